Context: an optimization exercise on an open-source flow, tuned for small area. The choices shown serve that exercise and are no tape-out recipe. RTL that was checked went through simulation tests only; none was proved equivalent to the original. The runs stand in the order in which they began. Some may have run side by side, so a run need not build on the results above it, and the first need not be the original design. The series may have gaps, and a smaller design here may also do less where the tests do not look. Function not checked in runs 16, 18, 19 and 24 to 29: the RTL went through the layout flow alone. Power figures rest on the tool's default switching activity, not on a simulated workload.

**run.sh**
```bash
#!/bin/bash
# synth_recipe.tcl (not shown) runs the flow's synth.tcl, then flattens the netlist and writes it again
# the make line also repeats each setting of config.mk as NAME=value (left out here)
make -C /OpenROAD-flow-scripts/flow DESIGN_CONFIG=/design/flow/config.mk WORK_HOME=/design/flow/orfs CLKGATE_MAP_FILE= SYNTH_SCRIPT=/design/flow/synth_recipe.tcl finish
```
**config.mk**
```make
export PLATFORM = sky130hd
export DESIGN_NAME = bus_checker
export DESIGN_NICKNAME = bus_checker
export VERILOG_FILES = /design/flow/design.v
export SDC_FILE = /design/flow/constraint.sdc
export NUM_CORES = 4
export LEC_CHECK = 0
export CAP_MARGIN = 20
export CORE_MARGIN = 2
export CORE_UTILIZATION = 40
export SLEW_MARGIN = 20
```
**constraint.sdc**
```tcl
create_clock -name core_clock -period 10.0 [get_ports {clk}]
set_input_delay 2.0000 -clock core_clock [delete_from_list [all_inputs] [get_ports {clk}]]
set_output_delay 2.0000 -clock core_clock [all_outputs]
set_load 0.01 [all_outputs]
```
**design.v**
```verilog
package bus_checker_pkg;
   localparam int ID_W      = 8;
   localparam int MAX_PKT_W = 64;
   localparam int MAX_TS_W  = 64;
   typedef enum logic [1:0] {
      RES_PASS     = 2'd0,
      RES_NO_MATCH = 2'd1,
      RES_MISROUTE = 2'd2,
      RES_BAD_ID   = 2'd3
   } res_code_e;
   typedef struct packed {
      logic [ID_W-1:0]      src;
      logic [MAX_PKT_W-1:0] data;
      logic [MAX_TS_W-1:0]  ts;
      logic                 valid;
   } entry_t;
endpackage
module bus_checker_sb #(
   parameter int DRVRS   = 4,
   parameter int PCKG_SZ = 16,
   parameter int DEPTH   = 16,
   parameter int TS_W    = 16,
   localparam int SW = $clog2(DRVRS),
   localparam int IW = $clog2(DEPTH),
   localparam int CW = $clog2(DEPTH + 1)
) (
   input  logic               clk_i,
   input  logic               rst_ni,
   input  logic               push_i,
   input  logic [SW-1:0]      push_src_i,
   input  logic [PCKG_SZ-1:0] push_data_i,
   input  logic [TS_W-1:0]    push_ts_i,
   input  logic               srch_i,
   input  logic [SW-1:0]      srch_dst_i,
   input  logic [PCKG_SZ-1:0] srch_data_i,
   output logic               hit_o,
   output logic               misroute_o,
   output logic [IW-1:0]      hit_idx_o,
   output logic [SW-1:0]      hit_src_o,
   output logic [TS_W-1:0]    hit_ts_o,
   output logic [CW-1:0]      count_o
);
   localparam int ID_W      = bus_checker_pkg::ID_W;
   localparam int MAX_PKT_W = bus_checker_pkg::MAX_PKT_W;
   localparam int MAX_TS_W  = bus_checker_pkg::MAX_TS_W;
   logic [DEPTH-1:0][ID_W-1:0]      src_q, src_d;
   logic [DEPTH-1:0][MAX_PKT_W-1:0] data_q, data_d;
   logic [DEPTH-1:0][MAX_TS_W-1:0]  ts_q, ts_d;
   logic [DEPTH-1:0]                valid_q, valid_d;
   logic [CW-1:0]    count_q, count_d, count_kept;
   logic [DEPTH-1:0] match;
   logic             found, dst_ok, remove;
   always_comb begin
      match = '0;
      for (int i = 0; i < DEPTH; i++)
         match[i] = valid_q[i] && (data_q[i] == MAX_PKT_W'(srch_data_i));
   end
   always_comb begin
      hit_idx_o = '0;
      for (int i = DEPTH - 1; i >= 0; i--)
         if (match[i]) hit_idx_o = IW'(i);
   end
   assign found      = |match;
   assign dst_ok     = srch_data_i[PCKG_SZ-1 -: ID_W] == ID_W'(srch_dst_i);
   assign hit_o      = found && dst_ok;
   assign misroute_o = found && !dst_ok;
   assign hit_src_o  = SW'(src_q[hit_idx_o]);
   assign hit_ts_o   = TS_W'(ts_q[hit_idx_o]);
   assign remove     = srch_i && hit_o;
   assign count_o    = count_q;
   assign count_kept = count_q - CW'(remove);
   always_comb begin
      for (int i = 0; i < DEPTH - 1; i++) begin
         if (remove && i >= hit_idx_o) begin
            src_d[i]   = src_q[i + 1];
            data_d[i]  = data_q[i + 1];
            ts_d[i]    = ts_q[i + 1];
            valid_d[i] = valid_q[i + 1];
         end else begin
            src_d[i]   = src_q[i];
            data_d[i]  = data_q[i];
            ts_d[i]    = ts_q[i];
            valid_d[i] = valid_q[i];
         end
      end
      src_d[DEPTH-1]   = remove ? '0 : src_q[DEPTH-1];
      data_d[DEPTH-1]  = remove ? '0 : data_q[DEPTH-1];
      ts_d[DEPTH-1]    = remove ? '0 : ts_q[DEPTH-1];
      valid_d[DEPTH-1] = remove ? 1'b0 : valid_q[DEPTH-1];
      for (int i = 0; i < DEPTH; i++)
         if (push_i && i == count_kept) begin
            src_d[i]   = ID_W'(push_src_i);
            data_d[i]  = MAX_PKT_W'(push_data_i);
            ts_d[i]    = MAX_TS_W'(push_ts_i);
            valid_d[i] = 1'b1;
         end
      count_d = count_kept + CW'(push_i);
   end
   always_ff @(posedge clk_i or negedge rst_ni) begin
      if (!rst_ni) begin
         count_q <= '0;
         src_q   <= '0;
         data_q  <= '0;
         ts_q    <= '0;
         valid_q <= '0;
      end else begin
         count_q <= count_d;
         src_q   <= src_d;
         data_q  <= data_d;
         ts_q    <= ts_d;
         valid_q <= valid_d;
      end
   end
endmodule
module bus_checker
#(
   parameter int DRVRS   = 4,
   parameter int PCKG_SZ = 16,
   parameter int DEPTH   = 16,
   parameter int TS_W    = 16,
   localparam int SW = $clog2(DRVRS),
   localparam int IW = $clog2(DEPTH),
   localparam int CW = $clog2(DEPTH + 1)
) (
   input  logic               clk,
   input  logic               rst_n,
   input  logic               drv_valid,
   output logic               drv_ready,
   input  logic [SW-1:0]      drv_src,
   input  logic [PCKG_SZ-1:0] drv_data,
   input  logic               mon_valid,
   input  logic [SW-1:0]      mon_dst,
   input  logic [PCKG_SZ-1:0] mon_data,
   output logic               res_valid,
   output logic [1:0]         res_code,
   output logic [SW-1:0]      res_src,
   output logic [PCKG_SZ-1:0] res_data,
   output logic [TS_W-1:0]    res_latency,
   output logic [CW-1:0]      pending,
   output logic [15:0]        pass_cnt,
   output logic [15:0]        fail_cnt
);
   logic [TS_W-1:0]    now_q;
   logic               accept, bad_id, push;
   logic               sb_hit, sb_misroute;
   logic [IW-1:0]      sb_hit_idx;
   logic [SW-1:0]      sb_src;
   logic [TS_W-1:0]    sb_ts;
   logic               res_valid_q, res_valid_d;
   bus_checker_pkg::res_code_e res_code_q, res_code_d;
   logic [SW-1:0]      res_src_q, res_src_d;
   logic [PCKG_SZ-1:0] res_data_q, res_data_d;
   logic [TS_W-1:0]    res_lat_q, res_lat_d;
   logic [15:0]        pass_q, pass_d, fail_q, fail_d;
   logic [1:0]         fail_inc;
   logic [16:0]        fail_sum;
   assign drv_ready = pending < CW'(DEPTH);
   assign accept    = drv_valid && drv_ready;
   assign bad_id    = accept && (drv_data[PCKG_SZ-1 -: bus_checker_pkg::ID_W] >= bus_checker_pkg::ID_W'(DRVRS));
   assign push      = accept && !bad_id;
   bus_checker_sb #(
      .DRVRS   (DRVRS),
      .PCKG_SZ (PCKG_SZ),
      .DEPTH   (DEPTH),
      .TS_W    (TS_W)
   ) u_sb (
      .clk_i       (clk),
      .rst_ni      (rst_n),
      .push_i      (push),
      .push_src_i  (drv_src),
      .push_data_i (drv_data),
      .push_ts_i   (now_q),
      .srch_i      (mon_valid),
      .srch_dst_i  (mon_dst),
      .srch_data_i (mon_data),
      .hit_o       (sb_hit),
      .misroute_o  (sb_misroute),
      .hit_idx_o   (sb_hit_idx),
      .hit_src_o   (sb_src),
      .hit_ts_o    (sb_ts),
      .count_o     (pending)
   );
   always_comb begin
      res_valid_d = 1'b0;
      res_code_d  = bus_checker_pkg::RES_PASS;
      res_src_d   = '0;
      res_data_d  = '0;
      res_lat_d   = '0;
      if (mon_valid) begin
         res_valid_d = 1'b1;
         res_data_d  = mon_data;
         if (sb_hit) begin
            res_src_d = sb_src;
            res_lat_d = now_q - sb_ts;
         end else begin
            res_code_d = sb_misroute ? bus_checker_pkg::RES_MISROUTE : bus_checker_pkg::RES_NO_MATCH;
         end
      end else if (bad_id) begin
         res_valid_d = 1'b1;
         res_code_d  = bus_checker_pkg::RES_BAD_ID;
         res_data_d  = drv_data;
      end
   end
   always_comb begin
      pass_d = pass_q;
      if (mon_valid && sb_hit && pass_q != 16'hFFFF) pass_d = pass_q + 16'd1;
      fail_inc = {1'b0, mon_valid && !sb_hit} + {1'b0, bad_id};
      fail_sum = {1'b0, fail_q} + 17'(fail_inc);
      fail_d   = fail_sum[16] ? 16'hFFFF : fail_sum[15:0];
   end
   always_ff @(posedge clk or negedge rst_n) begin
      if (!rst_n) begin
         now_q       <= '0;
         res_valid_q <= 1'b0;
         res_code_q  <= bus_checker_pkg::RES_PASS;
         res_src_q   <= '0;
         res_data_q  <= '0;
         res_lat_q   <= '0;
         pass_q      <= '0;
         fail_q      <= '0;
      end else begin
         now_q       <= now_q + TS_W'(1);
         res_valid_q <= res_valid_d;
         res_code_q  <= res_code_d;
         res_src_q   <= res_src_d;
         res_data_q  <= res_data_d;
         res_lat_q   <= res_lat_d;
         pass_q      <= pass_d;
         fail_q      <= fail_d;
      end
   end
   assign res_valid   = res_valid_q;
   assign res_code    = res_code_q;
   assign res_src     = res_src_q;
   assign res_data    = res_data_q;
   assign res_latency = res_lat_q;
   assign pass_cnt    = pass_q;
   assign fail_cnt    = fail_q;
endmodule
```
==> metrics list, run 1 <==
- The flow ran to the end and the layout has no timing, DRC or antenna violations.
- In the global route stage, overall resource usage came out at 27.66%.
- The synthesized design contains 0 enable-type register cells.
* Share of synthesized registers carrying an async set or reset: 100.0%
- For this run, global-route usage on met2 was measured as roughly 45%.
- The HPWL after detailed placement is approximately 90,000 um.
* Pins Over Slew Limit: 0
* Placement Rows: 110
* Area inside the core boundary: between 90,000 and 100,000 um2
- Path category of the worst min-delay check: reg -> reg
* Count of nets after finishing: 4,034
- The worst pin sits at a relative slew slack of 30.46%.
- Timing would allow up to 112.6 MHz.
- The final layout contains routed wiring with a total length of 129,800 um.
* Detail Route Antenna Nets: 0
- Clock tree synthesis inserted a total of 78 buffers.
- Setup repair after global routing missed its margin: false
- Cells with a size suffix above 1 make up 7.698% of the layout.
* Pre-CTS setup slack: about 700 ps
- Vias per cell: 5.786
* Input/output buffers: around 110
- After global routing, the most crowded layer is met2.
* Number of synthesized register bits: 650
* Met3 Use GR: under 10%
* Die area: 93,470 um2
* Number of distinct library cell variants in the gate-level netlist after synthesis: 90
* Clock latency reported for the late side of the worst-skew pair: 650 ps
* Net count of the mapped netlist: 4,041
- Psw: 1551 uW
- Number of violations reported at the end of detailed-routing iteration 0: 3,249
* Seq pwr share: approximately 44%
- For this run, global-route usage on met1 was measured as 36.62%.
* Sort of element at the end of the critical path: register
* Routed via count: 30,109
* Worst Path Arrival: 9400 ps
* Routed len/inst: 24.94 um
- Entering global routing, the biggest net connects 170 pins.
- After clock tree synthesis, the setup repair step added 0 buffers.
* Maximum clock skew at final layout: 23.32 ps
- P per Cell Area: 150.5 nW/um2
* Sequential element share of the synthesized area: ~45%
- Of the available clock period, the critical path in the final layout requires approximately nine tenths.
- Dominant delay contributor by cell family on the critical path: compound AO/OA/AOI/OAI gates
- At the pin with the least slew margin, the transition time is around 1000 ps.
- Avg Inst Size Synth: 9.159 um2
- Remaining DRCs: 0
- Clock tree from TritonCTS: built
- The cell area that synthesis handed to floorplanning was 36,420 um2.
- The critical path contains buffers and inverters numbering 4 combined.
* # resized after CTS: 0
- RD Place Congestion: 0.9639
- The cell that appears most often on the critical path is sky130_fd_sc_hd__a21oi_1.
- Largest incremental delay on the critical path: 930 ps
- Global-route wire length before repair: 195,800 um
* Combinational fraction of design power: about 7.0%
* Part of the power in the clock network: 48.8%
- Min setup slack post-route: between 1000 and 1500 ps
* Accumulated negative setup slack: 0 ps
- Gate count of the mapped netlist: 3,976
- YS warnings: 2
- After layout, the minimum clock period comes to around 8900 ps.
- From left edge to right edge, the die measures around 310 um.
- 1st-pass router iterations: 6
- Clock tree synthesis found a total of 650 sinks.
- Most used flip-flop cell after synthesis: sky130_fd_sc_hd__dfrtp_1
* Switching share of power: 24.85%
* Setup Crit Path Kind: in -> reg
* Vertical die dimension: 305.7 um
* Type of element launching the critical path: input port
* Depth of the CTS H-tree: 3
- Number of failing hold endpoints at the final stage: 0
- Static leakage power: 0.01806 uW
- The number of global-route vias before repair came to 29,694.
* Setup violators final: 0
- The initial antenna violation count came to 4.
* Buffer type at the clock tree root: sky130_fd_sc_hd__clkbuf_16
* Maximum clock path buffer count: 3
* Cell with the biggest individual delay on the critical path: sky130_fd_sc_hd__clkdlybuf4s50_1
- Total congestion overflow after global routing: 0
- Highest net fanout along the worst path: 18
- Maximum ir drop on the vdd rail: 0.1044 mV
- For this configuration, the core starts out at a cell density of 40.40%.
- Area growth from synthesis to layout: 13.94%
* Internal: 4692 uW
- Max_cap viols: 0
* Cts hold-fix bufs: 0
* Worst endpoint required time: about 11,000 ps
- Clock-pin slew was measured on the worst setup and hold paths at 60 ps.
* Ports placed on the boundary: around 120
## cells by family after synthesis
| logic type | share of synthesized area [%] |
|---|---|
| mux | 12.81 |
| compound gates | 11.94 |
| fa+ha+maj | 0.9002 |
| xor+xnor | 7.356 |
| buf+inv | 4.415 |
| simple gates | 17.91 |
| flops | 44.66 |
## power groups by stage
stage | Sequential, uW | Combinational [uW] | Clock [uW]
floorplan | 2790 | 210 | 0
global placement | 2800 | 436 | 0
detailed placement | 2800 | 440 | 0
CTS | 2760 | 442 | 3090
global route | 2760 | 479 | 3200
finish | 2760 | 438 | 3050
## cells in the final DEF, fill, tap and decap left out, types with 14 or more instances in the layout
master / n
sky130_fd_sc_hd__a211oi_1: 52
sky130_fd_sc_hd__a21oi_1: 187
sky130_fd_sc_hd__a31oi_1: 82
sky130_fd_sc_hd__and3_1: 23
sky130_fd_sc_hd__buf_12: 18
sky130_fd_sc_hd__buf_4: 83
sky130_fd_sc_hd__clkbuf_16: 81
sky130_fd_sc_hd__clkdlybuf4s50_1: 113
sky130_fd_sc_hd__clkinv_2: 17
sky130_fd_sc_hd__dfrtp_1: 650
sky130_fd_sc_hd__ha_1: 23
sky130_fd_sc_hd__inv_1: 51
sky130_fd_sc_hd__mux2i_1: 456
sky130_fd_sc_hd__nand2_1: 724
sky130_fd_sc_hd__nand3_1: 73
sky130_fd_sc_hd__nand4_1: 49
sky130_fd_sc_hd__nor2_1: 289
sky130_fd_sc_hd__nor2_4: 15
sky130_fd_sc_hd__nor2b_1: 54
sky130_fd_sc_hd__nor3_1: 20
sky130_fd_sc_hd__nor4_1: 27
sky130_fd_sc_hd__o211ai_1: 14
sky130_fd_sc_hd__o21ai_0: 210
sky130_fd_sc_hd__o21ai_1: 125
sky130_fd_sc_hd__or4_1: 37
sky130_fd_sc_hd__xnor2_1: 153
sky130_fd_sc_hd__xor2_1: 151
## path summary, 6_finish.rpt
check	slack, ps	endpoint	cells past startpoint	from
worst max-delay path	1120	res_lat_q[15]	30	mon_data[0]
worst min-delay path	490	pass_q[15]	1	pass_q[15]
worst max register to register	3160	res_lat_q[15]	27	u_sb.data_q[713]
worst min register to register	490	pass_q[15]	1	pass_q[15]
max in group asynchronous	6540	pass_q[6]	3	rst_n
min in group asynchronous	1280	u_sb.data_q[841]	1	rst_n
## per-stage QoR
| stage | util (%) | total power, uW | instances | instance area (um2) | hold slack, ps |
|---|---|---|---|---|---|
| after detailed placement | 43.03 | 3244 | 5065 | 38790 | 483.5 |
| after CTS | 46.03 | 6289 | 5203 | 41490 | 498.3 |
| after global placement | 43.03 | 3240 | 5065 | 38790 | 480.6 |
| final | 46.03 | 6243 | 5204 | 41490 | 494.5 |
| after floorplan | - | 3003 | 3976 | 36420 | 472.2 |
| after global routing | 46.03 | 6440 | 5204 | 41490 | 514.1 |
## cells in the mapped netlist (all sizes together), types with 4 or more instances
cell type / n / share of area [%]
mux2i: 456 / 13
o41ai: 6 / 0.14
nand2: 731 / 7.6
nor3: 22 / 0.33
ha: 23 / 0.79
a41oi: 4 / 0.096
and4b: 5 / 0.14
nor2: 307 / 3.2
nor4: 28 / 0.50
and4: 11 / 0.26
clkbuf: 193 / 2.0
or2: 13 / 0.22
xor2: 151 / 3.6
a21boi: 5 / 0.13
a21oi: 189 / 2.6
buf: 109 / 1.9
nor4b: 13 / 0.35
xnor2: 154 / 3.7
a32oi: 13 / 0.31
nand4: 49 / 0.84
nand3: 77 / 1.1
o21ai: 337 / 4.7
a31oi: 83 / 1.4
o22a: 12 / 0.29
nor2b: 55 / 0.97
o22ai: 6 / 0.10
a21o: 5 / 0.10
and2: 6 / 0.10
dfrtp: 650 / 45
o211ai: 16 / 0.38
and3: 24 / 0.41
nor3b: 10 / 0.23
or4b: 10 / 0.27
nand2b: 11 / 0.21
a211oi: 52 / 1.1
mux2: 9 / 0.28
inv: 52 / 0.54
or4: 38 / 0.79
## per-layer routing
metal	routed length, um	part of all wire (%)
met2	60200	46
met4	6440	5.0
met3	8265	6.4
met5	0	0
met1	54860	42
## state kept, by name, summed over array words and instances, names as in the netlist, 2 cells and up
| register | flops |
|---|---|
| res_data_q | 16 |
| pass_q | 16 |
| res_src_q | 2 |
| res_lat_q | 16 |
| res_code_q | 2 |
| u_sb.ts_q | 256 |
| u_sb.count_q | 5 |
| now_q | 16 |
| u_sb.data_q | 256 |
| u_sb.valid_q | 16 |
| u_sb.src_q | 32 |
| fail_q | 16 |
## final cells by class
cell class,instances,area (um2)
repair buffers,215,2130
diodes,1,2.502
inverters,52,195.2
well taps,1176,1471
multi-input cells,2972,18730
clock inverters,35,462.9
flip-flops and latches,650,16270
clock buffers,103,2240
fillers,8546,48650
==> inputs of run 2 (changes only) <==
==> design.v (replaced) <==
package bus_checker_pkg;
   localparam int ID_W = 8;
   typedef enum logic [1:0] {
      RES_PASS     = 2'd0,
      RES_NO_MATCH = 2'd1,
      RES_MISROUTE = 2'd2,
      RES_BAD_ID   = 2'd3
   } res_code_e;
endpackage
module bus_checker_sb #(
   parameter int DEPTH = 16,
   parameter int KW    = 10,
   parameter int SW    = 2,
   parameter int TS_W  = 16,
   localparam int CW = $clog2(DEPTH + 1)
) (
   input  logic            clk_i,
   input  logic            rst_ni,
   input  logic            push_i,
   input  logic [SW-1:0]   push_src_i,
   input  logic [KW-1:0]   push_key_i,
   input  logic [TS_W-1:0] push_ts_i,
   input  logic            srch_i,
   input  logic            srch_ok_i,    
   input  logic [KW-1:0]   srch_key_i,
   input  logic            dst_ok_i,
   output logic            found_o,
   output logic            remove_o,
   output logic [SW-1:0]   hit_src_o,
   output logic [TS_W-1:0] hit_ts_o,
   output logic [CW-1:0]   count_o
);
   logic [DEPTH-1:0][KW-1:0]   key_q;
   logic [DEPTH-1:0][SW-1:0]   src_q;
   logic [DEPTH-1:0][TS_W-1:0] ts_q;
   logic [DEPTH-1:0]           valid_q;
   logic [CW-1:0]              count_q;
   logic [DEPTH-1:0] match, match_pre, hole_pre, first, shift;
   logic             remove;
   always_comb begin
      for (int i = 0; i < DEPTH; i++)
         match[i] = valid_q[i] && (key_q[i] == srch_key_i);
      match_pre[0] = match[0];
      hole_pre[0]  = !valid_q[0];
      first[0]     = match[0];
      for (int i = 1; i < DEPTH; i++) begin
         match_pre[i] = match_pre[i-1] | match[i];
         hole_pre[i]  = hole_pre[i-1] | !valid_q[i];
         first[i]     = match[i] & !match_pre[i-1];
      end
   end
   assign found_o  = srch_ok_i && match_pre[DEPTH-1];
   assign remove   = srch_i && found_o && dst_ok_i;
   assign remove_o = remove;
   assign count_o  = count_q;
   assign shift = remove ? match_pre : hole_pre;
   always_comb begin
      hit_src_o = '0;
      hit_ts_o  = '0;
      for (int i = 0; i < DEPTH; i++) begin
         hit_src_o = hit_src_o | (src_q[i] & {SW{first[i]}});
         hit_ts_o  = hit_ts_o  | (ts_q[i]  & {TS_W{first[i]}});
      end
   end
   always_ff @(posedge clk_i or negedge rst_ni) begin
      if (!rst_ni) begin
         valid_q <= '0;
         count_q <= '0;
      end else begin
         for (int i = 0; i < DEPTH - 1; i++)
            if (shift[i]) valid_q[i] <= valid_q[i+1];
         if (shift[DEPTH-1]) valid_q[DEPTH-1] <= push_i;
         count_q <= count_q + CW'(push_i) - CW'(remove);
      end
   end
   always_ff @(posedge clk_i) begin
      for (int i = 0; i < DEPTH - 1; i++)
         if (shift[i]) begin
            key_q[i] <= key_q[i+1];
            src_q[i] <= src_q[i+1];
            ts_q[i]  <= ts_q[i+1];
         end
      if (shift[DEPTH-1]) begin
         key_q[DEPTH-1] <= push_key_i;
         src_q[DEPTH-1] <= push_src_i;
         ts_q[DEPTH-1]  <= push_ts_i;
      end
   end
endmodule
module bus_checker
#(
   parameter int DRVRS   = 4,
   parameter int PCKG_SZ = 16,
   parameter int DEPTH   = 16,
   parameter int TS_W    = 16,
   localparam int SW = $clog2(DRVRS),
   localparam int IW = $clog2(DEPTH),
   localparam int CW = $clog2(DEPTH + 1)
) (
   input  logic               clk,
   input  logic               rst_n,
   input  logic               drv_valid,
   output logic               drv_ready,
   input  logic [SW-1:0]      drv_src,
   input  logic [PCKG_SZ-1:0] drv_data,
   input  logic               mon_valid,
   input  logic [SW-1:0]      mon_dst,
   input  logic [PCKG_SZ-1:0] mon_data,
   output logic               res_valid,
   output logic [1:0]         res_code,
   output logic [SW-1:0]      res_src,
   output logic [PCKG_SZ-1:0] res_data,
   output logic [TS_W-1:0]    res_latency,
   output logic [CW-1:0]      pending,
   output logic [15:0]        pass_cnt,
   output logic [15:0]        fail_cnt
);
   localparam int ID_W = bus_checker_pkg::ID_W;
   localparam int KW   = PCKG_SZ - ID_W + SW;
   logic [TS_W-1:0]    now_q;
   logic               accept, bad_id, push;
   logic               sb_found, sb_remove, dst_ok;
   logic [SW-1:0]      sb_src;
   logic [TS_W-1:0]    sb_ts;
   logic               res_valid_q;
   logic [1:0]         res_code_q, res_code_d;
   logic [SW-1:0]      res_src_q;
   logic [PCKG_SZ-1:0] res_data_q;
   logic [TS_W-1:0]    res_lat_q;
   logic [15:0]        pass_q, fail_q, fail_d;
   logic               mon_fail;
   logic [16:0]        fail_sum;
   assign drv_ready = !pending[CW-1];
   assign accept    = drv_valid && drv_ready;
   assign bad_id    = accept && (drv_data[PCKG_SZ-1 -: ID_W-SW] != '0);
   assign push      = accept && !bad_id;
   assign dst_ok    = mon_data[PCKG_SZ-ID_W +: SW] == mon_dst;
   bus_checker_sb #(
      .DEPTH (DEPTH),
      .KW    (KW),
      .SW    (SW),
      .TS_W  (TS_W)
   ) u_sb (
      .clk_i      (clk),
      .rst_ni     (rst_n),
      .push_i     (push),
      .push_src_i (drv_src),
      .push_key_i (drv_data[KW-1:0]),
      .push_ts_i  (now_q),
      .srch_i     (mon_valid),
      .srch_ok_i  (mon_data[PCKG_SZ-1 -: ID_W-SW] == '0),
      .srch_key_i (mon_data[KW-1:0]),
      .dst_ok_i   (dst_ok),
      .found_o    (sb_found),
      .remove_o   (sb_remove),
      .hit_src_o  (sb_src),
      .hit_ts_o   (sb_ts),
      .count_o    (pending)
   );
   always_comb begin
      if (!mon_valid)     res_code_d = bus_checker_pkg::RES_BAD_ID;
      else if (sb_remove) res_code_d = bus_checker_pkg::RES_PASS;
      else if (sb_found)  res_code_d = bus_checker_pkg::RES_MISROUTE;
      else                res_code_d = bus_checker_pkg::RES_NO_MATCH;
   end
   assign mon_fail = mon_valid && !sb_remove;
   assign fail_sum = {1'b0, fail_q} + 17'(mon_fail) + 17'(bad_id);
   assign fail_d   = fail_sum[16] ? 16'hFFFF : fail_sum[15:0];
   always_ff @(posedge clk or negedge rst_n) begin
      if (!rst_n) begin
         now_q       <= '0;
         res_valid_q <= 1'b0;
         pass_q      <= '0;
         fail_q      <= '0;
      end else begin
         now_q       <= now_q + TS_W'(1);
         res_valid_q <= mon_valid || bad_id;
         if (sb_remove && pass_q != 16'hFFFF) pass_q <= pass_q + 16'd1;
         fail_q      <= fail_d;
      end
   end
   always_ff @(posedge clk) begin
      res_code_q <= res_code_d;
      res_src_q  <= sb_remove ? sb_src : '0;
      res_data_q <= mon_valid ? mon_data : drv_data;
      res_lat_q  <= sb_remove ? now_q - sb_ts : '0;
   end
   assign res_valid   = res_valid_q;
   assign res_code    = res_code_q;
   assign res_src     = res_src_q;
   assign res_data    = res_data_q;
   assign res_latency = res_lat_q;
   assign pass_cnt    = pass_q;
   assign fail_cnt    = fail_q;
endmodule
==> metrics list, run 2 <==
* Parity-gate share of the synthesized area counting xor and xnor cells: 8.108% (+0.75 points)
- Via count of the first global-routing pass: 13,914 (-53%)
- The post-route antenna net violation count was 0 (unchanged).
* Clock latency reported for the late side of the worst-skew pair: 610 ps (-40 ps)
- Total Wirelength: 49,770 um (-62%)
- Synthesized-area fraction occupied by ao, oa, aoi and oai cells: 6.433% (-5.5 points)
- Share of cells above drive strength 1: 9.432% (+1.7 points)
- The required arrival time at the worst endpoint is 10,480 ps (-40 ps).
* Cell count after placement: 2,463 (-51%)
- Number of synthesized register bits: 554 (-15%)
- Least-Margin Pin Slew: 979.7 ps (-63.32 ps)
- Max_cap viols: 0 (unchanged)
- The total inserted antenna cells is 0 (-1).
- Global-route wire length before repair: 79,010 um (-60%)
* RD Place Congestion: 0.7962 (-17%)
- The multiplexer fraction of the synthesized cell area was 1.017% (-12 points).
- P per Cell Area: 188.6 nW/um2 (+25%)
- Most common cell after layout, fill and taps aside: sky130_fd_sc_hd__edfxtp_1
- Pre-CTS setup slack: 1587 ps (+904.8 ps)
- Number of failing hold endpoints at the final stage: 0 (unchanged)
- Depth of the CTS H-tree: 2 (-1)
- CTS buffer count: 57 (-27%)
- The static leakage came to 0.009587 uW (-47%).
- The largest registers in the layout are u_sb.ts_q (256), u_sb.key_q (160), u_sb.src_q (32).
* Highest net fanout along the worst path: 19 (+1)
* Buffers inserted by post-CTS timing repair: 0 (unchanged)
- In the layout the commonest cells are sky130_fd_sc_hd__edfxtp_1 (448), sky130_fd_sc_hd__xnor2_1 (195), sky130_fd_sc_hd__nand2_1 (140), sky130_fd_sc_hd__clkdlybuf4s50_1 (113), sky130_fd_sc_hd__nand3_1 (105).
* Input/output buffers: 114 (unchanged)
- Net count of the mapped netlist: 1,690 (-58%)
- Worst Path Arrival: 8290 ps (-1110 ps)
* Buffer type at the clock tree root: sky130_fd_sc_hd__clkbuf_16
- The worst relative slew slack came to 34.68% (+4.2 points).
* Number of violations reported at the end of detailed-routing iteration 0: 974 (-70%)
* # resized after CTS: 0 (unchanged)
- The worst setup path is launched from an input port.
* Sort of element at the end of the critical path: register
- Most instantiated cells after synthesis: sky130_fd_sc_hd__edfxtp_1 (448), sky130_fd_sc_hd__xnor2_1 (195), sky130_fd_sc_hd__nand2_1 (140)
- The smallest setup slack after layout was 2195 ps (+1074 ps).
- The proportion of synthesized flip-flops having asynchronous set or reset was 12.64% (-87 points).
- Among all flip-flop cells after synthesis, the most frequent one is sky130_fd_sc_hd__edfxtp_1.
* Most frequent cell after synthesis: sky130_fd_sc_hd__edfxtp_1
* Routed via count: 13,346 (-56%)
- The warning count from the yosys run came to 2 (unchanged).
- Min Tclk post-route: 7805 ps (-1074 ps)
* Die width: 243.8 um (-20%)
- The simple-gate portion of the synthesized area came to 11.62% (-6.3 points).
- Outcome: finished clean
* Final HPWL from detailed placement: 36,620 um (-58%)
* Maximum clock path buffer count: 3 (unchanged)
* EDFF count, synth: 448 (+448)
- Largest register by flop count: u_sb.ts_q
- The global route total overflow came to 0 (unchanged).
* Cts hold-fix bufs: 0 (unchanged)
* Area inside the core boundary: 56,600 um2 (-37%)
* Arithmetic-cell share of the synthesized area counting full adders, half adders and majority gates: 1.512% (+0.61 points)
* Clock tree from TritonCTS: built
- Top cells by area in the synthesized netlist: sky130_fd_sc_hd__edfxtp_1 (58%), sky130_fd_sc_hd__dfrtp_1 (7.6%), sky130_fd_sc_hd__xnor2_1 (7.4%), sky130_fd_sc_hd__dfxtp_1 (3.1%), sky130_fd_sc_hd__nand2_1 (2.3%)
* Gate count of the mapped netlist: 1,624 (-59%)
- Number of distinct library cell variants in the gate-level netlist after synthesis: 71 (-21%)
* Ports placed on the boundary: 115 (unchanged)
- Register clock-pin slew on the reported worst setup and hold paths: 60 ps (about the same)
- The total standard cell area after synthesis came to 23,010 um2 (-37%).
- The worst hold path belongs to the class reg -> reg.
- The die span in y was 243.8 um (-20%).
* CTS sink cnt: 554 (-15%)
- The setup-violating endpoint count in the final report came to 0 (unchanged).
- Of all cell types, the one taking the most synthesized area is sky130_fd_sc_hd__edfxtp_1.
- The final worst clock skew is 14.79 ps (-8.522 ps).
- Starting utilization of the core area: 40.65% (+0.25 points)
- Die area: 59,460 um2 (-36%)
* Number of antenna violations at the first check in global routing: 0 (-4)
- Number of standard cells in the final layout excluding fillers: 2,569 (-51%)
- The critical path is of the in -> reg type.
* Count of nets after finishing: 1,832 (-55%)
- The post-detailed-route wirelength per cell came to 19.37 um (-22%).
- The number of cell rows is 87 (-21%).
- The register with the most flip-flops in the layout has 256 of them.
- Avg Inst Size Synth: 14.17 um2 (+55%)
- The area share of the largest cell type after synthesis was 58.47% (+14 points).
- The final period utilization came to 78.05% (-11 points).
- Pins Over Slew Limit: 0 (unchanged)
* Sequential element share of the synthesized area: 69.21% (+25 points)
- Max Fclk: 128.1 MHz (+14%)
- The count of filler cells inserted in the layout was 4,950 (-42%).
- Setup repair after global routing left no endpoint under its margin.
- The maximum vdd drop was 0.1323 mV (+27%).
* Area growth from synthesis to layout: 16.70%
- The number of remaining DRC errors is 0 (unchanged).
- Combinational family with the most area after synthesis: simple AND/OR/NAND/NOR gates
* Pin count of the biggest net entering global routing: 71 (-58%)
- Vias per cell: 5.195 (-10%)
- 1st-pass router iterations: 6 (unchanged)
- The combined global-route utilization of all metal layers is 16.94% (-11 points).
- Accumulated negative setup slack: 0 ps (unchanged)
run 2: changes by cell type in the layout (fill, tap and decap cells not counted), moves of 49 or more:
cell | before | now
sky130_fd_sc_hd__o21ai_0 | 210 | 23
sky130_fd_sc_hd__xor2_1 | 151 | 18
sky130_fd_sc_hd__edfxtp_1 | 0 | 448
sky130_fd_sc_hd__o21ai_1 | 125 | 1
sky130_fd_sc_hd__a211oi_1 | 52 | 3
sky130_fd_sc_hd__a31oi_1 | 82 | 5
sky130_fd_sc_hd__a21oi_1 | 187 | 48
sky130_fd_sc_hd__nor2_1 | 289 | 56
sky130_fd_sc_hd__mux2i_1 | 456 | 2
sky130_fd_sc_hd__nand2_1 | 724 | 140
sky130_fd_sc_hd__buf_4 | 83 | 34
sky130_fd_sc_hd__dfrtp_1 | 650 | 70
run 2: where the power goes:
part	leakage, uW	internal (uW)	total [uW]	switching (uW)
Combinational	0.00275	168	338	170
Sequential	0.00596	2600	2680	74.8
Clock	0.000880	1180	2050	865
run 2: layout make-up:
class | count | area [um2] | share of cell area [%]
clock inverters | 22 | 136.4 | 0.5079
flip-flops and latches | 554 | 15930 | 59.31
well taps | 756 | 945.9 | 3.523
multi-input cells | 981 | 6683 | 24.89
repair buffers | 147 | 1386 | 5.163
clock buffers | 84 | 1682 | 6.263
inverters | 25 | 93.84 | 0.3495
run 2: stage by stage:
step / cell area [um2] / hold WS [ps] / total power, uW / utilization [%]
after CTS: 26850 / 441.0 / 5124 / 47.44
after global routing: 26850 / 452.9 / 5250 / 47.44
after floorplan: 23010 / 417.4 / 2908 / -
final: 26850 / 440.0 / 5063 / 47.44
after detailed placement: 25030 / 431.3 / 3063 / 44.23
after global placement: 25030 / 422.6 / 3049 / 44.23
run 2: per-layer routing:
metal  up-vias  part of all wire (%)  wire length (um)  global-route usage [%]
met4         0                   1.9               930                   4.053
li1       6407                     -                 -                       -
met2       340                    47             23210                   27.67
met3        71                   6.8              3382                   4.693
met1      6528                    45             22250                   22.43
met5         -                     0                 0                       0
run 2: path summary, 6_finish.rpt:
check                                from  depth (start not counted)               to  slack [ps]
setup / recovery              mon_data[5]                         24    res_lat_q[14]        2200
hold / removal             u_sb.src_q[11]                          0    u_sb.src_q[9]         440
setup reg to reg           u_sb.key_q[14]                         22    res_lat_q[15]        3970
hold reg to reg            u_sb.src_q[11]                          0    u_sb.src_q[9]         440
max in group asynchronous           rst_n                          1  u_sb.valid_q[1]        7810
min in group asynchronous           rst_n                          1        pass_q[7]        1540
run 2: logic make-up after synthesis:
logic type	count (synthesis)
DFF	554
and+or+nand+nor	515
xor gates and xnor gates	213
AOI/OAI and AO/OA	206
buffers and inverters	89
adders and majority gates	26
muxes	21
run 2: critical path, stage by stage:
cell                              delay (ps)
sky130_fd_sc_hd__clkdlybuf4s50_1         550
sky130_fd_sc_hd__buf_4                   330
sky130_fd_sc_hd__xnor2_1                 170
sky130_fd_sc_hd__nand4_2                 160
sky130_fd_sc_hd__nor3_4                  720
sky130_fd_sc_hd__nor4b_4                 180
sky130_fd_sc_hd__nand3b_4                300
sky130_fd_sc_hd__nor2_2                  120
sky130_fd_sc_hd__and2_1                  360
sky130_fd_sc_hd__a22o_1                  330
sky130_fd_sc_hd__a221oi_1                230
sky130_fd_sc_hd__nand3_1                 160
sky130_fd_sc_hd__ha_1                    260
sky130_fd_sc_hd__fa_1                    430
sky130_fd_sc_hd__nor2b_1                 180
sky130_fd_sc_hd__o21ai_0                 130
sky130_fd_sc_hd__a21boi_0                250
sky130_fd_sc_hd__o21ai_0                 180
sky130_fd_sc_hd__a211oi_1                390
sky130_fd_sc_hd__nor3_1                  140
sky130_fd_sc_hd__o41ai_1                 340
sky130_fd_sc_hd__a21oi_1                 120
sky130_fd_sc_hd__xor2_1                  160
sky130_fd_sc_hd__nor2_1                   50
==> inputs of run 3 (changes only) <==
--- a/config.mk
+++ b/config.mk
@@ -7,5 +7,6 @@
 export LEC_CHECK = 0
 export CAP_MARGIN = 20
 export CORE_MARGIN = 2
-export CORE_UTILIZATION = 40
+export CORE_UTILIZATION = 60
+export CTS_BUF_LIST = sky130_fd_sc_hd__clkbuf_4 sky130_fd_sc_hd__clkbuf_8
 export SLEW_MARGIN = 20
==> metrics list, run 3 <==
* Starting utilization of the core area: 60.94% (+20 points)
- Number of synthesized register bits: 554 (unchanged)
- The commonest cells after synthesis are sky130_fd_sc_hd__edfxtp_1 (448), sky130_fd_sc_hd__xnor2_1 (195), sky130_fd_sc_hd__nand2_1 (140).
- Basic-gate share of the synthesized area counting and, or, nand and nor cells: 11.62% (unchanged)
* Chain of cells forming the critical path: clkdlybuf4s50_1 -> xnor2_1 -> nand4_1 -> nor3_1 -> nand3b_4 -> or2_1 -> nor3b_4 -> buf_4 -> a22o_1 -> a221oi_1 -> nand3_1 -> ha_1 -> fa_1 -> nor2b_1 -> o21ai_0 -> a21boi_0 -> o21ai_0 -> a211oi_1 -> nor3_1 -> o41ai_1 -> a21oi_1 -> xor2_1 -> nor2_1
- Setup repair after global routing left no endpoint under its margin.
* Parity-gate share of the synthesized area counting xor and xnor cells: 8.108% (unchanged)
- The total standard cell area after synthesis came to 23,010 um2 (unchanged).
- The number of cell rows was 71 (-18%).
* Number of failing hold endpoints at the final stage: 0 (unchanged)
- Final HPWL from detailed placement: 34,710 um (-5.2%)
- Synthesized-area fraction occupied by ao, oa, aoi and oai cells: 6.433% (unchanged)
- Buffer type at the clock tree root: sky130_fd_sc_hd__clkbuf_8
- Combinational family with the most area after synthesis: simple AND/OR/NAND/NOR gates
- Ports placed on the boundary: 115 (unchanged)
- The worst setup path is of the in -> reg kind.
* Gate count of the mapped netlist: 1,624 (unchanged)
* Least-Margin Pin Slew: 1087 ps (+107.1 ps)
- The maximum vdd drop came to 0.1366 mV (+3.2%).
* CTS sink cnt: 554 (unchanged)
- The total via count in the routed design came to 13,714 (+2.8%).
* Vertical die dimension: 199.8 um (-18%)
- Detail Route Antenna Nets: 0 (unchanged)
- Crit share post-route: 80.27% (+2.2 points)
* Via count of the first global-routing pass: 13,888 (-0.19%)
- Most used flip-flop cell after synthesis: sky130_fd_sc_hd__edfxtp_1
- Clock tree from TritonCTS: built
- The count of buffers inserted at the top-level ports came to 114 (unchanged).
- The required arrival time at the worst endpoint is 10,500 ps (+20 ps).
- Max Fclk: 124.6 MHz (-2.8%)
- The final worst clock skew came to 27.54 ps (+12.74 ps).
- The combined global-route utilization of all metal layers came to 24.84% (+7.9 points).
* Avg Inst Size Synth: 14.17 um2 (unchanged)
* Worst Path Arrival: 8530 ps (+240 ps)
* Area inside the core boundary: 37,760 um2 (-33%)
- In the final layout, the registers with the most flip-flops are u_sb.ts_q (256), u_sb.key_q (160), u_sb.src_q (32).
- Path category of the worst min-delay check: reg -> reg
- The synthesized-area fraction occupied by adder cells is 1.512% (unchanged).
* 1st-pass router iterations: 7 (+1)
- The final max-slew violation count came to 0 (unchanged).
* Internal: 3774 uW (-4.5%)
- Largest register by flop count: u_sb.ts_q
- Switching share of power: 22.54% (+0.62 points)
* Max_cap viols: 0 (unchanged)
- Highest net fanout along the worst path: 18 (-1)
- Cts hold-fix bufs: 0 (unchanged)
- Synth area leader: sky130_fd_sc_hd__edfxtp_1
* Flip-flop count of the largest register, all copies and words added: 256 (unchanged)
- Remaining DRCs: 0 (unchanged)
- Static leakage power: 0.009633 uW (+0.47%)
* # resized after CTS: 0 (unchanged)
- Cell count after placement: 2,218 (-9.9%)
- Register clock-pin slew on the reported worst setup and hold paths: 60 ps (about the same)
* Largest incremental delay on the critical path: 1180 ps (+460 ps)
* Global-route wire length before repair: 75,410 um (-4.6%)
- Seq pwr share: 54.9% (+2.0 points)
- Routed len/inst: 20.02 um (+3.4%)
- Type of element launching the critical path: input port
- WHS: 433.7 ps (-6.327 ps)
- Total congestion overflow after global routing: 0 (unchanged)
- The multiplexer fraction of the synthesized cell area came to 1.017% (unchanged).
* Share of the synthesized area in the top cell type: 58.47% (unchanged)
* Min Tclk post-route: 8027 ps (+222.5 ps)
* Combinational fraction of design power: 6.8% (about the same)
* Net count of the mapped netlist: 1,690 (unchanged)
* EDFF count, synth: 448 (unchanged)
- RD Place Congestion: 0.8475 (+6.4%)
- The power density over the cells was 184.4 nW/um2 (-2.2%).
* Clock latency reported for the late side of the worst-skew pair: 650 ps (+40 ps)
- The share of total power in the clock network was 38.3% (-2.2 points).
- Die width: 199.8 um (-18%)
- Accumulated negative setup slack: 0 ps (unchanged)
- Psw: 1098 uW (-1.1%)
- The routed wire length is 47,740 um (-4.1%).
* Most common cell after layout, fill and taps aside: sky130_fd_sc_hd__edfxtp_1
* Share of synthesized registers carrying an async set or reset: 12.64% (unchanged)
* Area growth from synthesis to layout: 14.82%
- The detailed router's first-iteration violation count is 891 (-8.5%).
- The buffer levels on the longest clock path was 3 (unchanged).
- Number of standard cells in the final layout excluding fillers: 2,384 (-7.2%)
- Number of antenna violations at the first check in global routing: 0 (unchanged)
- Count of nets after finishing: 1,864 (+1.7%)
* Most frequent cell after synthesis: sky130_fd_sc_hd__edfxtp_1
- The total power draw came to 4872 uW (-3.8%).
* YS warnings: 2 (unchanged)
- The run finished with no timing, DRC or antenna violations.
- Worst slew slack as a fraction of its limit: 27.32% (-7.4 points)
* Sort of element at the end of the critical path: register
- CTS buffer count: 89 (+56%)
- The setup-violating endpoint count in the final report was 0 (unchanged).
- By area the synthesized netlist is led by sky130_fd_sc_hd__edfxtp_1 (58%), sky130_fd_sc_hd__dfrtp_1 (7.6%), sky130_fd_sc_hd__xnor2_1 (7.4%), sky130_fd_sc_hd__dfxtp_1 (3.1%), sky130_fd_sc_hd__nand2_1 (2.3%).
* Sequential element share of the synthesized area: 69.21% (unchanged)
- The largest net degree at the start of global routing is 66 (-7.0%).
- The share of final-layout standard cells stronger than drive strength 1 was 12.87% (+3.4 points).
- Buffers inserted by post-CTS timing repair: 0 (unchanged)
- Number of distinct library cell variants in the gate-level netlist after synthesis: 71 (unchanged)
- Antenna cells: 0 (unchanged)
- The total number of H-tree levels came to 3 (+1).
- For this design, the slowest cell found on the critical path is sky130_fd_sc_hd__clkdlybuf4s50_1.
- The area enclosed by the die boundary is 39,930 um2 (-33%).
* Vias per cell: 5.753 (+11%)
- Top library cells by usage in the layout, fill and taps aside: sky130_fd_sc_hd__edfxtp_1 (448), sky130_fd_sc_hd__xnor2_1 (195), sky130_fd_sc_hd__nand2_1 (140), sky130_fd_sc_hd__clkdlybuf4s50_1 (107), sky130_fd_sc_hd__nand3_1 (105)
==> run 3: power by group through the flow <==
stage	combinational (uW)	sequential [uW]	clock, uW
2_1_floorplan	193	2720	0
4_1_cts	335	2680	1920
3_3_place_gp	327	2710	0
6_report	329	2680	1870
5_1_grt	365	2690	2020
3_5_place_dp	333	2720	0
==> run 3: path summary, 6_finish.rpt <==
path,slack [ps],start,depth (start not counted),endpoint
setup / recovery,1970,mon_data[6],23,res_lat_q[14]
hold / removal,430,u_sb.src_q[30],0,u_sb.src_q[28]
setup reg to reg,4080,u_sb.key_q[48],22,res_lat_q[14]
hold reg to reg,430,u_sb.src_q[30],0,u_sb.src_q[28]
max in group asynchronous,7710,rst_n,2,now_q[14]
min in group asynchronous,1180,rst_n,1,u_sb.valid_q[3]
==> run 3: critical path, delay by kind of cell <==
kind	cells	cell delay [ps]
and+or+nand+nor	9	2120
AOI/OAI and AO/OA	8	1970
buffers and inverters	2	1390
adders and majority gates	2	670
xor gates and xnor gates	2	350
==> run 3: logic make-up after synthesis <==
| kind of cell | Yosys count |
|---|---|
| buf+inv | 89 |
| xor+xnor | 213 |
| fa+ha+maj | 26 |
| compound gates | 206 |
| simple gates | 515 |
| mux | 21 |
| flops | 554 |
==> run 3: per-layer routing <==
metal / vias to the layer above / GRT usage [%] / routed length (um)
li1: 6478 / - / -
met1: 6814 / 33.40 / 20610
met2: 350 / 40.79 / 23260
met5: - / 0 / 0
met3: 72 / 5.679 / 2901
met4: 0 / 7.462 / 969
==> run 3: final cells by class <==
| type | count | area (um2) |
|---|---|---|
| repair buffers | 147 | 1356 |
| multi-input cells | 981 | 6675 |
| flip-flops and latches | 554 | 15930 |
| clock buffers | 132 | 1567 |
| well taps | 511 | 639.4 |
| inverters | 25 | 93.84 |
| fillers | 2670 | 11340 |
| clock inverters | 34 | 162.7 |
==> run 3: metrics by stage <==
step / cell area, um2 / setup slack, ps / utilization, %
after floorplan: 23010 / 3414 / -
after CTS: 26440 / 1997 / 70.03
final: 26420 / 1973 / 69.98
after global routing: 26420 / 1317 / 69.98
after detailed placement: 24710 / 1321 / 65.45
after global placement: 24720 / 1536 / 65.47
==> inputs of run 4 (changes only) <==
--- a/config.mk
+++ b/config.mk
@@ -7,6 +7,8 @@
 export LEC_CHECK = 0
 export CAP_MARGIN = 20
 export CORE_MARGIN = 2
-export CORE_UTILIZATION = 60
-export CTS_BUF_LIST = sky130_fd_sc_hd__clkbuf_4 sky130_fd_sc_hd__clkbuf_8
+export CORE_UTILIZATION = 40
+export CTS_BUF_LIST = sky130_fd_sc_hd__clkbuf_8
+export CTS_CLUSTER_DIAMETER = 50
+export CTS_CLUSTER_SIZE = 16
 export SLEW_MARGIN = 20
==> metrics list, run 4 <==
* R2R cell count: 22 (unchanged)
* Clock tree from TritonCTS: built
- Final HPWL from detailed placement: 36,620 um (+5.5%)
- The final hold violation count is 0 (unchanged).
* Top cells by area in the synthesized netlist: sky130_fd_sc_hd__edfxtp_1 (58%), sky130_fd_sc_hd__dfrtp_1 (7.6%), sky130_fd_sc_hd__xnor2_1 (7.4%), sky130_fd_sc_hd__dfxtp_1 (3.1%), sky130_fd_sc_hd__nand2_1 (2.3%)
- The top-level I/O count was 115 (unchanged).
- Min Tclk post-route: 7755 ps (-272.4 ps)
- The power density over the cells is 171.4 nW/um2 (-7.0%).
- The area share of the largest cell type after synthesis came to 58.47% (unchanged).
- The combined global-route utilization of all metal layers came to 16.85% (-8.0 points).
- The startpoint identified for the worst hold timing path is u_sb.ts_q[42].
- Area growth from synthesis to layout: 13.78%
* EDFF count, synth: 448 (unchanged)
- The library cells used most frequently in the layout, excluding fill and tap cells, are sky130_fd_sc_hd__edfxtp_1 (448), sky130_fd_sc_hd__xnor2_1 (195), sky130_fd_sc_hd__nand2_1 (140), sky130_fd_sc_hd__clkdlybuf4s50_1 (113), sky130_fd_sc_hd__nand3_1 (105).
- The endpoint identified for the worst register-to-register timing path is res_lat_q[15].
- The setup-violating endpoint count in the final report came to 0 (unchanged).
- Routed len/inst: 19.41 um (-3.1%)
- Seq pwr share: 59.5% (+4.6 points)
- Crit share post-route: 77.55% (-2.7 points)
- The total instance count after detailed placement was 2,463 (+11%).
- Maximum clock path buffer count: 3 (unchanged)
* Most frequent cell after synthesis: sky130_fd_sc_hd__edfxtp_1
* Vertical die dimension: 243.8 um (+22%)
* Sort of element at the end of the critical path: register
- Number of antenna violations at the first check in global routing: 0 (unchanged)
* Static leakage power: 0.009312 uW (-3.3%)
* Net count of the mapped netlist: 1,690 (unchanged)
* Clock latency reported for the late side of the worst-skew pair: 670 ps (+20 ps)
- The area enclosed by the die boundary was 59,460 um2 (+49%).
- Register clock-pin slew on the reported worst setup and hold paths: 100 ps (+40 ps)
- The worst relative slew slack was 35.91% (+8.6 points).
* Worst Hold Path EP: u_sb.ts_q[26]
- Maximum ir drop on the vdd rail: 0.1340 mV (-1.9%)
- Total Wirelength: 49,590 um (+3.9%)
- The internal power consumption came to 3420 uW (-9.4%).
- Pin count of the biggest net entering global routing: 71 (+7.6%)
- The average footprint of a synthesized cell came to 14.17 um2 (unchanged).
- 1st-pass router iterations: 5 (-2)
- Accumulated negative setup slack: 0 ps (unchanged)
- Least-Margin Pin Slew: 959.2 ps (-127.6 ps)
- Buffers inserted by post-CTS timing repair: 0 (unchanged)
- The post-detailed-route via-to-cell ratio is 5.210 (-9.4%).
- Remaining DRCs: 0 (unchanged)
- Die width: 243.8 um (+22%)
- Psw: 1069 uW (-2.7%)
- The number of cell rows is 87 (+23%).
- The count of nets after finishing came to 1,827 (-2.0%).
- The total core area came to 56,600 um2 (+50%).
- Part of the power in the clock network: 32.9% (-5.4 points)
* Pins Over Slew Limit: 0 (unchanged)
* R2r setup slk: 4010 ps (-70 ps)
- YS warnings: 2 (unchanged)
- The power share of the combinational group came to 7.5% (+0.7 points).
- The placement-stage cell area was 25,030 um2 (+1.3%).
- Flip-flop count of the largest register, all copies and words added: 256 (unchanged)
* Type of element launching the critical path: input port
* Number of standard cells in the final layout excluding fillers: 2,555 (+7.2%)
* RD Place Congestion: 0.7962 (-6.1%)
* Cts hold-fix bufs: 0 (unchanged)
- Setup Crit Path Kind: in -> reg
* Input/output buffers: 114 (unchanged)
* Largest registers: u_sb.ts_q (256), u_sb.key_q (160), u_sb.src_q (32)
- The post-route antenna net violation count was 0 (unchanged).
- Number of violations reported at the end of detailed-routing iteration 0: 912 (+2.4%)
- The global route total overflow was 0 (unchanged).
* Number of distinct library cell variants in the gate-level netlist after synthesis: 71 (unchanged)
- # resized after CTS: 0 (unchanged)
- The sequential element share of the synthesized area came to 69.21% (unchanged).
- The number of max-capacitance violations reported came to 0 (unchanged).
* Outcome: finished clean
- The switching part of the total power is 23.81% (+1.3 points).
- Via count of the first global-routing pass: 13,731 (-1.1%)
* Buffer type at the clock tree root: sky130_fd_sc_hd__clkbuf_8
- The required arrival time at the worst endpoint came to 10,550 ps (+50 ps).
- Routed via count: 13,311 (-2.9%)
- More flip-flops sit in one register than any other, and that register is u_sb.ts_q.
- Maximum clock skew at final layout: 38.08 ps (+10.55 ps)
* Path category of the worst min-delay check: reg -> reg
- Global-route wire length before repair: 78,350 um (+3.9%)
- The total non-filler cell area in the finished layout came to 26,180 um2 (-0.90%).
* Number of synthesized register bits: 554 (unchanged)
* Most used flip-flop cell after synthesis: sky130_fd_sc_hd__edfxtp_1
- The critical-path maximum fanout is 19 (+1).
* Most common cell after layout, fill and taps aside: sky130_fd_sc_hd__edfxtp_1
- Post-Syn Area: 23,010 um2 (unchanged)
- CTS sink cnt: 554 (unchanged)
* CTS buffer count: 51 (-43%)
* Depth of the CTS H-tree: 2 (-1)
- Share of cells above drive strength 1: 9.511% (-3.4 points)
- The initial standard-cell utilization of the core was 40.65% (-20 points).
- Setup repair after global routing missed its margin: false
- The post-synthesis instance total is 1,624 (unchanged).
- Max Fclk: 129.0 MHz (+3.5%)
- Share of synthesized registers carrying an async set or reset: 12.64% (unchanged)
- In this run the critical register-to-register path is launched from u_sb.key_q[14].
* Worst Setup SP: mon_data[5]
- Synth area leader: sky130_fd_sc_hd__edfxtp_1
* Most instantiated cells after synthesis: sky130_fd_sc_hd__edfxtp_1 (448), sky130_fd_sc_hd__xnor2_1 (195), sky130_fd_sc_hd__nand2_1 (140)
- Worst Path Arrival: 8300 ps (-230 ps)
- Worst hold path depth: 0 (unchanged)
[run 4: power by group through the flow]
stage | Sequential [uW] | Clock, uW | Combinational, uW
2_1_floorplan | 2720 | 0 | 193
3_3_place_gp | 2720 | 0 | 332
3_5_place_dp | 2720 | 0 | 341
4_1_cts | 2670 | 1520 | 343
5_1_grt | 2690 | 1620 | 372
6_report | 2670 | 1480 | 338
[run 4: logic make-up after synthesis]
group	count (synthesis)	synth area share, %
buf+inv	89	2.104
fa+ha+maj	26	1.512
xor+xnor	213	8.108
compound gates	206	6.433
mux	21	1.017
simple gates	515	11.61
flops	554	69.21
[run 4: layout make-up]
| type | count | area (um2) |
|---|---|---|
| flip-flops and latches | 554 | 15930 |
| fillers | 5036 | 30420 |
| inverters | 25 | 93.84 |
| clock buffers | 53 | 729.5 |
| clock inverters | 37 | 386.6 |
| diodes | 1 | 2.502 |
| well taps | 756 | 945.9 |
| multi-input cells | 981 | 6683 |
| repair buffers | 148 | 1414 |
[run 4: critical path, cell delays in order]
cell and delay (ps):
sky130_fd_sc_hd__clkdlybuf4s50_1 550, sky130_fd_sc_hd__buf_4 330, sky130_fd_sc_hd__xnor2_1 170, sky130_fd_sc_hd__nand4_2 150, sky130_fd_sc_hd__nor3_4 730, sky130_fd_sc_hd__nor4b_4 170
sky130_fd_sc_hd__nand3b_4 310, sky130_fd_sc_hd__nor2_2 120, sky130_fd_sc_hd__and2_1 350, sky130_fd_sc_hd__a22o_1 340, sky130_fd_sc_hd__a221oi_1 240, sky130_fd_sc_hd__nand3_1 160
sky130_fd_sc_hd__ha_1 260, sky130_fd_sc_hd__fa_1 430, sky130_fd_sc_hd__nor2b_1 180, sky130_fd_sc_hd__o21ai_0 130, sky130_fd_sc_hd__a21boi_0 250, sky130_fd_sc_hd__o21ai_0 180
sky130_fd_sc_hd__a211oi_1 390, sky130_fd_sc_hd__nor3_1 140, sky130_fd_sc_hd__o41ai_1 340, sky130_fd_sc_hd__a21oi_1 120, sky130_fd_sc_hd__xor2_1 160, sky130_fd_sc_hd__nor2_1 50
[run 4: routing by layer]
| layer | routed length (um) | vias up | share of wire, % | GRT usage, % |
|---|---|---|---|---|
| li1 | - | 6372 | - | - |
| met1 | 22440 | 6585 | 45 | 22.47 |
| met2 | 23100 | 296 | 47 | 27.40 |
| met3 | 3188 | 58 | 6.4 | 4.627 |
| met4 | 862 | 0 | 1.7 | 3.928 |
| met5 | 0 | - | 0 | 0 |
[run 4: worst max path at each step]
stage,slack [ps],to
2_1_floorplan,3410,res_lat_q[14]
3_3_place_gp,1710,res_lat_q[15]
3_5_place_dp,1590,res_lat_q[15]
4_1_cts,2270,res_lat_q[14]
5_1_grt,1660,res_lat_q[14]
6_report,2250,res_lat_q[14]
[run 4: per-stage QoR]
step | power, uW | util [%] | setup slack (ps) | hold WS (ps)
final | 4488 | 46.25 | 2245 | 449.5
after global routing | 4675 | 46.25 | 1656 | 461.2
after CTS | 4539 | 46.20 | 2274 | 444.5
after detailed placement | 3063 | 44.23 | 1587 | 431.3
after global placement | 3049 | 44.23 | 1705 | 422.6
after floorplan | 2908 | - | 3414 | 417.4
==> inputs of run 5 (changes only) <==
--- a/config.mk
+++ b/config.mk
@@ -8,7 +8,7 @@
 export CAP_MARGIN = 20
 export CORE_MARGIN = 2
 export CORE_UTILIZATION = 40
-export CTS_BUF_LIST = sky130_fd_sc_hd__clkbuf_8
-export CTS_CLUSTER_DIAMETER = 50
-export CTS_CLUSTER_SIZE = 16
+export CTS_BUF_LIST = sky130_fd_sc_hd__clkbuf_16
+export CTS_CLUSTER_DIAMETER = 60
+export CTS_CLUSTER_SIZE = 20
 export SLEW_MARGIN = 20
==> metrics list, run 5 <==
- In the layout the commonest cells are sky130_fd_sc_hd__edfxtp_1 (448), sky130_fd_sc_hd__xnor2_1 (195), sky130_fd_sc_hd__nand2_1 (140), sky130_fd_sc_hd__clkdlybuf4s50_1 (113), sky130_fd_sc_hd__nand3_1 (105).
* Number of failing hold endpoints at the final stage: 0 (unchanged)
- Gate count of the mapped netlist: 1,624 (unchanged)
- The detailed router's first-iteration violation count was 951 (+4.3%).
* Total global routing track utilization: 16.84% (about the same)
- The count of filler cells inserted in the layout is 5,011 (-0.50%).
- The die span in y was 243.8 um (unchanged).
- The arrival time reported for the critical path endpoint is 8360 ps (+60 ps).
* Area taken by flip-flops and latches: 15,930 um2 (unchanged)
* Input/output buffers: 114 (unchanged)
* Total congestion overflow after global routing: 0 (unchanged)
- # resized after CTS: 0 (unchanged)
- The slew at the pin closest to its max-slew limit was 935.4 ps (-23.86 ps).
- The area occupied by multi-input gates was 6683 um2 (unchanged).
* Depth of the CTS H-tree: 2 (unchanged)
- The share of total power in the clock network came to 36.4% (+3.5 points).
- Antenna cells: 0 (-1)
- The area enclosed by the die boundary is 59,460 um2 (unchanged).
- The tightest min-delay check is of the reg -> reg type.
- Most frequent cell after synthesis: sky130_fd_sc_hd__edfxtp_1
- Pin count of the biggest net entering global routing: 71 (unchanged)
- The cell sitting at the root of the clock tree is a sky130_fd_sc_hd__clkbuf_16.
- Die width: 243.8 um (unchanged)
- Vias per cell: 5.219 (+0.18%)
- Maximum clock skew at final layout: 37.48 ps (-0.6045 ps)
* Crit share post-route: 78.94% (+1.4 points)
* Number of antenna violations at the first check in global routing: 0 (unchanged)
* Final HPWL from detailed placement: 36,620 um (unchanged)
- TritonCTS built the clock tree.
* Max Fclk: 126.7 MHz (-1.8%)
- The number of flip-flops in the largest register is 256 (unchanged).
- The required arrival time at the worst endpoint is 10,470 ps (-80 ps).
* Via count of the first global-routing pass: 13,691 (-0.29%)
* Global-route wire length before repair: 78,340 um (about the same)
* Worst slew slack as a fraction of its limit: 37.50% (+1.6 points)
- Sequential element share of the synthesized area: 69.21% (unchanged)
- The static leakage came to 0.009405 uW (+1.0%).
- Min setup slack post-route: 2106 ps (-139.2 ps)
- Internal: 3649 uW (+6.7%)
- The final setup TNS was 0 ps (unchanged).
- The warning count from the yosys run was 2 (unchanged).
- Count of nets after finishing: 1,816 (-0.60%)
- Placement Rows: 87 (unchanged)
- The total nets after synthesis was 1,690 (unchanged).
- The power density over the cells is 179.0 nW/um2 (+4.4%).
- Most used flip-flop cell after synthesis: sky130_fd_sc_hd__edfxtp_1
- Sorting the synthesized cells by how often they occur yields sky130_fd_sc_hd__edfxtp_1 (448), sky130_fd_sc_hd__xnor2_1 (195), sky130_fd_sc_hd__nand2_1 (140).
* Switching share of power: 22.87% (-0.94 points)
* Most common cell after layout, fill and taps aside: sky130_fd_sc_hd__edfxtp_1
- The power share of the combinational group is 7.2% (-0.3 points).
* Setup Crit Path Kind: in -> reg
- The share of final-layout standard cells stronger than drive strength 1 is 8.666% (-0.84 points).
* Largest registers: u_sb.ts_q (256), u_sb.key_q (160), u_sb.src_q (32)
- Share of the synthesized area in the top cell type: 58.47% (unchanged)
* Area growth from synthesis to layout: 14.87%
- The post-detailed-route wirelength per cell is 19.53 um (+0.60%).
* Remaining DRCs: 0 (unchanged)
- Total Wirelength: 49,460 um (-0.26%)
- The count of flip-flops with a built-in enable after synthesis came to 448 (unchanged).
- Detail Route Antenna Nets: 0 (unchanged)
- The number of buffers created by CTS was 40 (-22%).
* 1st-pass router iterations: 5 (unchanged)
- Register clock-pin slew on the reported worst setup and hold paths: 80 ps (-20 ps)
- Setup repair after global routing left no endpoint under its margin.
- CTS sink cnt: 554 (unchanged)
- Highest net fanout along the worst path: 19 (unchanged)
* Maximum ir drop on the vdd rail: 0.1306 mV (-2.5%)
- RD Place Congestion: 0.7962 (unchanged)
* Post-Syn Area: 23,010 um2 (unchanged)
* Min Tclk post-route: 7894 ps (+139.2 ps)
- Synth area leader: sky130_fd_sc_hd__edfxtp_1
- Pins Over Slew Limit: 0 (unchanged)
- Type of element launching the critical path: input port
* Maximum clock path buffer count: 3 (unchanged)
* Buffers inserted by post-CTS timing repair: 0 (unchanged)
- Sort of element at the end of the critical path: register
- Ports placed on the boundary: 115 (unchanged)
- Outcome: finished clean
- The setup-violating endpoint count in the final report is 0 (unchanged).
- Starting utilization of the core area: 40.65% (unchanged)
- The switching power total was 1082 uW (+1.2%).
- The total via count in the routed design was 13,220 (-0.68%).
- Top cells by area in the synthesized netlist: sky130_fd_sc_hd__edfxtp_1 (58%), sky130_fd_sc_hd__dfrtp_1 (7.6%), sky130_fd_sc_hd__xnor2_1 (7.4%), sky130_fd_sc_hd__dfxtp_1 (3.1%), sky130_fd_sc_hd__nand2_1 (2.3%)
- The number of unique standard cell types used by synthesis is 71 (unchanged).
* Pre-CTS setup slack: 1587 ps (unchanged)
- Share of synthesized registers carrying an async set or reset: 12.64% (unchanged)
- Avg Inst Size Synth: 14.17 um2 (unchanged)
- Largest register by flop count: u_sb.ts_q
* Area inside the core boundary: 56,600 um2 (unchanged)
* Number of synthesized register bits: 554 (unchanged)
* Seq pwr share: 56.5% (-3.0 points)
* Max_cap viols: 0 (unchanged)
* Clock latency reported for the late side of the worst-skew pair: 590 ps (-80 ps)
- Cts hold-fix bufs: 0 (unchanged)
[run 5: critical path, stage by stage]
cell                              delay (ps)
sky130_fd_sc_hd__clkdlybuf4s50_1         550
sky130_fd_sc_hd__buf_4                   330
sky130_fd_sc_hd__xnor2_1                 170
sky130_fd_sc_hd__nand4_2                 160
sky130_fd_sc_hd__nor3_4                  720
sky130_fd_sc_hd__nor4b_4                 170
sky130_fd_sc_hd__nand3b_4                300
sky130_fd_sc_hd__nor2_2                  120
sky130_fd_sc_hd__and2_1                  350
sky130_fd_sc_hd__a22o_1                  340
sky130_fd_sc_hd__a221oi_1                250
sky130_fd_sc_hd__nand3_1                 160
sky130_fd_sc_hd__ha_1                    260
sky130_fd_sc_hd__fa_1                    420
sky130_fd_sc_hd__nor2b_1                 180
sky130_fd_sc_hd__o21ai_0                 140
sky130_fd_sc_hd__a21boi_0                290
sky130_fd_sc_hd__o21ai_0                 190
sky130_fd_sc_hd__a211oi_1                400
sky130_fd_sc_hd__nor3_1                  140
sky130_fd_sc_hd__o41ai_1                 340
sky130_fd_sc_hd__a21oi_1                 120
sky130_fd_sc_hd__xor2_1                  160
sky130_fd_sc_hd__nor2_1                   60
[run 5: area by class of cell]
class / instances / share of cell area (%)
multi-input cells: 981 / 25.28
flip-flops and latches: 554 / 60.25
clock inverters: 26 / 1.108
well taps: 756 / 3.579
repair buffers: 148 / 5.349
clock buffers: 43 / 4.071
inverters: 25 / 0.3550
[run 5: per-layer routing]
layer / vias up / global-route usage (%) / part of all wire [%]
li1: 6349 / - / -
met1: 6490 / 22.57 / 45
met2: 322 / 27.61 / 47
met3: 59 / 3.833 / 6.2
met4: 0 / 4.430 / 2.0
met5: - / 0 / 0
[run 5: logic make-up after synthesis]
group / synth area share [%]
AOI/OAI and AO/OA: 6.433
xor gates and xnor gates: 8.108
adders and majority gates: 1.512
buffers and inverters: 2.104
DFF: 69.21
muxes: 1.017
and+or+nand+nor: 11.61
[run 5: path summary, 6_finish.rpt]
check,from,to,slack (ps),depth (start not counted)
min in group asynchronous,rst_n,now_q[14],1290,1
max in group asynchronous,rst_n,u_sb.valid_q[1],8120,2
min,u_sb.ts_q[28],u_sb.ts_q[12],440,0
min reg2reg,u_sb.ts_q[28],u_sb.ts_q[12],440,0
max,mon_data[5],res_lat_q[14],2110,24
max reg2reg,u_sb.key_q[25],res_lat_q[14],3960,22
[run 5: per-stage QoR]
| stage | total power, uW | hold WS (ps) | cell area [um2] | utilization, % | instances |
|---|---|---|---|---|---|
| after CTS | 4790 | 441.8 | 26400 | 46.64 | 2532 |
| after detailed placement | 3063 | 431.3 | 25030 | 44.23 | 2463 |
| final | 4731 | 442.4 | 26430 | 46.69 | 2533 |
| after floorplan | 2908 | 417.4 | 23010 | - | 1624 |
| after global placement | 3049 | 422.6 | 25030 | 44.23 | 2463 |
| after global routing | 4910 | 458.4 | 26430 | 46.69 | 2533 |
[run 5: power by group through the flow]
| stage | combinational, uW | sequential, uW | clock [uW] |
|---|---|---|---|
| floorplan | 193 | 2720 | 0 |
| global placement | 332 | 2720 | 0 |
| detailed placement | 341 | 2720 | 0 |
| CTS | 343 | 2670 | 1770 |
| global route | 372 | 2690 | 1850 |
| finish | 339 | 2670 | 1720 |
==> inputs of run 6 (changes only) <==
==> flow/run.sh (new file) <==
#!/bin/bash
# Standard layout with three changes: plain buf_1 port buffers (the resizer still
# upsizes them where needed), no CTS dummy loads, and larger clkbuf_8 leaf clusters.
set -euo pipefail
bash standard.sh \
  "BUFFER_PORTS_ARGS=-buffer_cell sky130_fd_sc_hd__buf_1" \
  "CTS_ARGS=-sink_clustering_enable -repair_clock_nets -dont_use_dummy_load -buf_list sky130_fd_sc_hd__clkbuf_8 -sink_clustering_size 16 -sink_clustering_max_diameter 50" \
  finish > standard_flow.log 2>&1
==> standard.sh (new file) <==
#!/bin/bash
# synth_recipe.tcl (not shown) runs the flow's synth.tcl, then flattens the netlist and writes it again
# the make line also repeats each setting of config.mk as NAME=value (left out here)
make -C /OpenROAD-flow-scripts/flow DESIGN_CONFIG=/design/flow/config.mk WORK_HOME=/design/flow/orfs CLKGATE_MAP_FILE= SYNTH_SCRIPT=/design/flow/synth_recipe.tcl "${@:-finish}"
--- a/config.mk
+++ b/config.mk
@@ -8,7 +8,4 @@
 export CAP_MARGIN = 20
 export CORE_MARGIN = 2
 export CORE_UTILIZATION = 40
-export CTS_BUF_LIST = sky130_fd_sc_hd__clkbuf_16
-export CTS_CLUSTER_DIAMETER = 60
-export CTS_CLUSTER_SIZE = 20
 export SLEW_MARGIN = 20
removed: run.sh
==> metrics list, run 6 <==
* Top cells by area in the synthesized netlist: sky130_fd_sc_hd__edfxtp_1 (58%), sky130_fd_sc_hd__dfrtp_1 (7.6%), sky130_fd_sc_hd__xnor2_1 (7.4%), sky130_fd_sc_hd__dfxtp_1 (3.1%), sky130_fd_sc_hd__nand2_1 (2.3%)
* Max_cap viols: 0 (unchanged)
- The total instance count after detailed placement is 2,464 (+0.041%).
- The internal power consumption came to 3172 uW (-13%).
- Highest net fanout along the worst path: 20 (+1)
* Psw: 940.7 uW (-13%)
* Combinational family with the most area after synthesis: simple AND/OR/NAND/NOR gates
* Max Fclk: 131.2 MHz (+3.6%)
* Total congestion overflow after global routing: 0 (unchanged)
- The area taken by flip-flops and latches is 15,930 um2 (unchanged).
- The total power draw was 4113 uW (-13%).
- u_sb.ts_q holds more flip-flops than any other register.
- Number of standard cells in the final layout excluding fillers: 2,517 (-0.63%)
- STA classifies the critical path startpoint as an input port.
* Multiplexer share of the synthesized area: 1.017% (unchanged)
- The initial antenna violation count is 1 (+1).
- Chain of cells forming the critical path: buf_1 -> xnor2_1 -> nand4_1 -> nor3_2 -> buf_4 -> nor4b_4 -> nand3b_4 -> or2_1 -> nor3_4 -> a221oi_1 -> and3_1 -> ha_1 -> nor2b_1 -> o31a_1 -> o311ai_0 -> nand4_1 -> a31oi_1 -> nor2b_1 -> o21a_1 -> o41a_1 -> a21o_1 -> a21oi_1
* Synth area leader: sky130_fd_sc_hd__edfxtp_1
- Remaining DRCs: 0 (unchanged)
- The number of global-route vias before repair came to 13,681 (-0.073%).
- TritonCTS built the clock tree.
- Die width: 243.8 um (unchanged)
- The final max-slew violation count came to 0 (unchanged).
* Gate count of the mapped netlist: 1,624 (unchanged)
- The CTS sink count is 554 (unchanged).
- Combinational fraction of design power: 7.0% (-0.2 points)
- Share of the synthesized area in the top cell type: 58.47% (unchanged)
* Share of synthesized registers carrying an async set or reset: 12.64% (unchanged)
* Basic-gate share of the synthesized area counting and, or, nand and nor cells: 11.62% (unchanged)
- The die span in y came to 243.8 um (unchanged).
- Maximum ir drop on the vdd rail: 0.1182 mV (-9.5%)
- The post-detailed-route via-to-cell ratio is 5.290 (+1.4%).
- Final HPWL from detailed placement: 36,190 um (-1.2%)
- The smallest setup slack after layout is 2379 ps (+273.1 ps).
- Ports placed on the boundary: 115 (unchanged)
- CTS buffer count: 51 (+28%)
- Most common cell after layout, fill and taps aside: sky130_fd_sc_hd__edfxtp_1
- The synthesized-area fraction occupied by adder cells is 1.512% (unchanged).
- Detail Route Antenna Nets: 0 (unchanged)
- Most instantiated cells after synthesis: sky130_fd_sc_hd__edfxtp_1 (448), sky130_fd_sc_hd__xnor2_1 (195), sky130_fd_sc_hd__nand2_1 (140)
- Worst slew slack as a fraction of its limit: 35.91% (-1.6 points)
- Routed via count: 13,314 (+0.71%)
- Global-route wire length before repair: 76,470 um (-2.4%)
- Setup repair after global routing missed its margin: false
- Net count of the mapped netlist: 1,690 (unchanged)
* P per Cell Area: 164.1 nW/um2 (-8.3%)
- The warning count from the yosys run is 2 (unchanged).
* Cts hold-fix bufs: 0 (unchanged)
- Cell with the biggest individual delay on the critical path: sky130_fd_sc_hd__nor3_4
- The total core area is 56,600 um2 (unchanged).
- Setup violators final: 0 (unchanged)
- Number of distinct library cell variants in the gate-level netlist after synthesis: 71 (unchanged)
- Share of cells above drive strength 1: 8.125% (-0.54 points)
* # resized after CTS: 0 (unchanged)
- The setup slack after placement was 1701 ps (+114.5 ps).
* Placement Rows: 87 (unchanged)
- Number of violations reported at the end of detailed-routing iteration 0: 843 (-11%)
- Routed len/inst: 19.30 um (-1.2%)
* Synthesized-area fraction occupied by ao, oa, aoi and oai cells: 6.433% (unchanged)
- The count of filler cells inserted in the layout is 5,123 (+2.2%).
- Seq pwr share: 65.0% (+8.5 points)
* Number of failing hold endpoints at the final stage: 0 (unchanged)
* Starting utilization of the core area: 40.65% (unchanged)
* Maximum clock skew at final layout: 71.89 ps (+34.41 ps)
* Least-Margin Pin Slew: 961.3 ps (+25.96 ps)
- Buffers inserted by post-CTS timing repair: 0 (unchanged)
- The count of buffers inserted at the top-level ports was 114 (unchanged).
- By startpoint and endpoint, the worst setup path is classified as in -> reg.
- RD Place Congestion: 0.8247 (+3.6%)
- Static leakage power: 0.008807 uW (-6.4%)
* Sequential element share of the synthesized area: 69.21% (unchanged)
- The root buffer cell chosen for the clock tree is sky130_fd_sc_hd__clkbuf_8.
- Switching share of power: 22.87% (about the same)
* Parity-gate share of the synthesized area counting xor and xnor cells: 8.108% (unchanged)
- The clock slew seen by the registers of the worst setup and hold paths was 100 ps (+20 ps).
- The top cell types in the final layout, fill and taps aside, are sky130_fd_sc_hd__edfxtp_1 (448), sky130_fd_sc_hd__xnor2_1 (195), sky130_fd_sc_hd__nand2_1 (140), sky130_fd_sc_hd__buf_1 (113), sky130_fd_sc_hd__nand3_1 (105).
* Depth of the CTS H-tree: 2 (unchanged)
* Clock latency reported for the late side of the worst-skew pair: 660 ps (+70 ps)
- Outcome: finished clean
* Largest incremental delay on the critical path: 690 ps (-30 ps)
- Worst endpoint required time: 10,570 ps (+100 ps)
- 1st-pass router iterations: 5 (unchanged)
- The final setup TNS is 0 ps (unchanged).
- The final period demand of the worst path was 7621 ps (-273.1 ps).
* Total global routing track utilization: 16.31% (-0.53 points)
* Area growth from synthesis to layout: 8.939%
* Pin count of the biggest net entering global routing: 71 (unchanged)
- The final period utilization came to 76.21% (-2.7 points).
* Most used flip-flop cell after synthesis: sky130_fd_sc_hd__edfxtp_1
* Maximum clock path buffer count: 3 (unchanged)
- The count of state elements after synthesis came to 554 (unchanged).
* Flip-flop count of the largest register, all copies and words added: 256 (unchanged)
- Part of the power in the clock network: 28.1% (-8.3 points)
- The routed wire length was 48,580 um (-1.8%).
* Path category of the worst min-delay check: reg -> reg
* Die area: 59,460 um2 (unchanged)
- Post-Syn Area: 23,010 um2 (unchanged)
- In the post-synthesis netlist, the cell with the most instances is sky130_fd_sc_hd__edfxtp_1.
* Sort of element at the end of the critical path: register
- The count of flip-flops with a built-in enable after synthesis was 448 (unchanged).
- The area occupied by multi-input gates is 6683 um2 (unchanged).
- Worst Path Arrival: 8190 ps (-170 ps)
* Avg Inst Size Synth: 14.17 um2 (unchanged)
* Largest registers: u_sb.ts_q (256), u_sb.key_q (160), u_sb.src_q (32)
* Count of nets after finishing: 1,828 (+0.66%)
- The core occupancy in the finished layout is 44.28% (-2.4 points).
## run 6: power groups by stage
| stage | clock [uW] | combinational [uW] | sequential (uW) |
|---|---|---|---|
| 3_5_place_dp | 0 | 291 | 2720 |
| 5_1_grt | 1280 | 319 | 2680 |
| 2_1_floorplan | 0 | 193 | 2720 |
| 6_report | 1150 | 287 | 2670 |
| 3_3_place_gp | 0 | 283 | 2720 |
| 4_1_cts | 1200 | 292 | 2670 |
## run 6: layer usage
| metal | vias to the layer above | wire, um | GRT usage (%) |
|---|---|---|---|
| li1 | 6336 | - | - |
| met1 | 6555 | 21920 | 22.03 |
| met2 | 357 | 22660 | 26.41 |
| met3 | 66 | 3163 | 3.811 |
| met4 | 0 | 844 | 4.466 |
| met5 | - | 0 | 0 |
## run 6: cell type report
class,count,share of cell area (%)
sequential,554,63.53
multi-input combinational,981,26.66
tap,756,3.774
timing repair buffer,149,2.850
clock buffer,51,2.800
inverter,25,0.3744
antenna,1,0.009983
## run 6: critical path, delay by kind of cell
family / cells / cell delay [ps]
compound gates: 8 / 2120
buf+inv: 2 / 800
xor+xnor: 1 / 170
simple gates: 10 / 2790
fa+ha+maj: 1 / 280
## run 6: logic make-up (layout without fill, tap and decap cells)
logic type	Yosys count	in the layout
compound gates	206	206
xor+xnor	213	213
fa+ha+maj	26	26
buf+inv	89	225
flops	554	554
mux	21	21
other cells	0	1
simple gates	515	515
## run 6: metrics by stage
stage | hold WS, ps | area, um2
6_report | 423.3 | 25070
5_1_grt | 437.3 | 25070
4_1_cts | 422.0 | 25040
3_5_place_dp | 432.3 | 24330
3_3_place_gp | 422.8 | 24330
2_1_floorplan | 417.4 | 23010
## run 6: worst paths after layout
kind / start / end / slack, ps / depth (start not counted)
max: mon_data[0] / res_lat_q[15] / 2380 / 22
min: u_sb.ts_q[79] / u_sb.ts_q[63] / 420 / 0
max reg2reg: u_sb.key_q[14] / res_lat_q[15] / 3840 / 21
min reg2reg: u_sb.ts_q[79] / u_sb.ts_q[63] / 420 / 0
max in group asynchronous: rst_n / u_sb.count_q[2] / 7730 / 2
min in group asynchronous: rst_n / pass_q[5] / 1600 / 2
==> inputs of run 7 (changes only) <==
==> flow/run.sh (replaced) <==
#!/bin/bash
# Standard layout with two changes: plain buf_1 port buffers (the resizer still
# upsizes them where needed) and no CTS dummy loads.
set -euo pipefail
bash standard.sh \
  "BUFFER_PORTS_ARGS=-buffer_cell sky130_fd_sc_hd__buf_1" \
  "CTS_ARGS=-sink_clustering_enable -repair_clock_nets -dont_use_dummy_load" \
  finish > standard_flow.log 2>&1
==> metrics list, run 7 <==
- The total core area is 56,600 um2 (unchanged).
- The post-route antenna net violation count is 0 (unchanged).
- The number of unique standard cell types used by synthesis came to 71 (unchanged).
- Highest metal layer with signal wires: met4
* Launch instance of the worst min-delay path: u_sb.ts_q[187]
- RD Place Congestion: 0.8247 (unchanged)
- The most used flip-flop cell after synthesis is sky130_fd_sc_hd__edfxtp_1.
- Maximum clock path buffer count: 3 (unchanged)
- The most critical setup path has its startpoint at mon_data[0].
- The area enclosed by the die boundary was 59,460 um2 (unchanged).
* Placement Rows: 87 (unchanged)
- Global-route wire length before repair: 76,780 um (+0.40%)
- The number of remaining DRC errors was 0 (unchanged).
- Register clock-pin slew on the reported worst setup and hold paths: 60 ps (-40 ps)
* Routed via count: 13,422 (+0.81%)
- Vertical die dimension: 243.8 um (unchanged)
* Input/output buffers: 114 (unchanged)
* Die width: 243.8 um (unchanged)
- TritonCTS built the clock tree.
- The total inserted antenna cells came to 0 (-1).
- Flip-flop count of the largest register, all copies and words added: 256 (unchanged)
- Area growth from synthesis to layout: 11.97%
- The combined global-route utilization of all metal layers came to 16.37% (+0.062 points).
- # resized after CTS: 0 (unchanged)
* Number of standard cells in the final layout excluding fillers: 2,521 (+0.16%)
- The final max-slew violation count was 0 (unchanged).
- Area after detailed placement: 24,330 um2 (unchanged)
- Min Tclk post-route: 7715 ps (+94.71 ps)
- Static leakage power: 0.009131 uW (+3.7%)
* Setup Crit Path Kind: in -> reg
- Share of cells above drive strength 1: 8.385% (+0.26 points)
* Max_cap viols: 0 (unchanged)
- The global route total overflow is 0 (unchanged).
- The count of state elements after synthesis came to 554 (unchanged).
- Most common cell after layout, fill and taps aside: sky130_fd_sc_hd__edfxtp_1
- Most frequent cell after synthesis: sky130_fd_sc_hd__edfxtp_1
* Metal1 wirelength: 22,100 um (+0.82%)
* Cts hold-fix bufs: 0 (unchanged)
- The sequential element share of the synthesized area came to 69.21% (unchanged).
* Number of violations reported at the end of detailed-routing iteration 0: 851 (+0.95%)
- In this run the clock root is driven by a sky130_fd_sc_hd__clkbuf_16.
- WL met3: 3143 um (-0.63%)
* Starting utilization of the core area: 40.65% (unchanged)
- The flow ran to the end and the layout has no timing, DRC or antenna violations.
- The slew at the pin closest to its max-slew limit was 963.6 ps (+2.270 ps).
- Sort of element at the end of the critical path: register
* Gate count of the mapped netlist: 1,624 (unchanged)
- The startpoint identified for the worst register-to-register timing path is u_sb.key_q[14].
* EDFF count, synth: 448 (unchanged)
- 1st-pass router iterations: 6 (+1)
- The final setup TNS was 0 ps (unchanged).
- The number of global-route vias before repair was 13,632 (-0.36%).
- Vias per cell: 5.324 (+0.65%)
* Util after Layout: 45.52% (+1.2 points)
- Top cells by area in the synthesized netlist: sky130_fd_sc_hd__edfxtp_1 (58%), sky130_fd_sc_hd__dfrtp_1 (7.6%), sky130_fd_sc_hd__xnor2_1 (7.4%), sky130_fd_sc_hd__dfxtp_1 (3.1%), sky130_fd_sc_hd__nand2_1 (2.3%)
- Synth area leader: sky130_fd_sc_hd__edfxtp_1
- Net count of the mapped netlist: 1,690 (unchanged)
* Pwr Total: 4716 uW (+15%)
* Count of nets after finishing: 1,833 (+0.27%)
- The largest registers in the layout are u_sb.ts_q (256), u_sb.key_q (160), u_sb.src_q (32).
- The warning count from the yosys run is 2 (unchanged).
- Highest net fanout along the worst path: 20 (unchanged)
- The total non-filler cell area in the finished layout is 25,760 um2 (+2.8%).
- The total number of H-tree levels is 2 (unchanged).
- Avg Inst Size Synth: 14.17 um2 (unchanged)
* Worst endpoint required time: 10,500 ps (-70 ps)
* Setup repair after global routing missed its margin: false
- The worst setup path is launched from an input port.
- The worst relative slew slack was 35.76% (-0.15 points).
- The top-level I/O count came to 115 (unchanged).
* Maximum clock skew at final layout: 23.52 ps (-48.37 ps)
- The top cell types in the final layout, fill and taps aside, are sky130_fd_sc_hd__edfxtp_1 (448), sky130_fd_sc_hd__xnor2_1 (195), sky130_fd_sc_hd__nand2_1 (140), sky130_fd_sc_hd__buf_1 (113), sky130_fd_sc_hd__nand3_1 (105).
* Worst Path Arrival: 8210 ps (+20 ps)
- By count the netlist is led by sky130_fd_sc_hd__edfxtp_1 (448), sky130_fd_sc_hd__xnor2_1 (195), sky130_fd_sc_hd__nand2_1 (140).
- Number of failing hold endpoints at the final stage: 0 (unchanged)
* Post-Syn Area: 23,010 um2 (unchanged)
- Final HPWL from detailed placement: 36,190 um (unchanged)
- Total Wirelength: 48,850 um (+0.55%)
- Max Fclk: 129.6 MHz (-1.2%)
* Path category of the worst min-delay check: reg -> reg
- The post-detailed-route wirelength per cell came to 19.38 um (+0.39%).
- CTS sink cnt: 554 (unchanged)
* P per Cell Area: 183.0 nW/um2 (+12%)
- The maximum vdd drop is 0.1341 mV (+13%).
- Largest register by flop count: u_sb.ts_q
- CTS buffer count: 56 (+9.8%)
- Share of the synthesized area in the top cell type: 58.47% (unchanged)
* Number of antenna violations at the first check in global routing: 0 (-1)
* Share of synthesized registers carrying an async set or reset: 12.64% (unchanged)
- Clock latency reported for the late side of the worst-skew pair: 590 ps (-70 ps)
- Cell count after placement: 2,464 (unchanged)
- Buffers inserted by post-CTS timing repair: 0 (unchanged)
- Setup violators final: 0 (unchanged)
- Crit share post-route: 77.15% (+0.95 points)
- Met2 wire len: 22,720 um (+0.28%)
- Pin count of the biggest net entering global routing: 71 (unchanged)
## run 7: cell counts after synthesis
No cell type changed its count.
## run 7: final cells by class
class,count,area (um2)
inverter,25,93.84
sequential,554,15930
timing repair buffer,149,714.4
fill,5048,30840
multi-input combinational,981,6683
tap,756,945.9
clock buffer,56,1401
## run 7: stage by stage
stage	hold slack, ps	setup slack [ps]
global placement	422.8	1823
floorplan	417.4	3414
detailed placement	432.3	1701
CTS	429.8	2279
finish	436.3	2285
global route	445.2	1719
## run 7: cell families (layout without fill, tap and decap cells)
kind of cell | count (synthesis) | count (layout) | synth area share (%)
flops | 554 | 554 | 69.21
simple gates | 515 | 515 | 11.61
xor+xnor | 213 | 213 | 8.108
compound gates | 206 | 206 | 6.433
buf+inv | 89 | 230 | 2.104
fa+ha+maj | 26 | 26 | 1.512
mux | 21 | 21 | 1.017
## run 7: report_power, final
| part | internal [uW] | total, uW | switching, uW |
|---|---|---|---|
| clock | 975 | 1750 | 777 |
| sequential | 2600 | 2680 | 73.8 |
| combinational | 121 | 287 | 166 |
## run 7: final timing paths
path,depth (start not counted),slack [ps],endpoint
min in group asynchronous,2,1680,pass_q[6]
max reg2reg,21,3830,res_lat_q[15]
max,22,2280,res_lat_q[15]
max in group asynchronous,2,7700,u_sb.valid_q[13]
min reg2reg,0,440,u_sb.ts_q[171]
min,0,440,u_sb.ts_q[171]
## run 7: worst max-delay path: stages
cell,delay (ps)
sky130_fd_sc_hd__buf_1,610
sky130_fd_sc_hd__xnor2_1,170
sky130_fd_sc_hd__nand4_1,180
sky130_fd_sc_hd__nor3_2,60
sky130_fd_sc_hd__buf_4,210
sky130_fd_sc_hd__nor4b_4,450
sky130_fd_sc_hd__nand3b_4,350
sky130_fd_sc_hd__or2_1,460
sky130_fd_sc_hd__nor3_4,700
sky130_fd_sc_hd__a221oi_1,260
sky130_fd_sc_hd__and3_1,230
sky130_fd_sc_hd__ha_1,280
sky130_fd_sc_hd__nor2b_1,150
sky130_fd_sc_hd__o31a_1,270
sky130_fd_sc_hd__o311ai_0,460
sky130_fd_sc_hd__nand4_1,150
sky130_fd_sc_hd__a31oi_1,290
sky130_fd_sc_hd__nor2b_1,70
sky130_fd_sc_hd__o21a_1,180
sky130_fd_sc_hd__o41a_1,340
sky130_fd_sc_hd__a21o_1,170
sky130_fd_sc_hd__a21oi_1,150
## run 7: routing by layer
metal | vias up | global-route usage, %
li1 | 6355 | -
met1 | 6612 | 22.48
met2 | 385 | 26.35
met3 | 70 | 3.591
met4 | 0 | 4.286
met5 | - | 0
==> inputs of run 8 (changes only) <==
==> design.v (replaced) <==
package bus_checker_pkg;
   localparam int ID_W = 8;
   typedef enum logic [1:0] {
      RES_PASS     = 2'd0,
      RES_NO_MATCH = 2'd1,
      RES_MISROUTE = 2'd2,
      RES_BAD_ID   = 2'd3
   } res_code_e;
endpackage
module bus_checker_sb #(
   parameter int DEPTH = 16,
   parameter int KW    = 10
) (
   input  logic [DEPTH-1:0][KW-1:0] key_i,
   input  logic [DEPTH-1:0]         valid_i,
   input  logic [KW-1:0]            srch_key_i,
   input  logic                     srch_ok_i,   
   input  logic                     srch_i,
   input  logic                     dst_ok_i,
   output logic [DEPTH-1:0]         first_o,     
   output logic [DEPTH-1:0]         shift_o,     
   output logic                     found_o,
   output logic                     remove_o
);
   logic [DEPTH-1:0] match, match_pre, hole_pre;
   always_comb begin
      for (int i = 0; i < DEPTH; i++)
         match[i] = valid_i[i] && (key_i[i] == srch_key_i);
      match_pre[0] = match[0];
      hole_pre[0]  = !valid_i[0];
      first_o[0]   = match[0];
      for (int i = 1; i < DEPTH; i++) begin
         match_pre[i] = match_pre[i-1] | match[i];
         hole_pre[i]  = hole_pre[i-1] | !valid_i[i];
         first_o[i]   = match[i] & !match_pre[i-1];
      end
   end
   assign found_o  = srch_ok_i && match_pre[DEPTH-1];
   assign remove_o = srch_i && found_o && dst_ok_i;
   assign shift_o  = remove_o ? match_pre : hole_pre;
endmodule
module bus_checker_rd #(
   parameter int DEPTH = 16,
   parameter int W     = 18
) (
   input  logic [DEPTH-1:0]        sel_i,
   input  logic [DEPTH-1:0][W-1:0] data_i,
   output logic [W-1:0]            data_o
);
   always_comb begin
      data_o = '0;
      for (int i = 0; i < DEPTH; i++)
         data_o = data_o | (data_i[i] & {W{sel_i[i]}});
   end
endmodule
module bus_checker
#(
   parameter int DRVRS   = 4,
   parameter int PCKG_SZ = 16,
   parameter int DEPTH   = 16,
   parameter int TS_W    = 16,
   localparam int SW = $clog2(DRVRS),
   localparam int IW = $clog2(DEPTH),
   localparam int CW = $clog2(DEPTH + 1)
) (
   input  logic               clk,
   input  logic               rst_n,
   input  logic               drv_valid,
   output logic               drv_ready,
   input  logic [SW-1:0]      drv_src,
   input  logic [PCKG_SZ-1:0] drv_data,
   input  logic               mon_valid,
   input  logic [SW-1:0]      mon_dst,
   input  logic [PCKG_SZ-1:0] mon_data,
   output logic               res_valid,
   output logic [1:0]         res_code,
   output logic [SW-1:0]      res_src,
   output logic [PCKG_SZ-1:0] res_data,
   output logic [TS_W-1:0]    res_latency,
   output logic [CW-1:0]      pending,
   output logic [15:0]        pass_cnt,
   output logic [15:0]        fail_cnt
);
   localparam int ID_W = bus_checker_pkg::ID_W;
   localparam int KW   = PCKG_SZ - ID_W + SW;
   logic [DEPTH-1:0][KW-1:0]   key_q;
   logic [DEPTH-1:0][SW-1:0]   src_q;
   logic [DEPTH-1:0][TS_W-1:0] ts_q;
   logic [DEPTH-1:0]           valid_q;
   logic [CW-1:0]              count_q;
   logic [DEPTH-1:0] first, shift;
   logic [DEPTH-1:0][SW+TS_W-1:0] rd_data;
   logic [SW-1:0]      hit_src;
   logic [TS_W-1:0]    hit_ts;
   logic               found, remove;
   logic [TS_W-1:0]    now_q;
   logic               accept, bad_id, push, dst_ok;
   logic               res_valid_q;
   logic [1:0]         res_code_q, res_code_d;
   logic [SW-1:0]      res_src_q;
   logic [PCKG_SZ-1:0] res_data_q;
   logic [TS_W-1:0]    res_lat_q;
   logic [15:0]        pass_q, fail_q, fail_d;
   logic               mon_fail;
   logic [16:0]        fail_sum;
   assign drv_ready = !count_q[CW-1];
   assign accept    = drv_valid && drv_ready;
   assign bad_id    = accept && (drv_data[PCKG_SZ-1 -: ID_W-SW] != '0);
   assign push      = accept && !bad_id;
   assign dst_ok    = mon_data[PCKG_SZ-ID_W +: SW] == mon_dst;
   bus_checker_sb #(
      .DEPTH (DEPTH),
      .KW    (KW)
   ) u_srch (
      .key_i      (key_q),
      .valid_i    (valid_q),
      .srch_key_i (mon_data[KW-1:0]),
      .srch_ok_i  (mon_data[PCKG_SZ-1 -: ID_W-SW] == '0),
      .srch_i     (mon_valid),
      .dst_ok_i   (dst_ok),
      .first_o    (first),
      .shift_o    (shift),
      .found_o    (found),
      .remove_o   (remove)
   );
   always_comb
      for (int i = 0; i < DEPTH; i++)
         rd_data[i] = {src_q[i], ts_q[i]};
   bus_checker_rd #(
      .DEPTH (DEPTH),
      .W     (SW + TS_W)
   ) u_rd (
      .sel_i  (first),
      .data_i (rd_data),
      .data_o ({hit_src, hit_ts})
   );
   always_ff @(posedge clk or negedge rst_n) begin
      if (!rst_n) begin
         valid_q <= '0;
         count_q <= '0;
      end else begin
         for (int i = 0; i < DEPTH - 1; i++)
            if (shift[i]) valid_q[i] <= valid_q[i+1];
         if (shift[DEPTH-1]) valid_q[DEPTH-1] <= push;
         count_q <= count_q + CW'(push) - CW'(remove);
      end
   end
   always_ff @(posedge clk) begin
      for (int i = 0; i < DEPTH - 1; i++)
         if (shift[i]) begin
            key_q[i] <= key_q[i+1];
            src_q[i] <= src_q[i+1];
            ts_q[i]  <= ts_q[i+1];
         end
      if (shift[DEPTH-1]) begin
         key_q[DEPTH-1] <= drv_data[KW-1:0];
         src_q[DEPTH-1] <= drv_src;
         ts_q[DEPTH-1]  <= now_q;
      end
   end
   always_comb begin
      if (!mon_valid)  res_code_d = bus_checker_pkg::RES_BAD_ID;
      else if (remove) res_code_d = bus_checker_pkg::RES_PASS;
      else if (found)  res_code_d = bus_checker_pkg::RES_MISROUTE;
      else             res_code_d = bus_checker_pkg::RES_NO_MATCH;
   end
   assign mon_fail = mon_valid && !remove;
   assign fail_sum = {1'b0, fail_q} + 17'(mon_fail) + 17'(bad_id);
   assign fail_d   = fail_sum[16] ? 16'hFFFF : fail_sum[15:0];
   always_ff @(posedge clk or negedge rst_n) begin
      if (!rst_n) begin
         now_q       <= '0;
         res_valid_q <= 1'b0;
         pass_q      <= '0;
         fail_q      <= '0;
      end else begin
         now_q       <= now_q + TS_W'(1);
         res_valid_q <= mon_valid || bad_id;
         if (remove && pass_q != 16'hFFFF) pass_q <= pass_q + 16'd1;
         fail_q      <= fail_d;
      end
   end
   always_ff @(posedge clk) begin
      res_code_q <= res_code_d;
      res_src_q  <= remove ? hit_src : '0;
      res_data_q <= mon_valid ? mon_data : drv_data;
      res_lat_q  <= remove ? now_q - hit_ts : '0;
   end
   assign pending     = count_q;
   assign res_valid   = res_valid_q;
   assign res_code    = res_code_q;
   assign res_src     = res_src_q;
   assign res_data    = res_data_q;
   assign res_latency = res_lat_q;
   assign pass_cnt    = pass_q;
   assign fail_cnt    = fail_q;
endmodule
==> flow/run.sh (replaced) <==
#!/bin/bash
# Standard layout with three changes: plain buf_1 port buffers (the resizer still
# upsizes them where needed), no CTS dummy loads, and larger clkbuf_8 leaf clusters.
set -euo pipefail
bash standard.sh \
  "BUFFER_PORTS_ARGS=-buffer_cell sky130_fd_sc_hd__buf_1" \
  "CTS_ARGS=-sink_clustering_enable -repair_clock_nets -dont_use_dummy_load -buf_list sky130_fd_sc_hd__clkbuf_8 -sink_clustering_size 16 -sink_clustering_max_diameter 50" \
  finish > standard_flow.log 2>&1
--- a/config.mk
+++ b/config.mk
@@ -9,3 +9,4 @@
 export CORE_MARGIN = 2
 export CORE_UTILIZATION = 40
 export SLEW_MARGIN = 20
+export SYNTH_HIERARCHICAL = 1
==> metrics list, run 8 <==
- Outcome: finished clean
- The arrival time reported for the critical path endpoint was 7320 ps (-890 ps).
* Buffer type at the clock tree root: sky130_fd_sc_hd__clkbuf_8
- Post-Syn Area: 22,720 um2 (-1.3%)
* Number of synthesized register bits: 554 (unchanged)
- The routed wire length is 53,070 um (+8.7%).
- The worst setup path is of the in -> reg kind.
- Arithmetic-cell share of the synthesized area counting full adders, half adders and majority gates: 1.531% (+0.019 points)
- The share of final-layout standard cells stronger than drive strength 1 was 9.663% (+1.3 points).
- Largest registers: ts_q (256), key_q (160), src_q (32)
* Synth area leader: sky130_fd_sc_hd__edfxtp_1
* Detail Route Antenna Nets: 0 (unchanged)
- The switching power total was 896.0 uW (-12%).
* RD Place Congestion: 0.8268 (+0.25%)
* Chain of cells forming the critical path: buf_1 -> buf_4 -> xnor2_1 -> nand4_1 -> nor3_1 -> nor4_4 -> nand4_4 -> nor3_1 -> and2_1 -> a22o_1 -> a221oi_1 -> nand4_1 -> inv_1 -> ha_1 -> nand2_1 -> or3_1 -> a211oi_1 -> a311oi_1 -> mux2i_1
- Accumulated negative setup slack: 0 ps (unchanged)
- The switching part of the total power was 22.34% (+0.77 points).
- The final hold violation count is 0 (unchanged).
- The count of filler cells inserted in the layout is 5,083 (+0.69%).
* Pins Over Slew Limit: 0 (unchanged)
- Area taken by flip-flops and latches: 15,930 um2 (unchanged)
* Maximum clock path buffer count: 3 (unchanged)
* Vias per cell: 5.531 (+3.9%)
* Ports placed on the boundary: 115 (unchanged)
- The first-pass GRT wire length was 81,210 um (+5.8%).
- The met2 capacity usage during global routing was 31.49% (+5.1 points).
- The total core area is 56,280 um2 (-0.58%).
- Number of violations reported at the end of detailed-routing iteration 0: 1,081 (+27%)
- The longest individual stage delay on the worst path was 920 ps (+220 ps).
- The share of total power in the clock network came to 29.4% (-7.8 points).
- Maximum clock skew at final layout: 86.05 ps (+62.52 ps)
- CTS buffer count: 52 (-7.1%)
- The detailed-routing iteration count for the pre-antenna-repair pass was 5 (-1).
- Net count of the mapped netlist: 1,502 (-11%)
- The count of flip-flops with a built-in enable after synthesis came to 448 (unchanged).
- Static leakage power: 0.008975 uW (-1.7%)
- Top cells by area in the synthesized netlist: sky130_fd_sc_hd__edfxtp_1 (59%), sky130_fd_sc_hd__dfrtp_1 (7.7%), sky130_fd_sc_hd__xnor2_1 (7.3%), sky130_fd_sc_hd__dfxtp_1 (3.2%), sky130_fd_sc_hd__a22o_1 (2.8%)
- The area occupied by multi-input gates was 6170 um2 (-7.7%).
- Die area: 58,720 um2 (-1.2%)
- The worst setup path is launched from an input port.
- Relative to the synthesized area, the layout overhead comes to 8.129%.
* P per Cell Area: 163.3 nW/um2 (-11%)
- Min setup slack post-route: 3167 ps (+882.7 ps)
- The post-synthesis instance total came to 1,436 (-12%).
- The number of cell rows came to 87 (unchanged).
- Most instantiated cells after synthesis: sky130_fd_sc_hd__edfxtp_1 (448), sky130_fd_sc_hd__xnor2_1 (190), sky130_fd_sc_hd__a22o_1 (72)
- Clock latency reported for the late side of the worst-skew pair: 690 ps (+100 ps)
* Synthesized-area fraction occupied by ao, oa, aoi and oai cells: 7.517% (+1.1 points)
* Starting utilization of the core area: 40.37% (-0.28 points)
- The count of nets after finishing was 1,641 (-10%).
- Setup violators final: 0 (unchanged)
* Worst slew slack as a fraction of its limit: 22.07% (-14 points)
- YS warnings: 9 (+7)
- CTS sink cnt: 554 (unchanged)
* Crit share post-route: 68.33% (-8.8 points)
* Combinational family with the most area after synthesis: XOR/XNOR gates
- Largest register by flop count: ts_q
* Routed via count: 12,887 (-4.0%)
* Internal: 3115 uW (-16%)
- The most used flip-flop cell after synthesis is sky130_fd_sc_hd__edfxtp_1.
- Met1 GRT Util: 22.62% (+0.14 points)
* Parity-gate share of the synthesized area counting xor and xnor cells: 8.019% (-0.089 points)
- STA classifies the critical path endpoint as a register.
* Total global routing track utilization: 18.04% (+1.7 points)
* Final HPWL from detailed placement: 34,040 um (-5.9%)
- Worst endpoint required time: 10,480 ps (-20 ps)
- Setup repair after global routing missed its margin: false
- The multiplexer fraction of the synthesized cell area is 2.407% (+1.4 points).
- TritonCTS built the clock tree.
* Highest net fanout along the worst path: 18 (-10%)
* Basic-gate share of the synthesized area counting and, or, nand and nor cells: 7.110% (-4.5 points)
* Number of distinct library cell variants in the gate-level netlist after synthesis: 64 (-9.9%)
- Number of antenna violations at the first check in global routing: 1 (+1)
- In the layout the commonest cells are sky130_fd_sc_hd__edfxtp_1 (448), sky130_fd_sc_hd__xnor2_1 (190), sky130_fd_sc_hd__buf_1 (113), sky130_fd_sc_hd__a22o_1 (72), sky130_fd_sc_hd__a221oi_1 (71).
* Register clock-pin slew on the reported worst setup and hold paths: 90 ps (+30 ps)
- Max_cap viols: 0 (unchanged)
- Combinational fraction of design power: 5.8% (-0.3 points)
- The setup slack after placement came to 2539 ps (+838.0 ps).
- Maximum ir drop on the vdd rail: 0.1050 mV (-22%)
- The slowest stage of the critical path is the sky130_fd_sc_hd__and2_1 cell.
- Input/output buffers: 114 (unchanged)
- The die width came to 242.3 um (-0.62%).
- Seq pwr share: 64.8% (+8.0 points)
- Min Tclk post-route: 6833 ps (-882.7 ps)
- The post-cts resize count is 0 (unchanged).
- The global route total overflow was 0 (unchanged).
- The slew at the pin closest to its max-slew limit was 1169 ps (+205.4 ps).
- Cts hold-fix bufs: 0 (unchanged)
- Depth of the CTS H-tree: 2 (unchanged)
- Flip-flop count of the largest register, all copies and words added: 256 (unchanged)
* Max Fclk: 146.4 MHz (+13%)
- Remaining DRCs: 0 (unchanged)
* Buffers inserted by post-CTS timing repair: 0 (unchanged)
* Routed len/inst: 22.78 um (+18%)
* Share of the synthesized area in the top cell type: 59.21% (+0.75 points)
* Most common cell after layout, fill and taps aside: sky130_fd_sc_hd__edfxtp_1
- The min-delay analysis places its worst path in the category reg -> reg.
- Via count of the first global-routing pass: 13,553 (-0.58%)
- The met3 usage is 2.947% (-0.64 points).
* Busiest metal layer after global routing: met2
* Pin count of the biggest net entering global routing: 56 (-21%)
- Sequential element share of the synthesized area: 70.10% (+0.88 points)
* Most frequent cell after synthesis: sky130_fd_sc_hd__edfxtp_1
- Vertical die dimension: 242.3 um (-0.62%)
* Share of synthesized registers carrying an async set or reset: 12.64% (unchanged)
- The average footprint of a synthesized cell is 15.82 um2 (+12%).
==> run 8: power groups by stage <==
| stage | sequential (uW) | clock (uW) | combinational [uW] |
|---|---|---|---|
| after global routing | 2610 | 1290 | 264 |
| final | 2600 | 1180 | 233 |
| after floorplan | 2650 | 0 | 163 |
| after global placement | 2650 | 0 | 234 |
| after CTS | 2600 | 1220 | 238 |
| after detailed placement | 2650 | 0 | 238 |
==> run 8: stage by stage <==
step | instances | instance area, um2 | util, % | total power [uW] | hold WS (ps)
finish | 2330 | 24570 | 43.65 | 4011 | 422.1
detailed placement | 2277 | 23840 | 42.37 | 2887 | 434.9
floorplan | 1436 | 22720 | - | 2814 | 426.7
global placement | 2277 | 23840 | 42.37 | 2881 | 431.3
global route | 2330 | 24570 | 43.65 | 4160 | 435.5
CTS | 2329 | 24560 | 43.64 | 4054 | 423.3
==> run 8: cell families (layout without fill, tap and decap cells) <==
kind of cell,count (synthesis),count (layout)
flops,554,554
simple gates,291,291
compound gates,212,212
xor+xnor,208,208
buf+inv,96,233
mux,49,49
fa+ha+maj,26,26
other cells,0,1
==> run 8: layer usage <==
layer  share of wire, %  vias up
met5                  0        -
met4                3.0        0
met3                6.8      111
met2                 50      494
met1                 40     6496
li1                   -     5786
==> run 8: final timing paths <==
| kind | startpoint | end | slack, ps | depth (start not counted) |
|---|---|---|---|---|
| setup reg to reg | key_q[28] | res_lat_q[14] | 4970 | 17 |
| setup / recovery | mon_data[5] | res_lat_q[14] | 3170 | 19 |
| max in group asynchronous | rst_n | fail_q[7] | 7710 | 2 |
| min in group asynchronous | rst_n | valid_q[2] | 1230 | 1 |
| hold / removal | ts_q[128] | ts_q[112] | 420 | 0 |
| hold reg to reg | ts_q[128] | ts_q[112] | 420 | 0 |
==> run 8: worst max-delay path, delay by kind of cell <==
family	cells	cell delay, ps
simple gates	9	2910
compound gates	4	710
mux	1	130
fa+ha+maj	1	380
buf+inv	3	1020
xor+xnor	1	120
==> run 8: layout make-up <==
| cell class | count | area share [%] |
|---|---|---|
| tap | 756 | 3.850 |
| inverter | 34 | 0.5195 |
| antenna | 1 | 0.01019 |
| sequential | 554 | 64.83 |
| timing repair buffer | 147 | 2.766 |
| clock buffer | 52 | 2.913 |
| multi-input combinational | 786 | 25.11 |
==> inputs of run 9 (changes only) <==
==> flow/run.sh (replaced) <==
#!/bin/bash
# Standard layout with three changes: plain buf_1 port buffers (the resizer still
# upsizes them where needed), no CTS dummy loads, and larger clkbuf_8 leaf clusters.
set -euo pipefail
bash standard.sh \
  "BUFFER_PORTS_ARGS=-buffer_cell sky130_fd_sc_hd__buf_1" \
  "CTS_ARGS=-sink_clustering_enable -repair_clock_nets -dont_use_dummy_load -buf_list sky130_fd_sc_hd__clkbuf_4 -sink_clustering_size 10 -sink_clustering_max_diameter 40" \
  finish > standard_flow.log 2>&1
==> metrics list, run 9 <==
* Sort of element at the end of the critical path: register
- Least-Margin Pin Slew: 1166 ps (-2.923 ps)
- The area share of the largest cell type after synthesis is 59.21% (unchanged).
- EDFF count, synth: 448 (unchanged)
* Most instantiated cells after synthesis: sky130_fd_sc_hd__edfxtp_1 (448), sky130_fd_sc_hd__xnor2_1 (190), sky130_fd_sc_hd__a22o_1 (72)
- The number of unique standard cell types used by synthesis is 64 (unchanged).
* YS warnings: 9 (unchanged)
* Total global routing track utilization: 18.32% (+0.28 points)
- Count of nets after finishing: 1,669 (+1.7%)
- Final non-filler cell area: 24,450 um2 (-0.47%)
* Vias per cell: 5.556 (+0.45%)
- The flow ran to the end and the layout has no timing, DRC or antenna violations.
- Pin count of the biggest net entering global routing: 56 (unchanged)
* Max Fclk: 148.6 MHz (+1.5%)
- Min setup slack post-route: 3269 ps (+101.3 ps)
- The number of flip-flops in the largest register is 256 (unchanged).
- Part of the power in the clock network: 27.9% (-1.5 points)
- Register clock-pin slew on the reported worst setup and hold paths: 100 ps (about the same)
- Total congestion overflow after global routing: 0 (unchanged)
- Pins Over Slew Limit: 0 (unchanged)
* Multi-input combinational cell area: 6170 um2 (unchanged)
- The area taken by flip-flops and latches came to 15,930 um2 (unchanged).
- Sequential element share of the synthesized area: 70.10% (unchanged)
- Global-route wire length before repair: 82,210 um (+1.2%)
* Most frequent cell after synthesis: sky130_fd_sc_hd__edfxtp_1
- In the layout the commonest cells are sky130_fd_sc_hd__edfxtp_1 (448), sky130_fd_sc_hd__xnor2_1 (190), sky130_fd_sc_hd__buf_1 (113), sky130_fd_sc_hd__clkbuf_4 (81), sky130_fd_sc_hd__a22o_1 (72).
- The CTS sink count was 554 (unchanged).
- The post-cts resize count was 0 (unchanged).
* Setup repair after global routing missed its margin: false
- Setup violators final: 0 (unchanged)
- The area enclosed by the die boundary was 58,720 um2 (unchanged).
* Maximum ir drop on the vdd rail: 0.1142 mV (+8.8%)
- The core occupancy in the finished layout came to 43.45% (-0.20 points).
- Path category of the worst min-delay check: reg -> reg
* Type of element launching the critical path: input port
* Starting utilization of the core area: 40.37% (unchanged)
- Combinational fraction of design power: 5.9% (about the same)
- The worst relative slew slack came to 22.26% (+0.19 points).
- The detailed router's first-iteration violation count was 1,106 (+2.3%).
* CTS buffer count: 80 (+54%)
* Accumulated negative setup slack: 0 ps (unchanged)
- Crit share post-route: 67.31% (-1.0 points)
- The total instance count after detailed placement came to 2,277 (unchanged).
- Most common cell after layout, fill and taps aside: sky130_fd_sc_hd__edfxtp_1
- Clock latency reported for the late side of the worst-skew pair: 830 ps (+140 ps)
* RD Place Congestion: 0.8268 (unchanged)
- Maximum clock path buffer count: 3 (unchanged)
- Largest registers: ts_q (256), key_q (160), src_q (32)
- The static leakage was 0.008970 uW (about the same).
- Area inside the core boundary: 56,280 um2 (unchanged)
* Internal: 3021 uW (-3.0%)
- More flip-flops sit in one register than any other, and that register is ts_q.
* Min Tclk post-route: 6731 ps (-101.3 ps)
- The switching power total was 905.3 uW (+1.0%).
- The number of max-capacitance violations reported came to 0 (unchanged).
* Most used flip-flop cell after synthesis: sky130_fd_sc_hd__edfxtp_1
- The post-detailed-route wirelength per cell is 22.74 um (-0.16%).
- The total number of H-tree levels is 3 (+1).
- Area growth from synthesis to layout: 7.622%
* Cts hold-fix bufs: 0 (unchanged)
- The total half-perimeter wirelength after legalization and detailed placement is 34,040 um (unchanged).
- The count of state elements after synthesis was 554 (unchanged).
- The detailed-routing iteration count for the pre-antenna-repair pass is 5 (unchanged).
- The setup path with the least slack is of type in -> reg.
- Maximum clock skew at final layout: 103.8 ps (+17.77 ps)
- The post-route antenna net violation count is 0 (unchanged).
- The average footprint of a synthesized cell came to 15.82 um2 (unchanged).
* Input/output buffers: 114 (unchanged)
- Via count of the first global-routing pass: 13,739 (+1.4%)
- The top-level I/O count was 115 (unchanged).
- Worst endpoint required time: 10,710 ps (+230 ps)
- Buffer type at the clock tree root: sky130_fd_sc_hd__clkbuf_4
- Share of synthesized registers carrying an async set or reset: 12.64% (unchanged)
- The critical-path maximum fanout was 18 (unchanged).
- Number of antenna violations at the first check in global routing: 1 (unchanged)
- Buffers inserted by post-CTS timing repair: 0 (unchanged)
- Clock tree from TritonCTS: built
- The power density over the cells came to 160.6 nW/um2 (-1.7%).
- The count of filler cells inserted in the layout is 5,098 (+0.30%).
- Switching share of power: 23.06% (+0.72 points)
- Total Wirelength: 53,630 um (+1.0%)
* Vertical die dimension: 242.3 um (unchanged)
- Worst Path Arrival: 7450 ps (+130 ps)
- Net count of the mapped netlist: 1,502 (unchanged)
- The total standard cell area after synthesis is 22,720 um2 (unchanged).
- The setup slack after placement was 2539 ps (unchanged).
* Placement Rows: 87 (unchanged)
* Remaining DRCs: 0 (unchanged)
- The number of non-filler instances in the completed layout was 2,358 (+1.2%).
- The sequential power share came to 66.2% (+1.4 points).
* Gate count of the mapped netlist: 1,436 (unchanged)
- Synth area leader: sky130_fd_sc_hd__edfxtp_1
- The share of final-layout standard cells stronger than drive strength 1 was 11.24% (+1.6 points).
- The die width is 242.3 um (unchanged).
- The total via count in the routed design is 13,100 (+1.7%).
* Area after detailed placement: 23,840 um2 (unchanged)
* Number of failing hold endpoints at the final stage: 0 (unchanged)
- Top cells by area in the synthesized netlist: sky130_fd_sc_hd__edfxtp_1 (59%), sky130_fd_sc_hd__dfrtp_1 (7.7%), sky130_fd_sc_hd__xnor2_1 (7.3%), sky130_fd_sc_hd__dfxtp_1 (3.2%), sky130_fd_sc_hd__a22o_1 (2.8%)
==> run 9: changes by cell type in the layout (fill, tap and decap cells not counted) <==
cell	before	now
sky130_fd_sc_hd__clkbuf_8	52	0
sky130_fd_sc_hd__clkbuf_4	1	81
==> run 9: layout make-up <==
type                            instances  area share [%]
Antenna cell                            1         0.01023
Tap cell                              756           3.869
Timing Repair Buffer                  147           2.779
Inverter                               34          0.5220
Clock buffer                           80           2.456
Sequential cell                       554           65.13
Multi-Input combinational cell        786           25.23
==> run 9: kinds of logic (layout without fill, tap and decap cells) <==
logic type      Yosys count  after routing  share of synthesized area, %
flops                   554            554                         70.10
simple gates            291            291                         7.110
compound gates          212            212                         7.517
xor+xnor                208            208                         8.019
buf+inv                  96            261                         3.321
mux                      49             49                         2.407
fa+ha+maj                26             26                         1.531
other cells               0              1                             0
==> run 9: worst paths after layout <==
check                       startpoint            end  slack, ps  cells past startpoint
hold reg to reg              ts_q[145]      ts_q[129]        420                      0
hold / removal               ts_q[145]      ts_q[129]        420                      0
setup / recovery           mon_data[5]  res_lat_q[15]       3270                     19
setup reg to reg             key_q[26]  res_lat_q[15]       4940                     17
min in group asynchronous        rst_n     valid_q[6]       1070                      1
max in group asynchronous        rst_n      fail_q[1]       7800                      2
==> run 9: power by group through the flow <==
| stage | Sequential, uW | Combinational [uW] | Clock [uW] |
|---|---|---|---|
| 3_3_place_gp | 2650 | 234 | 0 |
| 4_1_cts | 2600 | 238 | 1140 |
| 6_report | 2600 | 233 | 1090 |
| 3_5_place_dp | 2650 | 238 | 0 |
| 2_1_floorplan | 2650 | 163 | 0 |
| 5_1_grt | 2610 | 264 | 1230 |
==> run 9: stage by stage <==
stage / hold WS (ps) / power, uW
6_report: 416.8 / 3926
3_3_place_gp: 431.3 / 2881
2_1_floorplan: 426.7 / 2814
4_1_cts: 410.7 / 3977
3_5_place_dp: 434.9 / 2887
5_1_grt: 422.1 / 4102
==> run 9: worst max-delay path: stages <==
cell                       delay, ps
sky130_fd_sc_hd__buf_1           620
sky130_fd_sc_hd__buf_4           320
sky130_fd_sc_hd__xnor2_1         120
sky130_fd_sc_hd__nand4_1         100
sky130_fd_sc_hd__nor3_1           90
sky130_fd_sc_hd__nor4_4          440
sky130_fd_sc_hd__nand4_4         300
sky130_fd_sc_hd__nor3_1          400
sky130_fd_sc_hd__and2_1          950
sky130_fd_sc_hd__a22o_1          250
sky130_fd_sc_hd__a221oi_1         50
sky130_fd_sc_hd__nand4_1         130
sky130_fd_sc_hd__inv_1           100
sky130_fd_sc_hd__ha_1            360
sky130_fd_sc_hd__a21oi_1         250
sky130_fd_sc_hd__o21ai_0         220
sky130_fd_sc_hd__a21o_1          220
sky130_fd_sc_hd__or3_1           350
sky130_fd_sc_hd__a21oi_1         150
==> run 9: layer usage <==
layer / share of wire, % / track usage [%]
met1: 41 / 22.95
met2: 50 / 31.68
met3: 6.7 / 3.456
met4: 2.4 / 6.554
met5: 0 / 0
==> inputs of run 10 (changes only) <==
==> flow/run.sh (replaced) <==
#!/bin/bash
# Standard layout with three changes: plain buf_1 port buffers (the resizer still
# upsizes them where needed), no CTS dummy loads, and larger clkbuf_8 leaf clusters.
set -euo pipefail
bash standard.sh \
  "BUFFER_PORTS_ARGS=-buffer_cell sky130_fd_sc_hd__buf_1" \
  "CTS_ARGS=-sink_clustering_enable -repair_clock_nets -dont_use_dummy_load -buf_list sky130_fd_sc_hd__clkbuf_4 -sink_clustering_size 12 -sink_clustering_max_diameter 30" \
  finish > standard_flow.log 2>&1
==> metrics list, run 10 <==
* Outcome: finished clean
* Min Tclk post-route: 6683 ps (-48.44 ps)
- The warning count from the yosys run was 9 (unchanged).
* Most frequent cell after synthesis: sky130_fd_sc_hd__edfxtp_1
- Total Wirelength: 53,440 um (-0.34%)
- Traced cell by cell, the critical path runs through buf_1 -> buf_4 -> xnor2_1 -> nand4_1 -> nor3_1 -> nor4_4 -> nand4_4 -> nor3_1 -> and2_1 -> a22o_1 -> a221oi_1 -> nand4_1 -> inv_1 -> ha_1 -> nand2_1 -> or3_1 -> a211oi_1 -> a311oi_1 -> mux2i_1.
* Largest incremental delay on the critical path: 920 ps (-30 ps)
- The critical-path maximum fanout came to 18 (unchanged).
- The tree is rooted in a sky130_fd_sc_hd__clkbuf_4.
* Maximum ir drop on the vdd rail: 0.1066 mV (-6.7%)
- The top-level I/O count came to 115 (unchanged).
- Most common cell after layout, fill and taps aside: sky130_fd_sc_hd__edfxtp_1
- The number of max-capacitance violations reported came to 0 (unchanged).
* Net count of the mapped netlist: 1,502 (unchanged)
- After synthesis, the cell types taking the most area are sky130_fd_sc_hd__edfxtp_1 (59%), sky130_fd_sc_hd__dfrtp_1 (7.7%), sky130_fd_sc_hd__xnor2_1 (7.3%), sky130_fd_sc_hd__dfxtp_1 (3.2%), sky130_fd_sc_hd__a22o_1 (2.8%).
- The total standard cell area after synthesis came to 22,720 um2 (unchanged).
- Met2 wire len: 26,750 um (-0.50%)
- Clock tree from TritonCTS: built
* Number of synthesized register bits: 554 (unchanged)
- Count of nets after finishing: 1,695 (+1.6%)
* Final HPWL from detailed placement: 34,040 um (unchanged)
- The post-detailed-route wirelength per cell came to 22.42 um (-1.4%).
* Clock latency reported for the late side of the worst-skew pair: 860 ps (+30 ps)
- Number of violations reported at the end of detailed-routing iteration 0: 1,036 (-6.3%)
* Pins Over Slew Limit: 0 (unchanged)
* Avg Inst Size Synth: 15.82 um2 (unchanged)
- Arithmetic-cell share of the synthesized area counting full adders, half adders and majority gates: 1.531% (unchanged)
- The path class of the tightest hold or removal check is reg -> reg.
- The initial standard-cell utilization of the core is 40.37% (unchanged).
* Combinational family with the most area after synthesis: XOR/XNOR gates
- The setup path with the least slack is of type in -> reg.
- Parity-gate share of the synthesized area counting xor and xnor cells: 8.019% (unchanged)
- Synthesized-area fraction occupied by ao, oa, aoi and oai cells: 7.517% (unchanged)
- The area enclosed by the die boundary is 58,720 um2 (unchanged).
- Depth of the CTS H-tree: 3 (unchanged)
- The setup-violating endpoint count in the final report was 0 (unchanged).
* 1st-pass router iterations: 5 (unchanged)
- The worst hold margin was 414.7 ps (-2.122 ps).
- Input/output buffers: 114 (unchanged)
* Gate count of the mapped netlist: 1,436 (unchanged)
* Number of antenna violations at the first check in global routing: 1 (unchanged)
- Buffers inserted by post-CTS timing repair: 0 (unchanged)
- The buffer levels on the longest clock path is 3 (unchanged).
* Sequential element share of the synthesized area: 70.10% (unchanged)
* Synth area leader: sky130_fd_sc_hd__edfxtp_1
- The number of global-route vias before repair is 13,981 (+1.8%).
- Cell with the biggest individual delay on the critical path: sky130_fd_sc_hd__and2_1
- The final setup TNS came to 0 ps (unchanged).
- The CTS sink count was 554 (unchanged).
* Cts hold-fix bufs: 0 (unchanged)
- Register clock-pin slew on the reported worst setup and hold paths: 80 ps (-20 ps)
* Placement Rows: 87 (unchanged)
- Least-Margin Pin Slew: 1166 ps (+0.1483 ps)
- Vertical die dimension: 242.3 um (unchanged)
- The die width was 242.3 um (unchanged).
- Vias per cell: 5.571 (+0.28%)
* Max Fclk: 149.6 MHz (+0.72%)
* Flip-flop count of the largest register, all copies and words added: 256 (unchanged)
- The area share of the largest cell type after synthesis was 59.21% (unchanged).
* Area growth from synthesis to layout: 8.481%
* Crit share post-route: 66.83% (-0.48 points)
* Worst slew slack as a fraction of its limit: 22.25% (about the same)
- The largest net degree at the start of global routing was 56 (unchanged).
- The length of routed wiring on met1 is 21,440 um (-1.9%).
* Basic-gate share of the synthesized area counting and, or, nand and nor cells: 7.110% (unchanged)
* Sort of element at the end of the critical path: register
* Routed via count: 13,282 (+1.4%)
* Pwr Total: 4063 uW (+3.5%)
- Largest register by flop count: ts_q
- Multiplexer share of the synthesized area: 2.407% (unchanged)
* CTS buffer count: 106 (+33%)
* Worst endpoint required time: 10,660 ps (-50 ps)
* Share of cells above drive strength 1: 12.66% (+1.4 points)
- The largest registers in the layout are ts_q (256), key_q (160), src_q (32).
* WL met3: 3720 um (+2.8%)
- Total congestion overflow after global routing: 0 (unchanged)
* Detail Route Antenna Nets: 0 (unchanged)
- After detailed routing, no signal wire sits above met4.
* # resized after CTS: 0 (unchanged)
- The combined global-route utilization of all metal layers is 18.26% (-0.058 points).
- The number of remaining DRC errors was 0 (unchanged).
* Most instantiated cells after synthesis: sky130_fd_sc_hd__edfxtp_1 (448), sky130_fd_sc_hd__xnor2_1 (190), sky130_fd_sc_hd__a22o_1 (72)
- The proportion of synthesized flip-flops having asynchronous set or reset was 12.64% (unchanged).
- Area inside the core boundary: 56,280 um2 (unchanged)
* Setup repair after global routing missed its margin: false
- Most used flip-flop cell after synthesis: sky130_fd_sc_hd__edfxtp_1
- RD Place Congestion: 0.8268 (unchanged)
- The final hold violation count is 0 (unchanged).
* Worst Path Arrival: 7340 ps (-110 ps)
- The number of unique standard cell types used by synthesis was 64 (unchanged).
- The count of flip-flops with a built-in enable after synthesis was 448 (unchanged).
* Maximum clock skew at final layout: 102.1 ps (-1.712 ps)
- The static leakage was 0.009089 uW (+1.3%).
* P per Cell Area: 164.8 nW/um2 (+2.7%)
* Type of element launching the critical path: input port
- Global-route wire length before repair: 82,000 um (-0.26%)
* Top library cells by usage in the layout, fill and taps aside: sky130_fd_sc_hd__edfxtp_1 (448), sky130_fd_sc_hd__xnor2_1 (190), sky130_fd_sc_hd__buf_1 (113), sky130_fd_sc_hd__clkbuf_4 (107), sky130_fd_sc_hd__a22o_1 (72)
run 10: cell families after synthesis:
family	after synthesis
buf+inv	96
fa+ha+maj	26
compound gates	212
mux	49
xor+xnor	208
simple gates	291
flops	554
run 10: final cells by class:
type | count | area, um2
diodes | 1 | 2.502
clock buffers | 106 | 795.8
fillers | 5090 | 31630
inverters | 34 | 127.6
multi-input cells | 786 | 6170
flip-flops and latches | 554 | 15930
well taps | 756 | 945.9
repair buffers | 147 | 679.4
run 10: per-stage QoR:
step	std cells	util [%]	setup WS (ps)	cell area [um2]
after global routing	2384	43.79	3024	24650
after CTS	2383	43.78	3395	24640
after detailed placement	2277	42.37	2539	23840
final	2384	43.79	3317	24650
after floorplan	1436	-	4223	22720
after global placement	2277	42.37	2658	23840
run 10: worst paths after layout:
check	from	to	slack, ps	cells after the start
max reg2reg	key_q[28]	res_lat_q[14]	4960	17
max in group asynchronous	rst_n	res_valid_q	7850	2
max	mon_data[5]	res_lat_q[14]	3320	19
min reg2reg	ts_q[185]	ts_q[169]	410	0
min in group asynchronous	rst_n	valid_q[6]	1070	1
min	ts_q[185]	ts_q[169]	410	0
run 10: power by group:
group          internal, uW  switching, uW  total, uW
clock                   480            749       1230
sequential             2550           54.6       2600
combinational           109            124        233
total                  3130            928       4060
run 10: layer usage:
layer  vias to the layer above  track usage (%)
li1                       5937                -
met3                       120            3.556
met1                      6656            22.45
met4                         0            7.516
met2                       569            31.53
met5                         -                0
run 10: worst max-delay path: cells and delay by family:
kind | cells | cell delay [ps]
mux | 1 | 140
fa+ha+maj | 1 | 380
xor+xnor | 1 | 120
buf+inv | 3 | 1020
simple gates | 9 | 2930
compound gates | 4 | 700
==> inputs of run 11 (changes only) <==
==> flow/run.sh (replaced) <==
#!/bin/bash
# Standard layout with three changes: plain buf_1 port buffers (the resizer still
# upsizes them where needed), no CTS dummy loads, and larger clkbuf_8 leaf clusters.
set -euo pipefail
bash standard.sh \
  "BUFFER_PORTS_ARGS=-buffer_cell sky130_fd_sc_hd__buf_1" \
  "CTS_ARGS=-sink_clustering_enable -repair_clock_nets -dont_use_dummy_load -buf_list {sky130_fd_sc_hd__clkbuf_2 sky130_fd_sc_hd__clkbuf_4} -sink_clustering_size 8 -sink_clustering_max_diameter 30" \
  finish > standard_flow.log 2>&1
==> metrics list, run 11 <==
- The total core area was 56,280 um2 (unchanged).
- The total half-perimeter wirelength after legalization and detailed placement came to 34,040 um (unchanged).
- More flip-flops sit in one register than any other, and that register is ts_q.
* Part of the power in the clock network: 30.3% (about the same)
- By area the synthesized netlist is led by sky130_fd_sc_hd__edfxtp_1 (59%), sky130_fd_sc_hd__dfrtp_1 (7.7%), sky130_fd_sc_hd__xnor2_1 (7.3%), sky130_fd_sc_hd__dfxtp_1 (3.2%), sky130_fd_sc_hd__a22o_1 (2.8%).
- The post-route antenna net violation count is 0 (unchanged).
- Worst hold path depth: 0 (unchanged)
* Worst slew slack as a fraction of its limit: 21.04% (-1.2 points)
* Ports placed on the boundary: 115 (unchanged)
- Via count of the first global-routing pass: 13,994 (+0.093%)
* Max_cap viols: 0 (unchanged)
- The final hold violation count came to 0 (unchanged).
* Pins Over Slew Limit: 0 (unchanged)
* Crit share post-route: 66.85% (about the same)
- Type of element launching the critical path: input port
- Top library cells by usage in the layout, fill and taps aside: sky130_fd_sc_hd__edfxtp_1 (448), sky130_fd_sc_hd__xnor2_1 (190), sky130_fd_sc_hd__buf_1 (113), sky130_fd_sc_hd__clkbuf_4 (108), sky130_fd_sc_hd__a22o_1 (72)
- Multi-input combinational cell area: 6170 um2 (unchanged)
- WHS: 426.4 ps (+11.72 ps)
- Clock tree from TritonCTS: built
- The biggest area contributor in the post-synthesis netlist is sky130_fd_sc_hd__edfxtp_1.
- Seq pwr share: 63.9% (about the same)
- Buffers inserted by post-CTS timing repair: 0 (unchanged)
- RD Place Congestion: 0.8268 (unchanged)
- Net count of the mapped netlist: 1,502 (unchanged)
- The first-pass GRT wire length is 82,140 um (+0.18%).
- The count of state elements after synthesis was 554 (unchanged).
* Gate count of the mapped netlist: 1,436 (unchanged)
- Avg Inst Size Synth: 15.82 um2 (unchanged)
- Depth of the CTS H-tree: 3 (unchanged)
* Input/output buffers: 114 (unchanged)
- Largest registers: ts_q (256), key_q (160), src_q (32)
* Combinational fraction of design power: 5.7% (about the same)
- The fmax is 149.6 MHz (about the same).
* Fill cell count: 5,082 (-0.16%)
- The detailed-routing iteration count for the pre-antenna-repair pass is 6 (+1).
- The final setup TNS was 0 ps (unchanged).
* Share of synthesized registers carrying an async set or reset: 12.64% (unchanged)
- The depth of the most critical reg-to-reg path came to 17 (unchanged).
- The commonest cells after synthesis are sky130_fd_sc_hd__edfxtp_1 (448), sky130_fd_sc_hd__xnor2_1 (190), sky130_fd_sc_hd__a22o_1 (72).
- Psw: 928.7 uW (about the same)
- Number of distinct library cell variants in the gate-level netlist after synthesis: 64 (unchanged)
- For hold timing, the worst endpoint is src_q[5].
* Remaining DRCs: 0 (unchanged)
- Area growth from synthesis to layout: 8.514% (about the same)
- Area taken by flip-flops and latches: 15,930 um2 (unchanged)
- Maximum clock path buffer count: 3 (unchanged)
* P per Cell Area: 165.0 nW/um2 (+0.10%)
- Register clock-pin slew on the reported worst setup and hold paths: 90 ps (about the same)
- Routed via count: 13,245 (-0.28%)
* Cts hold-fix bufs: 0 (unchanged)
- The arrival time reported for the critical path endpoint came to 7330 ps (about the same).
* Total global routing track utilization: 18.28% (+0.019 points)
- The routed wire length is 53,580 um (+0.26%).
- Most common cell after layout, fill and taps aside: sky130_fd_sc_hd__edfxtp_1
- The final period demand of the worst path is 6685 ps (+2.490 ps).
* Setup repair after global routing missed its margin: false
* Sequential element share of the synthesized area: 70.10% (unchanged)
- Starting utilization of the core area: 40.37% (unchanged)
- Worst endpoint required time: 10,640 ps (-20 ps)
* Die area: 58,720 um2 (unchanged)
- In this run the critical register-to-register path is captured at res_lat_q[14].
- The switching part of the total power was 22.83% (about the same).
* R2r setup slk: 4940 ps (-20 ps)
- The post-detailed-route wirelength per cell came to 22.47 um (+0.22%).
- The tree is rooted in a sky130_fd_sc_hd__clkbuf_4.
* Internal: 3139 uW (+0.15%)
- The number of flip-flops in the largest register was 256 (unchanged).
- The maximum vdd drop came to 0.1069 mV (+0.29%).
- Share of the synthesized area in the top cell type: 59.21% (unchanged)
- Most frequent cell after synthesis: sky130_fd_sc_hd__edfxtp_1
- Startpoint of the worst-slack reg-to-reg timing path: key_q[28]
- The number of cell rows came to 87 (unchanged).
* EDFF count, synth: 448 (unchanged)
- Vias per cell: 5.553 (-0.32%)
- Worst Setup SP: mon_data[5]
- Maximum clock skew at final layout: 90.00 ps (-12.11 ps)
- Post-Syn Area: 22,720 um2 (unchanged)
* Util after Layout: 43.81% (about the same)
* Static leakage power: 0.009094 uW (about the same)
- CTS sink cnt: 554 (unchanged)
- Setup violators final: 0 (unchanged)
- The warning count from the yosys run was 9 (unchanged).
- The worst setup path is captured at a register.
- Die width: 242.3 um (unchanged)
* Least-Margin Pin Slew: 1184 ps (+18.13 ps)
- For this run, the leading register cell type out of synthesis is sky130_fd_sc_hd__edfxtp_1.
- Pin count of the biggest net entering global routing: 56 (unchanged)
- The count of nets after finishing was 1,696 (+0.059%).
* Vertical die dimension: 242.3 um (unchanged)
- The startpoint identified for the worst hold timing path is src_q[7].
- Clock latency reported for the late side of the worst-skew pair: 850 ps (about the same)
- Setup Crit Path Kind: in -> reg
* Path category of the worst min-delay check: reg -> reg
- The number of buffers created by CTS was 107 (+0.94%).
- Number of violations reported at the end of detailed-routing iteration 0: 1,090 (+5.2%)
- The critical-path maximum fanout is 18 (unchanged).
- # resized after CTS: 0 (unchanged)
- Number of antenna violations at the first check in global routing: 1 (unchanged)
- Total congestion overflow after global routing: 0 (unchanged)
- Outcome: finished clean
- The share of final-layout standard cells stronger than drive strength 1 was 12.71% (+0.054 points).
-- run 11: cell counts after synthesis --
Identical to the previous run, type by type.
-- run 11: kinds of logic after synthesis --
logic type                 share of synthesized area, %
muxes                                             2.407
and+or+nand+nor                                   7.110
buffers and inverters                             3.321
adders and majority gates                         1.531
DFF                                               70.10
xor gates and xnor gates                          8.019
AOI/OAI and AO/OA                                 7.517
-- run 11: how the worst max path moves through the flow --
stage	to	slack (ps)
2_1_floorplan	valid_q[10]	4220
3_3_place_gp	res_lat_q[12]	2660
3_5_place_dp	res_lat_q[15]	2540
4_1_cts	res_lat_q[14]	3400
5_1_grt	res_lat_q[14]	3040
6_report	res_lat_q[14]	3310
-- run 11: power groups by stage --
stage	Clock [uW]	Sequential (uW)	Combinational, uW
3_3_place_gp	0	2650	234
3_5_place_dp	0	2650	238
5_1_grt	1380	2610	264
6_report	1230	2600	233
4_1_cts	1290	2600	238
2_1_floorplan	0	2650	163
-- run 11: through the flow --
stage	area, um2	power (uW)	cells	setup slack (ps)
CTS	24650	4125	2384	3399
global route	24650	4251	2385	3037
floorplan	22720	2814	1436	4223
global placement	23840	2881	2277	2658
finish	24650	4068	2385	3315
detailed placement	23840	2887	2277	2539
-- run 11: cell type report --
type                    count  area share [%]
multi-input cells         786           25.03
diodes                      1         0.01015
clock buffers             107           3.258
inverters                  34          0.5177
flip-flops and latches    554           64.60
well taps                 756           3.837
repair buffers            147           2.756
-- run 11: metal layers --
layer	global-route usage (%)	part of all wire, %
met3	3.622	7.2
met4	7.389	2.8
met5	0	0
met2	31.53	50
met1	22.51	40
-- run 11: worst max-delay path: stages --
cell                       delay, ps
sky130_fd_sc_hd__buf_1           610
sky130_fd_sc_hd__buf_4           310
sky130_fd_sc_hd__xnor2_1         120
sky130_fd_sc_hd__nand4_1         100
sky130_fd_sc_hd__nor3_1           90
sky130_fd_sc_hd__nor4_4          430
sky130_fd_sc_hd__nand4_4         300
sky130_fd_sc_hd__nor3_1          410
sky130_fd_sc_hd__and2_1          930
sky130_fd_sc_hd__a22o_1          240
sky130_fd_sc_hd__a221oi_1         50
sky130_fd_sc_hd__nand4_1         150
sky130_fd_sc_hd__inv_1            80
sky130_fd_sc_hd__ha_1            380
sky130_fd_sc_hd__nand2_1         130
sky130_fd_sc_hd__or3_1           390
sky130_fd_sc_hd__a211oi_1        310
sky130_fd_sc_hd__a311oi_1        110
sky130_fd_sc_hd__mux2i_1         140
==> inputs of run 12 (changes only) <==
--- a/design.v
+++ b/design.v
@@ -14,30 +14,21 @@
    input  logic [DEPTH-1:0][KW-1:0] key_i,
    input  logic [DEPTH-1:0]         valid_i,
    input  logic [KW-1:0]            srch_key_i,
-   input  logic                     srch_ok_i,   
-   input  logic                     srch_i,
-   input  logic                     dst_ok_i,
    output logic [DEPTH-1:0]         first_o,     
-   output logic [DEPTH-1:0]         shift_o,     
-   output logic                     found_o,
-   output logic                     remove_o
+   output logic                     any_o
 );
-   logic [DEPTH-1:0] match, match_pre, hole_pre;
+   logic [DEPTH-1:0] match, match_pre;
    always_comb begin
       for (int i = 0; i < DEPTH; i++)
          match[i] = valid_i[i] && (key_i[i] == srch_key_i);
       match_pre[0] = match[0];
-      hole_pre[0]  = !valid_i[0];
       first_o[0]   = match[0];
       for (int i = 1; i < DEPTH; i++) begin
          match_pre[i] = match_pre[i-1] | match[i];
-         hole_pre[i]  = hole_pre[i-1] | !valid_i[i];
          first_o[i]   = match[i] & !match_pre[i-1];
       end
    end
-   assign found_o  = srch_ok_i && match_pre[DEPTH-1];
-   assign remove_o = srch_i && found_o && dst_ok_i;
-   assign shift_o  = remove_o ? match_pre : hole_pre;
+   assign any_o = match_pre[DEPTH-1];
 endmodule
 module bus_checker_rd #(
    parameter int DEPTH = 16,
@@ -86,20 +77,20 @@
    logic [DEPTH-1:0][KW-1:0]   key_q;
    logic [DEPTH-1:0][SW-1:0]   src_q;
    logic [DEPTH-1:0][TS_W-1:0] ts_q;
-   logic [DEPTH-1:0]           valid_q;
+   logic [DEPTH-1:0]           valid_q, kept, hole_pre;
+   logic [DEPTH:0]             shift;
    logic [CW-1:0]              count_q;
-   logic [DEPTH-1:0] first, shift;
+   logic [IW-1:0]              rd_idx_q, rd_idx_d;
+   logic [DEPTH-1:0] first, rd_sel;
    logic [DEPTH-1:0][SW+TS_W-1:0] rd_data;
-   logic [SW-1:0]      hit_src;
-   logic [TS_W-1:0]    hit_ts;
-   logic               found, remove;
+   logic [SW-1:0]      rd_src;
+   logic [TS_W-1:0]    rd_ts;
+   logic               any, found, remove, rd_en;
    logic [TS_W-1:0]    now_q;
    logic               accept, bad_id, push, dst_ok;
    logic               res_valid_q;
    logic [1:0]         res_code_q, res_code_d;
-   logic [SW-1:0]      res_src_q;
    logic [PCKG_SZ-1:0] res_data_q;
-   logic [TS_W-1:0]    res_lat_q;
    logic [15:0]        pass_q, fail_q, fail_d;
    logic               mon_fail;
    logic [16:0]        fail_sum;
@@ -115,48 +106,48 @@
       .key_i      (key_q),
       .valid_i    (valid_q),
       .srch_key_i (mon_data[KW-1:0]),
-      .srch_ok_i  (mon_data[PCKG_SZ-1 -: ID_W-SW] == '0),
-      .srch_i     (mon_valid),
-      .dst_ok_i   (dst_ok),
       .first_o    (first),
-      .shift_o    (shift),
-      .found_o    (found),
-      .remove_o   (remove)
+      .any_o      (any)
    );
-   always_comb
-      for (int i = 0; i < DEPTH; i++)
-         rd_data[i] = {src_q[i], ts_q[i]};
-   bus_checker_rd #(
-      .DEPTH (DEPTH),
-      .W     (SW + TS_W)
-   ) u_rd (
-      .sel_i  (first),
-      .data_i (rd_data),
-      .data_o ({hit_src, hit_ts})
-   );
+   assign found  = (mon_data[PCKG_SZ-1 -: ID_W-SW] == '0) && any;
+   assign remove = mon_valid && found && dst_ok;
+   always_comb begin
+      hole_pre[0] = !valid_q[0];
+      for (int i = 1; i < DEPTH; i++)
+         hole_pre[i] = hole_pre[i-1] | !valid_q[i];
+      shift = {hole_pre, 1'b0};
+      for (int i = 0; i < DEPTH; i++)
+         kept[i] = valid_q[i] && !(remove && first[i]);
+      rd_idx_d = '0;
+      for (int i = 0; i < DEPTH; i++)
+         if (first[i]) rd_idx_d = shift[i] ? IW'(i - 1) : IW'(i);
+   end
    always_ff @(posedge clk or negedge rst_n) begin
       if (!rst_n) begin
          valid_q <= '0;
          count_q <= '0;
       end else begin
          for (int i = 0; i < DEPTH - 1; i++)
-            if (shift[i]) valid_q[i] <= valid_q[i+1];
-         if (shift[DEPTH-1]) valid_q[DEPTH-1] <= push;
+            if (shift[i+1]) valid_q[i] <= kept[i+1];
+            else            valid_q[i] <= kept[i];
+         if (shift[DEPTH]) valid_q[DEPTH-1] <= push;
+         else              valid_q[DEPTH-1] <= kept[DEPTH-1];
          count_q <= count_q + CW'(push) - CW'(remove);
       end
    end
    always_ff @(posedge clk) begin
       for (int i = 0; i < DEPTH - 1; i++)
-         if (shift[i]) begin
+         if (shift[i+1]) begin
             key_q[i] <= key_q[i+1];
             src_q[i] <= src_q[i+1];
             ts_q[i]  <= ts_q[i+1];
          end
-      if (shift[DEPTH-1]) begin
+      if (shift[DEPTH]) begin
          key_q[DEPTH-1] <= drv_data[KW-1:0];
          src_q[DEPTH-1] <= drv_src;
          ts_q[DEPTH-1]  <= now_q;
       end
+      rd_idx_q <= rd_idx_d;
    end
    always_comb begin
       if (!mon_valid)  res_code_d = bus_checker_pkg::RES_BAD_ID;
@@ -182,16 +173,29 @@
    end
    always_ff @(posedge clk) begin
       res_code_q <= res_code_d;
-      res_src_q  <= remove ? hit_src : '0;
       res_data_q <= mon_valid ? mon_data : drv_data;
-      res_lat_q  <= remove ? now_q - hit_ts : '0;
-   end
+   end
+   always_comb
+      for (int i = 0; i < DEPTH; i++)
+         rd_data[i] = {src_q[i], ts_q[i]};
+   assign rd_en = res_code_q == bus_checker_pkg::RES_PASS;
+   always_comb
+      for (int i = 0; i < DEPTH; i++)
+         rd_sel[i] = rd_en && rd_idx_q == IW'(i);
+   bus_checker_rd #(
+      .DEPTH (DEPTH),
+      .W     (SW + TS_W)
+   ) u_rd (
+      .sel_i  (rd_sel),
+      .data_i (rd_data),
+      .data_o ({rd_src, rd_ts})
+   );
+   assign res_src     = rd_src;
+   assign res_latency = rd_en ? now_q + ~rd_ts : '0;
    assign pending     = count_q;
    assign res_valid   = res_valid_q;
    assign res_code    = res_code_q;
-   assign res_src     = res_src_q;
    assign res_data    = res_data_q;
-   assign res_latency = res_lat_q;
    assign pass_cnt    = pass_q;
    assign fail_cnt    = fail_q;
 endmodule
==> flow/run.sh (replaced) <==
#!/bin/bash
# Standard layout with three changes: plain buf_1 port buffers (the resizer still
# upsizes them where needed), no CTS dummy loads, and larger clkbuf_8 leaf clusters.
set -euo pipefail
bash standard.sh \
  "BUFFER_PORTS_ARGS=-buffer_cell sky130_fd_sc_hd__buf_1" \
  "CTS_ARGS=-sink_clustering_enable -repair_clock_nets -dont_use_dummy_load -buf_list sky130_fd_sc_hd__clkbuf_8 -sink_clustering_size 16 -sink_clustering_max_diameter 50" \
  finish > standard_flow.log 2>&1
==> metrics list, run 12 <==
- Outcome: finished clean
- Worst Setup SP: res_code_q[1]
- The global route total overflow is 0 (unchanged).
- CTS sink cnt: 540 (-2.5%)
* RD Place Congestion: 0.8419 (+1.8%)
- The sequential element share of the synthesized area came to 69.28% (-0.81 points).
* Input/output buffers: 114 (unchanged)
- The setup-violating endpoint count in the final report was 0 (unchanged).
- Worst Path Arrival: 5700 ps (-1630 ps)
- The total non-filler cell area in the finished layout was 24,390 um2 (-1.1%).
- Accumulated negative setup slack: 0 ps (unchanged)
- The largest registers in the layout are ts_q (256), key_q (160), src_q (32).
* Routed via count: 13,134 (-0.84%)
- The number of flip-flops in the largest register is 256 (unchanged).
- The clock latency on the worst-skew pair came to 660 ps (-190 ps).
- The library cells used most frequently in the layout, excluding fill and tap cells, are sky130_fd_sc_hd__edfxtp_1 (448), sky130_fd_sc_hd__xnor2_1 (194), sky130_fd_sc_hd__buf_1 (113), sky130_fd_sc_hd__a22o_1 (72), sky130_fd_sc_hd__a221oi_1 (71).
- The post-detailed-route wirelength per cell is 22.79 um (+1.4%).
* Switching share of power: 22.65% (-0.18 points)
- The post-detailed-route via-to-cell ratio is 5.539 (-0.25%).
* Type of element launching the critical path: register
* Util after Layout: 43.50% (-0.30 points)
- The combined global-route utilization of all metal layers came to 18.40% (+0.11 points).
* Global-route wire length before repair: 81,850 um (-0.35%)
- Arithmetic-cell share of the synthesized area counting full adders, half adders and majority gates: 1.540% (+0.0093 points)
* Number of failing hold endpoints at the final stage: 0 (unchanged)
* Ports placed on the boundary: 115 (unchanged)
- The depth of the most critical reg-to-reg path was 18 (+1).
- The number of non-filler instances in the completed layout is 2,371 (-0.59%).
- Total Wirelength: 54,030 um (+0.84%)
* EDFF count, synth: 448 (unchanged)
- Detail Route Antenna Nets: 0 (unchanged)
- The met3 usage was 5.039% (+1.4 points).
* CTS buffer count: 46 (-57%)
- Static leakage power: 0.008442 uW (-7.2%)
- Startpoint of the worst-slack reg-to-reg timing path: key_q[63]
- Most common cell after layout, fill and taps aside: sky130_fd_sc_hd__edfxtp_1
- Synth area leader: sky130_fd_sc_hd__edfxtp_1
- The slew at the pin closest to its max-slew limit was 944.3 ps (-240.0 ps).
- Setup Crit Path Kind: reg -> out
- Count of nets after finishing: 1,683 (-0.77%)
- YS warnings: 9 (unchanged)
- Launch instance of the worst min-delay path: src_q[4]
- The die span in y came to 241.6 um (-0.30%).
- Die width: 241.6 um (-0.30%)
- Share of the synthesized area in the top cell type: 59.57% (+0.36 points)
* Parity-gate share of the synthesized area counting xor and xnor cells: 8.378% (+0.36 points)
- The fraction of the mapped netlist area in compound gates is 8.034% (+0.52 points).
- Compared with the post-synthesis result, the final layout area differs by 8.001%.
* Via count of the first global-routing pass: 13,380 (-4.4%)
* Buffers inserted by post-CTS timing repair: 0 (unchanged)
- Placement Rows: 87 (unchanged)
* Met1 GRT Util: 23.73% (+1.2 points)
* Seq pwr share: 65.5% (+1.6 points)
* Share of synthesized registers carrying an async set or reset: 12.96% (+0.33 points)
- Most used flip-flop cell after synthesis: sky130_fd_sc_hd__edfxtp_1
* Buffer type at the clock tree root: sky130_fd_sc_hd__clkbuf_8
- Number of distinct library cell variants in the gate-level netlist after synthesis: 76 (+19%)
- Combinational family with the most area after synthesis: XOR/XNOR gates
* R2r setup slk: 5520 ps (+580 ps)
- Basic-gate share of the synthesized area counting and, or, nand and nor cells: 7.901% (+0.79 points)
- Multiplexer share of the synthesized area: 1.435% (-0.97 points)
- Area inside the core boundary: 56,060 um2 (-0.39%)
- The worst hold margin was 382.2 ps (-44.23 ps).
- The cell count of the worst hold path was 0 (unchanged).
- The required arrival time at the worst endpoint was 8000 ps (-2640 ps).
- Number of synthesized register bits: 540 (-2.5%)
- The total inserted antenna cells is 0 (-1).
* Number of violations reported at the end of detailed-routing iteration 0: 1,202 (+10%)
* Post-Syn Area: 22,580 um2 (-0.61%)
- The average footprint of a synthesized cell is 15.28 um2 (-3.4%).
- Top cells by area in the synthesized netlist: sky130_fd_sc_hd__edfxtp_1 (60%), sky130_fd_sc_hd__dfrtp_1 (7.8%), sky130_fd_sc_hd__xnor2_1 (7.5%), sky130_fd_sc_hd__a22o_1 (2.8%), sky130_fd_sc_hd__a221oi_1 (2.8%)
* # resized after CTS: 0 (unchanged)
- The fmax is 129.8 MHz (-13%).
* Pins Over Slew Limit: 0 (unchanged)
* Worst Hold Path EP: src_q[2]
* P per Cell Area: 159.6 nW/um2 (-3.3%)
- Die area: 58,370 um2 (-0.60%)
- Endpoint of the lowest-slack register-to-register path: fail_q[7]
* Max_cap viols: 0 (unchanged)
* Cts hold-fix bufs: 0 (unchanged)
- Setup repair after global routing missed its margin: false
- Cell count after placement: 2,324 (+2.1%)
- The total nets after synthesis is 1,544 (+2.8%).
- Pin count of the biggest net entering global routing: 59 (+5.4%)
- Path category of the worst min-delay check: reg -> reg
* Maximum clock skew at final layout: 76.74 ps (-13.26 ps)
- The maximum vdd drop was 0.1275 mV (+19%).
* Starting utilization of the core area: 40.28% (-0.089 points)
- Most instantiated cells after synthesis: sky130_fd_sc_hd__edfxtp_1 (448), sky130_fd_sc_hd__xnor2_1 (194), sky130_fd_sc_hd__a22o_1 (72)
- Sort of element at the end of the critical path: output port
* 1st-pass router iterations: 6 (unchanged)
- Final HPWL from detailed placement: 35,500 um (+4.3%)
- The most common cell in the synthesized netlist is sky130_fd_sc_hd__edfxtp_1.
- The share of total power in the clock network is 28.3% (-2.0 points).
* Remaining DRCs: 0 (unchanged)
* Largest register by flop count: ts_q
- The total number of H-tree levels is 2 (-1).
- Register clock-pin slew on the reported worst setup and hold paths: 100 ps (about the same)
* Area after detailed placement: 23,720 um2 (-0.51%)
* Crit share post-route: 77.05% (+10 points)
- The worst relative slew slack is 36.81% (+16 points).
- The post-synthesis instance total came to 1,478 (+2.9%).
- TritonCTS built the clock tree.
- The critical-path maximum fanout came to 16 (-2).
* Maximum clock path buffer count: 3 (unchanged)
- Combinational fraction of design power: 6.2% (+0.5 points)
- The initial antenna violation count is 0 (-1).
- Share of cells above drive strength 1: 8.669% (-4.0 points)
- Busiest metal layer after global routing: met2
- The internal power consumption was 3010 uW (-4.1%).
- Fill cell count: 4,971 (-2.2%)
- The switching power total was 881.5 uW (-5.1%).
* Met2 track demand over resource: 30.57% (-0.96 points)
- The final period demand of the worst path is 7705 ps (+1019 ps).
==> run 12: cell count changes after synthesis, moves of 8 or more <==
cell	change
sky130_fd_sc_hd__mux2_2	-19
sky130_fd_sc_hd__inv_1	+17
sky130_fd_sc_hd__nand4_1	-8
sky130_fd_sc_hd__dfxtp_1	-14
sky130_fd_sc_hd__nor3_1	+11
sky130_fd_sc_hd__nor2_1	+39
sky130_fd_sc_hd__buf_12	-9
==> run 12: layout make-up <==
cell class | instances | area [um2] | area share [%]
multi-input combinational | 821 | 6205 | 25.44
tap | 756 | 945.9 | 3.879
inverter | 54 | 207.7 | 0.8516
sequential | 540 | 15650 | 64.15
clock buffer | 46 | 633.1 | 2.596
timing repair buffer | 154 | 752.0 | 3.083
==> run 12: cells by family after synthesis <==
logic type,after synthesis
AOI/OAI and AO/OA,223
xor gates and xnor gates,216
adders and majority gates,26
buffers and inverters,117
DFF,540
muxes,30
and+or+nand+nor,326
==> run 12: how the worst max path moves through the flow <==
stage                            to  slack (ps)  depth (start not counted)
floorplan                fail_q[10]        4410                         22
global placement    res_latency[15]        3420                         17
detailed placement  res_latency[13]        3220                         17
CTS                 res_latency[13]        2480                         17
global route        res_latency[13]        2090                         17
finish              res_latency[13]        2300                         17
==> run 12: critical path, stage by stage, from the launching register on <==
cell,delay (ps)
sky130_fd_sc_hd__dfxtp_1,340
sky130_fd_sc_hd__or2_2,460
sky130_fd_sc_hd__or3_1,440
sky130_fd_sc_hd__nor2_1,750
sky130_fd_sc_hd__buf_4,390
sky130_fd_sc_hd__a22o_1,180
sky130_fd_sc_hd__a221oi_1,40
sky130_fd_sc_hd__nand4_1,160
sky130_fd_sc_hd__inv_1,60
sky130_fd_sc_hd__ha_1,330
sky130_fd_sc_hd__o21ai_0,170
sky130_fd_sc_hd__o211a_1,250
sky130_fd_sc_hd__a211oi_1,540
sky130_fd_sc_hd__o211ai_1,240
sky130_fd_sc_hd__a21boi_0,320
sky130_fd_sc_hd__xnor2_1,120
sky130_fd_sc_hd__nor2_1,100
sky130_fd_sc_hd__buf_1,160
==> run 12: per-layer routing <==
metal / wire length (um) / share of wire [%] / up-vias
li1: - / - / 5867
met1: 22170 / 41 / 6613
met2: 25920 / 48 / 566
met3: 4673 / 8.6 / 88
met4: 1267 / 2.3 / 0
met5: 0 / 0 / -
==> run 12: through the flow <==
stage | total power, uW | setup WS [ps]
global placement | 2834 | 3418
floorplan | 2755 | 4408
global route | 4045 | 2086
CTS | 3932 | 2478
detailed placement | 2843 | 3224
finish | 3892 | 2295
==> run 12: power groups by stage <==
| stage | registers [uW] | clock network, uW | logic (uW) |
|---|---|---|---|
| CTS | 2550 | 1140 | 246 |
| detailed placement | 2600 | 0 | 244 |
| finish | 2550 | 1100 | 242 |
| floorplan | 2600 | 0 | 158 |
| global placement | 2600 | 0 | 238 |
| global route | 2560 | 1220 | 268 |
==> inputs of run 13 (changes only) <==
--- a/config.mk
+++ b/config.mk
@@ -5,8 +5,8 @@
 export SDC_FILE = /design/flow/constraint.sdc
 export NUM_CORES = 4
 export LEC_CHECK = 0
-export CAP_MARGIN = 20
+export CAP_MARGIN = 0
 export CORE_MARGIN = 2
 export CORE_UTILIZATION = 40
-export SLEW_MARGIN = 20
+export SLEW_MARGIN = 0
 export SYNTH_HIERARCHICAL = 1
==> metrics list, run 13 <==
* Outcome: finished clean
* Global-route wire length before repair: 81,850 um (unchanged)
* Input/output buffers: 114 (unchanged)
* Area inside the core boundary: 56,060 um2 (unchanged)
- Most used flip-flop cell after synthesis: sky130_fd_sc_hd__edfxtp_1
* Number of synthesized register bits: 540 (unchanged)
- Antenna cells: 0 (unchanged)
- The tree is rooted in a sky130_fd_sc_hd__clkbuf_8.
- Die width: 241.6 um (unchanged)
- The total number of H-tree levels is 2 (unchanged).
* Area growth from synthesis to layout: 7.846%
- Clock latency reported for the late side of the worst-skew pair: 660 ps (about the same)
- The count of filler cells inserted in the layout is 4,976 (+0.10%).
- The final setup TNS is 0 ps (unchanged).
* Final HPWL from detailed placement: 35,500 um (unchanged)
- Crit share post-route: 76.52% (-0.52 points)
* Pre-CTS setup slack: 3224 ps (unchanged)
* Share of the synthesized area in the top cell type: 59.57% (unchanged)
- Placement Rows: 87 (unchanged)
- The register with the most flip-flops in the final layout is ts_q.
- Total global routing track utilization: 18.40% (unchanged)
- The total nets after synthesis came to 1,544 (unchanged).
- YS warnings: 9 (unchanged)
- The slew at the pin closest to its max-slew limit was 1115 ps (+171.0 ps).
- Area taken by flip-flops and latches: 15,650 um2 (unchanged)
- The synthesized-area fraction occupied by adder cells was 1.540% (unchanged).
- Routed len/inst: 22.80 um (about the same)
* Number of failing hold endpoints at the final stage: 0 (unchanged)
- Worst slew slack as a fraction of its limit: 25.56% (-11 points)
- The final max-slew violation count is 0 (unchanged).
* Launch instance of the worst min-delay path: src_q[4]
* Via count of the first global-routing pass: 13,380 (unchanged)
- The initial antenna violation count is 0 (unchanged).
- Area after detailed placement: 23,720 um2 (unchanged)
- The depth of the most critical reg-to-reg path was 18 (unchanged).
- Number of violations reported at the end of detailed-routing iteration 0: 1,140 (-5.2%)
* Total congestion overflow after global routing: 0 (unchanged)
* RD Place Congestion: 0.8419 (unchanged)
- Share of synthesized registers carrying an async set or reset: 12.96% (unchanged)
* Setup Crit Path Kind: reg -> out
- Number of distinct library cell variants in the gate-level netlist after synthesis: 76 (unchanged)
* Gate count of the mapped netlist: 1,478 (unchanged)
- Avg Inst Size Synth: 15.28 um2 (unchanged)
- Starting utilization of the core area: 40.28% (unchanged)
* Vertical die dimension: 241.6 um (unchanged)
- Leaving out fill and tap cells, the most frequent cell in the layout is sky130_fd_sc_hd__edfxtp_1.
- The most common cell in the synthesized netlist is sky130_fd_sc_hd__edfxtp_1.
- The largest net degree at the start of global routing is 59 (unchanged).
* Most instantiated cells after synthesis: sky130_fd_sc_hd__edfxtp_1 (448), sky130_fd_sc_hd__xnor2_1 (194), sky130_fd_sc_hd__a22o_1 (72)
- Worst Path Arrival: 5650 ps (-50 ps)
* Remaining DRCs: 0 (unchanged)
* Share of cells above drive strength 1: 8.612% (-0.057 points)
- Largest registers: ts_q (256), key_q (160), src_q (32)
- Min setup slack post-route: 2348 ps (+52.47 ps)
- Combinational family with the most area after synthesis: XOR/XNOR gates
- The static leakage is 0.008430 uW (-0.14%).
- Flip-flop count of the largest register, all copies and words added: 256 (unchanged)
* Vias per cell: 5.527 (-0.23%)
- Maximum clock skew at final layout: 76.18 ps (-0.5599 ps)
- The register-to-register setup slack is 5480 ps (-40 ps).
- Post-Syn Area: 22,580 um2 (unchanged)
* Min Tclk post-route: 7652 ps (-52.47 ps)
- Sort of element at the end of the critical path: output port
- The most critical setup path has its startpoint at res_code_q[1].
* Basic-gate share of the synthesized area counting and, or, nand and nor cells: 7.901% (unchanged)
- Routed via count: 13,098 (-0.27%)
* Maximum ir drop on the vdd rail: 0.1275 mV (about the same)
- The worst setup path is launched from a register.
* Die area: 58,370 um2 (unchanged)
* Synth area leader: sky130_fd_sc_hd__edfxtp_1
- Detail Route Antenna Nets: 0 (unchanged)
- The number of max-capacitance violations reported was 0 (unchanged).
- CTS sink cnt: 540 (unchanged)
* EDFF count, synth: 448 (unchanged)
* Highest net fanout along the worst path: 16 (unchanged)
* Top cells by area in the synthesized netlist: sky130_fd_sc_hd__edfxtp_1 (60%), sky130_fd_sc_hd__dfrtp_1 (7.8%), sky130_fd_sc_hd__xnor2_1 (7.5%), sky130_fd_sc_hd__a22o_1 (2.8%), sky130_fd_sc_hd__a221oi_1 (2.8%)
- Synthesized-area fraction occupied by ao, oa, aoi and oai cells: 8.034% (unchanged)
* Register clock-pin slew on the reported worst setup and hold paths: 100 ps (about the same)
- The sequential element share of the synthesized area came to 69.28% (unchanged).
- Final non-filler cell area: 24,350 um2 (-0.14%)
* Count of nets after finishing: 1,682 (-0.059%)
- The multiplexer fraction of the synthesized cell area is 1.435% (unchanged).
- Multi-input combinational cell area: 6197 um2 (-0.12%)
- Buffers inserted by post-CTS timing repair: 0 (unchanged)
* Parity-gate share of the synthesized area counting xor and xnor cells: 8.378% (unchanged)
- Top library cells by usage in the layout, fill and taps aside: sky130_fd_sc_hd__edfxtp_1 (448), sky130_fd_sc_hd__xnor2_1 (194), sky130_fd_sc_hd__buf_1 (113), sky130_fd_sc_hd__a22o_1 (72), sky130_fd_sc_hd__a221oi_1 (71)
* Setup violators final: 0 (unchanged)
* Ports placed on the boundary: 115 (unchanged)
* Endpoint of the lowest-slack register-to-register path: fail_q[7]
- The power density over the cells is 159.8 nW/um2 (+0.12%).
- 1st-pass router iterations: 5 (-1)
* Total Wirelength: 54,030 um (about the same)
- The path with the worst hold slack has its endpoint at src_q[2].
- Startpoint of the worst-slack reg-to-reg timing path: key_q[63]
- Worst endpoint required time: 8000 ps (about the same)
- TritonCTS built the clock tree.
- Worst hold path depth: 0 (unchanged)
* Util after Layout: 43.44% (-0.062 points)
* Path category of the worst min-delay check: reg -> reg
- Maximum clock path buffer count: 3 (unchanged)
- Cts hold-fix bufs: 0 (unchanged)
- The number of buffers created by CTS came to 46 (unchanged).
- Max Fclk: 130.7 MHz (+0.69%)
- # resized after CTS: 0 (unchanged)
- Setup repair after global routing left no endpoint under its margin.
==> run 13: cell count changes in the layout (fill, tap and decap cells not counted) <==
cell                      delta
sky130_fd_sc_hd__buf_16      -1
sky130_fd_sc_hd__nand3_2     +1
sky130_fd_sc_hd__nand3_4     -1
==> run 13: layer usage <==
layer | share of wire, % | track usage (%) | vias to the layer above | wire length, um
met5 | 0 | 0 | - | 0
met4 | 2.3 | 5.005 | 0 | 1262
met3 | 8.6 | 5.039 | 90 | 4621
met2 | 48 | 30.57 | 559 | 25880
met1 | 41 | 23.73 | 6590 | 22270
li1 | - | - | 5859 | -
==> run 13: worst max path at each step <==
stage / endpoint / slack, ps / cells past startpoint
global route: res_latency[13] / 2090 / 17
global placement: res_latency[15] / 3420 / 17
detailed placement: res_latency[13] / 3220 / 17
finish: res_latency[13] / 2350 / 17
floorplan: fail_q[10] / 4410 / 22
CTS: res_latency[13] / 2480 / 17
==> run 13: area by class of cell <==
cell class | instances | share of cell area [%]
Clock buffer | 46 | 2.600
Inverter | 54 | 0.8529
Multi-Input combinational cell | 821 | 25.45
Sequential cell | 540 | 64.24
Tap cell | 756 | 3.884
Timing Repair Buffer | 153 | 2.975
==> run 13: logic make-up after synthesis <==
kind of cell / count (synthesis)
xor+xnor: 216
buf+inv: 117
fa+ha+maj: 26
flops: 540
mux: 30
simple gates: 326
compound gates: 223
==> run 13: power by group <==
| part | switching, uW | internal (uW) | leakage, uW | total [uW] |
|---|---|---|---|---|
| clock | 688 | 412 | 0.000331 | 1100 |
| combinational | 138 | 103 | 0.00255 | 241 |
| sequential | 55.2 | 2500 | 0.00555 | 2550 |
| total | 881 | 3010 | 0.00843 | 3890 |
==> run 13: worst max-delay path, cell delays in order (launching register included) <==
cell	delay, ps
sky130_fd_sc_hd__dfxtp_1	340
sky130_fd_sc_hd__or2_2	460
sky130_fd_sc_hd__or3_1	440
sky130_fd_sc_hd__nor2_1	730
sky130_fd_sc_hd__buf_4	390
sky130_fd_sc_hd__a22o_1	180
sky130_fd_sc_hd__a221oi_1	40
sky130_fd_sc_hd__nand4_1	160
sky130_fd_sc_hd__inv_1	60
sky130_fd_sc_hd__ha_1	330
sky130_fd_sc_hd__o21ai_0	170
sky130_fd_sc_hd__o211a_1	250
sky130_fd_sc_hd__a211oi_1	540
sky130_fd_sc_hd__o211ai_1	240
sky130_fd_sc_hd__a21boi_0	290
sky130_fd_sc_hd__xnor2_1	110
sky130_fd_sc_hd__nor2_1	100
sky130_fd_sc_hd__buf_1	160
==> run 13: per-stage QoR <==
| stage | power (uW) | instances | hold slack (ps) |
|---|---|---|---|
| finish | 3891 | 2370 | 381.6 |
| floorplan | 2755 | 1478 | 426.7 |
| detailed placement | 2843 | 2324 | 435.2 |
| global placement | 2834 | 2324 | 428.9 |
| global route | 4044 | 2370 | 394.0 |
| CTS | 3932 | 2370 | 389.2 |
==> inputs of run 14 (changes only) <==
--- a/design.v
+++ b/design.v
@@ -93,7 +93,6 @@
    logic [PCKG_SZ-1:0] res_data_q;
    logic [15:0]        pass_q, fail_q, fail_d;
    logic               mon_fail;
-   logic [16:0]        fail_sum;
    assign drv_ready = !count_q[CW-1];
    assign accept    = drv_valid && drv_ready;
    assign bad_id    = accept && (drv_data[PCKG_SZ-1 -: ID_W-SW] != '0);
@@ -145,7 +144,7 @@
       if (shift[DEPTH]) begin
          key_q[DEPTH-1] <= drv_data[KW-1:0];
          src_q[DEPTH-1] <= drv_src;
-         ts_q[DEPTH-1]  <= now_q;
+         ts_q[DEPTH-1]  <= ~now_q;
       end
       rd_idx_q <= rd_idx_d;
    end
@@ -156,8 +155,30 @@
       else             res_code_d = bus_checker_pkg::RES_NO_MATCH;
    end
    assign mon_fail = mon_valid && !remove;
-   assign fail_sum = {1'b0, fail_q} + 17'(mon_fail) + 17'(bad_id);
-   assign fail_d   = fail_sum[16] ? 16'hFFFF : fail_sum[15:0];
+   logic [TS_W-1:0] now_d;
+   logic [TS_W:0]   now_c;
+   logic [15:0]     pass_d, fail_s;
+   logic [16:0]     pass_c, fail_c;
+   logic            pass_inc;
+   assign now_c[0] = 1'b1;
+   for (genvar i = 0; i < TS_W; i++) begin : g_now
+      assign now_d[i]   = now_q[i] ^ now_c[i];
+      assign now_c[i+1] = now_q[i] & now_c[i];
+   end
+   assign pass_inc  = remove && !(&pass_q);
+   assign pass_c[0] = pass_inc;
+   for (genvar i = 0; i < 16; i++) begin : g_pass
+      assign pass_d[i]   = pass_q[i] ^ pass_c[i];
+      assign pass_c[i+1] = pass_q[i] & pass_c[i];
+   end
+   assign fail_s[0]  = fail_q[0] ^ mon_fail ^ bad_id;
+   assign fail_c[0]  = 1'b0;
+   assign fail_c[1]  = (fail_q[0] & mon_fail) | (fail_q[0] & bad_id) | (mon_fail & bad_id);
+   for (genvar i = 1; i < 16; i++) begin : g_fail
+      assign fail_s[i]   = fail_q[i] ^ fail_c[i];
+      assign fail_c[i+1] = fail_q[i] & fail_c[i];
+   end
+   assign fail_d = fail_c[16] ? 16'hFFFF : fail_s;
    always_ff @(posedge clk or negedge rst_n) begin
       if (!rst_n) begin
          now_q       <= '0;
@@ -165,9 +186,9 @@
          pass_q      <= '0;
          fail_q      <= '0;
       end else begin
-         now_q       <= now_q + TS_W'(1);
+         now_q       <= now_d;
          res_valid_q <= mon_valid || bad_id;
-         if (remove && pass_q != 16'hFFFF) pass_q <= pass_q + 16'd1;
+         pass_q      <= pass_d;
          fail_q      <= fail_d;
       end
    end
@@ -190,8 +211,15 @@
       .data_i (rd_data),
       .data_o ({rd_src, rd_ts})
    );
+   logic [TS_W-1:0] lat_s;
+   logic [TS_W:0]   lat_c;
+   assign lat_c[0] = 1'b0;
+   for (genvar i = 0; i < TS_W; i++) begin : g_lat
+      assign lat_s[i]   = now_q[i] ^ rd_ts[i] ^ lat_c[i];
+      assign lat_c[i+1] = (now_q[i] & rd_ts[i]) | (lat_c[i] & (now_q[i] ^ rd_ts[i]));
+   end
    assign res_src     = rd_src;
-   assign res_latency = rd_en ? now_q + ~rd_ts : '0;
+   assign res_latency = rd_en ? lat_s : '0;
    assign pending     = count_q;
    assign res_valid   = res_valid_q;
    assign res_code    = res_code_q;
--- a/config.mk
+++ b/config.mk
@@ -5,8 +5,8 @@
 export SDC_FILE = /design/flow/constraint.sdc
 export NUM_CORES = 4
 export LEC_CHECK = 0
-export CAP_MARGIN = 0
+export CAP_MARGIN = 20
 export CORE_MARGIN = 2
 export CORE_UTILIZATION = 40
-export SLEW_MARGIN = 0
+export SLEW_MARGIN = 20
 export SYNTH_HIERARCHICAL = 1
==> metrics list, run 14 <==
- Outcome: finished clean
- R2r setup slk: 3550 ps (-1930 ps)
- The largest registers in the layout are ts_q (256), key_q (160), src_q (32).
* Ports placed on the boundary: 115 (unchanged)
- WHS: 404.3 ps (+22.66 ps)
- Net count of the mapped netlist: 1,470 (-4.8%)
- The count of flip-flops with a built-in enable after synthesis was 448 (unchanged).
- The number of flip-flops in the largest register was 256 (unchanged).
* Count of nets after finishing: 1,629 (-3.2%)
* 1st-pass router iterations: 5 (unchanged)
- Pins Over Slew Limit: 0 (unchanged)
- The number of unique standard cell types used by synthesis is 64 (-16%).
* Vias per cell: 5.618 (+1.7%)
* Worst endpoint required time: 8000 ps (about the same)
- The area growth from synthesis to layout is 9.010%.
- The routed wire length was 51,830 um (-4.1%).
- Top cells by area in the synthesized netlist: sky130_fd_sc_hd__edfxtp_1 (61%), sky130_fd_sc_hd__dfrtp_1 (7.9%), sky130_fd_sc_hd__xnor2_1 (6.6%), sky130_fd_sc_hd__a22o_1 (2.8%), sky130_fd_sc_hd__a221oi_1 (2.8%)
- Type of element launching the critical path: register
* Maximum clock path buffer count: 3 (unchanged)
- The critical-path maximum fanout was 4 (-12).
- The area share of the largest cell type after synthesis was 60.78% (+1.2 points).
- YS warnings: 9 (unchanged)
- Register clock-pin slew on the reported worst setup and hold paths: 100 ps (about the same)
* Max Fclk: 101.4 MHz (-22%)
* P per Cell Area: 160.5 nW/um2 (+0.46%)
- Most used flip-flop cell after synthesis: sky130_fd_sc_hd__edfxtp_1
* Input/output buffers: 114 (unchanged)
- Maximum clock skew at final layout: 68.12 ps (-8.057 ps)
- Cts hold-fix bufs: 0 (unchanged)
- The setup-violating endpoint count in the final report came to 0 (unchanged).
* Largest incremental delay on the critical path: 400 ps (-330 ps)
- Gate count of the mapped netlist: 1,365 (-7.6%)
* Most instantiated cells after synthesis: sky130_fd_sc_hd__edfxtp_1 (448), sky130_fd_sc_hd__xnor2_1 (166), sky130_fd_sc_hd__a22o_1 (72)
- The die width came to 239.2 um (-0.98%).
- RD Place Congestion: 0.8676 (+3.1%)
- Top library cells by usage in the layout, fill and taps aside: sky130_fd_sc_hd__edfxtp_1 (448), sky130_fd_sc_hd__xnor2_1 (166), sky130_fd_sc_hd__buf_1 (112), sky130_fd_sc_hd__a22o_1 (72), sky130_fd_sc_hd__a221oi_1 (71)
- The final hold violation count came to 0 (unchanged).
* Number of antenna violations at the first check in global routing: 1 (+1)
- The total half-perimeter wirelength after legalization and detailed placement was 35,060 um (-1.2%).
* Path category of the worst min-delay check: reg -> reg
* Min Tclk post-route: 9859 ps (+2207 ps)
- Clock tree synthesis selected as its root buffer the cell sky130_fd_sc_hd__clkbuf_8.
* Total global routing track utilization: 18.30% (-0.10 points)
* Static leakage power: 0.008397 uW (-0.40%)
- Cell with the biggest individual delay on the critical path: sky130_fd_sc_hd__or3_4
- Worst hold path depth: 0 (unchanged)
- Number of standard cells in the final layout excluding fillers: 2,226 (-6.1%)
- The die span in y came to 239.2 um (-0.98%).
- Die area: 57,240 um2 (-1.9%)
* Remaining DRCs: 0 (unchanged)
* Starting utilization of the core area: 40.34% (+0.054 points)
- Most common cell after layout, fill and taps aside: sky130_fd_sc_hd__edfxtp_1
* Area inside the core boundary: 54,880 um2 (-2.1%)
- Share of cells above drive strength 1: 11.24% (+2.6 points)
- Sequential element share of the synthesized area: 70.68% (+1.4 points)
- CTS buffer count: 49 (+6.5%)
- The average footprint of a synthesized cell was 16.22 um2 (+6.1%).
- The post-detailed-route wirelength per cell is 23.28 um (+2.1%).
- Share of synthesized registers carrying an async set or reset: 12.96% (unchanged)
- Launch instance of the worst min-delay path: ts_q[189]
- Clock latency reported for the late side of the worst-skew pair: 660 ps (about the same)
- Crit share post-route: 98.59% (+22 points)
* Worst Path Arrival: 7860 ps (+2210 ps)
- Sort of element at the end of the critical path: output port
- The count of state elements after synthesis came to 540 (unchanged).
- The count of filler cells inserted in the layout is 4,912 (-1.3%).
* Antenna cells: 0 (unchanged)
- Largest register by flop count: ts_q
- The global route total overflow came to 0 (unchanged).
* CTS sink cnt: 540 (unchanged)
- Cell count after placement: 2,176 (-6.4%)
- Max_cap viols: 0 (unchanged)
- Pwr Total: 3873 uW (-0.46%)
- The detailed router's first-iteration violation count came to 1,103 (-3.2%).
- The number of cell rows is 86 (-1.1%).
* Cell occurring most often along the worst timing path: sky130_fd_sc_hd__fa_2
- Routed via count: 12,506 (-4.5%)
- Maximum ir drop on the vdd rail: 0.1176 mV (-7.8%)
- Setup Crit Path Kind: reg -> out
- The first-pass GRT wire length came to 78,140 um (-4.5%).
- Worst slew slack as a fraction of its limit: 27.43% (+1.9 points)
- Detail Route Antenna Nets: 0 (unchanged)
- The biggest area contributor in the post-synthesis netlist is sky130_fd_sc_hd__edfxtp_1.
- The total standard cell area after synthesis was 22,130 um2 (-2.0%).
- In this run the critical register-to-register path is launched from key_q[66].
* Pin count of the biggest net entering global routing: 71 (+20%)
- R2R cell count: 29 (+11)
* Via count of the first global-routing pass: 13,054 (-2.4%)
* Setup repair after global routing missed its margin: true
* Worst Hold Path EP: ts_q[173]
- Clock tree from TritonCTS: built
- By instance count, the leading cell after synthesis is sky130_fd_sc_hd__edfxtp_1.
- The endpoint identified for the worst register-to-register timing path is fail_q[0].
* Least-Margin Pin Slew: 1087 ps (-28.03 ps)
- Depth of the CTS H-tree: 2 (unchanged)
- The core occupancy in the finished layout came to 43.97% (+0.53 points).
-- run 14: cell count changes after synthesis, moves of 9 or more --
cell                       change
sky130_fd_sc_hd__nand3_1      -21
sky130_fd_sc_hd__fa_1         +13
sky130_fd_sc_hd__xor2_1       -18
sky130_fd_sc_hd__a21oi_1      -12
sky130_fd_sc_hd__nor2_1       -23
sky130_fd_sc_hd__xnor2_1      -28
sky130_fd_sc_hd__ha_1         +26
sky130_fd_sc_hd__mux2i_1       -9
sky130_fd_sc_hd__nand2_1      -18
sky130_fd_sc_hd__nand2b_1     +15
-- run 14: layout make-up --
class / count / area [um2] / area share, %
repair buffers: 170 / 878.3 / 3.640
inverters: 57 / 214.0 / 0.8867
multi-input cells: 706 / 5837 / 24.19
clock buffers: 49 / 674.4 / 2.795
well taps: 704 / 880.8 / 3.651
flip-flops and latches: 540 / 15650 / 64.84
-- run 14: per-stage QoR --
| step | TNS [ps] | area, um2 | setup WS [ps] |
|---|---|---|---|
| 3_5_place_dp | 0 | 23360 | 108.9 |
| 5_1_grt | -148.6 | 24130 | -148.6 |
| 4_1_cts | -148.6 | 24090 | -148.6 |
| 6_report | 0 | 24130 | 140.7 |
| 2_1_floorplan | 0 | 22140 | 534.4 |
| 3_3_place_gp | 0 | 23360 | 91.60 |
-- run 14: routing by layer --
metal	part of all wire, %	GRT usage [%]	vias to the layer above	wire length [um]
li1	-	-	5515	-
met1	42	24.56	6353	21930
met2	47	29.66	548	24210
met3	8.9	4.760	88	4589
met4	2.1	4.716	2	1089
met5	0.023	0	-	12
-- run 14: worst max-delay path by stage --
stage | cells after the start | slack (ps) | start | endpoint
after floorplan | 29 | 530 | res_code_q[1] | res_latency[15]
after global placement | 28 | 90 | res_code_q[1] | res_latency[15]
after detailed placement | 28 | 110 | res_code_q[1] | res_latency[15]
after CTS | 28 | -150 | res_code_q[0] | res_latency[15]
after global routing | 28 | -150 | res_code_q[1] | res_latency[15]
final | 28 | 140 | res_code_q[1] | res_latency[15]
-- run 14: timing repair --
action,4_1_cts,5_1_grt
pin swaps,5,6
setup endpoints to repair,3,3
setup buffers,1,0
gates resized for setup,15,8
-- run 14: kinds of logic after synthesis --
family | share of synthesized area, %
simple gates | 6.670
flops | 70.68
mux | 1.074
compound gates | 7.168
xor+xnor | 6.727
buf+inv | 3.465
fa+ha+maj | 4.217
-- run 14: worst max-delay path, delay by kind of cell, from the launching register on --
| family | cells | cell delay, ps |
|---|---|---|
| adder cells (fa/ha/maj) | 15 | 5020 |
| XOR/XNOR | 2 | 320 |
| buffers and inverters | 4 | 330 |
| AO/OA/AOI/OAI | 2 | 190 |
| flip-flops | 1 | 320 |
| AND/OR/NAND/NOR | 5 | 1040 |
-- run 14: where the power goes --
group / leakage [uW] / internal, uW / switching (uW)
clock network: 0.000352 / 437 / 689
logic: 0.00266 / 101 / 132
registers: 0.00538 / 2480 / 38.1
total: 0.00840 / 3010 / 860
==> inputs of run 15 (changes only) <==
--- a/config.mk
+++ b/config.mk
@@ -9,4 +9,3 @@
 export CORE_MARGIN = 2
 export CORE_UTILIZATION = 40
 export SLEW_MARGIN = 20
-export SYNTH_HIERARCHICAL = 1
==> metrics list, run 15 <==
- The average footprint of a synthesized cell was 16.19 um2 (-0.14%).
- Setup repair after global routing could not meet its margin everywhere.
* Outcome: finished clean
- The top-level I/O count came to 115 (unchanged).
- Number of failing hold endpoints at the final stage: 0 (unchanged)
* Sort of element at the end of the critical path: output port
- Crit share post-route: 98.79% (+0.20 points)
* Number of violations reported at the end of detailed-routing iteration 0: 1,190 (+7.9%)
* Flip-flop count of the largest register, all copies and words added: 256 (unchanged)
* Most used flip-flop cell after synthesis: sky130_fd_sc_hd__edfxtp_1
- Share of cells above drive strength 1: 12.62% (+1.4 points)
* Fill cell count: 4,769 (-2.9%)
- The routed wire length came to 54,010 um (+4.2%).
* Max Fclk: 101.2 MHz (-0.20%)
- EDFF count, synth: 448 (unchanged)
* Pins Over Slew Limit: 0 (unchanged)
- The power density over the cells is 169.7 nW/um2 (+5.7%).
* Top cells by area in the synthesized netlist: sky130_fd_sc_hd__edfxtp_1 (62%), sky130_fd_sc_hd__dfrtp_1 (8.0%), sky130_fd_sc_hd__xnor2_1 (6.6%), sky130_fd_sc_hd__a221oi_1 (2.9%), sky130_fd_sc_hd__a22o_1 (2.8%)
- Via count of the first global-routing pass: 13,333 (+2.1%)
- Vias per cell: 5.687 (+1.2%)
- The maximum vdd drop came to 0.1018 mV (-13%).
- The critical-path maximum fanout was 5 (+1).
* Buffer type at the clock tree root: sky130_fd_sc_hd__clkbuf_8
* CTS sink cnt: 540 (unchanged)
- Total congestion overflow after global routing: 0 (unchanged)
- The kind of cell with the highest combined delay along the critical path is adder cells.
- Sequential element share of the synthesized area: 71.78% (+1.1 points)
* Least-Margin Pin Slew: 1040 ps (-47.32 ps)
- Detail Route Antenna Nets: 0 (unchanged)
* Most instantiated cells after synthesis: sky130_fd_sc_hd__edfxtp_1 (448), sky130_fd_sc_hd__xnor2_1 (165), sky130_fd_sc_hd__a221oi_1 (71)
* Most common cell after layout, fill and taps aside: sky130_fd_sc_hd__edfxtp_1
- The total standard cell area after synthesis was 21,800 um2 (-1.5%).
* Synth area leader: sky130_fd_sc_hd__edfxtp_1
- Final HPWL from detailed placement: 34,860 um (-0.56%)
* Area inside the core boundary: 53,810 um2 (-1.9%)
- The arrival time reported for the critical path endpoint came to 7880 ps (+20 ps).
* Routed len/inst: 24.27 um (+4.2%)
* Multi-input combinational cell area: 5803 um2 (-0.58%)
- The largest net degree at the start of global routing was 71 (unchanged).
* Area growth from synthesis to layout: 10.83%
- The combined global-route utilization of all metal layers was 19.46% (+1.2 points).
* Accumulated negative setup slack: 0 ps (unchanged)
- Gate count of the mapped netlist: 1,346 (-1.4%)
- The initial standard-cell utilization of the core was 40.50% (+0.17 points).
- Buffers inserted by post-CTS timing repair: 0 (-1)
- The total power draw was 4100 uW (+5.9%).
- The worst setup path is of the reg -> out kind.
* Remaining DRCs: 0 (unchanged)
- Largest incremental delay on the critical path: 440 ps (+40 ps)
- RD Place Congestion: 0.8545 (-1.5%)
- The area taken by flip-flops and latches is 15,660 um2 (about the same).
* Maximum clock skew at final layout: 78.35 ps (+10.23 ps)
* Placement Rows: 85 (-1.2%)
* Register clock-pin slew on the reported worst setup and hold paths: 100 ps (about the same)
- Largest register by flop count: ts_q
- The die width was 237.4 um (-0.76%).
- The clock latency on the worst-skew pair was 670 ps (about the same).
- Routed via count: 12,659 (+1.2%)
* Share of the synthesized area in the top cell type: 61.72% (+0.95 points)
- The total number of H-tree levels was 2 (unchanged).
- The setup-violating endpoint count in the final report was 0 (unchanged).
* Largest registers: ts_q (256), key_q (160), src_q (32)
- The number of unique standard cell types used by synthesis came to 57 (-11%).
- Maximum clock path buffer count: 3 (unchanged)
* 1st-pass router iterations: 5 (unchanged)
- Vertical die dimension: 237.4 um (-0.76%)
- The count of nets after finishing came to 1,636 (+0.43%).
- The worst relative slew slack came to 30.67% (+3.2 points).
* Static leakage power: 0.008362 uW (-0.41%)
- Clock tree from TritonCTS: built
* Most frequent cell after synthesis: sky130_fd_sc_hd__edfxtp_1
* Number of antenna violations at the first check in global routing: 1 (unchanged)
* Global-route wire length before repair: 81,790 um (+4.7%)
- In the layout the commonest cells are sky130_fd_sc_hd__edfxtp_1 (448), sky130_fd_sc_hd__xnor2_1 (165), sky130_fd_sc_hd__buf_1 (111), sky130_fd_sc_hd__buf_4 (73).
* Number of buffers and inverters on the critical path: 3 (-1)
- Type of element launching the critical path: register
- The path class of the tightest hold or removal check is reg -> reg.
- The count of buffers inserted at the top-level ports is 114 (unchanged).
* Die area: 56,370 um2 (-1.5%)
- The number of buffers created by CTS was 48 (-2.0%).
- The required arrival time at the worst endpoint is 8000 ps (about the same).
* Cell occurring most often along the worst timing path: sky130_fd_sc_hd__fa_2
- The number of hold buffers added after cts was 0 (unchanged).
- The count of state elements after synthesis is 540 (unchanged).
* Min Tclk post-route: 9879 ps (+19.80 ps)
- Share of synthesized registers carrying an async set or reset: 12.96% (unchanged)
- YS warnings: 3 (-6)
- Max_cap viols: 0 (unchanged)
- The total nets after synthesis is 1,451 (-1.3%).
- For this design, the slowest cell found on the critical path is sky130_fd_sc_hd__fa_2.
## run 15: changes by cell type in the layout (fill, tap and decap cells not counted), sizes merged, moves of 5 or more
cell | previous run | this run
buf | 169 | 187
nor3 | 26 | 31
and2 | 6 | 18
a31oi | 6 | 1
nor2 | 44 | 37
inv | 57 | 43
nand4 | 64 | 56
nand3 | 26 | 33
o211ai | 1 | 6
a21oi | 16 | 9
o21ai | 4 | 17
## run 15: worst reg2reg max path: stages, from the launching register on
cell,delay (ps)
sky130_fd_sc_hd__edfxtp_1,410
sky130_fd_sc_hd__xnor2_1,200
sky130_fd_sc_hd__nand4_1,140
sky130_fd_sc_hd__nor3_1,520
sky130_fd_sc_hd__or4_1,430
sky130_fd_sc_hd__nor4b_4,110
sky130_fd_sc_hd__nand2_2,130
sky130_fd_sc_hd__nand2_4,170
sky130_fd_sc_hd__nand2_1,150
sky130_fd_sc_hd__fa_1,170
sky130_fd_sc_hd__inv_1,40
sky130_fd_sc_hd__ha_1,170
sky130_fd_sc_hd__ha_1,180
sky130_fd_sc_hd__ha_1,190
sky130_fd_sc_hd__ha_1,190
sky130_fd_sc_hd__ha_1,180
sky130_fd_sc_hd__ha_1,180
sky130_fd_sc_hd__ha_1,180
sky130_fd_sc_hd__ha_1,180
sky130_fd_sc_hd__ha_1,180
sky130_fd_sc_hd__ha_1,180
sky130_fd_sc_hd__ha_1,170
sky130_fd_sc_hd__ha_1,180
sky130_fd_sc_hd__ha_1,190
sky130_fd_sc_hd__ha_1,190
sky130_fd_sc_hd__nand2_1,390
sky130_fd_sc_hd__nand2b_1,120
## run 15: per-stage QoR
stage	hold WS (ps)	instances	setup slack (ps)	area [um2]	utilization, %
6_report	429.1	2226	120.9	24160	44.89
3_3_place_gp	428.7	2177	-134.5	23380	43.44
2_1_floorplan	426.4	1346	32.89	21800	-
4_1_cts	429.3	2225	15.93	24090	44.77
5_1_grt	441.4	2226	-181.2	24160	44.89
3_5_place_dp	434.7	2177	-216.5	23380	43.44
## run 15: kinds of logic after synthesis
logic type                 count (synthesis)  share of synthesized area [%]
AOI/OAI and AO/OA                        196                          7.319
buffers and inverters                     97                          2.164
adders and majority gates                 65                          4.282
muxes                                     19                         0.9701
xor gates and xnor gates                 170                          6.831
and+or+nand+nor                          259                          6.653
DFF                                      540                          71.78
## run 15: metal layers
metal / vias up / share of wire (%) / global-route usage (%)
met2: 642 / 47 / 31.75
met1: 6411 / 42 / 26.12
met3: 101 / 8.3 / 3.461
li1: 5505 / - / -
met4: 0 / 2.8 / 7.376
met5: - / 0 / 0
## run 15: path summary, 6_finish.rpt
kind	from	slack [ps]	cells after the start	to
worst max-delay path	res_code_q[0]	120	27	res_latency[15]
worst min-delay path	ts_q[176]	430	0	ts_q[160]
worst max register to register	key_q[65]	4360	26	fail_q[10]
worst min register to register	ts_q[176]	430	0	ts_q[160]
max in group asynchronous	rst_n	7930	2	valid_q[14]
min in group asynchronous	rst_n	1500	2	valid_q[5]
## run 15: area by class of cell
cell class / instances / area share [%]
diodes: 1 / 0.01036
clock buffers: 48 / 2.735
inverters: 44 / 0.6837
multi-input cells: 709 / 24.02
flip-flops and latches: 540 / 64.81
well taps: 696 / 3.605
repair buffers: 188 / 4.138
## run 15: what timing repair did
action / 4_1_cts / 5_1_grt
gates resized for setup: 21 / 19
setup endpoints to repair: 4 / 2
pin swaps: 10 / 18
## run 15: where the power goes
part | internal [uW] | switching, uW | total [uW]
combinational | 125 | 209 | 334
sequential | 2570 | 73.8 | 2650
clock | 428 | 693 | 1120
total | 3120 | 976 | 4100
==> inputs of run 16 (changes only) <==
--- a/design.v
+++ b/design.v
@@ -80,8 +80,8 @@
    logic [DEPTH-1:0]           valid_q, kept, hole_pre;
    logic [DEPTH:0]             shift;
    logic [CW-1:0]              count_q;
-   logic [IW-1:0]              rd_idx_q, rd_idx_d;
-   logic [DEPTH-1:0] first, rd_sel;
+   logic [DEPTH-1:0]           rd_sel_q, rd_sel_d;
+   logic [DEPTH-1:0] first;
    logic [DEPTH-1:0][SW+TS_W-1:0] rd_data;
    logic [SW-1:0]      rd_src;
    logic [TS_W-1:0]    rd_ts;
@@ -117,9 +117,8 @@
       shift = {hole_pre, 1'b0};
       for (int i = 0; i < DEPTH; i++)
          kept[i] = valid_q[i] && !(remove && first[i]);
-      rd_idx_d = '0;
-      for (int i = 0; i < DEPTH; i++)
-         if (first[i]) rd_idx_d = shift[i] ? IW'(i - 1) : IW'(i);
+      for (int i = 0; i < DEPTH; i++)
+         rd_sel_d[i] = remove && (shift[i+1] ? first[(i + 1) % DEPTH] && i < DEPTH - 1 : first[i]);
    end
    always_ff @(posedge clk or negedge rst_n) begin
       if (!rst_n) begin
@@ -146,7 +145,7 @@
          src_q[DEPTH-1] <= drv_src;
          ts_q[DEPTH-1]  <= ~now_q;
       end
-      rd_idx_q <= rd_idx_d;
+      rd_sel_q <= rd_sel_d;
    end
    always_comb begin
       if (!mon_valid)  res_code_d = bus_checker_pkg::RES_BAD_ID;
@@ -200,14 +199,11 @@
       for (int i = 0; i < DEPTH; i++)
          rd_data[i] = {src_q[i], ts_q[i]};
    assign rd_en = res_code_q == bus_checker_pkg::RES_PASS;
-   always_comb
-      for (int i = 0; i < DEPTH; i++)
-         rd_sel[i] = rd_en && rd_idx_q == IW'(i);
    bus_checker_rd #(
       .DEPTH (DEPTH),
       .W     (SW + TS_W)
    ) u_rd (
-      .sel_i  (rd_sel),
+      .sel_i  (rd_sel_q),
       .data_i (rd_data),
       .data_o ({rd_src, rd_ts})
    );
==> metrics list, run 16 <==
- Min Tclk post-route: 9659 ps (-219.9 ps)
- The sequential element share of the synthesized area came to 71.98% (+0.20 points).
- The power density over the cells came to 162.2 nW/um2 (-4.4%).
- The slew at the pin closest to its max-slew limit was 975.6 ps (-64.40 ps).
- Number of violations reported at the end of detailed-routing iteration 0: 1,091 (-8.3%)
- The number of cell rows is 86 (+1.2%).
- The power share of the combinational group is 6.1% (-2.1 points).
- 1st-pass router iterations: 5 (unchanged)
- Largest register by flop count: ts_q
- Switching share of power: 22.30% (-1.5 points)
- Ranked by instance count, the synthesized netlist is headed by sky130_fd_sc_hd__edfxtp_1 (448), sky130_fd_sc_hd__xnor2_1 (167), sky130_fd_sc_hd__dfrtp_1 (70).
- Clock tree from TritonCTS: built
- Input/output buffers: 114 (unchanged)
- EDFF count, synth: 448 (unchanged)
- The final max-slew violation count came to 0 (unchanged).
- Psw: 874.9 uW (-10%)
* Maximum clock skew at final layout: 55.50 ps (-22.85 ps)
- The fmax was 103.5 MHz (+2.3%).
- Buffer type at the clock tree root: sky130_fd_sc_hd__clkbuf_8
- The placer congestion estimate is 0.8331 (-2.5%).
- Outcome: finished clean
- The static leakage is 0.008228 uW (-1.6%).
- Detail Route Antenna Nets: 0 (unchanged)
- The number of unique standard cell types used by synthesis came to 60 (+5.3%).
- Die width: 238.9 um (+0.61%)
* Final non-filler cell area: 24,180 um2 (+0.11%)
- Synth area leader: sky130_fd_sc_hd__edfxtp_1
- The share of final-layout standard cells stronger than drive strength 1 is 11.24% (-1.4 points).
* Register clock-pin slew on the reported worst setup and hold paths: 100 ps (about the same)
- The number of global-route vias before repair is 12,776 (-4.2%).
* Type of element launching the critical path: register
- Clock latency reported for the late side of the worst-skew pair: 650 ps (-20 ps)
- Gate count of the mapped netlist: 1,335 (-0.82%)
* Setup Crit Path Kind: reg -> out
- Area after detailed placement: 23,430 um2 (+0.21%)
- Ports placed on the boundary: 115 (unchanged)
- Vias per cell: 5.646 (-0.71%)
- Net count of the mapped netlist: 1,440 (-0.76%)
* Top library cells by usage in the layout, fill and taps aside: sky130_fd_sc_hd__edfxtp_1 (448), sky130_fd_sc_hd__xnor2_1 (167), sky130_fd_sc_hd__buf_1 (112), sky130_fd_sc_hd__dfrtp_1 (70), sky130_fd_sc_hd__a22o_1 (69)
- Avg Inst Size Synth: 16.53 um2 (+2.1%)
- Pre-CTS setup slack: 27.72 ps (+244.2 ps)
- The CTS sink count is 552 (+2.2%).
- In the final layout, the registers with the most flip-flops are ts_q (256), key_q (160), src_q (32).
* Depth of the CTS H-tree: 2 (unchanged)
- The critical-path maximum fanout came to 2 (-3).
- Area growth from synthesis to layout: 9.587%
- Worst slew slack as a fraction of its limit: 34.72% (+4.1 points)
- The area share of the largest cell type after synthesis was 60.96% (-0.76 points).
* Cts hold-fix bufs: 0 (unchanged)
- Max_cap viols: 0 (unchanged)
* Remaining DRCs: 0 (unchanged)
- Leaving out fill and tap cells, the most frequent cell in the layout is sky130_fd_sc_hd__edfxtp_1.
- Crit share post-route: 96.59% (-2.2 points)
* Antenna cells: 0 (-1)
* Worst endpoint required time: 8000 ps (about the same)
- Top cells by area in the synthesized netlist: sky130_fd_sc_hd__edfxtp_1 (61%), sky130_fd_sc_hd__dfrtp_1 (7.9%), sky130_fd_sc_hd__xnor2_1 (6.6%), sky130_fd_sc_hd__dfxtp_1 (3.1%), sky130_fd_sc_hd__ha_1 (2.8%)
- The global route total overflow is 0 (unchanged).
- The post-detailed-route wirelength per cell is 24.60 um (+1.4%).
- Number of synthesized register bits: 552 (+2.2%)
- The number of buffers created by CTS came to 48 (unchanged).
- The internal power consumption was 3049 uW (-2.4%).
* Setup violators final: 0 (unchanged)
* Maximum ir drop on the vdd rail: 0.1008 mV (-0.99%)
- The arrival time reported for the critical path endpoint came to 7660 ps (-220 ps).
- The warning count from the yosys run came to 3 (unchanged).
* Final HPWL from detailed placement: 35,940 um (+3.1%)
* Path category of the worst min-delay check: reg -> reg
- The die span in y was 238.9 um (+0.61%).
* Die area: 57,070 um2 (+1.2%)
- Min setup slack post-route: 340.9 ps (+219.9 ps)
- Maximum clock path buffer count: 3 (unchanged)
* Most used flip-flop cell after synthesis: sky130_fd_sc_hd__edfxtp_1
- Pin count of the biggest net entering global routing: 71 (unchanged)
* Starting utilization of the core area: 40.29% (-0.21 points)
- Flip-flop count of the largest register, all copies and words added: 256 (unchanged)
- The most common cell in the synthesized netlist is sky130_fd_sc_hd__edfxtp_1.
* Part of the power in the clock network: 28.8% (+1.5 points)
- Total global routing track utilization: 19.06% (-0.40 points)
- Number of failing hold endpoints at the final stage: 0 (unchanged)
* Number of antenna violations at the first check in global routing: 1 (unchanged)
* Fill cell count: 4,823 (+1.1%)
- Sort of element at the end of the critical path: output port
- Seq pwr share: 65.1% (+0.6 points)
* Routed via count: 12,411 (-2.0%)
- The total core area came to 54,770 um2 (+1.8%).
- The routed wire length was 54,080 um (+0.12%).
* Share of synthesized registers carrying an async set or reset: 12.68% (-0.28 points)
- Count of nets after finishing: 1,601 (-2.1%)
* Global-route wire length before repair: 80,070 um (-2.1%)
* Post-Syn Area: 22,070 um2 (+1.3%)
## run 16: cell type report
| cell class | instances | area (um2) | share of cell area (%) |
|---|---|---|---|
| clock buffer | 48 | 660.6 | 2.732 |
| timing repair buffer | 167 | 850.8 | 3.518 |
| inverter | 42 | 160.2 | 0.6622 |
| tap | 704 | 880.8 | 3.642 |
| multi-input combinational | 685 | 5747 | 23.76 |
| sequential | 552 | 15890 | 65.68 |
## run 16: through the flow
step	hold WS, ps	std cells	utilization (%)	setup TNS, ps	total power, uW
after floorplan	426.7	1335	-	0	2757
after global placement	429.0	2148	42.77	0	2837
after detailed placement	434.3	2148	42.77	0	2847
after CTS	441.9	2197	44.05	0	3969
after global routing	453.1	2198	44.16	-4.974	4080
final	445.2	2198	44.16	0	3924
## run 16: timing repair
action	4_1_cts	5_1_grt
setup buffers	1	0
cloned	0	0
gates resized for setup	13	7
pin swaps	1	16
endpoints found under the setup margin	3	1
## run 16: final timing paths
check                                start              end  slack [ps]  cells after the start
worst max-delay path             ts_q[112]  res_latency[15]         340                     24
worst min-delay path              ts_q[28]         ts_q[12]         450                      0
worst max register to register  key_q[106]        fail_q[6]        4180                     25
worst min register to register    ts_q[28]         ts_q[12]         450                      0
max in group asynchronous            rst_n       valid_q[1]        7990                      3
min in group asynchronous            rst_n        pass_q[7]        1350                      2
## run 16: cells by family after synthesis
| kind of cell | Yosys count | share of synthesized area, % |
|---|---|---|
| DFF | 552 | 71.98 |
| and+or+nand+nor | 248 | 6.951 |
| AOI/OAI and AO/OA | 184 | 6.889 |
| xor gates and xnor gates | 170 | 6.747 |
| buffers and inverters | 98 | 2.273 |
| adders and majority gates | 65 | 4.230 |
| muxes | 18 | 0.9298 |
## run 16: power by group through the flow
stage,Combinational (uW),Sequential [uW],Clock [uW]
2_1_floorplan,147,2610,0
4_1_cts,244,2550,1170
6_report,241,2550,1130
3_5_place_dp,242,2600,0
5_1_grt,269,2560,1250
3_3_place_gp,235,2600,0
## run 16: metal layers
layer | track usage [%] | wire [um] | vias up
met1 | 25.20 | 22230 | 6251
met4 | 6.155 | 1581 | 0
li1 | - | - | 5436
met3 | 4.596 | 4892 | 108
met2 | 31.06 | 25380 | 616
met5 | 0 | 0 | -
## run 16: critical path, cell delays in order, from the launching register on
cell	delay, ps
sky130_fd_sc_hd__edfxtp_1	410
sky130_fd_sc_hd__a22o_1	240
sky130_fd_sc_hd__a221oi_2	200
sky130_fd_sc_hd__nand4_1	170
sky130_fd_sc_hd__ha_2	230
sky130_fd_sc_hd__fa_2	370
sky130_fd_sc_hd__fa_2	360
sky130_fd_sc_hd__fa_2	410
sky130_fd_sc_hd__fa_2	410
sky130_fd_sc_hd__fa_2	350
sky130_fd_sc_hd__fa_2	370
sky130_fd_sc_hd__fa_2	350
sky130_fd_sc_hd__fa_2	400
sky130_fd_sc_hd__fa_2	360
sky130_fd_sc_hd__fa_2	350
sky130_fd_sc_hd__fa_2	370
sky130_fd_sc_hd__fa_2	360
sky130_fd_sc_hd__inv_2	60
sky130_fd_sc_hd__fa_2	190
sky130_fd_sc_hd__inv_1	50
sky130_fd_sc_hd__fa_1	390
sky130_fd_sc_hd__xor2_1	180
sky130_fd_sc_hd__xnor2_1	130
sky130_fd_sc_hd__nor3_1	160
sky130_fd_sc_hd__buf_2	150
==> inputs of run 17 (changes only) <==
--- a/design.v
+++ b/design.v
@@ -80,8 +80,8 @@
    logic [DEPTH-1:0]           valid_q, kept, hole_pre;
    logic [DEPTH:0]             shift;
    logic [CW-1:0]              count_q;
-   logic [DEPTH-1:0]           rd_sel_q, rd_sel_d;
-   logic [DEPTH-1:0] first;
+   logic [IW-1:0]              rd_idx_q, rd_idx_d;
+   logic [DEPTH-1:0] first, rd_sel;
    logic [DEPTH-1:0][SW+TS_W-1:0] rd_data;
    logic [SW-1:0]      rd_src;
    logic [TS_W-1:0]    rd_ts;
@@ -117,8 +117,9 @@
       shift = {hole_pre, 1'b0};
       for (int i = 0; i < DEPTH; i++)
          kept[i] = valid_q[i] && !(remove && first[i]);
-      for (int i = 0; i < DEPTH; i++)
-         rd_sel_d[i] = remove && (shift[i+1] ? first[(i + 1) % DEPTH] && i < DEPTH - 1 : first[i]);
+      rd_idx_d = '0;
+      for (int i = 0; i < DEPTH; i++)
+         if (first[i]) rd_idx_d = shift[i] ? IW'(i - 1) : IW'(i);
    end
    always_ff @(posedge clk or negedge rst_n) begin
       if (!rst_n) begin
@@ -145,7 +146,7 @@
          src_q[DEPTH-1] <= drv_src;
          ts_q[DEPTH-1]  <= ~now_q;
       end
-      rd_sel_q <= rd_sel_d;
+      rd_idx_q <= rd_idx_d;
    end
    always_comb begin
       if (!mon_valid)  res_code_d = bus_checker_pkg::RES_BAD_ID;
@@ -199,11 +200,14 @@
       for (int i = 0; i < DEPTH; i++)
          rd_data[i] = {src_q[i], ts_q[i]};
    assign rd_en = res_code_q == bus_checker_pkg::RES_PASS;
+   always_comb
+      for (int i = 0; i < DEPTH; i++)
+         rd_sel[i] = rd_en && rd_idx_q == IW'(i);
    bus_checker_rd #(
       .DEPTH (DEPTH),
       .W     (SW + TS_W)
    ) u_rd (
-      .sel_i  (rd_sel_q),
+      .sel_i  (rd_sel),
       .data_i (rd_data),
       .data_o ({rd_src, rd_ts})
    );
--- a/config.mk
+++ b/config.mk
@@ -7,5 +7,6 @@
 export LEC_CHECK = 0
 export CAP_MARGIN = 20
 export CORE_MARGIN = 2
-export CORE_UTILIZATION = 40
+export CORE_UTILIZATION = 65
 export SLEW_MARGIN = 20
+export SYNTH_HIERARCHICAL = 1
==> metrics list, run 17 <==
- The run finished with no timing, DRC or antenna violations.
- Net count of the mapped netlist: 1,470 (+2.1%)
- The total standard cell area after synthesis came to 22,130 um2 (+0.30%).
* Die area: 35,550 um2 (-38%)
* Number of antenna violations at the first check in global routing: 0 (-1)
- Combinational fraction of design power: 6.1% (about the same)
* Most frequent cell after synthesis: sky130_fd_sc_hd__edfxtp_1
* CTS buffer count: 45 (-6.3%)
- In this run the clock root is driven by a sky130_fd_sc_hd__clkbuf_8.
- The warning count from the yosys run came to 9 (+6).
* Max Fclk: 101.1 MHz (-2.3%)
* Sort of element at the end of the critical path: output port
* Worst endpoint required time: 8000 ps (about the same)
- The post-detailed-route wirelength per cell is 25.32 um (+2.9%).
* Worst hold path depth: 0 (unchanged)
- The number of hold buffers added after cts is 0 (unchanged).
- Sorting the synthesized cells by area gives the leading types as sky130_fd_sc_hd__edfxtp_1 (61%), sky130_fd_sc_hd__dfrtp_1 (7.9%), sky130_fd_sc_hd__xnor2_1 (6.6%), sky130_fd_sc_hd__a22o_1 (2.8%), sky130_fd_sc_hd__a221oi_1 (2.8%).
- Startpoint of the worst-slack reg-to-reg timing path: key_q[57]
- The share of final-layout standard cells stronger than drive strength 1 is 12.18% (+0.94 points).
- Count of nets after finishing: 1,634 (+2.1%)
- The switching power total came to 832.7 uW (-4.8%).
- Input/output buffers: 114 (unchanged)
- The longest individual stage delay on the worst path is 430 ps (+20 ps).
* WHS: 404.4 ps (-40.80 ps)
- The top-level I/O count came to 115 (unchanged).
- The average footprint of a synthesized cell came to 16.22 um2 (-1.9%).
- The smallest setup slack after layout was 111.4 ps (-229.4 ps).
* Most instantiated cells after synthesis: sky130_fd_sc_hd__edfxtp_1 (448), sky130_fd_sc_hd__xnor2_1 (166), sky130_fd_sc_hd__a22o_1 (72)
- Global-route wire length before repair: 75,610 um (-5.6%)
- Endpoint of the lowest-slack register-to-register path: fail_q[2]
- The total inserted antenna cells was 0 (unchanged).
* Switching share of power: 21.85% (-0.44 points)
- On the critical path, the stage with the largest delay is an instance of sky130_fd_sc_hd__or3_4.
- The largest net degree at the start of global routing came to 71 (unchanged).
* Crit share post-route: 98.89% (+2.3 points)
* Least-Margin Pin Slew: 968.2 ps (-7.406 ps)
- The sequential element share of the synthesized area came to 70.68% (-1.3 points).
- Detail Route Antenna Nets: 0 (unchanged)
* R2r setup slk: 3690 ps (-490 ps)
- The largest registers in the layout are ts_q (256), key_q (160), src_q (32).
- Maximum clock skew at final layout: 56.32 ps (+0.8224 ps)
- Highest net fanout along the worst path: 4 (+2)
- The count of state elements after synthesis was 540 (-2.2%).
- The worst hold path terminates at ts_q[157].
- The proportion of synthesized flip-flops having asynchronous set or reset is 12.96% (+0.28 points).
- Depth of the CTS H-tree: 2 (unchanged)
* Worst slew slack as a fraction of its limit: 35.46% (+0.73 points)
- The routed wire length was 50,010 um (-7.5%).
- Clock tree from TritonCTS: built
* 1st-pass router iterations: 5 (unchanged)
- Largest register by flop count: ts_q
* CTS sink cnt: 540 (-2.2%)
- The number of unique standard cell types used by synthesis is 64 (+6.7%).
* Total global routing track utilization: 28.71% (+9.7 points)
- P per Cell Area: 159.6 nW/um2 (-1.6%)
* Cell occurring most often along the worst timing path: sky130_fd_sc_hd__fa_2
- Internal: 2978 uW (-2.3%)
- The total via count in the routed design was 12,677 (+2.1%).
- Remaining DRCs: 0 (unchanged)
* Number of failing hold endpoints at the final stage: 0 (unchanged)
- Gate count of the mapped netlist: 1,365 (+2.2%)
* Die width: 188.5 um (-21%)
- Total congestion overflow after global routing: 0 (unchanged)
* Flip-flop count of the largest register, all copies and words added: 256 (unchanged)
- Seq pwr share: 65.9% (+0.8 points)
- Maximum ir drop on the vdd rail: 0.1609 mV (+60%)
- Maximum clock path buffer count: 3 (unchanged)
- The total power draw came to 3811 uW (-2.9%).
- Pins Over Slew Limit: 0 (unchanged)
* Setup Crit Path Kind: reg -> out
* Setup violators final: 0 (unchanged)
- The library cell used most frequently in the layout, excluding fill and tap cells, is sky130_fd_sc_hd__edfxtp_1.
- The number of cell rows was 67 (-22%).
* Launch instance of the worst min-delay path: ts_q[173]
- The total half-perimeter wirelength after legalization and detailed placement was 33,830 um (-5.9%).
- The placer congestion estimate is 0.9309 (+12%).
- The count of flip-flops with a built-in enable after synthesis came to 448 (unchanged).
- The arrival time reported for the critical path endpoint came to 7890 ps (+230 ps).
- Top library cells by usage in the layout, fill and taps aside: sky130_fd_sc_hd__edfxtp_1 (448), sky130_fd_sc_hd__xnor2_1 (165), sky130_fd_sc_hd__buf_1 (112), sky130_fd_sc_hd__a22o_1 (72), sky130_fd_sc_hd__a221oi_1 (71)
- The biggest area contributor in the post-synthesis netlist is sky130_fd_sc_hd__edfxtp_1.
* Part of the power in the clock network: 28.0% (-0.8 points)
* R2R cell count: 29 (+16%)
* Number of violations reported at the end of detailed-routing iteration 0: 1,396 (+28%)
- Path category of the worst min-delay check: reg -> reg
- Via count of the first global-routing pass: 12,834 (+0.45%)
- Starting utilization of the core area: 66.01% (+26 points)
- Most used flip-flop cell after synthesis: sky130_fd_sc_hd__edfxtp_1
* Vertical die dimension: 188.5 um (-21%)
- From synthesis to final layout, the design area changed by 7.857%.
- Min Tclk post-route: 9889 ps (+229.4 ps)
- Setup repair after global routing missed its margin: true
- Area inside the core boundary: 33,530 um2 (-39%)
- The static leakage was 0.008422 uW (+2.3%).
- The post-detailed-route via-to-cell ratio was 6.419 (+14%).
* Pre-CTS setup slack: -128.9 ps (-156.6 ps)
- Clock latency reported for the late side of the worst-skew pair: 630 ps (-20 ps)
- The number of max-capacitance violations reported came to 0 (unchanged).
- Share of the synthesized area in the top cell type: 60.78% (-0.18 points)
- Type of element launching the critical path: register
* Register clock-pin slew on the reported worst setup and hold paths: 100 ps (about the same)
==> run 17: changes by cell type after synthesis, moves of 8 or more <==
cell	before	now
sky130_fd_sc_hd__and2_1	18	6
sky130_fd_sc_hd__buf_2	0	8
sky130_fd_sc_hd__buf_6	13	26
sky130_fd_sc_hd__buf_8	1	10
sky130_fd_sc_hd__clkbuf_1	28	14
sky130_fd_sc_hd__dfxtp_1	34	22
sky130_fd_sc_hd__inv_1	39	56
sky130_fd_sc_hd__nor2_1	18	44
==> run 17: repair_timing <==
item	in CTS	in global routing
resized for setup	22	16
endpoints found under the setup margin	3	2
setup buffers	2	2
pin swaps	4	5
==> run 17: per-layer routing <==
metal | GRT usage [%] | up-vias | wire, um
li1 | - | 5536 | -
met1 | 41.42 | 6248 | 20220
met5 | 0 | - | 0
met4 | 7.422 | 0 | 1148
met2 | 44.73 | 802 | 23070
met3 | 6.929 | 91 | 5571
==> run 17: metrics by stage <==
step	instance area, um2	setup TNS, ps	utilization [%]	std cells
4_1_cts	23770	0	70.88	1971
3_3_place_gp	23060	-37.85	68.76	1924
2_1_floorplan	22140	0	-	1365
6_report	23870	0	71.20	1975
5_1_grt	23870	-148.8	71.20	1975
3_5_place_dp	23060	-128.9	68.76	1924
==> run 17: worst max-delay path, delay by kind of cell, from the launching register on <==
kind | cells | cell delay [ps]
fa+ha+maj | 15 | 4920
simple gates | 5 | 1090
buf+inv | 5 | 440
flops | 1 | 320
xor+xnor | 2 | 260
compound gates | 2 | 230
==> run 17: final cells by class <==
cell class / instances / area, um2
clock buffer: 45 / 619.3
inverter: 57 / 214.0
fill: 2190 / 9658
multi-input combinational: 706 / 5876
timing repair buffer: 179 / 959.7
sequential: 540 / 15650
tap: 448 / 560.5
==> run 17: worst max path at each step <==
stage,start,end,slack [ps]
after floorplan,res_code_q[1],res_latency[15],530
after global placement,res_code_q[1],res_latency[15],-40
after detailed placement,res_code_q[1],res_latency[15],-130
after CTS,res_code_q[1],res_latency[15],1
after global routing,res_code_q[1],res_latency[15],-150
final,res_code_q[1],res_latency[15],110
==> run 17: power by group through the flow <==
| stage | combinational [uW] | clock, uW | sequential, uW |
|---|---|---|---|
| after floorplan | 151 | 0 | 2570 |
| after global placement | 230 | 0 | 2560 |
| after detailed placement | 236 | 0 | 2560 |
| after CTS | 238 | 1090 | 2510 |
| after global routing | 263 | 1170 | 2520 |
| final | 234 | 1070 | 2510 |
==> run 17: logic make-up (layout without fill, tap and decap cells) <==
logic type / after synthesis / count (layout) / share of synthesized area (%)
DFF: 540 / 540 / 70.68
and+or+nand+nor: 259 / 259 / 6.670
AOI/OAI and AO/OA: 191 / 191 / 7.168
xor gates and xnor gates: 170 / 170 / 6.727
buffers and inverters: 119 / 281 / 3.465
adders and majority gates: 65 / 65 / 4.217
muxes: 21 / 21 / 1.074
==> inputs of run 18 (changes only) <==
--- a/design.v
+++ b/design.v
@@ -181,18 +181,17 @@
    assign fail_d = fail_c[16] ? 16'hFFFF : fail_s;
    always_ff @(posedge clk or negedge rst_n) begin
       if (!rst_n) begin
-         now_q       <= '0;
          res_valid_q <= 1'b0;
          pass_q      <= '0;
          fail_q      <= '0;
       end else begin
-         now_q       <= now_d;
          res_valid_q <= mon_valid || bad_id;
          pass_q      <= pass_d;
          fail_q      <= fail_d;
       end
    end
    always_ff @(posedge clk) begin
+      now_q      <= now_d;
       res_code_q <= res_code_d;
       res_data_q <= mon_valid ? mon_data : drv_data;
    end
@@ -211,15 +210,16 @@
       .data_i (rd_data),
       .data_o ({rd_src, rd_ts})
    );
-   logic [TS_W-1:0] lat_s;
+   logic [TS_W-1:0] lat_a, lat_s;
+   assign lat_a = now_q & {TS_W{rd_en}};
    logic [TS_W:0]   lat_c;
    assign lat_c[0] = 1'b0;
    for (genvar i = 0; i < TS_W; i++) begin : g_lat
-      assign lat_s[i]   = now_q[i] ^ rd_ts[i] ^ lat_c[i];
-      assign lat_c[i+1] = (now_q[i] & rd_ts[i]) | (lat_c[i] & (now_q[i] ^ rd_ts[i]));
+      assign lat_s[i]   = lat_a[i] ^ rd_ts[i] ^ lat_c[i];
+      assign lat_c[i+1] = (lat_a[i] & rd_ts[i]) | (lat_c[i] & (lat_a[i] ^ rd_ts[i]));
    end
    assign res_src     = rd_src;
-   assign res_latency = rd_en ? lat_s : '0;
+   assign res_latency = lat_s;
    assign pending     = count_q;
    assign res_valid   = res_valid_q;
    assign res_code    = res_code_q;
--- a/config.mk
+++ b/config.mk
@@ -7,6 +7,6 @@
 export LEC_CHECK = 0
 export CAP_MARGIN = 20
 export CORE_MARGIN = 2
-export CORE_UTILIZATION = 65
+export CORE_UTILIZATION = 40
 export SLEW_MARGIN = 20
 export SYNTH_HIERARCHICAL = 1
==> metrics list, run 18 <==
- Number of violations reported at the end of detailed-routing iteration 0: 1,187 (-15%)
- The power density over the cells is 162.3 nW/um2 (+1.7%).
* Starting utilization of the core area: 40.67% (-25 points)
- Die area: 56,930 um2 (+60%)
- The top-level I/O count was 115 (unchanged).
- Min Tclk post-route: 9913 ps (+24.52 ps)
- The required arrival time at the worst endpoint was 8000 ps (about the same).
- The number of global-route vias before repair came to 13,105 (+2.1%).
* EDFF count, synth: 448 (unchanged)
* Sequential element share of the synthesized area: 70.71% (about the same)
* Outcome: finished clean
* Number of standard cells in the final layout excluding fillers: 2,219 (+12%)
- The global route total overflow came to 0 (unchanged).
- The total nets after synthesis is 1,452 (-1.2%).
- Post-Syn Area: 22,010 um2 (-0.55%)
- The post-synthesis xor/xnor area fraction was 6.764% (+0.037 points).
- The maximum vdd drop is 0.1056 mV (-34%).
- The area share of the largest cell type after synthesis is 61.11% (+0.34 points).
- Count of nets after finishing: 1,628 (-0.37%)
* Multiplexer share of the synthesized area: 0.8639% (-0.21 points)
* Area inside the core boundary: 54,130 um2 (+61%)
- Combinational family with the most area after synthesis: compound AO/OA/AOI/OAI gates
* Vertical die dimension: 238.6 um (+27%)
- The warning count from the yosys run is 9 (unchanged).
- Register clock-pin slew on the reported worst setup and hold paths: 100 ps (about the same)
- Setup repair after global routing could not meet its margin everywhere.
- The fraction of the mapped netlist area in compound gates came to 7.525% (+0.36 points).
- The total instance count after detailed placement is 2,164 (+12%).
- Gate count of the mapped netlist: 1,347 (-1.3%)
- The final hold violation count is 0 (unchanged).
- The post-route antenna net violation count was 0 (unchanged).
- Accumulated negative setup slack: 0 ps (unchanged)
* Max_cap viols: 0 (unchanged)
- Among all cell types in the netlist, the one instantiated most often is sky130_fd_sc_hd__edfxtp_1.
- The count of buffers inserted at the top-level ports was 114 (unchanged).
* Avg Inst Size Synth: 16.34 um2 (+0.78%)
* Area after detailed placement: 23,310 um2 (+1.1%)
- The buffer levels on the longest clock path is 3 (unchanged).
- The share of final-layout standard cells stronger than drive strength 1 was 12.95% (+0.77 points).
* Flip-flop count of the largest register, all copies and words added: 256 (unchanged)
- The combined global-route utilization of all metal layers was 19.11% (-9.6 points).
- Highest net fanout along the worst path: 4 (unchanged)
- The first-pass GRT wire length came to 80,950 um (+7.1%).
- The largest registers in the layout are ts_q (256), key_q (160), src_q (32).
* Cell occurring most often along the worst timing path: sky130_fd_sc_hd__fa_2
- STA classifies the critical path endpoint as an output port.
* Cell with the biggest individual delay on the critical path: sky130_fd_sc_hd__fa_2
- The post-detailed-route wirelength per cell was 24.26 um (-4.2%).
- The routed wire length came to 53,820 um (+7.6%).
- The proportion of synthesized flip-flops having asynchronous set or reset came to 10.00% (-3.0 points).
* Remaining DRCs: 0 (unchanged)
- The total number of H-tree levels is 2 (unchanged).
- Most used flip-flop cell after synthesis: sky130_fd_sc_hd__edfxtp_1
* Maximum clock skew at final layout: 92.33 ps (+36.01 ps)
- Leaving out fill and tap cells, the most frequent cell in the layout is sky130_fd_sc_hd__edfxtp_1.
- The placer congestion estimate is 0.8558 (-8.1%).
- Static leakage power: 0.008647 uW (+2.7%)
- Largest register by flop count: ts_q
* Top library cells by usage in the layout, fill and taps aside: sky130_fd_sc_hd__edfxtp_1 (448), sky130_fd_sc_hd__xnor2_1 (165), sky130_fd_sc_hd__buf_1 (111), sky130_fd_sc_hd__a22o_1 (73), sky130_fd_sc_hd__buf_4 (73)
* Number of buffers and inverters on the critical path: 4 (-1)
- sky130_fd_sc_hd__edfxtp_1 takes more of the synthesized area than any other cell.
- The path class of the tightest hold or removal check is reg -> reg.
- The post-detailed-route via-to-cell ratio was 5.674 (-12%).
- The total via count in the routed design was 12,590 (-0.69%).
* Most instantiated cells after synthesis: sky130_fd_sc_hd__edfxtp_1 (448), sky130_fd_sc_hd__xnor2_1 (165), sky130_fd_sc_hd__a22o_1 (73)
* Worst slew slack as a fraction of its limit: 26.74% (-8.7 points)
- The final period utilization was 99.13% (+0.25 points).
- Clock latency reported for the late side of the worst-skew pair: 680 ps (+50 ps)
- The total non-filler cell area in the finished layout was 24,130 um2 (+1.1%).
- Pins Over Slew Limit: 0 (unchanged)
- The detailed-routing iteration count for the pre-antenna-repair pass was 5 (unchanged).
- Die width: 238.6 um (+27%)
- Number of distinct library cell variants in the gate-level netlist after synthesis: 64 (unchanged)
* Buffer type at the clock tree root: sky130_fd_sc_hd__clkbuf_8
* Final HPWL from detailed placement: 35,270 um (+4.2%)
* Least-Margin Pin Slew: 1071 ps (+103.0 ps)
* Setup Crit Path Kind: reg -> out
- The number of cell rows came to 85 (+27%).
- Number of antenna violations at the first check in global routing: 3 (+3)
* CTS sink cnt: 540 (unchanged)
* Basic-gate share of the synthesized area counting and, or, nand and nor cells: 6.468% (-0.20 points)
* Largest incremental delay on the critical path: 430 ps (about the same)
* Max Fclk: 100.9 MHz (-0.25%)
* Pin count of the biggest net entering global routing: 55 (-23%)
- TritonCTS built the clock tree.
* Worst Path Arrival: 7910 ps (+20 ps)
- From synthesis to final layout, the design area changed by 9.634%.
- The number of buffers created by CTS was 48 (+6.7%).
* Setup violators final: 0 (unchanged)
* Type of element launching the critical path: register
* Dominant delay contributor by cell family on the critical path: adder cells
- Cts hold-fix bufs: 0 (unchanged)
- Number of synthesized register bits: 540 (unchanged)
- Top cells by area in the synthesized netlist: sky130_fd_sc_hd__edfxtp_1 (61%), sky130_fd_sc_hd__xnor2_1 (6.6%), sky130_fd_sc_hd__dfrtp_1 (6.1%), sky130_fd_sc_hd__dfxtp_1 (3.5%), sky130_fd_sc_hd__a22o_1 (2.9%)
- Arithmetic-cell share of the synthesized area counting full adders, half adders and majority gates: 4.240% (+0.023 points)
-- run 18: changes by cell type after synthesis, sizes merged, moves of 4 or more --
cell and change:
buf +6, clkbuf -5, dfrtp -16, dfxtp +16
inv -9, nand3b +4, nor2 -17, nor3 +14
-- run 18: worst register-to-register path, delay by kind of cell (launching register included) --
family	cells	cell delay (ps)
simple gates	10	2730
xor+xnor	1	290
buf+inv	2	280
fa+ha+maj	15	2710
flops	1	420
-- run 18: cell type report --
cell class	count	area (um2)
Clock buffer	48	660.6
Fill cell	4781	30000
Antenna cell	2	5.005
Inverter	48	180.2
Multi-Input combinational cell	696	5816
Sequential cell	540	15570
Tap cell	696	870.8
Timing Repair Buffer	189	1033
-- run 18: cells by family after synthesis --
group,count (synthesis)
AO/OA/AOI/OAI,199
XOR/XNOR,170
adder cells (fa/ha/maj),65
buffers and inverters,111
flip-flops,540
multiplexers,17
AND/OR/NAND/NOR,245
-- run 18: per-stage QoR --
step           power, uW  setup slack [ps]  hold WS (ps)  util, %
2_1_floorplan       2761             267.4         389.4        -
3_3_place_gp        2842            -38.04         429.3    43.07
4_1_cts             3962            -50.45         406.5    44.40
5_1_grt             4066            -226.7         429.6    44.58
3_5_place_dp        2852            -130.1         433.9    43.07
6_report            3916             86.91         411.7    44.58
-- run 18: per-layer routing --
metal / vias to the layer above / track usage [%] / wire, um
met5: - / 0 / 19
met4: 2 / 6.894 / 1608
met3: 105 / 3.568 / 4108
met2: 559 / 31.04 / 25710
met1: 6400 / 25.74 / 22380
li1: 5524 / - / -
-- run 18: what timing repair did --
action	in CTS	in global routing
endpoints found under the setup margin	3	2
endpoints found under the hold margin	0	0
resized for setup	19	10
setup buffers	1	2
pin swaps	9	4
gates cloned	0	0
-- run 18: final timing paths --
kind / from / end / slack [ps] / cells after the start
worst max-delay path: res_code_q[1] / res_latency[15] / 90 / 27
worst min-delay path: ts_q[110] / ts_q[94] / 410 / 0
worst max register to register: key_q[97] / fail_q[5] / 3390 / 28
worst min register to register: ts_q[110] / ts_q[94] / 410 / 0
max in group asynchronous: rst_n / valid_q[2] / 7960 / 2
min in group asynchronous: rst_n / valid_q[10] / 1490 / 2
-- run 18: report_power, final --
group          leakage [uW]  total, uW  switching (uW)  internal, uW
logic               0.00279        243             140           103
registers           0.00551       2560            50.3          2510
clock network      0.000345       1120             689           428
==> inputs of run 19 (changes only) <==
--- a/design.v
+++ b/design.v
@@ -14,21 +14,30 @@
    input  logic [DEPTH-1:0][KW-1:0] key_i,
    input  logic [DEPTH-1:0]         valid_i,
    input  logic [KW-1:0]            srch_key_i,
+   input  logic                     srch_ok_i,   
+   input  logic                     srch_i,
+   input  logic                     dst_ok_i,
    output logic [DEPTH-1:0]         first_o,     
-   output logic                     any_o
+   output logic [DEPTH-1:0]         shift_o,     
+   output logic                     found_o,
+   output logic                     remove_o
 );
-   logic [DEPTH-1:0] match, match_pre;
+   logic [DEPTH-1:0] match, match_pre, hole_pre;
    always_comb begin
       for (int i = 0; i < DEPTH; i++)
          match[i] = valid_i[i] && (key_i[i] == srch_key_i);
       match_pre[0] = match[0];
+      hole_pre[0]  = !valid_i[0];
       first_o[0]   = match[0];
       for (int i = 1; i < DEPTH; i++) begin
          match_pre[i] = match_pre[i-1] | match[i];
+         hole_pre[i]  = hole_pre[i-1] | !valid_i[i];
          first_o[i]   = match[i] & !match_pre[i-1];
       end
    end
-   assign any_o = match_pre[DEPTH-1];
+   assign found_o  = srch_ok_i && match_pre[DEPTH-1];
+   assign remove_o = srch_i && found_o && dst_ok_i;
+   assign shift_o  = remove_o ? match_pre : hole_pre;
 endmodule
 module bus_checker_rd #(
    parameter int DEPTH = 16,
@@ -77,20 +86,20 @@
    logic [DEPTH-1:0][KW-1:0]   key_q;
    logic [DEPTH-1:0][SW-1:0]   src_q;
    logic [DEPTH-1:0][TS_W-1:0] ts_q;
-   logic [DEPTH-1:0]           valid_q, kept, hole_pre;
-   logic [DEPTH:0]             shift;
+   logic [DEPTH-1:0]           valid_q;
    logic [CW-1:0]              count_q;
-   logic [IW-1:0]              rd_idx_q, rd_idx_d;
-   logic [DEPTH-1:0] first, rd_sel;
+   logic [DEPTH-1:0] first, shift;
    logic [DEPTH-1:0][SW+TS_W-1:0] rd_data;
-   logic [SW-1:0]      rd_src;
-   logic [TS_W-1:0]    rd_ts;
-   logic               any, found, remove, rd_en;
+   logic [SW-1:0]      hit_src;
+   logic [TS_W-1:0]    hit_ts;
+   logic               found, remove;
    logic [TS_W-1:0]    now_q;
    logic               accept, bad_id, push, dst_ok;
    logic               res_valid_q;
    logic [1:0]         res_code_q, res_code_d;
+   logic [SW-1:0]      res_src_q;
    logic [PCKG_SZ-1:0] res_data_q;
+   logic [TS_W-1:0]    res_ts_q;
    logic [15:0]        pass_q, fail_q, fail_d;
    logic               mon_fail;
    assign drv_ready = !count_q[CW-1];
@@ -105,48 +114,48 @@
       .key_i      (key_q),
       .valid_i    (valid_q),
       .srch_key_i (mon_data[KW-1:0]),
+      .srch_ok_i  (mon_data[PCKG_SZ-1 -: ID_W-SW] == '0),
+      .srch_i     (mon_valid),
+      .dst_ok_i   (dst_ok),
       .first_o    (first),
-      .any_o      (any)
+      .shift_o    (shift),
+      .found_o    (found),
+      .remove_o   (remove)
    );
-   assign found  = (mon_data[PCKG_SZ-1 -: ID_W-SW] == '0) && any;
-   assign remove = mon_valid && found && dst_ok;
-   always_comb begin
-      hole_pre[0] = !valid_q[0];
-      for (int i = 1; i < DEPTH; i++)
-         hole_pre[i] = hole_pre[i-1] | !valid_q[i];
-      shift = {hole_pre, 1'b0};
+   always_comb
       for (int i = 0; i < DEPTH; i++)
-         kept[i] = valid_q[i] && !(remove && first[i]);
-      rd_idx_d = '0;
-      for (int i = 0; i < DEPTH; i++)
-         if (first[i]) rd_idx_d = shift[i] ? IW'(i - 1) : IW'(i);
-   end
+         rd_data[i] = {src_q[i], ts_q[i]};
+   bus_checker_rd #(
+      .DEPTH (DEPTH),
+      .W     (SW + TS_W)
+   ) u_rd (
+      .sel_i  (first),
+      .data_i (rd_data),
+      .data_o ({hit_src, hit_ts})
+   );
    always_ff @(posedge clk or negedge rst_n) begin
       if (!rst_n) begin
          valid_q <= '0;
          count_q <= '0;
       end else begin
          for (int i = 0; i < DEPTH - 1; i++)
-            if (shift[i+1]) valid_q[i] <= kept[i+1];
-            else            valid_q[i] <= kept[i];
-         if (shift[DEPTH]) valid_q[DEPTH-1] <= push;
-         else              valid_q[DEPTH-1] <= kept[DEPTH-1];
+            if (shift[i]) valid_q[i] <= valid_q[i+1];
+         if (shift[DEPTH-1]) valid_q[DEPTH-1] <= push;
          count_q <= count_q + CW'(push) - CW'(remove);
       end
    end
    always_ff @(posedge clk) begin
       for (int i = 0; i < DEPTH - 1; i++)
-         if (shift[i+1]) begin
+         if (shift[i]) begin
             key_q[i] <= key_q[i+1];
             src_q[i] <= src_q[i+1];
             ts_q[i]  <= ts_q[i+1];
          end
-      if (shift[DEPTH]) begin
+      if (shift[DEPTH-1]) begin
          key_q[DEPTH-1] <= drv_data[KW-1:0];
          src_q[DEPTH-1] <= drv_src;
          ts_q[DEPTH-1]  <= ~now_q;
       end
-      rd_idx_q <= rd_idx_d;
    end
    always_comb begin
       if (!mon_valid)  res_code_d = bus_checker_pkg::RES_BAD_ID;
@@ -193,36 +202,22 @@
    always_ff @(posedge clk) begin
       now_q      <= now_d;
       res_code_q <= res_code_d;
+      res_src_q  <= remove ? hit_src : '0;
+      res_ts_q   <= hit_ts;
       res_data_q <= mon_valid ? mon_data : drv_data;
    end
-   always_comb
-      for (int i = 0; i < DEPTH; i++)
-         rd_data[i] = {src_q[i], ts_q[i]};
-   assign rd_en = res_code_q == bus_checker_pkg::RES_PASS;
-   always_comb
-      for (int i = 0; i < DEPTH; i++)
-         rd_sel[i] = rd_en && rd_idx_q == IW'(i);
-   bus_checker_rd #(
-      .DEPTH (DEPTH),
-      .W     (SW + TS_W)
-   ) u_rd (
-      .sel_i  (rd_sel),
-      .data_i (rd_data),
-      .data_o ({rd_src, rd_ts})
-   );
-   logic [TS_W-1:0] lat_a, lat_s;
-   assign lat_a = now_q & {TS_W{rd_en}};
+   logic [TS_W-1:0] lat_s;
    logic [TS_W:0]   lat_c;
    assign lat_c[0] = 1'b0;
    for (genvar i = 0; i < TS_W; i++) begin : g_lat
-      assign lat_s[i]   = lat_a[i] ^ rd_ts[i] ^ lat_c[i];
-      assign lat_c[i+1] = (lat_a[i] & rd_ts[i]) | (lat_c[i] & (lat_a[i] ^ rd_ts[i]));
-   end
-   assign res_src     = rd_src;
-   assign res_latency = lat_s;
+      assign lat_s[i]   = now_q[i] ^ res_ts_q[i] ^ lat_c[i];
+      assign lat_c[i+1] = (now_q[i] & res_ts_q[i]) | (lat_c[i] & (now_q[i] ^ res_ts_q[i]));
+   end
+   assign res_latency = res_code_q == bus_checker_pkg::RES_PASS ? lat_s : '0;
    assign pending     = count_q;
    assign res_valid   = res_valid_q;
    assign res_code    = res_code_q;
+   assign res_src     = res_src_q;
    assign res_data    = res_data_q;
    assign pass_cnt    = pass_q;
    assign fail_cnt    = fail_q;
==> metrics list, run 19 <==
- The flow ran to the end and the layout has no timing, DRC or antenna violations.
- Most used flip-flop cell after synthesis: sky130_fd_sc_hd__edfxtp_1
* Min Tclk post-route: 9306 ps (-607.4 ps)
- The number of flip-flops in the largest register is 256 (unchanged).
- Synthesized-area fraction occupied by ao, oa, aoi and oai cells: 6.237% (-1.3 points)
* CTS sink cnt: 554 (+2.6%)
- Area growth from synthesis to layout: 8.535%
* Max Fclk: 107.5 MHz (+6.5%)
- Type of element launching the critical path: register
- The clock slew seen by the registers of the worst setup and hold paths came to 100 ps (about the same).
- Number of antenna violations at the first check in global routing: 0 (-3)
* Total global routing track utilization: 18.36% (-0.75 points)
* Starting utilization of the core area: 40.28% (-0.38 points)
- The final worst clock skew came to 84.32 ps (-8.015 ps).
- The first-pass GRT wire length is 77,520 um (-4.2%).
- The worst setup path is captured at an output port.
- The multiplexer fraction of the synthesized cell area was 2.128% (+1.3 points).
* Total Wirelength: 51,890 um (-3.6%)
- Cts hold-fix bufs: 0 (unchanged)
* Avg Inst Size Synth: 16.94 um2 (+3.7%)
- The warning count from the yosys run was 9 (unchanged).
* Share of cells above drive strength 1: 10.91% (-2.0 points)
- Pins Over Slew Limit: 0 (unchanged)
* WHS: 417.1 ps (+5.432 ps)
- The maximum vdd drop was 0.1432 mV (+36%).
* RD Place Congestion: 0.7836 (-8.4%)
- The area enclosed by the die boundary is 57,160 um2 (+0.42%).
- The slew at the pin closest to its max-slew limit came to 1128 ps (+57.12 ps).
* P per Cell Area: 165.3 nW/um2 (+1.9%)
- Static leakage power: 0.009217 uW (+6.6%)
- Most frequent cell after synthesis: sky130_fd_sc_hd__edfxtp_1
- The post-detailed-route wirelength per cell was 24.01 um (-1.0%).
- By area, the combinational part of the netlist is dominated by XOR/XNOR gates.
* Parity-gate share of the synthesized area counting xor and xnor cells: 6.735% (-0.029 points)
- Most common cell after layout, fill and taps aside: sky130_fd_sc_hd__edfxtp_1
* Top cells by area in the synthesized netlist: sky130_fd_sc_hd__edfxtp_1 (61%), sky130_fd_sc_hd__xnor2_1 (6.3%), sky130_fd_sc_hd__dfrtp_1 (6.1%), sky130_fd_sc_hd__dfxtp_1 (4.7%), sky130_fd_sc_hd__a22o_1 (2.9%)
- The synthesized-area fraction occupied by adder cells came to 4.222% (-0.018 points).
- Final HPWL from detailed placement: 33,280 um (-5.6%)
* Worst Path Arrival: 7310 ps (-600 ps)
* Number of violations reported at the end of detailed-routing iteration 0: 981 (-17%)
* Cell occurring most often along the worst timing path: sky130_fd_sc_hd__fa_1
- The post-CTS setup repair buffer count came to 0 (-1).
- The critical-path maximum fanout is 3 (-1).
- The area taken by flip-flops and latches is 15,850 um2 (+1.8%).
- The global route total overflow was 0 (unchanged).
* Via count of the first global-routing pass: 12,597 (-3.9%)
- Largest register by flop count: ts_q
* Util after Layout: 43.72% (-0.86 points)
- The largest registers in the layout are ts_q (256), key_q (160), src_q (32).
- The total core area was 54,880 um2 (+1.4%).
- The buffer levels on the longest clock path is 3 (unchanged).
* Crit share post-route: 93.06% (-6.1 points)
- Input/output buffers: 114 (unchanged)
- Accumulated negative setup slack: 0 ps (unchanged)
* Net count of the mapped netlist: 1,410 (-2.9%)
- The post-route antenna net violation count is 0 (unchanged).
* Number of synthesized register bits: 554 (+2.6%)
- The total non-filler cell area in the finished layout came to 23,990 um2 (-0.58%).
- The proportion of synthesized flip-flops having asynchronous set or reset was 9.747% (-0.25 points).
- The longest individual stage delay on the worst path is 470 ps (+40 ps).
- Vias per cell: 5.489 (-3.3%)
* Worst endpoint required time: 8000 ps (about the same)
* Path category of the worst min-delay check: reg -> reg
- The number of buffers created by CTS came to 48 (unchanged).
* Number of standard cells in the final layout excluding fillers: 2,161 (-2.6%)
- # resized after CTS: 0 (-19)
- The largest net degree at the start of global routing was 55 (unchanged).
- Cell with the biggest individual delay on the critical path: sky130_fd_sc_hd__fa_1
- Setup Crit Path Kind: reg -> out
* Setup violators final: 0 (unchanged)
* Placement Rows: 86 (+1.2%)
* Buffer type at the clock tree root: sky130_fd_sc_hd__clkbuf_8
* Basic-gate share of the synthesized area counting and, or, nand and nor cells: 5.382% (-1.1 points)
- The number of unique standard cell types used by synthesis came to 52 (-19%).
* Most instantiated cells after synthesis: sky130_fd_sc_hd__edfxtp_1 (448), sky130_fd_sc_hd__xnor2_1 (160), sky130_fd_sc_hd__a22o_1 (72)
* Chain of cells forming the critical path: ha_1 -> inv_1 -> fa_1 -> fa_1 -> fa_1 -> fa_1 -> fa_1 -> fa_1 -> fa_1 -> fa_1 -> fa_1 -> fa_1 -> fa_1 -> fa_1 -> inv_1 -> fa_1 -> inv_1 -> fa_1 -> xnor2_1 -> xnor2_1 -> nor2_1 -> buf_1
* Ports placed on the boundary: 115 (unchanged)
- Depth of the CTS H-tree: 2 (unchanged)
- The total instance count after detailed placement was 2,113 (-2.4%).
- The clock latency on the worst-skew pair came to 670 ps (about the same).
- The die span in y was 239.1 um (+0.21%).
- The number of remaining DRC errors was 0 (unchanged).
* Share of the synthesized area in the top cell type: 60.85% (-0.26 points)
- Antenna cells: 0 (-2)
- In the layout the commonest cells are sky130_fd_sc_hd__edfxtp_1 (448), sky130_fd_sc_hd__xnor2_1 (160), sky130_fd_sc_hd__buf_1 (113), sky130_fd_sc_hd__a22o_1 (72), sky130_fd_sc_hd__a221oi_1 (71).
- Sequential element share of the synthesized area: 71.67% (+0.97 points)
* Multi-input combinational cell area: 5587 um2 (-3.9%)
- Setup repair after global routing missed its margin: false
- Number of failing hold endpoints at the final stage: 0 (unchanged)
- The total via count in the routed design is 11,861 (-5.8%).
* Clock tree from TritonCTS: built
* Gate count of the mapped netlist: 1,305 (-3.1%)
- The placement-stage cell area came to 23,330 um2 (about the same).
* Die width: 239.1 um (+0.21%)
- The count of filler cells inserted in the layout is 4,852 (+1.5%).
* Count of nets after finishing: 1,564 (-3.9%)
- Synth area leader: sky130_fd_sc_hd__edfxtp_1
* 1st-pass router iterations: 5 (unchanged)
- The count of flip-flops with a built-in enable after synthesis is 448 (unchanged).
- The number of max-capacitance violations reported was 0 (unchanged).
- Post-Syn Area: 22,110 um2 (+0.43%)
- The worst relative slew slack was 24.78% (-2.0 points).
-- run 19: cell families after synthesis --
family | count (synthesis)
adders and majority gates | 65
AOI/OAI and AO/OA | 159
and+or+nand+nor | 207
DFF | 554
muxes | 42
buffers and inverters | 108
xor gates and xnor gates | 170
-- run 19: worst paths after layout --
path                            from         endpoint  slack, ps  cells after the start
max                         now_q[0]  res_latency[15]        690                     22
min                        ts_q[192]        ts_q[176]        420                      0
max reg2reg                key_q[27]       fail_q[14]       4120                     26
min reg2reg                ts_q[192]        ts_q[176]        420                      0
max in group asynchronous      rst_n       valid_q[3]       7990                      2
min in group asynchronous      rst_n       count_q[1]       1490                      2
-- run 19: final cells by class --
class	instances	share of cell area (%)
multi-input combinational	643	23.28
inverter	49	0.7665
timing repair buffer	163	3.489
clock buffer	48	2.753
sequential	554	66.04
tap	704	3.671
-- run 19: critical path: cells and delay by family (launching register included) --
family | cells | cell delay (ps)
and+or+nand+nor | 1 | 50
xor gates and xnor gates | 2 | 320
buffers and inverters | 4 | 340
DFF | 1 | 370
adders and majority gates | 15 | 5600
-- run 19: report_power, final --
group / internal (uW) / switching, uW
Combinational: 110 / 128
Clock: 429 / 709
Sequential: 2540 / 46.3
Total: 3080 / 883
-- run 19: per-layer routing --
layer / vias to the layer above / wire (um) / GRT usage (%) / share of wire (%)
met4: 0 / 1022 / 4.981 / 2.0
met2: 447 / 25600 / 31.65 / 49
met1: 6076 / 21410 / 23.46 / 41
met5: - / 0 / 0 / 0
met3: 74 / 3850 / 3.926 / 7.4
li1: 5264 / - / - / -
-- run 19: metrics by stage --
| stage | total power [uW] | setup slack (ps) |
|---|---|---|
| 2_1_floorplan | 2806 | 1930 |
| 3_3_place_gp | 2877 | 1454 |
| 3_5_place_dp | 2884 | 1375 |
| 4_1_cts | 4006 | 676.1 |
| 5_1_grt | 4111 | 383.9 |
| 6_report | 3967 | 694.3 |
==> inputs of run 20 (changes only) <==
--- a/design.v
+++ b/design.v
@@ -190,17 +190,18 @@
    assign fail_d = fail_c[16] ? 16'hFFFF : fail_s;
    always_ff @(posedge clk or negedge rst_n) begin
       if (!rst_n) begin
+         now_q       <= '0;
          res_valid_q <= 1'b0;
          pass_q      <= '0;
          fail_q      <= '0;
       end else begin
+         now_q       <= now_d;
          res_valid_q <= mon_valid || bad_id;
          pass_q      <= pass_d;
          fail_q      <= fail_d;
       end
    end
    always_ff @(posedge clk) begin
-      now_q      <= now_d;
       res_code_q <= res_code_d;
       res_src_q  <= remove ? hit_src : '0;
       res_ts_q   <= hit_ts;
==> metrics list, run 20 <==
* Net count of the mapped netlist: 1,410 (unchanged)
- Number of synthesized register bits: 554 (unchanged)
- Die area: 57,370 um2 (+0.36%)
* Max Fclk: 107.0 MHz (-0.47%)
* Worst Setup SP: now_q[0]
- The post-synthesis instance total came to 1,305 (unchanged).
- The initial antenna violation count came to 1 (+1).
* Accumulated negative setup slack: 0 ps (unchanged)
* Largest incremental delay on the critical path: 460 ps (about the same)
- The final worst clock skew is 67.09 ps (-17.23 ps).
- The post-route antenna net violation count is 0 (unchanged).
* Setup repair after global routing missed its margin: false
- The warning count from the yosys run came to 9 (unchanged).
* Number of distinct library cell variants in the gate-level netlist after synthesis: 52 (unchanged)
- The total standard cell area after synthesis was 22,190 um2 (+0.36%).
- Most instantiated cells after synthesis: sky130_fd_sc_hd__edfxtp_1 (448), sky130_fd_sc_hd__xnor2_1 (160), sky130_fd_sc_hd__a22o_1 (72)
- Synth area leader: sky130_fd_sc_hd__edfxtp_1
* Number of violations reported at the end of detailed-routing iteration 0: 973 (-0.82%)
* RD Place Congestion: 0.7798 (-0.48%)
- Pin count of the biggest net entering global routing: 71 (+29%)
- The slew at the pin closest to its max-slew limit was 1099 ps (-28.98 ps).
- The worst setup path is launched from a register.
* Avg Inst Size Synth: 17.00 um2 (+0.36%)
- Global-route wire length before repair: 75,270 um (-2.9%)
* Cell occurring most often along the worst timing path: sky130_fd_sc_hd__fa_1
* EDFF count, synth: 448 (unchanged)
- Remaining DRCs: 0 (unchanged)
- The critical-path maximum fanout is 3 (unchanged).
- P per Cell Area: 164.3 nW/um2 (-0.59%)
* Buffers inserted by post-CTS timing repair: 0 (unchanged)
- The initial standard-cell utilization of the core is 40.35% (+0.067 points).
- Number of buffers and inverters on the critical path: 4 (unchanged)
* Clock tree from TritonCTS: built
- Largest register by flop count: ts_q
- CTS sink cnt: 554 (unchanged)
- Multiplexer share of the synthesized area: 2.120% (-0.0077 points)
- Parity-gate share of the synthesized area counting xor and xnor cells: 6.711% (-0.024 points)
- Yosys instantiated no cell more often than sky130_fd_sc_hd__edfxtp_1.
- The area share of the largest cell type after synthesis came to 60.63% (-0.22 points).
- Maximum clock path buffer count: 3 (unchanged)
- Static leakage power: 0.008329 uW (-9.6%)
- Worst endpoint required time: 8000 ps (about the same)
- The final period demand of the worst path is 9349 ps (+43.55 ps).
- Register clock-pin slew on the reported worst setup and hold paths: 100 ps (about the same)
- Placement Rows: 86 (unchanged)
* Basic-gate share of the synthesized area counting and, or, nand and nor cells: 5.363% (-0.019 points)
- Final HPWL from detailed placement: 31,840 um (-4.3%)
- Largest registers: ts_q (256), key_q (160), src_q (32)
- Depth of the CTS H-tree: 2 (unchanged)
* Input/output buffers: 114 (unchanged)
- # resized after CTS: 0 (unchanged)
* Most common cell after layout, fill and taps aside: sky130_fd_sc_hd__edfxtp_1
- The setup-violating endpoint count in the final report is 0 (unchanged).
- Worst slew slack as a fraction of its limit: 26.71% (+1.9 points)
* Cell with the biggest individual delay on the critical path: sky130_fd_sc_hd__fa_1
- Dominant delay contributor by cell family on the critical path: adder cells
- CTS buffer count: 47 (-2.1%)
- Worst Path Arrival: 7350 ps (+40 ps)
* Vias per cell: 5.406 (-1.5%)
- Area growth from synthesis to layout: 8.290%
* Maximum ir drop on the vdd rail: 0.1167 mV (-19%)
- The total inserted antenna cells was 0 (unchanged).
- After synthesis, the largest family of logic cells by area is XOR/XNOR gates.
* Cts hold-fix bufs: 0 (unchanged)
- The proportion of synthesized flip-flops having asynchronous set or reset came to 12.64% (+2.9 points).
- Routed via count: 11,876 (+0.13%)
- Chain of cells forming the critical path: ha_1 -> inv_1 -> fa_1 -> fa_1 -> fa_1 -> fa_1 -> fa_1 -> fa_1 -> fa_1 -> fa_1 -> fa_1 -> fa_1 -> fa_1 -> fa_1 -> inv_1 -> fa_1 -> inv_1 -> fa_1 -> xnor2_1 -> xnor2_1 -> nor2_1 -> buf_1
- Sequential element share of the synthesized area: 71.78% (+0.10 points)
* Top cells by area in the synthesized netlist: sky130_fd_sc_hd__edfxtp_1 (61%), sky130_fd_sc_hd__dfrtp_1 (7.9%), sky130_fd_sc_hd__xnor2_1 (6.3%), sky130_fd_sc_hd__dfxtp_1 (3.2%), sky130_fd_sc_hd__a22o_1 (2.8%)
* Top library cells by usage in the layout, fill and taps aside: sky130_fd_sc_hd__edfxtp_1 (448), sky130_fd_sc_hd__xnor2_1 (160), sky130_fd_sc_hd__buf_1 (113), sky130_fd_sc_hd__a22o_1 (72), sky130_fd_sc_hd__a221oi_1 (71)
* Pins Over Slew Limit: 0 (unchanged)
- Fill cell count: 4,858 (+0.12%)
* WHS: 407.2 ps (-9.965 ps)
- Number of failing hold endpoints at the final stage: 0 (unchanged)
- Share of cells above drive strength 1: 10.35% (-0.56 points)
* Clock latency reported for the late side of the worst-skew pair: 650 ps (-20 ps)
- The cell sitting at the root of the clock tree is a sky130_fd_sc_hd__clkbuf_8.
- Synthesized-area fraction occupied by ao, oa, aoi and oai cells: 6.214% (-0.023 points)
* Number of standard cells in the final layout excluding fillers: 2,197 (+1.7%)
* R2r setup slk: 4180 ps (+60 ps)
- The die span in y is 239.5 um (+0.18%).
- Cell count after placement: 2,149 (+1.7%)
- Sort of element at the end of the critical path: output port
- Ports placed on the boundary: 115 (unchanged)
- The run finished with no timing, DRC or antenna violations.
* Total Wirelength: 50,570 um (-2.5%)
- The die width was 239.5 um (+0.18%).
* Arithmetic-cell share of the synthesized area counting full adders, half adders and majority gates: 4.207% (-0.015 points)
* Via count of the first global-routing pass: 12,403 (-1.5%)
- Total congestion overflow after global routing: 0 (unchanged)
* Count of nets after finishing: 1,556 (-0.51%)
- Launch instance of the worst min-delay path: key_q[153]
- The number of flip-flops in the largest register came to 256 (unchanged).
- Total global routing track utilization: 17.79% (-0.58 points)
- Crit share post-route: 93.49% (+0.44 points)
- The path class of the tightest hold or removal check is reg -> reg.
- The total core area came to 54,990 um2 (+0.20%).
* Max_cap viols: 0 (unchanged)
- The detailed-routing iteration count for the pre-antenna-repair pass came to 7 (+2).
* Most used flip-flop cell after synthesis: sky130_fd_sc_hd__edfxtp_1
- Startpoint of the worst-slack reg-to-reg timing path: key_q[14]
- Routed len/inst: 23.02 um (-4.1%)
- Setup Crit Path Kind: reg -> out
[run 20: cell types whose count changed after synthesis, sizes merged]
cell	change
dfrtp	+16
dfxtp	-16
[run 20: cells by family (layout without fill, tap and decap cells)]
logic type,after synthesis,in the layout
XOR/XNOR,170,170
AO/OA/AOI/OAI,159,159
AND/OR/NAND/NOR,207,207
adder cells (fa/ha/maj),65,65
buffers and inverters,108,252
flip-flops,554,554
multiplexers,42,42
[run 20: power by group]
group / switching (uW) / internal, uW / leakage, uW / total [uW]
logic: 130 / 110 / 0.00244 / 240
clock network: 699 / 420 / 0.000338 / 1120
registers: 44.5 / 2540 / 0.00555 / 2590
total: 874 / 3070 / 0.00833 / 3950
[run 20: area by class of cell]
type	instances	area [um2]	area share, %
multi-input combinational	643	5584	23.24
tap	748	935.9	3.895
clock buffer	47	646.9	2.692
timing repair buffer	156	750.7	3.125
inverter	49	183.9	0.7655
sequential	554	15930	66.28
[run 20: metrics by stage]
step / setup WS [ps] / total power, uW / util (%) / cell area [um2]
3_3_place_gp: 1378 / 2872 / 42.50 / 23370
6_report: 650.8 / 3949 / 43.70 / 24030
4_1_cts: 565.8 / 3997 / 43.68 / 24020
5_1_grt: 323.5 / 4103 / 43.70 / 24030
2_1_floorplan: 1914 / 2806 / - / 22190
3_5_place_dp: 1306 / 2885 / 42.50 / 23370
[run 20: final timing paths]
path                                    to  depth (start not counted)
setup reg to reg                 fail_q[7]                         28
setup / recovery           res_latency[15]                         22
max in group asynchronous       valid_q[8]                          1
hold / removal                  key_q[143]                          0
hold reg to reg                 key_q[143]                          0
min in group asynchronous        pass_q[1]                          1
[run 20: worst reg2reg max path: cells and delay by family, from the launching register on]
kind            cells  cell delay (ps)
flops               1              420
fa+ha+maj          15             2730
buf+inv             4              580
compound gates      1               80
xor+xnor            1              210
simple gates        7             1690
[run 20: metal layers]
metal | part of all wire [%] | wire length [um] | vias to the layer above | GRT usage (%)
met1 | 41 | 20860 | 6038 | 22.91
met3 | 7.7 | 3881 | 91 | 3.976
met2 | 48 | 24460 | 499 | 29.92
met4 | 2.7 | 1374 | 0 | 5.606
li1 | - | - | 5248 | -
met5 | 0 | 0 | - | 0
==> inputs of run 21 (changes only) <==
--- a/config.mk
+++ b/config.mk
@@ -8,5 +8,6 @@
 export CAP_MARGIN = 20
 export CORE_MARGIN = 2
 export CORE_UTILIZATION = 40
+export GPL_TIMING_DRIVEN = 0
 export SLEW_MARGIN = 20
 export SYNTH_HIERARCHICAL = 1
==> metrics list, run 21 <==
- The placer congestion estimate came to 0.7930 (+1.7%).
- The worst setup path is captured at an output port.
- The total number of H-tree levels came to 2 (unchanged).
- Buffers inserted by post-CTS timing repair: 0 (unchanged)
- The top-level I/O count is 115 (unchanged).
* Static leakage power: 0.008701 uW (+4.5%)
* Maximum ir drop on the vdd rail: 0.09359 mV (-20%)
- Top cells by area in the synthesized netlist: sky130_fd_sc_hd__edfxtp_1 (61%), sky130_fd_sc_hd__dfrtp_1 (7.9%), sky130_fd_sc_hd__xnor2_1 (6.3%), sky130_fd_sc_hd__dfxtp_1 (3.2%), sky130_fd_sc_hd__a22o_1 (2.8%)
- Endpoint of the lowest-slack register-to-register path: fail_q[11]
- Counting flops per register, the top entry is ts_q.
- Highest net fanout along the worst path: 3 (unchanged)
- The number of cell rows is 86 (unchanged).
- Share of synthesized registers carrying an async set or reset: 12.64% (unchanged)
- R2r setup slk: 3860 ps (-320 ps)
- The count of filler cells inserted in the layout was 4,817 (-0.84%).
* Die width: 239.5 um (unchanged)
- The area enclosed by the die boundary came to 57,370 um2 (unchanged).
* CTS buffer count: 51 (+8.5%)
- The largest net degree at the start of global routing was 30 (-58%).
- The warning count from the yosys run was 9 (unchanged).
* Path category of the worst min-delay check: reg -> reg
- EDFF count, synth: 448 (unchanged)
- Multi-input combinational cell area: 5584 um2 (unchanged)
* Max_cap viols: 0 (unchanged)
- The cell sitting at the root of the clock tree is a sky130_fd_sc_hd__clkbuf_8.
* Least-Margin Pin Slew: 1106 ps (+6.698 ps)
- The number of unique standard cell types used by synthesis was 52 (unchanged).
* Number of antenna violations at the first check in global routing: 0 (-1)
- CTS sink cnt: 554 (unchanged)
- The total nets after synthesis came to 1,410 (unchanged).
- The total half-perimeter wirelength after legalization and detailed placement came to 35,800 um (+12%).
* Outcome: finished clean
- The final setup TNS came to 0 ps (unchanged).
- Setup Crit Path Kind: reg -> out
* Share of the synthesized area in the top cell type: 60.63% (unchanged)
- The share of final-layout standard cells stronger than drive strength 1 was 12.01% (+1.7 points).
- Most common cell after layout, fill and taps aside: sky130_fd_sc_hd__edfxtp_1
- Most frequent cell after synthesis: sky130_fd_sc_hd__edfxtp_1
- Total Wirelength: 52,690 um (+4.2%)
- The buffer levels on the longest clock path was 3 (unchanged).
- The post-detailed-route wirelength per cell is 23.53 um (+2.2%).
- The arrival time reported for the critical path endpoint was 7540 ps (+190 ps).
- In the final layout, the registers with the most flip-flops are ts_q (256), key_q (160), src_q (32).
- The fmax was 104.8 MHz (-2.0%).
- Startpoint of the worst-slack reg-to-reg timing path: key_q[18]
* Maximum clock skew at final layout: 143.7 ps (+76.66 ps)
- Register clock-pin slew on the reported worst setup and hold paths: 100 ps (about the same)
- The total via count in the routed design came to 12,233 (+3.0%).
- R2R cell count: 29 (+3.6%)
- Vertical die dimension: 239.5 um (unchanged)
- The sequential element share of the synthesized area came to 71.78% (unchanged).
- Input/output buffers: 114 (unchanged)
- Starting utilization of the core area: 40.35% (unchanged)
- Most instantiated cells after synthesis: sky130_fd_sc_hd__edfxtp_1 (448), sky130_fd_sc_hd__xnor2_1 (160), sky130_fd_sc_hd__a22o_1 (72)
* Number of failing hold endpoints at the final stage: 0 (unchanged)
- Detail Route Antenna Nets: 0 (unchanged)
* Flip-flop count of the largest register, all copies and words added: 256 (unchanged)
* Gate count of the mapped netlist: 1,305 (unchanged)
* Setup repair after global routing missed its margin: false
* Total global routing track utilization: 18.49% (+0.70 points)
- The detailed router's first-iteration violation count was 1,167 (+20%).
- Clock latency reported for the late side of the worst-skew pair: 710 ps (+60 ps)
- The post-cts resize count is 0 (unchanged).
- Launch instance of the worst min-delay path: src_q[3]
- The worst relative slew slack is 26.26% (-0.45 points).
- The area taken by flip-flops and latches came to 15,930 um2 (unchanged).
* Pins Over Slew Limit: 0 (unchanged)
- The final period utilization came to 95.38% (+1.9 points).
- In the layout the commonest cells are sky130_fd_sc_hd__edfxtp_1 (448), sky130_fd_sc_hd__xnor2_1 (160), sky130_fd_sc_hd__buf_1 (115), sky130_fd_sc_hd__a22o_1 (72), sky130_fd_sc_hd__a221oi_1 (71).
- The total standard cell area after synthesis was 22,190 um2 (unchanged).
* Clock tree from TritonCTS: built
* P per Cell Area: 161.8 nW/um2 (-1.6%)
- The placement-stage cell area came to 24,100 um2 (+3.1%).
* Worst Hold Path EP: src_q[1]
* Count of nets after finishing: 1,598 (+2.7%)
* Type of element launching the critical path: register
* Avg Inst Size Synth: 17.00 um2 (unchanged)
- The total inserted antenna cells was 0 (unchanged).
- The count of state elements after synthesis came to 554 (unchanged).
- Most used flip-flop cell after synthesis: sky130_fd_sc_hd__edfxtp_1
- The global route total overflow came to 0 (unchanged).
- The number of hold buffers added after cts is 0 (unchanged).
- Worst endpoint required time: 8000 ps (about the same)
- Global-route wire length before repair: 77,650 um (+3.2%)
* 1st-pass router iterations: 5 (-2)
- Setup violators final: 0 (unchanged)
- Area growth from synthesis to layout: 11.79%
- The final period demand of the worst path is 9538 ps (+189.0 ps).
- The total non-filler cell area in the finished layout came to 24,800 um2 (+3.2%).
- Synth area leader: sky130_fd_sc_hd__edfxtp_1
- Area inside the core boundary: 54,990 um2 (unchanged)
* Via count of the first global-routing pass: 12,558 (+1.2%)
- The number of remaining DRC errors was 0 (unchanged).
* Vias per cell: 5.464 (+1.1%)
* Worst hold path depth: 0 (unchanged)
-- run 21: changes by cell type in the layout (fill, tap and decap cells not counted), moves of 4 or more --
cell	previous run	this run
sky130_fd_sc_hd__buf_4	42	0
sky130_fd_sc_hd__buf_6	1	28
sky130_fd_sc_hd__buf_2	0	12
sky130_fd_sc_hd__buf_12	0	11
sky130_fd_sc_hd__buf_8	0	11
sky130_fd_sc_hd__buf_16	0	9
sky130_fd_sc_hd__clkbuf_1	0	6
sky130_fd_sc_hd__clkbuf_8	47	51
-- run 21: final cells by class --
| cell class | instances | area share (%) |
|---|---|---|
| flip-flops and latches | 554 | 64.21 |
| inverters | 49 | 0.7415 |
| clock buffers | 51 | 2.830 |
| repair buffers | 135 | 3.450 |
| well taps | 748 | 3.773 |
| plain buffers | 59 | 2.487 |
| multi-input cells | 643 | 22.51 |
-- run 21: power breakdown --
part | internal (uW) | switching (uW)
Combinational | 119 | 133
Sequential | 2550 | 45.3
Clock | 453 | 717
Total | 3120 | 896
-- run 21: layer usage --
layer  vias to the layer above  wire, um  global-route usage (%)
met4                         0      1093                   5.322
met5                         -         0                       0
met1                      6216     21860                   24.86
met2                       583     25400                   30.60
li1                       5348         -                       -
met3                        86      4331                   3.527
-- run 21: cell families after synthesis --
kind of cell | synth area share [%]
buf+inv | 3.609
flops | 71.78
compound gates | 6.214
mux | 2.120
fa+ha+maj | 4.207
simple gates | 5.363
xor+xnor | 6.711
-- run 21: how the worst max path moves through the flow --
stage | startpoint | end | depth (start not counted)
after detailed placement | now_q[0] | res_latency[15] | 22
final | now_q[0] | res_latency[15] | 22
after CTS | now_q[0] | res_latency[15] | 22
after global placement | now_q[0] | res_latency[15] | 22
after floorplan | now_q[0] | res_latency[15] | 21
after global routing | now_q[0] | res_latency[15] | 22
-- run 21: through the flow --
step / setup WS, ps / std cells / utilization [%] / hold WS [ps] / power (uW)
2_1_floorplan: 1914 / 1305 / - / 426.7 / 2806
3_3_place_gp: 1274 / 2167 / 42.83 / 430.5 / 2886
3_5_place_dp: 1218 / 2188 / 43.83 / 434.5 / 2898
4_1_cts: 445.7 / 2239 / 45.11 / 384.5 / 4054
5_1_grt: 184.8 / 2239 / 45.11 / 390.7 / 4164
6_report: 461.7 / 2239 / 45.11 / 378.0 / 4013
-- run 21: worst max-delay path: stages (launching register included) --
cell and delay [ps]:
sky130_fd_sc_hd__dfrtp_1 390, sky130_fd_sc_hd__ha_1 150, sky130_fd_sc_hd__inv_1 40, sky130_fd_sc_hd__fa_1 400
sky130_fd_sc_hd__fa_1 410, sky130_fd_sc_hd__fa_1 440, sky130_fd_sc_hd__fa_1 470, sky130_fd_sc_hd__fa_1 440
sky130_fd_sc_hd__fa_1 440, sky130_fd_sc_hd__fa_1 420, sky130_fd_sc_hd__fa_1 440, sky130_fd_sc_hd__fa_1 420
sky130_fd_sc_hd__fa_1 390, sky130_fd_sc_hd__fa_1 380, sky130_fd_sc_hd__fa_1 380, sky130_fd_sc_hd__inv_1 80
sky130_fd_sc_hd__fa_1 150, sky130_fd_sc_hd__inv_1 40, sky130_fd_sc_hd__fa_1 400, sky130_fd_sc_hd__xnor2_1 160
sky130_fd_sc_hd__xnor2_1 130, sky130_fd_sc_hd__nor2_1 100, sky130_fd_sc_hd__buf_1 170
==> inputs of run 22 (changes only) <==
--- a/config.mk
+++ b/config.mk
@@ -8,6 +8,7 @@
 export CAP_MARGIN = 20
 export CORE_MARGIN = 2
 export CORE_UTILIZATION = 40
+export GPL_ROUTABILITY_DRIVEN = 0
 export GPL_TIMING_DRIVEN = 0
 export SLEW_MARGIN = 20
 export SYNTH_HIERARCHICAL = 1
==> metrics list, run 22 <==
- The flow ran to the end and the layout has no timing, DRC or antenna violations.
- The detailed router's first-iteration violation count was 1,167 (unchanged).
- The number of flip-flops in the largest register was 256 (unchanged).
* Routed len/inst: 23.53 um (unchanged)
* Worst endpoint required time: 8000 ps (about the same)
* Avg Inst Size Synth: 17.00 um2 (unchanged)
- Setup violators final: 0 (unchanged)
* Count of nets after finishing: 1,598 (unchanged)
* Static leakage power: 0.008701 uW (unchanged)
* Share of cells above drive strength 1: 12.01% (unchanged)
- The number of buffers created by CTS was 51 (unchanged).
- STA classifies the critical path endpoint as an output port.
- Fill cell count: 4,817 (unchanged)
* Maximum clock path buffer count: 3 (unchanged)
- Maximum ir drop on the vdd rail: 0.09359 mV (unchanged)
- The share of total power in the clock network was 29.2% (about the same).
- The total inserted antenna cells was 0 (unchanged).
- The first-pass GRT wire length was 77,650 um (unchanged).
- The internal power consumption was 3117 uW (unchanged).
* Max Fclk: 104.8 MHz (unchanged)
- Of all cell types, the one taking the most synthesized area is sky130_fd_sc_hd__edfxtp_1.
- The combined global-route utilization of all metal layers is 18.49% (unchanged).
- Total Wirelength: 52,690 um (unchanged)
- The power share of the combinational group is 6.3% (about the same).
* Worst Path Arrival: 7540 ps (about the same)
- Ranked by flip-flop count, first place goes to ts_q.
- The count of flip-flops with a built-in enable after synthesis was 448 (unchanged).
- The worst relative slew slack was 26.26% (unchanged).
* Min Tclk post-route: 9538 ps (unchanged)
* Vertical die dimension: 239.5 um (unchanged)
* Accumulated negative setup slack: 0 ps (unchanged)
* Most common cell after layout, fill and taps aside: sky130_fd_sc_hd__edfxtp_1
- The count of buffers inserted at the top-level ports is 114 (unchanged).
- The total via count in the routed design came to 12,233 (unchanged).
- Psw: 895.9 uW (unchanged)
- Cts hold-fix bufs: 0 (unchanged)
- The largest registers in the layout are ts_q (256), key_q (160), src_q (32).
- Die area: 57,370 um2 (unchanged)
- The detailed-routing iteration count for the pre-antenna-repair pass is 5 (unchanged).
- The post-synthesis to final-layout area growth was 11.79% (unchanged).
* Share of synthesized registers carrying an async set or reset: 12.64% (unchanged)
- The final hold violation count came to 0 (unchanged).
- The worst setup path is of the reg -> out kind.
- Maximum clock skew at final layout: 143.7 ps (unchanged)
- The count of state elements after synthesis came to 554 (unchanged).
- The critical-path maximum fanout was 3 (unchanged).
* Clock latency reported for the late side of the worst-skew pair: 710 ps (about the same)
- After synthesis, the most frequently instantiated cells are sky130_fd_sc_hd__edfxtp_1 (448), sky130_fd_sc_hd__xnor2_1 (160), sky130_fd_sc_hd__a22o_1 (72).
* Util after Layout: 45.11% (unchanged)
* YS warnings: 9 (unchanged)
- Tracing the worst setup path back leads to its startpoint at now_q[0].
- Clock tree from TritonCTS: built
* Buffers inserted by post-CTS timing repair: 0 (unchanged)
- Remaining DRCs: 0 (unchanged)
- Worst setup endpoint: res_latency[15]
- Buffer type at the clock tree root: sky130_fd_sc_hd__clkbuf_8
- CTS sink cnt: 554 (unchanged)
- Post-Syn Area: 22,190 um2 (unchanged)
- Sequential element share of the synthesized area: 71.78% (unchanged)
- Crit share post-route: 95.38% (unchanged)
- Depth of the CTS H-tree: 2 (unchanged)
* Register clock-pin slew on the reported worst setup and hold paths: 100 ps (about the same)
- The total nets after synthesis was 1,410 (unchanged).
* Placement Rows: 86 (unchanged)
- The top-level I/O count was 115 (unchanged).
- Number of distinct library cell variants in the gate-level netlist after synthesis: 52 (unchanged)
* Total congestion overflow after global routing: 0 (unchanged)
* Detail Route Antenna Nets: 0 (unchanged)
* Max_cap viols: 0 (unchanged)
- Via count of the first global-routing pass: 12,558 (unchanged)
- In the layout the commonest cells are sky130_fd_sc_hd__edfxtp_1 (448), sky130_fd_sc_hd__xnor2_1 (160), sky130_fd_sc_hd__buf_1 (115), sky130_fd_sc_hd__a22o_1 (72), sky130_fd_sc_hd__a221oi_1 (71).
- The most used flip-flop cell after synthesis is sky130_fd_sc_hd__edfxtp_1.
- Vias per cell: 5.464 (unchanged)
* Top cells by area in the synthesized netlist: sky130_fd_sc_hd__edfxtp_1 (61%), sky130_fd_sc_hd__dfrtp_1 (7.9%), sky130_fd_sc_hd__xnor2_1 (6.3%), sky130_fd_sc_hd__dfxtp_1 (3.2%), sky130_fd_sc_hd__a22o_1 (2.8%)
- The largest net degree at the start of global routing is 30 (unchanged).
- The total half-perimeter wirelength after legalization and detailed placement is 35,800 um (unchanged).
* Endpoint of the lowest-slack register-to-register path: fail_q[11]
* Path category of the worst min-delay check: reg -> reg
- Startpoint of the worst-slack reg-to-reg timing path: key_q[18]
* R2r setup slk: 3860 ps (about the same)
* Die width: 239.5 um (unchanged)
- The worst setup path is launched from a register.
* # resized after CTS: 0 (unchanged)
- Setup repair after global routing missed its margin: false
* WHS: 378.0 ps (unchanged)
- Starting utilization of the core area: 40.35% (unchanged)
- Number of antenna violations at the first check in global routing: 0 (unchanged)
* Least-Margin Pin Slew: 1106 ps (unchanged)
- The total core area came to 54,990 um2 (unchanged).
- Share of the synthesized area in the top cell type: 60.63% (unchanged)
* Pins Over Slew Limit: 0 (unchanged)
- P per Cell Area: 161.8 nW/um2 (unchanged)
* R2R cell count: 29 (unchanged)
- Seq pwr share: 64.6% (about the same)
- sky130_fd_sc_hd__edfxtp_1 is the most common cell in the netlist.
- Gate count of the mapped netlist: 1,305 (unchanged)
- The switching part of the total power came to 22.32% (unchanged).
==> run 22: cell counts in the layout (fill, tap and decap cells not counted) <==
No cell type changed its count.
==> run 22: per-layer routing <==
layer	routed length, um	global-route usage, %	share of wire [%]	up-vias
li1	-	-	-	5348
met1	21860	24.86	41	6216
met2	25400	30.60	48	583
met3	4331	3.527	8.2	86
met4	1093	5.322	2.1	0
met5	0	0	0	-
==> run 22: how the worst min path moves through the flow <==
stage / start / to / slack, ps / cells after the start
6_report: src_q[3] / src_q[1] / 380 / 0
5_1_grt: src_q[3] / src_q[1] / 390 / 0
4_1_cts: src_q[3] / src_q[1] / 380 / 0
3_5_place_dp: ts_q[105] / ts_q[89] / 430 / 0
3_3_place_gp: src_q[25] / src_q[23] / 430 / 0
2_1_floorplan: src_q[13] / src_q[11] / 430 / 0
==> run 22: cell type report <==
cell class / count / area (um2) / share of cell area [%]
timing repair buffer: 135 / 855.8 / 3.450
multi-input combinational: 643 / 5584 / 22.51
tap: 748 / 935.9 / 3.773
buffer: 59 / 616.8 / 2.487
inverter: 49 / 183.9 / 0.7415
clock buffer: 51 / 701.9 / 2.830
sequential: 554 / 15930 / 64.21
==> run 22: cell families (layout without fill, tap and decap cells) <==
kind of cell / Yosys count / in the layout / synth area share [%]
xor gates and xnor gates: 170 / 170 / 6.711
DFF: 554 / 554 / 71.78
muxes: 42 / 42 / 2.120
and+or+nand+nor: 207 / 207 / 5.363
AOI/OAI and AO/OA: 159 / 159 / 6.214
adders and majority gates: 65 / 65 / 4.207
buffers and inverters: 108 / 294 / 3.609
==> run 22: worst max-delay path, cell delays in order, from the launching register on <==
cell and delay, ps:
sky130_fd_sc_hd__dfrtp_1 390, sky130_fd_sc_hd__ha_1 150, sky130_fd_sc_hd__inv_1 40, sky130_fd_sc_hd__fa_1 400, sky130_fd_sc_hd__fa_1 410, sky130_fd_sc_hd__fa_1 440, sky130_fd_sc_hd__fa_1 470, sky130_fd_sc_hd__fa_1 440
sky130_fd_sc_hd__fa_1 440, sky130_fd_sc_hd__fa_1 420, sky130_fd_sc_hd__fa_1 440, sky130_fd_sc_hd__fa_1 420, sky130_fd_sc_hd__fa_1 390, sky130_fd_sc_hd__fa_1 380, sky130_fd_sc_hd__fa_1 380, sky130_fd_sc_hd__inv_1 80
sky130_fd_sc_hd__fa_1 150, sky130_fd_sc_hd__inv_1 40, sky130_fd_sc_hd__fa_1 400, sky130_fd_sc_hd__xnor2_1 160, sky130_fd_sc_hd__xnor2_1 130, sky130_fd_sc_hd__nor2_1 100, sky130_fd_sc_hd__buf_1 170
==> run 22: power by group through the flow <==
| stage | clock, uW | combinational, uW | sequential, uW |
|---|---|---|---|
| 6_report | 1170 | 252 | 2590 |
| 2_1_floorplan | 0 | 161 | 2650 |
| 3_5_place_dp | 0 | 256 | 2640 |
| 3_3_place_gp | 0 | 249 | 2640 |
| 5_1_grt | 1280 | 282 | 2600 |
| 4_1_cts | 1210 | 257 | 2590 |
==> run 22: metrics by stage <==
stage	area (um2)	setup WS, ps	std cells	power [uW]
2_1_floorplan	22190	1914	1305	2806
3_3_place_gp	23550	1274	2167	2886
3_5_place_dp	24100	1218	2188	2898
4_1_cts	24800	445.7	2239	4054
5_1_grt	24800	184.8	2239	4164
6_report	24800	461.7	2239	4013
==> inputs of run 23 (changes only) <==
==> flow/run.sh (replaced) <==
#!/bin/bash
# Standard layout with three changes: plain buf_1 port buffers (the resizer still
# upsizes them where needed), no CTS dummy loads, and larger clkbuf_8 leaf clusters.
set -euo pipefail
bash standard.sh \
  "BUFFER_PORTS_ARGS=-buffer_cell sky130_fd_sc_hd__buf_1" \
  "CTS_ARGS=-sink_clustering_enable -repair_clock_nets -dont_use_dummy_load -buf_list sky130_fd_sc_hd__clkbuf_4 -sink_clustering_size 10 -sink_clustering_max_diameter 40" \
  finish > standard_flow.log 2>&1
--- a/config.mk
+++ b/config.mk
@@ -8,7 +8,5 @@
 export CAP_MARGIN = 20
 export CORE_MARGIN = 2
 export CORE_UTILIZATION = 40
-export GPL_ROUTABILITY_DRIVEN = 0
-export GPL_TIMING_DRIVEN = 0
 export SLEW_MARGIN = 20
 export SYNTH_HIERARCHICAL = 1
==> metrics list, run 23 <==
- The total nets after synthesis was 1,410 (unchanged).
* Die area: 57,370 um2 (unchanged)
* Worst Setup SP: now_q[0]
- Count of nets after finishing: 1,585 (-0.81%)
- Vertical die dimension: 239.5 um (unchanged)
* Cell occurring most often along the worst timing path: sky130_fd_sc_hd__fa_1
* Final HPWL from detailed placement: 31,840 um (-11%)
- RD Place Congestion: roughly 0.78
* Most used flip-flop cell after synthesis: sky130_fd_sc_hd__edfxtp_1
- The fmax came to 104.9 MHz (about the same).
- Largest registers: ts_q (256), key_q (160), src_q (32)
* P per Cell Area: 162.5 nW/um2 (+0.44%)
- Share of the synthesized area in the top cell type: 60.63% (unchanged)
* Global-route wire length before repair: 75,810 um (-2.4%)
- The post-detailed-route via-to-cell ratio was 5.413 (-0.92%).
- The longest individual stage delay on the worst path was 460 ps (about the same).
- Buffer type at the clock tree root: sky130_fd_sc_hd__clkbuf_4
- The total via count in the routed design was 12,061 (-1.4%).
- Buffers inserted by post-CTS timing repair: 0 (unchanged)
- Pre-CTS setup slack: 1306 ps (+88.20 ps)
- The final hold violation count is 0 (unchanged).
- Highest net fanout along the worst path: 3 (unchanged)
* Met2 wire len: 24,490 um (-3.6%)
- Total global routing track utilization: 17.97% (-0.51 points)
* Metal1 wirelength: 20,750 um (-5.1%)
- The final worst clock skew came to 123.7 ps (-20.00 ps).
* WL met3: 4107 um (-5.2%)
* Worst setup endpoint: res_latency[15]
- The post-cts resize count is 0 (unchanged).
- The smallest setup slack after layout is 469.8 ps (+8.029 ps).
- Number of synthesized register bits: 554 (unchanged)
- The total standard cell area after synthesis is 22,190 um2 (unchanged).
- The number of cell rows was 86 (unchanged).
* Die width: 239.5 um (unchanged)
* Share of cells above drive strength 1: 12.11% (+0.11 points)
* Share of synthesized registers carrying an async set or reset: 12.64% (unchanged)
- The final period demand of the worst path came to 9530 ps (-8.029 ps).
- Depth of the CTS H-tree: 3 (+1)
- Pins Over Slew Limit: 0 (unchanged)
* Least-Margin Pin Slew: 1097 ps (-8.862 ps)
- Counting instances in the post-synthesis netlist gives the leading cell types as sky130_fd_sc_hd__edfxtp_1 (448), sky130_fd_sc_hd__xnor2_1 (160), sky130_fd_sc_hd__a22o_1 (72).
- The register-to-register setup slack was 4210 ps (+350 ps).
* Static leakage power: 0.008340 uW (-4.1%)
* Routed len/inst: 22.81 um (-3.1%)
- The initial standard-cell utilization of the core is 40.35% (unchanged).
- The global route total overflow came to 0 (unchanged).
- The final setup TNS was 0 ps (unchanged).
* Gate count of the mapped netlist: 1,305 (unchanged)
* Type of element launching the critical path: register
* EDFF count, synth: 448 (unchanged)
- Synth area leader: sky130_fd_sc_hd__edfxtp_1
- The total core area was 54,990 um2 (unchanged).
- The highest metal layer carrying signal wires in the routed design is met4.
* Register clock-pin slew on the reported worst setup and hold paths: 100 ps (about the same)
- Avg Inst Size Synth: 17.00 um2 (unchanged)
- Setup Crit Path Kind: reg -> out
- The worst relative slew slack came to 26.85% (+0.59 points).
- CTS sink cnt: 554 (unchanged)
- Worst Path Arrival: 7530 ps (about the same)
- Top library cells by usage in the layout, fill and taps aside: sky130_fd_sc_hd__edfxtp_1 (448), sky130_fd_sc_hd__xnor2_1 (160), sky130_fd_sc_hd__buf_1 (113), sky130_fd_sc_hd__clkbuf_4 (76), sky130_fd_sc_hd__a22o_1 (72)
* 1st-pass router iterations: 5 (unchanged)
- The library cell used most frequently in the layout, excluding fill and tap cells, is sky130_fd_sc_hd__edfxtp_1.
- The number of global-route vias before repair was 12,633 (+0.60%).
- Setup repair after global routing left no endpoint under its margin.
- The number of hold buffers added after cts came to 0 (unchanged).
* CTS buffer count: 76 (+49%)
* Outcome: finished clean
- Number of violations reported at the end of detailed-routing iteration 0: 961 (-18%)
* Clock latency reported for the late side of the worst-skew pair: 830 ps (+120 ps)
* Flip-flop count of the largest register, all copies and words added: 256 (unchanged)
- The setup-violating endpoint count in the final report was 0 (unchanged).
- Top cells by area in the synthesized netlist: sky130_fd_sc_hd__edfxtp_1 (61%), sky130_fd_sc_hd__dfrtp_1 (7.9%), sky130_fd_sc_hd__xnor2_1 (6.3%), sky130_fd_sc_hd__dfxtp_1 (3.2%), sky130_fd_sc_hd__a22o_1 (2.8%)
- The signal on the critical path passes through ha_1 -> inv_1 -> fa_1 -> fa_1 -> fa_1 -> fa_1 -> fa_1 -> fa_1 -> fa_1 -> fa_1 -> fa_1 -> fa_1 -> fa_1 -> fa_1 -> inv_1 -> fa_1 -> inv_1 -> fa_1 -> xnor2_1 -> xnor2_1 -> nor2_1 -> buf_1.
- The top-level I/O count came to 115 (unchanged).
- The worst register-to-register path ends at fail_q[7].
* Total Wirelength: 50,830 um (-3.5%)
- The worst hold path belongs to the class reg -> reg.
* Startpoint of the worst-slack reg-to-reg timing path: key_q[14]
- Pin count of the biggest net entering global routing: 71 (+140%)
- The number of max-capacitance violations reported came to 0 (unchanged).
- YS warnings: 9 (unchanged)
- TritonCTS built the clock tree.
* Maximum clock path buffer count: 3 (unchanged)
- Sort of element at the end of the critical path: output port
- The depth of the most critical reg-to-reg path was 28 (-3.4%).
* Area growth from synthesis to layout: 7.968%
- Maximum ir drop on the vdd rail: 0.1200 mV (+28%)
- Number of distinct library cell variants in the gate-level netlist after synthesis: 52 (unchanged)
- Cell with the biggest individual delay on the critical path: sky130_fd_sc_hd__fa_1
- Number of antenna violations at the first check in global routing: 1 (+1)
- Remaining DRCs: 0 (unchanged)
- The required arrival time at the worst endpoint was 8000 ps (about the same).
- Input/output buffers: 114 (unchanged)
- In the post-synthesis netlist, the cell with the most instances is sky130_fd_sc_hd__edfxtp_1.
- The sequential element share of the synthesized area is 71.78% (unchanged).
* Crit share post-route: 95.30% (about the same)
- Detail Route Antenna Nets: 0 (unchanged)
- Largest register by flop count: ts_q
[run 23: report_power, final]
group          switching, uW  internal, uW
clock network            714           350
logic                    130           110
registers               44.9          2540
[run 23: cell type report]
cell class / instances / area (um2)
well taps: 748 / 935.9
multi-input cells: 643 / 5584
inverters: 49 / 183.9
repair buffers: 156 / 750.7
flip-flops and latches: 554 / 15930
clock buffers: 76 / 570.5
diodes: 2 / 5.005
fillers: 4911 / 31030
[run 23: worst min path at each step]
stage               slack, ps  startpoint  cells past startpoint   endpoint
floorplan                 430   src_q[13]                      0  src_q[11]
global placement          430   ts_q[194]                      0  ts_q[178]
detailed placement        430   ts_q[131]                      0  ts_q[115]
CTS                       410    ts_q[63]                      0   ts_q[47]
global route              400    ts_q[17]                      0    ts_q[1]
finish                    390   ts_q[207]                      0  ts_q[191]
[run 23: logic make-up (layout without fill, tap and decap cells)]
logic type / Yosys count / in the layout / share of synthesized area [%]
flip-flops: 554 / 554 / 71.78
AND/OR/NAND/NOR: 207 / 207 / 5.363
XOR/XNOR: 170 / 170 / 6.711
AO/OA/AOI/OAI: 159 / 159 / 6.214
buffers and inverters: 108 / 281 / 3.609
adder cells (fa/ha/maj): 65 / 65 / 4.207
multiplexers: 42 / 42 / 2.120
other: 0 / 2 / 0
[run 23: through the flow]
step	instance area (um2)	hold WS [ps]	instances	total power (uW)	utilization (%)
3_3_place_gp	23370	430.3	2149	2872	42.50
4_1_cts	23940	409.5	2225	3941	43.54
6_report	23960	389.7	2228	3893	43.57
3_5_place_dp	23370	433.7	2149	2885	42.50
2_1_floorplan	22190	426.7	1305	2806	-
5_1_grt	23960	404.5	2228	4061	43.57
[run 23: routing by layer]
layer	vias to the layer above	track usage [%]
li1	5340	-
met1	6112	22.83
met2	510	29.82
met3	99	4.230
met4	0	7.008
met5	-	0
[run 23: critical path: cells and delay by family (launching register included)]
| family | cells | cell delay (ps) |
|---|---|---|
| DFF | 1 | 390 |
| xor gates and xnor gates | 2 | 340 |
| adders and majority gates | 15 | 5590 |
| buffers and inverters | 4 | 330 |
| and+or+nand+nor | 1 | 60 |
==> inputs of run 24 (changes only) <==
--- a/design.v
+++ b/design.v
@@ -23,9 +23,16 @@
    output logic                     remove_o
 );
    logic [DEPTH-1:0] match, match_pre, hole_pre;
+   bus_checker_cmp #(
+      .DEPTH (DEPTH),
+      .KW    (KW)
+   ) u_cmp (
+      .key_i      (key_i),
+      .valid_i    (valid_i),
+      .srch_key_i (srch_key_i),
+      .match_o    (match)
+   );
    always_comb begin
-      for (int i = 0; i < DEPTH; i++)
-         match[i] = valid_i[i] && (key_i[i] == srch_key_i);
       match_pre[0] = match[0];
       hole_pre[0]  = !valid_i[0];
       first_o[0]   = match[0];
@@ -52,6 +59,19 @@
       for (int i = 0; i < DEPTH; i++)
          data_o = data_o | (data_i[i] & {W{sel_i[i]}});
    end
+endmodule
+module bus_checker_cmp #(
+   parameter int DEPTH = 16,
+   parameter int KW    = 10
+) (
+   input  logic [DEPTH-1:0][KW-1:0] key_i,
+   input  logic [DEPTH-1:0]         valid_i,
+   input  logic [KW-1:0]            srch_key_i,
+   output logic [DEPTH-1:0]         match_o
+);
+   always_comb
+      for (int i = 0; i < DEPTH; i++)
+         match_o[i] = valid_i[i] && (key_i[i] == srch_key_i);
 endmodule
 module bus_checker
 #(
@@ -190,18 +210,17 @@
    assign fail_d = fail_c[16] ? 16'hFFFF : fail_s;
    always_ff @(posedge clk or negedge rst_n) begin
       if (!rst_n) begin
-         now_q       <= '0;
          res_valid_q <= 1'b0;
          pass_q      <= '0;
          fail_q      <= '0;
       end else begin
-         now_q       <= now_d;
          res_valid_q <= mon_valid || bad_id;
          pass_q      <= pass_d;
          fail_q      <= fail_d;
       end
    end
    always_ff @(posedge clk) begin
+      now_q      <= now_d;
       res_code_q <= res_code_d;
       res_src_q  <= remove ? hit_src : '0;
       res_ts_q   <= hit_ts;
==> metrics list, run 24 <==
- 1st-pass router iterations: 5 (unchanged)
- Setup violators final: 0 (unchanged)
- The static leakage was 0.009120 uW (+9.3%).
- The total half-perimeter wirelength after legalization and detailed placement is 31,730 um (-0.36%).
- The sequential element share of the synthesized area is 71.88% (+0.10 points).
- The power density over the cells came to 162.2 nW/um2 (-0.19%).
- Worst hold path depth: 0 (unchanged)
- Via count of the first global-routing pass: 12,567 (-0.52%)
* Detail Route Antenna Nets: 0 (unchanged)
* Number of distinct library cell variants in the gate-level netlist after synthesis: 50 (-3.8%)
- In this run the critical register-to-register path is captured at fail_q[8].
* Crit share post-route: 94.75% (-0.55 points)
* R2R cell count: 26 (-7.1%)
* Number of synthesized register bits: 554 (unchanged)
* Net count of the mapped netlist: 1,396 (-0.99%)
- Top library cells by usage in the layout, fill and taps aside: sky130_fd_sc_hd__edfxtp_1 (448), sky130_fd_sc_hd__xnor2_1 (165), sky130_fd_sc_hd__buf_1 (113), sky130_fd_sc_hd__a22o_1 (73)
- The post-detailed-route wirelength per cell is 23.67 um (+3.8%).
- The initial standard-cell utilization of the core was 40.25% (-0.10 points).
* Ports placed on the boundary: 115 (unchanged)
- The final hold violation count is 0 (unchanged).
- The library cell used most frequently in the layout, excluding fill and tap cells, is sky130_fd_sc_hd__edfxtp_1.
- The total via count in the routed design is 11,999 (-0.51%).
- Pwr Total: 3862 uW (-0.79%)
- The number of max-capacitance violations reported came to 0 (unchanged).
- The proportion of synthesized flip-flops having asynchronous set or reset came to 9.747% (-2.9 points).
* Max Fclk: 105.5 MHz (+0.58%)
- The slew at the pin closest to its max-slew limit was 1245 ps (+147.5 ps).
- Number of antenna violations at the first check in global routing: 1 (unchanged)
- Worst Path Arrival: 7470 ps (-60 ps)
* Clock tree from TritonCTS: built
* Pin count of the biggest net entering global routing: 55 (-23%)
* Avg Inst Size Synth: 17.08 um2 (+0.43%)
- Share of the synthesized area in the top cell type: 61.03% (+0.39 points)
- Pins Over Slew Limit: 0 (unchanged)
- Register clock-pin slew on the reported worst setup and hold paths: 90 ps (about the same)
- Launch instance of the worst min-delay path: ts_q[244]
* Input/output buffers: 114 (unchanged)
- The path with the worst hold slack has its endpoint at ts_q[228].
* Path category of the worst min-delay check: reg -> reg
- Most instantiated cells after synthesis: sky130_fd_sc_hd__edfxtp_1 (448), sky130_fd_sc_hd__xnor2_1 (165), sky130_fd_sc_hd__a22o_1 (73)
- The register with the most flip-flops in the final layout is ts_q.
- R2r setup slk: 4210 ps (about the same)
- The routed wire length was 51,210 um (+0.75%).
- The maximum vdd drop was 0.1200 mV (about the same).
* Most used flip-flop cell after synthesis: sky130_fd_sc_hd__edfxtp_1
- Die width: 238.8 um (-0.32%)
* Vertical die dimension: 238.8 um (-0.32%)
- The final setup TNS was 0 ps (unchanged).
- The final period demand of the worst path is 9475 ps (-55.36 ps).
- The placer congestion estimate came to 0.7625 (-2.2%).
- Synth area leader: sky130_fd_sc_hd__edfxtp_1
- Total congestion overflow after global routing: 0 (unchanged)
- Maximum clock skew at final layout: 114.4 ps (-9.316 ps)
- CTS sink cnt: 554 (unchanged)
- The post-cts resize count was 0 (unchanged).
- The number of buffers created by CTS came to 71 (-6.6%).
- Placement Rows: 86 (unchanged)
- Post-Syn Area: 22,040 um2 (-0.64%)
- The post-detailed-route via-to-cell ratio is 5.547 (+2.5%).
- The critical path is of the reg -> out type.
- Total global routing track utilization: 18.20% (+0.22 points)
- The worst relative slew slack was 17.02% (-9.8 points).
- Buffer type at the clock tree root: sky130_fd_sc_hd__clkbuf_4
- Setup repair after global routing missed its margin: false
- The number of flip-flops in the largest register came to 256 (unchanged).
* Gate count of the mapped netlist: 1,291 (-1.1%)
* Count of nets after finishing: 1,565 (-1.3%)
- sky130_fd_sc_hd__edfxtp_1 is the most common cell in the netlist.
- Worst endpoint required time: 8000 ps (about the same)
* Die area: 57,010 um2 (-0.63%)
- Buffers inserted by post-CTS timing repair: 0 (unchanged)
- Type of element launching the critical path: register
- Startpoint of the worst-slack reg-to-reg timing path: key_q[17]
- The detailed router's first-iteration violation count was 914 (-4.9%).
- EDFF count, synth: 448 (unchanged)
- Ranked by total cell area, the synthesized netlist is headed by sky130_fd_sc_hd__edfxtp_1 (61%), sky130_fd_sc_hd__xnor2_1 (6.6%), sky130_fd_sc_hd__dfrtp_1 (6.1%), sky130_fd_sc_hd__dfxtp_1 (4.7%), sky130_fd_sc_hd__a22o_1 (2.9%).
- The largest registers in the layout are ts_q (256), key_q (160), src_q (32).
* Global-route wire length before repair: 77,070 um (+1.7%)
- The total core area was 54,770 um2 (-0.39%).
* Outcome: finished clean
* Pre-CTS setup slack: 1341 ps (+34.59 ps)
- Depth of the CTS H-tree: 3 (unchanged)
- The post-synthesis to final-layout area growth came to 8.014% (about the same).
- YS warnings: 10 (+1)
* Sort of element at the end of the critical path: output port
* Clock latency reported for the late side of the worst-skew pair: 840 ps (about the same)
- The number of hold buffers added after cts came to 0 (unchanged).
* Share of cells above drive strength 1: 12.55% (+0.44 points)
- The critical-path maximum fanout was 3 (unchanged).
- Min setup slack post-route: 525.1 ps (+55.36 ps)
- The buffer levels on the longest clock path is 3 (unchanged).
- The number of remaining DRC errors came to 0 (unchanged).
==> run 24: cell count changes in the layout (fill, tap and decap cells not counted), moves of 9 or more <==
| cell | previous run | this run |
|---|---|---|
| sky130_fd_sc_hd__and2_1 | 7 | 16 |
| sky130_fd_sc_hd__nor3_2 | 2 | 14 |
| sky130_fd_sc_hd__nand4_1 | 66 | 57 |
| sky130_fd_sc_hd__or3_1 | 10 | 0 |
| sky130_fd_sc_hd__dfrtp_1 | 70 | 54 |
| sky130_fd_sc_hd__dfxtp_1 | 36 | 52 |
==> run 24: cells by family after synthesis <==
family / after synthesis / synth area share (%)
flip-flops: 554 / 71.88
AND/OR/NAND/NOR: 193 / 5.415
AO/OA/AOI/OAI: 163 / 6.374
adder cells (fa/ha/maj): 65 / 4.234
XOR/XNOR: 170 / 6.754
multiplexers: 40 / 1.998
buffers and inverters: 106 / 3.349
==> run 24: how the worst max path moves through the flow <==
stage | start | end | slack, ps | depth (start not counted)
floorplan | now_q[0] | res_latency[15] | 1930 | 21
global placement | now_q[0] | res_latency[15] | 1400 | 22
detailed placement | now_q[0] | res_latency[15] | 1340 | 22
CTS | now_q[0] | res_latency[15] | 450 | 22
global route | now_q[0] | res_latency[15] | 150 | 22
finish | now_q[0] | res_latency[15] | 530 | 22
==> run 24: metrics by stage <==
stage | utilization (%) | hold slack, ps | std cells | cell area [um2]
after CTS | 43.45 | 403.6 | 2161 | 23800
after detailed placement | 42.48 | 422.0 | 2090 | 23260
after global routing | 43.48 | 415.3 | 2163 | 23810
after global placement | 42.48 | 405.6 | 2090 | 23260
final | 43.48 | 402.4 | 2163 | 23810
after floorplan | - | 387.1 | 1291 | 22040
==> run 24: worst max-delay path, cell delays in order (launching register included) <==
cell,delay (ps)
sky130_fd_sc_hd__dfxtp_1,360
sky130_fd_sc_hd__ha_1,160
sky130_fd_sc_hd__inv_1,50
sky130_fd_sc_hd__fa_1,390
sky130_fd_sc_hd__fa_1,400
sky130_fd_sc_hd__fa_1,400
sky130_fd_sc_hd__fa_1,470
sky130_fd_sc_hd__fa_1,420
sky130_fd_sc_hd__fa_1,410
sky130_fd_sc_hd__fa_1,470
sky130_fd_sc_hd__fa_1,410
sky130_fd_sc_hd__fa_1,400
sky130_fd_sc_hd__fa_1,390
sky130_fd_sc_hd__fa_1,390
sky130_fd_sc_hd__fa_1,370
sky130_fd_sc_hd__inv_1,70
sky130_fd_sc_hd__fa_1,150
sky130_fd_sc_hd__inv_1,50
sky130_fd_sc_hd__fa_1,370
sky130_fd_sc_hd__xnor2_1,150
sky130_fd_sc_hd__xnor2_1,130
sky130_fd_sc_hd__nor2_1,130
sky130_fd_sc_hd__buf_1,170
==> run 24: routing by layer <==
| metal | wire length (um) | track usage, % |
|---|---|---|
| met1 | 20340 | 22.51 |
| met2 | 25600 | 30.92 |
| met3 | 4283 | 4.804 |
| met4 | 982 | 6.212 |
| met5 | 0 | 0 |
==> run 24: final cells by class <==
cell class | instances | area (um2)
Tap cell | 704 | 880.8
Antenna cell | 1 | 2.502
Fill cell | 4798 | 30960
Clock buffer | 71 | 533.0
Sequential cell | 554 | 15850
Multi-Input combinational cell | 631 | 5637
Timing Repair Buffer | 154 | 733.2
Inverter | 48 | 180.2
==> run 24: report_power, final <==
part           switching, uW  internal [uW]  total [uW]
sequential              47.4           2540        2590
combinational            120            108         227
clock                    715            328        1040
==> inputs of run 25 (changes only) <==
==> flow/run.sh (replaced) <==
#!/bin/bash
# Standard layout with three changes: plain buf_1 port buffers (the resizer still
# upsizes them where needed), no CTS dummy loads, and larger clkbuf_8 leaf clusters.
set -euo pipefail
bash standard.sh \
  "BUFFER_PORTS_ARGS=-buffer_cell sky130_fd_sc_hd__buf_1" \
  "CTS_ARGS=-sink_clustering_enable -repair_clock_nets -dont_use_dummy_load -buf_list sky130_fd_sc_hd__clkbuf_4 -sink_clustering_size 8 -sink_clustering_max_diameter 35" \
  finish > standard_flow.log 2>&1
==> metrics list, run 25 <==
- The largest registers in the layout are ts_q (256), key_q (160), src_q (32).
- Placement Rows: 86 (unchanged)
- Seq pwr share: 65.7% (-1.4 points)
* Total Wirelength: 51,210 um (about the same)
* Number of failing hold endpoints at the final stage: 0 (unchanged)
- Setup violators final: 0 (unchanged)
- The placer congestion estimate came to 0.7625 (unchanged).
- The detailed-routing iteration count for the pre-antenna-repair pass was 5 (unchanged).
- The largest net degree at the start of global routing came to 55 (unchanged).
- Maximum clock path buffer count: 3 (unchanged)
- The final worst clock skew was 69.56 ps (-44.88 ps).
* Share of synthesized registers carrying an async set or reset: 9.747% (unchanged)
- Accumulated negative setup slack: 0 ps (unchanged)
- Min Tclk post-route: 9501 ps (+26.51 ps)
- The final period utilization came to 95.01% (+0.27 points).
- The post-cts resize count came to 0 (unchanged).
- The detailed router's first-iteration violation count is 946 (+3.5%).
* P per Cell Area: 164.7 nW/um2 (+1.6%)
- Max Fclk: 105.2 MHz (-0.28%)
* Least-Margin Pin Slew: 1204 ps (-40.74 ps)
- The required arrival time at the worst endpoint is 8000 ps (about the same).
- Combinational fraction of design power: 5.8% (about the same)
* Final HPWL from detailed placement: 31,730 um (unchanged)
- Internal: 3051 uW (+2.4%)
* Pre-CTS setup slack: 1341 ps (unchanged)
- Cell count after placement: 2,090 (unchanged)
* Top library cells by usage in the layout, fill and taps aside: sky130_fd_sc_hd__edfxtp_1 (448), sky130_fd_sc_hd__xnor2_1 (165), sky130_fd_sc_hd__buf_1 (113), sky130_fd_sc_hd__clkbuf_4 (87), sky130_fd_sc_hd__a22o_1 (73)
- The final max-slew violation count was 0 (unchanged).
- The number of remaining DRC errors is 0 (unchanged).
- Routed len/inst: 23.50 um (-0.72%)
* Number of standard cells in the final layout excluding fillers: 2,179 (+0.74%)
- The worst relative slew slack came to 19.74% (+2.7 points).
- sky130_fd_sc_hd__edfxtp_1 is the most common cell in the netlist.
- The average footprint of a synthesized cell came to 17.08 um2 (unchanged).
- Detail Route Antenna Nets: 0 (unchanged)
- The post-CTS setup repair buffer count is 0 (unchanged).
- The number of unique standard cell types used by synthesis came to 50 (unchanged).
- R2r setup slk: 4220 ps (about the same)
* Share of the synthesized area in the top cell type: 61.03% (unchanged)
- Register clock-pin slew on the reported worst setup and hold paths: 90 ps (about the same)
- Setup repair after global routing left no endpoint under its margin.
* Vias per cell: 5.526 (-0.38%)
* Net count of the mapped netlist: 1,396 (unchanged)
* Clock latency reported for the late side of the worst-skew pair: 830 ps (about the same)
- Type of element launching the critical path: register
* Area inside the core boundary: 54,770 um2 (unchanged)
- Top cells by area in the synthesized netlist: sky130_fd_sc_hd__edfxtp_1 (61%), sky130_fd_sc_hd__xnor2_1 (6.6%), sky130_fd_sc_hd__dfrtp_1 (6.1%), sky130_fd_sc_hd__dfxtp_1 (4.7%), sky130_fd_sc_hd__a22o_1 (2.9%)
- The number of global-route vias before repair came to 12,695 (+1.0%).
- Most instantiated cells after synthesis: sky130_fd_sc_hd__edfxtp_1 (448), sky130_fd_sc_hd__xnor2_1 (165), sky130_fd_sc_hd__a22o_1 (73)
* Pwr Total: 3942 uW (+2.1%)
- The CTS sink count is 554 (unchanged).
- Max_cap viols: 0 (unchanged)
- The count of flip-flops with a built-in enable after synthesis came to 448 (unchanged).
- The combined global-route utilization of all metal layers came to 18.17% (-0.029 points).
- The area enclosed by the die boundary came to 57,010 um2 (unchanged).
- The number of buffers created by CTS came to 87 (+23%).
- Buffer type at the clock tree root: sky130_fd_sc_hd__clkbuf_4
- TritonCTS built the clock tree.
* Most used flip-flop cell after synthesis: sky130_fd_sc_hd__edfxtp_1
- The post-synthesis instance total is 1,291 (unchanged).
* Sequential element share of the synthesized area: 71.88% (unchanged)
* Cts hold-fix bufs: 0 (unchanged)
- Static leakage power: 0.009193 uW (+0.81%)
- The switching part of the total power is 22.62% (-0.23 points).
- The area growth from synthesis to layout is 8.559%.
- Synth area leader: sky130_fd_sc_hd__edfxtp_1
* Routed via count: 12,042 (+0.36%)
- Maximum ir drop on the vdd rail: 0.1353 mV (+13%)
* Psw: 891.8 uW (+1.1%)
- The share of total power in the clock network came to 28.5% (+1.5 points).
* YS warnings: 10 (unchanged)
- The tightest min-delay check is of the reg -> reg type.
- The number of flip-flops in the largest register is 256 (unchanged).
- Setup Crit Path Kind: reg -> out
* Most common cell after layout, fill and taps aside: sky130_fd_sc_hd__edfxtp_1
- Sort of element at the end of the critical path: output port
* Input/output buffers: 114 (unchanged)
- Starting utilization of the core area: 40.25% (unchanged)
* Die width: 238.8 um (unchanged)
* Count of nets after finishing: 1,581 (+1.0%)
- The first-pass GRT wire length is 76,980 um (-0.12%).
* Min setup slack post-route: 498.6 ps (-26.51 ps)
- Total congestion overflow after global routing: 0 (unchanged)
- The die span in y was 238.8 um (unchanged).
- The top-level I/O count is 115 (unchanged).
- Largest register by flop count: ts_q
- The share of final-layout standard cells stronger than drive strength 1 was 13.50% (+0.95 points).
* Number of synthesized register bits: 554 (unchanged)
- The run finished with no timing, DRC or antenna violations.
- Highest net fanout along the worst path: 3 (unchanged)
- The initial antenna violation count came to 1 (unchanged).
- Post-Syn Area: 22,040 um2 (unchanged)
- Depth of the CTS H-tree: 3 (unchanged)
- Worst Path Arrival: 7500 ps (+30 ps)
==> run 25: worst paths after layout <==
check                      cells after the start               to       from
max                                           22  res_latency[15]   now_q[0]
min                                            0         ts_q[37]   ts_q[53]
max reg2reg                                   26        fail_q[0]  key_q[17]
min reg2reg                                    0         ts_q[37]   ts_q[53]
max in group asynchronous                      2       valid_q[0]      rst_n
min in group asynchronous                      2       pass_q[11]      rst_n
==> run 25: final cells by class <==
cell class	instances	area, um2
diodes	1	2.502
inverters	48	180.2
clock buffers	87	653.1
multi-input cells	631	5637
flip-flops and latches	554	15850
repair buffers	154	733.2
fillers	4808	30840
well taps	704	880.8
==> run 25: logic make-up (layout without fill, tap and decap cells) <==
family                   Yosys count  in the layout  synth area share [%]
other                              0              1                     0
XOR/XNOR                         170            170                 6.754
adder cells (fa/ha/maj)           65             65                 4.234
flip-flops                       554            554                 71.88
AO/OA/AOI/OAI                    163            163                 6.374
buffers and inverters            106            289                 3.349
AND/OR/NAND/NOR                  193            193                 5.415
multiplexers                      40             40                 1.998
==> run 25: power by group through the flow <==
stage	Sequential (uW)	Combinational [uW]	Clock (uW)
2_1_floorplan	2650	155	0
3_3_place_gp	2640	225	0
3_5_place_dp	2640	231	0
4_1_cts	2590	233	1170
5_1_grt	2600	257	1250
6_report	2590	227	1120
==> run 25: per-layer routing <==
metal / vias to the layer above / share of wire (%) / track usage (%)
met5: - / 0.20 / 1.385
met4: 2 / 2.0 / 6.231
met3: 84 / 7.8 / 4.515
met2: 492 / 50 / 31.05
met1: 6150 / 40 / 22.36
li1: 5314 / - / -
==> run 25: metrics by stage <==
step / area, um2 / hold slack (ps) / utilization (%)
CTS: 23920 / 423.3 / 43.67
finish: 23930 / 417.9 / 43.69
floorplan: 22040 / 387.1 / -
global placement: 23260 / 405.6 / 42.48
detailed placement: 23260 / 422.0 / 42.48
global route: 23930 / 427.3 / 43.69
==> run 25: worst max-delay path: stages, from the launching register on <==
cell and delay (ps):
sky130_fd_sc_hd__dfxtp_1 360, sky130_fd_sc_hd__ha_1 160, sky130_fd_sc_hd__inv_1 50, sky130_fd_sc_hd__fa_1 390, sky130_fd_sc_hd__fa_1 400, sky130_fd_sc_hd__fa_1 400
sky130_fd_sc_hd__fa_1 470, sky130_fd_sc_hd__fa_1 420, sky130_fd_sc_hd__fa_1 410, sky130_fd_sc_hd__fa_1 460, sky130_fd_sc_hd__fa_1 410, sky130_fd_sc_hd__fa_1 400
sky130_fd_sc_hd__fa_1 390, sky130_fd_sc_hd__fa_1 390, sky130_fd_sc_hd__fa_1 370, sky130_fd_sc_hd__inv_1 70, sky130_fd_sc_hd__fa_1 150, sky130_fd_sc_hd__inv_1 50
sky130_fd_sc_hd__fa_1 370, sky130_fd_sc_hd__xnor2_1 150, sky130_fd_sc_hd__xnor2_1 130, sky130_fd_sc_hd__nor2_1 140, sky130_fd_sc_hd__buf_1 170
==> inputs of run 26 (changes only) <==
==> flow/run.sh (replaced) <==
#!/bin/bash
# Standard layout with three changes: plain buf_1 port buffers (the resizer still
# upsizes them where needed), no CTS dummy loads, and larger clkbuf_8 leaf clusters.
set -euo pipefail
bash standard.sh \
  "BUFFER_PORTS_ARGS=-buffer_cell sky130_fd_sc_hd__buf_1" \
  "CTS_ARGS=-sink_clustering_enable -repair_clock_nets -dont_use_dummy_load -buf_list {sky130_fd_sc_hd__clkbuf_4 sky130_fd_sc_hd__clkbuf_8} -sink_clustering_size 10 -sink_clustering_max_diameter 40" \
  finish > standard_flow.log 2>&1
==> metrics list, run 26 <==
* Depth of the CTS H-tree: 3 (unchanged)
- Global-route wire length before repair: 77,220 um (+0.32%)
- The count of buffers inserted at the top-level ports is 114 (unchanged).
- Area growth from synthesis to layout: 10.02%
- Largest register by flop count: ts_q
* Launch instance of the worst min-delay path: ts_q[244]
- The critical path goes through ha_1 -> inv_1 -> fa_1 -> fa_1 -> fa_1 -> fa_1 -> fa_1 -> fa_1 -> fa_1 -> fa_1 -> fa_1 -> fa_1 -> fa_1 -> fa_1 -> inv_1 -> fa_1 -> inv_1 -> fa_1 -> xnor2_1 -> xnor2_1 -> nor2_1 -> buf_1.
- The simple-gate portion of the synthesized area was 5.415% (unchanged).
- Cell with the biggest individual delay on the critical path: sky130_fd_sc_hd__fa_1
* Via count of the first global-routing pass: 12,643 (-0.41%)
* Accumulated negative setup slack: 0 ps (unchanged)
- Detail Route Antenna Nets: 0 (unchanged)
- TritonCTS built the clock tree.
- Worst Hold Path EP: ts_q[228]
- Maximum ir drop on the vdd rail: 0.1222 mV (-9.7%)
- Counting stages on the worst path, the most repeated cell is sky130_fd_sc_hd__fa_1.
- The largest registers in the layout are ts_q (256), key_q (160), src_q (32).
- Total global routing track utilization: 18.25% (+0.082 points)
- Number of distinct library cell variants in the gate-level netlist after synthesis: 50 (unchanged)
* Sort of element at the end of the critical path: output port
* Maximum clock path buffer count: 3 (unchanged)
- The final hold violation count is 0 (unchanged).
* Routed via count: 11,911 (-1.1%)
- The critical-path maximum fanout came to 3 (unchanged).
- The clock slew seen by the registers of the worst setup and hold paths is 60 ps (-30 ps).
- Total Wirelength: 51,340 um (+0.24%)
- Parity-gate share of the synthesized area counting xor and xnor cells: 6.754% (unchanged)
* Worst Path Arrival: 7320 ps (-180 ps)
- In the layout the commonest cells are sky130_fd_sc_hd__edfxtp_1 (448), sky130_fd_sc_hd__xnor2_1 (165), sky130_fd_sc_hd__buf_1 (113), sky130_fd_sc_hd__a22o_1 (73).
* Type of element launching the critical path: register
- Multiplexer share of the synthesized area: 1.998% (unchanged)
* Most frequent cell after synthesis: sky130_fd_sc_hd__edfxtp_1
- The number of remaining DRC errors was 0 (unchanged).
- The count of state elements after synthesis is 554 (unchanged).
* Total congestion overflow after global routing: 0 (unchanged)
* Number of violations reported at the end of detailed-routing iteration 0: 915 (-3.3%)
- Share of the synthesized area in the top cell type: 61.03% (unchanged)
* Max_cap viols: 0 (unchanged)
- Synth area leader: sky130_fd_sc_hd__edfxtp_1
- The final worst clock skew came to 63.23 ps (-6.323 ps).
- The total core area is 54,770 um2 (unchanged).
- Vertical die dimension: 238.8 um (unchanged)
- P per Cell Area: 173.6 nW/um2 (+5.4%)
- The final max-slew violation count is 0 (unchanged).
* RD Place Congestion: 0.7625 (unchanged)
- The sequential element share of the synthesized area was 71.88% (unchanged).
* # resized after CTS: 0 (unchanged)
- The met2 layer wire length in the routed design came to 25,800 um (+0.86%).
- The register-to-register setup slack came to 4240 ps (+20 ps).
* Number of buffers and inverters on the critical path: 4 (unchanged)
- Number of antenna violations at the first check in global routing: 0 (-1)
- Share of synthesized registers carrying an async set or reset: 9.747% (unchanged)
* Worst slew slack as a fraction of its limit: 21.40% (+1.7 points)
- The min-delay analysis places its worst path in the category reg -> reg.
- The number of cell rows is 86 (unchanged).
* YS warnings: 10 (unchanged)
- The CTS sink count came to 554 (unchanged).
- Highest metal layer with signal wires: met4
- The total standard cell area after synthesis was 22,040 um2 (unchanged).
* Arithmetic-cell share of the synthesized area counting full adders, half adders and majority gates: 4.234% (unchanged)
- Final HPWL from detailed placement: 31,730 um (unchanged)
- WL met3: 3998 um (-0.22%)
- The depth of the most critical reg-to-reg path came to 26 (unchanged).
- Top cells by area in the synthesized netlist: sky130_fd_sc_hd__edfxtp_1 (61%), sky130_fd_sc_hd__xnor2_1 (6.6%), sky130_fd_sc_hd__dfrtp_1 (6.1%), sky130_fd_sc_hd__dfxtp_1 (4.7%), sky130_fd_sc_hd__a22o_1 (2.9%)
* 1st-pass router iterations: 7 (+2)
* Count of nets after finishing: 1,565 (-1.0%)
- The worst setup path is of the reg -> out kind.
- Among all flip-flop cells after synthesis, the most frequent one is sky130_fd_sc_hd__edfxtp_1.
- The area enclosed by the die boundary is 57,010 um2 (unchanged).
- The die width came to 238.8 um (unchanged).
* Routed len/inst: 23.74 um (+1.0%)
* Ports placed on the boundary: 115 (unchanged)
- The fraction of the mapped netlist area in compound gates was 6.374% (unchanged).
* Endpoint of the lowest-slack register-to-register path: fail_q[0]
* Startpoint of the worst-slack reg-to-reg timing path: key_q[17]
* Vias per cell: 5.509 (-0.31%)
- The total nets after synthesis came to 1,396 (unchanged).
- Cell count after placement: 2,090 (unchanged)
- Dominant delay contributor by cell family on the critical path: adder cells
* Buffer type at the clock tree root: sky130_fd_sc_hd__clkbuf_8
- The length of routed wiring on met1 is 20,390 um (-0.50%).
- The number of buffers created by CTS was 71 (-18%).
* Max Fclk: 107.4 MHz (+2.0%)
* Most common cell after layout, fill and taps aside: sky130_fd_sc_hd__edfxtp_1
* Cts hold-fix bufs: 0 (unchanged)
- Setup repair after global routing left no endpoint under its margin.
* Outcome: finished clean
* Setup violators final: 0 (unchanged)
- The static leakage is 0.009304 uW (+1.2%).
- The number of flip-flops in the largest register is 256 (unchanged).
- Most instantiated cells after synthesis: sky130_fd_sc_hd__edfxtp_1 (448), sky130_fd_sc_hd__xnor2_1 (165), sky130_fd_sc_hd__a22o_1 (73)
- The clock latency on the worst-skew pair came to 650 ps (-180 ps).
- The post-synthesis instance total came to 1,291 (unchanged).
* Largest incremental delay on the critical path: 470 ps (about the same)
- Starting utilization of the core area: 40.25% (unchanged)
- The share of final-layout standard cells stronger than drive strength 1 came to 12.55% (-0.95 points).
* Crit share post-route: 93.15% (-1.9 points)
- Buffers inserted by post-CTS timing repair: 0 (unchanged)
- Pin count of the biggest net entering global routing: 55 (unchanged)
- EDFF count, synth: 448 (unchanged)
* Avg Inst Size Synth: 17.08 um2 (unchanged)
* Worst hold path depth: 0 (unchanged)
- Combinational family with the most area after synthesis: XOR/XNOR gates
- The total inserted antenna cells came to 0 (-1).
* Number of standard cells in the final layout excluding fillers: 2,162 (-0.78%)
- Least-Margin Pin Slew: 1179 ps (-24.85 ps)
* Worst endpoint required time: 8000 ps (about the same)
* Min Tclk post-route: 9315 ps (-186.3 ps)
## run 26: layout make-up
class / instances / area [um2]
multi-input cells: 631 / 5637
inverters: 48 / 180.2
repair buffers: 154 / 733.2
flip-flops and latches: 554 / 15850
clock buffers: 71 / 977.2
fillers: 4732 / 30520
well taps: 704 / 880.8
## run 26: how the worst max path moves through the flow
| stage | start | endpoint | depth (start not counted) |
|---|---|---|---|
| floorplan | now_q[0] | res_latency[15] | 21 |
| global placement | now_q[0] | res_latency[15] | 22 |
| detailed placement | now_q[0] | res_latency[15] | 22 |
| CTS | now_q[0] | res_latency[15] | 22 |
| global route | now_q[0] | res_latency[15] | 22 |
| finish | now_q[0] | res_latency[15] | 22 |
## run 26: layer usage
layer	global-route usage, %	up-vias
met5	0	-
met4	6.439	0
met3	4.792	83
met2	31.29	476
met1	22.26	6108
li1	-	5244
## run 26: where the power goes
part	switching (uW)	internal, uW
Clock	759	630
Combinational	120	108
Sequential	47.3	2550
Total	927	3280
## run 26: cell families after synthesis
group | count (synthesis)
buffers and inverters | 106
AOI/OAI and AO/OA | 163
DFF | 554
xor gates and xnor gates | 170
adders and majority gates | 65
muxes | 40
and+or+nand+nor | 193
## run 26: metrics by stage
stage / hold WS, ps / utilization (%) / worst slack (ps) / instance area (um2) / total power [uW]
floorplan: 387.1 / - / 1930 / 22040 / 2800
global placement: 405.6 / 42.48 / 1403 / 23260 / 2864
detailed placement: 422.0 / 42.48 / 1341 / 23260 / 2874
CTS: 423.6 / 44.26 / 658.0 / 24240 / 4258
global route: 431.9 / 44.28 / 351.1 / 24250 / 4374
finish: 420.2 / 44.28 / 684.9 / 24250 / 4211
==> inputs of run 27 (changes only) <==
--- a/design.v
+++ b/design.v
@@ -44,7 +44,7 @@
    end
    assign found_o  = srch_ok_i && match_pre[DEPTH-1];
    assign remove_o = srch_i && found_o && dst_ok_i;
-   assign shift_o  = remove_o ? match_pre : hole_pre;
+   assign shift_o  = hole_pre;
 endmodule
 module bus_checker_rd #(
    parameter int DEPTH = 16,
@@ -108,7 +108,8 @@
    logic [DEPTH-1:0][TS_W-1:0] ts_q;
    logic [DEPTH-1:0]           valid_q;
    logic [CW-1:0]              count_q;
-   logic [DEPTH-1:0] first, shift;
+   logic [DEPTH-1:0] first, shift, kept;
+   assign kept = valid_q & ~(first & {DEPTH{remove}});
    logic [DEPTH-1:0][SW+TS_W-1:0] rd_data;
    logic [SW-1:0]      hit_src;
    logic [TS_W-1:0]    hit_ts;
@@ -159,8 +160,8 @@
          count_q <= '0;
       end else begin
          for (int i = 0; i < DEPTH - 1; i++)
-            if (shift[i]) valid_q[i] <= valid_q[i+1];
-         if (shift[DEPTH-1]) valid_q[DEPTH-1] <= push;
+            valid_q[i] <= shift[i] ? kept[i+1] : kept[i];
+         valid_q[DEPTH-1] <= shift[DEPTH-1] ? push : kept[DEPTH-1];
          count_q <= count_q + CW'(push) - CW'(remove);
       end
    end
==> flow/run.sh (replaced) <==
#!/bin/bash
# Standard layout with three changes: plain buf_1 port buffers (the resizer still
# upsizes them where needed), no CTS dummy loads, and larger clkbuf_8 leaf clusters.
set -euo pipefail
bash standard.sh \
  "BUFFER_PORTS_ARGS=-buffer_cell sky130_fd_sc_hd__buf_1" \
  "CTS_ARGS=-sink_clustering_enable -repair_clock_nets -dont_use_dummy_load -buf_list sky130_fd_sc_hd__clkbuf_4 -sink_clustering_size 10 -sink_clustering_max_diameter 40" \
  finish > standard_flow.log 2>&1
==> metrics list, run 27 <==
- The post-cts resize count came to 0 (unchanged).
* Cts hold-fix bufs: 0 (unchanged)
- Vertical die dimension: 239.0 um (+0.10%)
- The number of unique standard cell types used by synthesis was 51 (+2.0%).
- The count of filler cells inserted in the layout came to 5,010 (+5.9%).
- Avg Inst Size Synth: 17.05 um2 (-0.18%)
* Global-route wire length before repair: 76,830 um (-0.51%)
* Most frequent cell after synthesis: sky130_fd_sc_hd__edfxtp_1
- Outcome: finished clean
- From synthesis to final layout, the design area changed by 8.082%.
* Most common cell after layout, fill and taps aside: sky130_fd_sc_hd__edfxtp_1
* Top library cells by usage in the layout, fill and taps aside: sky130_fd_sc_hd__edfxtp_1 (448), sky130_fd_sc_hd__xnor2_1 (165), sky130_fd_sc_hd__buf_1 (113), sky130_fd_sc_hd__clkbuf_4 (73), sky130_fd_sc_hd__a22o_1 (72)
- Register clock-pin slew on the reported worst setup and hold paths: 100 ps (+40 ps)
* Net count of the mapped netlist: 1,401 (+0.36%)
* Number of violations reported at the end of detailed-routing iteration 0: 921 (+0.66%)
- CTS sink cnt: 554 (unchanged)
- The number of flip-flops in the largest register was 256 (unchanged).
- Clock tree synthesis selected as its root buffer the cell sky130_fd_sc_hd__clkbuf_4.
- The critical-path maximum fanout is 3 (unchanged).
- Die area: 57,120 um2 (+0.21%)
- YS warnings: 10 (unchanged)
* Max_cap viols: 0 (unchanged)
* Static leakage power: 0.008135 uW (-13%)
- Top cells by area in the synthesized netlist: sky130_fd_sc_hd__edfxtp_1 (61%), sky130_fd_sc_hd__xnor2_1 (6.5%), sky130_fd_sc_hd__dfrtp_1 (6.1%), sky130_fd_sc_hd__dfxtp_1 (4.7%), sky130_fd_sc_hd__a22o_1 (2.9%)
- The commonest cells after synthesis are sky130_fd_sc_hd__edfxtp_1 (448), sky130_fd_sc_hd__xnor2_1 (165), sky130_fd_sc_hd__a22o_1 (72).
- Setup repair after global routing missed its margin: false
- Number of failing hold endpoints at the final stage: 0 (unchanged)
* WHS: 407.5 ps (-12.68 ps)
- The total core area is 54,880 um2 (+0.20%).
* Clock tree from TritonCTS: built
- Final HPWL from detailed placement: 31,830 um (+0.32%)
- Buffers inserted by post-CTS timing repair: 0 (unchanged)
* Worst slew slack as a fraction of its limit: 31.56% (+10 points)
* Max Fclk: 105.1 MHz (-2.1%)
* Setup Crit Path Kind: reg -> out
- Ranked by flip-flop count, first place goes to ts_q.
- For this run, the leading register cell type out of synthesis is sky130_fd_sc_hd__edfxtp_1.
* Number of synthesized register bits: 554 (unchanged)
- Worst Path Arrival: 7520 ps (+200 ps)
- The switching power total was 847.6 uW (-8.5%).
- Maximum clock path buffer count: 3 (unchanged)
- Maximum clock skew at final layout: 127.2 ps (+64.01 ps)
* CTS buffer count: 73 (+2.8%)
- Min Tclk post-route: 9517 ps (+202.0 ps)
* EDFF count, synth: 448 (unchanged)
- Share of synthesized registers carrying an async set or reset: 9.747% (unchanged)
- Switching share of power: 22.49% (+0.49 points)
* Number of antenna violations at the first check in global routing: 1 (+1)
- Clock latency reported for the late side of the worst-skew pair: 840 ps (+190 ps)
- The number of remaining DRC errors was 0 (unchanged).
* Largest registers: ts_q (256), key_q (160), src_q (32)
- Path category of the worst min-delay check: reg -> reg
* Detail Route Antenna Nets: 0 (unchanged)
* Vias per cell: 5.475 (-0.62%)
- The total via count in the routed design is 11,919 (+0.067%).
- The initial standard-cell utilization of the core is 40.26% (about the same).
* Worst endpoint required time: 8000 ps (about the same)
* Share of the synthesized area in the top cell type: 60.90% (-0.13 points)
- The post-synthesis xor/xnor area fraction is 6.740% (-0.014 points).
- By area, the combinational part of the netlist is dominated by XOR/XNOR gates.
- The power share of the combinational group came to 5.5% (about the same).
- The count of nets after finishing was 1,579 (+0.89%).
- Basic-gate share of the synthesized area counting and, or, nand and nor cells: 5.262% (-0.15 points)
- Routed len/inst: 23.28 um (-2.0%)
* Depth of the CTS H-tree: 3 (unchanged)
- Ports placed on the boundary: 115 (unchanged)
- The share of final-layout standard cells stronger than drive strength 1 was 11.14% (-1.4 points).
* R2r setup slk: 4200 ps (-40 ps)
- Setup violators final: 0 (unchanged)
- The number of global-route vias before repair is 12,777 (+1.1%).
* Least-Margin Pin Slew: 1025 ps (-153.6 ps)
- Input/output buffers: 114 (unchanged)
* Total congestion overflow after global routing: 0 (unchanged)
- Sort of element at the end of the critical path: output port
- The power density over the cells came to 157.8 nW/um2 (-9.1%).
- Total Wirelength: 50,680 um (-1.3%)
* RD Place Congestion: 0.7599 (-0.34%)
- Part of the power in the clock network: 27.7% (-5.3 points)
* Seq pwr share: 66.7% (+5.1 points)
* Pins Over Slew Limit: 0 (unchanged)
* Accumulated negative setup slack: 0 ps (unchanged)
* Post-Syn Area: 22,090 um2 (+0.21%)
* Synth area leader: sky130_fd_sc_hd__edfxtp_1
- The sequential element share of the synthesized area is 71.73% (-0.15 points).
- The total non-filler cell area in the finished layout came to 23,880 um2 (-1.6%).
- Gate count of the mapped netlist: 1,296 (+0.39%)
- Maximum ir drop on the vdd rail: 0.1222 mV (about the same)
* Placement Rows: 86 (unchanged)
- The multiplexer fraction of the synthesized cell area came to 2.305% (+0.31 points).
- The internal power consumption is 2921 uW (-11%).
- Total global routing track utilization: 18.10% (-0.15 points)
* Die width: 239.0 um (+0.10%)
* Type of element launching the critical path: register
* 1st-pass router iterations: 5 (-2)
- The largest net degree at the start of global routing was 55 (unchanged).
* Arithmetic-cell share of the synthesized area counting full adders, half adders and majority gates: 4.225% (-0.0089 points)
- The placement-stage cell area was 23,290 um2 (+0.12%).
- The fraction of the mapped netlist area in compound gates was 6.349% (-0.025 points).
- Crit share post-route: 95.17% (+2.0 points)
-- run 27: metal layers --
layer  wire (um)  GRT usage (%)  up-vias  share of wire (%)
met4         811          5.473        0                1.6
met2       24850          30.50      472                 49
met5           0              0        -                  0
li1            -              -     5297                  -
met3        3999          4.203       57                7.9
met1       21020          23.27     6093                 41
-- run 27: stage by stage --
stage / worst slack, ps / power [uW] / utilization [%] / cells
2_1_floorplan: 1930 / 2710 / - / 1296
3_3_place_gp: 1227 / 2769 / 42.41 / 2101
3_5_place_dp: 1189 / 2777 / 42.45 / 2102
4_1_cts: 279.9 / 3820 / 43.45 / 2175
5_1_grt: 104.6 / 3927 / 43.51 / 2177
6_report: 483.0 / 3769 / 43.51 / 2177
-- run 27: worst max-delay path, stage by stage (launching register included) --
cell and delay (ps):
sky130_fd_sc_hd__dfxtp_1 370, sky130_fd_sc_hd__ha_1 150, sky130_fd_sc_hd__inv_1 50, sky130_fd_sc_hd__fa_1 390, sky130_fd_sc_hd__fa_1 410, sky130_fd_sc_hd__fa_1 410, sky130_fd_sc_hd__fa_2 400, sky130_fd_sc_hd__fa_1 410
sky130_fd_sc_hd__fa_1 430, sky130_fd_sc_hd__fa_1 400, sky130_fd_sc_hd__fa_1 460, sky130_fd_sc_hd__fa_1 420, sky130_fd_sc_hd__fa_1 390, sky130_fd_sc_hd__fa_1 400, sky130_fd_sc_hd__fa_1 380, sky130_fd_sc_hd__inv_1 70
sky130_fd_sc_hd__fa_1 150, sky130_fd_sc_hd__inv_1 50, sky130_fd_sc_hd__fa_1 370, sky130_fd_sc_hd__xnor2_1 150, sky130_fd_sc_hd__xnor2_1 150, sky130_fd_sc_hd__nor2_2 160, sky130_fd_sc_hd__buf_1 170
-- run 27: cell type report --
| cell class | instances | area, um2 | area share, % |
|---|---|---|---|
| inverter | 52 | 195.2 | 0.8175 |
| tap | 704 | 880.8 | 3.689 |
| timing repair buffer | 162 | 814.5 | 3.411 |
| sequential | 554 | 15850 | 66.36 |
| antenna | 1 | 2.502 | 0.01048 |
| multi-input combinational | 631 | 5590 | 23.41 |
| clock buffer | 73 | 548.0 | 2.295 |
-- run 27: worst paths after layout --
path                                         to  startpoint  cells past startpoint
worst max-delay path            res_latency[15]    now_q[0]                     22
worst min-delay path                  ts_q[140]   ts_q[156]                      0
worst max register to register        fail_q[2]    key_q[9]                     27
worst min register to register        ts_q[140]   ts_q[156]                      0
max in group asynchronous             pass_q[9]       rst_n                      2
min in group asynchronous            valid_q[4]       rst_n                      2
-- run 27: logic make-up (layout without fill, tap and decap cells) --
kind of cell,Yosys count,after routing
other,0,1
AOI/OAI and AO/OA,168,168
muxes,47,47
buffers and inverters,111,287
adders and majority gates,65,65
and+or+nand+nor,181,181
DFF,554,554
xor gates and xnor gates,170,170
-- run 27: power groups by stage --
stage               registers, uW  clock network [uW]  logic, uW
floorplan                    2580                   0        133
global placement             2560                   0        205
detailed placement           2570                   0        211
CTS                          2510                1090        213
global route                 2520                1170        236
finish                       2510                1050        209
==> inputs of run 28 (changes only) <==
--- a/design.v
+++ b/design.v
@@ -44,7 +44,7 @@
    end
    assign found_o  = srch_ok_i && match_pre[DEPTH-1];
    assign remove_o = srch_i && found_o && dst_ok_i;
-   assign shift_o  = hole_pre;
+   assign shift_o  = remove_o ? match_pre : hole_pre;
 endmodule
 module bus_checker_rd #(
    parameter int DEPTH = 16,
@@ -108,8 +108,7 @@
    logic [DEPTH-1:0][TS_W-1:0] ts_q;
    logic [DEPTH-1:0]           valid_q;
    logic [CW-1:0]              count_q;
-   logic [DEPTH-1:0] first, shift, kept;
-   assign kept = valid_q & ~(first & {DEPTH{remove}});
+   logic [DEPTH-1:0] first, shift;
    logic [DEPTH-1:0][SW+TS_W-1:0] rd_data;
    logic [SW-1:0]      hit_src;
    logic [TS_W-1:0]    hit_ts;
@@ -160,8 +159,8 @@
          count_q <= '0;
       end else begin
          for (int i = 0; i < DEPTH - 1; i++)
-            valid_q[i] <= shift[i] ? kept[i+1] : kept[i];
-         valid_q[DEPTH-1] <= shift[DEPTH-1] ? push : kept[DEPTH-1];
+            if (shift[i]) valid_q[i] <= valid_q[i+1];
+         if (shift[DEPTH-1]) valid_q[DEPTH-1] <= push;
          count_q <= count_q + CW'(push) - CW'(remove);
       end
    end
==> flow/run.sh (replaced) <==
#!/bin/bash
# Standard layout with three changes: plain buf_1 port buffers (the resizer still
# upsizes them where needed), no CTS dummy loads, and larger clkbuf_8 leaf clusters.
set -euo pipefail
bash standard.sh \
  "BUFFER_PORTS_ARGS=-buffer_cell sky130_fd_sc_hd__buf_1" \
  "CTS_ARGS=-sink_clustering_enable -repair_clock_nets -dont_use_dummy_load -buf_list sky130_fd_sc_hd__clkbuf_4 -sink_clustering_size 10 -sink_clustering_max_diameter 30" \
  finish > standard_flow.log 2>&1
==> metrics list, run 28 <==
- The final worst clock skew came to 104.2 ps (-23.01 ps).
- Sequential element share of the synthesized area: 71.88% (+0.15 points)
- Final HPWL from detailed placement: 31,730 um (-0.32%)
- The largest net degree at the start of global routing is 55 (unchanged).
- The initial antenna violation count was 1 (unchanged).
* Input/output buffers: 114 (unchanged)
* Via count of the first global-routing pass: 12,744 (-0.26%)
- Least-Margin Pin Slew: 1202 ps (+176.1 ps)
* Crit share post-route: 95.27% (+0.10 points)
* Avg Inst Size Synth: 17.08 um2 (+0.18%)
- Cts hold-fix bufs: 0 (unchanged)
* Worst endpoint required time: 8000 ps (about the same)
- The die width was 238.8 um (-0.10%).
- Leaving out fill and tap cells, the most frequent cell in the layout is sky130_fd_sc_hd__edfxtp_1.
- Total congestion overflow after global routing: 0 (unchanged)
* Buffers inserted by post-CTS timing repair: 0 (unchanged)
- Share of synthesized registers carrying an async set or reset: 9.747% (unchanged)
- The worst setup path is launched from a register.
- Grouping stages by cell kind, the critical path spends the most delay in adder cells.
- CTS buffer count: 94 (+29%)
* # resized after CTS: 0 (unchanged)
- The number of remaining DRC errors was 0 (unchanged).
- For this run, the leading register cell type out of synthesis is sky130_fd_sc_hd__edfxtp_1.
- Ranked by total cell area, the synthesized netlist is headed by sky130_fd_sc_hd__edfxtp_1 (61%), sky130_fd_sc_hd__xnor2_1 (6.6%), sky130_fd_sc_hd__dfrtp_1 (6.1%), sky130_fd_sc_hd__dfxtp_1 (4.7%), sky130_fd_sc_hd__a22o_1 (2.9%).
- Share of cells above drive strength 1: 13.91% (+2.8 points)
* Static leakage power: 0.009226 uW (+13%)
* Total Wirelength: 51,000 um (+0.63%)
* Largest incremental delay on the critical path: 470 ps (about the same)
- Gate count of the mapped netlist: 1,291 (-0.39%)
- Routed via count: 12,034 (+0.96%)
* Placement Rows: 86 (unchanged)
* Die area: 57,010 um2 (-0.20%)
- The setup-violating endpoint count in the final report was 0 (unchanged).
- The warning count from the yosys run is 10 (unchanged).
- Number of failing hold endpoints at the final stage: 0 (unchanged)
* Vias per cell: 5.505 (+0.55%)
- Global-route wire length before repair: 76,790 um (about the same)
- Min Tclk post-route: 9527 ps (+10.25 ps)
* Setup repair after global routing missed its margin: false
- The register with the most flip-flops in the final layout is ts_q.
- RD Place Congestion: 0.7625 (+0.34%)
- The total core area came to 54,770 um2 (-0.20%).
- Number of buffers and inverters on the critical path: 4 (unchanged)
* Clock latency reported for the late side of the worst-skew pair: 840 ps (about the same)
* Accumulated negative setup slack: 0 ps (unchanged)
- Worst Path Arrival: 7530 ps (about the same)
- Number of synthesized register bits: 554 (unchanged)
- Maximum clock path buffer count: 3 (unchanged)
* Part of the power in the clock network: 29.0% (+1.3 points)
- Number of distinct library cell variants in the gate-level netlist after synthesis: 50 (-2.0%)
* Top library cells by usage in the layout, fill and taps aside: sky130_fd_sc_hd__edfxtp_1 (448), sky130_fd_sc_hd__xnor2_1 (165), sky130_fd_sc_hd__buf_1 (113), sky130_fd_sc_hd__clkbuf_4 (94), sky130_fd_sc_hd__a22o_1 (73)
- The biggest area contributor in the post-synthesis netlist is sky130_fd_sc_hd__edfxtp_1.
- Chain of cells forming the critical path: ha_1 -> inv_1 -> fa_1 -> fa_1 -> fa_1 -> fa_1 -> fa_1 -> fa_1 -> fa_1 -> fa_1 -> fa_1 -> fa_1 -> fa_1 -> fa_1 -> inv_1 -> fa_1 -> inv_1 -> fa_1 -> xnor2_1 -> xnor2_1 -> nor2_1 -> buf_1
- Starting utilization of the core area: 40.25% (about the same)
- Among the stages of the critical path, the cell type that occurs most often is sky130_fd_sc_hd__fa_1.
- Switching share of power: 22.40% (-0.091 points)
* Share of the synthesized area in the top cell type: 61.03% (+0.13 points)
* Sort of element at the end of the critical path: output port
* Total global routing track utilization: 18.11% (about the same)
* Register clock-pin slew on the reported worst setup and hold paths: 90 ps (about the same)
* Pins Over Slew Limit: 0 (unchanged)
* Cell with the biggest individual delay on the critical path: sky130_fd_sc_hd__fa_1
* 1st-pass router iterations: 5 (unchanged)
- The total instance count after detailed placement was 2,090 (-0.57%).
- The number of non-filler instances in the completed layout was 2,186 (+0.41%).
- The run finished with no timing, DRC or antenna violations.
- EDFF count, synth: 448 (unchanged)
* Seq pwr share: 65.3% (-1.4 points)
- Worst slew slack as a fraction of its limit: 19.90% (-12 points)
* Vertical die dimension: 238.8 um (-0.10%)
- The number of flip-flops in the largest register was 256 (unchanged).
* P per Cell Area: 165.6 nW/um2 (+4.9%)
* Clock tree from TritonCTS: built
- The most common cell in the synthesized netlist is sky130_fd_sc_hd__edfxtp_1.
- Net count of the mapped netlist: 1,396 (-0.36%)
* Buffer type at the clock tree root: sky130_fd_sc_hd__clkbuf_4
- Combinational fraction of design power: 5.7% (+0.2 points)
- The total number of H-tree levels was 3 (unchanged).
- The top-level I/O count is 115 (unchanged).
- The total power draw is 3971 uW (+5.4%).
- After synthesis, the most frequently instantiated cells are sky130_fd_sc_hd__edfxtp_1 (448), sky130_fd_sc_hd__xnor2_1 (165), sky130_fd_sc_hd__a22o_1 (73).
* Area growth from synthesis to layout: 8.798%
- Largest registers: ts_q (256), key_q (160), src_q (32)
* Setup Crit Path Kind: reg -> out
- Maximum ir drop on the vdd rail: 0.1330 mV (+8.8%)
- The critical-path maximum fanout is 3 (unchanged).
- Path category of the worst min-delay check: reg -> reg
- Max_cap viols: 0 (unchanged)
- Internal: 3082 uW (+5.5%)
* Psw: 889.5 uW (+4.9%)
- The CTS sink count is 554 (unchanged).
- The fmax came to 105.0 MHz (-0.11%).
* Post-Syn Area: 22,040 um2 (-0.21%)
- The post-detailed-route wirelength per cell was 23.33 um (+0.22%).
- Count of nets after finishing: 1,588 (+0.57%)
- Detail Route Antenna Nets: 0 (unchanged)
* Number of violations reported at the end of detailed-routing iteration 0: 879 (-4.6%)
[run 28: cell count changes after synthesis, moves of 3 or more]
cell                      delta
sky130_fd_sc_hd__nand3_1     -3
sky130_fd_sc_hd__inv_2       -3
sky130_fd_sc_hd__o21ai_0     +4
sky130_fd_sc_hd__nor3_1      +6
sky130_fd_sc_hd__buf_2       -3
sky130_fd_sc_hd__a21oi_1    -13
sky130_fd_sc_hd__mux2_2     +32
sky130_fd_sc_hd__mux2_1     -31
sky130_fd_sc_hd__and2_1     +11
sky130_fd_sc_hd__nor2_1      +4
sky130_fd_sc_hd__mux2i_1     -8
sky130_fd_sc_hd__nor3b_1     -3
[run 28: worst paths after layout]
path,slack [ps],start,endpoint,cells after the start
worst max-delay path,470,now_q[0],res_latency[15],22
worst min-delay path,410,ts_q[53],ts_q[37],0
worst max register to register,4200,key_q[17],fail_q[11],26
worst min register to register,410,ts_q[53],ts_q[37],0
max in group asynchronous,8150,rst_n,valid_q[1],2
min in group asynchronous,1330,rst_n,pass_q[1],2
[run 28: final cells by class]
| cell class | instances | area, um2 |
|---|---|---|
| clock buffer | 94 | 705.7 |
| multi-input combinational | 631 | 5637 |
| sequential | 554 | 15850 |
| inverter | 48 | 180.2 |
| timing repair buffer | 154 | 733.2 |
| antenna | 1 | 2.502 |
| tap | 704 | 880.8 |
| fill | 4809 | 30790 |
[run 28: worst register-to-register path, cell delays in order (launching register included)]
cell and delay (ps):
sky130_fd_sc_hd__edfxtp_1 410, sky130_fd_sc_hd__xnor2_1 190, sky130_fd_sc_hd__nand4_1 130, sky130_fd_sc_hd__nor3_2 480, sky130_fd_sc_hd__nor4_4 170, sky130_fd_sc_hd__and3_4 250, sky130_fd_sc_hd__a21o_4 340, sky130_fd_sc_hd__inv_1 260
sky130_fd_sc_hd__nand2b_1 160, sky130_fd_sc_hd__fa_1 160, sky130_fd_sc_hd__inv_1 40, sky130_fd_sc_hd__ha_1 170, sky130_fd_sc_hd__ha_1 180, sky130_fd_sc_hd__ha_1 180, sky130_fd_sc_hd__ha_1 190, sky130_fd_sc_hd__ha_1 190
sky130_fd_sc_hd__ha_1 180, sky130_fd_sc_hd__ha_1 180, sky130_fd_sc_hd__ha_1 170, sky130_fd_sc_hd__ha_1 180, sky130_fd_sc_hd__ha_1 180, sky130_fd_sc_hd__ha_1 170, sky130_fd_sc_hd__ha_1 190, sky130_fd_sc_hd__ha_1 190
sky130_fd_sc_hd__ha_1 180, sky130_fd_sc_hd__nand2_1 390, sky130_fd_sc_hd__nand2b_1 100
[run 28: logic make-up (layout without fill, tap and decap cells)]
logic type / Yosys count / count (layout) / share of synthesized area [%]
simple gates: 193 / 193 / 5.415
buf+inv: 106 / 296 / 3.349
xor+xnor: 170 / 170 / 6.754
flops: 554 / 554 / 71.88
mux: 40 / 40 / 1.998
fa+ha+maj: 65 / 65 / 4.234
compound gates: 163 / 163 / 6.374
other cells: 0 / 1 / 0
[run 28: per-layer routing]
layer  vias to the layer above  part of all wire [%]  global-route usage [%]
li1                       5326                     -                       -
met1                      6089                    39                   22.20
met2                       528                    50                   30.96
met3                        91                   8.5                   4.734
met4                         0                   1.9                   6.345
met5                         -                     0                       0
[run 28: power groups by stage]
stage | sequential (uW) | combinational, uW | clock (uW)
CTS | 2590 | 233 | 1200
floorplan | 2650 | 155 | 0
global placement | 2640 | 225 | 0
detailed placement | 2640 | 231 | 0
finish | 2590 | 227 | 1150
global route | 2600 | 257 | 1290
[run 28: metrics by stage]
stage / hold slack [ps] / setup slack, ps / util (%) / instance area, um2
detailed placement: 422.0 / 1341 / 42.48 / 23260
floorplan: 387.1 / 1930 / - / 22040
global placement: 405.6 / 1403 / 42.48 / 23260
CTS: 410.1 / 419.6 / 43.77 / 23970
global route: 420.6 / 104.8 / 43.79 / 23980
finish: 410.5 / 472.7 / 43.79 / 23980
==> inputs of run 29 (changes only) <==
--- a/design.v
+++ b/design.v
@@ -44,7 +44,7 @@
    end
    assign found_o  = srch_ok_i && match_pre[DEPTH-1];
    assign remove_o = srch_i && found_o && dst_ok_i;
-   assign shift_o  = remove_o ? match_pre : hole_pre;
+   assign shift_o  = hole_pre;
 endmodule
 module bus_checker_rd #(
    parameter int DEPTH = 16,
@@ -108,7 +108,8 @@
    logic [DEPTH-1:0][TS_W-1:0] ts_q;
    logic [DEPTH-1:0]           valid_q;
    logic [CW-1:0]              count_q;
-   logic [DEPTH-1:0] first, shift;
+   logic [DEPTH-1:0] first, shift, kept;
+   assign kept = valid_q & ~(first & {DEPTH{remove}});
    logic [DEPTH-1:0][SW+TS_W-1:0] rd_data;
    logic [SW-1:0]      hit_src;
    logic [TS_W-1:0]    hit_ts;
@@ -159,8 +160,8 @@
          count_q <= '0;
       end else begin
          for (int i = 0; i < DEPTH - 1; i++)
-            if (shift[i]) valid_q[i] <= valid_q[i+1];
-         if (shift[DEPTH-1]) valid_q[DEPTH-1] <= push;
+            valid_q[i] <= shift[i] ? kept[i+1] : kept[i];
+         valid_q[DEPTH-1] <= shift[DEPTH-1] ? push : kept[DEPTH-1];
          count_q <= count_q + CW'(push) - CW'(remove);
       end
    end
@@ -174,7 +175,7 @@
       if (shift[DEPTH-1]) begin
          key_q[DEPTH-1] <= drv_data[KW-1:0];
          src_q[DEPTH-1] <= drv_src;
-         ts_q[DEPTH-1]  <= ~now_q;
+         ts_q[DEPTH-1]  <= now_q;
       end
    end
    always_comb begin
@@ -230,8 +231,8 @@
    logic [TS_W:0]   lat_c;
    assign lat_c[0] = 1'b0;
    for (genvar i = 0; i < TS_W; i++) begin : g_lat
-      assign lat_s[i]   = now_q[i] ^ res_ts_q[i] ^ lat_c[i];
-      assign lat_c[i+1] = (now_q[i] & res_ts_q[i]) | (lat_c[i] & (now_q[i] ^ res_ts_q[i]));
+      assign lat_s[i]   = now_q[i] ^ !res_ts_q[i] ^ lat_c[i];
+      assign lat_c[i+1] = (now_q[i] & !res_ts_q[i]) | (lat_c[i] & (now_q[i] ^ !res_ts_q[i]));
    end
    assign res_latency = res_code_q == bus_checker_pkg::RES_PASS ? lat_s : '0;
    assign pending     = count_q;
==> flow/run.sh (replaced) <==
#!/bin/bash
# Standard layout with three changes: plain buf_1 port buffers (the resizer still
# upsizes them where needed), no CTS dummy loads, and larger clkbuf_8 leaf clusters.
set -euo pipefail
bash standard.sh \
  "BUFFER_PORTS_ARGS=-buffer_cell sky130_fd_sc_hd__buf_1" \
  "CTS_ARGS=-sink_clustering_enable -repair_clock_nets -dont_use_dummy_load -buf_list sky130_fd_sc_hd__clkbuf_4 -sink_clustering_size 10 -sink_clustering_max_diameter 40" \
  finish > standard_flow.log 2>&1
==> metrics list, run 29 <==
- The flow ran to the end and the layout has no timing, DRC or antenna violations.
- Highest net fanout along the worst path: 1 (-2)
* Crit share post-route: 94.43% (-0.84 points)
- The post-route antenna net violation count was 0 (unchanged).
* Maximum clock path buffer count: 3 (unchanged)
* Worst setup endpoint: res_latency[15]
* Routed len/inst: 23.16 um (-0.72%)
- The placer congestion estimate came to 0.7573 (-0.68%).
- Path category of the worst min-delay check: reg -> reg
* Vias per cell: 5.535 (+0.55%)
* CTS sink cnt: 554 (unchanged)
- YS warnings: 10 (unchanged)
- Static leakage power: 0.008104 uW (-12%)
* Clock latency reported for the late side of the worst-skew pair: 870 ps (+30 ps)
- Setup violators final: 0 (unchanged)
* Depth of the CTS H-tree: 3 (unchanged)
- The count of state elements after synthesis was 554 (unchanged).
- Register clock-pin slew on the reported worst setup and hold paths: 110 ps (+20 ps)
* Remaining DRCs: 0 (unchanged)
* Number of antenna violations at the first check in global routing: 1 (unchanged)
- The total power draw came to 3777 uW (-4.9%).
- The smallest setup slack after layout is 556.9 ps (+84.16 ps).
- Maximum clock skew at final layout: 134.3 ps (+30.03 ps)
* Die width: 238.8 um (about the same)
- Pin count of the biggest net entering global routing: 55 (unchanged)
* Global-route wire length before repair: 76,020 um (-1.0%)
- Flip-flop count of the largest register, all copies and words added: 256 (unchanged)
- The synthesized design spends more area on one cell type than any other, namely sky130_fd_sc_hd__edfxtp_1.
- STA classifies the critical path endpoint as an output port.
* Type of element launching the critical path: register
* Top cells by area in the synthesized netlist: sky130_fd_sc_hd__edfxtp_1 (61%), sky130_fd_sc_hd__xnor2_1 (6.6%), sky130_fd_sc_hd__dfrtp_1 (6.1%), sky130_fd_sc_hd__dfxtp_1 (4.7%), sky130_fd_sc_hd__a22o_1 (2.9%)
- Fill cell count: 4,792 (-0.35%)
- The largest registers in the layout are ts_q (256), key_q (160), src_q (32).
* Share of cells above drive strength 1: 13.31% (-0.60 points)
* Clock tree from TritonCTS: built
* Area after detailed placement: 23,240 um2 (about the same)
- The setup slack after placement was 1391 ps (+49.94 ps).
* Largest register by flop count: ts_q
- Min Tclk post-route: 9443 ps (-84.16 ps)
* Number of failing hold endpoints at the final stage: 0 (unchanged)
* Final non-filler cell area: 23,880 um2 (-0.45%)
- The worst register-to-register path begins at key_q[17].
- Setup repair after global routing left no endpoint under its margin.
- The longest individual stage delay on the worst path came to 460 ps (about the same).
- Relative to the synthesized area, the layout overhead comes to 8.297%.
* R2r setup slk: 4090 ps (-110 ps)
- # resized after CTS: 0 (unchanged)
- Accumulated negative setup slack: 0 ps (unchanged)
- The number of unique standard cell types used by synthesis was 52 (+4.0%).
- Most instantiated cells after synthesis: sky130_fd_sc_hd__edfxtp_1 (448), sky130_fd_sc_hd__xnor2_1 (165), sky130_fd_sc_hd__a22o_1 (72)
- Pins Over Slew Limit: 0 (unchanged)
- The library cells used most frequently in the layout, excluding fill and tap cells, are sky130_fd_sc_hd__edfxtp_1 (448), sky130_fd_sc_hd__xnor2_1 (165), sky130_fd_sc_hd__buf_1 (113), sky130_fd_sc_hd__clkbuf_4 (76), sky130_fd_sc_hd__a22o_1 (72).
* Max Fclk: 105.9 MHz (+0.89%)
- The number of global-route vias before repair came to 12,564 (-1.4%).
- CTS buffer count: 76 (-19%)
- The slowest stage of the critical path is the sky130_fd_sc_hd__fa_1 cell.
* Maximum ir drop on the vdd rail: 0.1248 mV (-6.1%)
- The combined global-route utilization of all metal layers came to 18.06% (-0.048 points).
- The post-CTS setup repair buffer count was 0 (unchanged).
- The total core area was 54,770 um2 (unchanged).
- The area occupied by multi-input gates is 5602 um2 (-0.62%).
* Ports placed on the boundary: 115 (unchanged)
* Setup Crit Path Kind: reg -> out
- The initial standard-cell utilization of the core was 40.25% (about the same).
- The total nets after synthesis came to 1,384 (-0.86%).
- In this run the worst setup path begins at res_ts_q[0].
* Cts hold-fix bufs: 0 (unchanged)
- EDFF count, synth: 448 (unchanged)
- The most used flip-flop cell after synthesis is sky130_fd_sc_hd__edfxtp_1.
- The total standard cell area after synthesis was 22,050 um2 (about the same).
- The area enclosed by the die boundary was 57,010 um2 (about the same).
- The detailed router's first-iteration violation count is 961 (+9.3%).
- R2R cell count: 26 (unchanged)
- Among all cell types in the netlist, the one instantiated most often is sky130_fd_sc_hd__edfxtp_1.
* Avg Inst Size Synth: 17.24 um2 (+0.94%)
* P per Cell Area: 158.2 nW/um2 (-4.5%)
* Share of synthesized registers carrying an async set or reset: 9.747% (unchanged)
- The arrival time reported for the critical path endpoint was 7440 ps (-90 ps).
* Gate count of the mapped netlist: 1,279 (-0.93%)
* Share of the synthesized area in the top cell type: 61.02% (about the same)
- The sequential element share of the synthesized area was 71.87% (about the same).
- The total half-perimeter wirelength after legalization and detailed placement is 31,390 um (-1.1%).
- The total via count in the routed design came to 11,984 (-0.42%).
- The die span in y came to 238.8 um (about the same).
- Most common cell after layout, fill and taps aside: sky130_fd_sc_hd__edfxtp_1
* Worst endpoint required time: 8000 ps (about the same)
- Among the stages of the critical path, the cell type that occurs most often is sky130_fd_sc_hd__fa_1.
- Count of nets after finishing: 1,565 (-1.4%)
* Worst slew slack as a fraction of its limit: 25.25% (+5.4 points)
* Total Wirelength: 50,150 um (-1.7%)
- The number of max-capacitance violations reported is 0 (unchanged).
* Least-Margin Pin Slew: 1120 ps (-81.62 ps)
- Total congestion overflow after global routing: 0 (unchanged)
* Buffer type at the clock tree root: sky130_fd_sc_hd__clkbuf_4
- Placement Rows: 86 (unchanged)
- Walking the worst path, the cells encountered are inv_1 -> ha_1 -> fa_1 -> fa_1 -> fa_1 -> fa_1 -> fa_1 -> fa_1 -> fa_1 -> fa_1 -> fa_1 -> fa_1 -> fa_1 -> fa_1 -> inv_1 -> fa_1 -> inv_1 -> fa_1 -> xnor2_1 -> nor3_1 -> buf_1.
* Area taken by flip-flops and latches: 15,850 um2 (unchanged)
- Endpoint of the lowest-slack register-to-register path: fail_q[7]
- 1st-pass router iterations: 7 (+2)
- The count of buffers inserted at the top-level ports came to 114 (unchanged).
==> run 29: cell types whose count changed after synthesis, sizes merged, moves of 6 or more <==
cell	before	now
nor2	27	8
a21oi	4	17
inv	48	36
mux2i	8	16
nand2b	16	10
or2b	0	6
==> run 29: through the flow <==
step | hold WS (ps) | utilization (%) | cells
detailed placement | 406.3 | 42.44 | 2084
floorplan | 382.8 | - | 1279
CTS | 320.4 | 43.48 | 2160
global route | 345.9 | 43.59 | 2164
finish | 329.7 | 43.59 | 2165
global placement | 393.4 | 42.40 | 2083
==> run 29: area by class of cell <==
cell class	instances	share of cell area [%]
tap	704	3.689
inverter	36	0.5660
sequential	554	66.37
clock buffer	76	2.390
multi-input combinational	631	23.46
timing repair buffer	161	3.495
antenna	3	0.03144
==> run 29: per-layer routing <==
layer	wire, um	vias up	GRT usage (%)
met5	0	-	0
li1	-	5297	-
met1	20840	6115	23.06
met2	24640	489	30.36
met3	3618	83	3.938
met4	1047	0	6.477
==> run 29: critical path: cells and delay by family, from the launching register on <==
family | cells | cell delay (ps)
fa+ha+maj | 15 | 5680
simple gates | 1 | 140
flops | 1 | 320
xor+xnor | 1 | 140
buf+inv | 4 | 350
==> run 29: how the worst min path moves through the flow <==
stage | startpoint | endpoint | slack, ps | cells past startpoint
after floorplan | now_q[0] | now_q[0] | 380 | 1
after global placement | now_q[0] | now_q[0] | 390 | 1
after detailed placement | now_q[0] | now_q[0] | 410 | 1
after CTS | ts_q[79] | ts_q[63] | 320 | 0
after global routing | ts_q[79] | ts_q[63] | 350 | 0
final | ts_q[79] | ts_q[63] | 330 | 0
==> run 29: cells by family after synthesis <==
family / Yosys count / share of synthesized area [%]
flops: 554 / 71.87
fa+ha+maj: 65 / 4.234
xor+xnor: 170 / 6.754
simple gates: 181 / 5.380
compound gates: 168 / 6.362
buf+inv: 94 / 3.087
mux: 47 / 2.310
==> run 29: where the power goes <==
part | switching, uW | leakage (uW) | internal (uW) | total (uW)
sequential | 22.1 | 0.00515 | 2490 | 2510
clock | 709 | 0.000350 | 350 | 1060
combinational | 113 | 0.00260 | 90.1 | 203
total | 845 | 0.00810 | 2930 | 3780
==> inputs of run 30 (changes only) <==
--- a/design.v
+++ b/design.v
@@ -211,17 +211,18 @@
    assign fail_d = fail_c[16] ? 16'hFFFF : fail_s;
    always_ff @(posedge clk or negedge rst_n) begin
       if (!rst_n) begin
+         now_q       <= '0;
          res_valid_q <= 1'b0;
          pass_q      <= '0;
          fail_q      <= '0;
       end else begin
+         now_q       <= now_d;
          res_valid_q <= mon_valid || bad_id;
          pass_q      <= pass_d;
          fail_q      <= fail_d;
       end
    end
    always_ff @(posedge clk) begin
-      now_q      <= now_d;
       res_code_q <= res_code_d;
       res_src_q  <= remove ? hit_src : '0;
       res_ts_q   <= hit_ts;
==> metrics list, run 30 <==
- The detailed router's first-iteration violation count came to 1,016 (+5.7%).
- Flip-flop count of the largest register, all copies and words added: 256 (unchanged)
- Most instantiated cells after synthesis: sky130_fd_sc_hd__edfxtp_1 (448), sky130_fd_sc_hd__xnor2_1 (165), sky130_fd_sc_hd__a22o_1 (72)
- The count of state elements after synthesis came to 554 (unchanged).
- Type of element launching the critical path: register
- The smallest setup slack after layout came to 435.8 ps (-121.1 ps).
* Met2 track demand over resource: 29.54% (-0.83 points)
* Depth of the CTS H-tree: 3 (unchanged)
* Placement Rows: 86 (unchanged)
* Pin count of the biggest net entering global routing: 71 (+29%)
* Routed via count: 11,817 (-1.4%)
- The most common cell in the synthesized netlist is sky130_fd_sc_hd__edfxtp_1.
* Share of synthesized registers carrying an async set or reset: 12.64% (+2.9 points)
- # resized after CTS: 0 (unchanged)
- Maximum ir drop on the vdd rail: 0.09971 mV (-20%)
* 1st-pass router iterations: 5 (-2)
- The total core area is 54,880 um2 (+0.20%).
* Accumulated negative setup slack: 0 ps (unchanged)
- The combined global-route utilization of all metal layers is 17.86% (-0.21 points).
- CTS buffer count: 72 (-5.3%)
* Final HPWL from detailed placement: 31,830 um (+1.4%)
- Number of failing hold endpoints at the final stage: 0 (unchanged)
- The area growth from synthesis to layout is 8.177%.
- Net count of the mapped netlist: 1,384 (unchanged)
- Count of nets after finishing: 1,561 (-0.26%)
- The area taken by flip-flops and latches came to 15,930 um2 (+0.51%).
- The first-pass GRT wire length is 75,690 um (-0.43%).
- EDFF count, synth: 448 (unchanged)
- The path class of the tightest hold or removal check is reg -> reg.
- Setup violators final: 0 (unchanged)
* CTS sink cnt: 554 (unchanged)
- Cell count after placement: 2,083 (-0.048%)
- YS warnings: 10 (unchanged)
- Util after Layout: 43.62% (about the same)
- Vias per cell: 5.473 (-1.1%)
- The number of non-filler instances in the completed layout was 2,159 (-0.28%).
- The die span in y came to 239.2 um (+0.18%).
- Top cells by area in the synthesized netlist: sky130_fd_sc_hd__edfxtp_1 (61%), sky130_fd_sc_hd__dfrtp_1 (7.9%), sky130_fd_sc_hd__xnor2_1 (6.5%), sky130_fd_sc_hd__dfxtp_1 (3.3%), sky130_fd_sc_hd__a22o_1 (2.9%)
- The placer congestion estimate is 0.7712 (+1.8%).
- The total standard cell area after synthesis is 22,130 um2 (+0.36%).
* P per Cell Area: 157.2 nW/um2 (-0.65%)
- Total congestion overflow after global routing: 0 (unchanged)
- The final period utilization is 95.64% (+1.2 points).
- The post-CTS setup repair buffer count is 0 (unchanged).
* Met3 Use GR: 3.965% (+0.027 points)
- The static leakage was 0.008149 uW (+0.56%).
* Share of cells above drive strength 1: 13.07% (-0.24 points)
- The largest registers in the layout are ts_q (256), key_q (160), src_q (32).
- The post-synthesis instance total is 1,279 (unchanged).
- For this run, the leading register cell type out of synthesis is sky130_fd_sc_hd__edfxtp_1.
- Total Wirelength: 50,080 um (-0.14%)
* Worst endpoint required time: 8000 ps (about the same)
* Met1 GRT Util: 23.56% (+0.50 points)
- Avg Inst Size Synth: 17.30 um2 (+0.36%)
* Worst slew slack as a fraction of its limit: 31.94% (+6.7 points)
- Number of antenna violations at the first check in global routing: 1 (unchanged)
- Sequential element share of the synthesized area: 71.97% (+0.10 points)
* Remaining DRCs: 0 (unchanged)
* Starting utilization of the core area: 40.32% (+0.067 points)
- Input/output buffers: 114 (unchanged)
- In this run the most used layer during global routing was met2.
* Min Tclk post-route: 9564 ps (+121.1 ps)
* Pre-CTS setup slack: 1274 ps (-116.9 ps)
* Outcome: finished clean
- TritonCTS built the clock tree.
- Multi-input combinational cell area: 5602 um2 (unchanged)
* Detail Route Antenna Nets: 0 (unchanged)
* Top library cells by usage in the layout, fill and taps aside: sky130_fd_sc_hd__edfxtp_1 (448), sky130_fd_sc_hd__xnor2_1 (165), sky130_fd_sc_hd__buf_1 (113), sky130_fd_sc_hd__a22o_1 (72), sky130_fd_sc_hd__clkbuf_4 (72)
* Share of the synthesized area in the top cell type: 60.80% (-0.22 points)
- Via count of the first global-routing pass: 12,532 (-0.25%)
- Die area: 57,210 um2 (+0.36%)
* Pwr Total: 3762 uW (-0.40%)
- The final worst clock skew came to 85.14 ps (-49.12 ps).
* Max_cap viols: 0 (unchanged)
- The clock slew seen by the registers of the worst setup and hold paths came to 110 ps (about the same).
- The die width came to 239.2 um (+0.18%).
- Largest register by flop count: ts_q
- Synth area leader: sky130_fd_sc_hd__edfxtp_1
- Worst Path Arrival: 7560 ps (+120 ps)
- Ports placed on the boundary: 115 (unchanged)
* Max Fclk: 104.6 MHz (-1.3%)
* Buffer type at the clock tree root: sky130_fd_sc_hd__clkbuf_4
* Setup repair after global routing missed its margin: false
* Cts hold-fix bufs: 0 (unchanged)
- The final max-slew violation count was 0 (unchanged).
- The clock latency on the worst-skew pair came to 820 ps (-50 ps).
- The post-detailed-route wirelength per cell is 23.19 um (+0.14%).
- The worst setup path is captured at an output port.
- Maximum clock path buffer count: 3 (unchanged)
- Least-Margin Pin Slew: 1020 ps (-100.3 ps)
- Highest net fanout along the worst path: 4 (+3)
- Setup Crit Path Kind: reg -> out
- Number of distinct library cell variants in the gate-level netlist after synthesis: 52 (unchanged)
- Most common cell after layout, fill and taps aside: sky130_fd_sc_hd__edfxtp_1
* Fill cell count: 4,929 (+2.9%)
## run 30: changes by cell type after synthesis
cell | before | now
sky130_fd_sc_hd__dfrtp_1 | 54 | 70
sky130_fd_sc_hd__dfxtp_1 | 52 | 36
## run 30: cells by family (layout without fill, tap and decap cells)
family          after synthesis  in the layout  share of synthesized area, %
xor+xnor                    170            170                         6.729
mux                          47             47                         2.301
simple gates                181            181                         5.361
other cells                   0              1                             0
buf+inv                      94            269                         3.076
flops                       554            554                         71.97
compound gates              168            168                         6.339
fa+ha+maj                    65             65                         4.219
## run 30: metrics by stage
stage / hold slack, ps / instance area, um2
after global placement: 427.8 / 23300
after floorplan: 426.7 / 22130
after detailed placement: 436.2 / 23320
after global routing: 422.9 / 23940
final: 398.9 / 23940
after CTS: 406.3 / 23870
## run 30: final cells by class
type                    count  share of cell area (%)
flip-flops and latches    554                   66.53
multi-input cells         631                   23.40
well taps                 704                   3.680
repair buffers            161                   3.549
clock buffers              72                   2.258
inverters                  36                  0.5646
diodes                      1                 0.01045
## run 30: metal layers
| metal | vias to the layer above | wire [um] |
|---|---|---|
| met5 | - | 0 |
| met4 | 0 | 992 |
| met3 | 77 | 4138 |
| met2 | 474 | 23930 |
| met1 | 5983 | 21020 |
| li1 | 5283 | - |
## run 30: path summary, 6_finish.rpt
kind,cells after the start,slack [ps],to,start
min in group asynchronous,1,1360,now_q[5],rst_n
max in group asynchronous,1,7980,count_q[2],rst_n
setup / recovery,20,440,res_latency[15],now_q[0]
hold reg to reg,0,400,src_q[26],src_q[28]
hold / removal,0,400,src_q[26],src_q[28]
setup reg to reg,27,4010,fail_q[6],key_q[9]
## run 30: power by group
part,switching (uW),total [uW],internal (uW)
clock,706,1040,332
combinational,117,208,91.3
sequential,21.6,2520,2490
## run 30: critical path, cell delays in order (launching register included)
cell	delay, ps
sky130_fd_sc_hd__dfrtp_1	420
sky130_fd_sc_hd__ha_1	210
sky130_fd_sc_hd__fa_1	400
sky130_fd_sc_hd__fa_1	400
sky130_fd_sc_hd__fa_1	400
sky130_fd_sc_hd__fa_1	470
sky130_fd_sc_hd__fa_1	430
sky130_fd_sc_hd__fa_1	420
sky130_fd_sc_hd__fa_1	390
sky130_fd_sc_hd__fa_1	420
sky130_fd_sc_hd__fa_1	400
sky130_fd_sc_hd__fa_1	420
sky130_fd_sc_hd__fa_1	400
sky130_fd_sc_hd__fa_1	370
sky130_fd_sc_hd__inv_1	80
sky130_fd_sc_hd__fa_1	150
sky130_fd_sc_hd__inv_1	50
sky130_fd_sc_hd__fa_1	400
sky130_fd_sc_hd__xnor2_1	350
sky130_fd_sc_hd__nor3_1	90
sky130_fd_sc_hd__buf_1	140
==> inputs of run 31 (changes only) <==
--- a/design.v
+++ b/design.v
@@ -201,14 +201,18 @@
       assign pass_d[i]   = pass_q[i] ^ pass_c[i];
       assign pass_c[i+1] = pass_q[i] & pass_c[i];
    end
-   assign fail_s[0]  = fail_q[0] ^ mon_fail ^ bad_id;
+   logic fail_top, fail_a, fail_b;
+   assign fail_top = &fail_q[15:1];                          
+   assign fail_a   = mon_fail && !(fail_top && fail_q[0]);
+   assign fail_b   = bad_id && !(fail_top && (fail_q[0] || mon_fail));
+   assign fail_s[0]  = fail_q[0] ^ fail_a ^ fail_b;
    assign fail_c[0]  = 1'b0;
-   assign fail_c[1]  = (fail_q[0] & mon_fail) | (fail_q[0] & bad_id) | (mon_fail & bad_id);
+   assign fail_c[1]  = (fail_q[0] & fail_a) | (fail_q[0] & fail_b) | (fail_a & fail_b);
    for (genvar i = 1; i < 16; i++) begin : g_fail
       assign fail_s[i]   = fail_q[i] ^ fail_c[i];
       assign fail_c[i+1] = fail_q[i] & fail_c[i];
    end
-   assign fail_d = fail_c[16] ? 16'hFFFF : fail_s;
+   assign fail_d = fail_s;
    always_ff @(posedge clk or negedge rst_n) begin
       if (!rst_n) begin
          now_q       <= '0;
==> flow/run.sh (replaced) <==
#!/bin/bash
# The standard layout (standard.sh, synthesis unchanged) with two changes:
# - every port still gets a buffer, but a plain buf_1 (the resizer upsizes it
#   where needed) instead of the larger default;
# - CTS builds its tree from clkbuf_4 only, with clusters of up to 10 sinks
#   within 40 um, and without dummy loads.
# Each tool's full output stays in orfs/logs; make's own output goes to
# standard_flow.log.
set -euo pipefail
bash standard.sh \
  "BUFFER_PORTS_ARGS=-buffer_cell sky130_fd_sc_hd__buf_1" \
  "CTS_ARGS=-sink_clustering_enable -repair_clock_nets -dont_use_dummy_load -buf_list sky130_fd_sc_hd__clkbuf_4 -sink_clustering_size 10 -sink_clustering_max_diameter 40" \
  finish > standard_flow.log 2>&1
==> metrics list, run 31 <==
* Internal: 2947 uW (+1.0%)
- The power share of the combinational group came to 4.9% (-0.6 points).
- The detailed-routing iteration count for the pre-antenna-repair pass was 5 (unchanged).
* Most used flip-flop cell after synthesis: sky130_fd_sc_hd__edfxtp_1
- Setup repair after global routing left no endpoint under its margin.
* Maximum clock skew at final layout: 93.36 ps (+8.220 ps)
* Number of buffers and inverters on the critical path: 3 (unchanged)
* P per Cell Area: 159.0 nW/um2 (+1.2%)
- Routed len/inst: 23.13 um (-0.30%)
* Vertical die dimension: 238.8 um (-0.16%)
- Pins Over Slew Limit: 0 (unchanged)
- Most frequent cell after synthesis: sky130_fd_sc_hd__edfxtp_1
- Max Fclk: 104.3 MHz (-0.27%)
- Least-Margin Pin Slew: 1013 ps (-6.790 ps)
- Part of the power in the clock network: 28.7% (+1.1 points)
* Worst endpoint required time: 8000 ps (about the same)
* Largest incremental delay on the critical path: 470 ps (about the same)
- The highest layer touched by signal routing is met4.
- The number of max-capacitance violations reported came to 0 (unchanged).
- The total number of H-tree levels was 3 (unchanged).
* Largest registers: ts_q (256), key_q (160), src_q (32)
- The final period demand of the worst path came to 9590 ps (+26.04 ps).
- The count of state elements after synthesis was 554 (unchanged).
- Input/output buffers: 114 (unchanged)
- The warning count from the yosys run is 10 (unchanged).
- Share of cells above drive strength 1: 13.21% (+0.14 points)
- Total Wirelength: 49,790 um (-0.58%)
- The switching part of the total power was 22.33% (-0.12 points).
- Number of antenna violations at the first check in global routing: 3 (+2)
- Number of standard cells in the final layout excluding fillers: 2,153 (-0.28%)
- The static leakage is 0.008056 uW (-1.1%).
* Post-Syn Area: 22,050 um2 (-0.33%)
* Count of nets after finishing: 1,553 (-0.51%)
- Sort of element at the end of the critical path: output port
* Maximum ir drop on the vdd rail: 0.1144 mV (+15%)
- The post-route antenna net violation count was 0 (unchanged).
* Pre-CTS setup slack: 1194 ps (-79.25 ps)
- Clock latency reported for the late side of the worst-skew pair: 820 ps (about the same)
* Fill cell count: 4,845 (-1.7%)
- The total power draw is 3795 uW (+0.87%).
* Number of violations reported at the end of detailed-routing iteration 0: 893 (-12%)
- The number of buffers created by CTS was 81 (+13%).
* Top cells by area in the synthesized netlist: sky130_fd_sc_hd__edfxtp_1 (61%), sky130_fd_sc_hd__dfrtp_1 (7.9%), sky130_fd_sc_hd__xnor2_1 (6.6%), sky130_fd_sc_hd__dfxtp_1 (3.3%), sky130_fd_sc_hd__a22o_1 (2.9%)
- Vias per cell: 5.505 (+0.58%)
- The post-cts resize count came to 0 (unchanged).
* Top library cells by usage in the layout, fill and taps aside: sky130_fd_sc_hd__edfxtp_1 (448), sky130_fd_sc_hd__xnor2_1 (166), sky130_fd_sc_hd__buf_1 (113), sky130_fd_sc_hd__clkbuf_4 (82), sky130_fd_sc_hd__a22o_1 (72)
- Buffers inserted by post-CTS timing repair: 0 (unchanged)
- Accumulated negative setup slack: 0 ps (unchanged)
- Setup violators final: 0 (unchanged)
* Worst Path Arrival: 7590 ps (+30 ps)
* Gate count of the mapped netlist: 1,266 (-1.0%)
- Die area: 57,030 um2 (-0.33%)
* EDFF count, synth: 448 (unchanged)
* Starting utilization of the core area: 40.26% (-0.056 points)
- Highest net fanout along the worst path: 4 (unchanged)
- The total non-filler cell area in the finished layout was 23,870 um2 (-0.28%).
- The sequential element share of the synthesized area came to 72.22% (+0.24 points).
- Final HPWL from detailed placement: 30,690 um (-3.6%)
- The combined global-route utilization of all metal layers is 17.82% (-0.038 points).
* Pin count of the biggest net entering global routing: 71 (unchanged)
* Cts hold-fix bufs: 0 (unchanged)
* Number of failing hold endpoints at the final stage: 0 (unchanged)
- The total nets after synthesis was 1,371 (-0.94%).
* Type of element launching the critical path: register
- Area after detailed placement: 23,200 um2 (-0.51%)
- Area growth from synthesis to layout: 8.233% (about the same)
- The cell sitting at the root of the clock tree is a sky130_fd_sc_hd__clkbuf_4.
- The proportion of synthesized flip-flops having asynchronous set or reset was 12.64% (unchanged).
* Placement Rows: 86 (unchanged)
- Area inside the core boundary: 54,770 um2 (-0.20%)
- Broken down by cell family, the worst path's largest delay share belongs to adder cells.
* Routed via count: 11,853 (+0.30%)
- Number of distinct library cell variants in the gate-level netlist after synthesis: 51 (-1.9%)
* Outcome: finished clean
- The sequential power share came to 66.4% (-0.5 points).
- The buffer levels on the longest clock path came to 3 (unchanged).
- The total instance count after detailed placement is 2,067 (-0.77%).
- Most instantiated cells after synthesis: sky130_fd_sc_hd__edfxtp_1 (448), sky130_fd_sc_hd__xnor2_1 (166), sky130_fd_sc_hd__a22o_1 (72)
* Met2 wire len: 23,650 um (-1.2%)
- The die width was 238.8 um (-0.16%).
* Metal1 wirelength: 20,590 um (-2.0%)
- Psw: 847.5 uW (+0.31%)
- Path category of the worst min-delay check: reg -> reg
- Global-route wire length before repair: 75,360 um (-0.44%)
- The number of flip-flops in the largest register was 256 (unchanged).
- The clock slew seen by the registers of the worst setup and hold paths was 110 ps (about the same).
* Setup Crit Path Kind: reg -> out
- Summed over all instances, the cell type with the most area after synthesis is sky130_fd_sc_hd__edfxtp_1.
* Worst slew slack as a fraction of its limit: 32.40% (+0.45 points)
* Min setup slack post-route: 409.8 ps (-26.04 ps)
- CTS sink cnt: 554 (unchanged)
- Via count of the first global-routing pass: 12,696 (+1.3%)
* Cell with the biggest individual delay on the critical path: sky130_fd_sc_hd__fa_1
- By instance count, the cell type seen most on the critical path is sky130_fd_sc_hd__fa_1.
- The number of remaining DRC errors was 0 (unchanged).
- Ports placed on the boundary: 115 (unchanged)
- Largest register by flop count: ts_q
* Chain of cells forming the critical path: ha_1 -> fa_1 -> fa_1 -> fa_1 -> fa_1 -> fa_1 -> fa_1 -> fa_1 -> fa_1 -> fa_1 -> fa_1 -> fa_1 -> fa_1 -> inv_1 -> fa_1 -> inv_1 -> fa_1 -> xnor2_1 -> nor3_1 -> buf_1
- The final period utilization was 95.90% (+0.26 points).
- WL met3: 4378 um (+5.8%)
- The average footprint of a synthesized cell is 17.42 um2 (+0.69%).
- RD Place Congestion: 0.7588 (-1.6%)
- Leaving out fill and tap cells, the most frequent cell in the layout is sky130_fd_sc_hd__edfxtp_1.
- Share of the synthesized area in the top cell type: 61.00% (+0.20 points)
- Total congestion overflow after global routing: 0 (unchanged)
- Clock tree from TritonCTS: built
[run 31: cell families (layout without fill, tap and decap cells)]
group                      after synthesis  after routing  share of synthesized area [%]
muxes                                   47             47                          2.309
DFF                                    554            554                          72.22
and+or+nand+nor                        167            167                          4.987
other                                    0              3                              0
buffers and inverters                   92            272                          3.053
AOI/OAI and AO/OA                      170            170                          6.411
xor gates and xnor gates               171            171                          6.791
adders and majority gates               65             65                          4.233
[run 31: layer usage]
| layer | up-vias | GRT usage (%) |
|---|---|---|
| li1 | 5264 | - |
| met1 | 6033 | 22.84 |
| met2 | 466 | 29.14 |
| met3 | 90 | 5.577 |
| met4 | 0 | 5.152 |
| met5 | - | 0 |
[run 31: area by class of cell]
class / instances / area (um2) / share of cell area (%)
antenna: 3 / 7.507 / 0.03145
timing repair buffer: 156 / 772.0 / 3.234
multi-input combinational: 620 / 5543 / 23.22
sequential: 554 / 15930 / 66.72
inverter: 35 / 131.4 / 0.5504
clock buffer: 81 / 608.1 / 2.548
tap: 704 / 880.8 / 3.691
[run 31: worst paths after layout]
kind	start	end	slack (ps)	cells past startpoint
max in group asynchronous	rst_n	valid_q[4]	7830	2
min in group asynchronous	rst_n	now_q[6]	1440	2
worst max-delay path	now_q[0]	res_latency[15]	410	20
worst min-delay path	ts_q[26]	ts_q[10]	400	0
worst min register to register	ts_q[26]	ts_q[10]	400	0
worst max register to register	key_q[4]	fail_q[15]	4180	27
[run 31: power by group through the flow]
stage	sequential (uW)	combinational [uW]	clock, uW
2_1_floorplan	2580	119	0
3_3_place_gp	2570	186	0
3_5_place_dp	2570	189	0
4_1_cts	2520	191	1140
5_1_grt	2530	210	1220
6_report	2520	186	1090
[run 31: worst register-to-register path, stage by stage (launching register included)]
cell and delay [ps]:
sky130_fd_sc_hd__edfxtp_1 400, sky130_fd_sc_hd__xnor2_1 140, sky130_fd_sc_hd__nand4_1 170, sky130_fd_sc_hd__nor3_4 60, sky130_fd_sc_hd__buf_4 280, sky130_fd_sc_hd__nor4_4 450, sky130_fd_sc_hd__and2_1 370, sky130_fd_sc_hd__a31oi_2 130
sky130_fd_sc_hd__buf_4 240, sky130_fd_sc_hd__nand2b_1 200, sky130_fd_sc_hd__nand2b_1 80, sky130_fd_sc_hd__a21boi_0 100, sky130_fd_sc_hd__fa_1 420, sky130_fd_sc_hd__ha_1 190, sky130_fd_sc_hd__ha_1 180, sky130_fd_sc_hd__ha_1 180
sky130_fd_sc_hd__ha_1 180, sky130_fd_sc_hd__ha_1 180, sky130_fd_sc_hd__ha_1 180, sky130_fd_sc_hd__ha_1 180, sky130_fd_sc_hd__ha_1 180, sky130_fd_sc_hd__ha_1 180, sky130_fd_sc_hd__ha_1 180, sky130_fd_sc_hd__ha_1 180
sky130_fd_sc_hd__ha_1 180, sky130_fd_sc_hd__ha_1 180, sky130_fd_sc_hd__ha_1 190, sky130_fd_sc_hd__xor2_1 140
[run 31: metrics by stage]
step                utilization [%]  hold WS [ps]
finish                        43.58         401.1
global placement              42.37         428.5
detailed placement            42.37         435.2
global route                  43.58         389.0
CTS                           43.48         392.7
floorplan                         -         426.7
==> inputs of run 32 (changes only) <==
--- a/design.v
+++ b/design.v
@@ -109,7 +109,6 @@
    logic [DEPTH-1:0]           valid_q;
    logic [CW-1:0]              count_q;
    logic [DEPTH-1:0] first, shift, kept;
-   assign kept = valid_q & ~(first & {DEPTH{remove}});
    logic [DEPTH-1:0][SW+TS_W-1:0] rd_data;
    logic [SW-1:0]      hit_src;
    logic [TS_W-1:0]    hit_ts;
@@ -154,6 +153,7 @@
       .data_i (rd_data),
       .data_o ({hit_src, hit_ts})
    );
+   assign kept = valid_q & ~(first & {DEPTH{remove}});
    always_ff @(posedge clk or negedge rst_n) begin
       if (!rst_n) begin
          valid_q <= '0;
==> metrics list, run 32 <==
- The post-route antenna net violation count is 0 (unchanged).
- R2R cell count: 27 (unchanged)
- The slew at the pin closest to its max-slew limit came to 1013 ps (unchanged).
* Number of antenna violations at the first check in global routing: 3 (unchanged)
* Cts hold-fix bufs: 0 (unchanged)
- Avg Inst Size Synth: 17.42 um2 (unchanged)
- The sequential element share of the synthesized area came to 72.22% (unchanged).
* Global-route wire length before repair: 75,360 um (unchanged)
- Share of synthesized registers carrying an async set or reset: 12.64% (unchanged)
- Fill cell count: 4,845 (unchanged)
- Min Tclk post-route: 9590 ps (unchanged)
* Most common cell after layout, fill and taps aside: sky130_fd_sc_hd__edfxtp_1
- Routed len/inst: 23.13 um (unchanged)
* Area taken by flip-flops and latches: 15,930 um2 (unchanged)
- Pins Over Slew Limit: 0 (unchanged)
* Maximum clock skew at final layout: 93.36 ps (unchanged)
* Number of violations reported at the end of detailed-routing iteration 0: 893 (unchanged)
- Clock tree from TritonCTS: built
- Ports placed on the boundary: 115 (unchanged)
* Worst Path Arrival: 7590 ps (about the same)
- The worst relative slew slack was 32.40% (unchanged).
- The routed wire length came to 49,790 um (unchanged).
- The commonest cells after synthesis are sky130_fd_sc_hd__edfxtp_1 (448), sky130_fd_sc_hd__xnor2_1 (166), sky130_fd_sc_hd__a22o_1 (72).
- Max_cap viols: 0 (unchanged)
- The detailed-routing iteration count for the pre-antenna-repair pass was 5 (unchanged).
- Routed via count: 11,853 (unchanged)
* # resized after CTS: 0 (unchanged)
- The number of buffers created by CTS is 81 (unchanged).
- Maximum clock path buffer count: 3 (unchanged)
* Area inside the core boundary: 54,770 um2 (unchanged)
- Outcome: finished clean
* Number of synthesized register bits: 554 (unchanged)
- Number of distinct library cell variants in the gate-level netlist after synthesis: 51 (unchanged)
- The placer congestion estimate came to 0.7588 (unchanged).
- The maximum vdd drop came to 0.1144 mV (unchanged).
- The total nets after synthesis was 1,371 (unchanged).
* Total congestion overflow after global routing: 0 (unchanged)
* Worst Hold Path EP: ts_q[10]
- The count of flip-flops with a built-in enable after synthesis is 448 (unchanged).
- Setup repair after global routing missed its margin: false
* P per Cell Area: 159.0 nW/um2 (unchanged)
- Pin count of the biggest net entering global routing: 71 (unchanged)
* Gate count of the mapped netlist: 1,266 (unchanged)
- Launch instance of the worst min-delay path: ts_q[26]
- Clock latency reported for the late side of the worst-skew pair: 820 ps (about the same)
- The worst register-to-register path begins at key_q[4].
- The die width came to 238.8 um (unchanged).
* Largest registers: ts_q (256), key_q (160), src_q (32)
* Setup violators final: 0 (unchanged)
* Remaining DRCs: 0 (unchanged)
* Final non-filler cell area: 23,870 um2 (unchanged)
* Largest register by flop count: ts_q
- Highest net fanout along the worst path: 4 (unchanged)
- The number of global-route vias before repair is 12,696 (unchanged).
- The share of final-layout standard cells stronger than drive strength 1 came to 13.21% (unchanged).
- The required arrival time at the worst endpoint is 8000 ps (about the same).
* Depth of the CTS H-tree: 3 (unchanged)
- Area after detailed placement: 23,200 um2 (unchanged)
- Post-Syn Area: 22,050 um2 (unchanged)
* CTS sink cnt: 554 (unchanged)
* Top library cells by usage in the layout, fill and taps aside: sky130_fd_sc_hd__edfxtp_1 (448), sky130_fd_sc_hd__xnor2_1 (166), sky130_fd_sc_hd__buf_1 (113), sky130_fd_sc_hd__clkbuf_4 (82), sky130_fd_sc_hd__a22o_1 (72)
* Final HPWL from detailed placement: 30,690 um (unchanged)
- Top cells by area in the synthesized netlist: sky130_fd_sc_hd__edfxtp_1 (61%), sky130_fd_sc_hd__dfrtp_1 (7.9%), sky130_fd_sc_hd__xnor2_1 (6.6%), sky130_fd_sc_hd__dfxtp_1 (3.3%), sky130_fd_sc_hd__a22o_1 (2.9%)
* R2r setup slk: 4180 ps (about the same)
- In this run the worst hold path is classified as reg -> reg.
- Buffers inserted by post-CTS timing repair: 0 (unchanged)
- The post-synthesis to final-layout area growth is 8.233% (unchanged).
* Die area: 57,030 um2 (unchanged)
* Total global routing track utilization: 17.82% (unchanged)
* Crit share post-route: 95.90% (unchanged)
- Vias per cell: 5.505 (unchanged)
- Accumulated negative setup slack: 0 ps (unchanged)
- Most frequent cell after synthesis: sky130_fd_sc_hd__edfxtp_1
- Starting utilization of the core area: 40.26% (unchanged)
- Synth area leader: sky130_fd_sc_hd__edfxtp_1
* Placement Rows: 86 (unchanged)
- Static leakage power: 0.008056 uW (unchanged)
- Endpoint of the lowest-slack register-to-register path: fail_q[15]
* Flip-flop count of the largest register, all copies and words added: 256 (unchanged)
* Register clock-pin slew on the reported worst setup and hold paths: 110 ps (about the same)
* Vertical die dimension: 238.8 um (unchanged)
- Multi-input combinational cell area: 5543 um2 (unchanged)
- Number of failing hold endpoints at the final stage: 0 (unchanged)
* Max Fclk: 104.3 MHz (unchanged)
* Most used flip-flop cell after synthesis: sky130_fd_sc_hd__edfxtp_1
- STA classifies the critical path endpoint as an output port.
* Share of the synthesized area in the top cell type: 61.00% (unchanged)
- Input/output buffers: 114 (unchanged)
- YS warnings: 10 (unchanged)
* Buffer type at the clock tree root: sky130_fd_sc_hd__clkbuf_4
- The count of nets after finishing was 1,553 (unchanged).
- Worst hold path depth: 0 (unchanged)
- Type of element launching the critical path: register
- The critical path is of the reg -> out type.
run 32: cell counts after synthesis:
No cell type changed its count.
run 32: cell type report:
| cell class | instances | area share (%) |
|---|---|---|
| Inverter | 35 | 0.5504 |
| Antenna cell | 3 | 0.03145 |
| Tap cell | 704 | 3.691 |
| Clock buffer | 81 | 2.548 |
| Multi-Input combinational cell | 620 | 23.22 |
| Timing Repair Buffer | 156 | 3.234 |
| Sequential cell | 554 | 66.72 |
run 32: how the worst max path moves through the flow:
| stage | from | end | slack [ps] | depth (start not counted) |
|---|---|---|---|---|
| after floorplan | now_q[0] | res_latency[15] | 1890 | 19 |
| after global placement | now_q[0] | res_latency[15] | 1250 | 20 |
| after detailed placement | now_q[0] | res_latency[15] | 1190 | 20 |
| after CTS | now_q[0] | res_latency[15] | 280 | 20 |
| after global routing | now_q[0] | res_latency[15] | 80 | 20 |
| final | now_q[0] | res_latency[15] | 410 | 20 |
run 32: critical path, cell delays in order, from the launching register on:
cell                      delay [ps]
sky130_fd_sc_hd__dfrtp_1         420
sky130_fd_sc_hd__ha_1            210
sky130_fd_sc_hd__fa_1            390
sky130_fd_sc_hd__fa_1            390
sky130_fd_sc_hd__fa_1            430
sky130_fd_sc_hd__fa_1            470
sky130_fd_sc_hd__fa_1            440
sky130_fd_sc_hd__fa_1            400
sky130_fd_sc_hd__fa_1            440
sky130_fd_sc_hd__fa_1            440
sky130_fd_sc_hd__fa_1            440
sky130_fd_sc_hd__fa_1            440
sky130_fd_sc_hd__fa_1            410
sky130_fd_sc_hd__fa_1            370
sky130_fd_sc_hd__inv_1            70
sky130_fd_sc_hd__fa_1            160
sky130_fd_sc_hd__inv_1            50
sky130_fd_sc_hd__fa_1            370
sky130_fd_sc_hd__xnor2_1         130
sky130_fd_sc_hd__nor3_1          150
sky130_fd_sc_hd__buf_1           180
run 32: stage by stage:
stage          setup WS [ps]  power, uW  util, %  hold WS (ps)  std cells
3_3_place_gp            1249       2757    42.37         428.5       2067
6_report               409.8       3795    43.58         401.1       2153
3_5_place_dp            1194       2760    42.37         435.2       2067
4_1_cts                282.6       3851    43.48         392.7       2148
5_1_grt                77.30       3958    43.58         389.0       2153
2_1_floorplan           1888       2699        -         426.7       1266
run 32: kinds of logic after synthesis:
logic type                 count (synthesis)  share of synthesized area [%]
AOI/OAI and AO/OA                        170                          6.411
xor gates and xnor gates                 171                          6.791
adders and majority gates                 65                          4.233
buffers and inverters                     92                          3.053
DFF                                      554                          72.22
muxes                                     47                          2.309
and+or+nand+nor                          167                          4.987
run 32: power by group:
part	internal [uW]	total (uW)	switching, uW
combinational	81.8	186	104
clock	372	1090	717
sequential	2490	2520	26.9
total	2950	3790	847
run 32: per-layer routing:
metal	routed length (um)	GRT usage (%)	part of all wire, %	vias to the layer above
met3	4378	5.577	8.8	90
met5	0	0	0	-
met2	23650	29.14	47	466
met1	20590	22.84	41	6033
met4	1173	5.152	2.4	0
li1	-	-	-	5264
==> inputs of run 33 (changes only) <==
--- a/design.v
+++ b/design.v
@@ -153,6 +153,15 @@
       .data_i (rd_data),
       .data_o ({hit_src, hit_ts})
    );
+   logic [CW-1:0] count_d;
+   logic [CW:0]   cnt_up, cnt_dn;
+   assign cnt_up[0] = push && !remove;
+   assign cnt_dn[0] = remove && !push;
+   for (genvar i = 0; i < CW; i++) begin : g_cnt
+      assign count_d[i]  = count_q[i] ^ (cnt_up[i] | cnt_dn[i]);
+      assign cnt_up[i+1] = cnt_up[i] & count_q[i];
+      assign cnt_dn[i+1] = cnt_dn[i] & !count_q[i];
+   end
    assign kept = valid_q & ~(first & {DEPTH{remove}});
    always_ff @(posedge clk or negedge rst_n) begin
       if (!rst_n) begin
@@ -160,9 +169,9 @@
          count_q <= '0;
       end else begin
          for (int i = 0; i < DEPTH - 1; i++)
-            valid_q[i] <= shift[i] ? kept[i+1] : kept[i];
-         valid_q[DEPTH-1] <= shift[DEPTH-1] ? push : kept[DEPTH-1];
-         count_q <= count_q + CW'(push) - CW'(remove);
+            valid_q[i] <= shift[i] ? kept[i+1] : !(remove && first[i]);
+         valid_q[DEPTH-1] <= shift[DEPTH-1] ? push : !(remove && first[DEPTH-1]);
+         count_q <= count_d;
       end
    end
    always_ff @(posedge clk) begin
==> metrics list, run 33 <==
* Metal1 wirelength: 20,330 um (-1.3%)
- P per Cell Area: 154.6 nW/um2 (-2.7%)
- Worst slew slack as a fraction of its limit: 23.76% (-8.6 points)
- Setup Crit Path Kind: reg -> out
- The post-cts resize count came to 0 (unchanged).
- TritonCTS built the clock tree.
* Worst Path Arrival: 7630 ps (+40 ps)
- Routed len/inst: 23.67 um (+2.3%)
- Die width: 238.2 um (-0.25%)
* Fill cell count: 4,828 (-0.35%)
- CTS sink cnt: 554 (unchanged)
- The detailed router's first-iteration violation count is 1,017 (+14%).
* Outcome: finished clean
- Multi-input combinational cell area: 5388 um2 (-2.8%)
- The library cells used most frequently in the layout, excluding fill and tap cells, are sky130_fd_sc_hd__edfxtp_1 (448), sky130_fd_sc_hd__xnor2_1 (166), sky130_fd_sc_hd__buf_1 (113), sky130_fd_sc_hd__clkbuf_4 (74), sky130_fd_sc_hd__a22o_1 (72).
- Dominant delay contributor by cell family on the critical path: adder cells
* Min Tclk post-route: 9633 ps (+42.89 ps)
- Maximum clock path buffer count: 3 (unchanged)
- 1st-pass router iterations: 6 (+1)
- Number of distinct library cell variants in the gate-level netlist after synthesis: 51 (unchanged)
- The area growth from synthesis to layout is 7.932%.
- Number of buffers and inverters on the critical path: 3 (unchanged)
- In this design, the critical path's most frequently occurring cell is sky130_fd_sc_hd__fa_1.
- The area taken by flip-flops and latches came to 15,930 um2 (unchanged).
- The average footprint of a synthesized cell came to 17.20 um2 (-1.3%).
- The total standard cell area after synthesis came to 21,940 um2 (-0.50%).
- Max_cap viols: 0 (unchanged)
- CTS buffer count: 73 (-9.9%)
- Static leakage power: 0.007647 uW (-5.1%)
* Chain of cells forming the critical path: ha_1 -> fa_1 -> fa_1 -> fa_1 -> fa_1 -> fa_1 -> fa_1 -> fa_1 -> fa_1 -> fa_1 -> fa_1 -> fa_1 -> fa_1 -> inv_1 -> fa_1 -> inv_1 -> fa_1 -> xnor2_1 -> xnor2_1 -> nor3_1 -> buf_1
* Register clock-pin slew on the reported worst setup and hold paths: 100 ps (about the same)
- Via count of the first global-routing pass: 12,617 (-0.62%)
* Sequential element share of the synthesized area: 72.58% (+0.37 points)
- The total half-perimeter wirelength after legalization and detailed placement was 32,200 um (+4.9%).
- The maximum vdd drop came to 0.09877 mV (-14%).
- The placer congestion estimate came to 0.7759 (+2.3%).
- Accumulated negative setup slack: 0 ps (unchanged)
- In the final layout, the registers with the most flip-flops are ts_q (256), key_q (160), src_q (32).
- Pins Over Slew Limit: 0 (unchanged)
- Gate count of the mapped netlist: 1,276 (+0.79%)
* Cell with the biggest individual delay on the critical path: sky130_fd_sc_hd__fa_1
* Highest metal layer with signal wires: met4
- Largest incremental delay on the critical path: 440 ps (-30 ps)
- Buffers inserted by post-CTS timing repair: 0 (unchanged)
- The total via count in the routed design is 12,053 (+1.7%).
- The count of flip-flops with a built-in enable after synthesis was 448 (unchanged).
- The setup-violating endpoint count in the final report came to 0 (unchanged).
- Share of cells above drive strength 1: 11.53% (-1.7 points)
- WL met3: 4466 um (+2.0%)
- Share of the synthesized area in the top cell type: 61.31% (+0.31 points)
- The worst setup path is launched from a register.
- Setup repair after global routing missed its margin: false
- Most used flip-flop cell after synthesis: sky130_fd_sc_hd__edfxtp_1
* Placement Rows: 85 (-1.2%)
- Number of failing hold endpoints at the final stage: 0 (unchanged)
- The total core area was 54,030 um2 (-1.4%).
- Maximum clock skew at final layout: 114.1 ps (+20.72 ps)
- Met2 wire len: 24,840 um (+5.0%)
* Most frequent cell after synthesis: sky130_fd_sc_hd__edfxtp_1
- Yosys attributes the largest share of cell area to sky130_fd_sc_hd__edfxtp_1 (61%), sky130_fd_sc_hd__dfrtp_1 (8.0%), sky130_fd_sc_hd__xnor2_1 (6.6%), sky130_fd_sc_hd__dfxtp_1 (3.3%), sky130_fd_sc_hd__a22o_1 (2.9%).
- Cts hold-fix bufs: 0 (unchanged)
* Share of synthesized registers carrying an async set or reset: 12.64% (unchanged)
* Count of nets after finishing: 1,552 (-0.064%)
- Depth of the CTS H-tree: 3 (unchanged)
- The required arrival time at the worst endpoint came to 8000 ps (about the same).
- The area enclosed by the die boundary was 56,740 um2 (-0.50%).
- Pwr Total: 3662 uW (-3.5%)
* Ports placed on the boundary: 115 (unchanged)
* Flip-flop count of the largest register, all copies and words added: 256 (unchanged)
- The first-pass GRT wire length was 76,860 um (+2.0%).
* Remaining DRCs: 0 (unchanged)
* Starting utilization of the core area: 40.61% (+0.35 points)
- Sort of element at the end of the critical path: output port
- YS warnings: 10 (unchanged)
- The initial antenna violation count is 2 (-1).
- Largest register by flop count: ts_q
- The total nets after synthesis is 1,377 (+0.44%).
- The fmax was 103.8 MHz (-0.45%).
* Total global routing track utilization: 18.23% (+0.41 points)
- The global route total overflow is 0 (unchanged).
* Pin count of the biggest net entering global routing: 71 (unchanged)
* Total Wirelength: 50,810 um (+2.1%)
- Most common cell after layout, fill and taps aside: sky130_fd_sc_hd__edfxtp_1
- The final period utilization was 96.33% (+0.43 points).
- The core occupancy in the finished layout was 43.83% (+0.25 points).
- R2r setup slk: 4390 ps (+210 ps)
* Vertical die dimension: 238.2 um (-0.25%)
* Path category of the worst min-delay check: reg -> reg
* Least-Margin Pin Slew: 1142 ps (+129.4 ps)
- Buffer type at the clock tree root: sky130_fd_sc_hd__clkbuf_4
- The count of state elements after synthesis was 554 (unchanged).
- The clock latency on the worst-skew pair came to 840 ps (+20 ps).
- The post-route antenna net violation count came to 0 (unchanged).
- The count of buffers inserted at the top-level ports was 114 (unchanged).
- The synthesized design spends more area on one cell type than any other, namely sky130_fd_sc_hd__edfxtp_1.
* Highest net fanout along the worst path: 4 (unchanged)
- Vias per cell: 5.614 (+2.0%)
* Most instantiated cells after synthesis: sky130_fd_sc_hd__edfxtp_1 (448), sky130_fd_sc_hd__xnor2_1 (166), sky130_fd_sc_hd__a22o_1 (72)
run 33: kinds of logic (layout without fill, tap and decap cells):
group / count (synthesis) / in the layout / synth area share, %
flip-flops: 554 / 554 / 72.58
AND/OR/NAND/NOR: 188 / 188 / 5.406
XOR/XNOR: 172 / 172 / 6.866
AO/OA/AOI/OAI: 168 / 168 / 6.353
buffers and inverters: 100 / 273 / 3.205
adder cells (fa/ha/maj): 61 / 61 / 3.992
multiplexers: 33 / 33 / 1.597
other: 0 / 2 / 0
run 33: worst reg2reg max path: cells and delay by family (launching register included):
kind,cells,cell delay [ps]
fa+ha+maj,15,2970
simple gates,6,1200
buf+inv,2,450
flops,1,390
xor+xnor,2,290
compound gates,2,230
run 33: where the power goes:
part,leakage [uW],internal (uW),switching (uW)
clock network,0.000336,336,707
registers,0.00481,2480,16.1
logic,0.00250,51.7,73.4
run 33: through the flow:
step,instance area (um2),setup slack [ps],hold WS [ps],std cells
after floorplan,21940,1756,426.7,1276
final,23680,366.9,356.1,2147
after CTS,23660,290.8,361.9,2144
after detailed placement,23110,1214,434.7,2071
after global routing,23680,111.5,350.9,2146
after global placement,23080,1198,430.8,2070
run 33: area by class of cell:
| class | instances | area share (%) |
|---|---|---|
| antenna | 2 | 0.02113 |
| inverter | 44 | 0.6974 |
| tap | 696 | 3.677 |
| multi-input combinational | 622 | 22.75 |
| clock buffer | 73 | 2.314 |
| timing repair buffer | 156 | 3.292 |
| sequential | 554 | 67.25 |
run 33: per-layer routing:
| metal | GRT usage, % | up-vias |
|---|---|---|
| li1 | - | 5250 |
| met1 | 23.37 | 6124 |
| met2 | 30.66 | 589 |
| met3 | 4.142 | 90 |
| met4 | 6.098 | 0 |
| met5 | 0 | - |
run 33: final timing paths:
| kind | start | to | depth (start not counted) |
|---|---|---|---|
| min | ts_q[62] | ts_q[46] | 0 |
| min in group asynchronous | rst_n | now_q[11] | 2 |
| min reg2reg | ts_q[62] | ts_q[46] | 0 |
| max | now_q[0] | res_latency[15] | 21 |
| max in group asynchronous | rst_n | valid_q[2] | 2 |
| max reg2reg | key_q[8] | fail_q[15] | 27 |
==> inputs of run 34 (changes only) <==
--- a/config.mk
+++ b/config.mk
@@ -8,5 +8,6 @@
 export CAP_MARGIN = 20
 export CORE_MARGIN = 2
 export CORE_UTILIZATION = 40
+export PLACE_DENSITY = 0.75
 export SLEW_MARGIN = 20
 export SYNTH_HIERARCHICAL = 1
==> metrics list, run 34 <==
- The buffer levels on the longest clock path came to 3 (unchanged).
- The count of buffers inserted at the top-level ports was 114 (unchanged).
- The critical-path maximum fanout is 4 (unchanged).
* Most instantiated cells after synthesis: sky130_fd_sc_hd__edfxtp_1 (448), sky130_fd_sc_hd__xnor2_1 (166), sky130_fd_sc_hd__a22o_1 (72)
- Die width: 238.2 um (unchanged)
* Area growth from synthesis to layout: 7.818%
- Number of failing hold endpoints at the final stage: 0 (unchanged)
- The kind of cell with the highest combined delay along the critical path is adder cells.
- Remaining DRCs: 0 (unchanged)
- Largest incremental delay on the critical path: 470 ps (+30 ps)
- Pin count of the biggest net entering global routing: 71 (unchanged)
- The proportion of synthesized flip-flops having asynchronous set or reset is 12.64% (unchanged).
- The largest registers in the layout are ts_q (256), key_q (160), src_q (32).
- Ports placed on the boundary: 115 (unchanged)
- The core occupancy in the finished layout came to 43.79% (-0.046 points).
- Accumulated negative setup slack: 0 ps (unchanged)
* Least-Margin Pin Slew: 1195 ps (+52.29 ps)
- 1st-pass router iterations: 5 (-1)
* Clock tree from TritonCTS: built
* Type of element launching the critical path: register
* Synth area leader: sky130_fd_sc_hd__edfxtp_1
- The total half-perimeter wirelength after legalization and detailed placement is 31,570 um (-2.0%).
- The required arrival time at the worst endpoint came to 8000 ps (about the same).
- The setup slack after placement was 1014 ps (-200.8 ps).
- Avg Inst Size Synth: 17.20 um2 (unchanged)
- The share of final-layout standard cells stronger than drive strength 1 is 11.27% (-0.25 points).
- The initial antenna violation count is 4 (+2).
* Count of nets after finishing: 1,549 (-0.19%)
* Routed len/inst: 23.35 um (-1.3%)
- The combined global-route utilization of all metal layers is 17.55% (-0.68 points).
- Max_cap viols: 0 (unchanged)
- Most frequent cell after synthesis: sky130_fd_sc_hd__edfxtp_1
* Routed via count: 12,210 (+1.3%)
- Largest register by flop count: ts_q
- Setup violators final: 0 (unchanged)
- The static leakage came to 0.007626 uW (-0.28%).
* Max Fclk: 104.1 MHz (+0.27%)
* Vertical die dimension: 238.2 um (unchanged)
* Starting utilization of the core area: 40.61% (unchanged)
- Area inside the core boundary: 54,030 um2 (unchanged)
- The flow ran to the end and the layout has no timing, DRC or antenna violations.
- Total Wirelength: 50,070 um (-1.5%)
* Min setup slack post-route: 392.5 ps (+25.63 ps)
- The root buffer cell chosen for the clock tree is sky130_fd_sc_hd__clkbuf_4.
- The number of global-route vias before repair is 12,634 (+0.13%).
- R2r setup slk: 3830 ps (-560 ps)
- The clock slew seen by the registers of the worst setup and hold paths is 110 ps (about the same).
- Total congestion overflow after global routing: 0 (unchanged)
* Most common cell after layout, fill and taps aside: sky130_fd_sc_hd__edfxtp_1
* Min Tclk post-route: 9608 ps (-25.63 ps)
* Flip-flop count of the largest register, all copies and words added: 256 (unchanged)
- Fill cell count: 4,694 (-2.8%)
* Crit share post-route: 96.08% (-0.26 points)
- The worst relative slew slack came to 20.36% (-3.4 points).
- Depth of the CTS H-tree: 3 (unchanged)
* Setup repair after global routing missed its margin: false
* Maximum clock skew at final layout: 84.21 ps (-29.88 ps)
- Placement Rows: 85 (unchanged)
- Gate count of the mapped netlist: 1,276 (unchanged)
- The area enclosed by the die boundary was 56,740 um2 (unchanged).
- The post-CTS setup repair buffer count was 0 (unchanged).
* Number of buffers and inverters on the critical path: 3 (unchanged)
* Number of violations reported at the end of detailed-routing iteration 0: 1,298 (+28%)
* Chain of cells forming the critical path: ha_1 -> fa_1 -> fa_1 -> fa_1 -> fa_1 -> fa_1 -> fa_1 -> fa_1 -> fa_1 -> fa_1 -> fa_1 -> fa_1 -> fa_1 -> inv_1 -> fa_1 -> inv_1 -> fa_1 -> xnor2_1 -> xnor2_1 -> nor3_2 -> buf_1
* Worst Path Arrival: 7610 ps (-20 ps)
- Number of synthesized register bits: 554 (unchanged)
* Maximum ir drop on the vdd rail: 0.1092 mV (+11%)
- In this run the worst hold path is classified as reg -> reg.
- Cell with the biggest individual delay on the critical path: sky130_fd_sc_hd__fa_1
- EDFF count, synth: 448 (unchanged)
- The area share of the largest cell type after synthesis was 61.31% (unchanged).
- Top cells by area in the synthesized netlist: sky130_fd_sc_hd__edfxtp_1 (61%), sky130_fd_sc_hd__dfrtp_1 (8.0%), sky130_fd_sc_hd__xnor2_1 (6.6%), sky130_fd_sc_hd__dfxtp_1 (3.3%), sky130_fd_sc_hd__a22o_1 (2.9%)
- Top library cells by usage in the layout, fill and taps aside: sky130_fd_sc_hd__edfxtp_1 (448), sky130_fd_sc_hd__xnor2_1 (166), sky130_fd_sc_hd__buf_1 (113), sky130_fd_sc_hd__a22o_1 (72), sky130_fd_sc_hd__clkbuf_4 (72)
- The warning count from the yosys run was 10 (unchanged).
- Detail Route Antenna Nets: 0 (unchanged)
- The worst hold margin was 417.5 ps (+61.37 ps).
- The sequential element share of the synthesized area is 72.58% (unchanged).
- The number of buffers created by CTS is 72 (-1.4%).
- Multi-input combinational cell area: 5385 um2 (about the same)
- By instance count, the cell type seen most on the critical path is sky130_fd_sc_hd__fa_1.
- Pins Over Slew Limit: 0 (unchanged)
- Area taken by flip-flops and latches: 15,930 um2 (unchanged)
* Vias per cell: 5.695 (+1.4%)
- The clock latency on the worst-skew pair was 760 ps (-80 ps).
- The CTS sink count was 554 (unchanged).
- The first-pass GRT wire length came to 74,590 um (-3.0%).
- P per Cell Area: 154.0 nW/um2 (-0.42%)
* RD Place Congestion: 0.8146 (+5.0%)
* Most used flip-flop cell after synthesis: sky130_fd_sc_hd__edfxtp_1
* Sort of element at the end of the critical path: output port
- Post-Syn Area: 21,940 um2 (unchanged)
- The total nets after synthesis came to 1,377 (unchanged).
- Number of distinct library cell variants in the gate-level netlist after synthesis: 51 (unchanged)
* Setup Crit Path Kind: reg -> out
[run 34: cell counts after synthesis]
No cell type changed its count.
[run 34: layout make-up]
class	count	share of cell area, %
repair buffers	154	3.232
flip-flops and latches	554	67.32
well taps	696	3.681
clock buffers	72	2.285
diodes	2	0.02116
multi-input cells	622	22.76
inverters	44	0.6982
[run 34: timing repair]
action                                  in CTS  in global routing
endpoints found under the setup margin       0                  1
hold buffers                                 0                  0
gates resized for setup                      0                  1
[run 34: logic make-up (layout without fill, tap and decap cells)]
logic type	after synthesis	count (layout)	share of synthesized area (%)
AOI/OAI and AO/OA	168	168	6.353
xor gates and xnor gates	172	172	6.866
adders and majority gates	61	61	3.992
buffers and inverters	100	270	3.205
DFF	554	554	72.58
muxes	33	33	1.597
other	0	2	0
and+or+nand+nor	188	188	5.406
[run 34: worst reg2reg max path: stages, from the launching register on]
cell	delay, ps
sky130_fd_sc_hd__edfxtp_1	380
sky130_fd_sc_hd__xnor2_1	210
sky130_fd_sc_hd__nand3_1	150
sky130_fd_sc_hd__nor3_4	210
sky130_fd_sc_hd__buf_4	430
sky130_fd_sc_hd__nor4_4	140
sky130_fd_sc_hd__and2_1	250
sky130_fd_sc_hd__a31oi_1	890
sky130_fd_sc_hd__clkinv_1	830
sky130_fd_sc_hd__nor2_1	270
sky130_fd_sc_hd__ha_1	180
sky130_fd_sc_hd__ha_1	140
sky130_fd_sc_hd__ha_1	150
sky130_fd_sc_hd__ha_1	140
sky130_fd_sc_hd__ha_1	150
sky130_fd_sc_hd__ha_1	140
sky130_fd_sc_hd__ha_1	150
sky130_fd_sc_hd__ha_1	140
sky130_fd_sc_hd__ha_1	140
sky130_fd_sc_hd__ha_1	140
sky130_fd_sc_hd__ha_1	140
sky130_fd_sc_hd__ha_1	150
sky130_fd_sc_hd__ha_1	140
sky130_fd_sc_hd__ha_1	150
sky130_fd_sc_hd__ha_1	160
sky130_fd_sc_hd__xor2_1	140
[run 34: layer usage]
layer	vias up	routed length, um	track usage [%]
met5	-	22	0
met4	4	1265	5.795
met3	117	5502	4.651
met2	737	23730	28.91
met1	6107	19560	22.61
li1	5245	-	-
[run 34: per-stage QoR]
stage | std cells | power (uW) | cell area (um2)
CTS | 2140 | 3677 | 23600
global route | 2144 | 3772 | 23660
finish | 2144 | 3643 | 23660
global placement | 2068 | 2667 | 23060
detailed placement | 2068 | 2672 | 23060
floorplan | 1276 | 2627 | 21940
[run 34: final timing paths]
check / start / end / cells past startpoint
worst max-delay path: now_q[0] / res_latency[15] / 21
worst min-delay path: ts_q[182] / ts_q[166] / 0
worst max register to register: key_q[0] / pass_q[15] / 25
worst min register to register: ts_q[182] / ts_q[166] / 0
max in group asynchronous: rst_n / valid_q[12] / 1
min in group asynchronous: rst_n / fail_q[10] / 1
[run 34: power by group]
part,switching (uW),internal (uW)
logic,73.9,51.4
clock network,692,333
registers,15.6,2480
==> inputs of run 35 (changes only) <==
--- a/config.mk
+++ b/config.mk
@@ -8,6 +8,6 @@
 export CAP_MARGIN = 20
 export CORE_MARGIN = 2
 export CORE_UTILIZATION = 40
-export PLACE_DENSITY = 0.75
+export PLACE_DENSITY = 0.9
 export SLEW_MARGIN = 20
 export SYNTH_HIERARCHICAL = 1
==> metrics list, run 35 <==
- Type of element launching the critical path: register
* Via count of the first global-routing pass: 13,245 (+4.8%)
- Most frequent cell after synthesis: sky130_fd_sc_hd__edfxtp_1
- The total instance count after detailed placement came to 2,066 (-0.097%).
- The final worst clock skew was 108.6 ps (+24.34 ps).
- Buffers inserted by post-CTS timing repair: 0 (unchanged)
- Worst Path Arrival: 7700 ps (+90 ps)
- Total congestion overflow after global routing: 0 (unchanged)
- The routed wire length came to 50,740 um (+1.3%).
- Starting utilization of the core area: 40.61% (unchanged)
- The switching part of the total power was 21.56% (+0.11 points).
- Largest register by flop count: ts_q
* Net count of the mapped netlist: 1,377 (unchanged)
- The area share of the largest cell type after synthesis is 61.31% (unchanged).
* RD Place Congestion: 0.8329 (+2.2%)
* Most common cell after layout, fill and taps aside: sky130_fd_sc_hd__edfxtp_1
- The die span in y is 238.2 um (unchanged).
- The static leakage was 0.007562 uW (-0.83%).
- The count of state elements after synthesis was 554 (unchanged).
- The post-detailed-route wirelength per cell is 23.75 um (+1.7%).
* Sort of element at the end of the critical path: output port
- CTS sink cnt: 554 (unchanged)
- Min Tclk post-route: 9701 ps (+93.95 ps)
- The final setup TNS came to 0 ps (unchanged).
- The required arrival time at the worst endpoint was 8000 ps (about the same).
* Util after Layout: 43.62% (-0.17 points)
- The fmax is 103.1 MHz (-0.97%).
* Psw: 782.7 uW (+0.20%)
* Clock tree from TritonCTS: built
* Top library cells by usage in the layout, fill and taps aside: sky130_fd_sc_hd__edfxtp_1 (448), sky130_fd_sc_hd__xnor2_1 (165), sky130_fd_sc_hd__buf_1 (113), sky130_fd_sc_hd__a22o_1 (72), sky130_fd_sc_hd__a221oi_1 (71)
- Vias per cell: 5.887 (+3.4%)
- Least-Margin Pin Slew: 1169 ps (-25.34 ps)
- Outcome: finished clean
- Die width: 238.2 um (unchanged)
- The average footprint of a synthesized cell was 17.20 um2 (unchanged).
- Number of standard cells in the final layout excluding fillers: 2,137 (-0.33%)
- Ports placed on the boundary: 115 (unchanged)
* Clock latency reported for the late side of the worst-skew pair: 760 ps (about the same)
- Total global routing track utilization: 17.80% (+0.25 points)
* P per Cell Area: 154.1 nW/um2 (about the same)
- The number of hold buffers added after cts came to 0 (unchanged).
* Maximum clock path buffer count: 3 (unchanged)
- The largest registers in the layout are ts_q (256), key_q (160), src_q (32).
- Detail Route Antenna Nets: 0 (unchanged)
* Sequential element share of the synthesized area: 72.58% (unchanged)
* Input/output buffers: 114 (unchanged)
- Pins Over Slew Limit: 0 (unchanged)
* Number of antenna violations at the first check in global routing: 1 (-3)
- The maximum vdd drop was 0.1236 mV (+13%).
- The count of nets after finishing was 1,542 (-0.45%).
- The number of max-capacitance violations reported is 0 (unchanged).
* Global-route wire length before repair: 76,890 um (+3.1%)
* Number of distinct library cell variants in the gate-level netlist after synthesis: 51 (unchanged)
* Pin count of the biggest net entering global routing: 71 (unchanged)
- By area the synthesized netlist is led by sky130_fd_sc_hd__edfxtp_1 (61%), sky130_fd_sc_hd__dfrtp_1 (8.0%), sky130_fd_sc_hd__xnor2_1 (6.6%), sky130_fd_sc_hd__dfxtp_1 (3.3%), sky130_fd_sc_hd__a22o_1 (2.9%).
- Combinational fraction of design power: 3.5% (about the same)
- Die area: 56,740 um2 (unchanged)
- Setup repair after global routing left no endpoint under its margin.
- Part of the power in the clock network: 27.8% (-0.3 points)
- Setup violators final: 0 (unchanged)
- Path category of the worst min-delay check: reg -> reg
- The post-synthesis instance total was 1,276 (unchanged).
- Share of synthesized registers carrying an async set or reset: 12.64% (unchanged)
* Area inside the core boundary: 54,030 um2 (unchanged)
- Depth of the CTS H-tree: 3 (unchanged)
* EDFF count, synth: 448 (unchanged)
* Final HPWL from detailed placement: 32,710 um (+3.6%)
- The critical-path maximum fanout is 4 (unchanged).
- Register clock-pin slew on the reported worst setup and hold paths: 110 ps (about the same)
* Number of violations reported at the end of detailed-routing iteration 0: 1,472 (+13%)
* Most used flip-flop cell after synthesis: sky130_fd_sc_hd__edfxtp_1
- The area taken by flip-flops and latches was 15,930 um2 (unchanged).
* Most instantiated cells after synthesis: sky130_fd_sc_hd__edfxtp_1 (448), sky130_fd_sc_hd__xnor2_1 (166), sky130_fd_sc_hd__a22o_1 (72)
- The number of buffers created by CTS came to 69 (-4.2%).
- Area growth from synthesis to layout: 7.396%
- The internal power consumption came to 2848 uW (-0.46%).
* Synth area leader: sky130_fd_sc_hd__edfxtp_1
* Number of failing hold endpoints at the final stage: 0 (unchanged)
- The worst relative slew slack was 22.05% (+1.7 points).
- Share of cells above drive strength 1: 10.84% (-0.43 points)
- The number of cell rows is 85 (unchanged).
* Setup Crit Path Kind: reg -> out
* Multi-input combinational cell area: 5378 um2 (-0.14%)
- The sequential power share is 68.6% (+0.2 points).
* Crit share post-route: 97.01% (+0.94 points)
- The warning count from the yosys run is 10 (unchanged).
- The number of remaining DRC errors is 0 (unchanged).
- The total via count in the routed design came to 12,581 (+3.0%).
- Post-Syn Area: 21,940 um2 (unchanged)
* Flip-flop count of the largest register, all copies and words added: 256 (unchanged)
- The detailed-routing iteration count for the pre-antenna-repair pass is 5 (unchanged).
- The post-cts resize count came to 0 (unchanged).
* Fill cell count: 4,527 (-3.6%)
- Buffer type at the clock tree root: sky130_fd_sc_hd__clkbuf_4
[run 35: cell counts after synthesis]
Identical to the previous run, type by type.
[run 35: critical path, stage by stage, from the launching register on]
cell and delay, ps:
sky130_fd_sc_hd__dfrtp_1 420, sky130_fd_sc_hd__ha_1 210, sky130_fd_sc_hd__fa_1 400, sky130_fd_sc_hd__fa_1 410, sky130_fd_sc_hd__fa_1 410, sky130_fd_sc_hd__fa_1 410, sky130_fd_sc_hd__fa_2 410, sky130_fd_sc_hd__fa_1 410
sky130_fd_sc_hd__fa_1 410, sky130_fd_sc_hd__fa_1 460, sky130_fd_sc_hd__fa_1 410, sky130_fd_sc_hd__fa_1 420, sky130_fd_sc_hd__fa_1 400, sky130_fd_sc_hd__fa_1 380, sky130_fd_sc_hd__inv_1 80, sky130_fd_sc_hd__fa_1 160
sky130_fd_sc_hd__inv_1 50, sky130_fd_sc_hd__fa_1 410, sky130_fd_sc_hd__xnor2_2 170, sky130_fd_sc_hd__xnor2_1 330, sky130_fd_sc_hd__nor3_1 90, sky130_fd_sc_hd__buf_1 140
[run 35: cell families after synthesis]
family                   Yosys count  share of synthesized area (%)
flip-flops                       554                          72.58
AO/OA/AOI/OAI                    168                          6.353
buffers and inverters            100                          3.205
XOR/XNOR                         172                          6.866
multiplexers                      33                          1.597
adder cells (fa/ha/maj)           61                          3.992
AND/OR/NAND/NOR                  188                          5.406
[run 35: final timing paths]
path,startpoint,to,slack (ps),depth (start not counted)
max in group asynchronous,rst_n,now_q[10],7870,1
max,now_q[0],res_latency[15],300,21
max reg2reg,key_q[3],fail_q[15],4320,27
min,ts_q[61],ts_q[45],390,0
min reg2reg,ts_q[61],ts_q[45],390,0
min in group asynchronous,rst_n,fail_q[11],1400,1
[run 35: layout make-up]
| cell class | count | share of cell area, % |
|---|---|---|
| diodes | 2 | 0.02124 |
| clock buffers | 69 | 2.198 |
| inverters | 44 | 0.7009 |
| multi-input cells | 622 | 22.82 |
| flip-flops and latches | 554 | 67.58 |
| well taps | 696 | 3.696 |
| repair buffers | 150 | 2.979 |
[run 35: per-stage QoR]
stage	total power, uW	worst slack [ps]	area, um2	hold WS, ps
after floorplan	2627	1756	21940	426.7
after global placement	2664	1193	23030	427.7
after detailed placement	2671	1077	23030	435.4
after CTS	3649	233.3	23550	385.7
after global routing	3744	69.54	23560	392.5
final	3631	298.5	23560	387.7
[run 35: per-layer routing]
layer  track usage, %  part of all wire [%]  routed length [um]
met1            22.16                    36               18440
met2            29.80                    48               24550
met3            4.466                    11                5801
met4            7.064                   3.8                1921
met5           0.5195                 0.067                  34
[run 35: power groups by stage]
| stage | clock network (uW) | logic, uW | registers [uW] |
|---|---|---|---|
| 3_3_place_gp | 0 | 121 | 2540 |
| 5_1_grt | 1110 | 139 | 2500 |
| 4_1_cts | 1030 | 129 | 2490 |
| 3_5_place_dp | 0 | 128 | 2540 |
| 2_1_floorplan | 0 | 76.0 | 2550 |
| 6_report | 1010 | 127 | 2490 |
==> inputs of run 36 (changes only) <==
--- a/config.mk
+++ b/config.mk
@@ -7,7 +7,7 @@
 export LEC_CHECK = 0
 export CAP_MARGIN = 20
 export CORE_MARGIN = 2
-export CORE_UTILIZATION = 40
+export CORE_UTILIZATION = 55
 export PLACE_DENSITY = 0.9
 export SLEW_MARGIN = 20
 export SYNTH_HIERARCHICAL = 1
==> metrics list, run 36 <==
- The switching part of the total power is 21.27% (-0.29 points).
- Share of the synthesized area in the top cell type: 61.31% (unchanged)
- For this run, the leading register cell type out of synthesis is sky130_fd_sc_hd__edfxtp_1.
- The final worst clock skew is 113.0 ps (+4.479 ps).
* Top library cells by usage in the layout, fill and taps aside: sky130_fd_sc_hd__edfxtp_1 (448), sky130_fd_sc_hd__xnor2_1 (166), sky130_fd_sc_hd__buf_1 (113), sky130_fd_sc_hd__a22o_1 (72), sky130_fd_sc_hd__a221oi_1 (71)
* Combinational fraction of design power: 3.6% (about the same)
- The post-synthesis instance total is 1,276 (unchanged).
* Largest registers: ts_q (256), key_q (160), src_q (32)
- The largest net degree at the start of global routing was 71 (unchanged).
- Cell with the biggest individual delay on the critical path: sky130_fd_sc_hd__fa_1
* Remaining DRCs: 0 (unchanged)
- By instance count, the cell type seen most on the critical path is sky130_fd_sc_hd__fa_1.
* Most instantiated cells after synthesis: sky130_fd_sc_hd__edfxtp_1 (448), sky130_fd_sc_hd__xnor2_1 (166), sky130_fd_sc_hd__a22o_1 (72)
- Outcome: finished clean
* Flip-flop count of the largest register, all copies and words added: 256 (unchanged)
- The count of buffers inserted at the top-level ports was 114 (unchanged).
* Highest net fanout along the worst path: 4 (unchanged)
- Vias per cell: 6.373 (+8.3%)
* Number of violations reported at the end of detailed-routing iteration 0: 1,645 (+12%)
- Startpoint of the worst-slack reg-to-reg timing path: key_q[9]
- The sequential power share was 69.1% (+0.5 points).
* Ports placed on the boundary: 115 (unchanged)
* Sort of element at the end of the critical path: output port
- P per Cell Area: 154.5 nW/um2 (+0.26%)
- The startpoint identified for the worst hold timing path is ts_q[20].
- Global-route wire length before repair: 75,960 um (-1.2%)
- The clock latency on the worst-skew pair came to 740 ps (-20 ps).
* Area inside the core boundary: 39,550 um2 (-27%)
- Starting utilization of the core area: 55.48% (+15 points)
- Number of distinct library cell variants in the gate-level netlist after synthesis: 51 (unchanged)
- Pre-CTS setup slack: 1068 ps (-8.750 ps)
- Setup Crit Path Kind: reg -> out
- CTS buffer count: 67 (-2.9%)
- TritonCTS built the clock tree.
- Number of antenna violations at the first check in global routing: 1 (unchanged)
- The total half-perimeter wirelength after legalization and detailed placement was 32,610 um (-0.30%).
- The final max-slew violation count came to 0 (unchanged).
- The min-delay analysis places its worst path in the category reg -> reg.
* Die area: 41,510 um2 (-27%)
* Max_cap viols: 0 (unchanged)
- The slew at the pin closest to its max-slew limit came to 1170 ps (+1.054 ps).
- The average footprint of a synthesized cell came to 17.20 um2 (unchanged).
- Share of cells above drive strength 1: 10.52% (-0.33 points)
* Cts hold-fix bufs: 0 (unchanged)
* Part of the power in the clock network: 27.3% (-0.5 points)
- Buffers inserted by post-CTS timing repair: 0 (unchanged)
- Chain of cells forming the critical path: ha_1 -> fa_1 -> fa_1 -> fa_1 -> fa_1 -> fa_1 -> fa_1 -> fa_1 -> fa_1 -> fa_1 -> fa_1 -> fa_1 -> fa_1 -> inv_1 -> fa_1 -> inv_1 -> fa_1 -> xnor2_1 -> xnor2_1 -> nor3_1 -> buf_1
- Broken down by cell family, the worst path's largest delay share belongs to adder cells.
* Min Tclk post-route: 9723 ps (+21.88 ps)
- Synth area leader: sky130_fd_sc_hd__edfxtp_1
- YS warnings: 10 (unchanged)
* Net count of the mapped netlist: 1,377 (unchanged)
- CTS sink cnt: 554 (unchanged)
* Routed len/inst: 25.64 um (+8.0%)
- The count of flip-flops with a built-in enable after synthesis came to 448 (unchanged).
- Count of nets after finishing: 1,539 (-0.19%)
* Most frequent cell after synthesis: sky130_fd_sc_hd__edfxtp_1
* Setup repair after global routing missed its margin: false
- Endpoint of the lowest-slack register-to-register path: pass_q[15]
- The arrival time reported for the critical path endpoint came to 7720 ps (+20 ps).
- Top cells by area in the synthesized netlist: sky130_fd_sc_hd__edfxtp_1 (61%), sky130_fd_sc_hd__dfrtp_1 (8.0%), sky130_fd_sc_hd__xnor2_1 (6.6%), sky130_fd_sc_hd__dfxtp_1 (3.3%), sky130_fd_sc_hd__a22o_1 (2.9%)
- The count of filler cells inserted in the layout is 2,725 (-40%).
* Buffer type at the clock tree root: sky130_fd_sc_hd__clkbuf_4
- The placement-stage cell area came to 22,790 um2 (-1.0%).
- RD Place Congestion: 0.8406 (+0.92%)
- Maximum ir drop on the vdd rail: 0.1123 mV (-9.1%)
- Number of buffers and inverters on the critical path: 3 (unchanged)
* Total global routing track utilization: 24.59% (+6.8 points)
* Final non-filler cell area: 23,350 um2 (-0.89%)
- 1st-pass router iterations: 6 (+1)
- Worst slew slack as a fraction of its limit: 21.98% (-0.070 points)
- The area taken by flip-flops and latches came to 15,930 um2 (unchanged).
- Worst hold path depth: 0 (unchanged)
* Number of failing hold endpoints at the final stage: 0 (unchanged)
* Number of synthesized register bits: 554 (unchanged)
* Max Fclk: 102.8 MHz (-0.23%)
* Pwr Total: 3608 uW (-0.64%)
- The number of cell rows is 73 (-14%).
- The proportion of synthesized flip-flops having asynchronous set or reset was 12.64% (unchanged).
- Largest incremental delay on the critical path: 450 ps (about the same)
* Detail Route Antenna Nets: 0 (unchanged)
- STA classifies the critical path startpoint as a register.
- Crit share post-route: 97.23% (+0.22 points)
- Worst endpoint required time: 8000 ps (about the same)
- Static leakage power: 0.007551 uW (-0.15%)
- Worst Hold Path EP: ts_q[4]
- Number of standard cells in the final layout excluding fillers: 1,962 (-8.2%)
- Area growth from synthesis to layout: 6.438%
* Total Wirelength: 50,310 um (-0.86%)
* Setup violators final: 0 (unchanged)
- R2r setup slk: 3690 ps (-630 ps)
- The switching power total is 767.4 uW (-2.0%).
- The area occupied by multi-input gates was 5366 um2 (-0.21%).
- Largest register by flop count: ts_q
- Maximum clock path buffer count: 3 (unchanged)
- The smallest setup slack after layout came to 276.7 ps (-21.88 ps).
- Most common cell after layout, fill and taps aside: sky130_fd_sc_hd__edfxtp_1
- The depth of the most critical reg-to-reg path came to 25 (-7.4%).
- The final setup TNS is 0 ps (unchanged).
* Total congestion overflow after global routing: 0 (unchanged)
- Sequential element share of the synthesized area: 72.58% (unchanged)
- Routed via count: 12,504 (-0.61%)
- Cell count after placement: 1,892 (-8.4%)
* Post-Syn Area: 21,940 um2 (unchanged)
- The die width was 203.7 um (-14%).
- Internal: 2840 uW (-0.28%)
- The total number of H-tree levels came to 3 (unchanged).
- The die span in y was 203.7 um (-14%).
- Via count of the first global-routing pass: 13,145 (-0.76%)
* Register clock-pin slew on the reported worst setup and hold paths: 110 ps (about the same)
* # resized after CTS: 0 (unchanged)
[run 36: cell types whose count changed in the layout (fill, tap and decap cells not counted), sizes merged]
cell / change
buf: -1
clkbuf: -2
diode: -1
[run 36: stage by stage]
step	hold slack [ps]	utilization (%)
detailed placement	434.9	57.62
floorplan	426.7	-
finish	412.7	59.05
CTS	410.0	58.89
global placement	428.0	57.62
global route	409.0	59.05
[run 36: layout make-up]
class,count,share of cell area (%)
antenna,1,0.01072
clock buffer,67,2.154
inverter,44,0.7072
multi-input combinational,622,22.98
sequential,554,68.19
tap,525,2.813
timing repair buffer,149,3.145
[run 36: cells by family (layout without fill, tap and decap cells)]
group	after synthesis	count (layout)	share of synthesized area, %
fa+ha+maj	61	61	3.992
mux	33	33	1.597
simple gates	188	188	5.406
buf+inv	100	260	3.205
xor+xnor	172	172	6.866
compound gates	168	168	6.353
other cells	0	1	0
flops	554	554	72.58
[run 36: worst register-to-register path: stages, from the launching register on]
cell and delay [ps]:
sky130_fd_sc_hd__edfxtp_1 410, sky130_fd_sc_hd__xnor2_1 250, sky130_fd_sc_hd__nand3_1 170, sky130_fd_sc_hd__nor3_4 220, sky130_fd_sc_hd__buf_4 400, sky130_fd_sc_hd__nor4_4 140
sky130_fd_sc_hd__and2_1 300, sky130_fd_sc_hd__a31oi_1 850, sky130_fd_sc_hd__clkinv_1 840, sky130_fd_sc_hd__nor2_1 290, sky130_fd_sc_hd__ha_1 180, sky130_fd_sc_hd__ha_1 140
sky130_fd_sc_hd__ha_1 140, sky130_fd_sc_hd__ha_1 150, sky130_fd_sc_hd__ha_1 160, sky130_fd_sc_hd__ha_1 150, sky130_fd_sc_hd__ha_1 150, sky130_fd_sc_hd__ha_1 150
sky130_fd_sc_hd__ha_1 160, sky130_fd_sc_hd__ha_1 160, sky130_fd_sc_hd__ha_1 140, sky130_fd_sc_hd__ha_1 140, sky130_fd_sc_hd__ha_1 140, sky130_fd_sc_hd__ha_1 130
sky130_fd_sc_hd__ha_1 150, sky130_fd_sc_hd__xor2_1 160
[run 36: per-layer routing]
layer / wire length (um) / up-vias / track usage, %
li1: - / 5218 / -
met1: 17740 / 6132 / 31.07
met2: 24300 / 987 / 41.01
met3: 6329 / 167 / 5.817
met4: 1940 / 0 / 10.22
met5: 0 / - / 0
[run 36: power by group through the flow]
stage,Clock [uW],Combinational [uW],Sequential [uW]
2_1_floorplan,0,76.0,2550
3_3_place_gp,0,121,2540
3_5_place_dp,0,129,2540
4_1_cts,999,129,2490
5_1_grt,1080,142,2500
6_report,984,129,2490
[run 36: worst max path at each step]
stage | startpoint | endpoint | slack, ps | depth (start not counted)
2_1_floorplan | now_q[0] | res_latency[15] | 1760 | 20
3_3_place_gp | now_q[0] | res_latency[15] | 1280 | 21
3_5_place_dp | now_q[0] | res_latency[15] | 1070 | 21
4_1_cts | now_q[0] | res_latency[15] | 250 | 21
5_1_grt | now_q[0] | res_latency[15] | 30 | 21
6_report | now_q[0] | res_latency[15] | 280 | 21
==> inputs of run 37 (changes only) <==
--- a/config.mk
+++ b/config.mk
@@ -7,7 +7,7 @@
 export LEC_CHECK = 0
 export CAP_MARGIN = 20
 export CORE_MARGIN = 2
-export CORE_UTILIZATION = 55
-export PLACE_DENSITY = 0.9
+export CORE_UTILIZATION = 40
+export PLACE_DENSITY = 0.95
 export SLEW_MARGIN = 20
 export SYNTH_HIERARCHICAL = 1
==> metrics list, run 37 <==
* Die width: 238.2 um (+17%)
- The area occupied by multi-input gates was 5361 um2 (about the same).
- The most numerous cell type found on the critical path is sky130_fd_sc_hd__fa_1.
- Number of failing hold endpoints at the final stage: 0 (unchanged)
- The tree is rooted in a sky130_fd_sc_hd__clkbuf_4.
* Ports placed on the boundary: 115 (unchanged)
* Psw: 787.4 uW (+2.6%)
- The setup path with the least slack is of type reg -> out.
- Buffers inserted by post-CTS timing repair: 0 (unchanged)
* Pins Over Slew Limit: 0 (unchanged)
- The area share of the largest cell type after synthesis was 61.31% (unchanged).
* Combinational family with the most area after synthesis: XOR/XNOR gates
* Clock tree from TritonCTS: built
- Routed len/inst: 23.70 um (-7.6%)
* Number of antenna violations at the first check in global routing: 4 (+3)
- The setup-violating endpoint count in the final report came to 0 (unchanged).
- The detailed router's first-iteration violation count is 1,497 (-9.0%).
- The sequential power share is 68.8% (-0.3 points).
* Parity-gate share of the synthesized area counting xor and xnor cells: 6.866% (unchanged)
- Detail Route Antenna Nets: 0 (unchanged)
* Top library cells by usage in the layout, fill and taps aside: sky130_fd_sc_hd__edfxtp_1 (448), sky130_fd_sc_hd__xnor2_1 (166), sky130_fd_sc_hd__buf_1 (113), sky130_fd_sc_hd__a22o_1 (72), sky130_fd_sc_hd__a221oi_1 (71)
* Setup repair after global routing missed its margin: false
- The count of nets after finishing came to 1,541 (+0.13%).
* Gate count of the mapped netlist: 1,276 (unchanged)
- The sequential element share of the synthesized area was 72.58% (unchanged).
- Maximum ir drop on the vdd rail: 0.1150 mV (+2.3%)
* Part of the power in the clock network: 27.6% (+0.3 points)
* Dominant delay contributor by cell family on the critical path: adder cells
- The clock slew seen by the registers of the worst setup and hold paths came to 100 ps (about the same).
* CTS buffer count: 67 (unchanged)
- Most instantiated cells after synthesis: sky130_fd_sc_hd__edfxtp_1 (448), sky130_fd_sc_hd__xnor2_1 (166), sky130_fd_sc_hd__a22o_1 (72)
- Pin count of the biggest net entering global routing: 71 (unchanged)
* Post-Syn Area: 21,940 um2 (unchanged)
- The average footprint of a synthesized cell came to 17.20 um2 (unchanged).
* Highest net fanout along the worst path: 4 (unchanged)
- The CTS sink count came to 554 (unchanged).
- The total nets after synthesis came to 1,377 (unchanged).
- Number of buffers and inverters on the critical path: 3 (unchanged)
* Most used flip-flop cell after synthesis: sky130_fd_sc_hd__edfxtp_1
- Share of synthesized registers carrying an async set or reset: 12.64% (unchanged)
* Top cells by area in the synthesized netlist: sky130_fd_sc_hd__edfxtp_1 (61%), sky130_fd_sc_hd__dfrtp_1 (8.0%), sky130_fd_sc_hd__xnor2_1 (6.6%), sky130_fd_sc_hd__dfxtp_1 (3.3%), sky130_fd_sc_hd__a22o_1 (2.9%)
- The warning count from the yosys run came to 10 (unchanged).
- Sort of element at the end of the critical path: output port
- The number of global-route vias before repair was 13,400 (+1.9%).
- Leaving out fill and tap cells, the most frequent cell in the layout is sky130_fd_sc_hd__edfxtp_1.
- The core occupancy in the finished layout is 43.58% (-15 points).
- Maximum clock skew at final layout: 96.77 ps (-16.26 ps)
- The final period demand of the worst path was 9584 ps (-139.3 ps).
- Remaining DRCs: 0 (unchanged)
- Number of synthesized register bits: 554 (unchanged)
- Multiplexer share of the synthesized area: 1.597% (unchanged)
- Number of distinct library cell variants in the gate-level netlist after synthesis: 51 (unchanged)
- The placer congestion estimate was 0.8612 (+2.5%).
* Share of cells above drive strength 1: 10.50% (-0.015 points)
* Type of element launching the critical path: register
- The combined global-route utilization of all metal layers is 18.00% (-6.6 points).
- The number of max-capacitance violations reported was 0 (unchanged).
- The detailed-routing iteration count for the pre-antenna-repair pass was 5 (-1).
- The longest individual stage delay on the worst path is 440 ps (about the same).
- The initial standard-cell utilization of the core was 40.61% (-15 points).
* Cell with the biggest individual delay on the critical path: sky130_fd_sc_hd__fa_1
- The first-pass GRT wire length came to 77,290 um (+1.8%).
- Input/output buffers: 114 (unchanged)
- Path category of the worst min-delay check: reg -> reg
- Placement Rows: 85 (+16%)
- Synth area leader: sky130_fd_sc_hd__edfxtp_1
- The total number of H-tree levels was 3 (unchanged).
- The total core area was 54,030 um2 (+37%).
* Final HPWL from detailed placement: 32,880 um (+0.84%)
- The worst hold margin was 409.5 ps (-3.165 ps).
- The post-detailed-route via-to-cell ratio came to 5.911 (-7.3%).
- Worst endpoint required time: 8000 ps (about the same)
* Outcome: finished clean
* Max Fclk: 104.3 MHz (+1.5%)
- Largest registers: ts_q (256), key_q (160), src_q (32)
- Accumulated negative setup slack: 0 ps (unchanged)
- Area growth from synthesis to layout: 7.299%
* Flip-flop count of the largest register, all copies and words added: 256 (unchanged)
- Internal: 2839 uW (about the same)
- Most frequent cell after synthesis: sky130_fd_sc_hd__edfxtp_1
- The power density over the cells was 154.0 nW/um2 (-0.30%).
* Basic-gate share of the synthesized area counting and, or, nand and nor cells: 5.406% (unchanged)
* Clock latency reported for the late side of the worst-skew pair: 790 ps (+50 ps)
* Crit share post-route: 95.84% (-1.4 points)
- The synthesized-area fraction occupied by adder cells came to 3.992% (unchanged).
- EDFF count, synth: 448 (unchanged)
* Chain of cells forming the critical path: ha_1 -> fa_1 -> fa_1 -> fa_1 -> fa_1 -> fa_2 -> fa_1 -> fa_1 -> fa_1 -> fa_1 -> fa_1 -> fa_1 -> fa_1 -> inv_1 -> fa_1 -> inv_1 -> fa_1 -> xnor2_1 -> xnor2_1 -> nor3_1 -> buf_1
* Total congestion overflow after global routing: 0 (unchanged)
- Routed via count: 12,631 (+1.0%)
* Area taken by flip-flops and latches: 15,930 um2 (unchanged)
- The slew at the pin closest to its max-slew limit came to 1210 ps (+39.92 ps).
* Static leakage power: 0.007551 uW (about the same)
- Ranked by flip-flop count, first place goes to ts_q.
- The area enclosed by the die boundary was 56,740 um2 (+37%).
- The arrival time reported for the critical path endpoint is 7580 ps (-140 ps).
* Combinational fraction of design power: 3.5% (about the same)
* Vertical die dimension: 238.2 um (+17%)
- Total Wirelength: 50,660 um (+0.69%)
- The count of filler cells inserted in the layout was 4,555 (+67%).
- Synthesized-area fraction occupied by ao, oa, aoi and oai cells: 6.353% (unchanged)
* Switching share of power: 21.71% (+0.44 points)
- The worst relative slew slack is 19.32% (-2.7 points).
- The buffer levels on the longest clock path was 3 (unchanged).
==> run 37: layout make-up <==
class | instances | share of cell area [%]
well taps | 696 | 3.699
multi-input cells | 622 | 22.77
repair buffers | 151 | 3.013
diodes | 3 | 0.03189
clock buffers | 67 | 2.136
inverters | 44 | 0.7015
flip-flops and latches | 554 | 67.64
==> run 37: worst paths after layout <==
check,from,slack (ps),end,cells past startpoint
max,now_q[0],420,res_latency[15],21
min,ts_q[158],410,ts_q[142],0
max reg2reg,key_q[4],4180,fail_q[15],27
min reg2reg,ts_q[158],410,ts_q[142],0
max in group asynchronous,rst_n,7940,now_q[15],1
min in group asynchronous,rst_n,1390,count_q[0],1
==> run 37: cells by family after synthesis <==
group	Yosys count
flip-flops	554
multiplexers	33
AO/OA/AOI/OAI	168
adder cells (fa/ha/maj)	61
AND/OR/NAND/NOR	188
XOR/XNOR	172
buffers and inverters	100
==> run 37: stage by stage <==
step           std cells  cell area, um2  setup slack (ps)  power (uW)
6_report            2137           23540             416.0        3626
5_1_grt             2137           23540             63.87        3746
4_1_cts             2134           23530             295.8        3642
3_5_place_dp        2067           23030              1169        2674
3_3_place_gp        2067           23030              1211        2665
2_1_floorplan       1276           21940              1756        2627
==> run 37: metal layers <==
layer | part of all wire (%) | wire length (um) | GRT usage, %
met3 | 13 | 6593 | 6.351
met2 | 47 | 23790 | 29.40
met5 | 0.19 | 97 | 0
met4 | 2.9 | 1452 | 6.383
met1 | 37 | 18730 | 22.18
==> run 37: repair_timing <==
action                                  4_1_cts  5_1_grt
hold buffers                                  0        0
gates resized for setup                       0        1
hold endpoints to repair                      0        0
endpoints found under the setup margin        0        1
==> run 37: power by group through the flow <==
stage / clock, uW / sequential (uW) / combinational (uW)
after floorplan: 0 / 2550 / 76.0
after global placement: 0 / 2540 / 121
after detailed placement: 0 / 2550 / 129
after CTS: 1020 / 2490 / 129
after global routing: 1100 / 2500 / 142
final: 1000 / 2500 / 128
==> inputs of run 38 (changes only) <==
--- a/design.v
+++ b/design.v
@@ -12,7 +12,7 @@
    parameter int KW    = 10
 ) (
    input  logic [DEPTH-1:0][KW-1:0] key_i,
-   input  logic [DEPTH-1:0]         valid_i,
+   input  logic [DEPTH-1:0]         empty_i,
    input  logic [KW-1:0]            srch_key_i,
    input  logic                     srch_ok_i,   
    input  logic                     srch_i,
@@ -28,17 +28,17 @@
       .KW    (KW)
    ) u_cmp (
       .key_i      (key_i),
-      .valid_i    (valid_i),
+      .empty_i    (empty_i),
       .srch_key_i (srch_key_i),
       .match_o    (match)
    );
    always_comb begin
       match_pre[0] = match[0];
-      hole_pre[0]  = !valid_i[0];
+      hole_pre[0]  = empty_i[0];
       first_o[0]   = match[0];
       for (int i = 1; i < DEPTH; i++) begin
          match_pre[i] = match_pre[i-1] | match[i];
-         hole_pre[i]  = hole_pre[i-1] | !valid_i[i];
+         hole_pre[i]  = hole_pre[i-1] | empty_i[i];
          first_o[i]   = match[i] & !match_pre[i-1];
       end
    end
@@ -65,13 +65,13 @@
    parameter int KW    = 10
 ) (
    input  logic [DEPTH-1:0][KW-1:0] key_i,
-   input  logic [DEPTH-1:0]         valid_i,
+   input  logic [DEPTH-1:0]         empty_i,
    input  logic [KW-1:0]            srch_key_i,
    output logic [DEPTH-1:0]         match_o
 );
    always_comb
       for (int i = 0; i < DEPTH; i++)
-         match_o[i] = valid_i[i] && (key_i[i] == srch_key_i);
+         match_o[i] = !empty_i[i] && (key_i[i] == srch_key_i);
 endmodule
 module bus_checker
 #(
@@ -106,9 +106,9 @@
    logic [DEPTH-1:0][KW-1:0]   key_q;
    logic [DEPTH-1:0][SW-1:0]   src_q;
    logic [DEPTH-1:0][TS_W-1:0] ts_q;
-   logic [DEPTH-1:0]           valid_q;
+   logic [DEPTH-1:0]           empty_q;        
    logic [CW-1:0]              count_q;
-   logic [DEPTH-1:0] first, shift, kept;
+   logic [DEPTH-1:0] first, shift, gone;
    logic [DEPTH-1:0][SW+TS_W-1:0] rd_data;
    logic [SW-1:0]      hit_src;
    logic [TS_W-1:0]    hit_ts;
@@ -132,7 +132,7 @@
       .KW    (KW)
    ) u_srch (
       .key_i      (key_q),
-      .valid_i    (valid_q),
+      .empty_i    (empty_q),
       .srch_key_i (mon_data[KW-1:0]),
       .srch_ok_i  (mon_data[PCKG_SZ-1 -: ID_W-SW] == '0),
       .srch_i     (mon_valid),
@@ -162,15 +162,15 @@
       assign cnt_up[i+1] = cnt_up[i] & count_q[i];
       assign cnt_dn[i+1] = cnt_dn[i] & !count_q[i];
    end
-   assign kept = valid_q & ~(first & {DEPTH{remove}});
+   assign gone = empty_q | (first & {DEPTH{remove}});
    always_ff @(posedge clk or negedge rst_n) begin
       if (!rst_n) begin
-         valid_q <= '0;
+         empty_q <= '1;
          count_q <= '0;
       end else begin
          for (int i = 0; i < DEPTH - 1; i++)
-            valid_q[i] <= shift[i] ? kept[i+1] : !(remove && first[i]);
-         valid_q[DEPTH-1] <= shift[DEPTH-1] ? push : !(remove && first[DEPTH-1]);
+            empty_q[i] <= shift[i] ? gone[i+1] : remove && first[i];
+         empty_q[DEPTH-1] <= shift[DEPTH-1] ? !push : remove && first[DEPTH-1];
          count_q <= count_d;
       end
    end
--- a/config.mk
+++ b/config.mk
@@ -8,6 +8,6 @@
 export CAP_MARGIN = 20
 export CORE_MARGIN = 2
 export CORE_UTILIZATION = 40
-export PLACE_DENSITY = 0.95
+export PLACE_DENSITY = 0.9
 export SLEW_MARGIN = 20
 export SYNTH_HIERARCHICAL = 1
==> metrics list, run 38 <==
- Outcome: finished clean
* Pre-CTS setup slack: 1083 ps (-86.38 ps)
- The static leakage was 0.008886 uW (+18%).
- Via count of the first global-routing pass: 12,945 (-3.4%)
- Detail Route Antenna Nets: 0 (unchanged)
- Number of distinct library cell variants in the gate-level netlist after synthesis: 55 (+7.8%)
- The met3 usage was 4.622% (-1.7 points).
* Combinational family with the most area after synthesis: XOR/XNOR gates
- Pins Over Slew Limit: 0 (unchanged)
* Clock tree from TritonCTS: built
* Largest incremental delay on the critical path: 460 ps (+20 ps)
- The final worst clock skew is 133.7 ps (+36.95 ps).
* Synth area leader: sky130_fd_sc_hd__edfxtp_1
* Area growth from synthesis to layout: 7.916%
* Largest registers: ts_q (256), key_q (160), src_q (32)
- Setup repair after global routing missed its margin: false
- Routed via count: 12,202 (-3.4%)
- Final non-filler cell area: 23,560 um2 (about the same)
- Sorting the synthesized cells by area gives the leading types as sky130_fd_sc_hd__edfxtp_1 (62%), sky130_fd_sc_hd__dfrtp_1 (6.2%), sky130_fd_sc_hd__xnor2_1 (4.7%), sky130_fd_sc_hd__dfxtp_1 (3.3%), sky130_fd_sc_hd__a22o_1 (2.9%).
- Total global routing track utilization: 17.24% (-0.77 points)
- Setup Crit Path Kind: reg -> out
- Number of antenna violations at the first check in global routing: 1 (-3)
- Global-route wire length before repair: 74,240 um (-4.0%)
* Post-Syn Area: 21,830 um2 (-0.51%)
* Clock latency reported for the late side of the worst-skew pair: 770 ps (-20 ps)
* Die area: 56,460 um2 (-0.50%)
* Gate count of the mapped netlist: 1,257 (-1.5%)
- EDFF count, synth: 448 (unchanged)
- The number of remaining DRC errors was 0 (unchanged).
* P per Cell Area: 158.4 nW/um2 (+2.8%)
- Crit share post-route: 96.13% (+0.29 points)
- Counting flops per register, the top entry is ts_q.
* Input/output buffers: 114 (unchanged)
* Min Tclk post-route: 9613 ps (+29.46 ps)
- Cell count after placement: 2,044 (-1.1%)
- Starting utilization of the core area: 40.48% (-0.13 points)
- Path category of the worst min-delay check: reg -> reg
* Count of nets after finishing: 1,522 (-1.2%)
- The arrival time reported for the critical path endpoint came to 7610 ps (+30 ps).
- The final hold violation count was 0 (unchanged).
- Number of synthesized register bits: 554 (unchanged)
- The total half-perimeter wirelength after legalization and detailed placement is 31,440 um (-4.4%).
- Sequential element share of the synthesized area: 73.05% (+0.47 points)
- Net count of the mapped netlist: 1,358 (-1.4%)
- Busiest metal layer after global routing: met2
- STA classifies the critical path startpoint as a register.
- Min setup slack post-route: 386.5 ps (-29.46 ps)
* Vertical die dimension: 237.6 um (-0.25%)
- The required arrival time at the worst endpoint is 8000 ps (about the same).
* Worst slew slack as a fraction of its limit: 27.04% (+7.7 points)
- CTS buffer count: 70 (+4.5%)
- Total Wirelength: 48,960 um (-3.4%)
- Depth of the CTS H-tree: 3 (unchanged)
- The core occupancy in the finished layout came to 43.69% (+0.11 points).
- # resized after CTS: 0 (unchanged)
- The post-detailed-route via-to-cell ratio came to 5.764 (-2.5%).
- Maximum clock path buffer count: 3 (unchanged)
- Basic-gate share of the synthesized area counting and, or, nand and nor cells: 5.600% (+0.19 points)
- Max Fclk: 104.0 MHz (-0.31%)
* Accumulated negative setup slack: 0 ps (unchanged)
- The count of filler cells inserted in the layout is 4,441 (-2.5%).
* Ports placed on the boundary: 115 (unchanged)
- The multiplexer fraction of the synthesized cell area came to 1.668% (+0.071 points).
- Highest net fanout along the worst path: 1 (-3)
- The CTS sink count is 554 (unchanged).
- The placer congestion estimate is 0.8319 (-3.4%).
- For this run, the leading register cell type out of synthesis is sky130_fd_sc_hd__edfxtp_1.
- Cell occurring most often along the worst timing path: sky130_fd_sc_hd__fa_1
- The placement-stage cell area was 23,010 um2 (about the same).
- Placement Rows: 85 (unchanged)
- Share of the synthesized area in the top cell type: 61.63% (+0.32 points)
- Pin count of the biggest net entering global routing: 71 (unchanged)
* Buffers inserted by post-CTS timing repair: 0 (unchanged)
- Buffer type at the clock tree root: sky130_fd_sc_hd__clkbuf_4
* YS warnings: 10 (unchanged)
- The number of max-capacitance violations reported is 0 (unchanged).
- Setup violators final: 0 (unchanged)
- The synthesized-area fraction occupied by adder cells is 4.012% (+0.021 points).
- The fraction of the mapped netlist area in compound gates came to 6.374% (+0.021 points).
* Share of synthesized registers carrying an async set or reset: 12.64% (unchanged)
- Among all cell types in the netlist, the one instantiated most often is sky130_fd_sc_hd__edfxtp_1.
- The detailed router's first-iteration violation count came to 1,306 (-13%).
* Total congestion overflow after global routing: 0 (unchanged)
* Register clock-pin slew on the reported worst setup and hold paths: 100 ps (about the same)
- By count the netlist is led by sky130_fd_sc_hd__edfxtp_1 (448), sky130_fd_sc_hd__xnor2_1 (118), sky130_fd_sc_hd__a22o_1 (72).
* Flip-flop count of the largest register, all copies and words added: 256 (unchanged)
- Avg Inst Size Synth: 17.37 um2 (+0.99%)
- Met2 track demand over resource: 29.35% (-0.050 points)
- Cts hold-fix bufs: 0 (unchanged)
- The post-synthesis xor/xnor area fraction is 6.901% (+0.035 points).
- In the layout the commonest cells are sky130_fd_sc_hd__edfxtp_1 (448), sky130_fd_sc_hd__xnor2_1 (118), sky130_fd_sc_hd__buf_1 (113), sky130_fd_sc_hd__a22o_1 (72), sky130_fd_sc_hd__a221oi_1 (71).
- The slowest stage of the critical path is the sky130_fd_sc_hd__fa_1 cell.
- Most common cell after layout, fill and taps aside: sky130_fd_sc_hd__edfxtp_1
* Met1 GRT Util: 21.27% (-0.91 points)
* Sort of element at the end of the critical path: output port
- The share of final-layout standard cells stronger than drive strength 1 came to 12.40% (+1.9 points).
- Least-Margin Pin Slew: 1094 ps (-115.8 ps)
- Chain of cells forming the critical path: inv_1 -> ha_1 -> fa_1 -> fa_1 -> fa_1 -> fa_1 -> fa_1 -> fa_1 -> fa_1 -> fa_1 -> fa_1 -> fa_1 -> fa_1 -> fa_1 -> inv_1 -> fa_1 -> inv_1 -> fa_1 -> xnor2_1 -> xnor2_1 -> nor3_1 -> buf_1
* Area inside the core boundary: 53,920 um2 (-0.20%)
- Number of standard cells in the final layout excluding fillers: 2,117 (-0.94%)
- Routed len/inst: 23.13 um (-2.4%)
- Maximum ir drop on the vdd rail: 0.1422 mV (+24%)
- The die width is 237.6 um (-0.25%).
- 1st-pass router iterations: 5 (unchanged)
-- run 38: worst paths after layout --
kind | startpoint | endpoint | slack (ps) | depth (start not counted)
worst max-delay path | res_ts_q[0] | res_latency[15] | 390 | 22
worst min-delay path | ts_q[243] | ts_q[227] | 400 | 0
worst max register to register | key_q[1] | fail_q[15] | 3890 | 27
worst min register to register | ts_q[243] | ts_q[227] | 400 | 0
max in group asynchronous | rst_n | fail_q[9] | 7850 | 1
min in group asynchronous | rst_n | now_q[8] | 1420 | 1
-- run 38: cell type report --
type	instances	area [um2]	area share (%)
flip-flops and latches	554	15950	67.69
multi-input cells	620	5410	22.97
well taps	696	870.8	3.697
repair buffers	149	701.9	2.980
clock buffers	70	525.5	2.231
inverters	26	97.59	0.4143
diodes	2	5.005	0.02125
-- run 38: cell families (layout without fill, tap and decap cells) --
group | Yosys count | in the layout
compound gates | 167 | 167
flops | 554 | 554
fa+ha+maj | 61 | 61
simple gates | 186 | 186
buf+inv | 83 | 245
mux | 34 | 34
other cells | 0 | 2
xor+xnor | 172 | 172
-- run 38: critical path, delay by kind of cell, from the launching register on --
family                   cells  cell delay, ps
AND/OR/NAND/NOR              1             140
flip-flops                   1             340
adder cells (fa/ha/maj)     15            5720
XOR/XNOR                     2             280
buffers and inverters        4             360
-- run 38: where the power goes --
group / internal, uW / leakage, uW / total (uW) / switching [uW]
sequential: 2530 / 0.00616 / 2570 / 41.7
clock: 323 / 0.000322 / 1020 / 692
combinational: 63.3 / 0.00240 / 144 / 81.0
total: 2920 / 0.00889 / 3730 / 815
-- run 38: layer usage --
metal | part of all wire, % | wire length [um]
met5 | 0 | 0
met1 | 36 | 17760
met4 | 2.6 | 1268
met3 | 12 | 5768
met2 | 49 | 24160
-- run 38: per-stage QoR --
step                      power (uW)  hold slack [ps]
after floorplan                 2707            426.7
after global placement          2754            427.4
after detailed placement        2768            434.9
after CTS                       3749            378.6
after global routing            3847            400.1
final                           3731            401.0
==> inputs of run 39 (changes only) <==
--- a/config.mk
+++ b/config.mk
@@ -8,6 +8,5 @@
 export CAP_MARGIN = 20
 export CORE_MARGIN = 2
 export CORE_UTILIZATION = 40
-export PLACE_DENSITY = 0.9
 export SLEW_MARGIN = 20
 export SYNTH_HIERARCHICAL = 1
==> metrics list, run 39 <==
* Setup violators final: 0 (unchanged)
- The post-CTS setup repair buffer count came to 0 (unchanged).
- Ranked by instance count, the synthesized netlist is headed by sky130_fd_sc_hd__edfxtp_1 (448), sky130_fd_sc_hd__xnor2_1 (118), sky130_fd_sc_hd__a22o_1 (72).
* Highest net fanout along the worst path: 4 (+3)
- The global route total overflow is 0 (unchanged).
- The total instance count after detailed placement is 2,055 (+0.54%).
* Least-Margin Pin Slew: 1072 ps (-22.70 ps)
- Setup Crit Path Kind: reg -> out
- The final hold violation count was 0 (unchanged).
- Count of nets after finishing: 1,540 (+1.2%)
* Avg Inst Size Synth: 17.37 um2 (unchanged)
- Number of synthesized register bits: 554 (unchanged)
* 1st-pass router iterations: 5 (unchanged)
- The die span in y is 237.6 um (unchanged).
* Cell with the biggest individual delay on the critical path: sky130_fd_sc_hd__fa_1
- Multi-input combinational cell area: 5409 um2 (about the same)
* Starting utilization of the core area: 40.48% (unchanged)
- The final worst clock skew was 109.1 ps (-24.66 ps).
* Most used flip-flop cell after synthesis: sky130_fd_sc_hd__edfxtp_1
- Number of violations reported at the end of detailed-routing iteration 0: 924 (-29%)
* Remaining DRCs: 0 (unchanged)
- Static leakage power: 0.008987 uW (+1.1%)
- STA classifies the critical path endpoint as an output port.
- The total core area was 53,920 um2 (unchanged).
- The count of filler cells inserted in the layout was 4,724 (+6.4%).
* Largest incremental delay on the critical path: 470 ps (about the same)
- Accumulated negative setup slack: 0 ps (unchanged)
- TritonCTS built the clock tree.
- Sorting the synthesized cells by area gives the leading types as sky130_fd_sc_hd__edfxtp_1 (62%), sky130_fd_sc_hd__dfrtp_1 (6.2%), sky130_fd_sc_hd__xnor2_1 (4.7%), sky130_fd_sc_hd__dfxtp_1 (3.3%), sky130_fd_sc_hd__a22o_1 (2.9%).
- The fmax came to 103.6 MHz (-0.36%).
- The proportion of synthesized flip-flops having asynchronous set or reset came to 12.64% (unchanged).
- Net count of the mapped netlist: 1,358 (unchanged)
* Buffer type at the clock tree root: sky130_fd_sc_hd__clkbuf_4
* Setup repair after global routing missed its margin: false
- Number of antenna violations at the first check in global routing: 1 (unchanged)
- The largest total area in the synthesized netlist belongs to sky130_fd_sc_hd__edfxtp_1.
- Clock latency reported for the late side of the worst-skew pair: 830 ps (+60 ps)
- Area growth from synthesis to layout: 8.541%
- The number of max-capacitance violations reported was 0 (unchanged).
* Total Wirelength: 51,320 um (+4.8%)
* Placement Rows: 85 (unchanged)
- Most common cell after layout, fill and taps aside: sky130_fd_sc_hd__edfxtp_1
- # resized after CTS: 0 (unchanged)
* Util after Layout: 43.94% (+0.25 points)
- The number of hold buffers added after cts was 0 (unchanged).
- The count of buffer and inverter cells on the critical path is 3 (-1).
* Largest registers: ts_q (256), key_q (160), src_q (32)
- The area taken by flip-flops and latches is 15,950 um2 (unchanged).
- Worst endpoint required time: 8000 ps (about the same)
- Largest register by flop count: ts_q
- Crit share post-route: 96.48% (+0.35 points)
* Register clock-pin slew on the reported worst setup and hold paths: 110 ps (about the same)
- Global-route wire length before repair: 76,140 um (+2.6%)
* Total global routing track utilization: 18.39% (+1.2 points)
- Worst Path Arrival: 7650 ps (+40 ps)
- The buffer levels on the longest clock path came to 3 (unchanged).
* Number of standard cells in the final layout excluding fillers: 2,134 (+0.80%)
* Post-Syn Area: 21,830 um2 (unchanged)
* Share of the synthesized area in the top cell type: 61.63% (unchanged)
- The number of unique standard cell types used by synthesis came to 55 (unchanged).
- The worst hold margin was 383.4 ps (-17.58 ps).
- Routed len/inst: 24.05 um (+4.0%)
- Type of element launching the critical path: register
- The number of buffers created by CTS was 77 (+10%).
* Pins Over Slew Limit: 0 (unchanged)
* Final HPWL from detailed placement: 31,980 um (+1.7%)
- The die width was 237.6 um (unchanged).
* Pin count of the biggest net entering global routing: 71 (unchanged)
- EDFF count, synth: 448 (unchanged)
* Gate count of the mapped netlist: 1,257 (unchanged)
- Ports placed on the boundary: 115 (unchanged)
- Input/output buffers: 114 (unchanged)
- The flow ran to the end and the layout has no timing, DRC or antenna violations.
* Chain of cells forming the critical path: ha_1 -> fa_1 -> fa_1 -> fa_1 -> fa_1 -> fa_1 -> fa_1 -> fa_1 -> fa_1 -> fa_1 -> fa_1 -> fa_1 -> fa_1 -> inv_1 -> fa_1 -> inv_1 -> fa_1 -> xnor2_1 -> xnor2_1 -> nor3_1 -> buf_1
* Share of cells above drive strength 1: 13.43% (+1.0 points)
* Vias per cell: 5.546 (-3.8%)
* Pwr Total: 3780 uW (+1.3%)
* Die area: 56,460 um2 (unchanged)
- Dominant delay contributor by cell family on the critical path: adder cells
- CTS sink cnt: 554 (unchanged)
- The post-route antenna net violation count came to 0 (unchanged).
- The total via count in the routed design was 11,836 (-3.0%).
* P per Cell Area: 159.5 nW/um2 (+0.72%)
* Via count of the first global-routing pass: 12,379 (-4.4%)
- Most frequent cell after synthesis: sky130_fd_sc_hd__edfxtp_1
- In this design, the critical path's most frequently occurring cell is sky130_fd_sc_hd__fa_1.
- The worst relative slew slack is 28.55% (+1.5 points).
- The sequential element share of the synthesized area was 73.05% (unchanged).
* Maximum ir drop on the vdd rail: 0.09244 mV (-35%)
- Min Tclk post-route: 9648 ps (+34.86 ps)
- The total number of H-tree levels came to 3 (unchanged).
- Path category of the worst min-delay check: reg -> reg
* Flip-flop count of the largest register, all copies and words added: 256 (unchanged)
- The placer congestion estimate is 0.7859 (-5.5%).
* YS warnings: 10 (unchanged)
- In the layout the commonest cells are sky130_fd_sc_hd__edfxtp_1 (448), sky130_fd_sc_hd__xnor2_1 (118), sky130_fd_sc_hd__buf_1 (113), sky130_fd_sc_hd__clkbuf_4 (78), sky130_fd_sc_hd__a22o_1 (72).
==> run 39: cell counts after synthesis <==
Identical to the previous run, type by type.
==> run 39: where the power goes <==
part | total [uW] | internal, uW | switching (uW)
sequential | 2570 | 2530 | 40.0
clock | 1070 | 354 | 711
combinational | 144 | 64.6 | 79.7
==> run 39: logic make-up after synthesis <==
| family | synth area share, % |
|---|---|
| flip-flops | 73.05 |
| AND/OR/NAND/NOR | 5.600 |
| adder cells (fa/ha/maj) | 4.012 |
| XOR/XNOR | 6.901 |
| buffers and inverters | 2.396 |
| multiplexers | 1.668 |
| AO/OA/AOI/OAI | 6.374 |
==> run 39: final timing paths <==
kind                                 from              end  slack [ps]  depth (start not counted)
worst max-delay path             now_q[0]  res_latency[15]         350                         21
worst min-delay path            src_q[18]        src_q[16]         380                          0
worst max register to register  key_q[19]       fail_q[15]        4040                         25
worst min register to register  src_q[18]        src_q[16]         380                          0
max in group asynchronous           rst_n        pass_q[2]        7860                          2
min in group asynchronous           rst_n        fail_q[9]        1430                          2
==> run 39: layer usage <==
metal	vias to the layer above	GRT usage, %	part of all wire, %
li1	5234	-	-
met1	5945	23.19	40
met2	555	31.02	48
met3	102	4.390	8.6
met4	0	6.594	2.4
met5	-	0	0
==> run 39: worst register-to-register path, delay by kind of cell, from the launching register on <==
family / cells / cell delay [ps]
flops: 1 / 420
xor+xnor: 2 / 300
simple gates: 5 / 1480
compound gates: 2 / 560
fa+ha+maj: 15 / 2940
buf+inv: 1 / 180
==> run 39: per-stage QoR <==
| stage | setup slack (ps) | area (um2) |
|---|---|---|
| after floorplan | 1756 | 21830 |
| after global placement | 1242 | 23080 |
| after detailed placement | 1185 | 23100 |
| after CTS | 237.9 | 23680 |
| after global routing | 14.40 | 23690 |
| final | 351.7 | 23690 |
==> run 39: final cells by class <==
type	count	share of cell area, %
Antenna cell	1	0.01056
Clock buffer	77	2.440
Inverter	26	0.4119
Multi-Input combinational cell	620	22.83
Sequential cell	554	67.30
Tap cell	696	3.676
Timing Repair Buffer	160	3.332
==> inputs of run 40 (changes only) <==
--- a/flow/run.sh
+++ b/flow/run.sh
@@ -9,5 +9,5 @@
 set -euo pipefail
 bash standard.sh \
   "BUFFER_PORTS_ARGS=-buffer_cell sky130_fd_sc_hd__buf_1" \
-  "CTS_ARGS=-sink_clustering_enable -repair_clock_nets -dont_use_dummy_load -buf_list sky130_fd_sc_hd__clkbuf_4 -sink_clustering_size 10 -sink_clustering_max_diameter 40" \
+  "CTS_ARGS=-sink_clustering_enable -repair_clock_nets -dont_use_dummy_load -buf_list sky130_fd_sc_hd__clkbuf_16 -sink_clustering_size 36 -sink_clustering_max_diameter 40" \
   finish > standard_flow.log 2>&1
--- a/config.mk
+++ b/config.mk
@@ -8,5 +8,6 @@
 export CAP_MARGIN = 20
 export CORE_MARGIN = 2
 export CORE_UTILIZATION = 40
+export PLACE_DENSITY = 0.9
 export SLEW_MARGIN = 20
 export SYNTH_HIERARCHICAL = 1
==> metrics list, run 40 <==
- Ports placed on the boundary: 115 (unchanged)
* CTS sink cnt: 554 (unchanged)
* Setup Crit Path Kind: reg -> out
- Number of logic stages on the critical path including buffering: 21 (unchanged)
- Avg Inst Size Synth: 17.37 um2 (unchanged)
- YS warnings: 10 (unchanged)
- Register clock-pin slew on the reported worst setup and hold paths: 90 ps (-20 ps)
- Routed len/inst: 23.84 um (-0.88%)
- The critical-path maximum fanout was 4 (unchanged).
- The power share of the combinational group came to 3.3% (-0.5 points).
- Final HPWL from detailed placement: 31,440 um (-1.7%)
- Pins Over Slew Limit: 0 (unchanged)
* Endpoint of the lowest-slack register-to-register path: fail_q[15]
- Vias per cell: 5.822 (+5.0%)
- Setup repair after global routing left no endpoint under its margin.
- The maximum vdd drop was 0.1778 mV (+92%).
- Worst Setup SP: now_q[0]
- Flip-flop count of the largest register, all copies and words added: 256 (unchanged)
* Share of the synthesized area in the top cell type: 61.63% (unchanged)
- Worst Path Arrival: 7480 ps (-170 ps)
- Gate count of the mapped netlist: 1,257 (unchanged)
- STA classifies the critical path endpoint as an output port.
- Accumulated negative setup slack: 0 ps (unchanged)
* P per Cell Area: 181.2 nW/um2 (+14%)
* Setup violators final: 0 (unchanged)
- The setup slack after placement was 1083 ps (-101.7 ps).
* Psw: 891.3 uW (+7.2%)
- Die area: 56,460 um2 (unchanged)
* CTS buffer count: 53 (-31%)
- Outcome: finished clean
- The clock latency on the worst-skew pair came to 600 ps (-230 ps).
- Most frequent cell after synthesis: sky130_fd_sc_hd__edfxtp_1
- R2R cell count: 27 (+8.0%)
- Static leakage power: 0.009216 uW (+2.5%)
* Chain of cells forming the critical path: ha_1 -> fa_1 -> fa_1 -> fa_1 -> fa_1 -> fa_1 -> fa_1 -> fa_1 -> fa_1 -> fa_1 -> fa_1 -> fa_1 -> fa_1 -> inv_1 -> fa_1 -> inv_1 -> fa_1 -> xnor2_1 -> xnor2_1 -> nor3_1 -> buf_1
* Total global routing track utilization: 17.52% (-0.87 points)
- Internal: 3522 uW (+19%)
- The longest individual stage delay on the worst path is 460 ps (about the same).
* Type of element launching the critical path: register
* EDFF count, synth: 448 (unchanged)
* Count of nets after finishing: 1,505 (-2.3%)
- Via count of the first global-routing pass: 12,949 (+4.6%)
* RD Place Congestion: 0.8319 (+5.9%)
* Sequential element share of the synthesized area: 73.05% (unchanged)
* Largest registers: ts_q (256), key_q (160), src_q (32)
- Maximum clock path buffer count: 3 (unchanged)
- Cell with the biggest individual delay on the critical path: sky130_fd_sc_hd__fa_1
* Synth area leader: sky130_fd_sc_hd__edfxtp_1
- Multi-input combinational cell area: 5410 um2 (about the same)
- Number of violations reported at the end of detailed-routing iteration 0: 1,363 (+48%)
- Number of antenna violations at the first check in global routing: 0 (-1)
- Pin count of the biggest net entering global routing: 71 (unchanged)
* Net count of the mapped netlist: 1,358 (unchanged)
- The smallest setup slack after layout was 523.7 ps (+172.0 ps).
* Remaining DRCs: 0 (unchanged)
- Startpoint of the worst-slack reg-to-reg timing path: key_q[1]
- The die width came to 237.6 um (unchanged).
- The global route total overflow was 0 (unchanged).
- Counting stages on the worst path, the most repeated cell is sky130_fd_sc_hd__fa_1.
- The final period utilization is 94.76% (-1.7 points).
- The first-pass GRT wire length is 75,490 um (-0.86%).
- The switching part of the total power came to 20.20% (-1.8 points).
- Share of synthesized registers carrying an async set or reset: 12.64% (unchanged)
- Seq pwr share: 58.4% (-9.6 points)
- The routed wire length came to 50,030 um (-2.5%).
- The count of filler cells inserted in the layout came to 4,324 (-8.5%).
* Routed via count: 12,221 (+3.3%)
- Number of failing hold endpoints at the final stage: 0 (unchanged)
* Largest register by flop count: ts_q
* Number of distinct library cell variants in the gate-level netlist after synthesis: 55 (unchanged)
* Area taken by flip-flops and latches: 15,950 um2 (unchanged)
- The worst relative slew slack is 24.23% (-4.3 points).
- Input/output buffers: 114 (unchanged)
- Area inside the core boundary: 53,920 um2 (unchanged)
* Max_cap viols: 0 (unchanged)
* Share of cells above drive strength 1: 11.34% (-2.1 points)
- Post-Syn Area: 21,830 um2 (unchanged)
- Broken down by cell family, the worst path's largest delay share belongs to adder cells.
- By count the netlist is led by sky130_fd_sc_hd__edfxtp_1 (448), sky130_fd_sc_hd__xnor2_1 (118), sky130_fd_sc_hd__a22o_1 (72).
* Buffer type at the clock tree root: sky130_fd_sc_hd__clkbuf_16
* R2r setup slk: 3870 ps (-170 ps)
- Worst Hold Path EP: ts_q[34]
- The share of total power in the clock network was 38.3% (+10 points).
- The post-route antenna net violation count is 0 (unchanged).
- Launch instance of the worst min-delay path: ts_q[50]
- Most common cell after layout, fill and taps aside: sky130_fd_sc_hd__edfxtp_1
- 1st-pass router iterations: 5 (unchanged)
* Cts hold-fix bufs: 0 (unchanged)
* Most used flip-flop cell after synthesis: sky130_fd_sc_hd__edfxtp_1
- Yosys attributes the largest share of cell area to sky130_fd_sc_hd__edfxtp_1 (62%), sky130_fd_sc_hd__dfrtp_1 (6.2%), sky130_fd_sc_hd__xnor2_1 (4.7%), sky130_fd_sc_hd__dfxtp_1 (3.3%), sky130_fd_sc_hd__a22o_1 (2.9%).
- TritonCTS built the clock tree.
- Worst endpoint required time: 8000 ps (about the same)
- Maximum clock skew at final layout: 62.68 ps (-46.39 ps)
* Area growth from synthesis to layout: 11.56%
* Top library cells by usage in the layout, fill and taps aside: sky130_fd_sc_hd__edfxtp_1 (448), sky130_fd_sc_hd__xnor2_1 (118), sky130_fd_sc_hd__buf_1 (113), sky130_fd_sc_hd__a22o_1 (72), sky130_fd_sc_hd__a221oi_1 (71)
* Placement Rows: 85 (unchanged)
* Vertical die dimension: 237.6 um (unchanged)
- Max Fclk: 105.5 MHz (+1.8%)
* Depth of the CTS H-tree: 2 (-1)
* # resized after CTS: 0 (unchanged)
- Number of synthesized register bits: 554 (unchanged)
- The slew at the pin closest to its max-slew limit was 1136 ps (+64.79 ps).
- Buffers inserted by post-CTS timing repair: 0 (unchanged)
* Min Tclk post-route: 9476 ps (-172.0 ps)
- The count of buffer and inverter cells on the critical path came to 3 (unchanged).
- The initial standard-cell utilization of the core came to 40.48% (unchanged).
- In this run the worst hold path is classified as reg -> reg.
- Worst hold path depth: 0 (unchanged)
## run 40: cell counts after synthesis
No cell type changed its count.
## run 40: worst max path at each step
stage                                  to  slack, ps
after detailed placement  res_latency[13]       1080
after global routing      res_latency[15]        170
after CTS                 res_latency[13]        440
after global placement    res_latency[15]       1180
after floorplan           res_latency[15]       1760
final                     res_latency[15]        520
## run 40: cell type report
type	instances	share of cell area (%)
flip-flops and latches	554	65.48
multi-input cells	620	22.22
clock buffers	53	5.446
well taps	696	3.576
repair buffers	149	2.867
inverters	26	0.4008
diodes	1	0.01028
## run 40: routing by layer
layer  vias up  track usage, %  wire, um
met5         -               0         0
met4         0           5.603      1443
met3       143           4.994      6007
met2       834           30.15     24580
met1      6107           21.30     18000
li1       5137               -         -
## run 40: logic make-up after synthesis
kind of cell | Yosys count | synth area share, %
muxes | 34 | 1.668
xor gates and xnor gates | 172 | 6.901
AOI/OAI and AO/OA | 167 | 6.374
DFF | 554 | 73.05
adders and majority gates | 61 | 4.012
and+or+nand+nor | 186 | 5.600
buffers and inverters | 83 | 2.396
## run 40: power groups by stage
| stage | Combinational (uW) | Clock, uW | Sequential, uW |
|---|---|---|---|
| after floorplan | 86.4 | 0 | 2620 |
| after global placement | 138 | 0 | 2620 |
| after detailed placement | 146 | 0 | 2620 |
| after CTS | 147 | 1700 | 2580 |
| after global routing | 160 | 1790 | 2580 |
| final | 145 | 1690 | 2580 |
## run 40: per-stage QoR
step           cells  area, um2  hold WS [ps]  power (uW)  utilization, %
6_report        2099      24350         423.0        4413           45.16
3_3_place_gp    2044      23010         427.4        2754           42.67
2_1_floorplan   1257      21830         426.7        2707               -
3_5_place_dp    2044      23010         434.9        2768           42.67
5_1_grt         2098      24350         436.1        4528           45.16
4_1_cts         2097      24330         425.3        4427           45.13
==> inputs of run 41 (changes only) <==
--- a/flow/run.sh
+++ b/flow/run.sh
@@ -9,5 +9,5 @@
 set -euo pipefail
 bash standard.sh \
   "BUFFER_PORTS_ARGS=-buffer_cell sky130_fd_sc_hd__buf_1" \
-  "CTS_ARGS=-sink_clustering_enable -repair_clock_nets -dont_use_dummy_load -buf_list sky130_fd_sc_hd__clkbuf_16 -sink_clustering_size 36 -sink_clustering_max_diameter 40" \
+  "CTS_ARGS=-sink_clustering_enable -repair_clock_nets -dont_use_dummy_load -buf_list sky130_fd_sc_hd__clkbuf_8 -sink_clustering_size 20 -sink_clustering_max_diameter 40" \
   finish > standard_flow.log 2>&1
==> metrics list, run 41 <==
- The run finished with no timing, DRC or antenna violations.
- Share of the synthesized area in the top cell type: 61.63% (unchanged)
- The worst hold path belongs to the class reg -> reg.
- The maximum vdd drop came to 0.1503 mV (-15%).
- The number of hold buffers added after cts came to 0 (unchanged).
* Accumulated negative setup slack: 0 ps (unchanged)
* Largest registers: ts_q (256), key_q (160), src_q (32)
- The total via count in the routed design came to 12,095 (-1.0%).
* Detail Route Antenna Nets: 0 (unchanged)
- Number of violations reported at the end of detailed-routing iteration 0: 1,311 (-3.8%)
* Most instantiated cells after synthesis: sky130_fd_sc_hd__edfxtp_1 (448), sky130_fd_sc_hd__xnor2_1 (118), sky130_fd_sc_hd__a22o_1 (72)
- The first-pass GRT wire length came to 74,200 um (-1.7%).
- The total standard cell area after synthesis was 21,830 um2 (unchanged).
* Setup repair after global routing missed its margin: false
- Synth area leader: sky130_fd_sc_hd__edfxtp_1
* YS warnings: 10 (unchanged)
- Depth of the CTS H-tree: 2 (unchanged)
- Number of distinct library cell variants in the gate-level netlist after synthesis: 55 (unchanged)
- The critical path is of the reg -> out type.
- The post-CTS setup repair buffer count is 0 (unchanged).
* Pwr Total: 3878 uW (-12%)
- The final max-slew violation count was 0 (unchanged).
* Total congestion overflow after global routing: 0 (unchanged)
- Worst Path Arrival: 7500 ps (+20 ps)
- The power density over the cells was 163.2 nW/um2 (-9.9%).
- Total Wirelength: 48,980 um (-2.1%)
* Placement Rows: 85 (unchanged)
- TritonCTS built the clock tree.
- Number of failing hold endpoints at the final stage: 0 (unchanged)
* Share of cells above drive strength 1: 11.34% (unchanged)
* Flip-flop count of the largest register, all copies and words added: 256 (unchanged)
- STA classifies the critical path endpoint as an output port.
* Most common cell after layout, fill and taps aside: sky130_fd_sc_hd__edfxtp_1
- Starting utilization of the core area: 40.48% (unchanged)
- Routed len/inst: 23.34 um (-2.1%)
- Highest net fanout along the worst path: 4 (unchanged)
- Register clock-pin slew on the reported worst setup and hold paths: 110 ps (+20 ps)
- Antenna cells: 0 (-1)
- Fill cell count: 4,400 (+1.8%)
- The placer congestion estimate came to 0.8319 (unchanged).
- Input/output buffers: 114 (unchanged)
- The largest net degree at the start of global routing came to 71 (unchanged).
- Top cells by area in the synthesized netlist: sky130_fd_sc_hd__edfxtp_1 (62%), sky130_fd_sc_hd__dfrtp_1 (6.2%), sky130_fd_sc_hd__xnor2_1 (4.7%), sky130_fd_sc_hd__dfxtp_1 (3.3%), sky130_fd_sc_hd__a22o_1 (2.9%)
- Min Tclk post-route: 9501 ps (+24.27 ps)
- Area inside the core boundary: 53,920 um2 (unchanged)
- Top library cells by usage in the layout, fill and taps aside: sky130_fd_sc_hd__edfxtp_1 (448), sky130_fd_sc_hd__xnor2_1 (118), sky130_fd_sc_hd__buf_1 (113), sky130_fd_sc_hd__a22o_1 (72), sky130_fd_sc_hd__a221oi_1 (71)
- Area growth from synthesis to layout: 8.827%
- Setup violators final: 0 (unchanged)
* Clock latency reported for the late side of the worst-skew pair: 670 ps (+70 ps)
- The proportion of synthesized flip-flops having asynchronous set or reset came to 12.64% (unchanged).
- The area enclosed by the die boundary came to 56,460 um2 (unchanged).
- Max_cap viols: 0 (unchanged)
- The core occupancy in the finished layout was 44.06% (-1.1 points).
* Number of synthesized register bits: 554 (unchanged)
* Final HPWL from detailed placement: 31,440 um (unchanged)
* Net count of the mapped netlist: 1,358 (unchanged)
* Gate count of the mapped netlist: 1,257 (unchanged)
- Most frequent cell after synthesis: sky130_fd_sc_hd__edfxtp_1
- CTS buffer count: 53 (unchanged)
- Ports placed on the boundary: 115 (unchanged)
* Static leakage power: 0.008945 uW (-2.9%)
- In the synthesized netlist the dominant register cell turns out to be sky130_fd_sc_hd__edfxtp_1.
* Count of nets after finishing: 1,505 (unchanged)
- The depth of the most critical reg-to-reg path is 27 (unchanged).
- Type of element launching the critical path: register
* Crit share post-route: 95.01% (+0.24 points)
- The total non-filler cell area in the finished layout was 23,760 um2 (-2.4%).
- The final worst clock skew came to 97.68 ps (+35.00 ps).
* Via count of the first global-routing pass: 12,772 (-1.4%)
- The post-cts resize count came to 0 (unchanged).
- Vertical die dimension: 237.6 um (unchanged)
- Max Fclk: 105.3 MHz (-0.25%)
* Worst hold path depth: 0 (unchanged)
- Die width: 237.6 um (unchanged)
- Worst slew slack as a fraction of its limit: 22.43% (-1.8 points)
- Buffer type at the clock tree root: sky130_fd_sc_hd__clkbuf_8
- The combined global-route utilization of all metal layers is 17.20% (-0.32 points).
* CTS sink cnt: 554 (unchanged)
- The count of flip-flops with a built-in enable after synthesis is 448 (unchanged).
- Counting flops per register, the top entry is ts_q.
* Maximum clock path buffer count: 3 (unchanged)
* Area after detailed placement: 23,010 um2 (unchanged)
- 1st-pass router iterations: 5 (unchanged)
- Worst endpoint required time: 8000 ps (about the same)
* Vias per cell: 5.765 (-0.98%)
- Least-Margin Pin Slew: 1164 ps (+27.06 ps)
- Sequential element share of the synthesized area: 73.05% (unchanged)
- Remaining DRCs: 0 (unchanged)
- The average footprint of a synthesized cell was 17.37 um2 (unchanged).
- The initial antenna violation count came to 0 (unchanged).
run 41: cell counts after synthesis:
No cell type changed its count.
run 41: layer usage:
| layer | vias up | track usage, % | part of all wire [%] |
|---|---|---|---|
| li1 | 5129 | - | - |
| met1 | 6060 | 21.14 | 37 |
| met2 | 792 | 29.49 | 49 |
| met3 | 114 | 4.854 | 12 |
| met4 | 0 | 5.222 | 2.4 |
| met5 | - | 0 | 0 |
run 41: layout make-up:
cell class | count | area [um2] | share of cell area (%)
clock buffers | 53 | 729.5 | 3.071
multi-input cells | 620 | 5410 | 22.77
well taps | 696 | 870.8 | 3.666
flip-flops and latches | 554 | 15950 | 67.12
inverters | 26 | 97.59 | 0.4108
repair buffers | 149 | 701.9 | 2.955
run 41: through the flow:
step / instances / setup WS, ps / hold slack, ps
finish: 2098 / 499.4 / 408.5
global route: 2098 / 126.4 / 398.4
CTS: 2097 / 404.6 / 404.0
detailed placement: 2044 / 1083 / 434.9
global placement: 2044 / 1175 / 427.4
floorplan: 1257 / 1756 / 426.7
run 41: power by group:
group	switching (uW)	internal [uW]	leakage [uW]
logic	81.1	63.3	0.00240
registers	41.5	2530	0.00616
clock network	691	470	0.000381
run 41: final timing paths:
check / from / end / slack (ps)
worst max-delay path: now_q[0] / res_latency[15] / 500
worst min-delay path: ts_q[185] / ts_q[169] / 410
worst max register to register: key_q[1] / fail_q[15] / 3880
worst min register to register: ts_q[185] / ts_q[169] / 410
max in group asynchronous: rst_n / pass_q[15] / 7780
min in group asynchronous: rst_n / now_q[11] / 1530
run 41: critical path: stages (launching register included):
cell,delay [ps]
sky130_fd_sc_hd__dfrtp_1,410
sky130_fd_sc_hd__ha_1,200
sky130_fd_sc_hd__fa_1,380
sky130_fd_sc_hd__fa_1,400
sky130_fd_sc_hd__fa_1,420
sky130_fd_sc_hd__fa_1,460
sky130_fd_sc_hd__fa_1,450
sky130_fd_sc_hd__fa_1,410
sky130_fd_sc_hd__fa_1,420
sky130_fd_sc_hd__fa_1,430
sky130_fd_sc_hd__fa_1,420
sky130_fd_sc_hd__fa_1,430
sky130_fd_sc_hd__fa_1,390
sky130_fd_sc_hd__fa_1,360
sky130_fd_sc_hd__inv_1,80
sky130_fd_sc_hd__fa_1,180
sky130_fd_sc_hd__inv_1,50
sky130_fd_sc_hd__fa_1,370
sky130_fd_sc_hd__xnor2_1,150
sky130_fd_sc_hd__xnor2_1,130
sky130_fd_sc_hd__nor3_1,140
sky130_fd_sc_hd__buf_1,190
run 41: logic make-up after synthesis:
logic type      count (synthesis)  share of synthesized area, %
compound gates                167                         6.374
mux                            34                         1.668
flops                         554                         73.05
simple gates                  186                         5.600
xor+xnor                      172                         6.901
fa+ha+maj                      61                         4.012
buf+inv                        83                         2.396
==> inputs of run 42 (changes only) <==
--- a/flow/run.sh
+++ b/flow/run.sh
@@ -9,5 +9,5 @@
 set -euo pipefail
 bash standard.sh \
   "BUFFER_PORTS_ARGS=-buffer_cell sky130_fd_sc_hd__buf_1" \
-  "CTS_ARGS=-sink_clustering_enable -repair_clock_nets -dont_use_dummy_load -buf_list sky130_fd_sc_hd__clkbuf_8 -sink_clustering_size 20 -sink_clustering_max_diameter 40" \
+  "CTS_ARGS=-sink_clustering_enable -repair_clock_nets -dont_use_dummy_load -buf_list sky130_fd_sc_hd__clkbuf_4 -sink_clustering_size 10 -sink_clustering_max_diameter 40" \
   finish > standard_flow.log 2>&1
--- a/config.mk
+++ b/config.mk
@@ -8,6 +8,7 @@
 export CAP_MARGIN = 20
 export CORE_MARGIN = 2
 export CORE_UTILIZATION = 40
+export GPL_ROUTABILITY_DRIVEN = 0
 export PLACE_DENSITY = 0.9
 export SLEW_MARGIN = 20
 export SYNTH_HIERARCHICAL = 1
==> metrics list, run 42 <==
* Outcome: finished clean
* Starting utilization of the core area: 40.48% (unchanged)
- Avg Inst Size Synth: 17.37 um2 (unchanged)
* Area inside the core boundary: 53,920 um2 (unchanged)
* Placement Rows: 85 (unchanged)
* CTS buffer count: 70 (+32%)
- Util after Layout: 43.69% (-0.37 points)
- The sequential power share came to 68.9% (+2.6 points).
* Least-Margin Pin Slew: 1094 ps (-69.15 ps)
- The final period utilization came to 96.13% (+1.1 points).
* Largest register by flop count: ts_q
- The number of unique standard cell types used by synthesis is 55 (unchanged).
* Switching share of power: 21.83% (+0.86 points)
- Ports placed on the boundary: 115 (unchanged)
- The post-synthesis instance total is 1,257 (unchanged).
* Maximum clock path buffer count: 3 (unchanged)
- Highest net fanout along the worst path: 1 (-3)
- Fill cell count: 4,441 (+0.93%)
- The count of nets after finishing was 1,522 (+1.1%).
- Routed via count: 12,202 (+0.88%)
- The die width is 237.6 um (unchanged).
* Max_cap viols: 0 (unchanged)
- The arrival time reported for the critical path endpoint was 7610 ps (+110 ps).
- Psw: 814.7 uW (+0.18%)
- The power density over the cells was 158.4 nW/um2 (-3.0%).
- Top cells by area in the synthesized netlist: sky130_fd_sc_hd__edfxtp_1 (62%), sky130_fd_sc_hd__dfrtp_1 (6.2%), sky130_fd_sc_hd__xnor2_1 (4.7%), sky130_fd_sc_hd__dfxtp_1 (3.3%), sky130_fd_sc_hd__a22o_1 (2.9%)
- Area after detailed placement: 23,010 um2 (unchanged)
- The number of hold buffers added after cts is 0 (unchanged).
- The worst setup path is captured at an output port.
* CTS sink cnt: 554 (unchanged)
- Combinational fraction of design power: 3.9% (+0.2 points)
* Most frequent cell after synthesis: sky130_fd_sc_hd__edfxtp_1
- Vertical die dimension: 237.6 um (unchanged)
* Area growth from synthesis to layout: 7.916%
* Accumulated negative setup slack: 0 ps (unchanged)
- The total non-filler cell area in the finished layout is 23,560 um2 (-0.84%).
- The total half-perimeter wirelength after legalization and detailed placement came to 31,440 um (unchanged).
* Pins Over Slew Limit: 0 (unchanged)
- Maximum clock skew at final layout: 133.7 ps (+36.05 ps)
* Setup Crit Path Kind: reg -> out
- Post-Syn Area: 21,830 um2 (unchanged)
* Maximum ir drop on the vdd rail: 0.1422 mV (-5.4%)
* YS warnings: 10 (unchanged)
* Net count of the mapped netlist: 1,358 (unchanged)
- The setup-violating endpoint count in the final report is 0 (unchanged).
- Internal: 2917 uW (-4.8%)
- Share of synthesized registers carrying an async set or reset: 12.64% (unchanged)
- Clock tree from TritonCTS: built
- Launch instance of the worst min-delay path: ts_q[243]
* Number of synthesized register bits: 554 (unchanged)
- Worst Hold Path EP: ts_q[227]
- The sequential element share of the synthesized area came to 73.05% (unchanged).
* Multi-input combinational cell area: 5410 um2 (unchanged)
* Number of failing hold endpoints at the final stage: 0 (unchanged)
- The library cells used most frequently in the layout, excluding fill and tap cells, are sky130_fd_sc_hd__edfxtp_1 (448), sky130_fd_sc_hd__xnor2_1 (118), sky130_fd_sc_hd__buf_1 (113), sky130_fd_sc_hd__a22o_1 (72), sky130_fd_sc_hd__a221oi_1 (71).
* Startpoint of the worst-slack reg-to-reg timing path: key_q[1]
- Area taken by flip-flops and latches: 15,950 um2 (unchanged)
- Synth area leader: sky130_fd_sc_hd__edfxtp_1
- The tree is rooted in a sky130_fd_sc_hd__clkbuf_4.
- The most used flip-flop cell after synthesis is sky130_fd_sc_hd__edfxtp_1.
* Global-route wire length before repair: 74,240 um (about the same)
- The global route total overflow is 0 (unchanged).
- The detailed router's first-iteration violation count is 1,306 (-0.38%).
* Depth of the CTS H-tree: 3 (+1)
- The initial antenna violation count came to 1 (+1).
- Most common cell after layout, fill and taps aside: sky130_fd_sc_hd__edfxtp_1
- The area enclosed by the die boundary came to 56,460 um2 (unchanged).
* Register clock-pin slew on the reported worst setup and hold paths: 100 ps (about the same)
- R2r setup slk: 3890 ps (about the same)
- Share of the synthesized area in the top cell type: 61.63% (unchanged)
- Static leakage power: 0.008886 uW (-0.66%)
- Worst hold path depth: 0 (unchanged)
- Worst slew slack as a fraction of its limit: 27.04% (+4.6 points)
* Clock latency reported for the late side of the worst-skew pair: 770 ps (+100 ps)
* Routed len/inst: 23.13 um (-0.94%)
- The share of total power in the clock network was 27.2% (-2.7 points).
* Input/output buffers: 114 (unchanged)
* EDFF count, synth: 448 (unchanged)
* Vias per cell: 5.764 (about the same)
- Setup repair after global routing missed its margin: false
- The depth of the most critical reg-to-reg path came to 27 (unchanged).
* Most instantiated cells after synthesis: sky130_fd_sc_hd__edfxtp_1 (448), sky130_fd_sc_hd__xnor2_1 (118), sky130_fd_sc_hd__a22o_1 (72)
* Worst endpoint required time: 8000 ps (about the same)
* Type of element launching the critical path: register
- Min Tclk post-route: 9613 ps (+112.9 ps)
- Max Fclk: 104.0 MHz (-1.2%)
* # resized after CTS: 0 (unchanged)
- The number of global-route vias before repair came to 12,945 (+1.4%).
- The routed wire length came to 48,960 um (about the same).
* Buffers inserted by post-CTS timing repair: 0 (unchanged)
- Remaining DRCs: 0 (unchanged)
- 1st-pass router iterations: 5 (unchanged)
- Endpoint of the lowest-slack register-to-register path: fail_q[15]
* Total global routing track utilization: 17.24% (+0.037 points)
- Flip-flop count of the largest register, all copies and words added: 256 (unchanged)
- The post-route antenna net violation count came to 0 (unchanged).
- The largest net degree at the start of global routing came to 71 (unchanged).
- In this run the worst hold path is classified as reg -> reg.
* Share of cells above drive strength 1: 12.40% (+1.1 points)
- Largest registers: ts_q (256), key_q (160), src_q (32)
## run 42: cell families after synthesis
| family | synth area share (%) |
|---|---|
| DFF | 73.05 |
| and+or+nand+nor | 5.600 |
| xor gates and xnor gates | 6.901 |
| AOI/OAI and AO/OA | 6.374 |
| buffers and inverters | 2.396 |
| adders and majority gates | 4.012 |
| muxes | 1.668 |
## run 42: how the worst max path moves through the flow
stage | slack [ps] | startpoint | to
finish | 390 | res_ts_q[0] | res_latency[15]
global route | 20 | now_q[0] | res_latency[15]
CTS | 290 | now_q[0] | res_latency[13]
detailed placement | 1080 | now_q[0] | res_latency[13]
global placement | 1180 | now_q[0] | res_latency[15]
floorplan | 1760 | now_q[0] | res_latency[15]
## run 42: area by class of cell
type / count / share of cell area, %
multi-input combinational: 620 / 22.97
clock buffer: 70 / 2.231
tap: 696 / 3.697
timing repair buffer: 149 / 2.980
antenna: 2 / 0.02125
inverter: 26 / 0.4143
sequential: 554 / 67.69
## run 42: critical path, cell delays in order (launching register included)
cell and delay, ps:
sky130_fd_sc_hd__dfxtp_1 340, sky130_fd_sc_hd__inv_1 40, sky130_fd_sc_hd__ha_1 190, sky130_fd_sc_hd__fa_1 380
sky130_fd_sc_hd__fa_1 400, sky130_fd_sc_hd__fa_1 420, sky130_fd_sc_hd__fa_1 460, sky130_fd_sc_hd__fa_1 450
sky130_fd_sc_hd__fa_1 410, sky130_fd_sc_hd__fa_1 420, sky130_fd_sc_hd__fa_1 440, sky130_fd_sc_hd__fa_1 420
sky130_fd_sc_hd__fa_1 430, sky130_fd_sc_hd__fa_1 390, sky130_fd_sc_hd__fa_1 360, sky130_fd_sc_hd__inv_1 80
sky130_fd_sc_hd__fa_1 180, sky130_fd_sc_hd__inv_1 50, sky130_fd_sc_hd__fa_1 370, sky130_fd_sc_hd__xnor2_1 150
sky130_fd_sc_hd__xnor2_1 130, sky130_fd_sc_hd__nor3_1 140, sky130_fd_sc_hd__buf_1 190
## run 42: through the flow
stage / hold WS (ps) / worst slack (ps) / power (uW) / cells
3_3_place_gp: 427.4 / 1175 / 2754 / 2044
4_1_cts: 378.6 / 293.3 / 3749 / 2114
3_5_place_dp: 434.9 / 1083 / 2768 / 2044
2_1_floorplan: 426.7 / 1756 / 2707 / 1257
5_1_grt: 400.1 / 16.11 / 3847 / 2116
6_report: 401.0 / 386.5 / 3731 / 2117
## run 42: routing by layer
metal  vias up  global-route usage (%)  wire [um]  share of wire [%]
li1       5189                       -          -                  -
met1      6043                   21.27      17760                 36
met2       854                   29.35      24160                 49
met3       116                   4.622       5768                 12
met4         0                   5.851       1268                2.6
met5         -                       0          0                  0
## run 42: power by group through the flow
stage	clock (uW)	sequential (uW)	combinational (uW)
5_1_grt	1110	2580	160
6_report	1020	2570	144
3_5_place_dp	0	2620	146
4_1_cts	1030	2570	147
2_1_floorplan	0	2620	86.4
3_3_place_gp	0	2620	138
==> inputs of run 43 (changes only) <==
--- a/config.mk
+++ b/config.mk
@@ -6,9 +6,10 @@
 export NUM_CORES = 4
 export LEC_CHECK = 0
 export CAP_MARGIN = 20
+export CELL_PAD_IN_SITES_DETAIL_PLACEMENT = 0
+export CELL_PAD_IN_SITES_GLOBAL_PLACEMENT = 0
 export CORE_MARGIN = 2
 export CORE_UTILIZATION = 40
-export GPL_ROUTABILITY_DRIVEN = 0
 export PLACE_DENSITY = 0.9
 export SLEW_MARGIN = 20
 export SYNTH_HIERARCHICAL = 1
==> metrics list, run 43 <==
- # resized after CTS: 0 (unchanged)
- The post-synthesis instance total was 1,257 (unchanged).
- Maximum clock path buffer count: 3 (unchanged)
- The maximum vdd drop was 0.1422 mV (unchanged).
* Post-Syn Area: 21,830 um2 (unchanged)
- The post-detailed-route wirelength per cell was 23.13 um (unchanged).
- The initial antenna violation count came to 1 (unchanged).
- The detailed router's first-iteration violation count was 1,306 (unchanged).
- The post-synthesis to final-layout area growth was 7.916% (unchanged).
* Least-Margin Pin Slew: 1094 ps (unchanged)
- The longest individual stage delay on the worst path was 460 ps (about the same).
- The number of buffers created by CTS was 70 (unchanged).
* Number of failing hold endpoints at the final stage: 0 (unchanged)
* Final HPWL from detailed placement: 31,440 um (unchanged)
- The post-route antenna net violation count came to 0 (unchanged).
- Register clock-pin slew on the reported worst setup and hold paths: 100 ps (about the same)
* Type of element launching the critical path: register
- Cell count after placement: 2,044 (unchanged)
- Combinational fraction of design power: 3.9% (about the same)
* Clock latency reported for the late side of the worst-skew pair: 770 ps (about the same)
- The proportion of synthesized flip-flops having asynchronous set or reset is 12.64% (unchanged).
- The required arrival time at the worst endpoint came to 8000 ps (about the same).
- By area the synthesized netlist is led by sky130_fd_sc_hd__edfxtp_1 (62%), sky130_fd_sc_hd__dfrtp_1 (6.2%), sky130_fd_sc_hd__xnor2_1 (4.7%), sky130_fd_sc_hd__dfxtp_1 (3.3%), sky130_fd_sc_hd__a22o_1 (2.9%).
- The power density over the cells came to 158.4 nW/um2 (unchanged).
- Worst Hold Path EP: ts_q[227]
- Number of distinct library cell variants in the gate-level netlist after synthesis: 55 (unchanged)
- The worst relative slew slack is 27.04% (unchanged).
- TritonCTS built the clock tree.
- Most used flip-flop cell after synthesis: sky130_fd_sc_hd__edfxtp_1
- Depth of the CTS H-tree: 3 (unchanged)
- The number of cell rows came to 85 (unchanged).
- Launch instance of the worst min-delay path: ts_q[243]
- Endpoint of the lowest-slack register-to-register path: fail_q[15]
- The sequential power share came to 68.9% (about the same).
* Setup repair after global routing missed its margin: false
- Routability-driven placement finished with a final weighted congestion of 0.8319.
* Starting utilization of the core area: 40.48% (unchanged)
- Buffer type at the clock tree root: sky130_fd_sc_hd__clkbuf_4
- Flip-flop count of the largest register, all copies and words added: 256 (unchanged)
- The flow ran to the end and the layout has no timing, DRC or antenna violations.
- The total via count in the routed design is 12,202 (unchanged).
- Chain of cells forming the critical path: inv_1 -> ha_1 -> fa_1 -> fa_1 -> fa_1 -> fa_1 -> fa_1 -> fa_1 -> fa_1 -> fa_1 -> fa_1 -> fa_1 -> fa_1 -> fa_1 -> inv_1 -> fa_1 -> inv_1 -> fa_1 -> xnor2_1 -> xnor2_1 -> nor3_1 -> buf_1
- The area share of the largest cell type after synthesis is 61.63% (unchanged).
- The arrival time reported for the critical path endpoint is 7610 ps (about the same).
* Total congestion overflow after global routing: 0 (unchanged)
- Part of the power in the clock network: 27.2% (about the same)
* Number of synthesized register bits: 554 (unchanged)
* Max_cap viols: 0 (unchanged)
- The sequential element share of the synthesized area came to 73.05% (unchanged).
- Maximum clock skew at final layout: 133.7 ps (unchanged)
* Avg Inst Size Synth: 17.37 um2 (unchanged)
* EDFF count, synth: 448 (unchanged)
- Pins Over Slew Limit: 0 (unchanged)
* 1st-pass router iterations: 5 (unchanged)
- On the critical path, the stage with the largest delay is an instance of sky130_fd_sc_hd__fa_1.
- The final setup TNS is 0 ps (unchanged).
- The tightest min-delay check is of the reg -> reg type.
* Switching share of power: 21.83% (unchanged)
- Via count of the first global-routing pass: 12,945 (unchanged)
- ts_q holds more flip-flops than any other register.
* YS warnings: 10 (unchanged)
* Largest registers: ts_q (256), key_q (160), src_q (32)
- The count of filler cells inserted in the layout came to 4,441 (unchanged).
- Pin count of the biggest net entering global routing: 71 (unchanged)
* Startpoint of the worst-slack reg-to-reg timing path: key_q[1]
* Global-route wire length before repair: 74,240 um (unchanged)
* Total global routing track utilization: 17.24% (unchanged)
* Vertical die dimension: 237.6 um (unchanged)
- Ports placed on the boundary: 115 (unchanged)
- The register-to-register setup slack came to 3890 ps (about the same).
- Setup Crit Path Kind: reg -> out
- The depth of the most critical reg-to-reg path came to 27 (unchanged).
- The routed wire length is 48,960 um (unchanged).
* Number of standard cells in the final layout excluding fillers: 2,117 (unchanged)
* Crit share post-route: 96.13% (unchanged)
* Highest net fanout along the worst path: 1 (unchanged)
- Most frequent cell after synthesis: sky130_fd_sc_hd__edfxtp_1
- Input/output buffers: 114 (unchanged)
- Most common cell after layout, fill and taps aside: sky130_fd_sc_hd__edfxtp_1
- Vias per cell: 5.764 (unchanged)
* Area inside the core boundary: 53,920 um2 (unchanged)
* Die width: 237.6 um (unchanged)
- Internal: 2917 uW (unchanged)
* Static leakage power: 0.008886 uW (unchanged)
- Cts hold-fix bufs: 0 (unchanged)
- Share of cells above drive strength 1: 12.40% (unchanged)
- The setup-violating endpoint count in the final report came to 0 (unchanged).
- The total nets after synthesis was 1,358 (unchanged).
- STA classifies the critical path endpoint as an output port.
- The count of nets after finishing came to 1,522 (unchanged).
- The fmax was 104.0 MHz (unchanged).
* Remaining DRCs: 0 (unchanged)
- Among the stages of the critical path, the cell type that occurs most often is sky130_fd_sc_hd__fa_1.
* Number of buffers and inverters on the critical path: 4 (unchanged)
- Top library cells by usage in the layout, fill and taps aside: sky130_fd_sc_hd__edfxtp_1 (448), sky130_fd_sc_hd__xnor2_1 (118), sky130_fd_sc_hd__buf_1 (113), sky130_fd_sc_hd__a22o_1 (72), sky130_fd_sc_hd__a221oi_1 (71)
* Die area: 56,460 um2 (unchanged)
- The final period demand of the worst path is 9613 ps (unchanged).
- The post-CTS setup repair buffer count is 0 (unchanged).
* CTS sink cnt: 554 (unchanged)
- The cell count of the worst hold path was 0 (unchanged).
- Psw: 814.7 uW (unchanged)
* Most instantiated cells after synthesis: sky130_fd_sc_hd__edfxtp_1 (448), sky130_fd_sc_hd__xnor2_1 (118), sky130_fd_sc_hd__a22o_1 (72)
* Synth area leader: sky130_fd_sc_hd__edfxtp_1
* Dominant delay contributor by cell family on the critical path: adder cells
## run 43: cell counts after synthesis
No cell type changed its count.
## run 43: worst max-delay path by stage
stage                           start              end  slack [ps]  cells after the start
final                     res_ts_q[0]  res_latency[15]         390                     22
after global placement       now_q[0]  res_latency[15]        1180                     21
after detailed placement     now_q[0]  res_latency[13]        1080                     17
after global routing         now_q[0]  res_latency[15]          20                     21
after CTS                    now_q[0]  res_latency[13]         290                     17
after floorplan              now_q[0]  res_latency[15]        1760                     20
## run 43: cell families after synthesis
| logic type | synth area share (%) |
|---|---|
| buffers and inverters | 2.396 |
| flip-flops | 73.05 |
| adder cells (fa/ha/maj) | 4.012 |
| XOR/XNOR | 6.901 |
| AO/OA/AOI/OAI | 6.374 |
| multiplexers | 1.668 |
| AND/OR/NAND/NOR | 5.600 |
## run 43: metal layers
| metal | up-vias | track usage [%] | wire, um |
|---|---|---|---|
| li1 | 5189 | - | - |
| met1 | 6043 | 21.27 | 17760 |
| met4 | 0 | 5.851 | 1268 |
| met2 | 854 | 29.35 | 24160 |
| met5 | - | 0 | 0 |
| met3 | 116 | 4.622 | 5768 |
## run 43: layout make-up
class | instances | area (um2) | share of cell area [%]
Multi-Input combinational cell | 620 | 5410 | 22.97
Antenna cell | 2 | 5.005 | 0.02125
Tap cell | 696 | 870.8 | 3.697
Inverter | 26 | 97.59 | 0.4143
Sequential cell | 554 | 15950 | 67.69
Clock buffer | 70 | 525.5 | 2.231
Timing Repair Buffer | 149 | 701.9 | 2.980
## run 43: power by group through the flow
stage / Combinational (uW) / Sequential, uW / Clock [uW]
detailed placement: 146 / 2620 / 0
global route: 160 / 2580 / 1110
floorplan: 86.4 / 2620 / 0
finish: 144 / 2570 / 1020
global placement: 138 / 2620 / 0
CTS: 147 / 2570 / 1030
## run 43: stage by stage
stage | total power (uW) | hold WS [ps] | area [um2] | worst slack [ps] | util (%)
final | 3731 | 401.0 | 23560 | 386.5 | 43.69
after global routing | 3847 | 400.1 | 23550 | 16.11 | 43.68
after CTS | 3749 | 378.6 | 23530 | 293.3 | 43.64
after detailed placement | 2768 | 434.9 | 23010 | 1083 | 42.67
after global placement | 2754 | 427.4 | 23010 | 1175 | 42.67
after floorplan | 2707 | 426.7 | 21830 | 1756 | -

==> re-timing with driven ports <==
In the flow no input, the clock included, has a driving cell. The finished layouts below were timed again as built, in two steps.
Step 1 assumes that a clkbuf_16 drives the clock port and a buf_2 every other input.
Step 2, shift: input delay + t, output delay - t, t = (earliest + latest rising clock arrival at the registers) / 2. This alone moves slack from input paths to output paths.
Slacks: no drivers / after step 1 / after step 2; pairs: no drivers / after step 1.
run	shift t [ns]	slack for setup (ns)	worst setup path at the end	worst register clock-pin slew, ns	cell pins on the clock port's net
run 1	0.706	1.122 / 1.164 / 0.458	input to register	0.07 / 0.07	1
run 2	0.661	2.195 / 2.226 / 1.565	input to register	0.06 / 0.06	1
run 3	0.683	1.973 / 1.999 / 1.316	input to register	0.06 / 0.06	1
run 4	0.711	2.245 / 2.274 / 1.563	input to register	0.11 / 0.11	1
run 5	0.629	2.106 / 2.135 / 1.507	input to register	0.08 / 0.08	1
run 6	0.681	2.379 / 2.410 / 1.729	input to register	0.10 / 0.10	1
run 7	0.637	2.285 / 2.313 / 1.676	input to register	0.06 / 0.06	1
run 8	0.702	3.167 / 3.195 / 2.493	input to register	0.10 / 0.10	1
run 9	0.829	3.269 / 3.292 / 2.463	input to register	0.11 / 0.11	1
run 10	0.861	3.317 / 3.342 / 2.481	input to register	0.11 / 0.11	1
run 11	0.856	3.315 / 3.339 / 2.483	input to register	0.09 / 0.09	1
run 12	0.675	2.295 / 2.240 / 2.915	register to output	0.10 / 0.10	1
run 13	0.676	2.348 / 2.293 / 2.969	register to output	0.10 / 0.10	1
run 14	0.671	0.141 / 0.092 / 0.763	register to output	0.11 / 0.11	1
run 15	0.682	0.121 / 0.068 / 0.751	register to output	0.10 / 0.10	1
run 16	0.676	0.341 / 0.285 / 0.962	register to output	0.11 / 0.11	1
run 17	0.645	0.111 / 0.060 / 0.705	register to output	0.10 / 0.10	1
run 18	0.680	0.087 / 0.037 / 0.718	register to output	0.10 / 0.10	1
run 19	0.683	0.694 / 0.643 / 1.326	register to output	0.11 / 0.11	1
run 20	0.665	0.651 / 0.600 / 1.265	register to output	0.10 / 0.10	1
run 21	0.690	0.462 / 0.410 / 1.100	register to output	0.10 / 0.10	1
run 22	0.690	0.462 / 0.410 / 1.100	register to output	0.10 / 0.10	1
run 23	0.822	0.470 / 0.420 / 1.242	register to output	0.12 / 0.12	1
run 24	0.832	0.525 / 0.479 / 1.311	register to output	0.12 / 0.12	1
run 25	0.846	0.499 / 0.448 / 1.294	register to output	0.10 / 0.10	1
run 26	0.671	0.685 / 0.634 / 1.305	register to output	0.07 / 0.07	1
run 27	0.823	0.483 / 0.431 / 1.254	register to output	0.12 / 0.12	1
run 28	0.838	0.473 / 0.427 / 1.264	register to output	0.11 / 0.11	1
run 29	0.854	0.557 / 0.504 / 1.358	register to output	0.11 / 0.11	1
run 30	0.832	0.436 / 0.385 / 1.216	register to output	0.11 / 0.11	1
run 31	0.830	0.410 / 0.357 / 1.187	register to output	0.11 / 0.11	1
run 32	0.830	0.410 / 0.357 / 1.187	register to output	0.11 / 0.11	1
run 33	0.833	0.367 / 0.319 / 1.151	register to output	0.11 / 0.11	1
run 34	0.762	0.392 / 0.346 / 1.109	register to output	0.12 / 0.12	1
run 35	0.750	0.299 / 0.251 / 1.001	register to output	0.11 / 0.11	1
run 36	0.734	0.277 / 0.231 / 0.964	register to output	0.12 / 0.12	1
run 37	0.807	0.416 / 0.367 / 1.174	register to output	0.12 / 0.12	1
run 38	0.752	0.387 / 0.339 / 1.091	register to output	0.11 / 0.11	1
run 39	0.830	0.352 / 0.297 / 1.127	register to output	0.11 / 0.11	1
run 40	0.619	0.524 / 0.476 / 1.096	register to output	0.09 / 0.09	1
run 41	0.676	0.499 / 0.447 / 1.123	register to output	0.12 / 0.12	1
run 42	0.752	0.387 / 0.339 / 1.091	register to output	0.11 / 0.11	1
run 43	0.752	0.387 / 0.339 / 1.091	register to output	0.11 / 0.11	1
After both steps setup and hold are still met in every run listed. For run 10, which loses most, drivers alone change the setup slack by +0.025 ns; drivers and shift together by -0.836 ns.
